Context: an optimization exercise on an open-source flow, tuned for small area and a short achievable clock period. The choices shown serve that exercise and are no tape-out recipe. RTL that was checked went through simulation tests only; none was proved equivalent to the original. The runs stand in the order in which they began. Some may have run side by side, so a run need not build on the results above it, and the first need not be the original design. The series may have gaps, and a smaller design here may also do less where the tests do not look. Only the layout flow was run in runs 12, 13, 16, 18, 23 and 30; the RTL was not checked for function there.

### flow/config.mk
export PLATFORM = sky130hd
export DESIGN_NAME = enigmaMachine
export DESIGN_NICKNAME = enigmaMachine
export VERILOG_FILES = /design/flow/design.v
export SDC_FILE = /design/flow/constraint.sdc
export NUM_CORES = 4
export LEC_CHECK = 0
export CAP_MARGIN = 20
export CORE_MARGIN = 2
export CORE_UTILIZATION = 20
export SLEW_MARGIN = 20
### flow/constraint.sdc
create_clock -name core_clock -period 30.0 [get_ports {load}]
set_input_delay 6.0000 -clock core_clock [delete_from_list [all_inputs] [get_ports {load}]]
set_output_delay 6.0000 -clock core_clock [all_outputs]
set_load 0.01 [all_outputs]
### flow/design.v
`default_nettype none
package enigmaPkg;
    typedef logic [8-1:0] asciiChar;
    typedef logic [26-1:0] letterOneHot;
    typedef logic [5-1:0] rotorPos;
endpackage
`default_nettype wire
`timescale 1ns/1ps
`default_nettype none
module letterDecoder (
    input  enigmaPkg::asciiChar    keyChar,
    output enigmaPkg::letterOneHot letter,
    output logic                   isLetter
);
    always_comb begin
        letter = '0;
        for (int i = 0; i < 26; i++) begin
            if (keyChar == enigmaPkg::asciiChar'(65 + i)) begin
                letter[i] = 1'b1;
            end
        end
    end
    assign isLetter = |letter;
endmodule
`default_nettype wire
`timescale 1ns/1ps
`default_nettype none
module letterEncoder (
    input  enigmaPkg::letterOneHot letter,
    output enigmaPkg::asciiChar    encodedChar
);
    always_comb begin
        encodedChar = '0;
        for (int i = 0; i < 26; i++) begin
            if (letter[i]) begin
                encodedChar = encodedChar | enigmaPkg::asciiChar'(65 + i);
            end
        end
    end
endmodule
`default_nettype wire
`timescale 1ns/1ps
`default_nettype none
module plugBoard (
    input  enigmaPkg::letterOneHot forwardIn,
    input  enigmaPkg::letterOneHot backwardIn,
    output enigmaPkg::letterOneHot forwardOut,
    output enigmaPkg::letterOneHot backwardOut
);
    localparam logic [5*26-1:0] sourceContact = {
        5'd9, 5'd2, 5'd17, 5'd1, 5'd8, 5'd0, 5'd15, 5'd18, 5'd20,
        5'd23, 5'd7, 5'd24, 5'd22, 5'd14, 5'd19, 5'd13, 5'd25, 5'd21,
        5'd16, 5'd3, 5'd6, 5'd11, 5'd5, 5'd12, 5'd10, 5'd4
    };
    for (genvar i = 0; i < 26; i++) begin : gPlug
        assign forwardOut[i] = forwardIn[sourceContact[5*i +: 5]];
        assign backwardOut[sourceContact[5*i +: 5]] = backwardIn[i];
    end
endmodule
`default_nettype wire
`timescale 1ns/1ps
`default_nettype none
module rotorWheel #(
    parameter int rotorType = 1
) (
    input  logic                   load,
    input  logic                   reset,
    input  logic                   setPositions,
    input  logic                   stepIn,
    input  enigmaPkg::rotorPos     startPosition,
    input  enigmaPkg::letterOneHot forwardIn,
    input  enigmaPkg::letterOneHot backwardIn,
    output enigmaPkg::letterOneHot forwardOut,
    output enigmaPkg::letterOneHot backwardOut,
    output logic                   carryOut
);
    localparam logic [5*26-1:0] wiringType1 = {
        5'd1, 5'd24, 5'd16, 5'd19, 5'd5, 5'd6, 5'd10, 5'd4, 5'd8,
        5'd11, 5'd13, 5'd14, 5'd3, 5'd15, 5'd25, 5'd9, 5'd18, 5'd23,
        5'd20, 5'd22, 5'd2, 5'd0, 5'd17, 5'd21, 5'd12, 5'd7
    };
    localparam logic [5*26-1:0] wiringType2 = {
        5'd23, 5'd11, 5'd16, 5'd21, 5'd10, 5'd3, 5'd13, 5'd15, 5'd18,
        5'd24, 5'd22, 5'd14, 5'd9, 5'd25, 5'd20, 5'd1, 5'd0, 5'd2,
        5'd5, 5'd8, 5'd17, 5'd12, 5'd6, 5'd7, 5'd4, 5'd19
    };
    localparam logic [5*26-1:0] wiringType3 = {
        5'd12, 5'd14, 5'd10, 5'd17, 5'd11, 5'd22, 5'd9, 5'd23, 5'd8,
        5'd24, 5'd7, 5'd25, 5'd13, 5'd21, 5'd5, 5'd20, 5'd4, 5'd16,
        5'd3, 5'd18, 5'd2, 5'd15, 5'd1, 5'd6, 5'd0, 5'd19
    };
    enigmaPkg::rotorPos     position;
    enigmaPkg::rotorPos     loadPosition;
    enigmaPkg::letterOneHot innerFwd;
    enigmaPkg::letterOneHot wiredFwd;
    enigmaPkg::letterOneHot innerBack;
    enigmaPkg::letterOneHot wiredBack;
    function automatic enigmaPkg::letterOneHot rotateBack(
        input enigmaPkg::letterOneHot contacts,
        input enigmaPkg::rotorPos     amount
    );
        logic [2*26-1:0] doubled;
        logic [2*26-1:0] shifted;
        doubled = {contacts, contacts};
        shifted = doubled >> amount;
        rotateBack = shifted[26-1:0];
    endfunction
    function automatic enigmaPkg::letterOneHot rotateForward(
        input enigmaPkg::letterOneHot contacts,
        input enigmaPkg::rotorPos     amount
    );
        logic [2*26-1:0] doubled;
        logic [2*26-1:0] shifted;
        doubled = {contacts, contacts};
        shifted = doubled >> (26 - amount);
        rotateForward = shifted[26-1:0];
    endfunction
    assign innerFwd   = rotateBack(forwardIn, position);
    assign forwardOut = rotateForward(wiredFwd, position);
    assign innerBack   = rotateBack(backwardIn, position);
    assign backwardOut = rotateForward(wiredBack, position);
    for (genvar i = 0; i < 26; i++) begin : gWire
        localparam int src = (rotorType == 2) ? int'(wiringType2[5*i +: 5]) :
                             (rotorType == 3) ? int'(wiringType3[5*i +: 5]) : int'(wiringType1[5*i +: 5]);
        assign wiredFwd[i]   = innerFwd[src];
        assign wiredBack[src] = innerBack[i];
    end
    assign loadPosition = (startPosition >= enigmaPkg::rotorPos'(26)) ?
                          enigmaPkg::rotorPos'(startPosition - 26) :
                          startPosition;
    assign carryOut = stepIn && (position == enigmaPkg::rotorPos'(26 - 1));
    always_ff @(posedge load) begin
        if (reset) begin
            position <= '0;
        end else if (setPositions) begin
            position <= loadPosition;
        end else if (stepIn) begin
            position <= carryOut ? '0 : position + 1'b1;
        end
    end
endmodule
`default_nettype wire
`timescale 1ns/1ps
`default_nettype none
module reflector (
    input  enigmaPkg::letterOneHot contactsIn,
    output enigmaPkg::letterOneHot contactsOut
);
    localparam logic [5*26-1:0] partner = {
        5'd19, 5'd0, 5'd9, 5'd21, 5'd22, 5'd2, 5'd25, 5'd5, 5'd1,
        5'd4, 5'd8, 5'd12, 5'd10, 5'd14, 5'd6, 5'd13, 5'd23, 5'd15,
        5'd3, 5'd11, 5'd18, 5'd16, 5'd7, 5'd20, 5'd17, 5'd24
    };
    for (genvar i = 0; i < 26; i++) begin : gReflect
        assign contactsOut[i] = contactsIn[partner[5*i +: 5]];
    end
endmodule
`default_nettype wire
`timescale 1ns/1ps
`default_nettype none
module enigmaMachine (
    input  logic                load,
    input  logic                reset,
    input  logic                keyValid,
    input  logic                setPositions,
    input  enigmaPkg::asciiChar keyChar,
    input  enigmaPkg::rotorPos  startPosition1,
    input  enigmaPkg::rotorPos  startPosition2,
    input  enigmaPkg::rotorPos  startPosition3,
    output logic                outValid,
    output enigmaPkg::asciiChar outChar
);
    enigmaPkg::letterOneHot keyLetter;
    enigmaPkg::letterOneHot plugToRotor1;
    enigmaPkg::letterOneHot rotor1ToRotor2;
    enigmaPkg::letterOneHot rotor2ToRotor3;
    enigmaPkg::letterOneHot rotor3ToReflector;
    enigmaPkg::letterOneHot reflectorToRotor3;
    enigmaPkg::letterOneHot rotor3ToRotor2;
    enigmaPkg::letterOneHot rotor2ToRotor1;
    enigmaPkg::letterOneHot rotor1ToPlug;
    enigmaPkg::letterOneHot cipherLetter;
    enigmaPkg::asciiChar    cipherChar;
    logic                   isLetter;
    logic                   keyAccepted;
    logic                   step1;
    logic                   carry1;
    logic                   carry2;
    assign keyAccepted = keyValid && !setPositions;
    assign step1       = keyAccepted && isLetter;
    letterDecoder decoder (
        .keyChar  (keyChar),
        .letter   (keyLetter),
        .isLetter (isLetter)
    );
    plugBoard plugs (
        .forwardIn   (keyLetter),
        .backwardIn  (rotor1ToPlug),
        .forwardOut  (plugToRotor1),
        .backwardOut (cipherLetter)
    );
    rotorWheel #(.rotorType(1)) rotor1 (
        .load          (load),
        .reset         (reset),
        .setPositions  (setPositions),
        .stepIn        (step1),
        .startPosition (startPosition1),
        .forwardIn     (plugToRotor1),
        .backwardIn    (rotor2ToRotor1),
        .forwardOut    (rotor1ToRotor2),
        .backwardOut   (rotor1ToPlug),
        .carryOut      (carry1)
    );
    rotorWheel #(.rotorType(2)) rotor2 (
        .load          (load),
        .reset         (reset),
        .setPositions  (setPositions),
        .stepIn        (carry1),
        .startPosition (startPosition2),
        .forwardIn     (rotor1ToRotor2),
        .backwardIn    (rotor3ToRotor2),
        .forwardOut    (rotor2ToRotor3),
        .backwardOut   (rotor2ToRotor1),
        .carryOut      (carry2)
    );
    rotorWheel #(.rotorType(3)) rotor3 (
        .load          (load),
        .reset         (reset),
        .setPositions  (setPositions),
        .stepIn        (carry2),
        .startPosition (startPosition3),
        .forwardIn     (rotor2ToRotor3),
        .backwardIn    (reflectorToRotor3),
        .forwardOut    (rotor3ToReflector),
        .backwardOut   (rotor3ToRotor2),
        .carryOut      ()
    );
    reflector turnaround (
        .contactsIn  (rotor3ToReflector),
        .contactsOut (reflectorToRotor3)
    );
    letterEncoder encoder (
        .letter      (cipherLetter),
        .encodedChar (cipherChar)
    );
    always_ff @(posedge load) begin
        if (reset) begin
            outValid <= 1'b0;
            outChar  <= '0;
        end else begin
            outValid <= keyAccepted;
            if (keyAccepted) begin
                outChar <= isLetter ? cipherChar : keyChar;
            end
        end
    end
endmodule
`default_nettype wire
### flow/run.sh
#!/bin/bash
# synth_recipe.tcl (not shown) runs the flow's synth.tcl, then flattens the netlist and writes it again
# the make line also repeats each setting of config.mk as NAME=value (left out here)
make -C /OpenROAD-flow-scripts/flow DESIGN_CONFIG=/design/flow/config.mk WORK_HOME=/design/flow/orfs CLKGATE_MAP_FILE= SYNTH_SCRIPT=/design/flow/synth_recipe.tcl finish
==> impl_metrics.env, run 1 <==
export IMPL_critPathMaxFanout=19
export IMPL_synth_seq_cells=24
export IMPL_drc_errors=0
export IMPL_syn_nets=7199
export IMPL_worst_pin_slew_ns=1.33
export IMPL_critPathMostFrequentCell="buf_4"
export IMPL_r2r_start="rotor1.position[4]$_SDFFE_PP0P_"
export IMPL_crit_type="in2reg"
export IMPL_start_util_pct=20.1
export IMPL_synth_cell_area_sq_um=43700
export IMPL_synth_area_leaders="nand2_1 (7.5%), nor2_1 (7.2%), a21oi_1 (5.8%)"
export IMPL_die_height_um=472
export IMPL_finalCriticalPeriod_ns=28.66
export IMPL_dpl_worst_slack_ns=2.17
export IMPL_critPathBufInv=23
export IMPL_clock_fmax_ghz=0.0349
export IMPL_wl_per_cell_um=47.0
export IMPL_fillCellCount=24700
export IMPL_fin_crit_sh_pct=95.5
export IMPL_cpPeakStageDelay_ns=1.04
export IMPL_required_ns=30.18
export IMPL_die_area_sq_um=222000
export IMPL_startpoint="keyChar[3]"
export IMPL_finalMaxSlewViolations=0
export IMPL_async_flop_share_pct=0
export IMPL_hold_path_class="reg2reg"
export IMPL_design_area_sq_um=66100
export IMPL_root_buffer="clkbuf_16"
export IMPL_yosysSeqAreaShare_pct=1.10
export IMPL_synth_edff_count=0
export IMPL_skew_ns=0.0140
export IMPL_yosysMostFrequentCell="nand2_1"
export IMPL_status="timing/DRC/antenna clean"
export IMPL_dp_hpwl_um=462000
export IMPL_cap_violations=0
export IMPL_ys_top_cells_by_count="nand2_1 (877), nor2_1 (844), a21oi_1 (509)"
export IMPL_leakage_nw=25.6
export IMPL_yosys_area_top_type_share_pct=7.53
export IMPL_ant_nets=0
export IMPL_antenna_found_initial=69
export IMPL_synthCells=7163
export IMPL_final_core_util_pct=30.4
export IMPL_cellPowerDensity_nw_per_um2=73.5
export IMPL_dpl_instance_area_sq_um=65900
export IMPL_setup_viol=0
export IMPL_cp_top_family="compound AO/OA/AOI/OAI gates"
export IMPL_nets=9253
export IMPL_wl_um=569000
export IMPL_first_iter_violations=17700
export IMPL_critPathCaptureType="flop"
export IMPL_fp_dieW_um=472
export IMPL_firstDrtPassIters=10
export IMPL_hold_path_startpoint="outChar[5]$_SDFFE_PP0P_"
export IMPL_slew_headroom_pct=11.1
export IMPL_cts_resized=0
export IMPL_io_pins=36
export IMPL_clk_latency_ns=0.32
export IMPL_cts_hold_buf=0
export IMPL_rows=171
export IMPL_gp_congestion=1.12
export IMPL_power_w=0.00486
export IMPL_vias=86100
export IMPL_drive_above_1_share_pct=32.5
export IMPL_grt_overflow_total=0
export IMPL_cts_tree="built"
export IMPL_finalHoldViolCount=0
export IMPL_clock_sinks=24
export IMPL_ir_drop_v=0.0000281
export IMPL_area_delta_synth_final_pct=51.2
export IMPL_start_kind="primary input"
export IMPL_grt_pass1_wl_um=746000
export IMPL_setup_ws_ns=1.34
export IMPL_htree_levels=1
export IMPL_synth_ff_type="dfxtp_1"
export IMPL_arrival_ns=28.84
export IMPL_synth_cell_types=138
export IMPL_cts_max_path_buffers=2
export IMPL_regArea_sq_um=509
export IMPL_rsz0062_at_grt="no"
export IMPL_syn_area_per_cell_sq_um=6.11
export IMPL_synth_largest_area_cell="nand2_1"
export IMPL_clkTransAtPathRegs_ns=0.11
export IMPL_numCtsBuffers=3
export IMPL_grt_pass1_vias=79400
export IMPL_cts_setup_buffers=0
export IMPL_track_usage_pct=48.4
export IMPL_design_core_area_sq_um=217000
export IMPL_grt_max_degree=77
export IMPL_cpMaxStageDelayCell="clkdlybuf4s50_1"
export IMPL_place_port_buffers=35
export IMPL_viasPerCell=7.11
export IMPL_finalSetupTns_ns=0
export IMPL_multi_input_area_sq_um=41500
export IMPL_ys_warn_count=6
[stage by stage]
step	hold WS (ns)	instances
after floorplan	0.470	7163
after global placement	0.447	12100
after detailed placement	0.450	12100
after CTS	0.465	12100
after global routing	0.478	12100
final	0.470	12100
[path summary, 6_finish.rpt]
kind / depth (start not counted) / slack [ns] / endpoint
max: 74 / 1.34 / outChar[3]$_SDFFE_PP0P_
min: 2 / 0.47 / outChar[5]$_SDFFE_PP0P_
max reg2reg: 76 / 6.31 / outChar[3]$_SDFFE_PP0P_
min reg2reg: 2 / 0.47 / outChar[5]$_SDFFE_PP0P_
[metal layers]
| layer | vias up | track usage [%] | routed length [um] |
|---|---|---|---|
| li1 | 33700 | - | - |
| met3 | 1636 | 24.2 | 92000 |
| met5 | - | 0 | 273 |
| met1 | 42800 | 65.9 | 240000 |
| met4 | 40 | 20.7 | 30700 |
| met2 | 7967 | 62.3 | 206000 |
[area by class of cell]
type	instances	area share, %
sequential	24	0.770
timing repair buffer	2608	30.5
antenna	39	0.148
clock buffer	3	0.113
multi-input combinational	6526	62.7
clock inverter	1	0.0454
tap	2854	5.40
inverter	54	0.314
[cell families (layout without fill, tap and decap cells)]
family	count (synthesis)	after routing	synth area share [%]
simple gates	3225	3225	36.0
compound gates	3211	3211	54.9
buf+inv	613	2666	5.64
mux	53	53	1.50
xor+xnor	28	28	0.595
flops	24	24	1.10
fa+ha+maj	9	9	0.257
other cells	0	39	0
[power breakdown]
part	internal (W)	switching, W
clock	0.0000269	0.0000216
combinational	0.00176	0.00301
sequential	0.0000339	0.00000738
[cells in the final DEF (no fill, tap or decap), drive strengths merged, types with 39 or more instances in the layout]
cell / instances
nand2: 884
o32ai: 71
o221ai: 135
nand4: 211
nor2: 846
a21oi: 516
nor4: 158
o22ai: 179
a32oi: 122
or3: 50
nor3: 310
inv: 49
o31ai: 104
nand3: 392
buf: 2575
diode: 39
a2111oi: 108
o2111ai: 125
mux2i: 39
and3: 57
o211ai: 186
a41oi: 45
a22oi: 135
a211oi: 237
or2: 39
o21ai: 461
a31oi: 148
and2: 52
a311oi: 47
a221oi: 131
o311ai: 52
[worst min-delay path, stage by stage, from the launching register on]
cell	delay (ns)
dfxtp_1	0.33
nand2_1	0.05
a21oi_1	0.06
[sequential cells by signal, indices dropped and copies added (netlist names)]
signal	cells
rotor3.position	5
outValid	1
rotor1.position	5
rotor2.position	5
outChar	8
==> run 2, diff against run 1 <==
==> flow/design.v (replaced) <==
`default_nettype none
package enigmaPkg;
    typedef logic [8-1:0] asciiChar;
    typedef logic [26-1:0] letterOneHot;
    typedef logic [5-1:0] rotorPos;
endpackage
`default_nettype wire
`timescale 1ns/1ps
`default_nettype none
module enigmaMachine (
    input  logic                load,
    input  logic                reset,
    input  logic                keyValid,
    input  logic                setPositions,
    input  enigmaPkg::asciiChar keyChar,
    input  enigmaPkg::rotorPos  startPosition1,
    input  enigmaPkg::rotorPos  startPosition2,
    input  enigmaPkg::rotorPos  startPosition3,
    output logic                outValid,
    output enigmaPkg::asciiChar outChar
);
    function automatic logic [4:0] lutPlugIn(input logic [4:0] v);
        case (v)
            5'd1: lutPlugIn = 5'd20;
            5'd2: lutPlugIn = 5'd22;
            5'd3: lutPlugIn = 5'd24;
            5'd4: lutPlugIn = 5'd6;
            5'd5: lutPlugIn = 5'd0;
            5'd6: lutPlugIn = 5'd3;
            5'd7: lutPlugIn = 5'd5;
            5'd8: lutPlugIn = 5'd15;
            5'd9: lutPlugIn = 5'd21;
            5'd10: lutPlugIn = 5'd25;
            5'd11: lutPlugIn = 5'd1;
            5'd12: lutPlugIn = 5'd4;
            5'd13: lutPlugIn = 5'd2;
            5'd14: lutPlugIn = 5'd10;
            5'd15: lutPlugIn = 5'd12;
            5'd16: lutPlugIn = 5'd19;
            5'd17: lutPlugIn = 5'd7;
            5'd18: lutPlugIn = 5'd23;
            5'd19: lutPlugIn = 5'd18;
            5'd20: lutPlugIn = 5'd11;
            5'd21: lutPlugIn = 5'd17;
            5'd22: lutPlugIn = 5'd8;
            5'd23: lutPlugIn = 5'd13;
            5'd24: lutPlugIn = 5'd16;
            5'd25: lutPlugIn = 5'd14;
            5'd26: lutPlugIn = 5'd9;
            default: lutPlugIn = 5'd0;
        endcase
    endfunction
    function automatic logic [4:0] lutR1Inv(input logic [4:0] v);
        case (v)
            5'd0: lutR1Inv = 5'd4;
            5'd1: lutR1Inv = 5'd25;
            5'd2: lutR1Inv = 5'd5;
            5'd3: lutR1Inv = 5'd13;
            5'd4: lutR1Inv = 5'd18;
            5'd5: lutR1Inv = 5'd21;
            5'd6: lutR1Inv = 5'd20;
            5'd7: lutR1Inv = 5'd0;
            5'd8: lutR1Inv = 5'd17;
            5'd9: lutR1Inv = 5'd10;
            5'd10: lutR1Inv = 5'd19;
            5'd11: lutR1Inv = 5'd16;
            5'd12: lutR1Inv = 5'd1;
            5'd13: lutR1Inv = 5'd15;
            5'd14: lutR1Inv = 5'd14;
            5'd15: lutR1Inv = 5'd12;
            5'd16: lutR1Inv = 5'd23;
            5'd17: lutR1Inv = 5'd3;
            5'd18: lutR1Inv = 5'd9;
            5'd19: lutR1Inv = 5'd22;
            5'd20: lutR1Inv = 5'd7;
            5'd21: lutR1Inv = 5'd2;
            5'd22: lutR1Inv = 5'd6;
            5'd23: lutR1Inv = 5'd8;
            5'd24: lutR1Inv = 5'd24;
            5'd25: lutR1Inv = 5'd11;
            default: lutR1Inv = 5'd0;
        endcase
    endfunction
    function automatic logic [4:0] lutR2Inv(input logic [4:0] v);
        case (v)
            5'd0: lutR2Inv = 5'd9;
            5'd1: lutR2Inv = 5'd10;
            5'd2: lutR2Inv = 5'd8;
            5'd3: lutR2Inv = 5'd20;
            5'd4: lutR2Inv = 5'd1;
            5'd5: lutR2Inv = 5'd7;
            5'd6: lutR2Inv = 5'd3;
            5'd7: lutR2Inv = 5'd2;
            5'd8: lutR2Inv = 5'd6;
            5'd9: lutR2Inv = 5'd13;
            5'd10: lutR2Inv = 5'd21;
            5'd11: lutR2Inv = 5'd24;
            5'd12: lutR2Inv = 5'd4;
            5'd13: lutR2Inv = 5'd19;
            5'd14: lutR2Inv = 5'd14;
            5'd15: lutR2Inv = 5'd18;
            5'd16: lutR2Inv = 5'd23;
            5'd17: lutR2Inv = 5'd5;
            5'd18: lutR2Inv = 5'd17;
            5'd19: lutR2Inv = 5'd0;
            5'd20: lutR2Inv = 5'd11;
            5'd21: lutR2Inv = 5'd22;
            5'd22: lutR2Inv = 5'd15;
            5'd23: lutR2Inv = 5'd25;
            5'd24: lutR2Inv = 5'd16;
            5'd25: lutR2Inv = 5'd12;
            default: lutR2Inv = 5'd0;
        endcase
    endfunction
    function automatic logic [4:0] lutR3Inv(input logic [4:0] v);
        case (v)
            5'd0: lutR3Inv = 5'd1;
            5'd1: lutR3Inv = 5'd3;
            5'd2: lutR3Inv = 5'd5;
            5'd3: lutR3Inv = 5'd7;
            5'd4: lutR3Inv = 5'd9;
            5'd5: lutR3Inv = 5'd11;
            5'd6: lutR3Inv = 5'd2;
            5'd7: lutR3Inv = 5'd15;
            5'd8: lutR3Inv = 5'd17;
            5'd9: lutR3Inv = 5'd19;
            5'd10: lutR3Inv = 5'd23;
            5'd11: lutR3Inv = 5'd21;
            5'd12: lutR3Inv = 5'd25;
            5'd13: lutR3Inv = 5'd13;
            5'd14: lutR3Inv = 5'd24;
            5'd15: lutR3Inv = 5'd4;
            5'd16: lutR3Inv = 5'd8;
            5'd17: lutR3Inv = 5'd22;
            5'd18: lutR3Inv = 5'd6;
            5'd19: lutR3Inv = 5'd0;
            5'd20: lutR3Inv = 5'd10;
            5'd21: lutR3Inv = 5'd12;
            5'd22: lutR3Inv = 5'd20;
            5'd23: lutR3Inv = 5'd18;
            5'd24: lutR3Inv = 5'd16;
            5'd25: lutR3Inv = 5'd14;
            default: lutR3Inv = 5'd0;
        endcase
    endfunction
    function automatic logic [4:0] lutRefl(input logic [4:0] v);
        case (v)
            5'd0: lutRefl = 5'd24;
            5'd1: lutRefl = 5'd17;
            5'd2: lutRefl = 5'd20;
            5'd3: lutRefl = 5'd7;
            5'd4: lutRefl = 5'd16;
            5'd5: lutRefl = 5'd18;
            5'd6: lutRefl = 5'd11;
            5'd7: lutRefl = 5'd3;
            5'd8: lutRefl = 5'd15;
            5'd9: lutRefl = 5'd23;
            5'd10: lutRefl = 5'd13;
            5'd11: lutRefl = 5'd6;
            5'd12: lutRefl = 5'd14;
            5'd13: lutRefl = 5'd10;
            5'd14: lutRefl = 5'd12;
            5'd15: lutRefl = 5'd8;
            5'd16: lutRefl = 5'd4;
            5'd17: lutRefl = 5'd1;
            5'd18: lutRefl = 5'd5;
            5'd19: lutRefl = 5'd25;
            5'd20: lutRefl = 5'd2;
            5'd21: lutRefl = 5'd22;
            5'd22: lutRefl = 5'd21;
            5'd23: lutRefl = 5'd9;
            5'd24: lutRefl = 5'd0;
            5'd25: lutRefl = 5'd19;
            default: lutRefl = 5'd0;
        endcase
    endfunction
    function automatic logic [4:0] lutR3(input logic [4:0] v);
        case (v)
            5'd0: lutR3 = 5'd19;
            5'd1: lutR3 = 5'd0;
            5'd2: lutR3 = 5'd6;
            5'd3: lutR3 = 5'd1;
            5'd4: lutR3 = 5'd15;
            5'd5: lutR3 = 5'd2;
            5'd6: lutR3 = 5'd18;
            5'd7: lutR3 = 5'd3;
            5'd8: lutR3 = 5'd16;
            5'd9: lutR3 = 5'd4;
            5'd10: lutR3 = 5'd20;
            5'd11: lutR3 = 5'd5;
            5'd12: lutR3 = 5'd21;
            5'd13: lutR3 = 5'd13;
            5'd14: lutR3 = 5'd25;
            5'd15: lutR3 = 5'd7;
            5'd16: lutR3 = 5'd24;
            5'd17: lutR3 = 5'd8;
            5'd18: lutR3 = 5'd23;
            5'd19: lutR3 = 5'd9;
            5'd20: lutR3 = 5'd22;
            5'd21: lutR3 = 5'd11;
            5'd22: lutR3 = 5'd17;
            5'd23: lutR3 = 5'd10;
            5'd24: lutR3 = 5'd14;
            5'd25: lutR3 = 5'd12;
            default: lutR3 = 5'd0;
        endcase
    endfunction
    function automatic logic [4:0] lutR2(input logic [4:0] v);
        case (v)
            5'd0: lutR2 = 5'd19;
            5'd1: lutR2 = 5'd4;
            5'd2: lutR2 = 5'd7;
            5'd3: lutR2 = 5'd6;
            5'd4: lutR2 = 5'd12;
            5'd5: lutR2 = 5'd17;
            5'd6: lutR2 = 5'd8;
            5'd7: lutR2 = 5'd5;
            5'd8: lutR2 = 5'd2;
            5'd9: lutR2 = 5'd0;
            5'd10: lutR2 = 5'd1;
            5'd11: lutR2 = 5'd20;
            5'd12: lutR2 = 5'd25;
            5'd13: lutR2 = 5'd9;
            5'd14: lutR2 = 5'd14;
            5'd15: lutR2 = 5'd22;
            5'd16: lutR2 = 5'd24;
            5'd17: lutR2 = 5'd18;
            5'd18: lutR2 = 5'd15;
            5'd19: lutR2 = 5'd13;
            5'd20: lutR2 = 5'd3;
            5'd21: lutR2 = 5'd10;
            5'd22: lutR2 = 5'd21;
            5'd23: lutR2 = 5'd16;
            5'd24: lutR2 = 5'd11;
            5'd25: lutR2 = 5'd23;
            default: lutR2 = 5'd0;
        endcase
    endfunction
    function automatic logic [4:0] lutR1(input logic [4:0] v);
        case (v)
            5'd0: lutR1 = 5'd7;
            5'd1: lutR1 = 5'd12;
            5'd2: lutR1 = 5'd21;
            5'd3: lutR1 = 5'd17;
            5'd4: lutR1 = 5'd0;
            5'd5: lutR1 = 5'd2;
            5'd6: lutR1 = 5'd22;
            5'd7: lutR1 = 5'd20;
            5'd8: lutR1 = 5'd23;
            5'd9: lutR1 = 5'd18;
            5'd10: lutR1 = 5'd9;
            5'd11: lutR1 = 5'd25;
            5'd12: lutR1 = 5'd15;
            5'd13: lutR1 = 5'd3;
            5'd14: lutR1 = 5'd14;
            5'd15: lutR1 = 5'd13;
            5'd16: lutR1 = 5'd11;
            5'd17: lutR1 = 5'd8;
            5'd18: lutR1 = 5'd4;
            5'd19: lutR1 = 5'd10;
            5'd20: lutR1 = 5'd6;
            5'd21: lutR1 = 5'd5;
            5'd22: lutR1 = 5'd19;
            5'd23: lutR1 = 5'd16;
            5'd24: lutR1 = 5'd24;
            5'd25: lutR1 = 5'd1;
            default: lutR1 = 5'd0;
        endcase
    endfunction
    function automatic logic [4:0] lutPlugOut(input logic [4:0] v);
        case (v)
            5'd0: lutPlugOut = 5'd5;
            5'd1: lutPlugOut = 5'd11;
            5'd2: lutPlugOut = 5'd13;
            5'd3: lutPlugOut = 5'd6;
            5'd4: lutPlugOut = 5'd12;
            5'd5: lutPlugOut = 5'd7;
            5'd6: lutPlugOut = 5'd4;
            5'd7: lutPlugOut = 5'd17;
            5'd8: lutPlugOut = 5'd22;
            5'd9: lutPlugOut = 5'd26;
            5'd10: lutPlugOut = 5'd14;
            5'd11: lutPlugOut = 5'd20;
            5'd12: lutPlugOut = 5'd15;
            5'd13: lutPlugOut = 5'd23;
            5'd14: lutPlugOut = 5'd25;
            5'd15: lutPlugOut = 5'd8;
            5'd16: lutPlugOut = 5'd24;
            5'd17: lutPlugOut = 5'd21;
            5'd18: lutPlugOut = 5'd19;
            5'd19: lutPlugOut = 5'd16;
            5'd20: lutPlugOut = 5'd1;
            5'd21: lutPlugOut = 5'd9;
            5'd22: lutPlugOut = 5'd2;
            5'd23: lutPlugOut = 5'd18;
            5'd24: lutPlugOut = 5'd3;
            5'd25: lutPlugOut = 5'd10;
            default: lutPlugOut = 5'd0;
        endcase
    endfunction
    function automatic logic [5:0] addBits(input logic [4:0] a, input logic [4:0] b, input logic cin);
        logic c;
        c = cin;
        for (int i = 0; i < 5; i++) begin
            addBits[i] = a[i] ^ b[i] ^ c;
            c = (a[i] & b[i]) | (c & (a[i] ^ b[i]));
        end
        addBits[5] = c;
    endfunction
    function automatic logic [4:0] add26(input logic [4:0] a, input logic [4:0] b);
        logic [5:0] s;
        logic [5:0] t;
        s = addBits(a, b, 1'b0);
        t = addBits(s[4:0], 5'd6, 1'b0);
        add26 = (s[5] | t[5]) ? t[4:0] : s[4:0];
    endfunction
    function automatic logic [4:0] sub26(input logic [4:0] a, input logic [4:0] b);
        logic [5:0] s;
        logic [5:0] t;
        s = addBits(a, ~b, 1'b1);
        t = addBits(s[4:0], 5'd26, 1'b0);
        sub26 = s[5] ? s[4:0] : t[4:0];
    endfunction
    function automatic logic [4:0] wrap26(input logic [4:0] p);
        wrap26 = (p >= 5'd26) ? 5'(p - 5'd26) : p;
    endfunction
    logic [4:0] p1, p2, p3;
    logic [4:0] d12, d23;
    logic [4:0] s0, s1, s2, s3, s4, s5, s6, s7;
    logic [4:0] cipherIdx;
    logic       isLetter;
    logic       keyAccepted;
    logic       step1, carry1, carry2;
    assign isLetter    = (keyChar[7:5] == 3'b010) && (keyChar[4:0] != 5'd0) && (keyChar[4:0] <= 5'd26);
    assign keyAccepted = keyValid && !setPositions;
    assign step1       = keyAccepted && isLetter;
    assign carry1      = step1 && (p1 == 5'd25);
    assign carry2      = carry1 && (p2 == 5'd25);
    assign d12 = sub26(p1, p2);
    assign d23 = sub26(p2, p3);
    assign s0 = sub26(lutPlugIn(keyChar[4:0]), p1);
    assign s1 = add26(lutR1Inv(s0), d12);
    assign s2 = add26(lutR2Inv(s1), d23);
    assign s3 = add26(lutR3Inv(s2), p3);
    assign s4 = sub26(lutRefl(s3), p3);
    assign s5 = sub26(lutR3(s4), d23);
    assign s6 = sub26(lutR2(s5), d12);
    assign s7 = add26(lutR1(s6), p1);
    assign cipherIdx = lutPlugOut(s7);
    always_ff @(posedge load) begin
        if (reset) begin
            p1 <= '0;
            p2 <= '0;
            p3 <= '0;
        end else if (setPositions) begin
            p1 <= wrap26(startPosition1);
            p2 <= wrap26(startPosition2);
            p3 <= wrap26(startPosition3);
        end else begin
            if (step1)  p1 <= carry1 ? 5'd0 : p1 + 5'd1;
            if (carry1) p2 <= carry2 ? 5'd0 : p2 + 5'd1;
            if (carry2) p3 <= (p3 == 5'd25) ? 5'd0 : p3 + 5'd1;
        end
    end
    always_ff @(posedge load) begin
        if (reset) begin
            outValid <= 1'b0;
            outChar  <= '0;
        end else begin
            outValid <= keyAccepted;
            if (keyAccepted) begin
                outChar <= isLetter ? {3'b010, cipherIdx} : keyChar;
            end
        end
    end
endmodule
`default_nettype wire
==> run 2 against run 1 <==
  * Clock skew down 0.013 ns
  * Clock-buffer cell count did not move
  * Synthesized cell count down 89%
  * Area after synthesis fell by 85%
  * Die area down 85%
  * Critical endpoint unchanged
  * Largest cell class unchanged
==> impl_metrics.env, run 2 <==
export IMPL_reg2reg_to="outChar[3]$_SDFFE_PP0P_"
export IMPL_final_common_cell="buf_4"
export IMPL_synth_ff_type="dfxtp_1"
export IMPL_cts_hold_buf=0
export IMPL_track_usage_pct=10.2
export IMPL_yosysMostFrequentCell="inv_1"
export IMPL_synth_largest_area_cell="ha_1"
export IMPL_design_core_area_sq_um=31700
export IMPL_grt_pass1_vias=6406
export IMPL_dp_hpwl_um=14700
export IMPL_place_port_buffers=35
export IMPL_setup_viol=0
export IMPL_wl_per_cell_um=12.6
export IMPL_synth_edff_count=0
export IMPL_ys_top_cells_by_count="inv_1 (99), ha_1 (97), nand2_1 (65)"
export IMPL_fp_dieW_um=184
export IMPL_synth_seq_cells=24
export IMPL_required_ns=30.17
export IMPL_grt_overflow_total=0
export IMPL_finalHoldViolCount=0
export IMPL_finalMaxSlewViolations=0
export IMPL_gp_congestion=0.928
export IMPL_largest_reg_flops=8
export IMPL_io_pins=36
export IMPL_synth_cell_types=78
export IMPL_cpPeakStageDelay_ns=0.58
export IMPL_grt_pass1_wl_um=29600
export IMPL_r2r_start="p1[0]$_SDFFE_PP0P_"
export IMPL_clock_sinks=24
export IMPL_wl_um=17900
export IMPL_crit_type="in2reg"
export IMPL_cpMaxStageDelayCell="fa_2"
export IMPL_viasPerCell=4.64
export IMPL_synthCells=820
export IMPL_rows=65
export IMPL_start_util_pct=20.4
export IMPL_critPathMostFrequentCell="fa_2"
export IMPL_final_cell_mix="buf_4 (184), inv_1 (89), ha_1 (81), nand2_1 (62), nor2_1 (51)"
export IMPL_root_buffer="clkbuf_16"
export IMPL_syn_area_per_cell_sq_um=7.91
export IMPL_r2r_slack_ns=7.36
export IMPL_first_iter_violations=268
export IMPL_firstDrtPassIters=5
export IMPL_htree_levels=1
export IMPL_status="timing/DRC/antenna clean"
export IMPL_hold_path_class="reg2reg"
export IMPL_ant_nets=0
export IMPL_arrival_ns=29.06
export IMPL_hold_depth=2
export IMPL_hold_path_endpoint="outChar[5]$_SDFFE_PP0P_"
export IMPL_cap_violations=0
export IMPL_skew_ns=0.000875
export IMPL_fin_crit_sh_pct=96.3
export IMPL_vias=6587
export IMPL_area_delta_synth_final_pct=41.8
export IMPL_yosysSeqAreaShare_pct=7.41
export IMPL_clock_fmax_ghz=0.0346
export IMPL_antennaDiodeCount=0
export IMPL_yosys_area_top_type_share_pct=18.7
export IMPL_slew_headroom_pct=39.3
export IMPL_hold_path_startpoint="outChar[5]$_SDFFE_PP0P_"
export IMPL_die_height_um=184
export IMPL_final_core_util_pct=29.0
export IMPL_synth_cell_area_sq_um=6480
export IMPL_drc_errors=0
export IMPL_async_flop_share_pct=0
export IMPL_largest_register="outChar"
export IMPL_ys_warn_count=1
export IMPL_start_kind="primary input"
export IMPL_die_area_sq_um=33900
export IMPL_critPathMaxFanout=8
export IMPL_fillCellCount=3366
export IMPL_cts_max_path_buffers=2
export IMPL_clkTransAtPathRegs_ns=0.06
export IMPL_numCtsBuffers=3
export IMPL_finalSetupTns_ns=0
export IMPL_antenna_found_initial=0
export IMPL_clk_latency_ns=0.26
export IMPL_worst_pin_slew_ns=0.907
export IMPL_finalCriticalPeriod_ns=28.89
export IMPL_syn_nets=984
export IMPL_synth_area_leaders="ha_1 (19%), fa_1 (12%), dfxtp_1 (7.4%)"
export IMPL_cts_tree="built"
export IMPL_critPathCaptureType="flop"
export IMPL_drive_above_1_share_pct=30.8
export IMPL_nets=1184
export IMPL_ff2ff_path_depth=107
export IMPL_grt_max_degree=36
[run 2: cell count changes in the layout (fill, tap and decap cells not counted), sizes merged, moves of 292 or more]
| cell | delta |
|---|---|
| nand3 | -369 |
| buf | -2387 |
| nor2 | -791 |
| o21ai | -419 |
| nand2 | -819 |
| a21oi | -463 |
| nor3 | -292 |
[run 2: worst max-delay path by stage]
| stage | from | endpoint | slack [ns] | cells past startpoint |
|---|---|---|---|---|
| after global placement | keyChar[1] | outChar[3]$_SDFFE_PP0P_ | -0.62 | 110 |
| after detailed placement | keyChar[1] | outChar[3]$_SDFFE_PP0P_ | -0.99 | 109 |
| final | keyChar[2] | outChar[3]$_SDFFE_PP0P_ | 1.11 | 111 |
| after global routing | keyChar[2] | outChar[3]$_SDFFE_PP0P_ | -0.06 | 119 |
| after floorplan | keyChar[0] | outChar[1]$_SDFFE_PP0P_ | 0.004 | 116 |
| after CTS | keyChar[0] | outChar[0]$_SDFFE_PP0P_ | 0.02 | 118 |
[run 2: metrics by stage]
step / instances / cell area [sq um] / hold slack [ns] / worst slack [ns]
6_report: 1420 / 9190 / 0.466 / 1.11
5_1_grt: 1420 / 9190 / 0.486 / -0.0648
4_1_cts: 1414 / 8910 / 0.469 / 0.0196
3_5_place_dp: 1407 / 8760 / 0.457 / -0.993
3_3_place_gp: 1407 / 8760 / 0.448 / -0.618
2_1_floorplan: 820 / 6730 / 0.481 / 0.00441
[run 2: cells by family after synthesis]
kind of cell / synth area share [%]
AOI/OAI and AO/OA: 23.8
and+or+nand+nor: 16.5
adders and majority gates: 31.1
buffers and inverters: 7.86
muxes: 10.1
xor gates and xnor gates: 3.36
DFF: 7.41
[run 2: metal layers]
metal / global-route usage [%] / up-vias / share of wire, %
li1: - / 3347 / -
met1: 13.8 / 3106 / 50
met2: 18.0 / 114 / 47
met3: 0.456 / 20 / 2.0
met4: 2.11 / 0 / 1.3
met5: 0 / - / 0
[run 2: critical path: cells and delay by family]
family,cells,cell delay (ns)
muxes,4,0.68
and+or+nand+nor,7,0.96
xor gates and xnor gates,6,1.23
adders and majority gates,48,14.12
AOI/OAI and AO/OA,18,2.87
buffers and inverters,28,3.21
[run 2: area by class of cell]
class | count | area [sq um] | area share (%)
Clock buffer | 3 | 75.1 | 0.817
Inverter | 103 | 388 | 4.22
Timing Repair Buffer | 223 | 1780 | 19.4
Tap cell | 402 | 503 | 5.47
Multi-Input combinational cell | 665 | 5960 | 64.9
Sequential cell | 24 | 480 | 5.23
[run 2: what timing repair did]
| item | in CTS | in global routing |
|---|---|---|
| resized for setup | 16 | 62 |
| endpoints found under the hold margin | 0 | 0 |
| setup buffers | 4 | 6 |
| setup endpoints to repair | 5 | 5 |
| pin swaps | 16 | 47 |
Power of run 2 is not shown: default switching activity piles up to over one toggle a cycle in this logic, so the estimate is an artifact.
==> run 3, diff against run 2 <==
--- a/flow/design.v
+++ b/flow/design.v
@@ -300,2 +300,39 @@
     endfunction
+    function automatic logic [4:0] lutStart(input logic [4:0] v);
+        case (v)
+            5'd0: lutStart = 5'd0;
+            5'd1: lutStart = 5'd1;
+            5'd2: lutStart = 5'd2;
+            5'd3: lutStart = 5'd3;
+            5'd4: lutStart = 5'd4;
+            5'd5: lutStart = 5'd5;
+            5'd6: lutStart = 5'd6;
+            5'd7: lutStart = 5'd7;
+            5'd8: lutStart = 5'd8;
+            5'd9: lutStart = 5'd9;
+            5'd10: lutStart = 5'd10;
+            5'd11: lutStart = 5'd11;
+            5'd12: lutStart = 5'd12;
+            5'd13: lutStart = 5'd13;
+            5'd14: lutStart = 5'd14;
+            5'd15: lutStart = 5'd15;
+            5'd16: lutStart = 5'd16;
+            5'd17: lutStart = 5'd17;
+            5'd18: lutStart = 5'd18;
+            5'd19: lutStart = 5'd19;
+            5'd20: lutStart = 5'd20;
+            5'd21: lutStart = 5'd21;
+            5'd22: lutStart = 5'd22;
+            5'd23: lutStart = 5'd23;
+            5'd24: lutStart = 5'd24;
+            5'd25: lutStart = 5'd25;
+            5'd26: lutStart = 5'd0;
+            5'd27: lutStart = 5'd1;
+            5'd28: lutStart = 5'd2;
+            5'd29: lutStart = 5'd3;
+            5'd30: lutStart = 5'd4;
+            5'd31: lutStart = 5'd5;
+            default: lutStart = 5'd0;
+        endcase
+    endfunction
     function automatic logic [5:0] addBits(input logic [4:0] a, input logic [4:0] b, input logic cin);
@@ -323,5 +360,6 @@
     endfunction
-    function automatic logic [4:0] wrap26(input logic [4:0] p);
-        wrap26 = (p >= 5'd26) ? 5'(p - 5'd26) : p;
+    function automatic logic [4:0] inc26(input logic [4:0] p);
+        inc26 = (p == 5'd25) ? 5'd0 : p + 5'd1;
     endfunction
+    localparam logic [4:0] LAST = 5'd25;
     logic [4:0] p1, p2, p3;
@@ -336,4 +374,4 @@
     assign step1       = keyAccepted && isLetter;
-    assign carry1      = step1 && (p1 == 5'd25);
-    assign carry2      = carry1 && (p2 == 5'd25);
+    assign carry1      = step1 && (p1 == LAST);
+    assign carry2      = carry1 && (p2 == LAST);
     assign d12 = sub26(p1, p2);
@@ -355,9 +393,9 @@
         end else if (setPositions) begin
-            p1 <= wrap26(startPosition1);
-            p2 <= wrap26(startPosition2);
-            p3 <= wrap26(startPosition3);
+            p1 <= lutStart(startPosition1);
+            p2 <= lutStart(startPosition2);
+            p3 <= lutStart(startPosition3);
         end else begin
-            if (step1)  p1 <= carry1 ? 5'd0 : p1 + 5'd1;
-            if (carry1) p2 <= carry2 ? 5'd0 : p2 + 5'd1;
-            if (carry2) p3 <= (p3 == 5'd25) ? 5'd0 : p3 + 5'd1;
+            if (step1)  p1 <= inc26(p1);
+            if (carry1) p2 <= inc26(p2);
+            if (carry2) p3 <= inc26(p3);
         end
==> flow/flow/run.sh (new file) <==
#!/bin/bash
# Standard layout, with the synthesis left to map adders as plain gates:
# without ADDER_MAP_FILE Yosys extracts no half or full adder cells, so ABC
# can restructure the modulo-26 adders for delay and area.
# Each ORFS step keeps its own log under orfs/logs; make's output goes to make.log.
set -euo pipefail
bash standard.sh ADDER_MAP_FILE= finish > make.log 2>&1
==> flow/standard.sh (new file) <==
#!/bin/bash
# synth_recipe.tcl (not shown) runs the flow's synth.tcl, then flattens the netlist and writes it again
# the make line also repeats each setting of config.mk as NAME=value (left out here)
make -C /OpenROAD-flow-scripts/flow DESIGN_CONFIG=/design/flow/config.mk WORK_HOME=/design/flow/orfs CLKGATE_MAP_FILE= SYNTH_SCRIPT=/design/flow/synth_recipe.tcl "${@:-finish}"
--- a/flow/config.mk
+++ b/flow/config.mk
@@ -7,2 +7,3 @@
 export LEC_CHECK = 0
+export ABC_AREA = 1
 export CAP_MARGIN = 20
removed: flow/run.sh
==> run 3 against run 2 <==
  * Still clean on timing, DRC and antenna
  * Synthesized cell count grew 47%
  * Global-route usage shrank 0.56 points
  * Via count grew 13%
  * Non-clock buffer count shrank 188
  * Final cell count grew 18%
==> impl_metrics.env, run 3 <==
export IMPL_status="timing/DRC/antenna clean"
export IMPL_yosys_area_top_type_share_pct=21.8
export IMPL_arrival_ns=19.20
export IMPL_gp_congestion=0.878
export IMPL_syn_area_per_cell_sq_um=5.56
export IMPL_die_height_um=187
export IMPL_final_cell_mix="nand2_1 (389), nand3_1 (171), inv_1 (105), nand2_2 (73), nor2_1 (73)"
export IMPL_drive_above_1_share_pct=18.5
export IMPL_place_port_buffers=35
export IMPL_clk_latency_ns=0.26
export IMPL_viasPerCell=4.43
export IMPL_grt_max_degree=22
export IMPL_clock_sinks=24
export IMPL_nets=1258
export IMPL_critPathCaptureType="flop"
export IMPL_grt_pass1_vias=6869
export IMPL_wl_um=17300
export IMPL_critPathMostFrequentCell="nand2_1"
export IMPL_io_pins=36
export IMPL_cpPeakStageDelay_ns=0.71
export IMPL_cts_tree="built"
export IMPL_firstDrtPassIters=5
export IMPL_synth_ff_type="dfxtp_1"
export IMPL_fillCellCount=3800
export IMPL_synth_cell_area_sq_um=6710
export IMPL_htree_levels=1
export IMPL_rows=67
export IMPL_required_ns=30.18
export IMPL_synth_cell_types=60
export IMPL_first_iter_violations=384
export IMPL_grt_pass1_wl_um=30100
export IMPL_yosysSeqAreaShare_pct=7.16
export IMPL_ant_nets=0
export IMPL_ys_top_cells_by_count="nand2_1 (389), nand3_1 (171), inv_1 (105)"
export IMPL_cp_top_family="simple AND/OR/NAND/NOR gates"
export IMPL_antennaDiodeCount=0
export IMPL_finalHoldViolCount=0
export IMPL_use_met3_pct=0.507
export IMPL_numCtsBuffers=3
export IMPL_instances_no_fill=1678
export IMPL_synthCells=1206
export IMPL_root_buffer="clkbuf_16"
export IMPL_syn_nets=1233
export IMPL_final_common_cell="nand2_1"
export IMPL_area_delta_synth_final_pct=13.3
export IMPL_largest_reg_flops=8
export IMPL_hold_path_class="reg2reg"
export IMPL_finalCriticalPeriod_ns=19.02
export IMPL_synth_largest_area_cell="nand2_1"
export IMPL_design_core_area_sq_um=33300
export IMPL_start_util_pct=20.2
export IMPL_use_met1_pct=12.7
export IMPL_cts_setup_buffers=0
export IMPL_dp_hpwl_um=14600
export IMPL_grt_overflow_total=0
export IMPL_synth_area_leaders="nand2_1 (22%), nand3_1 (13%), dfxtp_1 (7.2%)"
export IMPL_critPathBufInv=19
export IMPL_finalMaxSlewViolations=0
export IMPL_finalSetupTns_ns=0
export IMPL_cts_max_path_buffers=2
export IMPL_final_core_util_pct=22.8
export IMPL_grt_use_met2_pct=17.5
export IMPL_busiest_layer="met2"
export IMPL_clock_fmax_ghz=0.0526
export IMPL_cts_hold_buf=0
export IMPL_synth_edff_count=0
export IMPL_worst_pin_slew_ns=0.739
export IMPL_setup_viol=0
export IMPL_critPathMaxFanout=11
export IMPL_skew_ns=0.00532
export IMPL_drc_errors=0
export IMPL_async_flop_share_pct=0
export IMPL_largest_register="outChar"
export IMPL_synth_seq_cells=24
export IMPL_setup_ws_ns=10.98
export IMPL_wl_per_cell_um=10.3
export IMPL_die_area_sq_um=35000
export IMPL_fp_dieW_um=187
export IMPL_dp_cells=1674
export IMPL_multi_input_area_sq_um=5470
export IMPL_clkTransAtPathRegs_ns=0.06
export IMPL_track_usage_pct=9.65
export IMPL_rsz0062_at_grt="no"
export IMPL_dpl_worst_slack_ns=10.77
export IMPL_cpMaxStageDelayCell="clkdlybuf4s50_1"
export IMPL_start_kind="primary input"
export IMPL_regArea_sq_um=480
export IMPL_yosysMostFrequentCell="nand2_1"
export IMPL_fin_crit_sh_pct=63.4
export IMPL_slew_headroom_pct=50.6
export IMPL_antenna_found_initial=0
export IMPL_vias=7438
export IMPL_ys_warn_count=1
export IMPL_crit_type="in2reg"
export IMPL_cap_violations=0
export IMPL_cts_resized=0
[run 3: area by class of cell]
class	count	share of cell area (%)
Timing Repair Buffer	35	4.61
Sequential cell	24	6.32
Clock buffer	3	0.987
Clock inverter	1	0.395
Inverter	158	8.41
Multi-Input combinational cell	1009	71.9
Tap cell	448	7.37
[run 3: stage by stage]
| stage | hold slack [ns] | area [sq um] |
|---|---|---|
| 2_1_floorplan | 0.477 | 6710 |
| 3_3_place_gp | 0.461 | 7500 |
| 3_5_place_dp | 0.462 | 7500 |
| 4_1_cts | 0.475 | 7600 |
| 5_1_grt | 0.492 | 7600 |
| 6_report | 0.476 | 7600 |
[run 3: final timing paths]
check / start / end / slack (ns) / cells past startpoint
min reg2reg: outChar[1]$_SDFFE_PP0P_ / outChar[1]$_SDFFE_PP0P_ / 0.48 / 2
max: keyChar[4] / outChar[0]$_SDFFE_PP0P_ / 10.98 / 118
max reg2reg: p1[2]$_SDFFE_PP0P_ / outChar[0]$_SDFFE_PP0P_ / 17.19 / 115
min: outChar[1]$_SDFFE_PP0P_ / outChar[1]$_SDFFE_PP0P_ / 0.48 / 2
[run 3: logic make-up after synthesis]
| kind of cell | after synthesis | share of synthesized area (%) |
|---|---|---|
| AO/OA/AOI/OAI | 164 | 15.6 |
| buffers and inverters | 173 | 11.4 |
| flip-flops | 24 | 7.16 |
| AND/OR/NAND/NOR | 809 | 60.9 |
| XOR/XNOR | 36 | 4.92 |
[run 3: per-layer routing]
| layer | part of all wire [%] | wire [um] |
|---|---|---|
| met2 | 49 | 8430 |
| met5 | 0 | 0 |
| met4 | 0.83 | 144 |
| met1 | 48 | 8340 |
| met3 | 2.5 | 428 |
[run 3: worst min-delay path: cells and delay by family, from the launching register on]
family	cells	cell delay, ns
AOI/OAI and AO/OA	1	0.06
and+or+nand+nor	1	0.06
DFF	1	0.31
Power of run 3 is left out for the same reason.
==> run 4, diff against run 3 <==
--- a/flow/design.v
+++ b/flow/design.v
@@ -80,2 +80,8 @@
             5'd25: lutR1Inv = 5'd11;
+            5'd26: lutR1Inv = 5'd4;
+            5'd27: lutR1Inv = 5'd25;
+            5'd28: lutR1Inv = 5'd5;
+            5'd29: lutR1Inv = 5'd13;
+            5'd30: lutR1Inv = 5'd18;
+            5'd31: lutR1Inv = 5'd21;
             default: lutR1Inv = 5'd0;
@@ -111,2 +117,8 @@
             5'd25: lutR2Inv = 5'd12;
+            5'd26: lutR2Inv = 5'd9;
+            5'd27: lutR2Inv = 5'd10;
+            5'd28: lutR2Inv = 5'd8;
+            5'd29: lutR2Inv = 5'd20;
+            5'd30: lutR2Inv = 5'd1;
+            5'd31: lutR2Inv = 5'd7;
             default: lutR2Inv = 5'd0;
@@ -142,2 +154,8 @@
             5'd25: lutR3Inv = 5'd14;
+            5'd26: lutR3Inv = 5'd1;
+            5'd27: lutR3Inv = 5'd3;
+            5'd28: lutR3Inv = 5'd5;
+            5'd29: lutR3Inv = 5'd7;
+            5'd30: lutR3Inv = 5'd9;
+            5'd31: lutR3Inv = 5'd11;
             default: lutR3Inv = 5'd0;
@@ -173,2 +191,8 @@
             5'd25: lutRefl = 5'd19;
+            5'd26: lutRefl = 5'd24;
+            5'd27: lutRefl = 5'd17;
+            5'd28: lutRefl = 5'd20;
+            5'd29: lutRefl = 5'd7;
+            5'd30: lutRefl = 5'd16;
+            5'd31: lutRefl = 5'd18;
             default: lutRefl = 5'd0;
@@ -204,2 +228,8 @@
             5'd25: lutR3 = 5'd12;
+            5'd26: lutR3 = 5'd19;
+            5'd27: lutR3 = 5'd0;
+            5'd28: lutR3 = 5'd6;
+            5'd29: lutR3 = 5'd1;
+            5'd30: lutR3 = 5'd15;
+            5'd31: lutR3 = 5'd2;
             default: lutR3 = 5'd0;
@@ -235,2 +265,8 @@
             5'd25: lutR2 = 5'd23;
+            5'd26: lutR2 = 5'd19;
+            5'd27: lutR2 = 5'd4;
+            5'd28: lutR2 = 5'd7;
+            5'd29: lutR2 = 5'd6;
+            5'd30: lutR2 = 5'd12;
+            5'd31: lutR2 = 5'd17;
             default: lutR2 = 5'd0;
@@ -266,2 +302,8 @@
             5'd25: lutR1 = 5'd1;
+            5'd26: lutR1 = 5'd7;
+            5'd27: lutR1 = 5'd12;
+            5'd28: lutR1 = 5'd21;
+            5'd29: lutR1 = 5'd17;
+            5'd30: lutR1 = 5'd0;
+            5'd31: lutR1 = 5'd2;
             default: lutR1 = 5'd0;
@@ -297,2 +339,8 @@
             5'd25: lutPlugOut = 5'd10;
+            5'd26: lutPlugOut = 5'd5;
+            5'd27: lutPlugOut = 5'd11;
+            5'd28: lutPlugOut = 5'd13;
+            5'd29: lutPlugOut = 5'd6;
+            5'd30: lutPlugOut = 5'd12;
+            5'd31: lutPlugOut = 5'd7;
             default: lutPlugOut = 5'd0;
@@ -300,39 +348,2 @@
     endfunction
-    function automatic logic [4:0] lutStart(input logic [4:0] v);
-        case (v)
-            5'd0: lutStart = 5'd0;
-            5'd1: lutStart = 5'd1;
-            5'd2: lutStart = 5'd2;
-            5'd3: lutStart = 5'd3;
-            5'd4: lutStart = 5'd4;
-            5'd5: lutStart = 5'd5;
-            5'd6: lutStart = 5'd6;
-            5'd7: lutStart = 5'd7;
-            5'd8: lutStart = 5'd8;
-            5'd9: lutStart = 5'd9;
-            5'd10: lutStart = 5'd10;
-            5'd11: lutStart = 5'd11;
-            5'd12: lutStart = 5'd12;
-            5'd13: lutStart = 5'd13;
-            5'd14: lutStart = 5'd14;
-            5'd15: lutStart = 5'd15;
-            5'd16: lutStart = 5'd16;
-            5'd17: lutStart = 5'd17;
-            5'd18: lutStart = 5'd18;
-            5'd19: lutStart = 5'd19;
-            5'd20: lutStart = 5'd20;
-            5'd21: lutStart = 5'd21;
-            5'd22: lutStart = 5'd22;
-            5'd23: lutStart = 5'd23;
-            5'd24: lutStart = 5'd24;
-            5'd25: lutStart = 5'd25;
-            5'd26: lutStart = 5'd0;
-            5'd27: lutStart = 5'd1;
-            5'd28: lutStart = 5'd2;
-            5'd29: lutStart = 5'd3;
-            5'd30: lutStart = 5'd4;
-            5'd31: lutStart = 5'd5;
-            default: lutStart = 5'd0;
-        endcase
-    endfunction
     function automatic logic [5:0] addBits(input logic [4:0] a, input logic [4:0] b, input logic cin);
@@ -346,3 +357,3 @@
     endfunction
-    function automatic logic [4:0] add26(input logic [4:0] a, input logic [4:0] b);
+    function automatic logic [4:0] addOff(input logic [4:0] a, input logic [4:0] b);
         logic [5:0] s;
@@ -350,4 +361,4 @@
         s = addBits(a, b, 1'b0);
-        t = addBits(s[4:0], 5'd6, 1'b0);
-        add26 = (s[5] | t[5]) ? t[4:0] : s[4:0];
+        t = addBits(s[4:0], {2'b00, s[5], s[5], 1'b0}, 1'b0);
+        addOff = t[4:0];
     endfunction
@@ -360,6 +371,10 @@
     endfunction
-    function automatic logic [4:0] inc26(input logic [4:0] p);
-        inc26 = (p == 5'd25) ? 5'd0 : p + 5'd1;
+    function automatic logic [4:0] neg26(input logic [4:0] b);
+        logic [5:0] s;
+        s = addBits(5'd26, ~b, 1'b1);
+        neg26 = s[4:0];
+    endfunction
+    function automatic logic [4:0] wrap26(input logic [4:0] p);
+        wrap26 = (p >= 5'd26) ? 5'(p - 5'd26) : p;
     endfunction
-    localparam logic [4:0] LAST = 5'd25;
     logic [4:0] p1, p2, p3;
@@ -374,14 +389,14 @@
     assign step1       = keyAccepted && isLetter;
-    assign carry1      = step1 && (p1 == LAST);
-    assign carry2      = carry1 && (p2 == LAST);
+    assign carry1      = step1 && (p1 == 5'd25);
+    assign carry2      = carry1 && (p2 == 5'd25);
     assign d12 = sub26(p1, p2);
     assign d23 = sub26(p2, p3);
-    assign s0 = sub26(lutPlugIn(keyChar[4:0]), p1);
-    assign s1 = add26(lutR1Inv(s0), d12);
-    assign s2 = add26(lutR2Inv(s1), d23);
-    assign s3 = add26(lutR3Inv(s2), p3);
-    assign s4 = sub26(lutRefl(s3), p3);
-    assign s5 = sub26(lutR3(s4), d23);
-    assign s6 = sub26(lutR2(s5), d12);
-    assign s7 = add26(lutR1(s6), p1);
+    assign s0 = addOff(lutPlugIn(keyChar[4:0]), neg26(p1));
+    assign s1 = addOff(lutR1Inv(s0), d12);
+    assign s2 = addOff(lutR2Inv(s1), d23);
+    assign s3 = addOff(lutR3Inv(s2), p3);
+    assign s4 = addOff(lutRefl(s3), neg26(p3));
+    assign s5 = addOff(lutR3(s4), neg26(d23));
+    assign s6 = addOff(lutR2(s5), neg26(d12));
+    assign s7 = addOff(lutR1(s6), p1);
     assign cipherIdx = lutPlugOut(s7);
@@ -393,9 +408,9 @@
         end else if (setPositions) begin
-            p1 <= lutStart(startPosition1);
-            p2 <= lutStart(startPosition2);
-            p3 <= lutStart(startPosition3);
+            p1 <= wrap26(startPosition1);
+            p2 <= wrap26(startPosition2);
+            p3 <= wrap26(startPosition3);
         end else begin
-            if (step1)  p1 <= inc26(p1);
-            if (carry1) p2 <= inc26(p2);
-            if (carry2) p3 <= inc26(p3);
+            if (step1)  p1 <= carry1 ? 5'd0 : p1 + 5'd1;
+            if (carry1) p2 <= carry2 ? 5'd0 : p2 + 5'd1;
+            if (carry2) p3 <= (p3 == 5'd25) ? 5'd0 : p3 + 5'd1;
         end
==> flow/flow/run.sh (replaced) <==
#!/bin/bash
# Standard layout with two changes to the synthesis step only:
#  * no ADDER_MAP_FILE, so Yosys extracts no half/full adder cells and ABC can
#    restructure the modulo-26 adders;
#  * ABC maps with flow/abc_area_resyn.script (the ORFS area script preceded by
#    a round of AIG rewriting).
# The synthesis script is synth_recipe.tcl with ORFS's synth.tcl inlined and only
# its abc call changed, so registers are mapped and named exactly as in the
# standard synthesis.  Each tool's log stays under orfs/logs; make's output is
# in make.log.
set -euo pipefail
here=$(pwd)
abc_script=$here/flow/abc_area_resyn.script
{
  head -n 1 synth_recipe.tcl
  sed "s|log_cmd abc {\*}\$abc_args|log_cmd abc -script $abc_script {*}[lrange \$abc_args 2 end]|" \
      "$FLOW_HOME/scripts/synth.tcl"
  tail -n +3 synth_recipe.tcl
} > synth_custom.tcl
grep -q "abc -script $abc_script" synth_custom.tcl
bash standard.sh ADDER_MAP_FILE= SYNTH_SCRIPT="$here/synth_custom.tcl" finish > make.log 2>&1
==> flow/flow/abc_area_resyn.script (new file) <==
strash
balance; rewrite; refactor; balance; rewrite; rewrite -z; balance; refactor -z; rewrite -z; balance
dch
map -B 0.9
topo
stime -c
buffer -c
upsize -c
dnsize -c
==> run 4 against run 3 <==
  * Via count fell by 0.42%
  * First-iteration DRC count rose by 37%
  * Final cell count fell by 2.3%
  * Register-to-register slack improved by 0.29 ns
  * Core utilization rose by 0.48 points
  * Sequential share of layout area rose by 0.38 points
  * Clock skew fell by 0.00076 ns
  * Synthesized cell count rose by 1.0%
  * Sequential cell count did not move
  * Still clean
  * Final area fell by 5.7%
  * Clock-buffer cell count did not move
==> impl_metrics.env, run 4 <==
export IMPL_fillCellCount=3556
export IMPL_io_pins=36
export IMPL_numCtsBuffers=3
export IMPL_wl_per_cell_um=10.3
export IMPL_final_cell_mix="nand2_1 (452), nand3_1 (190), inv_1 (133), nor2_1 (60), nand2_2 (60)"
export IMPL_synth_seq_cells=24
export IMPL_drive_above_1_share_pct=13.2
export IMPL_slew_headroom_pct=64.6
export IMPL_critPathCaptureType="flop"
export IMPL_skew_ns=0.00456
export IMPL_final_common_cell="nand2_1"
export IMPL_hold_path_class="reg2reg"
export IMPL_place_port_buffers=35
export IMPL_cts_resized=0
export IMPL_largest_reg_flops=8
export IMPL_design_core_area_sq_um=30700
export IMPL_finalMaxSlewViolations=0
export IMPL_viasPerCell=4.52
export IMPL_synth_edff_count=0
export IMPL_grt_pass1_vias=6634
export IMPL_track_usage_pct=9.88
export IMPL_grt_pass1_wl_um=29000
export IMPL_arrival_ns=18.54
export IMPL_first_iter_violations=527
export IMPL_wl_um=16800
export IMPL_multi_input_area_sq_um=5100
export IMPL_finalCriticalPeriod_ns=18.41
export IMPL_firstDrtPassIters=7
export IMPL_dp_hpwl_um=13900
export IMPL_cpPeakStageDelay_ns=0.65
export IMPL_grt_overflow_total=0
export IMPL_drc_errors=0
export IMPL_syn_nets=1245
export IMPL_largest_register="outChar"
export IMPL_r2r_slack_ns=17.48
export IMPL_antenna_found_initial=0
export IMPL_gp_congestion=0.891
export IMPL_cap_violations=0
export IMPL_hold_depth=2
export IMPL_yosys_area_top_type_share_pct=27.0
export IMPL_critPathMaxFanout=12
export IMPL_finalHoldViolCount=0
export IMPL_regArea_sq_um=480
export IMPL_setup_ws_ns=11.59
export IMPL_start_util_pct=20.5
export IMPL_hold_path_startpoint="outChar[0]$_SDFFE_PP0P_"
export IMPL_synth_largest_area_cell="nand2_1"
export IMPL_rsz0062_at_grt="no"
export IMPL_start_kind="primary input"
export IMPL_vias=7407
export IMPL_ff2ff_path_depth=123
export IMPL_antennaDiodeCount=0
export IMPL_critPathMostFrequentCell="nand2_1"
export IMPL_dp_cells=1636
export IMPL_instances_no_fill=1640
export IMPL_yosysSeqAreaShare_pct=7.64
export IMPL_clock_sinks=24
export IMPL_synth_cell_area_sq_um=6290
export IMPL_fp_dieW_um=181
export IMPL_cts_tree="built"
export IMPL_setup_viol=0
export IMPL_die_area_sq_um=32900
export IMPL_ys_top_cells_by_count="nand2_1 (452), nand3_1 (190), inv_1 (133)"
export IMPL_die_height_um=181
export IMPL_ant_nets=0
export IMPL_clock_fmax_ghz=0.0543
export IMPL_clk_latency_ns=0.26
export IMPL_whs_ns=0.476
export IMPL_cts_setup_buffers=0
export IMPL_htree_levels=1
export IMPL_hold_path_endpoint="outChar[0]$_SDFFE_PP0P_"
export IMPL_rows=64
export IMPL_status="timing/DRC/antenna clean"
export IMPL_cts_hold_buf=0
export IMPL_reg2reg_to="outChar[4]$_SDFFE_PP0P_"
export IMPL_synthCells=1218
export IMPL_required_ns=30.13
export IMPL_clkTransAtPathRegs_ns=0.06
export IMPL_finalSetupTns_ns=0
export IMPL_synth_ff_type="dfxtp_1"
export IMPL_synth_area_leaders="nand2_1 (27%), nand3_1 (15%), inv_1 (7.9%)"
export IMPL_worst_pin_slew_ns=0.529
export IMPL_ys_warn_count=1
export IMPL_nets=1272
export IMPL_root_buffer="clkbuf_16"
export IMPL_grt_max_degree=16
export IMPL_fin_crit_sh_pct=61.4
export IMPL_cpMaxStageDelayCell="clkdlybuf4s50_1"
export IMPL_area_delta_synth_final_pct=14.0
export IMPL_async_flop_share_pct=0
export IMPL_yosysMostFrequentCell="nand2_1"
export IMPL_syn_area_per_cell_sq_um=5.17
export IMPL_crit_type="in2reg"
export IMPL_synth_cell_types=58
export IMPL_r2r_start="p1[0]$_SDFFE_PP0P_"
export IMPL_cts_max_path_buffers=2
export IMPL_dpl_worst_slack_ns=11.37
-- run 4: cell types whose count changed after synthesis, moves of 7 or more --
cell / previous run / this run
nand2_1: 389 / 452
inv_1: 105 / 133
nand3_1: 171 / 190
inv_2: 44 / 30
nand2_2: 73 / 60
nor2_1: 73 / 60
o21ai_1: 32 / 19
nand2_4: 31 / 22
nand3_2: 21 / 14
-- run 4: layout make-up --
class                      count  share of cell area [%]
clock inverter                 1                   0.419
tap                          396                    6.91
multi-input combinational   1011                    71.1
sequential                    24                    6.70
timing repair buffer          35                    4.88
clock buffer                   3                    1.05
inverter                     170                    8.93
-- run 4: per-stage QoR --
step	cell area, sq um	util, %
final	7170	23.3
after global routing	7170	23.3
after CTS	7170	23.3
after detailed placement	7070	23.0
after global placement	7070	23.0
after floorplan	6290	-
-- run 4: worst max path at each step --
stage                          start                      end  depth (start not counted)
after global routing      keyChar[2]  outChar[0]$_SDFFE_PP0P_                        128
after floorplan           keyChar[2]  outChar[2]$_SDFFE_PP0P_                        137
after CTS                 keyChar[2]  outChar[4]$_SDFFE_PP0P_                        132
final                     keyChar[2]  outChar[4]$_SDFFE_PP0P_                        124
after detailed placement  keyChar[2]  outChar[4]$_SDFFE_PP0P_                        133
after global placement    keyChar[2]  outChar[2]$_SDFFE_PP0P_                        131
-- run 4: logic make-up (layout without fill, tap and decap cells) --
family / count (synthesis) / in the layout / synth area share (%)
AND/OR/NAND/NOR: 841 / 841 / 63.0
buffers and inverters: 183 / 209 / 11.3
AO/OA/AOI/OAI: 139 / 139 / 13.4
XOR/XNOR: 31 / 31 / 4.67
flip-flops: 24 / 24 / 7.64
-- run 4: worst max-delay path, delay by kind of cell --
kind,cells,cell delay (ns)
XOR/XNOR,2,0.42
buffers and inverters,12,1.65
AO/OA/AOI/OAI,8,1.16
AND/OR/NAND/NOR,102,9.25
-- run 4: layer usage --
layer	vias up	GRT usage, %	wire, um
met4	0	1.24	97
met1	3250	14.1	8530
met2	180	16.9	7550
met3	12	0.443	648
li1	3965	-	-
met5	-	0	0
Power of run 4 is left out for the same reason.
==> run 5, diff against run 4 <==
--- a/flow/config.mk
+++ b/flow/config.mk
@@ -10,3 +10,3 @@
 export CORE_MARGIN = 2
-export CORE_UTILIZATION = 20
+export CORE_UTILIZATION = 55
 export SLEW_MARGIN = 20
==> run 5 against run 4 <==
  * Die area down 63%
  * Via count is 1.1% lower
  * Critical path depth grew 3
  * Area after synthesis unchanged
  * Final area fell by 4.4%
  * Core utilization increased by 37 points
  * Worst hold slack worse by 0.012 ns
  * Critical endpoint is now outChar[3]$_SDFFE_PP0P_
==> impl_metrics.env, run 5 <==
export IMPL_status="timing/DRC/antenna clean"
export IMPL_required_ns=30.12
export IMPL_skew_ns=0.00448
export IMPL_cpMaxStageDelayCell="clkdlybuf4s50_1"
export IMPL_critPathMostFrequentCell="nand2_1"
export IMPL_first_iter_violations=701
export IMPL_start_kind="primary input"
export IMPL_place_port_buffers=35
export IMPL_slew_headroom_pct=64.7
export IMPL_instances_no_fill=1387
export IMPL_dp_hpwl_um=13200
export IMPL_startpoint="keyChar[2]"
export IMPL_reg2reg_to="outChar[3]$_SDFFE_PP0P_"
export IMPL_wl_um=15800
export IMPL_synth_cell_types=58
export IMPL_cts_hold_buf=0
export IMPL_r2r_start="p1[0]$_SDFFE_PP0P_"
export IMPL_final_cell_mix="nand2_1 (452), nand3_1 (190), inv_1 (133), nor2_1 (60), nand2_2 (60)"
export IMPL_synth_ff_type="dfxtp_1"
export IMPL_grt_max_degree=16
export IMPL_viasPerCell=5.28
export IMPL_clock_fmax_ghz=0.0542
export IMPL_synth_largest_area_cell="nand2_1"
export IMPL_cts_tree="built"
export IMPL_cts_setup_buffers=0
export IMPL_die_area_sq_um=12300
export IMPL_cp_depth=127
export IMPL_area_delta_synth_final_pct=8.97
export IMPL_async_flop_share_pct=0
export IMPL_critPathMaxFanout=12
export IMPL_synth_edff_count=0
export IMPL_final_common_cell="nand2_1"
export IMPL_synth_cell_area_sq_um=6290
export IMPL_synth_seq_cells=24
export IMPL_yosysMostFrequentCell="nand2_1"
export IMPL_r2r_slack_ns=17.46
export IMPL_finalHoldViolCount=0
export IMPL_root_buffer="clkbuf_16"
export IMPL_finalSetupTns_ns=0
export IMPL_fillCellCount=1164
export IMPL_fin_crit_sh_pct=61.5
export IMPL_gp_congestion=0.944
export IMPL_die_height_um=111
export IMPL_critPathBufInv=9
export IMPL_vias=7328
export IMPL_htree_levels=1
export IMPL_finalCriticalPeriod_ns=18.45
export IMPL_wl_per_cell_um=11.4
export IMPL_drc_errors=0
export IMPL_arrival_ns=18.57
export IMPL_cts_resized=0
export IMPL_design_core_area_sq_um=11300
export IMPL_rows=39
export IMPL_synthCells=1218
export IMPL_fp_dieW_um=111
export IMPL_track_usage_pct=25.7
export IMPL_synth_area_leaders="nand2_1 (27%), nand3_1 (15%), inv_1 (7.9%)"
export IMPL_grt_overflow_total=0
export IMPL_ant_nets=0
export IMPL_cts_max_path_buffers=2
export IMPL_cpPeakStageDelay_ns=0.66
export IMPL_critPathCaptureType="flop"
export IMPL_grt_pass1_vias=6423
export IMPL_largest_reg_flops=8
export IMPL_regArea_sq_um=480
export IMPL_rsz0062_at_grt="no"
export IMPL_finalMaxSlewViolations=0
export IMPL_largest_register="outChar"
export IMPL_syn_nets=1245
export IMPL_hold_path_class="reg2reg"
export IMPL_io_pins=36
export IMPL_ys_top_cells_by_count="nand2_1 (452), nand3_1 (190), inv_1 (133)"
export IMPL_yosysSeqAreaShare_pct=7.64
export IMPL_ys_warn_count=1
export IMPL_nets=1272
export IMPL_clock_sinks=24
export IMPL_clkTransAtPathRegs_ns=0.06
export IMPL_grt_pass1_wl_um=28200
export IMPL_setup_viol=0
export IMPL_clk_latency_ns=0.26
export IMPL_antenna_found_initial=0
export IMPL_dp_cells=1383
export IMPL_multi_input_area_sq_um=5100
export IMPL_numCtsBuffers=3
export IMPL_cp_top_family="simple AND/OR/NAND/NOR gates"
export IMPL_start_util_pct=55.8
export IMPL_drive_above_1_share_pct=13.2
export IMPL_ff2ff_path_depth=122
export IMPL_syn_area_per_cell_sq_um=5.17
export IMPL_antennaDiodeCount=0
export IMPL_cap_violations=0
export IMPL_yosys_area_top_type_share_pct=27.0
export IMPL_worst_pin_slew_ns=0.524
export IMPL_crit_type="in2reg"
export IMPL_firstDrtPassIters=5
export IMPL_crit_path_end="outChar[3]$_SDFFE_PP0P_"
==> run 5: cell counts in the layout (fill, tap and decap cells not counted) <==
No cell type changed its count.
==> run 5: worst min path at each step <==
| stage | cells after the start | slack (ns) | from | end |
|---|---|---|---|---|
| floorplan | 2 | 0.49 | outChar[0]$_SDFFE_PP0P_ | outChar[0]$_SDFFE_PP0P_ |
| global placement | 2 | 0.45 | outChar[0]$_SDFFE_PP0P_ | outChar[0]$_SDFFE_PP0P_ |
| detailed placement | 2 | 0.46 | outChar[0]$_SDFFE_PP0P_ | outChar[0]$_SDFFE_PP0P_ |
| CTS | 2 | 0.47 | outChar[0]$_SDFFE_PP0P_ | outChar[0]$_SDFFE_PP0P_ |
| global route | 2 | 0.49 | outChar[0]$_SDFFE_PP0P_ | outChar[0]$_SDFFE_PP0P_ |
| finish | 2 | 0.46 | outChar[0]$_SDFFE_PP0P_ | outChar[0]$_SDFFE_PP0P_ |
==> run 5: layer usage <==
layer | share of wire, % | GRT usage [%] | vias up
met5 | 0 | 0 | -
met4 | 0.76 | 3.50 | 0
met3 | 4.5 | 1.91 | 16
met2 | 42 | 40.0 | 193
met1 | 53 | 39.7 | 3134
li1 | - | - | 3985
==> run 5: kinds of logic after synthesis <==
group	after synthesis	synth area share, %
compound gates	139	13.4
xor+xnor	31	4.67
buf+inv	183	11.3
flops	24	7.64
simple gates	841	63.0
==> run 5: cell type report <==
| type | count | share of cell area, % |
|---|---|---|
| clock buffers | 3 | 1.10 |
| clock inverters | 1 | 0.438 |
| inverters | 170 | 9.34 |
| multi-input cells | 1011 | 74.4 |
| flip-flops and latches | 24 | 7.01 |
| well taps | 143 | 2.61 |
| repair buffers | 35 | 5.11 |
==> run 5: worst reg2reg max path: cells and delay by family, from the launching register on <==
| kind | cells | cell delay [ns] |
|---|---|---|
| AND/OR/NAND/NOR | 108 | 10.20 |
| buffers and inverters | 9 | 0.65 |
| XOR/XNOR | 2 | 0.60 |
| flip-flops | 1 | 0.51 |
| AO/OA/AOI/OAI | 3 | 0.44 |
==> run 5: through the flow <==
step           utilization [%]  setup WS (ns)  hold slack [ns]  instance area, sq um
6_report                  60.8          11.55            0.465                  6860
5_1_grt                   60.8           9.64            0.491                  6860
4_1_cts                   60.8          11.67            0.468                  6860
3_5_place_dp              59.9          11.47            0.460                  6750
3_3_place_gp              59.9          11.51            0.452                  6750
2_1_floorplan                -          13.65            0.490                  6290
Power of run 5 is left out for the same reason.
==> run 6, diff against run 5 <==
==> flow/flow/abc_area_resyn.script (replaced) <==
strash
balance; rewrite; refactor; balance; rewrite; rewrite -z; balance; refactor -z; rewrite -z; balance
balance; rewrite; refactor; balance; rewrite; rewrite -z; balance; refactor -z; rewrite -z; balance
dch
map -B 0.9
topo
stime -c
buffer -c
upsize -c
dnsize -c
--- a/flow/config.mk
+++ b/flow/config.mk
@@ -10,3 +10,3 @@
 export CORE_MARGIN = 2
-export CORE_UTILIZATION = 55
+export CORE_UTILIZATION = 20
 export SLEW_MARGIN = 20
==> run 6 against run 5 <==
  * Non-clock buffer count is the same
  * Register-to-register slack lost 0.30 ns
  * Global-route usage is 16 points lower
  * Sequential cell count is the same
  * Still clean on timing, DRC and antenna
  * Synthesized cell count is 3.4% lower
  * Critical path type unchanged
  * Final area increased by 2.0%
  * Sequential share of layout area fell by 0.14 points
  * Critical path depth shrank 4
  * Final cell count is 15% higher
  * First-iteration DRC count is 40% lower
==> impl_metrics.env, run 6 <==
export IMPL_start_util_pct=20.2
export IMPL_clkTransAtPathRegs_ns=0.06
export IMPL_worst_pin_slew_ns=0.683
export IMPL_numCtsBuffers=3
export IMPL_slew_headroom_pct=54.3
export IMPL_async_flop_share_pct=0
export IMPL_drc_errors=0
export IMPL_viasPerCell=4.57
export IMPL_die_area_sq_um=32000
export IMPL_io_pins=36
export IMPL_finalCriticalPeriod_ns=18.68
export IMPL_ys_top_cells_by_count="nand2_1 (440), nand3_1 (173), inv_1 (113)"
export IMPL_final_common_cell="nand2_1"
export IMPL_finalHoldViolCount=0
export IMPL_fillCellCount=3426
export IMPL_cts_max_path_buffers=2
export IMPL_die_height_um=179
export IMPL_final_cell_mix="nand2_1 (440), nand3_1 (173), inv_1 (113), nand2_2 (59), nor2_1 (50)"
export IMPL_hold_depth=2
export IMPL_status="timing/DRC/antenna clean"
export IMPL_finalSetupTns_ns=0
export IMPL_multi_input_area_sq_um=5000
export IMPL_cts_setup_buffers=0
export IMPL_synth_edff_count=0
export IMPL_root_buffer="clkbuf_16"
export IMPL_yosys_area_top_type_share_pct=27.0
export IMPL_gp_congestion=0.891
export IMPL_yosysMostFrequentCell="nand2_1"
export IMPL_cts_hold_buf=0
export IMPL_ff2ff_path_depth=120
export IMPL_wl_um=16300
export IMPL_grt_use_met2_pct=18.0
export IMPL_critPathCaptureType="flop"
export IMPL_busiest_layer="met2"
export IMPL_cap_violations=0
export IMPL_place_port_buffers=35
export IMPL_largest_reg_flops=8
export IMPL_clock_fmax_ghz=0.0535
export IMPL_crit_type="in2reg"
export IMPL_synth_cell_area_sq_um=6120
export IMPL_critPathMaxFanout=11
export IMPL_nets=1232
export IMPL_rsz0062_at_grt="no"
export IMPL_design_core_area_sq_um=30300
export IMPL_ant_nets=0
export IMPL_syn_nets=1203
export IMPL_use_met1_pct=13.1
export IMPL_area_delta_synth_final_pct=14.3
export IMPL_synthCells=1176
export IMPL_grt_pass1_wl_um=27900
export IMPL_skew_ns=0.00328
export IMPL_grt_max_degree=19
export IMPL_hold_path_startpoint="outChar[4]$_SDFFE_PP0P_"
export IMPL_rows=64
export IMPL_cpPeakStageDelay_ns=0.61
export IMPL_synth_area_leaders="nand2_1 (27%), nand3_1 (14%), dfxtp_1 (7.9%)"
export IMPL_antennaDiodeCount=0
export IMPL_dp_hpwl_um=13600
export IMPL_firstDrtPassIters=5
export IMPL_r2r_start="p1[0]$_SDFFE_PP0P_"
export IMPL_wl_per_cell_um=10.2
export IMPL_grt_pass1_vias=6478
export IMPL_fin_crit_sh_pct=62.3
export IMPL_arrival_ns=18.79
export IMPL_largest_register="outChar"
export IMPL_synth_ff_type="dfxtp_1"
export IMPL_cts_tree="built"
export IMPL_vias=7309
export IMPL_cpMaxStageDelayCell="clkdlybuf4s50_1"
export IMPL_first_iter_violations=423
export IMPL_setup_viol=0
export IMPL_cts_resized=0
export IMPL_grt_overflow_total=0
export IMPL_startpoint="keyChar[3]"
export IMPL_start_kind="primary input"
export IMPL_track_usage_pct=9.91
export IMPL_hold_path_class="reg2reg"
export IMPL_clk_latency_ns=0.25
export IMPL_syn_area_per_cell_sq_um=5.20
export IMPL_antenna_found_initial=0
export IMPL_critPathMostFrequentCell="nand2_1"
export IMPL_final_core_util_pct=23.1
export IMPL_ys_warn_count=1
export IMPL_yosysSeqAreaShare_pct=7.85
export IMPL_finalMaxSlewViolations=0
export IMPL_required_ns=30.11
export IMPL_synth_cell_types=52
export IMPL_use_met3_pct=0.530
export IMPL_drive_above_1_share_pct=13.5
export IMPL_htree_levels=1
export IMPL_fp_dieW_um=179
export IMPL_clock_sinks=24
export IMPL_synth_seq_cells=24
export IMPL_regArea_sq_um=480
export IMPL_synth_largest_area_cell="nand2_1"
-- run 6: cell families after synthesis --
logic type | synth area share (%)
simple gates | 61.5
buf+inv | 10.5
compound gates | 14.3
xor+xnor | 5.81
flops | 7.85
-- run 6: routing by layer --
metal	share of wire (%)	up-vias	wire, um
li1	-	3879	-
met1	48	3227	7840
met2	47	187	7610
met3	4.1	16	670
met4	1.0	0	168
met5	0	-	0
-- run 6: layout make-up --
type	count	share of cell area, %
Timing Repair Buffer	35	5.01
Sequential cell	24	6.87
Inverter	154	8.33
Clock buffer	4	1.27
Multi-Input combinational cell	987	71.4
Tap cell	396	7.08
-- run 6: metrics by stage --
step / hold slack [ns] / setup WS, ns / area (sq um) / std cells
floorplan: 0.490 / 13.58 / 6120 / 1176
detailed placement: 0.467 / 11.26 / 6910 / 1596
CTS: 0.479 / 11.48 / 7000 / 1600
global route: 0.496 / 9.44 / 7000 / 1600
finish: 0.473 / 11.32 / 7000 / 1600
global placement: 0.457 / 11.46 / 6910 / 1596
-- run 6: worst max-delay path: cells and delay by family --
family | cells | cell delay [ns]
xor+xnor | 2 | 0.55
simple gates | 103 | 9.61
buf+inv | 10 | 1.38
compound gates | 8 | 1.26
-- run 6: path summary, 6_finish.rpt --
| path | to | slack, ns |
|---|---|---|
| max | outChar[4]$_SDFFE_PP0P_ | 11.32 |
| max reg2reg | outChar[4]$_SDFFE_PP0P_ | 17.16 |
| min | outChar[4]$_SDFFE_PP0P_ | 0.47 |
| min reg2reg | outChar[4]$_SDFFE_PP0P_ | 0.47 |
Power of run 6 is left out for the same reason.
==> run 7, diff against run 6 <==
--- a/flow/flow/run.sh
+++ b/flow/flow/run.sh
@@ -20,2 +20,2 @@
 grep -q "abc -script $abc_script" synth_custom.tcl
-bash standard.sh ADDER_MAP_FILE= SYNTH_SCRIPT="$here/synth_custom.tcl" finish > make.log 2>&1
+bash standard.sh BUFFER_PORTS_ARGS="-buffer_cell sky130_fd_sc_hd__buf_2" ADDER_MAP_FILE= SYNTH_SCRIPT="$here/synth_custom.tcl" finish > make.log 2>&1
==> run 7 against run 6 <==
  * Still clean
  * Final cell count hardly changed
  * Non-clock buffer count unchanged
  * Sequential share of layout area is 0.19 points higher
  * First-iteration DRC count increased by 32%
  * Global-route usage rose by 0.18 points
  * Worst hold slack lost 0.0029 ns
  * Final area shrank 2.7%
  * Sequential cell count stayed put
  * Core utilization fell by 0.62 points
  * Critical path type unchanged
  * Highest routed layer unchanged
==> impl_metrics.env, run 7 <==
export IMPL_status="timing/DRC/antenna clean"
export IMPL_finalSetupTns_ns=0
export IMPL_design_core_area_sq_um=30300
export IMPL_top_layer="met4"
export IMPL_synth_largest_area_cell="nand2_1"
export IMPL_ys_top_cells_by_count="nand2_1 (440), nand3_1 (173), inv_1 (113)"
export IMPL_synth_xor_area_share_pct=5.81
export IMPL_design_area_sq_um=6810
export IMPL_critPathBufInv=10
export IMPL_area_delta_synth_final_pct=11.2
export IMPL_synth_area_leaders="nand2_1 (27%), nand3_1 (14%), dfxtp_1 (7.9%)"
export IMPL_hold_path_class="reg2reg"
export IMPL_ys_warn_count=1
export IMPL_track_usage_pct=10.1
export IMPL_finalCriticalPeriod_ns=18.16
export IMPL_rsz0062_at_grt="no"
export IMPL_clock_fmax_ghz=0.0551
export IMPL_regArea_sq_um=480
export IMPL_ant_nets=0
export IMPL_wl_met2_um=7530
export IMPL_grt_pass1_vias=6590
export IMPL_cts_resized=0
export IMPL_fin_crit_sh_pct=60.5
export IMPL_cpPeakStageDelay_ns=0.35
export IMPL_vias=7211
export IMPL_place_port_buffers=35
export IMPL_setup_viol=0
export IMPL_die_height_um=179
export IMPL_antenna_found_initial=0
export IMPL_synth_compound_area_share_pct=14.3
export IMPL_cts_setup_buffers=0
export IMPL_met3RoutedLength_um=439
export IMPL_crit_type="in2reg"
export IMPL_largest_reg_flops=8
export IMPL_final_cell_mix="nand2_1 (440), nand3_1 (173), inv_1 (113), nand2_2 (59), nor2_1 (50)"
export IMPL_cts_max_path_buffers=2
export IMPL_drc_errors=0
export IMPL_yosys_area_top_type_share_pct=27.0
export IMPL_grt_overflow_total=0
export IMPL_htree_levels=1
export IMPL_yosysSeqAreaShare_pct=7.85
export IMPL_final_common_cell="nand2_1"
export IMPL_start_kind="primary input"
export IMPL_cts_tree="built"
export IMPL_clk_latency_ns=0.25
export IMPL_synth_adder_area_share_pct=0
export IMPL_start_util_pct=20.2
export IMPL_dpl_instance_area_sq_um=6730
export IMPL_dp_hpwl_um=13300
export IMPL_yosys_area_share_simple_pct=61.5
export IMPL_synthCells=1176
export IMPL_viasPerCell=4.51
export IMPL_critPathCaptureType="flop"
export IMPL_antennaDiodeCount=0
export IMPL_fillCellCount=3450
export IMPL_io_pins=36
export IMPL_finalHoldViolCount=0
export IMPL_syn_nets=1203
export IMPL_cpMaxStageDelayCell="xor2_1"
export IMPL_finalMaxSlewViolations=0
export IMPL_multi_input_area_sq_um=5000
export IMPL_clkTransAtPathRegs_ns=0.06
export IMPL_die_area_sq_um=32000
export IMPL_arrival_ns=18.35
export IMPL_synth_cell_area_sq_um=6120
export IMPL_met1_length_um=7970
export IMPL_slew_headroom_pct=59.4
export IMPL_skew_ns=0.00289
export IMPL_async_flop_share_pct=0
export IMPL_rows=64
export IMPL_cap_violations=0
export IMPL_synth_seq_cells=24
export IMPL_synthMuxAreaShare_pct=0
export IMPL_first_iter_violations=558
export IMPL_drive_above_1_share_pct=16.3
export IMPL_syn_area_per_cell_sq_um=5.20
export IMPL_cp_top_family="simple AND/OR/NAND/NOR gates"
export IMPL_clock_sinks=24
export IMPL_final_core_util_pct=22.4
export IMPL_yosysMostFrequentCell="nand2_1"
export IMPL_required_ns=30.18
export IMPL_grt_pass1_wl_um=28400
export IMPL_synth_cell_types=52
export IMPL_nets=1232
export IMPL_synth_comb_area_leader="simple AND/OR/NAND/NOR gates"
export IMPL_grt_max_degree=19
export IMPL_wl_per_cell_um=10.0
export IMPL_root_buffer="clkbuf_16"
export IMPL_firstDrtPassIters=5
export IMPL_worst_pin_slew_ns=0.608
export IMPL_fp_dieW_um=179
export IMPL_largest_register="outChar"
export IMPL_wl_um=16100
export IMPL_numCtsBuffers=3
export IMPL_synth_edff_count=0
export IMPL_synth_ff_type="dfxtp_1"
export IMPL_critPathMostFrequentCell="nand2_1"
export IMPL_critPathMaxFanout=11
export IMPL_cts_hold_buf=0
export IMPL_gp_congestion=0.900
-- run 7: logic make-up after synthesis --
logic type | Yosys count
AOI/OAI and AO/OA | 145
xor gates and xnor gates | 38
buffers and inverters | 165
DFF | 24
and+or+nand+nor | 804
-- run 7: path summary, 6_finish.rpt --
kind | start | end | slack [ns] | cells past startpoint
worst max register to register | p1[0]$_SDFFE_PP0P_ | outChar[0]$_SDFFE_PP0P_ | 17.16 | 120
worst max-delay path | keyChar[3] | outChar[0]$_SDFFE_PP0P_ | 11.84 | 123
worst min register to register | outChar[3]$_SDFFE_PP0P_ | outChar[3]$_SDFFE_PP0P_ | 0.47 | 2
worst min-delay path | outChar[3]$_SDFFE_PP0P_ | outChar[3]$_SDFFE_PP0P_ | 0.47 | 2
-- run 7: layer usage --
metal  track usage [%]  up-vias
met2              18.1      136
li1                  -     3871
met1              13.7     3189
met5                 0        -
met3             0.297       15
met4              1.22        0
-- run 7: layout make-up --
cell class / instances / area share [%]
tap: 396 / 7.28
multi-input combinational: 987 / 73.4
timing repair buffer: 35 / 2.57
clock buffer: 3 / 1.10
inverter: 154 / 8.57
sequential: 24 / 7.06
-- run 7: tightest hold or removal path, cell delays in order, from the launching register on --
cell and delay, ns:
dfxtp_1 0.31, nand2_1 0.06, a21oi_1 0.06
-- run 7: metrics by stage --
| step | std cells | hold slack (ns) | worst slack [ns] |
|---|---|---|---|
| after CTS | 1599 | 0.468 | 11.91 |
| after global routing | 1599 | 0.481 | 9.83 |
| after global placement | 1596 | 0.453 | 11.87 |
| after floorplan | 1176 | 0.490 | 13.58 |
| final | 1599 | 0.470 | 11.84 |
| after detailed placement | 1596 | 0.458 | 11.67 |
Power of run 7 is left out for the same reason.
==> run 8, diff against run 7 <==
--- a/flow/flow/run.sh
+++ b/flow/flow/run.sh
@@ -5,3 +5,5 @@
 #  * ABC maps with flow/abc_area_resyn.script (the ORFS area script preceded by
-#    a round of AIG rewriting).
+#    two rounds of AIG rewriting);
+#  * every port still gets its buffer, but as buf_2 (BUFFER_PORTS_ARGS) rather
+#    than the slow delay-cell buffer the default choice ends up with.
 # The synthesis script is synth_recipe.tcl with ORFS's synth.tcl inlined and only
==> run 8 against run 7 <==
  * Non-clock buffer count did not move
  * Fmax unchanged
  * Global-route usage unchanged
  * Final cell count did not move
  * Via count is the same
  * Setup slack did not move
  * Final area unchanged
  * Clock-buffer cell count stayed put
  * Critical path depth unchanged
  * Clock skew unchanged
  * Synthesized cell count stayed put
  * Routed wire length did not move
==> impl_metrics.env, run 8 <==
export IMPL_status="timing/DRC/antenna clean"
export IMPL_finalMaxSlewViolations=0
export IMPL_wl_um=16100
export IMPL_place_port_buffers=35
export IMPL_synth_ff_type="dfxtp_1"
export IMPL_cts_tree="built"
export IMPL_fillCellCount=3450
export IMPL_first_iter_violations=558
export IMPL_skew_ns=0.00289
export IMPL_ys_top_cells_by_count="nand2_1 (440), nand3_1 (173), inv_1 (113)"
export IMPL_required_ns=30.18
export IMPL_multi_input_area_sq_um=5000
export IMPL_firstDrtPassIters=5
export IMPL_cts_setup_buffers=0
export IMPL_finalCriticalPeriod_ns=18.16
export IMPL_largest_register="outChar"
export IMPL_grt_max_degree=19
export IMPL_hold_path_class="reg2reg"
export IMPL_final_common_cell="nand2_1"
export IMPL_synthCells=1176
export IMPL_antennaDiodeCount=0
export IMPL_die_height_um=179
export IMPL_cpPeakStageDelay_ns=0.35
export IMPL_dp_hpwl_um=13300
export IMPL_track_usage_pct=10.1
export IMPL_synth_largest_area_cell="nand2_1"
export IMPL_cts_hold_buf=0
export IMPL_synth_edff_count=0
export IMPL_synth_seq_cells=24
export IMPL_drive_above_1_share_pct=16.3
export IMPL_io_pins=36
export IMPL_start_util_pct=20.2
export IMPL_yosysMostFrequentCell="nand2_1"
export IMPL_setup_viol=0
export IMPL_clock_sinks=24
export IMPL_ys_warn_count=1
export IMPL_clk_latency_ns=0.25
export IMPL_largest_reg_flops=8
export IMPL_critPathCaptureType="flop"
export IMPL_grt_pass1_wl_um=28400
export IMPL_nets=1232
export IMPL_clock_fmax_ghz=0.0551
export IMPL_cts_max_path_buffers=2
export IMPL_die_area_sq_um=32000
export IMPL_design_core_area_sq_um=30300
export IMPL_start_kind="primary input"
export IMPL_grt_overflow_total=0
export IMPL_instances_no_fill=1599
export IMPL_gp_congestion=0.900
export IMPL_clkTransAtPathRegs_ns=0.06
export IMPL_wl_per_cell_um=10.0
export IMPL_cts_resized=0
export IMPL_finalHoldViolCount=0
export IMPL_vias=7211
export IMPL_rows=64
export IMPL_yosys_area_top_type_share_pct=27.0
export IMPL_cpMaxStageDelayCell="xor2_1"
export IMPL_slew_headroom_pct=59.4
export IMPL_critPathMostFrequentCell="nand2_1"
export IMPL_arrival_ns=18.35
export IMPL_regArea_sq_um=480
export IMPL_fin_crit_sh_pct=60.5
export IMPL_numCtsBuffers=3
export IMPL_grt_pass1_vias=6590
export IMPL_synth_cell_area_sq_um=6120
export IMPL_finalSetupTns_ns=0
export IMPL_cap_violations=0
export IMPL_crit_type="in2reg"
export IMPL_worst_pin_slew_ns=0.608
export IMPL_rsz0062_at_grt="no"
export IMPL_drc_errors=0
export IMPL_yosysSeqAreaShare_pct=7.85
export IMPL_antenna_found_initial=0
export IMPL_dp_cells=1596
export IMPL_syn_nets=1203
export IMPL_area_delta_synth_final_pct=11.2
export IMPL_htree_levels=1
export IMPL_root_buffer="clkbuf_16"
export IMPL_syn_area_per_cell_sq_um=5.20
export IMPL_critPathMaxFanout=11
export IMPL_final_cell_mix="nand2_1 (440), nand3_1 (173), inv_1 (113), nand2_2 (59), nor2_1 (50)"
export IMPL_synth_cell_types=52
export IMPL_fp_dieW_um=179
export IMPL_synth_area_leaders="nand2_1 (27%), nand3_1 (14%), dfxtp_1 (7.9%)"
export IMPL_async_flop_share_pct=0
export IMPL_ant_nets=0
export IMPL_viasPerCell=4.51
[run 8: cell counts after synthesis]
No cell type changed its count.
[run 8: kinds of logic after synthesis]
family,count (synthesis),share of synthesized area (%)
AOI/OAI and AO/OA,145,14.3
xor gates and xnor gates,38,5.81
and+or+nand+nor,804,61.5
buffers and inverters,165,10.5
DFF,24,7.85
[run 8: worst paths after layout]
path	cells past startpoint	start	end	slack [ns]
worst min register to register	2	outChar[3]$_SDFFE_PP0P_	outChar[3]$_SDFFE_PP0P_	0.47
worst max-delay path	123	keyChar[3]	outChar[0]$_SDFFE_PP0P_	11.84
worst max register to register	120	p1[0]$_SDFFE_PP0P_	outChar[0]$_SDFFE_PP0P_	17.16
worst min-delay path	2	outChar[3]$_SDFFE_PP0P_	outChar[3]$_SDFFE_PP0P_	0.47
[run 8: per-stage QoR]
| step | hold slack [ns] | utilization, % | setup WS, ns | area (sq um) |
|---|---|---|---|---|
| after floorplan | 0.490 | - | 13.58 | 6120 |
| after global placement | 0.453 | 22.2 | 11.87 | 6730 |
| after detailed placement | 0.458 | 22.2 | 11.67 | 6730 |
| after CTS | 0.468 | 22.4 | 11.91 | 6810 |
| after global routing | 0.481 | 22.4 | 9.83 | 6810 |
| final | 0.470 | 22.4 | 11.84 | 6810 |
[run 8: per-layer routing]
layer | track usage (%) | vias to the layer above | part of all wire (%)
met1 | 13.7 | 3189 | 50
met4 | 1.22 | 0 | 0.75
met5 | 0 | - | 0
met3 | 0.297 | 15 | 2.7
met2 | 18.1 | 136 | 47
li1 | - | 3871 | -
[run 8: area by class of cell]
cell class	instances	share of cell area (%)
multi-input combinational	987	73.4
timing repair buffer	35	2.57
tap	396	7.28
inverter	154	8.57
clock buffer	3	1.10
sequential	24	7.06
[run 8: worst max-delay path, delay by kind of cell]
family	cells	cell delay, ns
compound gates	12	1.81
simple gates	99	9.07
buf+inv	10	0.87
xor+xnor	2	0.57
Power of run 8 is left out for the same reason.
==> run 9, diff against run 8 <==
--- a/flow/design.v
+++ b/flow/design.v
@@ -379,6 +379,8 @@
     endfunction
+    function automatic logic [4:0] inc26(input logic [4:0] p);
+        inc26 = (p == 5'd25) ? 5'd0 : p + 5'd1;
+    endfunction
+    localparam logic [4:0] LAST = 5'd25;
     logic [4:0] p1, p2, p3;
     logic [4:0] d12, d23;
-    logic [4:0] s0, s1, s2, s3, s4, s5, s6, s7;
-    logic [4:0] cipherIdx;
     logic       isLetter;
@@ -389,6 +391,14 @@
     assign step1       = keyAccepted && isLetter;
-    assign carry1      = step1 && (p1 == 5'd25);
-    assign carry2      = carry1 && (p2 == 5'd25);
+    assign carry1      = step1 && (p1 == LAST);
+    assign carry2      = carry1 && (p2 == LAST);
     assign d12 = sub26(p1, p2);
     assign d23 = sub26(p2, p3);
+    logic [4:0] s0, s1, s2, s3, s4, s5, s6, s7;
+    logic [4:0] cipherIdx;
+    logic [7:0] held;
+    logic       heldLetter;
+    logic [4:0] heldOff4;
+    logic [4:0] heldOff5;
+    logic [4:0] heldOff6;
+    logic [4:0] heldOff7;
     assign s0 = addOff(lutPlugIn(keyChar[4:0]), neg26(p1));
@@ -397,7 +407,29 @@
     assign s3 = addOff(lutR3Inv(s2), p3);
-    assign s4 = addOff(lutRefl(s3), neg26(p3));
-    assign s5 = addOff(lutR3(s4), neg26(d23));
-    assign s6 = addOff(lutR2(s5), neg26(d12));
-    assign s7 = addOff(lutR1(s6), p1);
+    always_ff @(posedge load) begin
+        if (reset) begin
+            outValid   <= 1'b0;
+            held       <= '0;
+            heldLetter <= 1'b0;
+        end else begin
+            outValid <= keyAccepted;
+            if (keyAccepted) begin
+                held       <= isLetter ? {3'b000, lutRefl(s3)} : keyChar;
+                heldLetter <= isLetter;
+            end
+        end
+    end
+    always_ff @(posedge load) begin
+        if (step1) begin
+            heldOff4 <= neg26(p3);
+            heldOff5 <= neg26(d23);
+            heldOff6 <= neg26(d12);
+            heldOff7 <= p1;
+        end
+    end
+    assign s4 = addOff(held[4:0], heldOff4);
+    assign s5 = addOff(lutR3(s4), heldOff5);
+    assign s6 = addOff(lutR2(s5), heldOff6);
+    assign s7 = addOff(lutR1(s6), heldOff7);
     assign cipherIdx = lutPlugOut(s7);
+    assign outChar = heldLetter ? {3'b010, cipherIdx} : held;
     always_ff @(posedge load) begin
@@ -412,16 +444,5 @@
         end else begin
-            if (step1)  p1 <= carry1 ? 5'd0 : p1 + 5'd1;
-            if (carry1) p2 <= carry2 ? 5'd0 : p2 + 5'd1;
-            if (carry2) p3 <= (p3 == 5'd25) ? 5'd0 : p3 + 5'd1;
-        end
-    end
-    always_ff @(posedge load) begin
-        if (reset) begin
-            outValid <= 1'b0;
-            outChar  <= '0;
-        end else begin
-            outValid <= keyAccepted;
-            if (keyAccepted) begin
-                outChar <= isLetter ? {3'b010, cipherIdx} : keyChar;
-            end
+            if (step1)  p1 <= inc26(p1);
+            if (carry1) p2 <= inc26(p2);
+            if (carry2) p3 <= inc26(p3);
         end
==> run 9 against run 8 <==
  * Final area increased by 14%
  * Routed wire length increased by 16%
  * First-iteration DRC count decreased by 6.5%
  * Still clean on timing, DRC and antenna
  * Setup slack improved by 5.0 ns
==> impl_metrics.env, run 9 <==
export IMPL_status="timing/DRC/antenna clean"
export IMPL_rsz0062_at_grt="no"
export IMPL_start_util_pct=20.2
export IMPL_ff2ff_path_depth=70
export IMPL_firstDrtPassIters=5
export IMPL_synthCells=1230
export IMPL_antenna_found_initial=0
export IMPL_yosysMostFrequentCell="nand2_1"
export IMPL_busiest_layer="met2"
export IMPL_critPathMaxFanout=7
export IMPL_synth_cell_area_sq_um=6960
export IMPL_first_iter_violations=522
export IMPL_fp_dieW_um=191
export IMPL_grt_max_degree=25
export IMPL_hold_path_endpoint="held[5]$_SDFFE_PP0P_"
export IMPL_hold_depth=2
export IMPL_start_kind="flop"
export IMPL_finalSetupTns_ns=0
export IMPL_antennaDiodeCount=0
export IMPL_ys_warn_count=1
export IMPL_critPathCaptureType="primary output"
export IMPL_largest_register="held"
export IMPL_ys_top_cells_by_count="nand2_1 (433), nand3_1 (155), inv_1 (129)"
export IMPL_htree_levels=2
export IMPL_cpPeakStageDelay_ns=0.41
export IMPL_fillCellCount=3888
export IMPL_worst_pin_slew_ns=0.657
export IMPL_grt_overflow_total=0
export IMPL_die_height_um=191
export IMPL_grt_use_met2_pct=17.6
export IMPL_syn_nets=1257
export IMPL_grt_pass1_wl_um=31800
export IMPL_arrival_ns=7.18
export IMPL_dp_hpwl_um=15500
export IMPL_ant_nets=0
export IMPL_syn_area_per_cell_sq_um=5.66
export IMPL_cts_hold_buf=0
export IMPL_synth_cell_types=52
export IMPL_cts_resized=0
export IMPL_setup_viol=0
export IMPL_clk_latency_ns=0.29
export IMPL_place_port_buffers=35
export IMPL_dp_cells=1708
export IMPL_yosys_area_top_type_share_pct=23.4
export IMPL_finalHoldViolCount=0
export IMPL_clock_fmax_ghz=0.0759
export IMPL_use_met1_pct=14.0
export IMPL_io_pins=36
export IMPL_rows=68
export IMPL_reg2reg_to="held[2]$_SDFFE_PP0P_"
export IMPL_cts_max_path_buffers=2
export IMPL_vias=7699
export IMPL_slew_headroom_pct=56.0
export IMPL_numCtsBuffers=5
export IMPL_synth_area_leaders="nand2_1 (23%), nand3_1 (11%), edfxtp_1 (8.6%)"
export IMPL_wl_per_cell_um=10.9
export IMPL_synth_largest_area_cell="nand2_1"
export IMPL_use_met3_pct=0.755
export IMPL_area_delta_synth_final_pct=11.9
export IMPL_clkTransAtPathRegs_ns=0.07
export IMPL_cpMaxStageDelayCell="edfxtp_1"
export IMPL_cts_tree="built"
export IMPL_hold_path_startpoint="held[5]$_SDFFE_PP0P_"
export IMPL_design_core_area_sq_um=34400
export IMPL_cts_setup_buffers=0
export IMPL_final_cell_mix="nand2_1 (433), nand3_1 (155), inv_1 (129), nand2_2 (72), nor2_1 (56)"
export IMPL_die_area_sq_um=36300
export IMPL_wl_um=18600
export IMPL_drc_errors=0
export IMPL_finalMaxSlewViolations=0
export IMPL_root_buffer="clkbuf_16"
export IMPL_largest_reg_flops=8
export IMPL_grt_pass1_vias=6968
export IMPL_instances_no_fill=1716
export IMPL_skew_ns=0.00758
export IMPL_drive_above_1_share_pct=17.9
export IMPL_nets=1287
export IMPL_synth_seq_cells=45
export IMPL_fin_crit_sh_pct=43.9
export IMPL_cap_violations=0
export IMPL_crit_type="reg2out"
export IMPL_finalCriticalPeriod_ns=13.18
export IMPL_clock_sinks=45
export IMPL_track_usage_pct=10.2
export IMPL_async_flop_share_pct=0
export IMPL_viasPerCell=4.49
export IMPL_synth_ff_type="dfxtp_1"
export IMPL_final_common_cell="nand2_1"
export IMPL_hold_path_class="reg2reg"
export IMPL_r2r_start="p1[0]$_SDFFE_PP0P_"
export IMPL_critPathMostFrequentCell="nand2_1"
export IMPL_required_ns=24.00
export IMPL_synth_edff_count=20
export IMPL_yosysSeqAreaShare_pct=15.8
export IMPL_r2r_slack_ns=23.43
export IMPL_gp_congestion=0.894
==> run 9: cell types whose count changed in the layout (fill, tap and decap cells not counted), sizes merged, moves of 3 or more <==
cell | previous run | this run
nand3 | 187 | 168
inv | 151 | 169
a31o | 0 | 3
edfxtp | 0 | 20
o21ai | 56 | 64
xor2 | 27 | 33
a211oi | 3 | 6
nand2 | 519 | 528
nand4 | 14 | 7
a21oi | 47 | 51
nor2 | 56 | 65
==> run 9: cell families (layout without fill, tap and decap cells) <==
logic type / Yosys count / count (layout) / synth area share, %
AND/OR/NAND/NOR: 798 / 798 / 54.3
buffers and inverters: 182 / 213 / 10.3
AO/OA/AOI/OAI: 161 / 161 / 13.8
flip-flops: 45 / 45 / 15.8
XOR/XNOR: 44 / 44 / 5.86
==> run 9: cell type report <==
class	instances	area, sq um	share of cell area, %
multi-input cells	1003	5150	66.1
flip-flops and latches	45	1100	14.1
inverters	169	642	8.24
well taps	455	569	7.31
repair buffers	36	183	2.35
clock buffers	5	125	1.61
clock inverters	3	20.0	0.257
==> run 9: worst max-delay path, delay by kind of cell (launching register included) <==
family	cells	cell delay (ns)
buf+inv	8	0.84
xor+xnor	2	0.60
flops	1	0.41
compound gates	7	1.03
simple gates	45	3.98
==> run 9: per-stage QoR <==
step / hold WS [ns] / setup slack (ns) / util, % / instance area [sq um]
2_1_floorplan: 0.409 / 18.25 / - / 6960
3_3_place_gp: 0.456 / 17.22 / 22.2 / 7640
3_5_place_dp: 0.464 / 17.19 / 22.2 / 7640
4_1_cts: 0.479 / 16.88 / 22.7 / 7790
5_1_grt: 0.498 / 15.80 / 22.7 / 7790
6_report: 0.477 / 16.82 / 22.7 / 7790
==> run 9: worst max path at each step <==
stage	startpoint	endpoint	slack, ns	cells after the start
CTS	heldOff4[1]$_DFFE_PP_	outChar[2]	16.88	62
floorplan	heldOff4[1]$_DFFE_PP_	outChar[0]	18.25	63
global placement	held[1]$_SDFFE_PP0P_	outChar[2]	17.22	59
finish	heldOff4[1]$_DFFE_PP_	outChar[2]	16.82	62
global route	held[1]$_SDFFE_PP0P_	outChar[3]	15.80	65
detailed placement	heldOff4[1]$_DFFE_PP_	outChar[2]	17.19	62
==> run 9: per-layer routing <==
layer  part of all wire [%]  wire length, um
met3                    4.0              748
met5                      0                0
met4                   0.50               93
met1                     49             9120
met2                     47             8670
Power of run 9 is left out for the same reason.
==> run 10, diff against run 9 <==
--- a/flow/flow/run.sh
+++ b/flow/flow/run.sh
@@ -1,8 +1,8 @@
 #!/bin/bash
-# Standard layout with two changes to the synthesis step only:
-#  * no ADDER_MAP_FILE, so Yosys extracts no half/full adder cells and ABC can
+# Standard layout with these changes:
+#  * synthesis: no ADDER_MAP_FILE, so Yosys extracts no half/full adder cells and ABC can
 #    restructure the modulo-26 adders;
-#  * ABC maps with flow/abc_area_resyn.script (the ORFS area script preceded by
+#  * synthesis: ABC maps with flow/abc_area_resyn.script (the ORFS area script preceded by
 #    two rounds of AIG rewriting);
-#  * every port still gets its buffer, but as buf_2 (BUFFER_PORTS_ARGS) rather
+#  * placement: every port still gets its buffer, but as buf_2 (BUFFER_PORTS_ARGS) rather
 #    than the slow delay-cell buffer the default choice ends up with.
==> run 10 against run 9 <==
  * Largest cell class unchanged
  * Core utilization is the same
  * Critical path depth is the same
  * Die area is the same
  * Sequential share of layout area is the same
  * Routed wire length is the same
==> impl_metrics.env, run 10 <==
export IMPL_status="timing/DRC/antenna clean"
export IMPL_reg2reg_to="held[2]$_SDFFE_PP0P_"
export IMPL_final_common_cell="nand2_1"
export IMPL_r2r_start="p1[0]$_SDFFE_PP0P_"
export IMPL_vias=7699
export IMPL_rows=68
export IMPL_async_flop_share_pct=0
export IMPL_nets=1287
export IMPL_ant_nets=0
export IMPL_viasPerCell=4.49
export IMPL_finalHoldViolCount=0
export IMPL_synth_cell_types=52
export IMPL_grt_pass1_wl_um=31800
export IMPL_arrival_ns=7.18
export IMPL_antenna_found_initial=0
export IMPL_synth_ff_type="dfxtp_1"
export IMPL_design_core_area_sq_um=34400
export IMPL_yosys_area_share_simple_pct=54.3
export IMPL_htree_levels=2
export IMPL_grt_max_degree=25
export IMPL_synth_area_leaders="nand2_1 (23%), nand3_1 (11%), edfxtp_1 (8.6%)"
export IMPL_finalMaxSlewViolations=0
export IMPL_finalCriticalPeriod_ns=13.18
export IMPL_synthMuxAreaShare_pct=0
export IMPL_cts_hold_buf=0
export IMPL_syn_nets=1257
export IMPL_crit_type="reg2out"
export IMPL_grt_overflow_total=0
export IMPL_dp_hpwl_um=15500
export IMPL_cp_depth=62
export IMPL_cts_resized=0
export IMPL_synth_xor_area_share_pct=5.86
export IMPL_synth_edff_count=20
export IMPL_r2r_slack_ns=23.43
export IMPL_drc_errors=0
export IMPL_fin_crit_sh_pct=43.9
export IMPL_gp_congestion=0.894
export IMPL_start_util_pct=20.2
export IMPL_track_usage_pct=10.2
export IMPL_fp_dieW_um=191
export IMPL_grt_pass1_vias=6968
export IMPL_ys_warn_count=1
export IMPL_clock_fmax_ghz=0.0759
export IMPL_cts_tree="built"
export IMPL_synth_comb_area_leader="simple AND/OR/NAND/NOR gates"
export IMPL_antennaDiodeCount=0
export IMPL_io_pins=36
export IMPL_clkTransAtPathRegs_ns=0.07
export IMPL_cpMaxStageDelayCell="edfxtp_1"
export IMPL_numCtsBuffers=5
export IMPL_die_area_sq_um=36300
export IMPL_crit_path_end="outChar[2]"
export IMPL_skew_ns=0.00758
export IMPL_rsz0062_at_grt="no"
export IMPL_firstDrtPassIters=5
export IMPL_critPathCaptureType="primary output"
export IMPL_syn_area_per_cell_sq_um=5.66
export IMPL_hold_path_class="reg2reg"
export IMPL_critPathMaxFanout=7
export IMPL_cap_violations=0
export IMPL_die_height_um=191
export IMPL_critPathBufInv=8
export IMPL_cpPeakStageDelay_ns=0.41
export IMPL_place_port_buffers=35
export IMPL_synth_seq_cells=45
export IMPL_synth_largest_area_cell="nand2_1"
export IMPL_setup_viol=0
export IMPL_cts_max_path_buffers=2
export IMPL_synth_compound_area_share_pct=13.8
export IMPL_worst_pin_slew_ns=0.657
export IMPL_critPathMostFrequentCell="nand2_1"
export IMPL_finalSetupTns_ns=0
export IMPL_clock_sinks=45
export IMPL_cp_top_family="simple AND/OR/NAND/NOR gates"
export IMPL_largest_reg_flops=8
export IMPL_wl_per_cell_um=10.9
export IMPL_yosysMostFrequentCell="nand2_1"
export IMPL_wl_um=18600
export IMPL_required_ns=24.00
export IMPL_yosys_area_top_type_share_pct=23.4
export IMPL_root_buffer="clkbuf_16"
export IMPL_startpoint="heldOff4[1]$_DFFE_PP_"
export IMPL_drive_above_1_share_pct=17.9
export IMPL_cts_setup_buffers=0
export IMPL_synth_cell_area_sq_um=6960
export IMPL_fillCellCount=3888
export IMPL_clk_latency_ns=0.29
export IMPL_ys_top_cells_by_count="nand2_1 (433), nand3_1 (155), inv_1 (129)"
export IMPL_first_iter_violations=522
export IMPL_slew_headroom_pct=56.0
export IMPL_largest_register="held"
export IMPL_final_cell_mix="nand2_1 (433), nand3_1 (155), inv_1 (129), nand2_2 (72), nor2_1 (56)"
export IMPL_ff2ff_path_depth=70
export IMPL_start_kind="flop"
export IMPL_area_delta_synth_final_pct=11.9
export IMPL_yosysSeqAreaShare_pct=15.8
export IMPL_synthCells=1230
export IMPL_synth_adder_area_share_pct=0
==> run 10: cell counts after synthesis <==
Identical to the previous run, type by type.
==> run 10: area by class of cell <==
class	count	area, sq um	share of cell area (%)
multi-input cells	1003	5150	66.1
repair buffers	36	183	2.35
inverters	169	642	8.24
flip-flops and latches	45	1100	14.1
clock inverters	3	20.0	0.257
clock buffers	5	125	1.61
well taps	455	569	7.31
==> run 10: routing by layer <==
metal / up-vias / routed length, um / GRT usage, %
li1: 4039 / - / -
met1: 3466 / 9120 / 14.0
met2: 186 / 8670 / 17.6
met3: 8 / 748 / 0.755
met4: 0 / 93 / 1.64
met5: - / 0 / 0
==> run 10: cell families (layout without fill, tap and decap cells) <==
family	Yosys count	after routing
buffers and inverters	182	213
XOR/XNOR	44	44
AO/OA/AOI/OAI	161	161
AND/OR/NAND/NOR	798	798
flip-flops	45	45
==> run 10: worst reg2reg max path: cells and delay by family, from the launching register on <==
kind                   cells  cell delay, ns
and+or+nand+nor           57            4.81
buffers and inverters      8            0.61
AOI/OAI and AO/OA          5            0.64
DFF                        1            0.47
==> run 10: worst min path at each step <==
| stage | slack [ns] | start | endpoint | cells after the start |
|---|---|---|---|---|
| final | 0.48 | held[5]$_SDFFE_PP0P_ | held[5]$_SDFFE_PP0P_ | 2 |
| after global routing | 0.50 | held[5]$_SDFFE_PP0P_ | held[5]$_SDFFE_PP0P_ | 2 |
| after global placement | 0.46 | held[5]$_SDFFE_PP0P_ | held[5]$_SDFFE_PP0P_ | 2 |
| after CTS | 0.48 | held[5]$_SDFFE_PP0P_ | held[5]$_SDFFE_PP0P_ | 2 |
| after detailed placement | 0.46 | held[5]$_SDFFE_PP0P_ | held[5]$_SDFFE_PP0P_ | 2 |
| after floorplan | 0.41 | p3[0]$_SDFFE_PP0P_ | heldOff4[0]$_DFFE_PP_ | 0 |
==> run 10: stage by stage <==
stage          utilization [%]  setup WS [ns]  cell area (sq um)  instances  hold slack, ns
2_1_floorplan                -          18.25               6960       1230           0.409
3_3_place_gp              22.2          17.22               7640       1708           0.456
3_5_place_dp              22.2          17.19               7640       1708           0.464
4_1_cts                   22.7          16.88               7790       1716           0.479
5_1_grt                   22.7          15.80               7790       1716           0.498
6_report                  22.7          16.82               7790       1716           0.477
Power of run 10 is left out for the same reason.
==> run 11, diff against run 10 <==
--- a/flow/config.mk
+++ b/flow/config.mk
@@ -10,3 +10,5 @@
 export CORE_MARGIN = 2
-export CORE_UTILIZATION = 20
+export CORE_UTILIZATION = 50
+export GPL_TIMING_DRIVEN = 1
+export PLACE_DENSITY = 0.75
 export SLEW_MARGIN = 20
==> run 11 against run 10 <==
  * Sequential cell count unchanged
  * Still clean
  * Area after synthesis is the same
  * Critical endpoint is now outChar[0]
  * Clock skew shrank 0.0016 ns
==> impl_metrics.env, run 11 <==
export IMPL_status="timing/DRC/antenna clean"
export IMPL_cts_setup_buffers=0
export IMPL_cts_tree="built"
export IMPL_dp_hpwl_um=13600
export IMPL_die_height_um=122
export IMPL_finalHoldViolCount=0
export IMPL_antennaDiodeCount=0
export IMPL_ys_top_cells_by_count="nand2_1 (433), nand3_1 (155), inv_1 (129)"
export IMPL_die_area_sq_um=14900
export IMPL_clkTransAtPathRegs_ns=0.07
export IMPL_cap_violations=0
export IMPL_cts_resized=0
export IMPL_synth_cell_types=52
export IMPL_synth_seq_cells=45
export IMPL_grt_pass1_wl_um=29000
export IMPL_area_delta_synth_final_pct=7.24
export IMPL_yosysSeqAreaShare_pct=15.8
export IMPL_first_iter_violations=624
export IMPL_grt_max_degree=25
export IMPL_antenna_found_initial=0
export IMPL_slew_headroom_pct=63.0
export IMPL_start_kind="flop"
export IMPL_clk_latency_ns=0.29
export IMPL_fp_dieW_um=122
export IMPL_hold_path_class="reg2reg"
export IMPL_setup_viol=0
export IMPL_synth_largest_area_cell="nand2_1"
export IMPL_syn_area_per_cell_sq_um=5.66
export IMPL_htree_levels=2
export IMPL_yosys_area_top_type_share_pct=23.4
export IMPL_whs_ns=0.472
export IMPL_synth_cell_area_sq_um=6960
export IMPL_grt_pass1_vias=6660
export IMPL_clock_sinks=45
export IMPL_r2r_slack_ns=23.29
export IMPL_largest_reg_flops=8
export IMPL_critPathMaxFanout=7
export IMPL_ys_warn_count=1
export IMPL_finalSetupTns_ns=0
export IMPL_wl_um=16900
export IMPL_synth_edff_count=20
export IMPL_grt_overflow_total=0
export IMPL_wl_per_cell_um=11.7
export IMPL_cts_hold_buf=0
export IMPL_synthCells=1230
export IMPL_drc_errors=0
export IMPL_critPathMostFrequentCell="nand2_1"
export IMPL_cts_max_path_buffers=2
export IMPL_rows=43
export IMPL_design_core_area_sq_um=13700
export IMPL_arrival_ns=7.04
export IMPL_vias=7707
export IMPL_worst_pin_slew_ns=0.553
export IMPL_gp_congestion=0.974
export IMPL_finalMaxSlewViolations=0
export IMPL_yosysMostFrequentCell="nand2_1"
export IMPL_io_pins=36
export IMPL_drive_above_1_share_pct=17.9
export IMPL_finalCriticalPeriod_ns=13.04
export IMPL_start_util_pct=50.7
export IMPL_largest_register="held"
export IMPL_final_common_cell="nand2_1"
export IMPL_final_cell_mix="nand2_1 (433), nand3_1 (155), inv_1 (129), nand2_2 (72), nor2_1 (56)"
export IMPL_critPathCaptureType="primary output"
export IMPL_nets=1287
export IMPL_rsz0062_at_grt="no"
export IMPL_numCtsBuffers=5
export IMPL_fin_crit_sh_pct=43.5
export IMPL_synth_ff_type="dfxtp_1"
export IMPL_async_flop_share_pct=0
export IMPL_viasPerCell=5.35
export IMPL_track_usage_pct=23.1
export IMPL_cpPeakStageDelay_ns=0.41
export IMPL_ant_nets=0
export IMPL_fillCellCount=1415
export IMPL_firstDrtPassIters=5
export IMPL_skew_ns=0.00601
export IMPL_root_buffer="clkbuf_16"
export IMPL_clock_fmax_ghz=0.0767
export IMPL_crit_type="reg2out"
export IMPL_syn_nets=1257
export IMPL_cpMaxStageDelayCell="edfxtp_1"
export IMPL_required_ns=24.00
export IMPL_place_port_buffers=35
export IMPL_synth_area_leaders="nand2_1 (23%), nand3_1 (11%), edfxtp_1 (8.6%)"
==> run 11: cell counts after synthesis <==
No cell type changed its count.
==> run 11: cell type report <==
type	count	area, sq um	share of cell area [%]
Clock buffer	6	150	2.01
Clock inverter	2	17.5	0.235
Inverter	169	642	8.60
Multi-Input combinational cell	1003	5150	68.9
Sequential cell	45	1100	14.8
Tap cell	180	225	3.02
Timing Repair Buffer	36	183	2.45
==> run 11: worst max-delay path, delay by kind of cell, from the launching register on <==
kind / cells / cell delay, ns
XOR/XNOR: 3 / 0.77
AO/OA/AOI/OAI: 6 / 0.91
flip-flops: 1 / 0.41
AND/OR/NAND/NOR: 47 / 4.20
buffers and inverters: 5 / 0.50
==> run 11: worst paths after layout <==
kind | start | end | depth (start not counted)
worst min register to register | held[5]$_SDFFE_PP0P_ | held[5]$_SDFFE_PP0P_ | 2
worst max register to register | p1[0]$_SDFFE_PP0P_ | held[1]$_SDFFE_PP0P_ | 62
worst min-delay path | held[5]$_SDFFE_PP0P_ | held[5]$_SDFFE_PP0P_ | 2
worst max-delay path | heldOff4[1]$_DFFE_PP_ | outChar[0] | 61
==> run 11: per-layer routing <==
metal  up-vias  global-route usage, %  share of wire, %
met5         -                      0                 0
met4         0                   4.24               1.0
met3        22                   1.83               5.1
met2       236                   40.3                47
met1      3411                   31.4                47
li1       4038                      -                 -
==> run 11: cell families after synthesis <==
group,synth area share (%)
flops,15.8
simple gates,54.3
buf+inv,10.3
compound gates,13.8
xor+xnor,5.86
==> run 11: per-stage QoR <==
step	std cells	instance area, sq um	worst slack (ns)	utilization, %
after global placement	1433	7300	17.43	53.2
after global routing	1441	7460	15.96	54.4
after floorplan	1230	6960	18.25	-
final	1441	7460	16.96	54.4
after CTS	1441	7460	17.01	54.4
after detailed placement	1433	7300	17.35	53.2
Power of run 11 is left out for the same reason.
==> run 12, diff against run 11 <==
--- a/flow/design.v
+++ b/flow/design.v
@@ -200,38 +200,5 @@
     endfunction
+    localparam logic [159:0] lutR3Tab = {5'd2, 5'd15, 5'd1, 5'd6, 5'd0, 5'd19, 5'd12, 5'd14, 5'd10, 5'd17, 5'd11, 5'd22, 5'd9, 5'd23, 5'd8, 5'd24, 5'd7, 5'd25, 5'd13, 5'd21, 5'd5, 5'd20, 5'd4, 5'd16, 5'd3, 5'd18, 5'd2, 5'd15, 5'd1, 5'd6, 5'd0, 5'd19};
     function automatic logic [4:0] lutR3(input logic [4:0] v);
-        case (v)
-            5'd0: lutR3 = 5'd19;
-            5'd1: lutR3 = 5'd0;
-            5'd2: lutR3 = 5'd6;
-            5'd3: lutR3 = 5'd1;
-            5'd4: lutR3 = 5'd15;
-            5'd5: lutR3 = 5'd2;
-            5'd6: lutR3 = 5'd18;
-            5'd7: lutR3 = 5'd3;
-            5'd8: lutR3 = 5'd16;
-            5'd9: lutR3 = 5'd4;
-            5'd10: lutR3 = 5'd20;
-            5'd11: lutR3 = 5'd5;
-            5'd12: lutR3 = 5'd21;
-            5'd13: lutR3 = 5'd13;
-            5'd14: lutR3 = 5'd25;
-            5'd15: lutR3 = 5'd7;
-            5'd16: lutR3 = 5'd24;
-            5'd17: lutR3 = 5'd8;
-            5'd18: lutR3 = 5'd23;
-            5'd19: lutR3 = 5'd9;
-            5'd20: lutR3 = 5'd22;
-            5'd21: lutR3 = 5'd11;
-            5'd22: lutR3 = 5'd17;
-            5'd23: lutR3 = 5'd10;
-            5'd24: lutR3 = 5'd14;
-            5'd25: lutR3 = 5'd12;
-            5'd26: lutR3 = 5'd19;
-            5'd27: lutR3 = 5'd0;
-            5'd28: lutR3 = 5'd6;
-            5'd29: lutR3 = 5'd1;
-            5'd30: lutR3 = 5'd15;
-            5'd31: lutR3 = 5'd2;
-            default: lutR3 = 5'd0;
-        endcase
+        lutR3 = lutR3Tab[5 * v +: 5];
     endfunction
@@ -364,2 +331,9 @@
     endfunction
+    function automatic logic [4:0] subOff(input logic [4:0] a, input logic [4:0] b);
+        logic [5:0] s;
+        logic [5:0] t;
+        s = addBits(a, ~b, 1'b1);
+        t = addBits(s[4:0], {~s[5], ~s[5], 1'b0, ~s[5], 1'b0}, 1'b0);
+        subOff = t[4:0];
+    endfunction
     function automatic logic [4:0] sub26(input logic [4:0] a, input logic [4:0] b);
@@ -399,3 +373,2 @@
     logic       heldLetter;
-    logic [4:0] heldOff4;
     logic [4:0] heldOff5;
@@ -403,3 +376,3 @@
     logic [4:0] heldOff7;
-    assign s0 = addOff(lutPlugIn(keyChar[4:0]), neg26(p1));
+    assign s0 = subOff(lutPlugIn(keyChar[4:0]), p1);
     assign s1 = addOff(lutR1Inv(s0), d12);
@@ -407,2 +380,3 @@
     assign s3 = addOff(lutR3Inv(s2), p3);
+    assign s4 = subOff(lutRefl(s3), p3);
     always_ff @(posedge load) begin
@@ -415,3 +389,3 @@
             if (keyAccepted) begin
-                held       <= isLetter ? {3'b000, lutRefl(s3)} : keyChar;
+                held       <= isLetter ? {3'b000, s4} : keyChar;
                 heldLetter <= isLetter;
@@ -422,5 +396,4 @@
         if (step1) begin
-            heldOff4 <= neg26(p3);
-            heldOff5 <= neg26(d23);
-            heldOff6 <= neg26(d12);
+            heldOff5 <= d23;
+            heldOff6 <= d12;
             heldOff7 <= p1;
@@ -428,5 +401,4 @@
     end
-    assign s4 = addOff(held[4:0], heldOff4);
-    assign s5 = addOff(lutR3(s4), heldOff5);
-    assign s6 = addOff(lutR2(s5), heldOff6);
+    assign s5 = subOff(lutR3(held[4:0]), heldOff5);
+    assign s6 = subOff(lutR2(s5), heldOff6);
     assign s7 = addOff(lutR1(s6), heldOff7);
--- a/flow/config.mk
+++ b/flow/config.mk
@@ -10,5 +10,3 @@
 export CORE_MARGIN = 2
-export CORE_UTILIZATION = 50
-export GPL_TIMING_DRIVEN = 1
-export PLACE_DENSITY = 0.75
+export CORE_UTILIZATION = 20
 export SLEW_MARGIN = 20
==> run 12 against run 11 <==
  * Sequential share of layout area shrank 1.2 points
  * Register-to-register slack lost 0.86 ns
  * Setup slack lost 1.0 ns
  * Final cell count grew 6.5%
  * Fmax shrank 7.1%
  * Worst hold slack lost 0.0034 ns
  * Non-clock buffer count is the same
  * Clock-buffer cell count is the same
  * Still clean
  * Routed wire length grew 4.7%
  * Global-route usage shrank 12 points
==> impl_metrics.env, run 12 <==
export IMPL_drc_errors=0
export IMPL_cts_resized=0
export IMPL_grt_pass1_wl_um=29700
export IMPL_fin_crit_sh_pct=46.8
export IMPL_vias=7242
export IMPL_async_flop_share_pct=0
export IMPL_critPathMaxFanout=7
export IMPL_wl_um=17700
export IMPL_wl_per_cell_um=11.5
export IMPL_track_usage_pct=10.7
export IMPL_clk_latency_ns=0.30
export IMPL_rsz0062_at_grt="no"
export IMPL_r2r_start="p1[1]$_SDFFE_PP0P_"
export IMPL_skew_ns=0.0105
export IMPL_cts_max_path_buffers=2
export IMPL_grt_pass1_vias=6354
export IMPL_synth_area_leaders="nand2_1 (20%), nand3_1 (9.9%), dfxtp_1 (8.0%)"
export IMPL_arrival_ns=8.04
export IMPL_grt_max_degree=19
export IMPL_synth_ff_type="dfxtp_1"
export IMPL_required_ns=24.00
export IMPL_io_pins=36
export IMPL_ant_nets=0
export IMPL_viasPerCell=4.72
export IMPL_die_area_sq_um=32800
export IMPL_dp_hpwl_um=14400
export IMPL_synth_edff_count=15
export IMPL_instances_no_fill=1535
export IMPL_finalMaxSlewViolations=0
export IMPL_hold_path_startpoint="held[7]$_SDFFE_PP0P_"
export IMPL_largest_reg_flops=8
export IMPL_yosysMostFrequentCell="nand2_1"
export IMPL_finalHoldViolCount=0
export IMPL_clock_sinks=40
export IMPL_finalCriticalPeriod_ns=14.04
export IMPL_cts_hold_buf=0
export IMPL_ff2ff_path_depth=69
export IMPL_worst_pin_slew_ns=0.606
export IMPL_finalSetupTns_ns=0
export IMPL_clock_fmax_ghz=0.0712
export IMPL_synthCells=1112
export IMPL_syn_nets=1139
export IMPL_critPathCaptureType="primary output"
export IMPL_gp_congestion=0.900
export IMPL_hold_depth=2
export IMPL_status="timing/DRC/antenna clean"
export IMPL_place_port_buffers=35
export IMPL_crit_type="reg2out"
export IMPL_synth_seq_cells=40
export IMPL_syn_area_per_cell_sq_um=5.64
export IMPL_numCtsBuffers=5
export IMPL_setup_viol=0
export IMPL_die_height_um=181
export IMPL_nets=1164
export IMPL_largest_register="held"
export IMPL_dp_cells=1526
export IMPL_cts_setup_buffers=0
export IMPL_yosysSeqAreaShare_pct=15.2
export IMPL_startpoint="held[0]$_SDFFE_PP0P_"
export IMPL_final_core_util_pct=22.9
export IMPL_start_util_pct=20.4
export IMPL_design_core_area_sq_um=30700
export IMPL_cpMaxStageDelayCell="dfxtp_1"
export IMPL_firstDrtPassIters=5
export IMPL_ys_top_cells_by_count="nand2_1 (340), inv_1 (132), nand3_1 (124)"
export IMPL_start_kind="flop"
export IMPL_rows=64
export IMPL_drive_above_1_share_pct=14.4
export IMPL_first_iter_violations=670
export IMPL_final_common_cell="nand2_1"
export IMPL_grt_overflow_total=0
export IMPL_synth_cell_types=58
export IMPL_yosys_area_top_type_share_pct=20.3
export IMPL_hold_path_class="reg2reg"
export IMPL_root_buffer="clkbuf_16"
export IMPL_cts_tree="built"
export IMPL_synth_cell_area_sq_um=6270
export IMPL_fp_dieW_um=181
export IMPL_clkTransAtPathRegs_ns=0.07
export IMPL_synth_largest_area_cell="nand2_1"
export IMPL_slew_headroom_pct=59.1
export IMPL_ys_warn_count=1
export IMPL_cap_violations=0
export IMPL_critPathMostFrequentCell="nand2_1"
export IMPL_area_delta_synth_final_pct=12.0
export IMPL_htree_levels=2
export IMPL_antenna_found_initial=1
export IMPL_final_cell_mix="nand2_1 (340), inv_1 (132), nand3_1 (124), nor2_1 (79), o21ai_0 (59)"
export IMPL_cpPeakStageDelay_ns=0.46
run 12: cell count changes in the layout (fill, tap and decap cells not counted), moves of 5 or more:
cell / delta
o21ai_0: +18
xor2_1: -6
a21oi_1: +6
xnor2_1: +9
nand2_4: -14
edfxtp_1: -5
nand2_2: -31
nand3_1: -31
nor2_1: +23
o221ai_1: +5
inv_2: -9
nor2_2: -7
nand2_1: -93
run 12: worst max-delay path, delay by kind of cell, from the launching register on:
family / cells / cell delay [ns]
buf+inv: 9 / 0.87
simple gates: 31 / 3.80
fa+ha+maj: 2 / 0.70
flops: 1 / 0.46
xor+xnor: 2 / 0.43
compound gates: 12 / 1.46
run 12: worst paths after layout:
path / to / slack (ns)
setup / recovery: outChar[3] / 15.96
hold / removal: held[7]$_SDFFE_PP0P_ / 0.47
setup reg to reg: held[4]$_SDFFE_PP0P_ / 22.43
hold reg to reg: held[7]$_SDFFE_PP0P_ / 0.47
run 12: logic make-up (layout without fill, tap and decap cells):
logic type,count (synthesis),count (layout),synth area share (%)
simple gates,650,650,47.4
buf+inv,176,202,10.9
xor+xnor,49,49,7.44
fa+ha+maj,2,2,0.339
flops,40,40,15.2
compound gates,195,195,18.8
other cells,0,1,0
run 12: layout make-up:
cell class / count / area [sq um]
fill: 3569 / 23700
multi-input combinational: 896 / 4640
sequential: 40 / 951
inverter: 158 / 593
tap: 396 / 495
timing repair buffer: 36 / 183
clock buffer: 6 / 150
clock inverter: 2 / 17.5
antenna: 1 / 2.50
run 12: per-layer routing:
metal | track usage (%) | routed length (um) | up-vias
li1 | - | - | 3705
met1 | 14.5 | 8290 | 3281
met2 | 17.6 | 7980 | 229
met3 | 1.45 | 1080 | 27
met4 | 3.45 | 372 | 0
met5 | 0 | 0 | -
run 12: metrics by stage:
step           cell area (sq um)  setup WS [ns]  hold WS, ns
2_1_floorplan               6270          17.36        0.406
3_3_place_gp                6860          16.38        0.450
3_5_place_dp                6860          16.34        0.461
4_1_cts                     7030          15.99        0.472
5_1_grt                     7030          14.98        0.487
6_report                    7030          15.96        0.469
Power of run 12 is left out for the same reason.
==> run 13, diff against run 12 <==
--- a/flow/design.v
+++ b/flow/design.v
@@ -200,5 +200,38 @@
     endfunction
-    localparam logic [159:0] lutR3Tab = {5'd2, 5'd15, 5'd1, 5'd6, 5'd0, 5'd19, 5'd12, 5'd14, 5'd10, 5'd17, 5'd11, 5'd22, 5'd9, 5'd23, 5'd8, 5'd24, 5'd7, 5'd25, 5'd13, 5'd21, 5'd5, 5'd20, 5'd4, 5'd16, 5'd3, 5'd18, 5'd2, 5'd15, 5'd1, 5'd6, 5'd0, 5'd19};
     function automatic logic [4:0] lutR3(input logic [4:0] v);
-        lutR3 = lutR3Tab[5 * v +: 5];
+        case (v)
+            5'd0: lutR3 = 5'd19;
+            5'd1: lutR3 = 5'd0;
+            5'd2: lutR3 = 5'd6;
+            5'd3: lutR3 = 5'd1;
+            5'd4: lutR3 = 5'd15;
+            5'd5: lutR3 = 5'd2;
+            5'd6: lutR3 = 5'd18;
+            5'd7: lutR3 = 5'd3;
+            5'd8: lutR3 = 5'd16;
+            5'd9: lutR3 = 5'd4;
+            5'd10: lutR3 = 5'd20;
+            5'd11: lutR3 = 5'd5;
+            5'd12: lutR3 = 5'd21;
+            5'd13: lutR3 = 5'd13;
+            5'd14: lutR3 = 5'd25;
+            5'd15: lutR3 = 5'd7;
+            5'd16: lutR3 = 5'd24;
+            5'd17: lutR3 = 5'd8;
+            5'd18: lutR3 = 5'd23;
+            5'd19: lutR3 = 5'd9;
+            5'd20: lutR3 = 5'd22;
+            5'd21: lutR3 = 5'd11;
+            5'd22: lutR3 = 5'd17;
+            5'd23: lutR3 = 5'd10;
+            5'd24: lutR3 = 5'd14;
+            5'd25: lutR3 = 5'd12;
+            5'd26: lutR3 = 5'd19;
+            5'd27: lutR3 = 5'd0;
+            5'd28: lutR3 = 5'd6;
+            5'd29: lutR3 = 5'd1;
+            5'd30: lutR3 = 5'd15;
+            5'd31: lutR3 = 5'd2;
+            default: lutR3 = 5'd0;
+        endcase
     endfunction
@@ -389,3 +422,3 @@
             if (keyAccepted) begin
-                held       <= isLetter ? {3'b000, s4} : keyChar;
+                held       <= {keyChar[7:5], isLetter ? lutR3(s4) : keyChar[4:0]};
                 heldLetter <= isLetter;
@@ -401,3 +434,3 @@
     end
-    assign s5 = subOff(lutR3(held[4:0]), heldOff5);
+    assign s5 = subOff(held[4:0], heldOff5);
     assign s6 = subOff(lutR2(s5), heldOff6);
@@ -405,3 +438,3 @@
     assign cipherIdx = lutPlugOut(s7);
-    assign outChar = heldLetter ? {3'b010, cipherIdx} : held;
+    assign outChar = {held[7:5], heldLetter ? cipherIdx : held[4:0]};
     always_ff @(posedge load) begin
==> run 13 against run 12 <==
  * Synthesized cell count up 1.3%
  * Global-route usage down 0.20 points
  * Register-to-register slack worse by 0.44 ns
  * Highest routed layer unchanged
  * Non-clock buffer count unchanged
  * Via count down 0.83%
  * First-iteration DRC count down 21%
  * Worst hold slack better by 0.050 ns
  * Core utilization down 0.26 points
  * Clock skew down 0.0029 ns
  * Critical path type unchanged
  * Routed wire length about the same
==> impl_metrics.env, run 13 <==
export IMPL_crit_type="reg2out"
export IMPL_fin_crit_sh_pct=49.4
export IMPL_required_ns=24.00
export IMPL_hold_path_class="reg2reg"
export IMPL_track_usage_pct=10.5
export IMPL_design_core_area_sq_um=32300
export IMPL_io_pins=36
export IMPL_largest_register="held"
export IMPL_critPathMostFrequentCell="nand2_1"
export IMPL_yosysMostFrequentCell="nand2_1"
export IMPL_cts_setup_buffers=0
export IMPL_die_area_sq_um=34000
export IMPL_synth_seq_cells=40
export IMPL_synth_area_leaders="nand2_1 (19%), nand3_1 (11%), dfxtp_1 (7.7%)"
export IMPL_r2r_start="p1[2]$_SDFFE_PP0P_"
export IMPL_cts_max_path_buffers=2
export IMPL_fillCellCount=3639
export IMPL_cpPeakStageDelay_ns=0.56
export IMPL_critPathCaptureType="primary output"
export IMPL_wl_um=17700
export IMPL_async_flop_share_pct=0
export IMPL_numCtsBuffers=5
export IMPL_cts_hold_buf=0
export IMPL_viasPerCell=4.51
export IMPL_synth_ff_type="dfxtp_1"
export IMPL_cap_violations=0
export IMPL_root_buffer="clkbuf_16"
export IMPL_area_delta_synth_final_pct=12.1
export IMPL_gp_congestion=0.905
export IMPL_final_common_cell="nand2_1"
export IMPL_syn_area_per_cell_sq_um=5.78
export IMPL_grt_max_degree=19
export IMPL_setup_viol=0
export IMPL_synth_largest_area_cell="nand2_1"
export IMPL_wl_per_cell_um=11.1
export IMPL_finalSetupTns_ns=0
export IMPL_finalMaxSlewViolations=0
export IMPL_synth_cell_area_sq_um=6500
export IMPL_ys_top_cells_by_count="nand2_1 (334), nand3_1 (138), inv_1 (124)"
export IMPL_htree_levels=2
export IMPL_clock_fmax_ghz=0.0674
export IMPL_syn_nets=1153
export IMPL_ant_nets=0
export IMPL_antenna_found_initial=0
export IMPL_synth_edff_count=15
export IMPL_grt_pass1_wl_um=30500
export IMPL_fp_dieW_um=184
export IMPL_rsz0062_at_grt="no"
export IMPL_drive_above_1_share_pct=16.0
export IMPL_grt_pass1_vias=6752
export IMPL_antennaDiodeCount=0
export IMPL_drc_errors=0
export IMPL_synth_cell_types=60
export IMPL_firstDrtPassIters=5
export IMPL_start_util_pct=20.1
export IMPL_first_iter_violations=529
export IMPL_cpMaxStageDelayCell="xor2_1"
export IMPL_vias=7182
export IMPL_final_cell_mix="nand2_1 (334), nand3_1 (138), inv_1 (124), nor2_1 (77), o21ai_0 (72)"
export IMPL_dp_hpwl_um=14600
export IMPL_finalCriticalPeriod_ns=14.83
export IMPL_worst_pin_slew_ns=0.691
export IMPL_slew_headroom_pct=53.6
export IMPL_clkTransAtPathRegs_ns=0.05
export IMPL_rows=66
export IMPL_cts_tree="built"
export IMPL_arrival_ns=8.83
export IMPL_yosysSeqAreaShare_pct=14.6
export IMPL_skew_ns=0.00762
export IMPL_clk_latency_ns=0.28
export IMPL_finalHoldViolCount=0
export IMPL_die_height_um=184
export IMPL_ys_warn_count=1
export IMPL_clock_sinks=40
export IMPL_yosys_area_top_type_share_pct=19.3
export IMPL_hold_path_startpoint="held[5]$_SDFFE_PP0P_"
export IMPL_cts_resized=0
export IMPL_startpoint="held[1]$_SDFFE_PP0P_"
export IMPL_grt_overflow_total=0
export IMPL_place_port_buffers=35
export IMPL_start_kind="flop"
export IMPL_critPathMaxFanout=11
export IMPL_largest_reg_flops=8
export IMPL_status="timing/DRC/antenna clean"
export IMPL_synthCells=1126
export IMPL_nets=1178
-- run 13: cell count changes after synthesis, moves of 4 or more --
cell	change
o21ai_0	+13
nand2_4	+13
nand3b_1	+4
nand4_1	+8
o221ai_1	-5
a21oi_1	-8
inv_1	-8
o21ai_1	-11
nand3_1	+14
nand2_1	-6
-- run 13: kinds of logic after synthesis --
logic type | share of synthesized area, %
AOI/OAI and AO/OA | 17.5
xor gates and xnor gates | 7.56
adders and majority gates | 0.154
buffers and inverters | 10.6
DFF | 14.6
and+or+nand+nor | 49.6
-- run 13: worst paths after layout --
kind / end / depth (start not counted) / slack, ns
worst min-delay path: held[5]$_SDFFE_PP0P_ / 2 / 0.52
worst max-delay path: outChar[2] / 46 / 15.17
worst max register to register: held[2]$_SDFFE_PP0P_ / 65 / 21.99
worst min register to register: held[5]$_SDFFE_PP0P_ / 2 / 0.52
-- run 13: layout make-up --
cell class                 instances  area [sq um]  area share, %
multi-input combinational        913          4870           66.7
inverter                         155           584           8.01
sequential                        40           951           13.0
timing repair buffer              36           183           2.50
clock buffer                       8           156           2.14
tap                              442           553           7.58
-- run 13: critical path: cells and delay by family, from the launching register on --
| kind | cells | cell delay [ns] |
|---|---|---|
| buf+inv | 6 | 0.64 |
| compound gates | 15 | 2.76 |
| simple gates | 21 | 3.00 |
| xor+xnor | 4 | 1.73 |
| flops | 1 | 0.40 |
-- run 13: layer usage --
layer,GRT usage (%),vias up,share of wire [%]
met5,0,-,0
met4,2.53,0,1.5
met3,0.553,20,2.5
met2,18.6,145,48
met1,14.0,3267,48
li1,-,3750,-
-- run 13: metrics by stage --
stage	area (sq um)	worst slack, ns	hold WS [ns]	cells	utilization, %
detailed placement	7140	15.51	0.508	1586	22.1
finish	7290	15.17	0.519	1594	22.6
floorplan	6500	16.95	0.409	1126	-
global placement	7140	15.65	0.500	1586	22.1
global route	7290	14.14	0.563	1594	22.6
CTS	7290	15.19	0.522	1594	22.6
Power of run 13 is left out for the same reason.
==> run 14, diff against run 13 <==
==> flow/design.v (replaced) <==
`default_nettype none
package enigmaPkg;
    typedef logic [8-1:0] asciiChar;
    typedef logic [26-1:0] letterOneHot;
    typedef logic [5-1:0] rotorPos;
endpackage
`default_nettype wire
`timescale 1ns/1ps
`default_nettype none
module enigmaMachine (
    input  logic                load,
    input  logic                reset,
    input  logic                keyValid,
    input  logic                setPositions,
    input  enigmaPkg::asciiChar keyChar,
    input  enigmaPkg::rotorPos  startPosition1,
    input  enigmaPkg::rotorPos  startPosition2,
    input  enigmaPkg::rotorPos  startPosition3,
    output logic                outValid,
    output enigmaPkg::asciiChar outChar
);
    function automatic logic [4:0] lutPlugIn(input logic [4:0] v);
        case (v)
            5'd1: lutPlugIn = 5'd14;
            5'd2: lutPlugIn = 5'd18;
            5'd3: lutPlugIn = 5'd22;
            5'd4: lutPlugIn = 5'd12;
            5'd5: lutPlugIn = 5'd0;
            5'd6: lutPlugIn = 5'd7;
            5'd7: lutPlugIn = 5'd11;
            5'd8: lutPlugIn = 5'd5;
            5'd9: lutPlugIn = 5'd17;
            5'd10: lutPlugIn = 5'd25;
            5'd11: lutPlugIn = 5'd3;
            5'd12: lutPlugIn = 5'd8;
            5'd13: lutPlugIn = 5'd4;
            5'd14: lutPlugIn = 5'd20;
            5'd15: lutPlugIn = 5'd24;
            5'd16: lutPlugIn = 5'd13;
            5'd17: lutPlugIn = 5'd15;
            5'd18: lutPlugIn = 5'd21;
            5'd19: lutPlugIn = 5'd10;
            5'd20: lutPlugIn = 5'd23;
            5'd21: lutPlugIn = 5'd9;
            5'd22: lutPlugIn = 5'd16;
            5'd23: lutPlugIn = 5'd1;
            5'd24: lutPlugIn = 5'd6;
            5'd25: lutPlugIn = 5'd2;
            5'd26: lutPlugIn = 5'd19;
            default: lutPlugIn = 5'd0;
        endcase
    endfunction
    function automatic logic [4:0] lutR1Inv(input logic [4:0] v);
        case (v)
            5'd0: lutR1Inv = 5'd8;
            5'd1: lutR1Inv = 5'd5;
            5'd2: lutR1Inv = 5'd2;
            5'd3: lutR1Inv = 5'd25;
            5'd4: lutR1Inv = 5'd11;
            5'd5: lutR1Inv = 5'd24;
            5'd6: lutR1Inv = 5'd21;
            5'd7: lutR1Inv = 5'd1;
            5'd8: lutR1Inv = 5'd10;
            5'd9: lutR1Inv = 5'd7;
            5'd10: lutR1Inv = 5'd19;
            5'd11: lutR1Inv = 5'd17;
            5'd12: lutR1Inv = 5'd14;
            5'd13: lutR1Inv = 5'd18;
            5'd14: lutR1Inv = 5'd15;
            5'd15: lutR1Inv = 5'd0;
            5'd16: lutR1Inv = 5'd9;
            5'd17: lutR1Inv = 5'd4;
            5'd18: lutR1Inv = 5'd12;
            5'd19: lutR1Inv = 5'd20;
            5'd20: lutR1Inv = 5'd13;
            5'd21: lutR1Inv = 5'd16;
            5'd22: lutR1Inv = 5'd22;
            5'd23: lutR1Inv = 5'd6;
            5'd24: lutR1Inv = 5'd3;
            5'd25: lutR1Inv = 5'd23;
            5'd26: lutR1Inv = 5'd8;
            5'd27: lutR1Inv = 5'd5;
            5'd28: lutR1Inv = 5'd2;
            5'd29: lutR1Inv = 5'd25;
            5'd30: lutR1Inv = 5'd11;
            5'd31: lutR1Inv = 5'd24;
            default: lutR1Inv = 5'd0;
        endcase
    endfunction
    function automatic logic [4:0] lutR2Inv(input logic [4:0] v);
        case (v)
            5'd0: lutR2Inv = 5'd19;
            5'd1: lutR2Inv = 5'd13;
            5'd2: lutR2Inv = 5'd2;
            5'd3: lutR2Inv = 5'd20;
            5'd4: lutR2Inv = 5'd16;
            5'd5: lutR2Inv = 5'd10;
            5'd6: lutR2Inv = 5'd21;
            5'd7: lutR2Inv = 5'd14;
            5'd8: lutR2Inv = 5'd3;
            5'd9: lutR2Inv = 5'd11;
            5'd10: lutR2Inv = 5'd9;
            5'd11: lutR2Inv = 5'd15;
            5'd12: lutR2Inv = 5'd7;
            5'd13: lutR2Inv = 5'd0;
            5'd14: lutR2Inv = 5'd23;
            5'd15: lutR2Inv = 5'd4;
            5'd16: lutR2Inv = 5'd12;
            5'd17: lutR2Inv = 5'd18;
            5'd18: lutR2Inv = 5'd5;
            5'd19: lutR2Inv = 5'd1;
            5'd20: lutR2Inv = 5'd17;
            5'd21: lutR2Inv = 5'd25;
            5'd22: lutR2Inv = 5'd6;
            5'd23: lutR2Inv = 5'd22;
            5'd24: lutR2Inv = 5'd8;
            5'd25: lutR2Inv = 5'd24;
            5'd26: lutR2Inv = 5'd19;
            5'd27: lutR2Inv = 5'd13;
            5'd28: lutR2Inv = 5'd2;
            5'd29: lutR2Inv = 5'd20;
            5'd30: lutR2Inv = 5'd16;
            5'd31: lutR2Inv = 5'd10;
            default: lutR2Inv = 5'd0;
        endcase
    endfunction
    function automatic logic [4:0] lutR3Inv(input logic [4:0] v);
        case (v)
            5'd0: lutR3Inv = 5'd3;
            5'd1: lutR3Inv = 5'd1;
            5'd2: lutR3Inv = 5'd22;
            5'd3: lutR3Inv = 5'd7;
            5'd4: lutR3Inv = 5'd11;
            5'd5: lutR3Inv = 5'd8;
            5'd6: lutR3Inv = 5'd16;
            5'd7: lutR3Inv = 5'd15;
            5'd8: lutR3Inv = 5'd19;
            5'd9: lutR3Inv = 5'd18;
            5'd10: lutR3Inv = 5'd12;
            5'd11: lutR3Inv = 5'd23;
            5'd12: lutR3Inv = 5'd4;
            5'd13: lutR3Inv = 5'd0;
            5'd14: lutR3Inv = 5'd20;
            5'd15: lutR3Inv = 5'd5;
            5'd16: lutR3Inv = 5'd9;
            5'd17: lutR3Inv = 5'd24;
            5'd18: lutR3Inv = 5'd14;
            5'd19: lutR3Inv = 5'd13;
            5'd20: lutR3Inv = 5'd21;
            5'd21: lutR3Inv = 5'd10;
            5'd22: lutR3Inv = 5'd6;
            5'd23: lutR3Inv = 5'd17;
            5'd24: lutR3Inv = 5'd25;
            5'd25: lutR3Inv = 5'd2;
            5'd26: lutR3Inv = 5'd3;
            5'd27: lutR3Inv = 5'd1;
            5'd28: lutR3Inv = 5'd22;
            5'd29: lutR3Inv = 5'd7;
            5'd30: lutR3Inv = 5'd11;
            5'd31: lutR3Inv = 5'd8;
            default: lutR3Inv = 5'd0;
        endcase
    endfunction
    function automatic logic [4:0] lutRefl(input logic [4:0] v);
        case (v)
            5'd0: lutRefl = 5'd22;
            5'd1: lutRefl = 5'd20;
            5'd2: lutRefl = 5'd24;
            5'd3: lutRefl = 5'd9;
            5'd4: lutRefl = 5'd14;
            5'd5: lutRefl = 5'd16;
            5'd6: lutRefl = 5'd8;
            5'd7: lutRefl = 5'd15;
            5'd8: lutRefl = 5'd6;
            5'd9: lutRefl = 5'd3;
            5'd10: lutRefl = 5'd11;
            5'd11: lutRefl = 5'd10;
            5'd12: lutRefl = 5'd23;
            5'd13: lutRefl = 5'd25;
            5'd14: lutRefl = 5'd4;
            5'd15: lutRefl = 5'd7;
            5'd16: lutRefl = 5'd5;
            5'd17: lutRefl = 5'd18;
            5'd18: lutRefl = 5'd17;
            5'd19: lutRefl = 5'd21;
            5'd20: lutRefl = 5'd1;
            5'd21: lutRefl = 5'd19;
            5'd22: lutRefl = 5'd0;
            5'd23: lutRefl = 5'd12;
            5'd24: lutRefl = 5'd2;
            5'd25: lutRefl = 5'd13;
            5'd26: lutRefl = 5'd22;
            5'd27: lutRefl = 5'd20;
            5'd28: lutRefl = 5'd24;
            5'd29: lutRefl = 5'd9;
            5'd30: lutRefl = 5'd14;
            5'd31: lutRefl = 5'd16;
            default: lutRefl = 5'd0;
        endcase
    endfunction
    function automatic logic [4:0] lutR3(input logic [4:0] v);
        case (v)
            5'd0: lutR3 = 5'd13;
            5'd1: lutR3 = 5'd1;
            5'd2: lutR3 = 5'd25;
            5'd3: lutR3 = 5'd0;
            5'd4: lutR3 = 5'd12;
            5'd5: lutR3 = 5'd15;
            5'd6: lutR3 = 5'd22;
            5'd7: lutR3 = 5'd3;
            5'd8: lutR3 = 5'd5;
            5'd9: lutR3 = 5'd16;
            5'd10: lutR3 = 5'd21;
            5'd11: lutR3 = 5'd4;
            5'd12: lutR3 = 5'd10;
            5'd13: lutR3 = 5'd19;
            5'd14: lutR3 = 5'd18;
            5'd15: lutR3 = 5'd7;
            5'd16: lutR3 = 5'd6;
            5'd17: lutR3 = 5'd23;
            5'd18: lutR3 = 5'd9;
            5'd19: lutR3 = 5'd8;
            5'd20: lutR3 = 5'd14;
            5'd21: lutR3 = 5'd20;
            5'd22: lutR3 = 5'd2;
            5'd23: lutR3 = 5'd11;
            5'd24: lutR3 = 5'd17;
            5'd25: lutR3 = 5'd24;
            5'd26: lutR3 = 5'd13;
            5'd27: lutR3 = 5'd1;
            5'd28: lutR3 = 5'd25;
            5'd29: lutR3 = 5'd0;
            5'd30: lutR3 = 5'd12;
            5'd31: lutR3 = 5'd15;
            default: lutR3 = 5'd0;
        endcase
    endfunction
    function automatic logic [4:0] lutR2(input logic [4:0] v);
        case (v)
            5'd0: lutR2 = 5'd13;
            5'd1: lutR2 = 5'd19;
            5'd2: lutR2 = 5'd2;
            5'd3: lutR2 = 5'd8;
            5'd4: lutR2 = 5'd15;
            5'd5: lutR2 = 5'd18;
            5'd6: lutR2 = 5'd22;
            5'd7: lutR2 = 5'd12;
            5'd8: lutR2 = 5'd24;
            5'd9: lutR2 = 5'd10;
            5'd10: lutR2 = 5'd5;
            5'd11: lutR2 = 5'd9;
            5'd12: lutR2 = 5'd16;
            5'd13: lutR2 = 5'd1;
            5'd14: lutR2 = 5'd7;
            5'd15: lutR2 = 5'd11;
            5'd16: lutR2 = 5'd4;
            5'd17: lutR2 = 5'd20;
            5'd18: lutR2 = 5'd17;
            5'd19: lutR2 = 5'd0;
            5'd20: lutR2 = 5'd3;
            5'd21: lutR2 = 5'd6;
            5'd22: lutR2 = 5'd23;
            5'd23: lutR2 = 5'd14;
            5'd24: lutR2 = 5'd25;
            5'd25: lutR2 = 5'd21;
            5'd26: lutR2 = 5'd13;
            5'd27: lutR2 = 5'd19;
            5'd28: lutR2 = 5'd2;
            5'd29: lutR2 = 5'd8;
            5'd30: lutR2 = 5'd15;
            5'd31: lutR2 = 5'd18;
            default: lutR2 = 5'd0;
        endcase
    endfunction
    function automatic logic [4:0] lutR1(input logic [4:0] v);
        case (v)
            5'd0: lutR1 = 5'd15;
            5'd1: lutR1 = 5'd7;
            5'd2: lutR1 = 5'd2;
            5'd3: lutR1 = 5'd24;
            5'd4: lutR1 = 5'd17;
            5'd5: lutR1 = 5'd1;
            5'd6: lutR1 = 5'd23;
            5'd7: lutR1 = 5'd9;
            5'd8: lutR1 = 5'd0;
            5'd9: lutR1 = 5'd16;
            5'd10: lutR1 = 5'd8;
            5'd11: lutR1 = 5'd4;
            5'd12: lutR1 = 5'd18;
            5'd13: lutR1 = 5'd20;
            5'd14: lutR1 = 5'd12;
            5'd15: lutR1 = 5'd14;
            5'd16: lutR1 = 5'd21;
            5'd17: lutR1 = 5'd11;
            5'd18: lutR1 = 5'd13;
            5'd19: lutR1 = 5'd10;
            5'd20: lutR1 = 5'd19;
            5'd21: lutR1 = 5'd6;
            5'd22: lutR1 = 5'd22;
            5'd23: lutR1 = 5'd25;
            5'd24: lutR1 = 5'd5;
            5'd25: lutR1 = 5'd3;
            5'd26: lutR1 = 5'd15;
            5'd27: lutR1 = 5'd7;
            5'd28: lutR1 = 5'd2;
            5'd29: lutR1 = 5'd24;
            5'd30: lutR1 = 5'd17;
            5'd31: lutR1 = 5'd1;
            default: lutR1 = 5'd0;
        endcase
    endfunction
    function automatic logic [4:0] lutPlugOut(input logic [4:0] v);
        case (v)
            5'd0: lutPlugOut = 5'd5;
            5'd1: lutPlugOut = 5'd23;
            5'd2: lutPlugOut = 5'd25;
            5'd3: lutPlugOut = 5'd11;
            5'd4: lutPlugOut = 5'd13;
            5'd5: lutPlugOut = 5'd8;
            5'd6: lutPlugOut = 5'd24;
            5'd7: lutPlugOut = 5'd6;
            5'd8: lutPlugOut = 5'd12;
            5'd9: lutPlugOut = 5'd21;
            5'd10: lutPlugOut = 5'd19;
            5'd11: lutPlugOut = 5'd7;
            5'd12: lutPlugOut = 5'd4;
            5'd13: lutPlugOut = 5'd16;
            5'd14: lutPlugOut = 5'd1;
            5'd15: lutPlugOut = 5'd17;
            5'd16: lutPlugOut = 5'd22;
            5'd17: lutPlugOut = 5'd9;
            5'd18: lutPlugOut = 5'd2;
            5'd19: lutPlugOut = 5'd26;
            5'd20: lutPlugOut = 5'd14;
            5'd21: lutPlugOut = 5'd18;
            5'd22: lutPlugOut = 5'd3;
            5'd23: lutPlugOut = 5'd20;
            5'd24: lutPlugOut = 5'd15;
            5'd25: lutPlugOut = 5'd10;
            5'd26: lutPlugOut = 5'd5;
            5'd27: lutPlugOut = 5'd23;
            5'd28: lutPlugOut = 5'd25;
            5'd29: lutPlugOut = 5'd11;
            5'd30: lutPlugOut = 5'd13;
            5'd31: lutPlugOut = 5'd8;
            default: lutPlugOut = 5'd0;
        endcase
    endfunction
    function automatic logic [4:0] addBits(input logic [3:0] a, input logic [3:0] b, input logic cin);
        logic c;
        c = cin;
        for (int i = 0; i < 4; i++) begin
            addBits[i] = a[i] ^ b[i] ^ c;
            c = (a[i] & b[i]) | (c & (a[i] ^ b[i]));
        end
        addBits[4] = c;
    endfunction
    function automatic logic [4:0] addOff(input logic [4:0] a, input logic [4:0] b);
        logic [4:0] s;
        logic [4:0] t;
        s = addBits(a[4:1], b[4:1], 1'b0);
        t = addBits(s[3:0], {2'b00, s[4], s[4]}, 1'b0);
        addOff = {t[3:0], a[0] ^ b[0]};
    endfunction
    function automatic logic [4:0] subOff(input logic [4:0] a, input logic [4:0] b);
        logic [4:0] s;
        logic [4:0] t;
        s = addBits(a[4:1], ~b[4:1], 1'b1);
        t = addBits(s[3:0], {~s[4], ~s[4], 1'b0, ~s[4]}, 1'b0);
        subOff = {t[3:0], a[0] ^ b[0]};
    endfunction
    function automatic logic [4:0] sub26(input logic [4:0] a, input logic [4:0] b);
        logic [4:0] s;
        logic [4:0] t;
        s = addBits(a[4:1], ~b[4:1], 1'b1);
        t = addBits(s[3:0], 4'd13, 1'b0);
        sub26 = {s[4] ? s[3:0] : t[3:0], a[0] ^ b[0]};
    endfunction
    function automatic logic [4:0] neg26(input logic [4:0] b);
        neg26 = {4'(4'd13 - b[4:1]), b[0]};
    endfunction
    function automatic logic [4:0] wrap26(input logic [4:0] p);
        case (p)
            5'd0: wrap26 = 5'd0;
            5'd1: wrap26 = 5'd3;
            5'd2: wrap26 = 5'd4;
            5'd3: wrap26 = 5'd7;
            5'd4: wrap26 = 5'd8;
            5'd5: wrap26 = 5'd11;
            5'd6: wrap26 = 5'd12;
            5'd7: wrap26 = 5'd15;
            5'd8: wrap26 = 5'd16;
            5'd9: wrap26 = 5'd19;
            5'd10: wrap26 = 5'd20;
            5'd11: wrap26 = 5'd23;
            5'd12: wrap26 = 5'd24;
            5'd13: wrap26 = 5'd1;
            5'd14: wrap26 = 5'd2;
            5'd15: wrap26 = 5'd5;
            5'd16: wrap26 = 5'd6;
            5'd17: wrap26 = 5'd9;
            5'd18: wrap26 = 5'd10;
            5'd19: wrap26 = 5'd13;
            5'd20: wrap26 = 5'd14;
            5'd21: wrap26 = 5'd17;
            5'd22: wrap26 = 5'd18;
            5'd23: wrap26 = 5'd21;
            5'd24: wrap26 = 5'd22;
            5'd25: wrap26 = 5'd25;
            5'd26: wrap26 = 5'd0;
            5'd27: wrap26 = 5'd3;
            5'd28: wrap26 = 5'd4;
            5'd29: wrap26 = 5'd7;
            5'd30: wrap26 = 5'd8;
            5'd31: wrap26 = 5'd11;
            default: wrap26 = 5'd0;
        endcase
    endfunction
    function automatic logic [4:0] inc26(input logic [4:0] p);
        inc26 = {(p[4:1] == 4'd12) ? 4'd0 : 4'(p[4:1] + 4'd1), ~p[0]};
    endfunction
    localparam logic [4:0] LAST = 5'b11001;
    logic [4:0] p1, p2, p3;
    logic [4:0] d12, d23;
    logic       isLetter;
    logic       keyAccepted;
    logic       step1, carry1, carry2;
    assign isLetter    = (keyChar[7:5] == 3'b010) && (keyChar[4:0] != 5'd0) && (keyChar[4:0] <= 5'd26);
    assign keyAccepted = keyValid && !setPositions;
    assign step1       = keyAccepted && isLetter;
    assign carry1      = step1 && (p1 == LAST);
    assign carry2      = carry1 && (p2 == LAST);
    assign d12 = sub26(p1, p2);
    assign d23 = sub26(p2, p3);
    logic [4:0] s0, s1, s2, s3, s4, s5, s6, s7;
    logic [4:0] cipherIdx;
    logic [7:0] held;
    logic       heldLetter;
    logic [4:0] heldOff4;
    logic [4:0] heldOff5;
    logic [4:0] heldOff6;
    logic [4:0] heldOff7;
    assign s0 = subOff(lutPlugIn(keyChar[4:0]), p1);
    assign s1 = addOff(lutR1Inv(s0), d12);
    assign s2 = addOff(lutR2Inv(s1), d23);
    assign s3 = addOff(lutR3Inv(s2), p3);
    always_ff @(posedge load) begin
        if (reset) begin
            outValid   <= 1'b0;
            held       <= '0;
            heldLetter <= 1'b0;
        end else begin
            outValid <= keyAccepted;
            if (keyAccepted) begin
                held       <= isLetter ? {3'b000, lutRefl(s3)} : keyChar;
                heldLetter <= isLetter;
            end
        end
    end
    always_ff @(posedge load) begin
        if (step1) begin
            heldOff4 <= p3;
            heldOff5 <= d23;
            heldOff6 <= d12;
            heldOff7 <= p1;
        end
    end
    assign s4 = subOff(held[4:0], heldOff4);
    assign s5 = subOff(lutR3(s4), heldOff5);
    assign s6 = subOff(lutR2(s5), heldOff6);
    assign s7 = addOff(lutR1(s6), heldOff7);
    assign cipherIdx = lutPlugOut(s7);
    assign outChar = heldLetter ? {3'b010, cipherIdx} : held;
    always_ff @(posedge load) begin
        if (reset) begin
            p1 <= '0;
            p2 <= '0;
            p3 <= '0;
        end else if (setPositions) begin
            p1 <= wrap26(startPosition1);
            p2 <= wrap26(startPosition2);
            p3 <= wrap26(startPosition3);
        end else begin
            if (step1)  p1 <= inc26(p1);
            if (carry1) p2 <= inc26(p2);
            if (carry2) p3 <= inc26(p3);
        end
    end
endmodule
`default_nettype wire
==> run 14 against run 13 <==
  * Critical endpoint unchanged
  * Register-to-register slack improved by 1.7 ns
  * Still clean on timing, DRC and antenna
  * Largest cell class unchanged
  * Fmax increased by 17%
  * Sequential share of layout area increased by 1.4 points
  * Core utilization increased by 0.17 points
  * Worst hold slack got worse by 0.057 ns
  * Setup slack improved by 2.2 ns
==> impl_metrics.env, run 14 <==
export IMPL_finalMaxSlewViolations=0
export IMPL_fp_dieW_um=189
export IMPL_antennaDiodeCount=0
export IMPL_largest_register="held"
export IMPL_cp_depth=50
export IMPL_required_ns=24.00
export IMPL_track_usage_pct=10.3
export IMPL_hold_depth=2
export IMPL_firstDrtPassIters=5
export IMPL_clock_sinks=45
export IMPL_synth_compound_area_share_pct=16.6
export IMPL_status="timing/DRC/antenna clean"
export IMPL_syn_nets=1213
export IMPL_grt_pass1_wl_um=30900
export IMPL_clkTransAtPathRegs_ns=0.06
export IMPL_wl_um=18500
export IMPL_io_pins=36
export IMPL_place_port_buffers=35
export IMPL_synthMuxAreaShare_pct=0
export IMPL_root_buffer="clkbuf_16"
export IMPL_synth_edff_count=20
export IMPL_finalHoldViolCount=0
export IMPL_drc_errors=0
export IMPL_slew_headroom_pct=58.4
export IMPL_design_core_area_sq_um=33500
export IMPL_hold_path_class="reg2reg"
export IMPL_ys_top_cells_by_count="nand2_1 (386), nand3_1 (149), inv_1 (127)"
export IMPL_yosysMostFrequentCell="nand2_1"
export IMPL_setup_viol=0
export IMPL_synth_ff_type="dfxtp_1"
export IMPL_yosys_area_top_type_share_pct=21.3
export IMPL_final_common_cell="nand2_1"
export IMPL_worst_pin_slew_ns=0.620
export IMPL_largest_reg_flops=8
export IMPL_start_util_pct=20.3
export IMPL_nets=1245
export IMPL_grt_pass1_vias=6640
export IMPL_clk_latency_ns=0.30
export IMPL_cts_setup_buffers=0
export IMPL_crit_type="reg2out"
export IMPL_drive_above_1_share_pct=16.4
export IMPL_finalCriticalPeriod_ns=12.63
export IMPL_rows=67
export IMPL_yosys_area_share_simple_pct=51.3
export IMPL_synth_largest_area_cell="nand2_1"
export IMPL_grt_max_degree=26
export IMPL_critPathBufInv=6
export IMPL_synth_cell_area_sq_um=6810
export IMPL_skew_ns=0.00397
export IMPL_finalSetupTns_ns=0
export IMPL_ant_nets=0
export IMPL_wl_per_cell_um=11.1
export IMPL_grt_overflow_total=0
export IMPL_fillCellCount=3868
export IMPL_synth_seq_cells=45
export IMPL_synth_adder_area_share_pct=0
export IMPL_final_cell_mix="nand2_1 (386), nand3_1 (149), inv_1 (127), nor2_1 (70), a21oi_1 (61)"
export IMPL_start_kind="flop"
export IMPL_arrival_ns=6.62
export IMPL_cts_tree="built"
export IMPL_cpMaxStageDelayCell="xnor2_1"
export IMPL_synth_comb_area_leader="simple AND/OR/NAND/NOR gates"
export IMPL_synth_xor_area_share_pct=5.80
export IMPL_dp_hpwl_um=15100
export IMPL_htree_levels=2
export IMPL_first_iter_violations=403
export IMPL_synth_area_leaders="nand2_1 (21%), nand3_1 (11%), edfxtp_1 (8.8%)"
export IMPL_cp_top_family="simple AND/OR/NAND/NOR gates"
export IMPL_clock_fmax_ghz=0.0792
export IMPL_async_flop_share_pct=0
export IMPL_vias=7588
export IMPL_syn_area_per_cell_sq_um=5.75
export IMPL_gp_congestion=0.890
export IMPL_fin_crit_sh_pct=42.1
export IMPL_area_delta_synth_final_pct=12.0
export IMPL_critPathMostFrequentCell="nand2_1"
export IMPL_cts_hold_buf=0
export IMPL_ys_warn_count=1
export IMPL_cts_max_path_buffers=2
export IMPL_setup_ws_ns=17.38
export IMPL_dpl_worst_slack_ns=17.64
export IMPL_synth_cell_types=50
export IMPL_critPathMaxFanout=10
export IMPL_yosysSeqAreaShare_pct=16.2
export IMPL_rsz0062_at_grt="no"
export IMPL_viasPerCell=4.55
export IMPL_cts_resized=0
export IMPL_synthCells=1186
export IMPL_ff2ff_path_depth=46
export IMPL_antenna_found_initial=0
export IMPL_cpPeakStageDelay_ns=0.51
export IMPL_cap_violations=0
export IMPL_die_height_um=189
export IMPL_numCtsBuffers=5
export IMPL_critPathCaptureType="primary output"
export IMPL_die_area_sq_um=35600
run 14: cell type report:
type | count | area [sq um] | share of cell area, %
Multi-Input combinational cell | 967 | 5020 | 65.8
Inverter | 163 | 619 | 8.12
Timing Repair Buffer | 36 | 183 | 2.39
Tap cell | 448 | 561 | 7.35
Clock buffer | 7 | 136 | 1.79
Clock inverter | 1 | 6.26 | 0.0820
Sequential cell | 45 | 1100 | 14.4
run 14: worst register-to-register path: cells and delay by family (launching register included):
family	cells	cell delay, ns
buffers and inverters	3	0.49
AOI/OAI and AO/OA	5	0.76
xor gates and xnor gates	2	0.83
and+or+nand+nor	36	3.68
DFF	1	0.51
run 14: cells by family (layout without fill, tap and decap cells):
group	after synthesis	in the layout
AND/OR/NAND/NOR	738	738
AO/OA/AOI/OAI	189	189
buffers and inverters	174	207
flip-flops	45	45
XOR/XNOR	40	40
run 14: layer usage:
metal / GRT usage (%) / routed length (um)
met2: 17.3 / 8660
met5: 0 / 0
met1: 14.0 / 8990
met4: 2.46 / 185
met3: 1.04 / 644
run 14: final timing paths:
check	from	endpoint	slack, ns
worst max-delay path	heldOff4[2]$_DFFE_PP_	outChar[2]	17.38
worst min-delay path	held[6]$_SDFFE_PP0P_	held[6]$_SDFFE_PP0P_	0.46
worst max register to register	p1[1]$_SDFFE_PP0P_	held[0]$_SDFFE_PP0P_	23.65
worst min register to register	held[6]$_SDFFE_PP0P_	held[6]$_SDFFE_PP0P_	0.46
run 14: stage by stage:
stage | cells | utilization, % | hold WS [ns] | area, sq um
floorplan | 1186 | - | 0.440 | 6810
global placement | 1659 | 22.3 | 0.454 | 7490
detailed placement | 1659 | 22.3 | 0.455 | 7490
CTS | 1667 | 22.8 | 0.464 | 7630
global route | 1667 | 22.8 | 0.480 | 7630
finish | 1667 | 22.8 | 0.462 | 7630
Power of run 14 is left out for the same reason.
==> run 15, diff against run 14 <==
--- a/flow/config.mk
+++ b/flow/config.mk
@@ -10,3 +10,5 @@
 export CORE_MARGIN = 2
-export CORE_UTILIZATION = 20
+export CORE_UTILIZATION = 50
+export GPL_TIMING_DRIVEN = 1
+export PLACE_DENSITY = 0.75
 export SLEW_MARGIN = 20
==> run 15 against run 14 <==
  * Still clean
  * Synthesized cell count unchanged
  * Register-to-register slack better by 0.15 ns
  * First-iteration DRC count grew 22%
  * Non-clock buffer count stayed put
  * Critical path depth grew 3
  * Setup slack worse by 0.076 ns
  * Die area is 59% lower
  * Sequential cell count stayed put
  * Area after synthesis is the same
  * Worst hold slack better by 0.0039 ns
  * Global-route usage up 14 points
  * Critical endpoint is now outChar[0]
==> impl_metrics.env, run 15 <==
export IMPL_clkTransAtPathRegs_ns=0.06
export IMPL_drive_above_1_share_pct=16.3
export IMPL_die_height_um=121
export IMPL_wl_um=16800
export IMPL_design_core_area_sq_um=13300
export IMPL_synth_compound_area_share_pct=16.6
export IMPL_start_kind="flop"
export IMPL_cap_violations=0
export IMPL_crit_type="reg2out"
export IMPL_syn_area_per_cell_sq_um=5.75
export IMPL_yosysMostFrequentCell="nand2_1"
export IMPL_clk_latency_ns=0.29
export IMPL_drc_errors=0
export IMPL_design_area_sq_um=7290
export IMPL_synth_seq_cells=45
export IMPL_setup_viol=0
export IMPL_yosys_area_share_simple_pct=51.3
export IMPL_final_cell_mix="nand2_1 (386), nand3_1 (149), inv_1 (127), nor2_1 (70), a21oi_1 (61)"
export IMPL_track_usage_pct=23.8
export IMPL_firstDrtPassIters=5
export IMPL_use_met3_pct=2.55
export IMPL_viasPerCell=5.44
export IMPL_status="timing/DRC/antenna clean"
export IMPL_antenna_found_initial=0
export IMPL_wl_per_cell_um=12.0
export IMPL_yosysSeqAreaShare_pct=16.2
export IMPL_ys_top_cells_by_count="nand2_1 (386), nand3_1 (149), inv_1 (127)"
export IMPL_finalCriticalPeriod_ns=12.70
export IMPL_largest_register="held"
export IMPL_rows=42
export IMPL_synth_adder_area_share_pct=0
export IMPL_grt_max_degree=26
export IMPL_place_port_buffers=35
export IMPL_ys_warn_count=1
export IMPL_antennaDiodeCount=0
export IMPL_synth_comb_area_leader="simple AND/OR/NAND/NOR gates"
export IMPL_critPathMaxFanout=10
export IMPL_io_pins=36
export IMPL_synthCells=1186
export IMPL_syn_nets=1213
export IMPL_cts_tree="built"
export IMPL_grt_use_met2_pct=41.6
export IMPL_yosys_area_top_type_share_pct=21.3
export IMPL_dp_hpwl_um=13500
export IMPL_finalMaxSlewViolations=0
export IMPL_skew_ns=0.00453
export IMPL_cts_hold_buf=0
export IMPL_synth_area_leaders="nand2_1 (21%), nand3_1 (11%), edfxtp_1 (8.8%)"
export IMPL_fin_crit_sh_pct=42.3
export IMPL_ant_nets=0
export IMPL_cts_setup_buffers=0
export IMPL_cpMaxStageDelayCell="xnor2_1"
export IMPL_clock_sinks=45
export IMPL_synthMuxAreaShare_pct=0
export IMPL_largest_reg_flops=8
export IMPL_synth_cell_types=50
export IMPL_die_area_sq_um=14600
export IMPL_critPathBufInv=6
export IMPL_critPathMostFrequentCell="nand2_1"
export IMPL_dpl_instance_area_sq_um=7150
export IMPL_area_delta_synth_final_pct=6.92
export IMPL_finalHoldViolCount=0
export IMPL_required_ns=24.00
export IMPL_cts_resized=0
export IMPL_cts_max_path_buffers=2
export IMPL_nets=1245
export IMPL_numCtsBuffers=5
export IMPL_critPathCaptureType="primary output"
export IMPL_synth_cell_area_sq_um=6810
export IMPL_gp_congestion=0.979
export IMPL_cpPeakStageDelay_ns=0.51
export IMPL_grt_overflow_total=0
export IMPL_synth_xor_area_share_pct=5.80
export IMPL_root_buffer="clkbuf_16"
export IMPL_rsz0062_at_grt="no"
export IMPL_use_met1_pct=31.2
export IMPL_worst_pin_slew_ns=0.723
export IMPL_slew_headroom_pct=51.5
export IMPL_hold_path_class="reg2reg"
export IMPL_synth_edff_count=20
export IMPL_start_util_pct=51.3
export IMPL_synth_ff_type="dfxtp_1"
export IMPL_synth_largest_area_cell="nand2_1"
export IMPL_cp_top_family="simple AND/OR/NAND/NOR gates"
export IMPL_finalSetupTns_ns=0
export IMPL_fp_dieW_um=121
export IMPL_htree_levels=2
export IMPL_final_common_cell="nand2_1"
export IMPL_clock_fmax_ghz=0.0787
export IMPL_first_iter_violations=493
export IMPL_grt_pass1_vias=6811
export IMPL_grt_pass1_wl_um=29400
export IMPL_vias=7594
export IMPL_arrival_ns=6.70
export IMPL_async_flop_share_pct=0
export IMPL_busiest_layer="met2"
[run 15: cell counts after synthesis]
Identical to the previous run, type by type.
[run 15: final timing paths]
path | from | to | slack [ns] | cells after the start
setup / recovery | held[1]$_SDFFE_PP0P_ | outChar[0] | 17.30 | 53
setup reg to reg | p1[1]$_SDFFE_PP0P_ | held[4]$_SDFFE_PP0P_ | 23.80 | 45
hold reg to reg | held[7]$_SDFFE_PP0P_ | held[7]$_SDFFE_PP0P_ | 0.47 | 2
hold / removal | held[7]$_SDFFE_PP0P_ | held[7]$_SDFFE_PP0P_ | 0.47 | 2
[run 15: per-layer routing]
metal,vias up,wire (um)
li1,3980,-
met1,3378,7690
met2,217,8030
met3,19,855
met4,0,199
met5,-,0
[run 15: area by class of cell]
cell class	count	area, sq um
fill	1380	6010
multi-input combinational	967	5020
timing repair buffer	36	183
sequential	45	1100
tap	176	220
inverter	163	619
clock inverter	3	12.5
clock buffer	5	125
[run 15: per-stage QoR]
| stage | std cells | util [%] | hold WS (ns) | setup slack (ns) |
|---|---|---|---|---|
| global placement | 1387 | 53.8 | 0.452 | 17.73 |
| global route | 1395 | 54.8 | 0.512 | 16.51 |
| CTS | 1395 | 54.8 | 0.465 | 17.37 |
| floorplan | 1186 | - | 0.440 | 18.65 |
| finish | 1395 | 54.8 | 0.466 | 17.30 |
| detailed placement | 1387 | 53.8 | 0.455 | 17.69 |
[run 15: cells by family after synthesis]
family / Yosys count
compound gates: 189
xor+xnor: 40
buf+inv: 174
flops: 45
simple gates: 738
[run 15: worst reg2reg max path, delay by kind of cell, from the launching register on]
family / cells / cell delay (ns)
buffers and inverters: 3 / 0.34
XOR/XNOR: 4 / 1.25
AND/OR/NAND/NOR: 33 / 3.33
AO/OA/AOI/OAI: 5 / 0.63
flip-flops: 1 / 0.52
Power of run 15 is left out for the same reason.
==> run 16, diff against run 15 <==
--- a/flow/design.v
+++ b/flow/design.v
@@ -200,38 +200,5 @@
     endfunction
+    localparam logic [159:0] lutR3Tab = {5'd15, 5'd12, 5'd0, 5'd25, 5'd1, 5'd13, 5'd24, 5'd17, 5'd11, 5'd2, 5'd20, 5'd14, 5'd8, 5'd9, 5'd23, 5'd6, 5'd7, 5'd18, 5'd19, 5'd10, 5'd4, 5'd21, 5'd16, 5'd5, 5'd3, 5'd22, 5'd15, 5'd12, 5'd0, 5'd25, 5'd1, 5'd13};
     function automatic logic [4:0] lutR3(input logic [4:0] v);
-        case (v)
-            5'd0: lutR3 = 5'd13;
-            5'd1: lutR3 = 5'd1;
-            5'd2: lutR3 = 5'd25;
-            5'd3: lutR3 = 5'd0;
-            5'd4: lutR3 = 5'd12;
-            5'd5: lutR3 = 5'd15;
-            5'd6: lutR3 = 5'd22;
-            5'd7: lutR3 = 5'd3;
-            5'd8: lutR3 = 5'd5;
-            5'd9: lutR3 = 5'd16;
-            5'd10: lutR3 = 5'd21;
-            5'd11: lutR3 = 5'd4;
-            5'd12: lutR3 = 5'd10;
-            5'd13: lutR3 = 5'd19;
-            5'd14: lutR3 = 5'd18;
-            5'd15: lutR3 = 5'd7;
-            5'd16: lutR3 = 5'd6;
-            5'd17: lutR3 = 5'd23;
-            5'd18: lutR3 = 5'd9;
-            5'd19: lutR3 = 5'd8;
-            5'd20: lutR3 = 5'd14;
-            5'd21: lutR3 = 5'd20;
-            5'd22: lutR3 = 5'd2;
-            5'd23: lutR3 = 5'd11;
-            5'd24: lutR3 = 5'd17;
-            5'd25: lutR3 = 5'd24;
-            5'd26: lutR3 = 5'd13;
-            5'd27: lutR3 = 5'd1;
-            5'd28: lutR3 = 5'd25;
-            5'd29: lutR3 = 5'd0;
-            5'd30: lutR3 = 5'd12;
-            5'd31: lutR3 = 5'd15;
-            default: lutR3 = 5'd0;
-        endcase
+        lutR3 = lutR3Tab[5 * v +: 5];
     endfunction
@@ -418,2 +385,5 @@
     endfunction
+    function automatic logic [4:0] dec26(input logic [4:0] p);
+        dec26 = {(p[4:1] == 4'd0) ? 4'd12 : 4'(p[4:1] - 4'd1), ~p[0]};
+    endfunction
     function automatic logic [4:0] inc26(input logic [4:0] p);
@@ -438,6 +408,11 @@
     logic       heldLetter;
-    logic [4:0] heldOff4;
     logic [4:0] heldOff5;
-    logic [4:0] heldOff6;
-    logic [4:0] heldOff7;
+    logic       p1Zero, p2Zero;
+    logic [4:0] p1Old, d12Old, d23Old, p3Old;
+    assign p1Zero = (p1 == 5'd0);
+    assign p2Zero = (p2 == 5'd0);
+    assign p1Old  = dec26(p1);
+    assign d12Old = p1Zero ? d12 : dec26(d12);
+    assign d23Old = (p1Zero && !p2Zero) ? dec26(d23) : d23;
+    assign p3Old  = (p1Zero && p2Zero) ? dec26(p3) : p3;
     assign s0 = subOff(lutPlugIn(keyChar[4:0]), p1);
@@ -446,2 +421,3 @@
     assign s3 = addOff(lutR3Inv(s2), p3);
+    assign s4 = subOff(lutRefl(s3), p3);
     always_ff @(posedge load) begin
@@ -454,4 +430,7 @@
             if (keyAccepted) begin
-                held       <= isLetter ? {3'b000, lutRefl(s3)} : keyChar;
+                held       <= isLetter ? {3'b000, s4} : keyChar;
                 heldLetter <= isLetter;
+            end else if (setPositions && heldLetter) begin
+                held       <= outChar;
+                heldLetter <= 1'b0;
             end
@@ -461,12 +440,8 @@
         if (step1) begin
-            heldOff4 <= p3;
             heldOff5 <= d23;
-            heldOff6 <= d12;
-            heldOff7 <= p1;
         end
     end
-    assign s4 = subOff(held[4:0], heldOff4);
-    assign s5 = subOff(lutR3(s4), heldOff5);
-    assign s6 = subOff(lutR2(s5), heldOff6);
-    assign s7 = addOff(lutR1(s6), heldOff7);
+    assign s5 = subOff(lutR3(held[4:0]), heldOff5);
+    assign s6 = subOff(lutR2(s5), d12Old);
+    assign s7 = addOff(lutR1(s6), p1Old);
     assign cipherIdx = lutPlugOut(s7);
--- a/flow/config.mk
+++ b/flow/config.mk
@@ -10,5 +10,3 @@
 export CORE_MARGIN = 2
-export CORE_UTILIZATION = 50
-export GPL_TIMING_DRIVEN = 1
-export PLACE_DENSITY = 0.75
+export CORE_UTILIZATION = 20
 export SLEW_MARGIN = 20
==> run 16 against run 15 <==
  * Via count shrank 0.30%
  * Clock skew increased by 0.0039 ns
  * Synthesized cell count fell by 0.25%
  * Setup slack lost 0.78 ns
  * Final cell count rose by 16%
  * Highest routed layer unchanged
==> impl_metrics.env, run 16 <==
export IMPL_synth_ff_type="dfxtp_1"
export IMPL_finalSetupTns_ns=0
export IMPL_status="timing/DRC/antenna clean"
export IMPL_worst_pin_slew_ns=0.873
export IMPL_grt_pass1_wl_um=30800
export IMPL_instances_no_fill=1614
export IMPL_synth_edff_count=5
export IMPL_clkTransAtPathRegs_ns=0.05
export IMPL_rsz0062_at_grt="no"
export IMPL_synth_largest_area_cell="nand2_1"
export IMPL_largest_reg_flops=8
export IMPL_skew_ns=0.00847
export IMPL_drc_errors=0
export IMPL_start_util_pct=20.3
export IMPL_critPathMostFrequentCell="nand2_1"
export IMPL_finalMaxSlewViolations=0
export IMPL_antenna_found_initial=0
export IMPL_finalCriticalPeriod_ns=13.48
export IMPL_start_kind="flop"
export IMPL_yosysMostFrequentCell="nand2_1"
export IMPL_firstDrtPassIters=5
export IMPL_htree_levels=2
export IMPL_die_area_sq_um=33500
export IMPL_critPathCaptureType="primary output"
export IMPL_largest_register="held"
export IMPL_dp_cells=1606
export IMPL_vias=7571
export IMPL_root_buffer="clkbuf_16"
export IMPL_final_common_cell="nand2_1"
export IMPL_crit_type="reg2out"
export IMPL_yosys_area_top_type_share_pct=21.6
export IMPL_synth_area_leaders="nand2_1 (22%), nand3_1 (8.9%), inv_1 (7.9%)"
export IMPL_regArea_sq_um=651
export IMPL_track_usage_pct=10.9
export IMPL_ys_top_cells_by_count="nand2_1 (369), inv_1 (135), nand3_1 (114)"
export IMPL_startpoint="held[3]$_SDFFE_PP0P_"
export IMPL_drive_above_1_share_pct=14.2
export IMPL_cpMaxStageDelayCell="dfxtp_1"
export IMPL_antennaDiodeCount=0
export IMPL_critPathMaxFanout=9
export IMPL_cts_setup_buffers=0
export IMPL_ff2ff_path_depth=43
export IMPL_die_height_um=183
export IMPL_arrival_ns=7.48
export IMPL_gp_congestion=0.921
export IMPL_first_iter_violations=515
export IMPL_final_cell_mix="nand2_1 (369), inv_1 (135), nand3_1 (114), nor2_1 (98), a21oi_1 (63)"
export IMPL_io_pins=36
export IMPL_hold_path_class="reg2reg"
export IMPL_dp_hpwl_um=15400
export IMPL_required_ns=24.00
export IMPL_fillCellCount=3632
export IMPL_cts_tree="built"
export IMPL_fp_dieW_um=183
export IMPL_cts_hold_buf=0
export IMPL_nets=1238
export IMPL_cpPeakStageDelay_ns=0.46
export IMPL_viasPerCell=4.69
export IMPL_slew_headroom_pct=41.6
export IMPL_grt_overflow_total=0
export IMPL_yosysSeqAreaShare_pct=10.2
export IMPL_setup_viol=0
export IMPL_clock_fmax_ghz=0.0742
export IMPL_clock_sinks=30
export IMPL_grt_max_degree=20
export IMPL_async_flop_share_pct=0
export IMPL_r2r_start="held[3]$_SDFFE_PP0P_"
export IMPL_synthCells=1183
export IMPL_cts_resized=0
export IMPL_clk_latency_ns=0.28
export IMPL_reg2reg_to="held[4]$_SDFFE_PP0P_"
export IMPL_wl_um=18600
export IMPL_hold_path_startpoint="held[7]$_SDFFE_PP0P_"
export IMPL_fin_crit_sh_pct=44.9
export IMPL_numCtsBuffers=5
export IMPL_hold_depth=2
export IMPL_cts_max_path_buffers=2
export IMPL_ant_nets=0
export IMPL_synth_cell_area_sq_um=6400
export IMPL_place_port_buffers=35
export IMPL_crit_path_end="outChar[4]"
export IMPL_wl_per_cell_um=11.5
export IMPL_synth_cell_types=58
export IMPL_grt_pass1_vias=6656
export IMPL_finalHoldViolCount=0
export IMPL_rows=65
export IMPL_synth_seq_cells=30
export IMPL_multi_input_area_sq_um=5050
export IMPL_syn_area_per_cell_sq_um=5.41
export IMPL_r2r_slack_ns=22.71
export IMPL_syn_nets=1210
export IMPL_area_delta_synth_final_pct=11.9
export IMPL_ys_warn_count=1
export IMPL_design_core_area_sq_um=31600
export IMPL_cap_violations=0
## run 16: cell types whose count changed after synthesis, sizes merged, moves of 5 or more
cell,delta
nand3,-37
o21ai,+28
nand2,-22
nor2,+22
edfxtp,-15
o211ai,-5
or2,+5
## run 16: worst min path at each step
stage	end
2_1_floorplan	held[5]$_SDFFE_PP0P_
6_report	held[7]$_SDFFE_PP0P_
4_1_cts	held[7]$_SDFFE_PP0P_
3_3_place_gp	held[5]$_SDFFE_PP0P_
5_1_grt	held[7]$_SDFFE_PP0P_
3_5_place_dp	held[7]$_SDFFE_PP0P_
## run 16: critical path: cells and delay by family, from the launching register on
family / cells / cell delay (ns)
buffers and inverters: 6 / 0.88
and+or+nand+nor: 24 / 2.55
DFF: 1 / 0.46
AOI/OAI and AO/OA: 10 / 1.74
xor gates and xnor gates: 4 / 1.57
## run 16: per-stage QoR
step	utilization, %	setup slack [ns]	hold WS, ns	cell area, sq um
floorplan	-	18.25	0.444	6400
global placement	22.2	16.88	0.459	7010
detailed placement	22.2	16.92	0.468	7010
CTS	22.7	16.55	0.476	7170
global route	22.7	15.49	0.493	7170
finish	22.7	16.52	0.466	7170
## run 16: area by class of cell
cell class                      instances  share of cell area [%]
Tap cell                              402                    7.02
Clock buffer                            7                    2.15
Sequential cell                        30                    9.08
Timing Repair Buffer                   35                    2.44
Multi-Input combinational cell        973                    70.5
Clock inverter                          1                   0.105
Inverter                              166                    8.73
## run 16: kinds of logic (layout without fill, tap and decap cells)
group / Yosys count / in the layout / share of synthesized area (%)
AOI/OAI and AO/OA: 231 / 231 / 21.3
xor gates and xnor gates: 37 / 37 / 5.53
buffers and inverters: 180 / 209 / 10.9
DFF: 30 / 30 / 10.2
muxes: 1 / 1 / 0.156
and+or+nand+nor: 704 / 704 / 51.9
## run 16: layer usage
metal | up-vias | share of wire [%] | GRT usage [%] | routed length [um]
met5 | - | 0 | 0 | 0
met4 | 0 | 2.1 | 3.20 | 394
li1 | 3977 | - | - | -
met2 | 222 | 46 | 19.1 | 8660
met3 | 25 | 5.5 | 1.37 | 1030
met1 | 3347 | 46 | 13.9 | 8550
Power of run 16 is left out for the same reason.
==> run 17, diff against run 16 <==
--- a/flow/design.v
+++ b/flow/design.v
@@ -200,5 +200,38 @@
     endfunction
-    localparam logic [159:0] lutR3Tab = {5'd15, 5'd12, 5'd0, 5'd25, 5'd1, 5'd13, 5'd24, 5'd17, 5'd11, 5'd2, 5'd20, 5'd14, 5'd8, 5'd9, 5'd23, 5'd6, 5'd7, 5'd18, 5'd19, 5'd10, 5'd4, 5'd21, 5'd16, 5'd5, 5'd3, 5'd22, 5'd15, 5'd12, 5'd0, 5'd25, 5'd1, 5'd13};
     function automatic logic [4:0] lutR3(input logic [4:0] v);
-        lutR3 = lutR3Tab[5 * v +: 5];
+        case (v)
+            5'd0: lutR3 = 5'd13;
+            5'd1: lutR3 = 5'd1;
+            5'd2: lutR3 = 5'd25;
+            5'd3: lutR3 = 5'd0;
+            5'd4: lutR3 = 5'd12;
+            5'd5: lutR3 = 5'd15;
+            5'd6: lutR3 = 5'd22;
+            5'd7: lutR3 = 5'd3;
+            5'd8: lutR3 = 5'd5;
+            5'd9: lutR3 = 5'd16;
+            5'd10: lutR3 = 5'd21;
+            5'd11: lutR3 = 5'd4;
+            5'd12: lutR3 = 5'd10;
+            5'd13: lutR3 = 5'd19;
+            5'd14: lutR3 = 5'd18;
+            5'd15: lutR3 = 5'd7;
+            5'd16: lutR3 = 5'd6;
+            5'd17: lutR3 = 5'd23;
+            5'd18: lutR3 = 5'd9;
+            5'd19: lutR3 = 5'd8;
+            5'd20: lutR3 = 5'd14;
+            5'd21: lutR3 = 5'd20;
+            5'd22: lutR3 = 5'd2;
+            5'd23: lutR3 = 5'd11;
+            5'd24: lutR3 = 5'd17;
+            5'd25: lutR3 = 5'd24;
+            5'd26: lutR3 = 5'd13;
+            5'd27: lutR3 = 5'd1;
+            5'd28: lutR3 = 5'd25;
+            5'd29: lutR3 = 5'd0;
+            5'd30: lutR3 = 5'd12;
+            5'd31: lutR3 = 5'd15;
+            default: lutR3 = 5'd0;
+        endcase
     endfunction
@@ -408,3 +441,3 @@
     logic       heldLetter;
-    logic [4:0] heldOff5;
+    logic [4:0] heldOff4;
     logic       p1Zero, p2Zero;
@@ -421,3 +454,2 @@
     assign s3 = addOff(lutR3Inv(s2), p3);
-    assign s4 = subOff(lutRefl(s3), p3);
     always_ff @(posedge load) begin
@@ -430,3 +462,3 @@
             if (keyAccepted) begin
-                held       <= isLetter ? {3'b000, s4} : keyChar;
+                held       <= isLetter ? {3'b000, lutRefl(s3)} : keyChar;
                 heldLetter <= isLetter;
@@ -440,6 +472,7 @@
         if (step1) begin
-            heldOff5 <= d23;
+            heldOff4 <= p3;
         end
     end
-    assign s5 = subOff(lutR3(held[4:0]), heldOff5);
+    assign s4 = subOff(held[4:0], heldOff4);
+    assign s5 = subOff(lutR3(s4), d23Old);
     assign s6 = subOff(lutR2(s5), d12Old);
==> run 17 against run 16 <==
  * Area after synthesis grew 3.3%
  * Sequential cell count is the same
  * Sequential share of layout area shrank 0.34 points
  * Non-clock buffer count grew 1
  * Synthesized cell count grew 6.6%
  * Critical path depth grew 13
  * Die area grew 3.2%
==> impl_metrics.env, run 17 <==
export IMPL_status="timing/DRC/antenna clean"
export IMPL_crit_type="reg2out"
export IMPL_first_iter_violations=468
export IMPL_cts_setup_buffers=0
export IMPL_die_area_sq_um=34500
export IMPL_cts_hold_buf=0
export IMPL_critPathMaxFanout=7
export IMPL_ant_nets=0
export IMPL_wl_per_cell_um=11.1
export IMPL_fp_dieW_um=186
export IMPL_synth_cell_types=52
export IMPL_antennaDiodeCount=0
export IMPL_viasPerCell=4.57
export IMPL_dp_cells=1729
export IMPL_firstDrtPassIters=5
export IMPL_fillCellCount=3770
export IMPL_place_port_buffers=35
export IMPL_critPathMostFrequentCell="nand2_1"
export IMPL_synth_largest_area_cell="nand2_1"
export IMPL_rows=66
export IMPL_setup_viol=0
export IMPL_rsz0062_at_grt="no"
export IMPL_synth_seq_cells=30
export IMPL_wl_um=19300
export IMPL_drc_errors=0
export IMPL_r2r_start="held[1]$_SDFFE_PP0P_"
export IMPL_yosysMostFrequentCell="nand2_1"
export IMPL_cpMaxStageDelayCell="dfxtp_1"
export IMPL_hold_path_class="reg2reg"
export IMPL_r2r_slack_ns=23.61
export IMPL_async_flop_share_pct=0
export IMPL_reg2reg_to="held[4]$_SDFFE_PP0P_"
export IMPL_regArea_sq_um=651
export IMPL_ys_top_cells_by_count="nand2_1 (419), nand3_1 (170), inv_1 (156)"
export IMPL_worst_pin_slew_ns=0.645
export IMPL_design_core_area_sq_um=32500
export IMPL_io_pins=36
export IMPL_cts_max_path_buffers=2
export IMPL_setup_ws_ns=17.26
export IMPL_ys_warn_count=1
export IMPL_track_usage_pct=11.0
export IMPL_arrival_ns=6.74
export IMPL_hold_path_endpoint="held[5]$_SDFFE_PP0P_"
export IMPL_grt_pass1_wl_um=32200
export IMPL_grt_pass1_vias=7093
export IMPL_synth_cell_area_sq_um=6610
export IMPL_antenna_found_initial=0
export IMPL_largest_reg_flops=8
export IMPL_final_core_util_pct=22.9
export IMPL_root_buffer="clkbuf_16"
export IMPL_synth_edff_count=5
export IMPL_cpPeakStageDelay_ns=0.40
export IMPL_ff2ff_path_depth=57
export IMPL_clk_latency_ns=0.28
export IMPL_final_cell_mix="nand2_1 (419), nand3_1 (170), inv_1 (156), nor2_1 (84), nand2_2 (63)"
export IMPL_required_ns=24.00
export IMPL_nets=1321
export IMPL_cap_violations=0
export IMPL_synthCells=1261
export IMPL_finalMaxSlewViolations=0
export IMPL_fin_crit_sh_pct=42.5
export IMPL_clkTransAtPathRegs_ns=0.05
export IMPL_area_delta_synth_final_pct=12.6
export IMPL_drive_above_1_share_pct=14.4
export IMPL_grt_overflow_total=0
export IMPL_synth_area_leaders="nand2_1 (24%), nand3_1 (13%), inv_1 (8.9%)"
export IMPL_multi_input_area_sq_um=5230
export IMPL_die_height_um=186
export IMPL_finalHoldViolCount=0
export IMPL_syn_nets=1288
export IMPL_yosys_area_top_type_share_pct=23.8
export IMPL_numCtsBuffers=5
export IMPL_grt_max_degree=17
export IMPL_cts_tree="built"
export IMPL_start_util_pct=20.3
export IMPL_instances_no_fill=1737
export IMPL_finalSetupTns_ns=0
export IMPL_slew_headroom_pct=56.9
export IMPL_critPathCaptureType="primary output"
export IMPL_yosysSeqAreaShare_pct=9.84
export IMPL_final_common_cell="nand2_1"
export IMPL_start_kind="flop"
export IMPL_synth_ff_type="dfxtp_1"
export IMPL_clock_sinks=30
export IMPL_hold_path_startpoint="held[5]$_SDFFE_PP0P_"
export IMPL_finalCriticalPeriod_ns=12.74
export IMPL_largest_register="held"
export IMPL_hold_depth=2
export IMPL_vias=7943
export IMPL_dp_hpwl_um=16100
export IMPL_skew_ns=0.00485
export IMPL_htree_levels=2
export IMPL_dpl_worst_slack_ns=17.60
export IMPL_gp_congestion=0.889
export IMPL_clock_fmax_ghz=0.0785
export IMPL_syn_area_per_cell_sq_um=5.24
export IMPL_cts_resized=0
## run 17: cell types whose count changed after synthesis, moves of 10 or more
| cell | change |
|---|---|
| nand2_1 | +50 |
| inv_1 | +21 |
| nand2_2 | +22 |
| o21ai_0 | -10 |
| nor2_1 | -14 |
| nand2_4 | -16 |
| nand3_1 | +56 |
## run 17: area by class of cell
class,count,share of cell area [%]
Clock inverter,2,0.168
Clock buffer,6,1.87
Timing Repair Buffer,36,2.45
Sequential cell,30,8.74
Tap cell,442,7.43
Inverter,179,9.06
Multi-Input combinational cell,1042,70.3
## run 17: through the flow
stage	instance area (sq um)	hold WS [ns]
2_1_floorplan	6610	0.444
3_3_place_gp	7290	0.456
3_5_place_dp	7290	0.465
4_1_cts	7440	0.474
5_1_grt	7440	0.497
6_report	7440	0.468
## run 17: kinds of logic (layout without fill, tap and decap cells)
kind of cell    after synthesis  count (layout)  synth area share [%]
flops                        30              30                  9.84
buf+inv                     189             223                  11.0
simple gates                806             806                  55.5
compound gates              201             201                  18.5
xor+xnor                     35              35                  5.09
## run 17: worst max path at each step
stage | startpoint | depth (start not counted) | to
3_3_place_gp | held[1]$_SDFFE_PP0P_ | 59 | outChar[3]
5_1_grt | held[1]$_SDFFE_PP0P_ | 63 | outChar[4]
4_1_cts | held[1]$_SDFFE_PP0P_ | 55 | outChar[0]
2_1_floorplan | heldOff4[2]$_DFFE_PP_ | 53 | outChar[4]
3_5_place_dp | held[1]$_SDFFE_PP0P_ | 55 | outChar[0]
6_report | held[1]$_SDFFE_PP0P_ | 57 | outChar[0]
## run 17: layer usage
layer | share of wire (%) | vias to the layer above | global-route usage [%]
li1 | - | 4195 | -
met1 | 48 | 3533 | 14.7
met4 | 1.5 | 0 | 2.43
met3 | 3.1 | 23 | 0.489
met2 | 47 | 192 | 19.4
met5 | 0 | - | 0
## run 17: worst max-delay path: cells and delay by family (launching register included)
kind	cells	cell delay, ns
buf+inv	6	0.70
compound gates	2	0.38
xor+xnor	1	0.38
simple gates	48	4.61
flops	1	0.40
Power of run 17 is left out for the same reason.
==> run 18, diff against run 17 <==
--- a/flow/design.v
+++ b/flow/design.v
@@ -201,37 +201,9 @@
     function automatic logic [4:0] lutR3(input logic [4:0] v);
-        case (v)
-            5'd0: lutR3 = 5'd13;
-            5'd1: lutR3 = 5'd1;
-            5'd2: lutR3 = 5'd25;
-            5'd3: lutR3 = 5'd0;
-            5'd4: lutR3 = 5'd12;
-            5'd5: lutR3 = 5'd15;
-            5'd6: lutR3 = 5'd22;
-            5'd7: lutR3 = 5'd3;
-            5'd8: lutR3 = 5'd5;
-            5'd9: lutR3 = 5'd16;
-            5'd10: lutR3 = 5'd21;
-            5'd11: lutR3 = 5'd4;
-            5'd12: lutR3 = 5'd10;
-            5'd13: lutR3 = 5'd19;
-            5'd14: lutR3 = 5'd18;
-            5'd15: lutR3 = 5'd7;
-            5'd16: lutR3 = 5'd6;
-            5'd17: lutR3 = 5'd23;
-            5'd18: lutR3 = 5'd9;
-            5'd19: lutR3 = 5'd8;
-            5'd20: lutR3 = 5'd14;
-            5'd21: lutR3 = 5'd20;
-            5'd22: lutR3 = 5'd2;
-            5'd23: lutR3 = 5'd11;
-            5'd24: lutR3 = 5'd17;
-            5'd25: lutR3 = 5'd24;
-            5'd26: lutR3 = 5'd13;
-            5'd27: lutR3 = 5'd1;
-            5'd28: lutR3 = 5'd25;
-            5'd29: lutR3 = 5'd0;
-            5'd30: lutR3 = 5'd12;
-            5'd31: lutR3 = 5'd15;
-            default: lutR3 = 5'd0;
-        endcase
+        logic [31:0] hot;
+        hot = 32'd1 << v;
+        lutR3[0] = |(hot & 32'h9d86a5a7);
+        lutR3[1] = |(hot & 32'h80d3f0e0);
+        lutR3[2] = |(hot & 32'hc4338d71);
+        lutR3[3] = |(hot & 32'hd69c1035);
+        lutR3[4] = |(hot & 32'h13226644);
     endfunction
@@ -441,3 +413,3 @@
     logic       heldLetter;
-    logic [4:0] heldOff4;
+    logic [4:0] heldOff5;
     logic       p1Zero, p2Zero;
@@ -454,2 +426,3 @@
     assign s3 = addOff(lutR3Inv(s2), p3);
+    assign s4 = subOff(lutRefl(s3), p3);
     always_ff @(posedge load) begin
@@ -462,3 +435,3 @@
             if (keyAccepted) begin
-                held       <= isLetter ? {3'b000, lutRefl(s3)} : keyChar;
+                held       <= isLetter ? {3'b000, s4} : keyChar;
                 heldLetter <= isLetter;
@@ -472,7 +445,6 @@
         if (step1) begin
-            heldOff4 <= p3;
+            heldOff5 <= d23;
         end
     end
-    assign s4 = subOff(held[4:0], heldOff4);
-    assign s5 = subOff(lutR3(s4), d23Old);
+    assign s5 = subOff(lutR3(held[4:0]), heldOff5);
     assign s6 = subOff(lutR2(s5), d12Old);
==> run 18 against run 17 <==
  * Sequential share of layout area rose by 0.58 points
  * Critical path type unchanged
  * Register-to-register slack got worse by 1.3 ns
  * Clock skew is 0.0037 ns higher
  * Critical endpoint is now outChar[4]
  * Still clean on timing, DRC and antenna
  * Non-clock buffer count shrank 1
  * Core utilization shrank 0.11 points
  * Final cell count is 7.5% lower
  * Fmax decreased by 8.3%
==> impl_metrics.env, run 18 <==
export IMPL_start_kind="flop"
export IMPL_clock_fmax_ghz=0.0719
export IMPL_largest_reg_flops=8
export IMPL_fin_crit_sh_pct=46.3
export IMPL_synth_seq_cells=30
export IMPL_crit_type="reg2out"
export IMPL_instances_no_fill=1606
export IMPL_grt_overflow_total=0
export IMPL_viasPerCell=4.71
export IMPL_grt_pass1_wl_um=30700
export IMPL_setup_ws_ns=16.10
export IMPL_nets=1236
export IMPL_wl_um=18100
export IMPL_synth_cell_area_sq_um=6230
export IMPL_htree_levels=2
export IMPL_finalCriticalPeriod_ns=13.90
export IMPL_fp_dieW_um=181
export IMPL_critPathMostFrequentCell="nand2_1"
export IMPL_synth_cell_types=58
export IMPL_syn_area_per_cell_sq_um=5.27
export IMPL_yosysMostFrequentCell="nand2_1"
export IMPL_cts_resized=0
export IMPL_yosysSeqAreaShare_pct=10.4
export IMPL_async_flop_share_pct=0
export IMPL_gp_congestion=0.909
export IMPL_fillCellCount=3447
export IMPL_required_ns=24.00
export IMPL_dpl_worst_slack_ns=16.44
export IMPL_final_cell_mix="nand2_1 (349), inv_1 (148), nand3_1 (132), nor2_1 (121), o21ai_0 (76)"
export IMPL_final_common_cell="nand2_1"
export IMPL_syn_nets=1209
export IMPL_arrival_ns=7.90
export IMPL_area_delta_synth_final_pct=12.0
export IMPL_cts_hold_buf=0
export IMPL_rsz0062_at_grt="no"
export IMPL_r2r_slack_ns=22.36
export IMPL_cpPeakStageDelay_ns=0.62
export IMPL_die_height_um=181
export IMPL_place_port_buffers=35
export IMPL_design_core_area_sq_um=30700
export IMPL_synthCells=1182
export IMPL_finalMaxSlewViolations=0
export IMPL_vias=7564
export IMPL_drc_errors=0
export IMPL_cpMaxStageDelayCell="o41ai_1"
export IMPL_synth_edff_count=5
export IMPL_antennaDiodeCount=0
export IMPL_wl_per_cell_um=11.3
export IMPL_numCtsBuffers=5
export IMPL_yosys_area_top_type_share_pct=21.0
export IMPL_first_iter_violations=506
export IMPL_finalSetupTns_ns=0
export IMPL_clkTransAtPathRegs_ns=0.06
export IMPL_io_pins=36
export IMPL_clock_sinks=30
export IMPL_skew_ns=0.00854
export IMPL_synth_largest_area_cell="nand2_1"
export IMPL_cap_violations=0
export IMPL_cts_tree="built"
export IMPL_dp_cells=1598
export IMPL_finalHoldViolCount=0
export IMPL_track_usage_pct=10.9
export IMPL_largest_register="held"
export IMPL_ys_top_cells_by_count="nand2_1 (349), inv_1 (148), nand3_1 (132)"
export IMPL_synth_ff_type="dfxtp_1"
export IMPL_firstDrtPassIters=6
export IMPL_critPathMaxFanout=13
export IMPL_root_buffer="clkbuf_16"
export IMPL_grt_pass1_vias=6812
export IMPL_grt_max_degree=21
export IMPL_slew_headroom_pct=27.5
export IMPL_worst_pin_slew_ns=1.08
export IMPL_setup_viol=0
export IMPL_synth_area_leaders="nand2_1 (21%), nand3_1 (11%), inv_1 (8.9%)"
export IMPL_start_util_pct=20.3
export IMPL_ys_warn_count=1
export IMPL_die_area_sq_um=32600
export IMPL_critPathCaptureType="primary output"
export IMPL_antenna_found_initial=0
export IMPL_status="timing/DRC/antenna clean"
export IMPL_dp_hpwl_um=14900
export IMPL_clk_latency_ns=0.28
export IMPL_rows=64
export IMPL_cts_max_path_buffers=2
export IMPL_cts_setup_buffers=0
export IMPL_drive_above_1_share_pct=11.7
export IMPL_hold_path_class="reg2reg"
export IMPL_ant_nets=0
run 18: cell types whose count changed after synthesis, sizes merged, moves of 7 or more:
cell   previous run  this run
nand2           488       391
nand3           185       142
nor2             92       121
o21ai            79        98
inv             179       169
a31oi            10        19
xor2             24        33
nand4            16         9
nor3              6        13
run 18: logic make-up (layout without fill, tap and decap cells):
group | Yosys count | after routing | synth area share (%)
compound gates | 219 | 219 | 20.5
xor+xnor | 49 | 49 | 7.91
buf+inv | 188 | 216 | 11.6
flops | 30 | 30 | 10.4
simple gates | 696 | 696 | 49.6
run 18: critical path: cells and delay by family (launching register included):
kind,cells,cell delay (ns)
xor+xnor,3,0.99
flops,1,0.60
buf+inv,5,0.55
compound gates,10,1.99
simple gates,28,3.48
run 18: routing by layer:
layer	routed length, um	GRT usage (%)	up-vias
li1	-	-	3923
met1	8240	14.1	3377
met2	8420	18.9	242
met3	1200	1.68	22
met4	257	2.42	0
met5	0	0	-
run 18: cell type report:
| class | instances | area, sq um | area share (%) |
|---|---|---|---|
| Clock inverter | 2 | 11.3 | 0.161 |
| Tap cell | 396 | 495 | 7.10 |
| Inverter | 173 | 653 | 9.35 |
| Clock buffer | 6 | 139 | 1.99 |
| Sequential cell | 30 | 651 | 9.32 |
| Timing Repair Buffer | 35 | 175 | 2.51 |
| Multi-Input combinational cell | 964 | 4860 | 69.6 |
run 18: final timing paths:
path	cells past startpoint	start	end
setup / recovery	46	held[1]$_SDFFE_PP0P_	outChar[4]
hold / removal	2	held[5]$_SDFFE_PP0P_	held[5]$_SDFFE_PP0P_
setup reg to reg	45	held[1]$_SDFFE_PP0P_	held[4]$_SDFFE_PP0P_
hold reg to reg	2	held[5]$_SDFFE_PP0P_	held[5]$_SDFFE_PP0P_
run 18: per-stage QoR:
step | utilization, % | cell area [sq um] | hold WS, ns
floorplan | - | 6230 | 0.444
global placement | 22.3 | 6830 | 0.457
detailed placement | 22.3 | 6830 | 0.459
CTS | 22.8 | 6980 | 0.468
global route | 22.8 | 6980 | 0.494
finish | 22.8 | 6980 | 0.468
Power of run 18 is left out for the same reason.
==> run 19, diff against run 18 <==
--- a/flow/design.v
+++ b/flow/design.v
@@ -201,9 +201,37 @@
     function automatic logic [4:0] lutR3(input logic [4:0] v);
-        logic [31:0] hot;
-        hot = 32'd1 << v;
-        lutR3[0] = |(hot & 32'h9d86a5a7);
-        lutR3[1] = |(hot & 32'h80d3f0e0);
-        lutR3[2] = |(hot & 32'hc4338d71);
-        lutR3[3] = |(hot & 32'hd69c1035);
-        lutR3[4] = |(hot & 32'h13226644);
+        case (v)
+            5'd0: lutR3 = 5'd13;
+            5'd1: lutR3 = 5'd1;
+            5'd2: lutR3 = 5'd25;
+            5'd3: lutR3 = 5'd0;
+            5'd4: lutR3 = 5'd12;
+            5'd5: lutR3 = 5'd15;
+            5'd6: lutR3 = 5'd22;
+            5'd7: lutR3 = 5'd3;
+            5'd8: lutR3 = 5'd5;
+            5'd9: lutR3 = 5'd16;
+            5'd10: lutR3 = 5'd21;
+            5'd11: lutR3 = 5'd4;
+            5'd12: lutR3 = 5'd10;
+            5'd13: lutR3 = 5'd19;
+            5'd14: lutR3 = 5'd18;
+            5'd15: lutR3 = 5'd7;
+            5'd16: lutR3 = 5'd6;
+            5'd17: lutR3 = 5'd23;
+            5'd18: lutR3 = 5'd9;
+            5'd19: lutR3 = 5'd8;
+            5'd20: lutR3 = 5'd14;
+            5'd21: lutR3 = 5'd20;
+            5'd22: lutR3 = 5'd2;
+            5'd23: lutR3 = 5'd11;
+            5'd24: lutR3 = 5'd17;
+            5'd25: lutR3 = 5'd24;
+            5'd26: lutR3 = 5'd13;
+            5'd27: lutR3 = 5'd1;
+            5'd28: lutR3 = 5'd25;
+            5'd29: lutR3 = 5'd0;
+            5'd30: lutR3 = 5'd12;
+            5'd31: lutR3 = 5'd15;
+            default: lutR3 = 5'd0;
+        endcase
     endfunction
@@ -413,3 +441,3 @@
     logic       heldLetter;
-    logic [4:0] heldOff5;
+    logic [4:0] heldOff4;
     logic       p1Zero, p2Zero;
@@ -426,3 +454,2 @@
     assign s3 = addOff(lutR3Inv(s2), p3);
-    assign s4 = subOff(lutRefl(s3), p3);
     always_ff @(posedge load) begin
@@ -435,3 +462,3 @@
             if (keyAccepted) begin
-                held       <= isLetter ? {3'b000, s4} : keyChar;
+                held       <= isLetter ? {3'b000, lutRefl(s3)} : keyChar;
                 heldLetter <= isLetter;
@@ -445,6 +472,7 @@
         if (step1) begin
-            heldOff5 <= d23;
+            heldOff4 <= p3;
         end
     end
-    assign s5 = subOff(lutR3(held[4:0]), heldOff5);
+    assign s4 = subOff(held[4:0], heldOff4);
+    assign s5 = subOff(lutR3(s4), d23Old);
     assign s6 = subOff(lutR2(s5), d12Old);
--- a/flow/flow/run.sh
+++ b/flow/flow/run.sh
@@ -22,2 +22,2 @@
 grep -q "abc -script $abc_script" synth_custom.tcl
-bash standard.sh BUFFER_PORTS_ARGS="-buffer_cell sky130_fd_sc_hd__buf_2" ADDER_MAP_FILE= SYNTH_SCRIPT="$here/synth_custom.tcl" finish > make.log 2>&1
+bash standard.sh SETUP_SLACK_MARGIN=19.5 BUFFER_PORTS_ARGS="-buffer_cell sky130_fd_sc_hd__buf_2" ADDER_MAP_FILE= SYNTH_SCRIPT="$here/synth_custom.tcl" finish > make.log 2>&1
==> run 19 against run 18 <==
  * Still clean
  * Synthesized cell count grew 6.7%
  * Critical path depth up 7
  * Worst hold slack got worse by 0.0025 ns
  * Final cell count rose by 12%
  * Area after synthesis grew 6.1%
  * Core utilization up 6.5 points
  * First-iteration DRC count rose by 12%
  * Clock skew decreased by 0.0050 ns
  * Register-to-register slack gained 1.4 ns
  * Routed wire length up 22%
  * Largest cell class unchanged
==> impl_metrics.env, run 19 <==
export IMPL_nets=1390
export IMPL_async_flop_share_pct=0
export IMPL_synth_comb_area_leader="simple AND/OR/NAND/NOR gates"
export IMPL_firstDrtPassIters=7
export IMPL_arrival_ns=6.35
export IMPL_finalSetupTns_ns=0
export IMPL_worst_pin_slew_ns=0.645
export IMPL_grt_overflow_total=0
export IMPL_cts_hold_buf=0
export IMPL_clk_latency_ns=0.27
export IMPL_r2r_slack_ns=23.78
export IMPL_synth_largest_area_cell="nand2_1"
export IMPL_yosys_area_share_simple_pct=55.5
export IMPL_io_pins=36
export IMPL_startpoint="heldOff4[2]$_DFFE_PP_"
export IMPL_clock_fmax_ghz=0.0810
export IMPL_fp_dieW_um=186
export IMPL_grt_pass1_vias=7699
export IMPL_track_usage_pct=11.9
export IMPL_drive_above_1_share_pct=36.0
export IMPL_status="timing/DRC/antenna clean"
export IMPL_hold_path_startpoint="held[5]$_SDFFE_PP0P_"
export IMPL_final_core_util_pct=29.3
export IMPL_regArea_sq_um=658
export IMPL_synth_area_leaders="nand2_1 (24%), nand3_1 (13%), inv_1 (8.9%)"
export IMPL_finalHoldViolCount=0
export IMPL_synth_xor_area_share_pct=5.09
export IMPL_synth_compound_area_share_pct=18.5
export IMPL_die_height_um=186
export IMPL_synthMuxAreaShare_pct=0
export IMPL_antenna_found_initial=0
export IMPL_rsz0062_at_grt="yes"
export IMPL_ys_warn_count=1
export IMPL_critPathCaptureType="primary output"
export IMPL_slew_headroom_pct=56.9
export IMPL_critPathMaxFanout=7
export IMPL_cp_top_family="simple AND/OR/NAND/NOR gates"
export IMPL_wl_per_cell_um=12.3
export IMPL_crit_type="reg2out"
export IMPL_area_delta_synth_final_pct=44.0
export IMPL_htree_levels=2
export IMPL_start_util_pct=20.3
export IMPL_drc_errors=0
export IMPL_ys_top_cells_by_count="nand2_1 (419), nand3_1 (170), inv_1 (156)"
export IMPL_final_common_cell="nand2_1"
export IMPL_place_port_buffers=35
export IMPL_cts_max_path_buffers=2
export IMPL_fin_crit_sh_pct=41.2
export IMPL_yosysMostFrequentCell="nand2_1"
export IMPL_critPathBufInv=7
export IMPL_first_iter_violations=569
export IMPL_synth_edff_count=5
export IMPL_multi_input_area_sq_um=6740
export IMPL_die_area_sq_um=34500
export IMPL_dp_hpwl_um=15700
export IMPL_dp_cells=1728
export IMPL_yosysSeqAreaShare_pct=9.84
export IMPL_viasPerCell=4.71
export IMPL_critPathMostFrequentCell="nand2_2"
export IMPL_wl_um=22200
export IMPL_grt_max_degree=17
export IMPL_final_cell_mix="nand2_1 (315), inv_1 (137), nand3_1 (121), nand2_2 (113), nor2_1 (66)"
export IMPL_vias=8502
export IMPL_cts_tree="built"
export IMPL_synth_ff_type="dfxtp_1"
export IMPL_design_core_area_sq_um=32500
export IMPL_r2r_start="heldOff4[2]$_DFFE_PP_"
export IMPL_finalCriticalPeriod_ns=12.35
export IMPL_synth_cell_types=52
export IMPL_hold_path_class="reg2reg"
export IMPL_syn_area_per_cell_sq_um=5.24
export IMPL_cpPeakStageDelay_ns=0.43
export IMPL_synth_seq_cells=30
export IMPL_required_ns=24.00
export IMPL_finalMaxSlewViolations=0
export IMPL_cap_violations=0
export IMPL_synthCells=1261
export IMPL_gp_congestion=0.934
export IMPL_fillCellCount=3589
export IMPL_root_buffer="clkbuf_16"
export IMPL_yosys_area_top_type_share_pct=23.8
export IMPL_instances_no_fill=1806
export IMPL_clock_sinks=30
export IMPL_cpMaxStageDelayCell="edfxtp_1"
export IMPL_synth_cell_area_sq_um=6610
export IMPL_syn_nets=1288
export IMPL_ant_nets=0
export IMPL_rows=66
export IMPL_synth_adder_area_share_pct=0
export IMPL_numCtsBuffers=5
export IMPL_grt_pass1_wl_um=35100
export IMPL_setup_ws_ns=17.65
export IMPL_setup_viol=0
export IMPL_clkTransAtPathRegs_ns=0.05
export IMPL_start_kind="flop"
export IMPL_dpl_worst_slack_ns=17.69
export IMPL_antennaDiodeCount=0
export IMPL_largest_register="held"
export IMPL_largest_reg_flops=8
export IMPL_skew_ns=0.00353
## run 19: cell count changes in the layout (fill, tap and decap cells not counted), sizes merged, moves of 19 or more
| cell | before | now |
|---|---|---|
| buf | 35 | 100 |
| nand2 | 391 | 492 |
| nand3 | 142 | 185 |
| nor2 | 121 | 92 |
| o21ai | 98 | 79 |
## run 19: per-layer routing
metal / wire length, um / vias up / global-route usage (%) / part of all wire [%]
met5: 0 / - / 0 / 0
li1: - / 4355 / - / -
met1: 9750 / 3864 / 15.4 / 44
met4: 461 / 0 / 3.12 / 2.1
met3: 849 / 36 / 0.959 / 3.8
met2: 11100 / 247 / 21.2 / 50
## run 19: timing repair
action	in CTS	in global routing
setup endpoints to repair	10	10
resized for setup	159	191
pin swaps	76	108
gates cloned	1	3
endpoints found under the hold margin	0	0
setup buffers	39	27
## run 19: worst paths after layout
| check | depth (start not counted) | endpoint |
|---|---|---|
| max | 53 | outChar[1] |
| min | 2 | held[5]$_SDFFE_PP0P_ |
| max reg2reg | 55 | held[0]$_SDFFE_PP0P_ |
| min reg2reg | 2 | held[5]$_SDFFE_PP0P_ |
## run 19: logic make-up after synthesis
group | after synthesis
AND/OR/NAND/NOR | 806
AO/OA/AOI/OAI | 201
buffers and inverters | 189
XOR/XNOR | 35
flip-flops | 30
## run 19: layout make-up
class                           count  area share (%)
Multi-Input combinational cell   1046            70.8
Timing Repair Buffer              101            7.63
Inverter                          179            7.38
Sequential cell                    30            6.91
Tap cell                          442            5.81
Clock buffer                        6            1.35
Clock inverter                      2          0.0920
## run 19: metrics by stage
stage	instance area (sq um)	hold slack, ns
after detailed placement	7460	0.460
after global placement	7460	0.454
after CTS	8500	0.468
final	9520	0.465
after floorplan	6790	0.444
after global routing	9520	0.499
## run 19: worst min-delay path, stage by stage (launching register included)
cell     delay [ns]
dfxtp_1        0.30
nand2_1        0.06
a21oi_1        0.05
Power of run 19 is left out for the same reason.
==> run 20, diff against run 19 <==
--- a/flow/flow/run.sh
+++ b/flow/flow/run.sh
@@ -22,2 +22,2 @@
 grep -q "abc -script $abc_script" synth_custom.tcl
-bash standard.sh SETUP_SLACK_MARGIN=19.5 BUFFER_PORTS_ARGS="-buffer_cell sky130_fd_sc_hd__buf_2" ADDER_MAP_FILE= SYNTH_SCRIPT="$here/synth_custom.tcl" finish > make.log 2>&1
+bash standard.sh SETUP_SLACK_MARGIN=18 BUFFER_PORTS_ARGS="-buffer_cell sky130_fd_sc_hd__buf_2" ADDER_MAP_FILE= SYNTH_SCRIPT="$here/synth_custom.tcl" finish > make.log 2>&1
==> run 20 against run 19 <==
  * Critical path depth unchanged
  * Clock skew up 0.0020 ns
  * Worst hold slack better by 0.0015 ns
  * Sequential cell count unchanged
  * Die area unchanged
==> impl_metrics.env, run 20 <==
export IMPL_rsz0062_at_grt="yes"
export IMPL_skew_ns=0.00549
export IMPL_fin_crit_sh_pct=40.8
export IMPL_hold_path_endpoint="held[5]$_SDFFE_PP0P_"
export IMPL_cts_hold_buf=0
export IMPL_setup_viol=0
export IMPL_wl_per_cell_um=12.5
export IMPL_grt_overflow_total=0
export IMPL_track_usage_pct=12.0
export IMPL_antennaDiodeCount=0
export IMPL_synth_ff_type="dfxtp_1"
export IMPL_r2r_start="p1[2]$_SDFFE_PP0P_"
export IMPL_finalMaxSlewViolations=0
export IMPL_clock_fmax_ghz=0.0817
export IMPL_synth_area_leaders="nand2_1 (24%), nand3_1 (13%), inv_1 (8.9%)"
export IMPL_fillCellCount=3511
export IMPL_gp_congestion=0.889
export IMPL_clkTransAtPathRegs_ns=0.05
export IMPL_hold_path_startpoint="held[5]$_SDFFE_PP0P_"
export IMPL_dp_hpwl_um=16100
export IMPL_required_ns=24.00
export IMPL_worst_pin_slew_ns=0.727
export IMPL_critPathCaptureType="primary output"
export IMPL_firstDrtPassIters=5
export IMPL_synth_cell_area_sq_um=6610
export IMPL_finalHoldViolCount=0
export IMPL_hold_path_class="reg2reg"
export IMPL_drc_errors=0
export IMPL_finalCriticalPeriod_ns=12.24
export IMPL_grt_pass1_wl_um=35100
export IMPL_cpPeakStageDelay_ns=0.37
export IMPL_root_buffer="clkbuf_16"
export IMPL_rows=66
export IMPL_cap_violations=0
export IMPL_critPathMostFrequentCell="nand2_2"
export IMPL_nets=1417
export IMPL_viasPerCell=4.75
export IMPL_whs_ns=0.467
export IMPL_synth_largest_area_cell="nand2_1"
export IMPL_cts_max_path_buffers=2
export IMPL_arrival_ns=6.24
export IMPL_fp_dieW_um=186
export IMPL_ys_warn_count=1
export IMPL_critPathMaxFanout=8
export IMPL_area_delta_synth_final_pct=51.3
export IMPL_r2r_slack_ns=23.86
export IMPL_cpMaxStageDelayCell="dfxtp_4"
export IMPL_clock_sinks=30
export IMPL_async_flop_share_pct=0
export IMPL_finalSetupTns_ns=0
export IMPL_io_pins=36
export IMPL_largest_reg_flops=8
export IMPL_cts_tree="built"
export IMPL_synth_seq_cells=30
export IMPL_place_port_buffers=35
export IMPL_largest_register="held"
export IMPL_design_core_area_sq_um=32500
export IMPL_start_kind="flop"
export IMPL_status="timing/DRC/antenna clean"
export IMPL_synth_edff_count=5
export IMPL_yosys_area_top_type_share_pct=23.8
export IMPL_first_iter_violations=607
export IMPL_start_util_pct=20.3
export IMPL_ff2ff_path_depth=55
export IMPL_antenna_found_initial=0
export IMPL_dpl_instance_area_sq_um=7290
export IMPL_yosysSeqAreaShare_pct=9.84
export IMPL_synthCells=1261
export IMPL_wl_um=22900
export IMPL_ant_nets=0
export IMPL_final_common_cell="nand2_1"
export IMPL_slew_headroom_pct=51.5
export IMPL_htree_levels=2
export IMPL_grt_max_degree=17
export IMPL_numCtsBuffers=5
export IMPL_crit_type="reg2out"
export IMPL_die_height_um=186
export IMPL_ys_top_cells_by_count="nand2_1 (419), nand3_1 (170), inv_1 (156)"
export IMPL_drive_above_1_share_pct=40.0
export IMPL_grt_pass1_vias=7773
export IMPL_vias=8713
export IMPL_clk_latency_ns=0.28
export IMPL_syn_area_per_cell_sq_um=5.24
export IMPL_reg2reg_to="held[2]$_SDFFE_PP0P_"
export IMPL_syn_nets=1288
export IMPL_yosysMostFrequentCell="nand2_1"
export IMPL_design_area_sq_um=10000
export IMPL_final_cell_mix="nand2_1 (299), inv_1 (130), nand2_2 (118), nand3_1 (114), buf_4 (85)"
export IMPL_hold_depth=2
export IMPL_synth_cell_types=52
export IMPL_die_area_sq_um=34500
[run 20: cell count changes in the layout (fill, tap and decap cells not counted), sizes merged]
cell      change
buf          +29
nand2         -2
clkinv        -1
clkinvlp      +1
[run 20: critical path, delay by kind of cell, from the launching register on]
kind	cells	cell delay (ns)
and+or+nand+nor	35	3.47
buffers and inverters	13	1.18
DFF	1	0.37
xor gates and xnor gates	1	0.11
AOI/OAI and AO/OA	4	0.83
[run 20: worst max-delay path by stage]
stage | depth (start not counted) | startpoint | slack [ns] | end
6_report | 53 | p1[2]$_SDFFE_PP0P_ | 17.76 | outChar[1]
3_3_place_gp | 59 | held[1]$_SDFFE_PP0P_ | 17.63 | outChar[3]
2_1_floorplan | 53 | heldOff4[2]$_DFFE_PP_ | 18.63 | outChar[4]
3_5_place_dp | 55 | held[1]$_SDFFE_PP0P_ | 17.60 | outChar[0]
4_1_cts | 56 | heldOff4[2]$_DFFE_PP_ | 17.84 | outChar[2]
5_1_grt | 52 | heldOff4[2]$_DFFE_PP_ | 17.26 | outChar[1]
[run 20: layout make-up]
cell class                 instances  area [sq um]  share of cell area [%]
inverter                         179           711                    7.10
sequential                        30           672                    6.72
timing repair buffer             130           981                    9.81
multi-input combinational       1044          6940                    69.3
clock buffer                       6           139                    1.39
tap                              442           553                    5.53
clock inverter                     2          12.5                   0.125
[run 20: logic make-up after synthesis]
kind of cell	Yosys count	synth area share, %
flops	30	9.84
compound gates	201	18.5
simple gates	806	55.5
xor+xnor	35	5.09
buf+inv	189	11.0
[run 20: routing by layer]
metal / up-vias / global-route usage [%] / share of wire (%)
met3: 33 / 0.646 / 3.2
met1: 4069 / 15.2 / 44
met2: 217 / 21.8 / 51
met5: - / 0 / 0
met4: 0 / 3.43 / 1.8
li1: 4394 / - / -
[run 20: metrics by stage]
stage / instances / utilization (%) / worst slack (ns)
after floorplan: 1261 / - / 18.63
after global placement: 1729 / 22.4 / 17.63
after detailed placement: 1729 / 22.4 / 17.60
after CTS: 1781 / 26.1 / 17.84
after global routing: 1833 / 30.7 / 17.26
final: 1833 / 30.7 / 17.76
[run 20: repair_timing]
action / 4_1_cts / 5_1_grt
setup buffers: 44 / 50
gates resized for setup: 183 / 280
setup endpoints to repair: 6 / 10
pin swaps: 75 / 138
cloned: 0 / 2
Power of run 20 is left out for the same reason.
==> run 21, diff against run 20 <==
--- a/flow/flow/run.sh
+++ b/flow/flow/run.sh
@@ -22,2 +22,2 @@
 grep -q "abc -script $abc_script" synth_custom.tcl
-bash standard.sh SETUP_SLACK_MARGIN=18 BUFFER_PORTS_ARGS="-buffer_cell sky130_fd_sc_hd__buf_2" ADDER_MAP_FILE= SYNTH_SCRIPT="$here/synth_custom.tcl" finish > make.log 2>&1
+bash standard.sh SETUP_SLACK_MARGIN=18.2 SETUP_MOVE_SEQUENCE=sizeup SKIP_LAST_GASP=1 BUFFER_PORTS_ARGS="-buffer_cell sky130_fd_sc_hd__buf_2" ADDER_MAP_FILE= SYNTH_SCRIPT="$here/synth_custom.tcl" finish > make.log 2>&1
==> run 21 against run 20 <==
  * Via count shrank 6.8%
  * Register-to-register slack is essentially flat
  * Setup slack lost 0.14 ns
  * Synthesized cell count is the same
  * First-iteration DRC count shrank 18%
  * Routed wire length shrank 9.3%
  * Die area is the same
  * Worst hold slack gained 0.00099 ns
  * Sequential share of layout area grew 0.81 points
  * Largest cell class unchanged
==> impl_metrics.env, run 21 <==
export IMPL_required_ns=24.00
export IMPL_cpMaxStageDelayCell="edfxtp_1"
export IMPL_critPathMostFrequentCell="nand2_4"
export IMPL_track_usage_pct=11.5
export IMPL_grt_pass1_vias=7436
export IMPL_die_height_um=186
export IMPL_design_core_area_sq_um=32500
export IMPL_setup_viol=0
export IMPL_synth_seq_cells=30
export IMPL_critPathCaptureType="primary output"
export IMPL_worst_pin_slew_ns=0.711
export IMPL_cts_setup_buffers=0
export IMPL_rows=66
export IMPL_critPathMaxFanout=9
export IMPL_synth_ff_type="dfxtp_1"
export IMPL_firstDrtPassIters=5
export IMPL_fin_crit_sh_pct=41.3
export IMPL_htree_levels=2
export IMPL_cts_hold_buf=0
export IMPL_drive_above_1_share_pct=30.0
export IMPL_synth_largest_area_cell="nand2_1"
export IMPL_wl_um=20800
export IMPL_syn_nets=1288
export IMPL_fp_dieW_um=186
export IMPL_cts_max_path_buffers=2
export IMPL_first_iter_violations=499
export IMPL_startpoint="heldOff4[2]$_DFFE_PP_"
export IMPL_r2r_start="heldOff4[2]$_DFFE_PP_"
export IMPL_skew_ns=0.00550
export IMPL_finalCriticalPeriod_ns=12.38
export IMPL_synthCells=1261
export IMPL_critPathBufInv=4
export IMPL_grt_max_degree=17
export IMPL_wl_per_cell_um=12.0
export IMPL_clock_fmax_ghz=0.0808
export IMPL_vias=8122
export IMPL_reg2reg_to="held[4]$_SDFFE_PP0P_"
export IMPL_finalSetupTns_ns=0
export IMPL_start_util_pct=20.3
export IMPL_crit_type="reg2out"
export IMPL_final_common_cell="nand2_1"
export IMPL_largest_reg_flops=8
export IMPL_start_kind="flop"
export IMPL_cts_tree="built"
export IMPL_finalMaxSlewViolations=0
export IMPL_arrival_ns=6.38
export IMPL_syn_area_per_cell_sq_um=5.24
export IMPL_numCtsBuffers=5
export IMPL_hold_path_startpoint="held[5]$_SDFFE_PP0P_"
export IMPL_yosysMostFrequentCell="nand2_1"
export IMPL_cp_top_family="simple AND/OR/NAND/NOR gates"
export IMPL_die_area_sq_um=34500
export IMPL_async_flop_share_pct=0
export IMPL_hold_path_class="reg2reg"
export IMPL_place_port_buffers=35
export IMPL_dp_hpwl_um=16100
export IMPL_synth_cell_area_sq_um=6610
export IMPL_status="timing/DRC/antenna clean"
export IMPL_hold_path_endpoint="held[5]$_SDFFE_PP0P_"
export IMPL_io_pins=36
export IMPL_cts_resized=181
export IMPL_synth_edff_count=5
export IMPL_yosys_area_top_type_share_pct=23.8
export IMPL_finalHoldViolCount=0
export IMPL_grt_pass1_wl_um=33600
export IMPL_viasPerCell=4.68
export IMPL_ff2ff_path_depth=49
export IMPL_rsz0062_at_grt="yes"
export IMPL_slew_headroom_pct=52.5
export IMPL_area_delta_synth_final_pct=32.1
export IMPL_clock_sinks=30
export IMPL_synth_area_leaders="nand2_1 (24%), nand3_1 (13%), inv_1 (8.9%)"
export IMPL_clkTransAtPathRegs_ns=0.05
export IMPL_ant_nets=0
export IMPL_grt_overflow_total=0
export IMPL_ys_warn_count=1
export IMPL_r2r_slack_ns=23.87
export IMPL_clk_latency_ns=0.28
export IMPL_hold_depth=2
export IMPL_synth_cell_types=52
export IMPL_nets=1321
export IMPL_final_cell_mix="nand2_1 (340), inv_1 (134), nand3_1 (129), nand2_2 (89), nor2_1 (62)"
export IMPL_yosysSeqAreaShare_pct=9.84
export IMPL_largest_register="held"
export IMPL_antenna_found_initial=0
export IMPL_drc_errors=0
export IMPL_antennaDiodeCount=0
export IMPL_gp_congestion=0.889
export IMPL_ys_top_cells_by_count="nand2_1 (419), nand3_1 (170), inv_1 (156)"
export IMPL_cpPeakStageDelay_ns=0.37
export IMPL_cap_violations=0
export IMPL_root_buffer="clkbuf_16"
==> run 21: how the worst max path moves through the flow <==
stage	slack, ns	cells after the start	endpoint
after detailed placement	17.60	55	outChar[0]
after global routing	17.15	53	outChar[3]
after CTS	17.85	50	outChar[3]
final	17.62	45	outChar[3]
after floorplan	18.63	53	outChar[4]
after global placement	17.63	59	outChar[3]
==> run 21: layout make-up <==
type                       instances  area [sq um]
clock buffer                       6           139
clock inverter                     2          12.5
fill                            3659         23800
inverter                         179           711
multi-input combinational       1042          6450
sequential                        30           657
tap                              442           553
timing repair buffer              36           211
==> run 21: kinds of logic after synthesis <==
family | synth area share [%]
AND/OR/NAND/NOR | 55.5
AO/OA/AOI/OAI | 18.5
buffers and inverters | 11.0
XOR/XNOR | 5.09
flip-flops | 9.84
==> run 21: layer usage <==
metal	share of wire [%]	global-route usage, %	vias to the layer above
li1	-	-	4205
met1	45	14.8	3708
met2	50	21.0	184
met3	2.9	0.607	25
met4	1.5	2.61	0
met5	0	0	-
==> run 21: tightest hold or removal path, delay by kind of cell, from the launching register on <==
kind,cells,cell delay [ns]
and+or+nand+nor,1,0.06
DFF,1,0.30
AOI/OAI and AO/OA,1,0.06
==> run 21: through the flow <==
step | util, % | cell area [sq um] | hold slack, ns | worst slack (ns) | cells
after floorplan | - | 6610 | 0.444 | 18.63 | 1261
after global placement | 22.4 | 7290 | 0.456 | 17.63 | 1729
after detailed placement | 22.4 | 7290 | 0.465 | 17.60 | 1729
after CTS | 25.1 | 8180 | 0.474 | 17.85 | 1737
after global routing | 26.8 | 8730 | 0.497 | 17.15 | 1737
final | 26.8 | 8730 | 0.468 | 17.62 | 1737
Power of run 21 is left out for the same reason.
==> run 22, diff against run 21 <==
--- a/flow/flow/run.sh
+++ b/flow/flow/run.sh
@@ -22,2 +22,2 @@
 grep -q "abc -script $abc_script" synth_custom.tcl
-bash standard.sh SETUP_SLACK_MARGIN=18.2 SETUP_MOVE_SEQUENCE=sizeup SKIP_LAST_GASP=1 BUFFER_PORTS_ARGS="-buffer_cell sky130_fd_sc_hd__buf_2" ADDER_MAP_FILE= SYNTH_SCRIPT="$here/synth_custom.tcl" finish > make.log 2>&1
+bash standard.sh SETUP_SLACK_MARGIN=17.6 SETUP_MOVE_SEQUENCE=sizeup SKIP_LAST_GASP=1 BUFFER_PORTS_ARGS="-buffer_cell sky130_fd_sc_hd__buf_2" ADDER_MAP_FILE= SYNTH_SCRIPT="$here/synth_custom.tcl" finish > make.log 2>&1
==> run 22 against run 21 <==
  * Sequential cell count did not move
  * Worst hold slack barely moved
  * Non-clock buffer count did not move
  * Fmax rose by 0.37%
  * Clock-buffer cell count did not move
  * Sequential share of layout area rose by 0.11 points
  * Largest cell class unchanged
  * Global-route usage fell by 0.37 points
  * Critical path depth rose by 2
==> impl_metrics.env, run 22 <==
export IMPL_status="timing/DRC/antenna clean"
export IMPL_crit_type="reg2out"
export IMPL_synthCells=1261
export IMPL_worst_pin_slew_ns=0.710
export IMPL_design_core_area_sq_um=32500
export IMPL_final_core_util_pct=26.4
export IMPL_setup_viol=0
export IMPL_grt_max_degree=17
export IMPL_critPathMostFrequentCell="nand2_4"
export IMPL_clk_latency_ns=0.28
export IMPL_cap_violations=0
export IMPL_clock_fmax_ghz=0.0811
export IMPL_ys_top_cells_by_count="nand2_1 (419), nand3_1 (170), inv_1 (156)"
export IMPL_finalSetupTns_ns=0
export IMPL_grt_pass1_vias=7150
export IMPL_die_area_sq_um=34500
export IMPL_fin_crit_sh_pct=41.1
export IMPL_synth_ff_type="dfxtp_1"
export IMPL_wl_per_cell_um=11.9
export IMPL_dp_hpwl_um=16100
export IMPL_critPathCaptureType="primary output"
export IMPL_final_common_cell="nand2_1"
export IMPL_yosys_area_top_type_share_pct=23.8
export IMPL_multi_input_area_sq_um=6320
export IMPL_rows=66
export IMPL_antennaDiodeCount=0
export IMPL_largest_register="held"
export IMPL_vias=8142
export IMPL_yosysMostFrequentCell="nand2_1"
export IMPL_ant_nets=0
export IMPL_syn_nets=1288
export IMPL_hold_path_class="reg2reg"
export IMPL_clock_sinks=30
export IMPL_start_kind="flop"
export IMPL_cpPeakStageDelay_ns=0.37
export IMPL_finalHoldViolCount=0
export IMPL_slew_headroom_pct=52.6
export IMPL_fp_dieW_um=186
export IMPL_area_delta_synth_final_pct=30.1
export IMPL_grt_pass1_wl_um=32600
export IMPL_regArea_sq_um=657
export IMPL_largest_reg_flops=8
export IMPL_synth_area_leaders="nand2_1 (24%), nand3_1 (13%), inv_1 (8.9%)"
export IMPL_track_usage_pct=11.1
export IMPL_cts_setup_buffers=0
export IMPL_wl_um=20600
export IMPL_required_ns=24.00
export IMPL_async_flop_share_pct=0
export IMPL_numCtsBuffers=5
export IMPL_dp_cells=1729
export IMPL_fillCellCount=3668
export IMPL_io_pins=36
export IMPL_cts_max_path_buffers=2
export IMPL_clkTransAtPathRegs_ns=0.05
export IMPL_start_util_pct=20.3
export IMPL_synth_edff_count=5
export IMPL_design_area_sq_um=8600
export IMPL_critPathMaxFanout=10
export IMPL_drive_above_1_share_pct=28.7
export IMPL_synth_largest_area_cell="nand2_1"
export IMPL_firstDrtPassIters=5
export IMPL_final_cell_mix="nand2_1 (340), inv_1 (139), nand3_1 (135), nand2_2 (96), nor2_1 (65)"
export IMPL_first_iter_violations=486
export IMPL_die_height_um=186
export IMPL_dpl_instance_area_sq_um=7290
export IMPL_viasPerCell=4.69
export IMPL_ys_warn_count=1
export IMPL_gp_congestion=0.889
export IMPL_place_port_buffers=35
export IMPL_nets=1321
export IMPL_yosysSeqAreaShare_pct=9.84
export IMPL_finalCriticalPeriod_ns=12.34
export IMPL_root_buffer="clkbuf_16"
export IMPL_rsz0062_at_grt="yes"
export IMPL_antenna_found_initial=0
export IMPL_htree_levels=2
export IMPL_drc_errors=0
export IMPL_skew_ns=0.00583
export IMPL_cts_tree="built"
export IMPL_synth_cell_area_sq_um=6610
export IMPL_syn_area_per_cell_sq_um=5.24
export IMPL_instances_no_fill=1737
export IMPL_arrival_ns=6.34
export IMPL_cpMaxStageDelayCell="edfxtp_1"
export IMPL_synth_seq_cells=30
export IMPL_synth_cell_types=52
export IMPL_finalMaxSlewViolations=0
export IMPL_grt_overflow_total=0
## run 22: kinds of logic after synthesis
| kind of cell | after synthesis | synth area share [%] |
|---|---|---|
| compound gates | 201 | 18.5 |
| flops | 30 | 9.84 |
| xor+xnor | 35 | 5.09 |
| simple gates | 806 | 55.5 |
| buf+inv | 189 | 11.0 |
## run 22: final cells by class
cell class	count	share of cell area, %
clock inverters	2	0.145
flip-flops and latches	30	7.64
repair buffers	36	2.49
clock buffers	6	1.61
well taps	442	6.43
inverters	179	8.17
multi-input cells	1042	73.5
## run 22: path summary, 6_finish.rpt
kind,startpoint,end,slack [ns],cells after the start
max,heldOff4[2]$_DFFE_PP_,outChar[4],17.66,47
min,held[5]$_SDFFE_PP0P_,held[5]$_SDFFE_PP0P_,0.47,2
max reg2reg,p1[1]$_SDFFE_PP0P_,held[3]$_SDFFE_PP0P_,23.73,46
min reg2reg,held[5]$_SDFFE_PP0P_,held[5]$_SDFFE_PP0P_,0.47,2
## run 22: stage by stage
step                hold WS (ns)  setup slack [ns]
floorplan                  0.444             18.63
global placement           0.456             17.63
detailed placement         0.465             17.60
CTS                        0.474             17.60
global route               0.497             17.12
finish                     0.467             17.66
## run 22: repair_timing
item	in CTS	in global routing
resized for setup	55	244
endpoints found under the setup margin	5	10
hold buffers	0	0
## run 22: metal layers
layer | track usage [%] | wire [um]
met3 | 0.470 | 577
met1 | 14.7 | 9500
met4 | 2.17 | 274
met5 | 0 | 0
met2 | 20.0 | 10200
## run 22: critical path, delay by kind of cell (launching register included)
family | cells | cell delay (ns)
and+or+nand+nor | 33 | 3.64
xor gates and xnor gates | 1 | 0.28
buffers and inverters | 6 | 0.54
AOI/OAI and AO/OA | 7 | 1.19
DFF | 1 | 0.37
Power of run 22 is left out for the same reason.
==> run 23, diff against run 22 <==
==> flow/design.v (replaced) <==
`default_nettype none
package enigmaPkg;
    typedef logic [8-1:0] asciiChar;
    typedef logic [26-1:0] letterOneHot;
    typedef logic [5-1:0] rotorPos;
endpackage
`default_nettype wire
`timescale 1ns/1ps
`default_nettype none
module enigmaMachine (
    input  logic                load,
    input  logic                reset,
    input  logic                keyValid,
    input  logic                setPositions,
    input  enigmaPkg::asciiChar keyChar,
    input  enigmaPkg::rotorPos  startPosition1,
    input  enigmaPkg::rotorPos  startPosition2,
    input  enigmaPkg::rotorPos  startPosition3,
    output logic                outValid,
    output enigmaPkg::asciiChar outChar
);
    function automatic logic [4:0] lutPlugIn(input logic [4:0] v);
        case (v)
            5'd1: lutPlugIn = 5'd20;
            5'd2: lutPlugIn = 5'd22;
            5'd3: lutPlugIn = 5'd24;
            5'd4: lutPlugIn = 5'd6;
            5'd5: lutPlugIn = 5'd0;
            5'd6: lutPlugIn = 5'd3;
            5'd7: lutPlugIn = 5'd5;
            5'd8: lutPlugIn = 5'd15;
            5'd9: lutPlugIn = 5'd21;
            5'd10: lutPlugIn = 5'd25;
            5'd11: lutPlugIn = 5'd1;
            5'd12: lutPlugIn = 5'd4;
            5'd13: lutPlugIn = 5'd2;
            5'd14: lutPlugIn = 5'd10;
            5'd15: lutPlugIn = 5'd12;
            5'd16: lutPlugIn = 5'd19;
            5'd17: lutPlugIn = 5'd7;
            5'd18: lutPlugIn = 5'd23;
            5'd19: lutPlugIn = 5'd18;
            5'd20: lutPlugIn = 5'd11;
            5'd21: lutPlugIn = 5'd17;
            5'd22: lutPlugIn = 5'd8;
            5'd23: lutPlugIn = 5'd13;
            5'd24: lutPlugIn = 5'd16;
            5'd25: lutPlugIn = 5'd14;
            5'd26: lutPlugIn = 5'd9;
            default: lutPlugIn = 5'd0;
        endcase
    endfunction
    function automatic logic [4:0] lutR1Inv(input logic [4:0] v);
        case (v)
            5'd0: lutR1Inv = 5'd4;
            5'd1: lutR1Inv = 5'd25;
            5'd2: lutR1Inv = 5'd5;
            5'd3: lutR1Inv = 5'd13;
            5'd4: lutR1Inv = 5'd18;
            5'd5: lutR1Inv = 5'd21;
            5'd6: lutR1Inv = 5'd20;
            5'd7: lutR1Inv = 5'd0;
            5'd8: lutR1Inv = 5'd17;
            5'd9: lutR1Inv = 5'd10;
            5'd10: lutR1Inv = 5'd19;
            5'd11: lutR1Inv = 5'd16;
            5'd12: lutR1Inv = 5'd1;
            5'd13: lutR1Inv = 5'd15;
            5'd14: lutR1Inv = 5'd14;
            5'd15: lutR1Inv = 5'd12;
            5'd16: lutR1Inv = 5'd23;
            5'd17: lutR1Inv = 5'd3;
            5'd18: lutR1Inv = 5'd9;
            5'd19: lutR1Inv = 5'd22;
            5'd20: lutR1Inv = 5'd7;
            5'd21: lutR1Inv = 5'd2;
            5'd22: lutR1Inv = 5'd6;
            5'd23: lutR1Inv = 5'd8;
            5'd24: lutR1Inv = 5'd24;
            5'd25: lutR1Inv = 5'd11;
            5'd26: lutR1Inv = 5'd4;
            5'd27: lutR1Inv = 5'd25;
            5'd28: lutR1Inv = 5'd5;
            5'd29: lutR1Inv = 5'd13;
            5'd30: lutR1Inv = 5'd18;
            5'd31: lutR1Inv = 5'd21;
            default: lutR1Inv = 5'd0;
        endcase
    endfunction
    function automatic logic [4:0] lutR2Inv(input logic [4:0] v);
        case (v)
            5'd0: lutR2Inv = 5'd9;
            5'd1: lutR2Inv = 5'd10;
            5'd2: lutR2Inv = 5'd8;
            5'd3: lutR2Inv = 5'd20;
            5'd4: lutR2Inv = 5'd1;
            5'd5: lutR2Inv = 5'd7;
            5'd6: lutR2Inv = 5'd3;
            5'd7: lutR2Inv = 5'd2;
            5'd8: lutR2Inv = 5'd6;
            5'd9: lutR2Inv = 5'd13;
            5'd10: lutR2Inv = 5'd21;
            5'd11: lutR2Inv = 5'd24;
            5'd12: lutR2Inv = 5'd4;
            5'd13: lutR2Inv = 5'd19;
            5'd14: lutR2Inv = 5'd14;
            5'd15: lutR2Inv = 5'd18;
            5'd16: lutR2Inv = 5'd23;
            5'd17: lutR2Inv = 5'd5;
            5'd18: lutR2Inv = 5'd17;
            5'd19: lutR2Inv = 5'd0;
            5'd20: lutR2Inv = 5'd11;
            5'd21: lutR2Inv = 5'd22;
            5'd22: lutR2Inv = 5'd15;
            5'd23: lutR2Inv = 5'd25;
            5'd24: lutR2Inv = 5'd16;
            5'd25: lutR2Inv = 5'd12;
            5'd26: lutR2Inv = 5'd9;
            5'd27: lutR2Inv = 5'd10;
            5'd28: lutR2Inv = 5'd8;
            5'd29: lutR2Inv = 5'd20;
            5'd30: lutR2Inv = 5'd1;
            5'd31: lutR2Inv = 5'd7;
            default: lutR2Inv = 5'd0;
        endcase
    endfunction
    function automatic logic [4:0] lutR3Inv(input logic [4:0] v);
        case (v)
            5'd0: lutR3Inv = 5'd1;
            5'd1: lutR3Inv = 5'd3;
            5'd2: lutR3Inv = 5'd5;
            5'd3: lutR3Inv = 5'd7;
            5'd4: lutR3Inv = 5'd9;
            5'd5: lutR3Inv = 5'd11;
            5'd6: lutR3Inv = 5'd2;
            5'd7: lutR3Inv = 5'd15;
            5'd8: lutR3Inv = 5'd17;
            5'd9: lutR3Inv = 5'd19;
            5'd10: lutR3Inv = 5'd23;
            5'd11: lutR3Inv = 5'd21;
            5'd12: lutR3Inv = 5'd25;
            5'd13: lutR3Inv = 5'd13;
            5'd14: lutR3Inv = 5'd24;
            5'd15: lutR3Inv = 5'd4;
            5'd16: lutR3Inv = 5'd8;
            5'd17: lutR3Inv = 5'd22;
            5'd18: lutR3Inv = 5'd6;
            5'd19: lutR3Inv = 5'd0;
            5'd20: lutR3Inv = 5'd10;
            5'd21: lutR3Inv = 5'd12;
            5'd22: lutR3Inv = 5'd20;
            5'd23: lutR3Inv = 5'd18;
            5'd24: lutR3Inv = 5'd16;
            5'd25: lutR3Inv = 5'd14;
            5'd26: lutR3Inv = 5'd1;
            5'd27: lutR3Inv = 5'd3;
            5'd28: lutR3Inv = 5'd5;
            5'd29: lutR3Inv = 5'd7;
            5'd30: lutR3Inv = 5'd9;
            5'd31: lutR3Inv = 5'd11;
            default: lutR3Inv = 5'd0;
        endcase
    endfunction
    function automatic logic [4:0] lutRefl(input logic [4:0] v);
        case (v)
            5'd0: lutRefl = 5'd24;
            5'd1: lutRefl = 5'd17;
            5'd2: lutRefl = 5'd20;
            5'd3: lutRefl = 5'd7;
            5'd4: lutRefl = 5'd16;
            5'd5: lutRefl = 5'd18;
            5'd6: lutRefl = 5'd11;
            5'd7: lutRefl = 5'd3;
            5'd8: lutRefl = 5'd15;
            5'd9: lutRefl = 5'd23;
            5'd10: lutRefl = 5'd13;
            5'd11: lutRefl = 5'd6;
            5'd12: lutRefl = 5'd14;
            5'd13: lutRefl = 5'd10;
            5'd14: lutRefl = 5'd12;
            5'd15: lutRefl = 5'd8;
            5'd16: lutRefl = 5'd4;
            5'd17: lutRefl = 5'd1;
            5'd18: lutRefl = 5'd5;
            5'd19: lutRefl = 5'd25;
            5'd20: lutRefl = 5'd2;
            5'd21: lutRefl = 5'd22;
            5'd22: lutRefl = 5'd21;
            5'd23: lutRefl = 5'd9;
            5'd24: lutRefl = 5'd0;
            5'd25: lutRefl = 5'd19;
            5'd26: lutRefl = 5'd24;
            5'd27: lutRefl = 5'd17;
            5'd28: lutRefl = 5'd20;
            5'd29: lutRefl = 5'd7;
            5'd30: lutRefl = 5'd16;
            5'd31: lutRefl = 5'd18;
            default: lutRefl = 5'd0;
        endcase
    endfunction
    function automatic logic [4:0] lutR3(input logic [4:0] v);
        case (v)
            5'd0: lutR3 = 5'd19;
            5'd1: lutR3 = 5'd0;
            5'd2: lutR3 = 5'd6;
            5'd3: lutR3 = 5'd1;
            5'd4: lutR3 = 5'd15;
            5'd5: lutR3 = 5'd2;
            5'd6: lutR3 = 5'd18;
            5'd7: lutR3 = 5'd3;
            5'd8: lutR3 = 5'd16;
            5'd9: lutR3 = 5'd4;
            5'd10: lutR3 = 5'd20;
            5'd11: lutR3 = 5'd5;
            5'd12: lutR3 = 5'd21;
            5'd13: lutR3 = 5'd13;
            5'd14: lutR3 = 5'd25;
            5'd15: lutR3 = 5'd7;
            5'd16: lutR3 = 5'd24;
            5'd17: lutR3 = 5'd8;
            5'd18: lutR3 = 5'd23;
            5'd19: lutR3 = 5'd9;
            5'd20: lutR3 = 5'd22;
            5'd21: lutR3 = 5'd11;
            5'd22: lutR3 = 5'd17;
            5'd23: lutR3 = 5'd10;
            5'd24: lutR3 = 5'd14;
            5'd25: lutR3 = 5'd12;
            5'd26: lutR3 = 5'd19;
            5'd27: lutR3 = 5'd0;
            5'd28: lutR3 = 5'd6;
            5'd29: lutR3 = 5'd1;
            5'd30: lutR3 = 5'd15;
            5'd31: lutR3 = 5'd2;
            default: lutR3 = 5'd0;
        endcase
    endfunction
    function automatic logic [4:0] lutR2(input logic [4:0] v);
        case (v)
            5'd0: lutR2 = 5'd19;
            5'd1: lutR2 = 5'd4;
            5'd2: lutR2 = 5'd7;
            5'd3: lutR2 = 5'd6;
            5'd4: lutR2 = 5'd12;
            5'd5: lutR2 = 5'd17;
            5'd6: lutR2 = 5'd8;
            5'd7: lutR2 = 5'd5;
            5'd8: lutR2 = 5'd2;
            5'd9: lutR2 = 5'd0;
            5'd10: lutR2 = 5'd1;
            5'd11: lutR2 = 5'd20;
            5'd12: lutR2 = 5'd25;
            5'd13: lutR2 = 5'd9;
            5'd14: lutR2 = 5'd14;
            5'd15: lutR2 = 5'd22;
            5'd16: lutR2 = 5'd24;
            5'd17: lutR2 = 5'd18;
            5'd18: lutR2 = 5'd15;
            5'd19: lutR2 = 5'd13;
            5'd20: lutR2 = 5'd3;
            5'd21: lutR2 = 5'd10;
            5'd22: lutR2 = 5'd21;
            5'd23: lutR2 = 5'd16;
            5'd24: lutR2 = 5'd11;
            5'd25: lutR2 = 5'd23;
            5'd26: lutR2 = 5'd19;
            5'd27: lutR2 = 5'd4;
            5'd28: lutR2 = 5'd7;
            5'd29: lutR2 = 5'd6;
            5'd30: lutR2 = 5'd12;
            5'd31: lutR2 = 5'd17;
            default: lutR2 = 5'd0;
        endcase
    endfunction
    function automatic logic [4:0] lutR1(input logic [4:0] v);
        case (v)
            5'd0: lutR1 = 5'd7;
            5'd1: lutR1 = 5'd12;
            5'd2: lutR1 = 5'd21;
            5'd3: lutR1 = 5'd17;
            5'd4: lutR1 = 5'd0;
            5'd5: lutR1 = 5'd2;
            5'd6: lutR1 = 5'd22;
            5'd7: lutR1 = 5'd20;
            5'd8: lutR1 = 5'd23;
            5'd9: lutR1 = 5'd18;
            5'd10: lutR1 = 5'd9;
            5'd11: lutR1 = 5'd25;
            5'd12: lutR1 = 5'd15;
            5'd13: lutR1 = 5'd3;
            5'd14: lutR1 = 5'd14;
            5'd15: lutR1 = 5'd13;
            5'd16: lutR1 = 5'd11;
            5'd17: lutR1 = 5'd8;
            5'd18: lutR1 = 5'd4;
            5'd19: lutR1 = 5'd10;
            5'd20: lutR1 = 5'd6;
            5'd21: lutR1 = 5'd5;
            5'd22: lutR1 = 5'd19;
            5'd23: lutR1 = 5'd16;
            5'd24: lutR1 = 5'd24;
            5'd25: lutR1 = 5'd1;
            5'd26: lutR1 = 5'd7;
            5'd27: lutR1 = 5'd12;
            5'd28: lutR1 = 5'd21;
            5'd29: lutR1 = 5'd17;
            5'd30: lutR1 = 5'd0;
            5'd31: lutR1 = 5'd2;
            default: lutR1 = 5'd0;
        endcase
    endfunction
    function automatic logic [4:0] lutPlugOut(input logic [4:0] v);
        case (v)
            5'd0: lutPlugOut = 5'd5;
            5'd1: lutPlugOut = 5'd11;
            5'd2: lutPlugOut = 5'd13;
            5'd3: lutPlugOut = 5'd6;
            5'd4: lutPlugOut = 5'd12;
            5'd5: lutPlugOut = 5'd7;
            5'd6: lutPlugOut = 5'd4;
            5'd7: lutPlugOut = 5'd17;
            5'd8: lutPlugOut = 5'd22;
            5'd9: lutPlugOut = 5'd26;
            5'd10: lutPlugOut = 5'd14;
            5'd11: lutPlugOut = 5'd20;
            5'd12: lutPlugOut = 5'd15;
            5'd13: lutPlugOut = 5'd23;
            5'd14: lutPlugOut = 5'd25;
            5'd15: lutPlugOut = 5'd8;
            5'd16: lutPlugOut = 5'd24;
            5'd17: lutPlugOut = 5'd21;
            5'd18: lutPlugOut = 5'd19;
            5'd19: lutPlugOut = 5'd16;
            5'd20: lutPlugOut = 5'd1;
            5'd21: lutPlugOut = 5'd9;
            5'd22: lutPlugOut = 5'd2;
            5'd23: lutPlugOut = 5'd18;
            5'd24: lutPlugOut = 5'd3;
            5'd25: lutPlugOut = 5'd10;
            5'd26: lutPlugOut = 5'd5;
            5'd27: lutPlugOut = 5'd11;
            5'd28: lutPlugOut = 5'd13;
            5'd29: lutPlugOut = 5'd6;
            5'd30: lutPlugOut = 5'd12;
            5'd31: lutPlugOut = 5'd7;
            default: lutPlugOut = 5'd0;
        endcase
    endfunction
    function automatic logic [5:0] addBits(input logic [4:0] a, input logic [4:0] b, input logic cin);
        logic c;
        c = cin;
        for (int i = 0; i < 5; i++) begin
            addBits[i] = a[i] ^ b[i] ^ c;
            c = (a[i] & b[i]) | (c & (a[i] ^ b[i]));
        end
        addBits[5] = c;
    endfunction
    function automatic logic [4:0] addOff(input logic [4:0] a, input logic [4:0] b);
        logic [5:0] s;
        logic [5:0] t;
        s = addBits(a, b, 1'b0);
        t = addBits(s[4:0], {2'b00, s[5], s[5], 1'b0}, 1'b0);
        addOff = t[4:0];
    endfunction
    function automatic logic [4:0] subOff(input logic [4:0] a, input logic [4:0] b);
        logic [5:0] s;
        logic [5:0] t;
        s = addBits(a, ~b, 1'b1);
        t = addBits(s[4:0], {~s[5], ~s[5], 1'b0, ~s[5], 1'b0}, 1'b0);
        subOff = t[4:0];
    endfunction
    function automatic logic [4:0] sub26(input logic [4:0] a, input logic [4:0] b);
        logic [5:0] s;
        logic [5:0] t;
        s = addBits(a, ~b, 1'b1);
        t = addBits(s[4:0], 5'd26, 1'b0);
        sub26 = s[5] ? s[4:0] : t[4:0];
    endfunction
    function automatic logic [4:0] neg26(input logic [4:0] b);
        logic [5:0] s;
        s = addBits(5'd26, ~b, 1'b1);
        neg26 = s[4:0];
    endfunction
    function automatic logic [4:0] wrap26(input logic [4:0] p);
        wrap26 = (p >= 5'd26) ? 5'(p - 5'd26) : p;
    endfunction
    function automatic logic [4:0] dec26(input logic [4:0] p);
        dec26 = (p == 5'd0) ? 5'd25 : 5'(p - 5'd1);
    endfunction
    function automatic logic [4:0] inc26(input logic [4:0] p);
        inc26 = (p == 5'd25) ? 5'd0 : p + 5'd1;
    endfunction
    localparam logic [4:0] LAST = 5'd25;
    logic [4:0] p1, p2, p3;
    logic [4:0] d12, d23;
    logic       isLetter;
    logic       keyAccepted;
    logic       step1, carry1, carry2;
    assign isLetter    = (keyChar[7:5] == 3'b010) && (keyChar[4:0] != 5'd0) && (keyChar[4:0] <= 5'd26);
    assign keyAccepted = keyValid && !setPositions;
    assign step1       = keyAccepted && isLetter;
    assign carry1      = step1 && (p1 == LAST);
    assign carry2      = carry1 && (p2 == LAST);
    assign d12 = sub26(p1, p2);
    assign d23 = sub26(p2, p3);
    logic [4:0] s0, s1, s2, s3, s4, s5, s6, s7;
    logic [4:0] cipherIdx;
    logic [7:0] held;
    logic       heldLetter;
    logic [4:0] heldOff4;
    logic       p1Zero, p2Zero;
    logic [4:0] p1Old, d12Old, d23Old, p3Old;
    assign p1Zero = (p1 == 5'd0);
    assign p2Zero = (p2 == 5'd0);
    assign p1Old  = dec26(p1);
    assign d12Old = p1Zero ? d12 : dec26(d12);
    assign d23Old = (p1Zero && !p2Zero) ? dec26(d23) : d23;
    assign p3Old  = (p1Zero && p2Zero) ? dec26(p3) : p3;
    assign s0 = subOff(lutPlugIn(keyChar[4:0]), p1);
    assign s1 = addOff(lutR1Inv(s0), d12);
    assign s2 = addOff(lutR2Inv(s1), d23);
    assign s3 = addOff(lutR3Inv(s2), p3);
    always_ff @(posedge load) begin
        if (reset) begin
            outValid   <= 1'b0;
            held       <= '0;
            heldLetter <= 1'b0;
        end else begin
            outValid <= keyAccepted;
            if (keyAccepted) begin
                held       <= isLetter ? {3'b000, lutRefl(s3)} : keyChar;
                heldLetter <= isLetter;
            end else if (setPositions && heldLetter) begin
                held       <= outChar;
                heldLetter <= 1'b0;
            end
        end
    end
    always_ff @(posedge load) begin
        if (step1) begin
            heldOff4 <= p3;
        end
    end
    assign s4 = subOff(held[4:0], heldOff4);
    assign s5 = subOff(lutR3(s4), d23Old);
    assign s6 = subOff(lutR2(s5), d12Old);
    assign s7 = addOff(lutR1(s6), p1Old);
    assign cipherIdx = lutPlugOut(s7);
    assign outChar = heldLetter ? {3'b010, cipherIdx} : held;
    always_ff @(posedge load) begin
        if (reset) begin
            p1 <= '0;
            p2 <= '0;
            p3 <= '0;
        end else if (setPositions) begin
            p1 <= wrap26(startPosition1);
            p2 <= wrap26(startPosition2);
            p3 <= wrap26(startPosition3);
        end else begin
            if (step1)  p1 <= inc26(p1);
            if (carry1) p2 <= inc26(p2);
            if (carry2) p3 <= inc26(p3);
        end
    end
endmodule
`default_nettype wire
--- a/flow/flow/run.sh
+++ b/flow/flow/run.sh
@@ -22,2 +22,2 @@
 grep -q "abc -script $abc_script" synth_custom.tcl
-bash standard.sh SETUP_SLACK_MARGIN=17.6 SETUP_MOVE_SEQUENCE=sizeup SKIP_LAST_GASP=1 BUFFER_PORTS_ARGS="-buffer_cell sky130_fd_sc_hd__buf_2" ADDER_MAP_FILE= SYNTH_SCRIPT="$here/synth_custom.tcl" finish > make.log 2>&1
+bash standard.sh BUFFER_PORTS_ARGS="-buffer_cell sky130_fd_sc_hd__buf_2" ADDER_MAP_FILE= SYNTH_SCRIPT="$here/synth_custom.tcl" finish > make.log 2>&1
==> run 23 against run 22 <==
  * Still clean on timing, DRC and antenna
  * Synthesized cell count down 1.3%
  * Fmax down 9.2%
  * Routed wire length decreased by 8.8%
  * Die area up 0.17%
  * First-iteration DRC count grew 1.4%
  * Via count down 4.3%
  * Setup slack got worse by 1.2 ns
  * Sequential share of layout area increased by 1.1 points
  * Non-clock buffer count is the same
==> impl_metrics.env, run 23 <==
export IMPL_place_port_buffers=35
export IMPL_slew_headroom_pct=58.0
export IMPL_root_buffer="clkbuf_16"
export IMPL_finalHoldViolCount=0
export IMPL_rsz0062_at_grt="no"
export IMPL_hold_path_startpoint="held[7]$_SDFFE_PP0P_"
export IMPL_grt_pass1_wl_um=32100
export IMPL_wl_um=18800
export IMPL_antenna_found_initial=2
export IMPL_clk_latency_ns=0.28
export IMPL_finalSetupTns_ns=0
export IMPL_largest_reg_flops=8
export IMPL_wl_per_cell_um=10.9
export IMPL_ys_top_cells_by_count="nand2_1 (446), nand3_1 (157), inv_1 (136)"
export IMPL_cap_violations=0
export IMPL_clkTransAtPathRegs_ns=0.06
export IMPL_skew_ns=0.00993
export IMPL_syn_area_per_cell_sq_um=5.32
export IMPL_cpMaxStageDelayCell="dfxtp_1"
export IMPL_drive_above_1_share_pct=16.3
export IMPL_grt_pass1_vias=7123
export IMPL_first_iter_violations=493
export IMPL_fp_dieW_um=186
export IMPL_synth_adder_area_share_pct=0
export IMPL_synthCells=1245
export IMPL_clock_sinks=30
export IMPL_yosys_area_top_type_share_pct=25.3
export IMPL_finalMaxSlewViolations=0
export IMPL_arrival_ns=7.58
export IMPL_dpl_worst_slack_ns=16.83
export IMPL_firstDrtPassIters=7
export IMPL_setup_ws_ns=16.42
export IMPL_worst_pin_slew_ns=0.625
export IMPL_die_height_um=186
export IMPL_syn_nets=1272
export IMPL_hold_path_endpoint="held[7]$_SDFFE_PP0P_"
export IMPL_io_pins=36
export IMPL_finalCriticalPeriod_ns=13.58
export IMPL_final_common_cell="nand2_1"
export IMPL_critPathMostFrequentCell="nand2_1"
export IMPL_cts_tree="built"
export IMPL_antennaDiodeCount=0
export IMPL_r2r_start="p3[0]$_SDFFE_PP0P_"
export IMPL_synth_edff_count=5
export IMPL_design_core_area_sq_um=32500
export IMPL_synth_seq_cells=30
export IMPL_largest_register="held"
export IMPL_crit_type="reg2out"
export IMPL_gp_congestion=0.916
export IMPL_status="timing/DRC/antenna clean"
export IMPL_synth_xor_area_share_pct=5.04
export IMPL_r2r_slack_ns=22.63
export IMPL_yosys_area_share_simple_pct=58.8
export IMPL_track_usage_pct=10.9
export IMPL_start_kind="flop"
export IMPL_cts_resized=0
export IMPL_grt_max_degree=16
export IMPL_cts_hold_buf=0
export IMPL_required_ns=24.00
export IMPL_die_area_sq_um=34600
export IMPL_htree_levels=2
export IMPL_setup_viol=0
export IMPL_ant_nets=0
export IMPL_fin_crit_sh_pct=45.3
export IMPL_ff2ff_path_depth=63
export IMPL_cts_max_path_buffers=2
export IMPL_reg2reg_to="held[0]$_SDFFE_PP0P_"
export IMPL_drc_errors=0
export IMPL_synth_comb_area_leader="simple AND/OR/NAND/NOR gates"
export IMPL_synthMuxAreaShare_pct=0
export IMPL_clock_fmax_ghz=0.0736
export IMPL_synth_cell_types=57
export IMPL_nets=1303
export IMPL_cts_setup_buffers=0
export IMPL_final_cell_mix="nand2_1 (446), nand3_1 (157), inv_1 (136), nor2_1 (76), nand2_2 (53)"
export IMPL_ys_warn_count=1
export IMPL_cpPeakStageDelay_ns=0.55
export IMPL_fillCellCount=3706
export IMPL_synth_area_leaders="nand2_1 (25%), nand3_1 (12%), inv_1 (7.7%)"
export IMPL_async_flop_share_pct=0
export IMPL_rows=66
export IMPL_start_util_pct=20.4
export IMPL_yosysSeqAreaShare_pct=9.82
export IMPL_hold_path_class="reg2reg"
export IMPL_synth_cell_area_sq_um=6620
export IMPL_numCtsBuffers=5
export IMPL_critPathMaxFanout=11
export IMPL_area_delta_synth_final_pct=12.7
export IMPL_synth_ff_type="dfxtp_1"
export IMPL_hold_depth=2
export IMPL_grt_overflow_total=0
export IMPL_critPathCaptureType="primary output"
export IMPL_synth_compound_area_share_pct=15.5
export IMPL_dp_hpwl_um=15700
export IMPL_synth_largest_area_cell="nand2_1"
export IMPL_viasPerCell=4.53
export IMPL_vias=7794
export IMPL_yosysMostFrequentCell="nand2_1"
==> run 23: cell count changes after synthesis, moves of 6 or more <==
cell / before / now
xor2_1: 21 / 13
a211oi_1: 6 / 0
nor2_1: 84 / 76
o21ai_0: 52 / 44
nand3_1: 170 / 157
nand2_2: 63 / 53
nand2_1: 419 / 446
inv_2: 22 / 37
nand2_4: 6 / 20
a21oi_1: 58 / 47
inv_1: 156 / 136
==> run 23: cells by family after synthesis <==
| group | Yosys count |
|---|---|
| and+or+nand+nor | 826 |
| buffers and inverters | 187 |
| AOI/OAI and AO/OA | 169 |
| xor gates and xnor gates | 33 |
| DFF | 30 |
==> run 23: worst max path at each step <==
stage	start	to	slack, ns
5_1_grt	p3[0]$_SDFFE_PP0P_	outChar[2]	15.40
6_report	p3[0]$_SDFFE_PP0P_	outChar[0]	16.42
2_1_floorplan	p3[0]$_SDFFE_PP0P_	outChar[0]	18.08
4_1_cts	p3[0]$_SDFFE_PP0P_	outChar[2]	16.51
3_5_place_dp	p3[0]$_SDFFE_PP0P_	outChar[2]	16.83
3_3_place_gp	p3[0]$_SDFFE_PP0P_	outChar[2]	16.91
==> run 23: metal layers <==
metal / track usage [%] / vias up / share of wire (%)
li1: - / 4111 / -
met1: 14.7 / 3448 / 47
met2: 19.3 / 212 / 47
met3: 0.978 / 19 / 5.0
met4: 1.45 / 4 / 0.84
met5: 0 / - / 0.15
==> run 23: metrics by stage <==
step	area (sq um)	std cells	util (%)	hold slack, ns
finish	7470	1719	22.9	0.465
floorplan	6620	1245	-	0.445
CTS	7470	1719	22.9	0.466
global placement	7300	1711	22.5	0.457
global route	7470	1719	22.9	0.484
detailed placement	7300	1711	22.5	0.457
==> run 23: layout make-up <==
cell class	instances	area (sq um)	area share [%]
repair buffers	36	183	2.45
flip-flops and latches	30	651	8.71
well taps	442	553	7.41
inverters	175	657	8.80
clock buffers	7	154	2.06
multi-input cells	1028	5260	70.5
clock inverters	1	7.51	0.101
==> run 23: worst max-delay path: cells and delay by family, from the launching register on <==
kind | cells | cell delay [ns]
buffers and inverters | 6 | 0.57
AND/OR/NAND/NOR | 45 | 4.61
XOR/XNOR | 1 | 0.25
AO/OA/AOI/OAI | 10 | 1.31
flip-flops | 1 | 0.55
Power of run 23 is left out for the same reason.
==> run 24, diff against run 23 <==
==> flow/design.v: back to that of run 17 <==
--- a/flow/flow/run.sh
+++ b/flow/flow/run.sh
@@ -5,3 +5,3 @@
 #  * synthesis: ABC maps with flow/abc_area_resyn.script (the ORFS area script preceded by
-#    two rounds of AIG rewriting);
+#    three rounds of AIG rewriting);
 #  * placement: every port still gets its buffer, but as buf_2 (BUFFER_PORTS_ARGS) rather
--- a/flow/flow/abc_area_resyn.script
+++ b/flow/flow/abc_area_resyn.script
@@ -1,2 +1,3 @@
 strash
+balance; rewrite; refactor; balance; rewrite; rewrite -z; balance; refactor -z; rewrite -z; balance
 balance; rewrite; refactor; balance; rewrite; rewrite -z; balance; refactor -z; rewrite -z; balance
==> run 24 against run 23 <==
  * Synthesized cell count up 2.0%
  * Critical endpoint is now outChar[4]
  * Fmax increased by 4.9%
  * Sequential share of layout area down 0.22 points
  * Non-clock buffer count unchanged
  * Critical path type unchanged
  * Final area rose by 2.6%
  * Core utilization decreased by 0.16 points
==> impl_metrics.env, run 24 <==
export IMPL_status="timing/DRC/antenna clean"
export IMPL_critPathMostFrequentCell="nand2_1"
export IMPL_grt_overflow_total=0
export IMPL_arrival_ns=6.95
export IMPL_antenna_found_initial=0
export IMPL_htree_levels=2
export IMPL_finalCriticalPeriod_ns=12.95
export IMPL_synth_seq_cells=30
export IMPL_finalMaxSlewViolations=0
export IMPL_wl_per_cell_um=11.0
export IMPL_ant_nets=0
export IMPL_dpl_worst_slack_ns=17.44
export IMPL_cts_max_path_buffers=2
export IMPL_drc_errors=0
export IMPL_yosys_area_top_type_share_pct=23.2
export IMPL_setup_ws_ns=17.05
export IMPL_synthCells=1270
export IMPL_multi_input_area_sq_um=5430
export IMPL_synth_edff_count=5
export IMPL_syn_area_per_cell_sq_um=5.39
export IMPL_io_pins=36
export IMPL_die_area_sq_um=35700
export IMPL_syn_nets=1297
export IMPL_critPathMaxFanout=12
export IMPL_first_iter_violations=633
export IMPL_synth_ff_type="dfxtp_1"
export IMPL_ys_top_cells_by_count="nand2_1 (423), nand3_1 (170), inv_1 (129)"
export IMPL_yosysMostFrequentCell="nand2_1"
export IMPL_worst_pin_slew_ns=0.639
export IMPL_numCtsBuffers=5
export IMPL_largest_register="held"
export IMPL_nets=1328
export IMPL_finalSetupTns_ns=0
export IMPL_drive_above_1_share_pct=18.2
export IMPL_cpPeakStageDelay_ns=0.42
export IMPL_vias=8036
export IMPL_setup_viol=0
export IMPL_rsz0062_at_grt="no"
export IMPL_async_flop_share_pct=0
export IMPL_rows=67
export IMPL_skew_ns=0.00744
export IMPL_start_kind="flop"
export IMPL_slew_headroom_pct=56.9
export IMPL_largest_reg_flops=8
export IMPL_cpMaxStageDelayCell="edfxtp_1"
export IMPL_grt_pass1_vias=7352
export IMPL_grt_pass1_wl_um=32700
export IMPL_cp_top_family="simple AND/OR/NAND/NOR gates"
export IMPL_finalHoldViolCount=0
export IMPL_fp_dieW_um=189
export IMPL_dp_hpwl_um=16000
export IMPL_final_common_cell="nand2_1"
export IMPL_cts_tree="built"
export IMPL_clkTransAtPathRegs_ns=0.05
export IMPL_ys_warn_count=1
export IMPL_root_buffer="clkbuf_16"
export IMPL_clock_fmax_ghz=0.0772
export IMPL_antennaDiodeCount=0
export IMPL_synth_cell_types=55
export IMPL_grt_max_degree=20
export IMPL_cts_setup_buffers=0
export IMPL_critPathCaptureType="primary output"
export IMPL_viasPerCell=4.59
export IMPL_clock_sinks=30
export IMPL_hold_path_class="reg2reg"
export IMPL_critPathBufInv=4
export IMPL_fin_crit_sh_pct=43.2
export IMPL_cts_resized=0
export IMPL_cap_violations=0
export IMPL_die_height_um=189
export IMPL_design_core_area_sq_um=33600
export IMPL_place_port_buffers=35
export IMPL_required_ns=24.00
export IMPL_firstDrtPassIters=5
export IMPL_gp_congestion=0.916
export IMPL_clk_latency_ns=0.28
export IMPL_final_cell_mix="nand2_1 (423), nand3_1 (170), inv_1 (129), nor2_1 (85), nand2_2 (55)"
export IMPL_regArea_sq_um=651
export IMPL_track_usage_pct=10.6
export IMPL_yosysSeqAreaShare_pct=9.50
export IMPL_synth_area_leaders="nand2_1 (23%), nand3_1 (12%), dfxtp_1 (7.3%)"
export IMPL_area_delta_synth_final_pct=11.9
export IMPL_start_util_pct=20.4
export IMPL_synth_largest_area_cell="nand2_1"
export IMPL_fillCellCount=3790
export IMPL_crit_type="reg2out"
export IMPL_cts_hold_buf=0
export IMPL_synth_cell_area_sq_um=6850
export IMPL_wl_um=19300
-- run 24: routing by layer --
metal  vias to the layer above  global-route usage [%]  part of all wire (%)
met3                        18                    1.02                   4.1
li1                       4207                       -                     -
met2                       197                    18.6                    48
met1                      3614                    13.9                    47
met5                         -                       0                     0
met4                         0                    2.52                   1.2
-- run 24: worst min-delay path: cells and delay by family, from the launching register on --
kind            cells  cell delay [ns]
simple gates        1             0.06
flops               1             0.31
compound gates      1             0.06
-- run 24: logic make-up (layout without fill, tap and decap cells) --
kind of cell / count (synthesis) / in the layout / share of synthesized area, %
AND/OR/NAND/NOR: 818 / 818 / 56.2
XOR/XNOR: 39 / 39 / 6.25
flip-flops: 30 / 30 / 9.50
AO/OA/AOI/OAI: 189 / 189 / 16.8
buffers and inverters: 194 / 226 / 11.2
-- run 24: cell type report --
class | instances | area share, %
inverter | 182 | 9.02
sequential | 30 | 8.50
timing repair buffer | 36 | 2.39
tap | 448 | 7.32
clock buffer | 7 | 1.86
clock inverter | 1 | 0.0653
multi-input combinational | 1046 | 70.9
-- run 24: through the flow --
| stage | cell area [sq um] | utilization (%) | std cells | hold WS, ns |
|---|---|---|---|---|
| after global placement | 7510 | 22.3 | 1742 | 0.455 |
| after detailed placement | 7510 | 22.3 | 1742 | 0.464 |
| after floorplan | 6850 | - | 1270 | 0.444 |
| after CTS | 7660 | 22.8 | 1750 | 0.472 |
| after global routing | 7660 | 22.8 | 1750 | 0.489 |
| final | 7660 | 22.8 | 1750 | 0.472 |
-- run 24: path summary, 6_finish.rpt --
path | startpoint | to | slack, ns | cells past startpoint
setup / recovery | heldOff4[2]$_DFFE_PP_ | outChar[4] | 17.05 | 58
hold reg to reg | held[5]$_SDFFE_PP0P_ | held[5]$_SDFFE_PP0P_ | 0.47 | 2
hold / removal | held[5]$_SDFFE_PP0P_ | held[5]$_SDFFE_PP0P_ | 0.47 | 2
setup reg to reg | heldOff4[2]$_DFFE_PP_ | held[4]$_SDFFE_PP0P_ | 23.31 | 59
Power of run 24 is left out for the same reason.
==> run 25, diff against run 24 <==
--- a/flow/design.v
+++ b/flow/design.v
@@ -23,2 +23,3 @@
         case (v)
+            5'd0: lutPlugIn = 5'd14;
             5'd1: lutPlugIn = 5'd14;
@@ -49,2 +50,7 @@
             5'd26: lutPlugIn = 5'd19;
+            5'd27: lutPlugIn = 5'd19;
+            5'd28: lutPlugIn = 5'd6;
+            5'd29: lutPlugIn = 5'd2;
+            5'd30: lutPlugIn = 5'd19;
+            5'd31: lutPlugIn = 5'd19;
             default: lutPlugIn = 5'd0;
@@ -80,8 +86,8 @@
             5'd25: lutR1Inv = 5'd23;
-            5'd26: lutR1Inv = 5'd8;
-            5'd27: lutR1Inv = 5'd5;
-            5'd28: lutR1Inv = 5'd2;
-            5'd29: lutR1Inv = 5'd25;
-            5'd30: lutR1Inv = 5'd11;
-            5'd31: lutR1Inv = 5'd24;
+            5'd26: lutR1Inv = 5'd3;
+            5'd27: lutR1Inv = 5'd23;
+            5'd28: lutR1Inv = 5'd3;
+            5'd29: lutR1Inv = 5'd23;
+            5'd30: lutR1Inv = 5'd3;
+            5'd31: lutR1Inv = 5'd23;
             default: lutR1Inv = 5'd0;
@@ -117,8 +123,8 @@
             5'd25: lutR2Inv = 5'd24;
-            5'd26: lutR2Inv = 5'd19;
-            5'd27: lutR2Inv = 5'd13;
-            5'd28: lutR2Inv = 5'd2;
-            5'd29: lutR2Inv = 5'd20;
-            5'd30: lutR2Inv = 5'd16;
-            5'd31: lutR2Inv = 5'd10;
+            5'd26: lutR2Inv = 5'd8;
+            5'd27: lutR2Inv = 5'd24;
+            5'd28: lutR2Inv = 5'd8;
+            5'd29: lutR2Inv = 5'd24;
+            5'd30: lutR2Inv = 5'd8;
+            5'd31: lutR2Inv = 5'd24;
             default: lutR2Inv = 5'd0;
@@ -154,8 +160,8 @@
             5'd25: lutR3Inv = 5'd2;
-            5'd26: lutR3Inv = 5'd3;
-            5'd27: lutR3Inv = 5'd1;
-            5'd28: lutR3Inv = 5'd22;
-            5'd29: lutR3Inv = 5'd7;
-            5'd30: lutR3Inv = 5'd11;
-            5'd31: lutR3Inv = 5'd8;
+            5'd26: lutR3Inv = 5'd25;
+            5'd27: lutR3Inv = 5'd2;
+            5'd28: lutR3Inv = 5'd25;
+            5'd29: lutR3Inv = 5'd2;
+            5'd30: lutR3Inv = 5'd25;
+            5'd31: lutR3Inv = 5'd2;
             default: lutR3Inv = 5'd0;
@@ -191,8 +197,8 @@
             5'd25: lutRefl = 5'd13;
-            5'd26: lutRefl = 5'd22;
-            5'd27: lutRefl = 5'd20;
-            5'd28: lutRefl = 5'd24;
-            5'd29: lutRefl = 5'd9;
-            5'd30: lutRefl = 5'd14;
-            5'd31: lutRefl = 5'd16;
+            5'd26: lutRefl = 5'd2;
+            5'd27: lutRefl = 5'd13;
+            5'd28: lutRefl = 5'd2;
+            5'd29: lutRefl = 5'd13;
+            5'd30: lutRefl = 5'd2;
+            5'd31: lutRefl = 5'd13;
             default: lutRefl = 5'd0;
@@ -228,8 +234,8 @@
             5'd25: lutR3 = 5'd24;
-            5'd26: lutR3 = 5'd13;
-            5'd27: lutR3 = 5'd1;
-            5'd28: lutR3 = 5'd25;
-            5'd29: lutR3 = 5'd0;
-            5'd30: lutR3 = 5'd12;
-            5'd31: lutR3 = 5'd15;
+            5'd26: lutR3 = 5'd17;
+            5'd27: lutR3 = 5'd24;
+            5'd28: lutR3 = 5'd17;
+            5'd29: lutR3 = 5'd24;
+            5'd30: lutR3 = 5'd17;
+            5'd31: lutR3 = 5'd24;
             default: lutR3 = 5'd0;
@@ -265,8 +271,8 @@
             5'd25: lutR2 = 5'd21;
-            5'd26: lutR2 = 5'd13;
-            5'd27: lutR2 = 5'd19;
-            5'd28: lutR2 = 5'd2;
-            5'd29: lutR2 = 5'd8;
-            5'd30: lutR2 = 5'd15;
-            5'd31: lutR2 = 5'd18;
+            5'd26: lutR2 = 5'd25;
+            5'd27: lutR2 = 5'd21;
+            5'd28: lutR2 = 5'd25;
+            5'd29: lutR2 = 5'd21;
+            5'd30: lutR2 = 5'd25;
+            5'd31: lutR2 = 5'd21;
             default: lutR2 = 5'd0;
@@ -302,8 +308,8 @@
             5'd25: lutR1 = 5'd3;
-            5'd26: lutR1 = 5'd15;
-            5'd27: lutR1 = 5'd7;
-            5'd28: lutR1 = 5'd2;
-            5'd29: lutR1 = 5'd24;
-            5'd30: lutR1 = 5'd17;
-            5'd31: lutR1 = 5'd1;
+            5'd26: lutR1 = 5'd5;
+            5'd27: lutR1 = 5'd3;
+            5'd28: lutR1 = 5'd5;
+            5'd29: lutR1 = 5'd3;
+            5'd30: lutR1 = 5'd5;
+            5'd31: lutR1 = 5'd3;
             default: lutR1 = 5'd0;
@@ -339,8 +345,8 @@
             5'd25: lutPlugOut = 5'd10;
-            5'd26: lutPlugOut = 5'd5;
-            5'd27: lutPlugOut = 5'd23;
-            5'd28: lutPlugOut = 5'd25;
-            5'd29: lutPlugOut = 5'd11;
-            5'd30: lutPlugOut = 5'd13;
-            5'd31: lutPlugOut = 5'd8;
+            5'd26: lutPlugOut = 5'd15;
+            5'd27: lutPlugOut = 5'd10;
+            5'd28: lutPlugOut = 5'd15;
+            5'd29: lutPlugOut = 5'd10;
+            5'd30: lutPlugOut = 5'd15;
+            5'd31: lutPlugOut = 5'd10;
             default: lutPlugOut = 5'd0;
@@ -360,4 +366,6 @@
         logic [4:0] t;
+        logic       ge;
         s = addBits(a[4:1], b[4:1], 1'b0);
-        t = addBits(s[3:0], {2'b00, s[4], s[4]}, 1'b0);
+        ge = s[4] | (s[3] & s[2] & (s[1] | s[0]));
+        t = addBits(s[3:0], {2'b00, ge, ge}, 1'b0);
         addOff = {t[3:0], a[0] ^ b[0]};
==> run 25 against run 24 <==
  * Still clean
  * Worst hold slack better by 0.022 ns
  * Synthesized cell count down 3.5%
  * Sequential cell count unchanged
  * Largest cell class unchanged
==> impl_metrics.env, run 25 <==
export IMPL_clock_sinks=30
export IMPL_place_port_buffers=35
export IMPL_io_pins=36
export IMPL_cts_setup_buffers=0
export IMPL_fp_dieW_um=184
export IMPL_rsz0062_at_grt="no"
export IMPL_crit_type="reg2out"
export IMPL_critPathMostFrequentCell="nand2_1"
export IMPL_wl_um=18600
export IMPL_yosysSeqAreaShare_pct=10.1
export IMPL_htree_levels=2
export IMPL_grt_max_degree=18
export IMPL_cpMaxStageDelayCell="dfxtp_1"
export IMPL_start_util_pct=20.4
export IMPL_status="timing/DRC/antenna clean"
export IMPL_grt_pass1_vias=6898
export IMPL_cp_top_family="simple AND/OR/NAND/NOR gates"
export IMPL_drive_above_1_share_pct=14.5
export IMPL_clkTransAtPathRegs_ns=0.05
export IMPL_clock_fmax_ghz=0.0766
export IMPL_finalSetupTns_ns=0
export IMPL_nets=1286
export IMPL_antenna_found_initial=0
export IMPL_critPathMaxFanout=10
export IMPL_regArea_sq_um=651
export IMPL_synth_edff_count=5
export IMPL_first_iter_violations=631
export IMPL_start_kind="flop"
export IMPL_yosys_area_top_type_share_pct=24.3
export IMPL_grt_overflow_total=0
export IMPL_async_flop_share_pct=0
export IMPL_required_ns=24.00
export IMPL_fillCellCount=3578
export IMPL_synth_largest_area_cell="nand2_1"
export IMPL_r2r_slack_ns=23.26
export IMPL_design_core_area_sq_um=31600
export IMPL_gp_congestion=0.922
export IMPL_rows=65
export IMPL_yosysMostFrequentCell="nand2_1"
export IMPL_antennaDiodeCount=0
export IMPL_startpoint="p1[1]$_SDFFE_PP0P_"
export IMPL_ant_nets=0
export IMPL_grt_pass1_wl_um=31100
export IMPL_setup_viol=0
export IMPL_skew_ns=0.00567
export IMPL_hold_path_class="reg2reg"
export IMPL_final_cell_mix="nand2_1 (417), inv_1 (175), nand3_1 (138), nor2_1 (77), a21oi_1 (58)"
export IMPL_firstDrtPassIters=6
export IMPL_reg2reg_to="held[2]$_SDFFE_PP0P_"
export IMPL_synth_cell_types=58
export IMPL_wl_per_cell_um=11.2
export IMPL_multi_input_area_sq_um=5010
export IMPL_largest_reg_flops=8
export IMPL_synth_cell_area_sq_um=6450
export IMPL_numCtsBuffers=5
export IMPL_cap_violations=0
export IMPL_cp_depth=56
export IMPL_worst_pin_slew_ns=0.883
export IMPL_cpPeakStageDelay_ns=0.35
export IMPL_root_buffer="clkbuf_16"
export IMPL_ys_top_cells_by_count="nand2_1 (417), inv_1 (175), nand3_1 (138)"
export IMPL_area_delta_synth_final_pct=12.2
export IMPL_ff2ff_path_depth=55
export IMPL_ys_warn_count=1
export IMPL_viasPerCell=4.65
export IMPL_finalHoldViolCount=0
export IMPL_die_height_um=184
export IMPL_cts_resized=0
export IMPL_r2r_start="p1[1]$_SDFFE_PP0P_"
export IMPL_cts_hold_buf=0
export IMPL_die_area_sq_um=33700
export IMPL_cts_max_path_buffers=2
export IMPL_clk_latency_ns=0.28
export IMPL_critPathCaptureType="primary output"
export IMPL_slew_headroom_pct=40.9
export IMPL_finalCriticalPeriod_ns=13.05
export IMPL_synthCells=1225
export IMPL_final_common_cell="nand2_1"
export IMPL_syn_nets=1252
export IMPL_vias=7731
export IMPL_cts_tree="built"
export IMPL_largest_register="held"
export IMPL_synth_ff_type="dfxtp_1"
export IMPL_fin_crit_sh_pct=43.5
export IMPL_crit_path_end="outChar[2]"
export IMPL_track_usage_pct=10.8
export IMPL_syn_area_per_cell_sq_um=5.26
export IMPL_synth_seq_cells=30
export IMPL_dp_hpwl_um=15500
export IMPL_arrival_ns=7.05
export IMPL_finalMaxSlewViolations=0
export IMPL_drc_errors=0
export IMPL_critPathBufInv=11
export IMPL_synth_area_leaders="nand2_1 (24%), nand3_1 (11%), inv_1 (10%)"
run 25: cell count changes in the layout (fill, tap and decap cells not counted), moves of 5 or more:
| cell | previous run | this run |
|---|---|---|
| nand3_2 | 15 | 23 |
| nor2_1 | 85 | 77 |
| o21ai_1 | 26 | 19 |
| o21ai_2 | 9 | 4 |
| nand2_4 | 21 | 5 |
| inv_1 | 129 | 175 |
| a21oi_1 | 52 | 58 |
| nand2_1 | 423 | 417 |
| inv_2 | 48 | 24 |
| nand3_1 | 170 | 138 |
run 25: stage by stage:
| stage | instance area (sq um) | utilization [%] | hold slack (ns) | cells | setup WS, ns |
|---|---|---|---|---|---|
| floorplan | 6450 | - | 0.460 | 1225 | 18.45 |
| global placement | 7090 | 22.4 | 0.481 | 1654 | 17.46 |
| detailed placement | 7090 | 22.4 | 0.486 | 1654 | 17.37 |
| CTS | 7240 | 22.9 | 0.494 | 1662 | 17.05 |
| global route | 7240 | 22.9 | 0.512 | 1662 | 16.08 |
| finish | 7240 | 22.9 | 0.494 | 1662 | 16.95 |
run 25: cell type report:
| cell class | count | area share [%] |
|---|---|---|
| Sequential cell | 30 | 8.99 |
| Inverter | 201 | 10.4 |
| Multi-Input combinational cell | 986 | 69.2 |
| Clock buffer | 8 | 2.02 |
| Timing Repair Buffer | 35 | 2.42 |
| Tap cell | 402 | 6.95 |
run 25: worst min path at each step:
stage	end	depth (start not counted)	start	slack, ns
detailed placement	held[7]$_SDFFE_PP0P_	2	held[7]$_SDFFE_PP0P_	0.49
global placement	held[5]$_SDFFE_PP0P_	2	held[5]$_SDFFE_PP0P_	0.48
CTS	held[7]$_SDFFE_PP0P_	2	held[7]$_SDFFE_PP0P_	0.49
finish	held[7]$_SDFFE_PP0P_	2	held[7]$_SDFFE_PP0P_	0.49
floorplan	held[5]$_SDFFE_PP0P_	2	held[5]$_SDFFE_PP0P_	0.46
global route	held[7]$_SDFFE_PP0P_	2	held[7]$_SDFFE_PP0P_	0.51
run 25: kinds of logic (layout without fill, tap and decap cells):
family                    count (synthesis)  count (layout)  synth area share [%]
DFF                                      30              30                  10.1
buffers and inverters                   209             244                  12.3
xor gates and xnor gates                 31              31                  4.68
and+or+nand+nor                         757             757                  53.4
AOI/OAI and AO/OA                       198             198                  19.6
run 25: routing by layer:
metal  vias up  routed length (um)  track usage (%)
met4         0                 298             2.46
li1       4051                   -                -
met1      3453                8400             14.2
met2       206                9000             19.3
met5         -                   0                0
met3        21                 937            0.674
run 25: worst min-delay path, delay by kind of cell (launching register included):
family                 cells  cell delay [ns]
buffers and inverters      1             0.06
AOI/OAI and AO/OA          1             0.08
DFF                        1             0.30
Power of run 25 is left out for the same reason.
==> run 26, diff against run 25 <==
==> flow/design.v: back to that of run 17 <==
--- a/flow/flow/run.sh
+++ b/flow/flow/run.sh
@@ -5,3 +5,3 @@
 #  * synthesis: ABC maps with flow/abc_area_resyn.script (the ORFS area script preceded by
-#    three rounds of AIG rewriting);
+#    two rounds of AIG rewriting, with a 5750 ps delay target for mapping and sizing);
 #  * placement: every port still gets its buffer, but as buf_2 (BUFFER_PORTS_ARGS) rather
==> flow/flow/abc_area_resyn.script (replaced) <==
strash
balance; rewrite; refactor; balance; rewrite; rewrite -z; balance; refactor -z; rewrite -z; balance
balance; rewrite; refactor; balance; rewrite; rewrite -z; balance; refactor -z; rewrite -z; balance
dch
map -B 0.9 -D 5750
topo
stime -c
buffer -c
upsize -c -D 5750
dnsize -c -D 5750
==> run 26 against run 25 <==
  * Sequential share of layout area is 0.25 points higher
  * Critical endpoint unchanged
  * Setup slack worse by 0.20 ns
  * Fmax is 1.5% lower
  * Global-route usage is 0.36 points higher
  * Clock-buffer cell count stayed put
  * Die area is 2.5% lower
  * Non-clock buffer count stayed put
  * Final area is 2.7% lower
==> impl_metrics.env, run 26 <==
export IMPL_antenna_found_initial=0
export IMPL_use_met1_pct=15.2
export IMPL_cts_tree="built"
export IMPL_root_buffer="clkbuf_16"
export IMPL_cts_hold_buf=0
export IMPL_setup_ws_ns=16.75
export IMPL_die_height_um=181
export IMPL_io_pins=36
export IMPL_start_kind="flop"
export IMPL_track_usage_pct=11.2
export IMPL_crit_type="reg2out"
export IMPL_vias=8007
export IMPL_busiest_layer="met2"
export IMPL_firstDrtPassIters=5
export IMPL_yosys_area_top_type_share_pct=27.7
export IMPL_nets=1320
export IMPL_numCtsBuffers=5
export IMPL_critPathBufInv=8
export IMPL_final_core_util_pct=22.9
export IMPL_synth_area_leaders="nand2_1 (28%), nand3_1 (15%), inv_1 (10%)"
export IMPL_ys_top_cells_by_count="nand2_1 (464), nand3_1 (184), inv_1 (171)"
export IMPL_grt_overflow_total=0
export IMPL_cap_violations=0
export IMPL_synth_cell_types=45
export IMPL_setup_viol=0
export IMPL_die_area_sq_um=32900
export IMPL_syn_area_per_cell_sq_um=4.98
export IMPL_async_flop_share_pct=0
export IMPL_synth_ff_type="dfxtp_1"
export IMPL_clkTransAtPathRegs_ns=0.05
export IMPL_grt_use_met2_pct=19.1
export IMPL_required_ns=24.00
export IMPL_hold_path_class="reg2reg"
export IMPL_dp_hpwl_um=15300
export IMPL_use_met3_pct=0.645
export IMPL_clk_latency_ns=0.27
export IMPL_antennaDiodeCount=0
export IMPL_ant_nets=0
export IMPL_synth_edff_count=5
export IMPL_final_common_cell="nand2_1"
export IMPL_rows=64
export IMPL_cp_top_family="simple AND/OR/NAND/NOR gates"
export IMPL_place_port_buffers=35
export IMPL_synth_seq_cells=30
export IMPL_start_util_pct=20.4
export IMPL_fillCellCount=3621
export IMPL_dpl_worst_slack_ns=17.10
export IMPL_clock_sinks=30
export IMPL_fin_crit_sh_pct=44.2
export IMPL_critPathMostFrequentCell="nand2_1"
export IMPL_ys_warn_count=1
export IMPL_synth_largest_area_cell="nand2_1"
export IMPL_skew_ns=0.00559
export IMPL_hold_path_startpoint="held[7]$_SDFFE_PP0P_"
export IMPL_slew_headroom_pct=51.5
export IMPL_design_core_area_sq_um=30700
export IMPL_dpl_instance_area_sq_um=6890
export IMPL_design_area_sq_um=7040
export IMPL_rsz0062_at_grt="no"
export IMPL_startpoint="p1[2]$_SDFFE_PP0P_"
export IMPL_worst_pin_slew_ns=0.726
export IMPL_drive_above_1_share_pct=6.80
export IMPL_clock_fmax_ghz=0.0754
export IMPL_regArea_sq_um=651
export IMPL_fp_dieW_um=181
export IMPL_htree_levels=2
export IMPL_cts_resized=0
export IMPL_syn_nets=1288
export IMPL_wl_um=18700
export IMPL_yosysMostFrequentCell="nand2_1"
export IMPL_largest_register="held"
export IMPL_gp_congestion=0.929
export IMPL_yosysSeqAreaShare_pct=10.4
export IMPL_wl_per_cell_um=11.1
export IMPL_cpPeakStageDelay_ns=0.47
export IMPL_critPathMaxFanout=7
export IMPL_finalCriticalPeriod_ns=13.25
export IMPL_viasPerCell=4.74
export IMPL_grt_pass1_vias=7256
export IMPL_arrival_ns=7.25
export IMPL_cts_setup_buffers=0
export IMPL_cts_max_path_buffers=2
export IMPL_grt_max_degree=17
export IMPL_drc_errors=0
export IMPL_finalHoldViolCount=0
export IMPL_finalSetupTns_ns=0
export IMPL_largest_reg_flops=8
export IMPL_r2r_start="p1[2]$_SDFFE_PP0P_"
export IMPL_final_cell_mix="nand2_1 (464), nand3_1 (184), inv_1 (171), nor2_1 (90), o21ai_0 (68)"
export IMPL_area_delta_synth_final_pct=12.0
export IMPL_grt_pass1_wl_um=32200
export IMPL_cpMaxStageDelayCell="a41oi_1"
export IMPL_synth_cell_area_sq_um=6280
export IMPL_multi_input_area_sq_um=4900
export IMPL_first_iter_violations=515
export IMPL_critPathCaptureType="primary output"
export IMPL_status="timing/DRC/antenna clean"
export IMPL_finalMaxSlewViolations=0
export IMPL_synthCells=1261
run 26: logic make-up (layout without fill, tap and decap cells):
logic type                Yosys count  after routing  share of synthesized area (%)
AOI/OAI and AO/OA                 201            201                           18.5
DFF                                30             30                           10.4
xor gates and xnor gates           35             35                           4.88
and+or+nand+nor                   806            806                           54.6
buffers and inverters             189            222                           11.7
run 26: worst register-to-register path, delay by kind of cell, from the launching register on:
family / cells / cell delay [ns]
buffers and inverters: 8 / 0.93
and+or+nand+nor: 38 / 4.30
xor gates and xnor gates: 1 / 0.45
DFF: 1 / 0.34
AOI/OAI and AO/OA: 4 / 0.94
run 26: metal layers:
metal / up-vias / part of all wire, %
met2: 227 / 45
li1: 4191 / -
met4: 0 / 2.1
met1: 3559 / 49
met3: 30 / 4.0
met5: - / 0
run 26: final timing paths:
kind,to,slack [ns],cells after the start
hold / removal,held[7]$_SDFFE_PP0P_,0.46,2
setup / recovery,outChar[2],16.75,50
setup reg to reg,held[2]$_SDFFE_PP0P_,22.99,51
hold reg to reg,held[7]$_SDFFE_PP0P_,0.46,2
run 26: layout make-up:
cell class	instances	share of cell area, %
Clock buffer	8	2.08
Sequential cell	30	9.24
Inverter	179	9.54
Timing Repair Buffer	35	2.49
Multi-Input combinational cell	1042	69.6
Tap cell	396	7.04
run 26: stage by stage:
stage               hold slack (ns)  cells
floorplan                     0.444   1261
global placement              0.456   1682
detailed placement            0.458   1682
CTS                           0.465   1690
global route                  0.483   1690
finish                        0.462   1690
Power of run 26 is left out for the same reason.
==> run 27, diff against run 26 <==
--- a/flow/config.mk
+++ b/flow/config.mk
@@ -8,5 +8,5 @@
 export ABC_AREA = 1
-export CAP_MARGIN = 20
+export CAP_MARGIN = 50
 export CORE_MARGIN = 2
 export CORE_UTILIZATION = 20
-export SLEW_MARGIN = 20
+export SLEW_MARGIN = 75
==> run 27 against run 26 <==
  * Still clean on timing, DRC and antenna
  * First-iteration DRC count shrank 0.39%
  * Worst hold slack better by 0.00088 ns
  * Via count grew 0.47%
  * Clock skew is 0.0019 ns higher
==> impl_metrics.env, run 27 <==
export IMPL_status="timing/DRC/antenna clean"
export IMPL_vias=8045
export IMPL_clk_latency_ns=0.27
export IMPL_r2r_slack_ns=23.12
export IMPL_regArea_sq_um=654
export IMPL_grt_max_degree=17
export IMPL_drc_errors=0
export IMPL_final_common_cell="nand2_1"
export IMPL_hold_path_class="reg2reg"
export IMPL_track_usage_pct=11.1
export IMPL_antenna_found_initial=0
export IMPL_required_ns=24.00
export IMPL_antennaDiodeCount=0
export IMPL_reg2reg_to="held[2]$_SDFFE_PP0P_"
export IMPL_yosysSeqAreaShare_pct=10.4
export IMPL_gp_congestion=0.929
export IMPL_finalHoldViolCount=0
export IMPL_crit_type="reg2out"
export IMPL_clock_fmax_ghz=0.0762
export IMPL_grt_pass1_wl_um=32000
export IMPL_grt_pass1_vias=7242
export IMPL_area_delta_synth_final_pct=14.5
export IMPL_first_iter_violations=513
export IMPL_rsz0062_at_grt="no"
export IMPL_place_port_buffers=35
export IMPL_slew_headroom_pct=75.1
export IMPL_firstDrtPassIters=6
export IMPL_finalSetupTns_ns=0
export IMPL_grt_overflow_total=0
export IMPL_start_util_pct=20.4
export IMPL_die_height_um=181
export IMPL_critPathMostFrequentCell="nand2_1"
export IMPL_nets=1320
export IMPL_r2r_start="p3[2]$_SDFFE_PP0P_"
export IMPL_cts_setup_buffers=0
export IMPL_fp_dieW_um=181
export IMPL_io_pins=36
export IMPL_cts_resized=0
export IMPL_ys_top_cells_by_count="nand2_1 (464), nand3_1 (184), inv_1 (171)"
export IMPL_multi_input_area_sq_um=5050
export IMPL_hold_depth=2
export IMPL_startpoint="p3[2]$_SDFFE_PP0P_"
export IMPL_worst_pin_slew_ns=0.374
export IMPL_cpMaxStageDelayCell="dfxtp_1"
export IMPL_start_kind="flop"
export IMPL_viasPerCell=4.76
export IMPL_syn_nets=1288
export IMPL_root_buffer="clkbuf_16"
export IMPL_numCtsBuffers=5
export IMPL_synth_cell_types=45
export IMPL_final_cell_mix="nand2_1 (463), nand3_1 (184), inv_1 (169), nor2_1 (90), o21ai_0 (64)"
export IMPL_critPathCaptureType="primary output"
export IMPL_async_flop_share_pct=0
export IMPL_finalMaxSlewViolations=0
export IMPL_hold_path_startpoint="held[7]$_SDFFE_PP0P_"
export IMPL_setup_viol=0
export IMPL_arrival_ns=7.12
export IMPL_wl_um=18600
export IMPL_synth_largest_area_cell="nand2_1"
export IMPL_cap_violations=0
export IMPL_finalCriticalPeriod_ns=13.12
export IMPL_rows=64
export IMPL_cts_tree="built"
export IMPL_yosysMostFrequentCell="nand2_1"
export IMPL_synth_cell_area_sq_um=6280
export IMPL_die_area_sq_um=32900
export IMPL_design_core_area_sq_um=30700
export IMPL_dp_hpwl_um=15200
export IMPL_fin_crit_sh_pct=43.7
export IMPL_ff2ff_path_depth=58
export IMPL_htree_levels=2
export IMPL_fillCellCount=3573
export IMPL_syn_area_per_cell_sq_um=4.98
export IMPL_skew_ns=0.00752
export IMPL_synth_edff_count=5
export IMPL_yosys_area_top_type_share_pct=27.7
export IMPL_crit_path_end="outChar[2]"
export IMPL_clkTransAtPathRegs_ns=0.05
export IMPL_critPathMaxFanout=7
export IMPL_cpPeakStageDelay_ns=0.51
export IMPL_cts_max_path_buffers=2
export IMPL_largest_register="held"
export IMPL_clock_sinks=30
export IMPL_synth_ff_type="dfxtp_1"
export IMPL_synth_seq_cells=30
export IMPL_ys_warn_count=1
export IMPL_synthCells=1261
export IMPL_cts_hold_buf=0
export IMPL_largest_reg_flops=8
export IMPL_dpl_worst_slack_ns=17.25
export IMPL_wl_per_cell_um=11.0
export IMPL_drive_above_1_share_pct=8.66
export IMPL_synth_area_leaders="nand2_1 (28%), nand3_1 (15%), inv_1 (10%)"
export IMPL_ant_nets=0
export IMPL_setup_ws_ns=16.88
-- run 27: cell counts after synthesis --
No cell type changed its count.
-- run 27: worst min path at each step --
stage                                end  slack [ns]
floorplan           held[5]$_SDFFE_PP0P_        0.44
global placement    held[5]$_SDFFE_PP0P_        0.46
detailed placement  held[7]$_SDFFE_PP0P_        0.46
CTS                 held[7]$_SDFFE_PP0P_        0.47
global route        held[7]$_SDFFE_PP0P_        0.48
finish              held[7]$_SDFFE_PP0P_        0.46
-- run 27: kinds of logic (layout without fill, tap and decap cells) --
group	count (synthesis)	after routing	synth area share (%)
and+or+nand+nor	806	806	54.6
DFF	30	30	10.4
AOI/OAI and AO/OA	201	201	18.5
buffers and inverters	189	222	11.7
xor gates and xnor gates	35	35	4.88
-- run 27: cell type report --
| class | instances | area share, % |
|---|---|---|
| timing repair buffer | 35 | 2.50 |
| inverter | 179 | 9.34 |
| multi-input combinational | 1042 | 70.1 |
| tap | 396 | 6.89 |
| sequential | 30 | 9.09 |
| clock buffer | 7 | 1.98 |
| clock inverter | 1 | 0.0696 |
-- run 27: per-layer routing --
layer | vias up | global-route usage, % | share of wire (%)
met1 | 3598 | 14.9 | 48
met3 | 22 | 0.786 | 4.8
li1 | 4197 | - | -
met2 | 228 | 19.1 | 46
met4 | 0 | 2.80 | 1.6
met5 | - | 0 | 0
-- run 27: critical path: cells and delay by family, from the launching register on --
family,cells,cell delay (ns)
buffers and inverters,5,0.58
AND/OR/NAND/NOR,47,5.00
flip-flops,1,0.51
AO/OA/AOI/OAI,5,0.76
-- run 27: metrics by stage --
step                utilization (%)  hold slack, ns  cell area [sq um]  std cells
floorplan                         -           0.444               6280       1261
finish                         23.4           0.463               7200       1690
global route                   23.4           0.483               7200       1690
detailed placement             22.8           0.458               7010       1682
global placement               22.4           0.456               6890       1682
CTS                            23.3           0.465               7150       1690
Power of run 27 is left out for the same reason.
==> run 28, diff against run 27 <==
==> flow/design.v: back to that of run 25 <==
--- a/flow/flow/run.sh
+++ b/flow/flow/run.sh
@@ -5,3 +5,3 @@
 #  * synthesis: ABC maps with flow/abc_area_resyn.script (the ORFS area script preceded by
-#    two rounds of AIG rewriting, with a 5750 ps delay target for mapping and sizing);
+#    two rounds of AIG rewriting, with a 6000 ps delay target for mapping and sizing);
 #  * placement: every port still gets its buffer, but as buf_2 (BUFFER_PORTS_ARGS) rather
--- a/flow/flow/abc_area_resyn.script
+++ b/flow/flow/abc_area_resyn.script
@@ -4,3 +4,3 @@
 dch
-map -B 0.9 -D 5750
+map -B 0.9 -D 6000
 topo
@@ -8,3 +8,3 @@
 buffer -c
-upsize -c -D 5750
-dnsize -c -D 5750
+upsize -c -D 6000
+dnsize -c -D 6000
--- a/flow/config.mk
+++ b/flow/config.mk
@@ -8,5 +8,5 @@
 export ABC_AREA = 1
-export CAP_MARGIN = 50
+export CAP_MARGIN = 20
 export CORE_MARGIN = 2
 export CORE_UTILIZATION = 20
-export SLEW_MARGIN = 75
+export SLEW_MARGIN = 20
==> run 28 against run 27 <==
  * First-iteration DRC count grew 22%
  * Area after synthesis shrank 3.8%
  * Clock skew decreased by 0.0019 ns
  * Largest cell class unchanged
==> impl_metrics.env, run 28 <==
export IMPL_status="timing/DRC/antenna clean"
export IMPL_vias=7737
export IMPL_nets=1283
export IMPL_clock_sinks=30
export IMPL_final_cell_mix="nand2_1 (468), inv_1 (187), nand3_1 (168), nor2_1 (83), a21oi_1 (60)"
export IMPL_ys_warn_count=1
export IMPL_antenna_found_initial=0
export IMPL_cpMaxStageDelayCell="xor2_1"
export IMPL_cap_violations=0
export IMPL_io_pins=36
export IMPL_synthCells=1225
export IMPL_yosysSeqAreaShare_pct=10.8
export IMPL_antennaDiodeCount=0
export IMPL_area_delta_synth_final_pct=12.6
export IMPL_htree_levels=2
export IMPL_async_flop_share_pct=0
export IMPL_critPathMaxFanout=9
export IMPL_ant_nets=0
export IMPL_design_core_area_sq_um=29700
export IMPL_worst_pin_slew_ns=0.788
export IMPL_syn_area_per_cell_sq_um=4.94
export IMPL_synth_largest_area_cell="nand2_1"
export IMPL_whs_ns=0.504
export IMPL_grt_overflow_total=0
export IMPL_fp_dieW_um=178
export IMPL_clkTransAtPathRegs_ns=0.05
export IMPL_finalSetupTns_ns=0
export IMPL_finalMaxSlewViolations=0
export IMPL_start_kind="flop"
export IMPL_critPathCaptureType="primary output"
export IMPL_die_height_um=178
export IMPL_final_core_util_pct=22.9
export IMPL_cpPeakStageDelay_ns=0.37
export IMPL_start_util_pct=20.3
export IMPL_grt_max_degree=17
export IMPL_synth_seq_cells=30
export IMPL_synth_area_leaders="nand2_1 (29%), nand3_1 (14%), inv_1 (12%)"
export IMPL_numCtsBuffers=5
export IMPL_cts_max_path_buffers=2
export IMPL_cts_setup_buffers=0
export IMPL_firstDrtPassIters=7
export IMPL_gp_congestion=0.923
export IMPL_grt_pass1_vias=6765
export IMPL_yosysMostFrequentCell="nand2_1"
export IMPL_cts_tree="built"
export IMPL_wl_um=17500
export IMPL_final_common_cell="nand2_1"
export IMPL_drc_errors=0
export IMPL_clock_fmax_ghz=0.0755
export IMPL_hold_path_class="reg2reg"
export IMPL_clk_latency_ns=0.28
export IMPL_skew_ns=0.00561
export IMPL_grt_pass1_wl_um=29800
export IMPL_crit_type="reg2out"
export IMPL_finalHoldViolCount=0
export IMPL_rows=63
export IMPL_wl_per_cell_um=10.6
export IMPL_synth_ff_type="dfxtp_1"
export IMPL_fin_crit_sh_pct=44.2
export IMPL_rsz0062_at_grt="no"
export IMPL_arrival_ns=7.25
export IMPL_die_area_sq_um=31600
export IMPL_viasPerCell=4.70
export IMPL_slew_headroom_pct=47.3
export IMPL_track_usage_pct=11.0
export IMPL_finalCriticalPeriod_ns=13.25
export IMPL_synth_edff_count=5
export IMPL_required_ns=24.00
export IMPL_largest_reg_flops=8
export IMPL_critPathMostFrequentCell="nand2_1"
export IMPL_root_buffer="clkbuf_16"
export IMPL_synth_cell_area_sq_um=6050
export IMPL_cts_hold_buf=0
export IMPL_first_iter_violations=625
export IMPL_cts_resized=0
export IMPL_setup_viol=0
export IMPL_synth_cell_types=49
export IMPL_ys_top_cells_by_count="nand2_1 (468), inv_1 (187), nand3_1 (168)"
export IMPL_place_port_buffers=35
export IMPL_drive_above_1_share_pct=5.09
export IMPL_yosys_area_top_type_share_pct=29.1
export IMPL_dp_hpwl_um=14600
export IMPL_syn_nets=1252
export IMPL_largest_register="held"
run 28: cell types whose count changed in the layout (fill, tap and decap cells not counted), moves of 6 or more:
cell	previous run	this run
inv_2	10	3
xor2_1	14	20
nor2_1	90	83
nand2_2	25	11
inv_1	169	187
nand3_1	184	168
xor2_2	9	1
or2_2	9	2
run 28: final cells by class:
cell class	count	area [sq um]
Clock inverter	1	5.00
Inverter	190	713
Tap cell	390	488
Multi-Input combinational cell	994	4640
Clock buffer	7	143
Sequential cell	30	651
Fill cell	3336	22900
Timing Repair Buffer	35	175
run 28: final timing paths:
kind	endpoint	slack, ns	start	cells after the start
setup / recovery	outChar[0]	16.75	held[1]$_SDFFE_PP0P_	57
hold / removal	held[7]$_SDFFE_PP0P_	0.50	held[7]$_SDFFE_PP0P_	1
setup reg to reg	held[1]$_SDFFE_PP0P_	22.82	p1[1]$_SDFFE_PP0P_	53
hold reg to reg	held[7]$_SDFFE_PP0P_	0.50	held[7]$_SDFFE_PP0P_	1
run 28: metrics by stage:
stage	setup slack, ns	std cells	area, sq um
floorplan	18.16	1225	6050
global placement	16.66	1639	6660
detailed placement	16.77	1639	6660
CTS	16.87	1647	6810
global route	15.53	1647	6810
finish	16.75	1647	6810
run 28: kinds of logic (layout without fill, tap and decap cells):
logic type | count (synthesis) | in the layout | synth area share, %
flops | 30 | 30 | 10.8
compound gates | 198 | 198 | 19.3
xor+xnor | 28 | 28 | 4.18
buf+inv | 201 | 233 | 12.6
simple gates | 768 | 768 | 53.2
run 28: layer usage:
layer	track usage (%)	wire, um	share of wire (%)	vias up
li1	-	-	-	4069
met1	15.3	8160	47	3384
met2	18.9	8050	46	267
met3	0.985	1170	6.7	17
met4	1.64	156	0.89	0
met5	0	0	0	-
run 28: critical path: cells and delay by family, from the launching register on:
kind | cells | cell delay [ns]
AO/OA/AOI/OAI | 6 | 0.94
flip-flops | 1 | 0.35
AND/OR/NAND/NOR | 44 | 4.62
XOR/XNOR | 1 | 0.37
buffers and inverters | 6 | 0.66
Power of run 28 is left out for the same reason.
==> run 29, diff against run 28 <==
--- a/flow/flow/run.sh
+++ b/flow/flow/run.sh
@@ -5,3 +5,3 @@
 #  * synthesis: ABC maps with flow/abc_area_resyn.script (the ORFS area script preceded by
-#    two rounds of AIG rewriting, with a 6000 ps delay target for mapping and sizing);
+#    two rounds of AIG rewriting, with a 5750 ps delay target for mapping and sizing);
 #  * placement: every port still gets its buffer, but as buf_2 (BUFFER_PORTS_ARGS) rather
--- a/flow/flow/abc_area_resyn.script
+++ b/flow/flow/abc_area_resyn.script
@@ -4,3 +4,3 @@
 dch
-map -B 0.9 -D 6000
+map -B 0.9 -D 5750
 topo
@@ -8,3 +8,3 @@
 buffer -c
-upsize -c -D 6000
-dnsize -c -D 6000
+upsize -c -D 5750
+dnsize -c -D 5750
==> run 29 against run 28 <==
  * Still clean on timing, DRC and antenna
  * Clock-buffer cell count did not move
  * Fmax rose by 1.5%
  * Critical path depth rose by 1
  * Routed wire length rose by 1.1%
  * Critical path type unchanged
==> impl_metrics.env, run 29 <==
export IMPL_wl_per_cell_um=10.7
export IMPL_root_buffer="clkbuf_16"
export IMPL_final_common_cell="nand2_1"
export IMPL_synth_cell_types=52
export IMPL_die_height_um=180
export IMPL_skew_ns=0.00553
export IMPL_clock_fmax_ghz=0.0766
export IMPL_clk_latency_ns=0.27
export IMPL_synth_seq_cells=30
export IMPL_yosysMostFrequentCell="nand2_1"
export IMPL_track_usage_pct=10.7
export IMPL_arrival_ns=7.05
export IMPL_grt_max_degree=17
export IMPL_cts_resized=0
export IMPL_synthCells=1225
export IMPL_numCtsBuffers=5
export IMPL_first_iter_violations=536
export IMPL_finalSetupTns_ns=0
export IMPL_final_cell_mix="nand2_1 (447), inv_1 (179), nand3_1 (161), nor2_1 (80), a21oi_1 (57)"
export IMPL_fillCellCount=3458
export IMPL_synth_cell_area_sq_um=6170
export IMPL_cpPeakStageDelay_ns=0.39
export IMPL_cts_max_path_buffers=2
export IMPL_syn_nets=1252
export IMPL_setup_ws_ns=16.95
export IMPL_start_kind="flop"
export IMPL_gp_congestion=0.879
export IMPL_largest_register="held"
export IMPL_yosysSeqAreaShare_pct=10.5
export IMPL_design_area_sq_um=6940
export IMPL_regArea_sq_um=651
export IMPL_rsz0062_at_grt="no"
export IMPL_grt_pass1_wl_um=30600
export IMPL_synth_area_leaders="nand2_1 (27%), nand3_1 (13%), inv_1 (11%)"
export IMPL_cts_tree="built"
export IMPL_area_delta_synth_final_pct=12.5
export IMPL_wl_um=17700
export IMPL_finalHoldViolCount=0
export IMPL_multi_input_area_sq_um=4760
export IMPL_die_area_sq_um=32300
export IMPL_worst_pin_slew_ns=0.741
export IMPL_grt_pass1_vias=6792
export IMPL_fin_crit_sh_pct=43.5
export IMPL_synth_largest_area_cell="nand2_1"
export IMPL_ys_top_cells_by_count="nand2_1 (447), inv_1 (179), nand3_1 (161)"
export IMPL_startpoint="held[1]$_SDFFE_PP0P_"
export IMPL_critPathMostFrequentCell="nand2_1"
export IMPL_drive_above_1_share_pct=8.75
export IMPL_vias=7715
export IMPL_cap_violations=0
export IMPL_finalCriticalPeriod_ns=13.05
export IMPL_clkTransAtPathRegs_ns=0.05
export IMPL_antennaDiodeCount=0
export IMPL_critPathMaxFanout=9
export IMPL_crit_type="reg2out"
export IMPL_firstDrtPassIters=5
export IMPL_syn_area_per_cell_sq_um=5.04
export IMPL_ys_warn_count=1
export IMPL_r2r_start="p1[1]$_SDFFE_PP0P_"
export IMPL_hold_path_class="reg2reg"
export IMPL_status="timing/DRC/antenna clean"
export IMPL_dpl_worst_slack_ns=17.06
export IMPL_grt_overflow_total=0
export IMPL_synth_ff_type="dfxtp_1"
export IMPL_io_pins=36
export IMPL_start_util_pct=20.2
export IMPL_async_flop_share_pct=0
export IMPL_yosys_area_top_type_share_pct=27.2
export IMPL_required_ns=24.00
export IMPL_hold_path_startpoint="held[7]$_SDFFE_PP0P_"
export IMPL_antenna_found_initial=0
export IMPL_critPathCaptureType="primary output"
export IMPL_rows=64
export IMPL_design_core_area_sq_um=30500
export IMPL_largest_reg_flops=8
export IMPL_clock_sinks=30
export IMPL_setup_viol=0
export IMPL_dpl_instance_area_sq_um=6800
export IMPL_cts_hold_buf=0
export IMPL_fp_dieW_um=180
export IMPL_final_core_util_pct=22.8
export IMPL_cpMaxStageDelayCell="dfxtp_1"
export IMPL_cts_setup_buffers=0
export IMPL_finalMaxSlewViolations=0
export IMPL_nets=1283
export IMPL_htree_levels=2
export IMPL_drc_errors=0
export IMPL_synth_edff_count=5
export IMPL_place_port_buffers=35
export IMPL_dp_hpwl_um=14600
export IMPL_slew_headroom_pct=50.4
export IMPL_viasPerCell=4.67
export IMPL_ant_nets=0
==> run 29: changes by cell type after synthesis, moves of 7 or more <==
cell,before,now
nand3_1,168,161
nand2_1,468,447
inv_1,187,179
nand2_2,11,32
inv_2,3,11
nand3_2,1,8
==> run 29: critical path: cells and delay by family (launching register included) <==
family / cells / cell delay, ns
AND/OR/NAND/NOR: 44 / 4.51
AO/OA/AOI/OAI: 7 / 0.88
buffers and inverters: 6 / 0.67
flip-flops: 1 / 0.39
XOR/XNOR: 1 / 0.36
==> run 29: layout make-up <==
class	instances	area share, %
multi-input cells	994	68.6
inverters	190	10.3
flip-flops and latches	30	9.37
well taps	396	7.14
repair buffers	35	2.52
clock buffers	7	2.05
clock inverters	1	0.0721
==> run 29: path summary, 6_finish.rpt <==
| kind | slack, ns | cells past startpoint | end |
|---|---|---|---|
| max | 16.95 | 58 | outChar[2] |
| min | 0.51 | 1 | held[7]$_SDFFE_PP0P_ |
| max reg2reg | 23.04 | 54 | held[0]$_SDFFE_PP0P_ |
| min reg2reg | 0.51 | 1 | held[7]$_SDFFE_PP0P_ |
==> run 29: layer usage <==
metal	GRT usage, %	part of all wire [%]
met3	0.972	4.7
met5	0	0
met4	2.28	1.7
met1	14.7	48
met2	18.2	46
==> run 29: metrics by stage <==
stage | hold slack (ns) | cells
5_1_grt | 0.532 | 1653
3_5_place_dp | 0.497 | 1645
2_1_floorplan | 0.477 | 1225
6_report | 0.506 | 1653
4_1_cts | 0.508 | 1653
3_3_place_gp | 0.488 | 1645
==> run 29: cells by family after synthesis <==
family          Yosys count  synth area share [%]
simple gates            768                  53.8
xor+xnor                 28                  4.09
flops                    30                  10.5
buf+inv                 201                  12.3
compound gates          198                  19.2
Power of run 29 is left out for the same reason.
==> run 30, diff against run 29 <==
--- a/flow/design.v
+++ b/flow/design.v
@@ -470,3 +470,3 @@
             if (keyAccepted) begin
-                held       <= isLetter ? {3'b000, lutRefl(s3)} : keyChar;
+                held       <= {keyChar[7:5], isLetter ? lutRefl(s3) : keyChar[4:0]};
                 heldLetter <= isLetter;
@@ -488,3 +488,3 @@
     assign cipherIdx = lutPlugOut(s7);
-    assign outChar = heldLetter ? {3'b010, cipherIdx} : held;
+    assign outChar = {held[7:5], heldLetter ? cipherIdx : held[4:0]};
     always_ff @(posedge load) begin
--- a/flow/flow/run.sh
+++ b/flow/flow/run.sh
@@ -5,3 +5,3 @@
 #  * synthesis: ABC maps with flow/abc_area_resyn.script (the ORFS area script preceded by
-#    two rounds of AIG rewriting, with a 5750 ps delay target for mapping and sizing);
+#    two rounds of AIG rewriting, with a 6000 ps delay target for mapping and sizing);
 #  * placement: every port still gets its buffer, but as buf_2 (BUFFER_PORTS_ARGS) rather
--- a/flow/flow/abc_area_resyn.script
+++ b/flow/flow/abc_area_resyn.script
@@ -4,3 +4,3 @@
 dch
-map -B 0.9 -D 5750
+map -B 0.9 -D 6000
 topo
@@ -8,3 +8,3 @@
 buffer -c
-upsize -c -D 5750
-dnsize -c -D 5750
+upsize -c -D 6000
+dnsize -c -D 6000
==> run 30 against run 29 <==
  * Final area is 1.9% lower
  * Highest routed layer unchanged
  * Routed wire length is essentially flat
  * First-iteration DRC count unchanged
  * Setup slack worse by 0.59 ns
  * Global-route usage increased by 0.36 points
  * Sequential share of layout area rose by 0.18 points
  * Still clean
  * Register-to-register slack got worse by 0.29 ns
  * Die area fell by 1.7%
  * Worst hold slack better by 0.0055 ns
  * Critical endpoint is now outChar[1]
==> impl_metrics.env, run 30 <==
export IMPL_final_core_util_pct=22.9
export IMPL_largest_register="held"
export IMPL_async_flop_share_pct=0
export IMPL_area_delta_synth_final_pct=12.3
export IMPL_use_met3_pct=1.04
export IMPL_ys_top_cells_by_count="nand2_1 (473), inv_1 (179), nand3_1 (154)"
export IMPL_synth_edff_count=5
export IMPL_hold_depth=2
export IMPL_finalCriticalPeriod_ns=13.65
export IMPL_io_pins=36
export IMPL_clock_sinks=30
export IMPL_antenna_found_initial=0
export IMPL_cpMaxStageDelayCell="edfxtp_1"
export IMPL_firstDrtPassIters=5
export IMPL_finalHoldViolCount=0
export IMPL_wl_per_cell_um=10.8
export IMPL_nets=1274
export IMPL_critPathCaptureType="primary output"
export IMPL_cts_tree="built"
export IMPL_largest_reg_flops=8
export IMPL_yosysMostFrequentCell="nand2_1"
export IMPL_dp_hpwl_um=14900
export IMPL_grt_use_met2_pct=18.8
export IMPL_grt_pass1_vias=6700
export IMPL_required_ns=24.00
export IMPL_htree_levels=2
export IMPL_die_height_um=178
export IMPL_vias=7585
export IMPL_rsz0062_at_grt="no"
export IMPL_cap_violations=0
export IMPL_regArea_sq_um=651
export IMPL_critPathMaxFanout=9
export IMPL_synth_cell_area_sq_um=6060
export IMPL_ys_warn_count=1
export IMPL_drive_above_1_share_pct=6.17
export IMPL_synthCells=1215
export IMPL_r2r_slack_ns=22.75
export IMPL_use_met1_pct=15.2
export IMPL_grt_overflow_total=0
export IMPL_multi_input_area_sq_um=4670
export IMPL_cts_max_path_buffers=2
export IMPL_cts_resized=0
export IMPL_track_usage_pct=11.1
export IMPL_cts_setup_buffers=0
export IMPL_start_util_pct=20.4
export IMPL_synth_seq_cells=30
export IMPL_yosys_area_top_type_share_pct=29.3
export IMPL_design_area_sq_um=6810
export IMPL_crit_type="reg2out"
export IMPL_clock_fmax_ghz=0.0733
export IMPL_yosysSeqAreaShare_pct=10.7
export IMPL_final_common_cell="nand2_1"
export IMPL_clkTransAtPathRegs_ns=0.05
export IMPL_skew_ns=0.00748
export IMPL_syn_area_per_cell_sq_um=4.99
export IMPL_gp_congestion=0.940
export IMPL_place_port_buffers=35
export IMPL_dpl_instance_area_sq_um=6670
export IMPL_design_core_area_sq_um=29700
export IMPL_final_cell_mix="nand2_1 (473), inv_1 (179), nand3_1 (154), nor2_1 (87), o21ai_0 (68)"
export IMPL_ant_nets=0
export IMPL_critPathMostFrequentCell="nand2_1"
export IMPL_syn_nets=1242
export IMPL_rows=63
export IMPL_first_iter_violations=536
export IMPL_arrival_ns=7.65
export IMPL_numCtsBuffers=5
export IMPL_finalMaxSlewViolations=0
export IMPL_wl_um=17700
export IMPL_clk_latency_ns=0.28
export IMPL_grt_max_degree=20
export IMPL_status="timing/DRC/antenna clean"
export IMPL_viasPerCell=4.63
export IMPL_synth_cell_types=47
export IMPL_setup_viol=0
export IMPL_hold_path_class="reg2reg"
export IMPL_start_kind="flop"
export IMPL_root_buffer="clkbuf_16"
export IMPL_finalSetupTns_ns=0
export IMPL_ff2ff_path_depth=57
export IMPL_synth_area_leaders="nand2_1 (29%), nand3_1 (13%), inv_1 (11%)"
export IMPL_fillCellCount=3433
export IMPL_slew_headroom_pct=51.9
export IMPL_busiest_layer="met2"
export IMPL_antennaDiodeCount=0
export IMPL_die_area_sq_um=31700
export IMPL_fp_dieW_um=178
export IMPL_synth_largest_area_cell="nand2_1"
export IMPL_drc_errors=0
export IMPL_grt_pass1_wl_um=29700
export IMPL_cpPeakStageDelay_ns=0.44
export IMPL_fin_crit_sh_pct=45.5
export IMPL_worst_pin_slew_ns=0.719
export IMPL_synth_ff_type="dfxtp_1"
export IMPL_cts_hold_buf=0
run 30: path summary, 6_finish.rpt:
check	from	endpoint
min reg2reg	held[7]$_SDFFE_PP0P_	held[7]$_SDFFE_PP0P_
max	heldOff4[2]$_DFFE_PP_	outChar[1]
max reg2reg	heldOff4[2]$_DFFE_PP_	held[1]$_SDFFE_PP0P_
min	held[7]$_SDFFE_PP0P_	held[7]$_SDFFE_PP0P_
run 30: final cells by class:
class                   count  area share, %
flip-flops and latches     30           9.55
inverters                 184           10.1
clock inverters             2          0.129
clock buffers               6           1.89
multi-input cells         991           68.6
well taps                 390           7.16
repair buffers             35           2.57
run 30: kinds of logic (layout without fill, tap and decap cells):
family | Yosys count | after routing | share of synthesized area [%]
xor+xnor | 30 | 30 | 4.46
simple gates | 766 | 766 | 53.1
buf+inv | 194 | 227 | 12.3
flops | 30 | 30 | 10.7
compound gates | 195 | 195 | 19.4
run 30: worst max-delay path: cells and delay by family, from the launching register on:
family	cells	cell delay [ns]
buf+inv	8	1.07
compound gates	5	0.63
simple gates	47	4.82
flops	1	0.44
xor+xnor	1	0.37
run 30: metal layers:
layer  vias up  routed length [um]
met1      3315                8340
met3        20                1100
met5         -                   0
met2       221                8060
li1       4029                   -
met4         0                 248
run 30: per-stage QoR:
stage,setup WS (ns),hold slack (ns),std cells
finish,16.35,0.512,1638
CTS,16.42,0.517,1638
detailed placement,16.72,0.506,1630
global placement,16.83,0.496,1630
global route,15.17,0.544,1638
floorplan,18.14,0.456,1215
Power of run 30 is left out for the same reason.
==> run 31, diff against run 30 <==
--- a/flow/design.v
+++ b/flow/design.v
@@ -470,3 +470,3 @@
             if (keyAccepted) begin
-                held       <= {keyChar[7:5], isLetter ? lutRefl(s3) : keyChar[4:0]};
+                held       <= isLetter ? {3'b000, lutRefl(s3)} : keyChar;
                 heldLetter <= isLetter;
@@ -488,3 +488,3 @@
     assign cipherIdx = lutPlugOut(s7);
-    assign outChar = {held[7:5], heldLetter ? cipherIdx : held[4:0]};
+    assign outChar = heldLetter ? {3'b010, cipherIdx} : held;
     always_ff @(posedge load) begin
--- a/flow/config.mk
+++ b/flow/config.mk
@@ -11,2 +11,3 @@
 export CORE_UTILIZATION = 20
+export CTS_BUF_LIST = sky130_fd_sc_hd__clkbuf_2 sky130_fd_sc_hd__clkbuf_4
 export SLEW_MARGIN = 20
==> run 31 against run 30 <==
  * Clock-buffer cell count is the same
  * Core utilization shrank 0.32 points
  * Register-to-register slack gained 0.04 ns
  * Fmax grew 2.4%
  * Critical path depth shrank 4
  * Global-route usage shrank 0.067 points
==> impl_metrics.env, run 31 <==
export IMPL_start_kind="flop"
export IMPL_dp_cells=1639
export IMPL_clock_fmax_ghz=0.0751
export IMPL_rows=63
export IMPL_fillCellCount=3352
export IMPL_slew_headroom_pct=48.2
export IMPL_die_height_um=178
export IMPL_skew_ns=0.0136
export IMPL_first_iter_violations=607
export IMPL_finalCriticalPeriod_ns=13.32
export IMPL_cpMaxStageDelayCell="dfxtp_1"
export IMPL_antennaDiodeCount=0
export IMPL_crit_type="reg2out"
export IMPL_synth_largest_area_cell="nand2_1"
export IMPL_firstDrtPassIters=5
export IMPL_vias=7705
export IMPL_yosysMostFrequentCell="nand2_1"
export IMPL_largest_reg_flops=8
export IMPL_drc_errors=0
export IMPL_cap_violations=0
export IMPL_synth_ff_type="dfxtp_1"
export IMPL_ys_top_cells_by_count="nand2_1 (468), inv_1 (187), nand3_1 (168)"
export IMPL_worst_pin_slew_ns=0.774
export IMPL_finalHoldViolCount=0
export IMPL_place_port_buffers=35
export IMPL_wl_per_cell_um=10.6
export IMPL_cts_hold_buf=0
export IMPL_wl_um=17500
export IMPL_synth_xor_area_share_pct=4.18
export IMPL_grt_pass1_vias=6754
export IMPL_arrival_ns=7.32
export IMPL_final_cell_mix="nand2_1 (468), inv_1 (187), nand3_1 (168), nor2_1 (83), a21oi_1 (60)"
export IMPL_finalMaxSlewViolations=0
export IMPL_antenna_found_initial=0
export IMPL_htree_levels=2
export IMPL_hold_path_class="reg2reg"
export IMPL_fin_crit_sh_pct=44.4
export IMPL_synth_cell_types=49
export IMPL_synth_edff_count=5
export IMPL_synth_seq_cells=30
export IMPL_critPathBufInv=6
export IMPL_area_delta_synth_final_pct=11.1
export IMPL_rsz0062_at_grt="no"
export IMPL_async_flop_share_pct=0
export IMPL_final_common_cell="nand2_1"
export IMPL_root_buffer="clkbuf_4"
export IMPL_yosys_area_share_simple_pct=53.2
export IMPL_clkTransAtPathRegs_ns=0.10
export IMPL_finalSetupTns_ns=0
export IMPL_design_core_area_sq_um=29700
export IMPL_cp_top_family="simple AND/OR/NAND/NOR gates"
export IMPL_critPathCaptureType="primary output"
export IMPL_cts_max_path_buffers=2
export IMPL_cpPeakStageDelay_ns=0.37
export IMPL_critPathMaxFanout=9
export IMPL_clock_sinks=30
export IMPL_synthCells=1225
export IMPL_cts_resized=0
export IMPL_gp_congestion=0.923
export IMPL_grt_overflow_total=0
export IMPL_synthMuxAreaShare_pct=0
export IMPL_largest_register="held"
export IMPL_clk_latency_ns=0.34
export IMPL_critPathMostFrequentCell="nand2_1"
export IMPL_track_usage_pct=11.0
export IMPL_synth_cell_area_sq_um=6050
export IMPL_synth_compound_area_share_pct=19.3
export IMPL_syn_nets=1252
export IMPL_grt_pass1_wl_um=29700
export IMPL_syn_area_per_cell_sq_um=4.94
export IMPL_numCtsBuffers=5
export IMPL_grt_max_degree=17
export IMPL_ys_warn_count=1
export IMPL_cts_setup_buffers=0
export IMPL_setup_ws_ns=16.68
export IMPL_synth_area_leaders="nand2_1 (29%), nand3_1 (14%), inv_1 (12%)"
export IMPL_die_area_sq_um=31600
export IMPL_nets=1283
export IMPL_ant_nets=0
export IMPL_status="timing/DRC/antenna clean"
export IMPL_dpl_worst_slack_ns=16.77
export IMPL_yosysSeqAreaShare_pct=10.8
export IMPL_setup_viol=0
export IMPL_viasPerCell=4.68
export IMPL_synth_adder_area_share_pct=0
export IMPL_yosys_area_top_type_share_pct=29.1
export IMPL_cts_tree="built"
export IMPL_synth_comb_area_leader="simple AND/OR/NAND/NOR gates"
export IMPL_start_util_pct=20.3
export IMPL_drive_above_1_share_pct=5.09
export IMPL_dp_hpwl_um=14600
export IMPL_required_ns=24.00
export IMPL_io_pins=36
export IMPL_instances_no_fill=1647
export IMPL_fp_dieW_um=178
## run 31: changes by cell type in the layout (fill, tap and decap cells not counted), moves of 6 or more
cell and change:
a21oi_1 +12, clkbuf_4 +6, inv_1 +8, nand3_1 +14
o21ai_0 -9, o21ai_1 +11
## run 31: stage by stage
stage               cell area [sq um]  util, %  hold WS (ns)
floorplan                        6050        -         0.477
global placement                 6660     22.4         0.488
detailed placement               6660     22.4         0.494
CTS                              6720     22.6         0.516
global route                     6720     22.6         0.547
finish                           6720     22.6         0.517
## run 31: layer usage
layer  GRT usage (%)  part of all wire, %
met1            15.2                   48
met2            18.9                   46
met3           0.900                  5.3
met4            1.64                 0.94
met5               0                    0
## run 31: logic make-up after synthesis
kind of cell / count (synthesis)
buffers and inverters: 201
flip-flops: 30
AND/OR/NAND/NOR: 768
XOR/XNOR: 28
AO/OA/AOI/OAI: 198
## run 31: final timing paths
path                        startpoint                    to  slack [ns]  depth (start not counted)
hold reg to reg   held[7]$_SDFFE_PP0P_  held[7]$_SDFFE_PP0P_        0.52                          1
setup reg to reg    p1[1]$_SDFFE_PP0P_  held[1]$_SDFFE_PP0P_       22.79                         53
setup / recovery  held[1]$_SDFFE_PP0P_            outChar[1]       16.68                         57
hold / removal    held[7]$_SDFFE_PP0P_  held[7]$_SDFFE_PP0P_        0.52                          1
## run 31: worst register-to-register path: cells and delay by family (launching register included)
kind / cells / cell delay [ns]
flops: 1 / 0.51
buf+inv: 5 / 0.70
simple gates: 40 / 4.48
compound gates: 8 / 1.45
## run 31: layout make-up
cell class	count	area, sq um	share of cell area (%)
clock buffer	6	45.0	0.671
clock inverter	2	8.76	0.130
inverter	190	713	10.6
multi-input combinational	994	4640	69.0
sequential	30	651	9.69
tap	390	488	7.26
timing repair buffer	35	175	2.61
Power of run 31 is left out for the same reason.
==> run 32, diff against run 31 <==
--- a/flow/config.mk
+++ b/flow/config.mk
@@ -10,3 +10,3 @@
 export CORE_MARGIN = 2
-export CORE_UTILIZATION = 20
+export CORE_UTILIZATION = 35
 export CTS_BUF_LIST = sky130_fd_sc_hd__clkbuf_2 sky130_fd_sc_hd__clkbuf_4
==> run 32 against run 31 <==
  * Still clean
  * Worst hold slack better by 0.0047 ns
  * Via count is 0.86% lower
  * Critical path type unchanged
  * Die area is 42% lower
==> impl_metrics.env, run 32 <==
export IMPL_status="timing/DRC/antenna clean"
export IMPL_numCtsBuffers=5
export IMPL_yosys_area_top_type_share_pct=29.1
export IMPL_setup_viol=0
export IMPL_skew_ns=0.0143
export IMPL_cts_max_path_buffers=2
export IMPL_cts_setup_buffers=0
export IMPL_vias=7639
export IMPL_grt_pass1_vias=6613
export IMPL_yosysMostFrequentCell="nand2_1"
export IMPL_cts_resized=0
export IMPL_largest_register="held"
export IMPL_synth_comb_area_leader="simple AND/OR/NAND/NOR gates"
export IMPL_synth_xor_area_share_pct=4.18
export IMPL_final_cell_mix="nand2_1 (468), inv_1 (187), nand3_1 (168), nor2_1 (83), a21oi_1 (60)"
export IMPL_final_core_util_pct=38.0
export IMPL_arrival_ns=7.51
export IMPL_dp_hpwl_um=14300
export IMPL_io_pins=36
export IMPL_syn_nets=1252
export IMPL_clkTransAtPathRegs_ns=0.11
export IMPL_finalHoldViolCount=0
export IMPL_synth_edff_count=5
export IMPL_grt_max_degree=17
export IMPL_largest_reg_flops=8
export IMPL_grt_overflow_total=0
export IMPL_synth_cell_area_sq_um=6050
export IMPL_htree_levels=2
export IMPL_ys_top_cells_by_count="nand2_1 (468), inv_1 (187), nand3_1 (168)"
export IMPL_critPathCaptureType="primary output"
export IMPL_final_common_cell="nand2_1"
export IMPL_fp_dieW_um=135
export IMPL_cap_violations=0
export IMPL_synth_ff_type="dfxtp_1"
export IMPL_ant_nets=0
export IMPL_cpPeakStageDelay_ns=0.46
export IMPL_wl_per_cell_um=11.8
export IMPL_worst_pin_slew_ns=0.809
export IMPL_die_height_um=135
export IMPL_finalCriticalPeriod_ns=13.51
export IMPL_area_delta_synth_final_pct=7.68
export IMPL_required_ns=24.00
export IMPL_ys_warn_count=1
export IMPL_syn_area_per_cell_sq_um=4.94
export IMPL_synthMuxAreaShare_pct=0
export IMPL_nets=1283
export IMPL_die_area_sq_um=18300
export IMPL_rsz0062_at_grt="no"
export IMPL_clk_latency_ns=0.33
export IMPL_grt_pass1_wl_um=29300
export IMPL_synth_cell_types=49
export IMPL_gp_congestion=0.951
export IMPL_slew_headroom_pct=45.9
export IMPL_firstDrtPassIters=6
export IMPL_drive_above_1_share_pct=5.09
export IMPL_viasPerCell=5.15
export IMPL_critPathMaxFanout=10
export IMPL_cts_tree="built"
export IMPL_wl_um=17500
export IMPL_critPathMostFrequentCell="nand2_1"
export IMPL_yosysSeqAreaShare_pct=10.8
export IMPL_antennaDiodeCount=0
export IMPL_synthCells=1225
export IMPL_hold_path_class="reg2reg"
export IMPL_start_util_pct=35.3
export IMPL_antenna_found_initial=0
export IMPL_clock_sinks=30
export IMPL_cpMaxStageDelayCell="edfxtp_1"
export IMPL_crit_type="reg2out"
export IMPL_async_flop_share_pct=0
export IMPL_synth_largest_area_cell="nand2_1"
export IMPL_synth_adder_area_share_pct=0
export IMPL_start_kind="flop"
export IMPL_synth_compound_area_share_pct=19.3
export IMPL_clock_fmax_ghz=0.0740
export IMPL_place_port_buffers=35
export IMPL_synth_seq_cells=30
export IMPL_root_buffer="clkbuf_4"
export IMPL_design_core_area_sq_um=17100
export IMPL_yosys_area_share_simple_pct=53.2
export IMPL_drc_errors=0
export IMPL_rows=48
export IMPL_finalSetupTns_ns=0
export IMPL_fin_crit_sh_pct=45.0
export IMPL_track_usage_pct=18.9
export IMPL_cts_hold_buf=0
export IMPL_first_iter_violations=580
export IMPL_finalMaxSlewViolations=0
export IMPL_synth_area_leaders="nand2_1 (29%), nand3_1 (14%), inv_1 (12%)"
## run 32: cell counts after synthesis
No cell type changed its count.
## run 32: cell families after synthesis
family,after synthesis
buf+inv,201
simple gates,768
compound gates,198
xor+xnor,28
flops,30
## run 32: through the flow
| stage | hold slack (ns) | setup slack (ns) | cells | area, sq um |
|---|---|---|---|---|
| detailed placement | 0.499 | 16.96 | 1474 | 6460 |
| global route | 0.534 | 15.25 | 1482 | 6510 |
| CTS | 0.525 | 16.56 | 1482 | 6510 |
| finish | 0.522 | 16.49 | 1482 | 6510 |
| global placement | 0.506 | 17.00 | 1474 | 6460 |
| floorplan | 0.477 | 18.16 | 1225 | 6050 |
## run 32: final timing paths
kind	startpoint	to	slack [ns]	cells past startpoint
setup reg to reg	heldOff4[1]$_DFFE_PP_	held[3]$_SDFFE_PP0P_	22.77	55
hold reg to reg	held[7]$_SDFFE_PP0P_	held[7]$_SDFFE_PP0P_	0.52	1
hold / removal	held[7]$_SDFFE_PP0P_	held[7]$_SDFFE_PP0P_	0.52	1
setup / recovery	heldOff4[1]$_DFFE_PP_	outChar[2]	16.49	56
## run 32: critical path: cells and delay by family, from the launching register on
kind | cells | cell delay (ns)
AO/OA/AOI/OAI | 6 | 0.88
XOR/XNOR | 1 | 0.36
buffers and inverters | 3 | 0.36
flip-flops | 1 | 0.46
AND/OR/NAND/NOR | 46 | 5.13
## run 32: per-layer routing
layer,global-route usage [%],wire length [um],vias up
li1,-,-,4063
met1,25.0,8370,3357
met2,32.7,8080,199
met3,1.27,668,20
met4,5.84,405,0
met5,0,0,-
## run 32: cell type report
class | instances | area [sq um]
well taps | 225 | 282
multi-input cells | 994 | 4640
repair buffers | 35 | 175
clock buffers | 5 | 37.5
fillers | 1934 | 10600
inverters | 190 | 713
flip-flops and latches | 30 | 651
clock inverters | 3 | 16.3
Power of run 32 is left out for the same reason.
==> run 33, diff against run 32 <==
--- a/flow/config.mk
+++ b/flow/config.mk
@@ -10,4 +10,4 @@
 export CORE_MARGIN = 2
-export CORE_UTILIZATION = 35
-export CTS_BUF_LIST = sky130_fd_sc_hd__clkbuf_2 sky130_fd_sc_hd__clkbuf_4
+export CORE_UTILIZATION = 20
+export CTS_BUF_LIST = sky130_fd_sc_hd__clkbuf_4 sky130_fd_sc_hd__clkbuf_8
 export SLEW_MARGIN = 20
==> run 33 against run 32 <==
  * Still clean on timing, DRC and antenna
  * Die area is 72% higher
  * Routed wire length down 0.17%
  * Worst hold slack got worse by 0.018 ns
  * Core utilization shrank 15 points
  * Via count is 1.1% higher
  * Non-clock buffer count unchanged
  * First-iteration DRC count is 5.9% higher
  * Global-route usage shrank 7.9 points
  * Largest cell class unchanged
  * Highest routed layer unchanged
==> impl_metrics.env, run 33 <==
export IMPL_status="timing/DRC/antenna clean"
export IMPL_cpMaxStageDelayCell="xor2_1"
export IMPL_drc_errors=0
export IMPL_antennaDiodeCount=0
export IMPL_dpl_worst_slack_ns=16.77
export IMPL_cap_violations=0
export IMPL_async_flop_share_pct=0
export IMPL_critPathMaxFanout=10
export IMPL_root_buffer="clkbuf_8"
export IMPL_ant_nets=0
export IMPL_grt_pass1_wl_um=29700
export IMPL_critPathBufInv=4
export IMPL_syn_nets=1252
export IMPL_synth_seq_cells=30
export IMPL_synth_cell_types=49
export IMPL_viasPerCell=4.69
export IMPL_largest_reg_flops=8
export IMPL_synth_cell_area_sq_um=6050
export IMPL_finalCriticalPeriod_ns=13.24
export IMPL_yosysMostFrequentCell="nand2_1"
export IMPL_grt_pass1_vias=6755
export IMPL_area_delta_synth_final_pct=11.8
export IMPL_regArea_sq_um=651
export IMPL_largest_register="held"
export IMPL_finalMaxSlewViolations=0
export IMPL_start_kind="flop"
export IMPL_grt_max_degree=17
export IMPL_htree_levels=2
export IMPL_synth_largest_area_cell="nand2_1"
export IMPL_worst_pin_slew_ns=0.748
export IMPL_antenna_found_initial=0
export IMPL_yosysSeqAreaShare_pct=10.8
export IMPL_arrival_ns=7.24
export IMPL_rsz0062_at_grt="no"
export IMPL_wl_per_cell_um=10.6
export IMPL_setup_viol=0
export IMPL_critPathCaptureType="primary output"
export IMPL_numCtsBuffers=5
export IMPL_clk_latency_ns=0.28
export IMPL_synth_ff_type="dfxtp_1"
export IMPL_ys_warn_count=1
export IMPL_cts_max_path_buffers=2
export IMPL_cpPeakStageDelay_ns=0.37
export IMPL_critPathMostFrequentCell="nand2_1"
export IMPL_clkTransAtPathRegs_ns=0.06
export IMPL_cts_tree="built"
export IMPL_synthCells=1225
export IMPL_crit_type="reg2out"
export IMPL_slew_headroom_pct=49.9
export IMPL_r2r_slack_ns=22.81
export IMPL_yosys_area_top_type_share_pct=29.1
export IMPL_design_core_area_sq_um=29700
export IMPL_cts_resized=0
export IMPL_required_ns=24.00
export IMPL_skew_ns=0.00773
export IMPL_firstDrtPassIters=5
export IMPL_cts_setup_buffers=0
export IMPL_synth_edff_count=5
export IMPL_final_common_cell="nand2_1"
export IMPL_die_height_um=178
export IMPL_syn_area_per_cell_sq_um=4.94
export IMPL_gp_congestion=0.923
export IMPL_fillCellCount=3343
export IMPL_fin_crit_sh_pct=44.1
export IMPL_first_iter_violations=614
export IMPL_track_usage_pct=11.0
export IMPL_vias=7725
export IMPL_cts_hold_buf=0
export IMPL_nets=1283
export IMPL_wl_um=17500
export IMPL_ys_top_cells_by_count="nand2_1 (468), inv_1 (187), nand3_1 (168)"
export IMPL_rows=63
export IMPL_cp_top_family="simple AND/OR/NAND/NOR gates"
export IMPL_dp_hpwl_um=14600
export IMPL_setup_ws_ns=16.76
export IMPL_multi_input_area_sq_um=4640
export IMPL_finalSetupTns_ns=0
export IMPL_finalHoldViolCount=0
export IMPL_io_pins=36
export IMPL_start_util_pct=20.3
export IMPL_grt_overflow_total=0
export IMPL_clock_fmax_ghz=0.0755
export IMPL_clock_sinks=30
export IMPL_synth_area_leaders="nand2_1 (29%), nand3_1 (14%), inv_1 (12%)"
export IMPL_place_port_buffers=35
export IMPL_fp_dieW_um=178
export IMPL_die_area_sq_um=31600
export IMPL_final_cell_mix="nand2_1 (468), inv_1 (187), nand3_1 (168), nor2_1 (83), a21oi_1 (60)"
export IMPL_hold_path_class="reg2reg"
export IMPL_drive_above_1_share_pct=5.17
==> run 33: cell types whose count changed in the layout (fill, tap and decap cells not counted), sizes merged <==
cell,delta
clkbuf,+2
clkinv,-1
clkinvlp,-1
==> run 33: worst paths after layout <==
| check | endpoint | cells after the start | start |
|---|---|---|---|
| worst max register to register | held[1]$_SDFFE_PP0P_ | 53 | p1[1]$_SDFFE_PP0P_ |
| worst min register to register | held[5]$_SDFFE_PP0P_ | 1 | held[5]$_SDFFE_PP0P_ |
| worst min-delay path | held[5]$_SDFFE_PP0P_ | 1 | held[5]$_SDFFE_PP0P_ |
| worst max-delay path | outChar[0] | 55 | held[1]$_SDFFE_PP0P_ |
==> run 33: cell type report <==
type | count | area share (%)
Multi-Input combinational cell | 994 | 68.6
Inverter | 190 | 10.6
Sequential cell | 30 | 9.63
Tap cell | 390 | 7.22
Timing Repair Buffer | 35 | 2.59
Clock buffer | 7 | 1.33
Clock inverter | 1 | 0.0740
==> run 33: cells by family after synthesis <==
kind of cell,count (synthesis),synth area share [%]
flops,30,10.8
simple gates,768,53.2
buf+inv,201,12.6
compound gates,198,19.3
xor+xnor,28,4.18
==> run 33: layer usage <==
layer | track usage, % | vias to the layer above | routed length, um
met5 | 0 | - | 0
met4 | 1.54 | 0 | 133
met3 | 0.921 | 14 | 965
met2 | 18.8 | 239 | 8040
met1 | 15.2 | 3412 | 8350
li1 | - | 4060 | -
==> run 33: stage by stage <==
step | instance area, sq um | util (%) | cells | hold WS, ns
after floorplan | 6050 | - | 1225 | 0.477
after global placement | 6660 | 22.4 | 1639 | 0.488
after detailed placement | 6660 | 22.4 | 1639 | 0.494
after CTS | 6760 | 22.7 | 1647 | 0.508
after global routing | 6760 | 22.7 | 1647 | 0.539
final | 6760 | 22.7 | 1647 | 0.504
Power of run 33 is left out for the same reason.
==> run 34, diff against run 33 <==
--- a/flow/flow/run.sh
+++ b/flow/flow/run.sh
@@ -5,3 +5,3 @@
 #  * synthesis: ABC maps with flow/abc_area_resyn.script (the ORFS area script preceded by
-#    two rounds of AIG rewriting, with a 6000 ps delay target for mapping and sizing);
+#    three rounds of AIG rewriting, with a 6000 ps delay target for mapping and sizing);
 #  * placement: every port still gets its buffer, but as buf_2 (BUFFER_PORTS_ARGS) rather
--- a/flow/flow/abc_area_resyn.script
+++ b/flow/flow/abc_area_resyn.script
@@ -1,2 +1,3 @@
 strash
+balance; rewrite; refactor; balance; rewrite; rewrite -z; balance; refactor -z; rewrite -z; balance
 balance; rewrite; refactor; balance; rewrite; rewrite -z; balance; refactor -z; rewrite -z; balance
==> run 34 against run 33 <==
  * Critical endpoint is now outChar[4]
  * Critical path type unchanged
  * Routed wire length is 0.75% higher
  * Largest cell class unchanged
  * Critical path depth is 1 higher
  * Via count is 0.70% lower
  * First-iteration DRC count is 9.3% higher
  * Core utilization is 0.076 points higher
  * Still clean
  * Register-to-register slack better by 0.08 ns
==> impl_metrics.env, run 34 <==
export IMPL_finalSetupTns_ns=0
export IMPL_use_met3_pct=0.980
export IMPL_finalCriticalPeriod_ns=13.40
export IMPL_r2r_slack_ns=22.89
export IMPL_firstDrtPassIters=6
export IMPL_r2r_start="heldOff4[2]$_DFFE_PP_"
export IMPL_rows=63
export IMPL_final_core_util_pct=22.8
export IMPL_antenna_found_initial=0
export IMPL_grt_max_degree=18
export IMPL_numCtsBuffers=5
export IMPL_place_port_buffers=35
export IMPL_crit_path_end="outChar[4]"
export IMPL_grt_pass1_wl_um=29300
export IMPL_area_delta_synth_final_pct=12.0
export IMPL_cap_violations=0
export IMPL_synth_cell_area_sq_um=6060
export IMPL_clock_sinks=30
export IMPL_cts_hold_buf=0
export IMPL_synth_edff_count=5
export IMPL_worst_pin_slew_ns=0.733
export IMPL_hold_path_class="reg2reg"
export IMPL_synth_area_leaders="nand2_1 (29%), nand3_1 (13%), inv_1 (12%)"
export IMPL_cts_tree="built"
export IMPL_synth_ff_type="dfxtp_1"
export IMPL_drc_errors=0
export IMPL_yosys_area_top_type_share_pct=28.6
export IMPL_grt_use_met2_pct=19.2
export IMPL_first_iter_violations=671
export IMPL_yosys_area_share_simple_pct=52.4
export IMPL_ff2ff_path_depth=57
export IMPL_finalHoldViolCount=0
export IMPL_largest_register="held"
export IMPL_critPathMostFrequentCell="nand2_1"
export IMPL_critPathMaxFanout=10
export IMPL_cts_resized=0
export IMPL_clock_fmax_ghz=0.0746
export IMPL_htree_levels=2
export IMPL_design_core_area_sq_um=29700
export IMPL_busiest_layer="met2"
export IMPL_arrival_ns=7.40
export IMPL_clkTransAtPathRegs_ns=0.06
export IMPL_viasPerCell=4.65
export IMPL_synth_largest_area_cell="nand2_1"
export IMPL_status="timing/DRC/antenna clean"
export IMPL_cts_max_path_buffers=2
export IMPL_synthCells=1225
export IMPL_gp_congestion=0.954
export IMPL_ys_top_cells_by_count="nand2_1 (462), inv_1 (195), nand3_1 (158)"
export IMPL_setup_viol=0
export IMPL_dp_hpwl_um=14700
export IMPL_start_kind="flop"
export IMPL_grt_overflow_total=0
export IMPL_die_height_um=178
export IMPL_wl_per_cell_um=10.7
export IMPL_synth_xor_area_share_pct=4.61
export IMPL_synth_adder_area_share_pct=0
export IMPL_drive_above_1_share_pct=6.11
export IMPL_synth_comb_area_leader="simple AND/OR/NAND/NOR gates"
export IMPL_async_flop_share_pct=0
export IMPL_synth_compound_area_share_pct=19.3
export IMPL_slew_headroom_pct=50.9
export IMPL_synth_cell_types=47
export IMPL_reg2reg_to="held[4]$_SDFFE_PP0P_"
export IMPL_cts_setup_buffers=0
export IMPL_fin_crit_sh_pct=44.7
export IMPL_antennaDiodeCount=0
export IMPL_rsz0062_at_grt="no"
export IMPL_clk_latency_ns=0.30
export IMPL_use_met1_pct=14.5
export IMPL_nets=1286
export IMPL_io_pins=36
export IMPL_skew_ns=0.00908
export IMPL_synthMuxAreaShare_pct=0
export IMPL_ys_warn_count=1
export IMPL_syn_nets=1252
export IMPL_root_buffer="clkbuf_8"
export IMPL_cpPeakStageDelay_ns=0.42
export IMPL_syn_area_per_cell_sq_um=4.94
export IMPL_wl_um=17600
export IMPL_final_common_cell="nand2_1"
export IMPL_vias=7671
export IMPL_crit_type="reg2out"
export IMPL_final_cell_mix="nand2_1 (462), inv_1 (195), nand3_1 (158), nor2_1 (86), a21oi_1 (62)"
export IMPL_critPathCaptureType="primary output"
export IMPL_yosysMostFrequentCell="nand2_1"
export IMPL_grt_pass1_vias=6763
export IMPL_die_area_sq_um=31700
export IMPL_track_usage_pct=10.9
export IMPL_startpoint="heldOff4[2]$_DFFE_PP_"
export IMPL_start_util_pct=20.4
export IMPL_ant_nets=0
export IMPL_finalMaxSlewViolations=0
export IMPL_largest_reg_flops=8
export IMPL_required_ns=24.00
export IMPL_yosysSeqAreaShare_pct=10.7
export IMPL_fp_dieW_um=178
export IMPL_synth_seq_cells=30
export IMPL_cpMaxStageDelayCell="edfxtp_1"
==> run 34: routing by layer <==
layer | part of all wire, % | wire, um
met1 | 46 | 8070
met3 | 6.0 | 1050
met2 | 47 | 8300
met4 | 1.2 | 205
met5 | 0 | 0
==> run 34: cells by family (layout without fill, tap and decap cells) <==
logic type / count (synthesis) / in the layout
simple gates: 757 / 757
buf+inv: 209 / 244
xor+xnor: 31 / 31
compound gates: 198 / 198
flops: 30 / 30
==> run 34: worst max-delay path: cells and delay by family, from the launching register on <==
kind | cells | cell delay, ns
XOR/XNOR | 1 | 0.34
flip-flops | 1 | 0.42
AND/OR/NAND/NOR | 42 | 4.65
AO/OA/AOI/OAI | 6 | 1.00
buffers and inverters | 7 | 0.71
==> run 34: worst min-delay path by stage <==
stage	start	end	slack, ns	cells past startpoint
3_3_place_gp	held[7]$_SDFFE_PP0P_	held[7]$_SDFFE_PP0P_	0.48	2
2_1_floorplan	held[5]$_SDFFE_PP0P_	held[5]$_SDFFE_PP0P_	0.46	2
4_1_cts	held[7]$_SDFFE_PP0P_	held[7]$_SDFFE_PP0P_	0.50	2
5_1_grt	held[7]$_SDFFE_PP0P_	held[7]$_SDFFE_PP0P_	0.53	2
6_report	held[7]$_SDFFE_PP0P_	held[7]$_SDFFE_PP0P_	0.49	2
3_5_place_dp	held[7]$_SDFFE_PP0P_	held[7]$_SDFFE_PP0P_	0.49	2
==> run 34: final cells by class <==
class,instances,area [sq um]
Fill cell,3369,22900
Multi-Input combinational cell,986,4620
Inverter,201,754
Sequential cell,30,651
Tap cell,390,488
Timing Repair Buffer,35,175
Clock buffer,6,82.6
Clock inverter,2,11.3
==> run 34: metrics by stage <==
step                      instance area [sq um]  hold WS [ns]  setup WS [ns]  cells
after floorplan                            6060         0.460          18.12   1225
after global placement                     6690         0.482          17.10   1642
after detailed placement                   6690         0.491          16.94   1642
after CTS                                  6780         0.501          16.62   1650
after global routing                       6780         0.528          15.53   1650
final                                      6780         0.494          16.60   1650
Power of run 34 is left out for the same reason.
==> run 35, diff against run 34 <==
--- a/flow/flow/run.sh
+++ b/flow/flow/run.sh
@@ -5,3 +5,3 @@
 #  * synthesis: ABC maps with flow/abc_area_resyn.script (the ORFS area script preceded by
-#    three rounds of AIG rewriting, with a 6000 ps delay target for mapping and sizing);
+#    two rounds of AIG rewriting, with a 6000 ps delay target for mapping and sizing);
 #  * placement: every port still gets its buffer, but as buf_2 (BUFFER_PORTS_ARGS) rather
==> flow/flow/abc_area_resyn.script (replaced) <==
strash
balance; rewrite; refactor; balance; rewrite; rewrite -z; balance; refactor -z; rewrite -z; balance
balance; rewrite; refactor; balance; rewrite; rewrite -z; balance; refactor -z; rewrite -z; balance
dch
map -B 0.9 -D 6000
topo
stime -c
buffer -c
upsize -c -D 6000
dnsize -c -D 6000
--- a/flow/config.mk
+++ b/flow/config.mk
@@ -12,2 +12,3 @@
 export CTS_BUF_LIST = sky130_fd_sc_hd__clkbuf_4 sky130_fd_sc_hd__clkbuf_8
+export PLACE_DENSITY = 0.85
 export SLEW_MARGIN = 20
==> run 35 against run 34 <==
  * Still clean on timing, DRC and antenna
  * Die area fell by 0.15%
  * Worst hold slack improved by 0.018 ns
  * Register-to-register slack barely moved
  * Sequential share of layout area barely moved
  * Clock skew rose by 0.0088 ns
  * Non-clock buffer count rose by 1
  * Critical endpoint is now outChar[2]
==> impl_metrics.env, run 35 <==
export IMPL_synthCells=1225
export IMPL_dp_hpwl_um=14200
export IMPL_gp_congestion=0.978
export IMPL_fillCellCount=3351
export IMPL_synth_cell_types=49
export IMPL_synth_cell_area_sq_um=6050
export IMPL_grt_pass1_vias=6722
export IMPL_synth_area_leaders="nand2_1 (29%), nand3_1 (14%), inv_1 (12%)"
export IMPL_drive_above_1_share_pct=5.25
export IMPL_cap_violations=0
export IMPL_whs_ns=0.512
export IMPL_yosys_area_top_type_share_pct=29.1
export IMPL_r2r_start="p1[3]$_SDFFE_PP0P_"
export IMPL_vias=7771
export IMPL_startpoint="heldOff4[2]$_DFFE_PP_"
export IMPL_firstDrtPassIters=8
export IMPL_setup_viol=0
export IMPL_dpl_instance_area_sq_um=6670
export IMPL_cts_tree="built"
export IMPL_cts_max_path_buffers=2
export IMPL_viasPerCell=4.72
export IMPL_ys_warn_count=1
export IMPL_rsz0062_at_grt="no"
export IMPL_largest_reg_flops=8
export IMPL_cts_setup_buffers=0
export IMPL_cpPeakStageDelay_ns=0.40
export IMPL_start_util_pct=20.3
export IMPL_clk_latency_ns=0.30
export IMPL_arrival_ns=7.19
export IMPL_start_kind="flop"
export IMPL_rows=63
export IMPL_critPathMostFrequentCell="nand2_1"
export IMPL_final_common_cell="nand2_1"
export IMPL_worst_pin_slew_ns=0.767
export IMPL_die_height_um=178
export IMPL_critPathCaptureType="primary output"
export IMPL_r2r_slack_ns=22.88
export IMPL_htree_levels=2
export IMPL_slew_headroom_pct=48.2
export IMPL_required_ns=24.00
export IMPL_crit_path_end="outChar[2]"
export IMPL_synth_seq_cells=30
export IMPL_finalHoldViolCount=0
export IMPL_design_core_area_sq_um=29700
export IMPL_design_area_sq_um=6770
export IMPL_grt_overflow_total=0
export IMPL_nets=1284
export IMPL_antenna_found_initial=0
export IMPL_track_usage_pct=10.8
export IMPL_die_area_sq_um=31600
export IMPL_ant_nets=0
export IMPL_reg2reg_to="held[0]$_SDFFE_PP0P_"
export IMPL_wl_per_cell_um=10.4
export IMPL_crit_type="reg2out"
export IMPL_place_port_buffers=35
export IMPL_synth_edff_count=5
export IMPL_clkTransAtPathRegs_ns=0.07
export IMPL_final_cell_mix="nand2_1 (468), inv_1 (187), nand3_1 (168), nor2_1 (83), a21oi_1 (60)"
export IMPL_clock_sinks=30
export IMPL_grt_pass1_wl_um=29100
export IMPL_fin_crit_sh_pct=44.0
export IMPL_finalSetupTns_ns=0
export IMPL_antennaDiodeCount=0
export IMPL_hold_path_class="reg2reg"
export IMPL_ys_top_cells_by_count="nand2_1 (468), inv_1 (187), nand3_1 (168)"
export IMPL_first_iter_violations=691
export IMPL_synth_ff_type="dfxtp_1"
export IMPL_cpMaxStageDelayCell="edfxtp_1"
export IMPL_yosysMostFrequentCell="nand2_1"
export IMPL_drc_errors=0
export IMPL_syn_area_per_cell_sq_um=4.94
export IMPL_syn_nets=1252
export IMPL_yosysSeqAreaShare_pct=10.8
export IMPL_wl_um=17200
export IMPL_skew_ns=0.0178
export IMPL_critPathMaxFanout=9
export IMPL_fp_dieW_um=178
export IMPL_async_flop_share_pct=0
export IMPL_ff2ff_path_depth=56
export IMPL_cts_hold_buf=0
export IMPL_finalMaxSlewViolations=0
export IMPL_cts_resized=0
export IMPL_status="timing/DRC/antenna clean"
export IMPL_synth_largest_area_cell="nand2_1"
export IMPL_root_buffer="clkbuf_8"
export IMPL_numCtsBuffers=5
export IMPL_largest_register="held"
export IMPL_area_delta_synth_final_pct=11.9
export IMPL_grt_max_degree=17
export IMPL_finalCriticalPeriod_ns=13.19
export IMPL_io_pins=36
export IMPL_clock_fmax_ghz=0.0758
## run 35: logic make-up (layout without fill, tap and decap cells)
kind of cell | count (synthesis) | in the layout | synth area share (%)
AOI/OAI and AO/OA | 198 | 198 | 19.3
xor gates and xnor gates | 28 | 28 | 4.18
buffers and inverters | 201 | 234 | 12.6
DFF | 30 | 30 | 10.8
and+or+nand+nor | 768 | 768 | 53.2
## run 35: worst min path at each step
stage,startpoint,endpoint,slack [ns],cells after the start
2_1_floorplan,held[5]$_SDFFE_PP0P_,held[5]$_SDFFE_PP0P_,0.48,1
3_3_place_gp,held[5]$_SDFFE_PP0P_,held[5]$_SDFFE_PP0P_,0.49,1
3_5_place_dp,held[5]$_SDFFE_PP0P_,held[5]$_SDFFE_PP0P_,0.50,1
4_1_cts,held[5]$_SDFFE_PP0P_,held[5]$_SDFFE_PP0P_,0.51,1
5_1_grt,held[5]$_SDFFE_PP0P_,held[5]$_SDFFE_PP0P_,0.54,1
6_report,held[5]$_SDFFE_PP0P_,held[5]$_SDFFE_PP0P_,0.51,1
## run 35: area by class of cell
class	instances	area (sq um)	area share, %
multi-input cells	994	4640	68.5
inverters	190	713	10.5
clock inverters	1	5.00	0.0740
well taps	390	488	7.21
repair buffers	36	183	2.70
flip-flops and latches	30	651	9.62
clock buffers	7	90.1	1.33
## run 35: per-stage QoR
stage | worst slack [ns] | utilization (%) | cells
6_report | 16.81 | 22.8 | 1648
5_1_grt | 15.60 | 22.8 | 1648
4_1_cts | 16.88 | 22.8 | 1648
3_5_place_dp | 16.91 | 22.4 | 1640
3_3_place_gp | 16.96 | 22.4 | 1640
2_1_floorplan | 18.16 | - | 1225
## run 35: routing by layer
metal  vias to the layer above  share of wire [%]  global-route usage (%)  wire length (um)
met5                         -                  0                       0                 0
met4                         0                3.3                    4.13               571
met3                        36                5.7                   0.900               980
met2                       283                 46                    18.8              7900
met1                      3397                 45                    13.6              7760
li1                       4055                  -                       -                 -
## run 35: critical path: cells and delay by family, from the launching register on
family / cells / cell delay (ns)
xor gates and xnor gates: 1 / 0.35
DFF: 1 / 0.40
buffers and inverters: 6 / 0.67
and+or+nand+nor: 47 / 4.92
AOI/OAI and AO/OA: 4 / 0.56
Power of run 35 is left out for the same reason.

[port drivers added, routing unchanged]
The results above use ideal ports. As a check the final layouts listed here were re-extracted and re-timed, cells and wires unchanged.
Step 1: set_driving_cell puts a clkbuf_16 on load and a buf_2 on each other input, an assumption about the parent block.
Step 2 times the ports against the registers' clock, not the clock port: input delays grow and output delays shrink by t, the midpoint of the rising clock arrivals with the driver on.
Three values: ideal ports, drivers, drivers and shift; two values: the first two.
run | t (ns) | slack for setup (ns) | hold slack, ns | slew at the worst register clock pin (ns) | worst data-port slew with drivers (ns)
run 1 | 0.362 | 1.340 / 1.358 / 0.996 | 0.470 / 0.470 / 0.470 | 0.11 / 0.11 | 0.18
run 2 | 0.292 | 1.107 / 1.114 / 0.822 | 0.466 / 0.466 / 0.466 | 0.06 / 0.06 | 0.08
run 3 | 0.282 | 10.976 / 10.979 / 10.697 | 0.476 / 0.476 / 0.476 | 0.06 / 0.06 | 0.05
run 4 | 0.288 | 11.595 / 11.594 / 11.306 | 0.476 / 0.476 / 0.476 | 0.07 / 0.07 | 0.04
run 5 | 0.282 | 11.548 / 11.555 / 11.272 | 0.465 / 0.465 / 0.465 | 0.06 / 0.06 | 0.04
run 6 | 0.282 | 11.322 / 11.325 / 11.043 | 0.473 / 0.473 / 0.473 | 0.06 / 0.06 | 0.04
run 7 | 0.281 | 11.837 / 11.841 / 11.560 | 0.470 / 0.470 / 0.470 | 0.06 / 0.06 | 0.04
run 8 | 0.281 | 11.837 / 11.841 / 11.560 | 0.470 / 0.470 / 0.470 | 0.06 / 0.06 | 0.04
run 9 | 0.320 | 16.822 / 16.788 / 17.107 | 0.477 / 0.477 / 0.477 | 0.07 / 0.07 | 0.04
run 10 | 0.320 | 16.822 / 16.788 / 17.107 | 0.477 / 0.477 / 0.477 | 0.07 / 0.07 | 0.04
run 11 | 0.325 | 16.964 / 16.928 / 17.252 | 0.472 / 0.472 / 0.472 | 0.07 / 0.07 | 0.04
run 12 | 0.337 | 15.960 / 15.916 / 16.253 | 0.469 / 0.469 / 0.469 | 0.07 / 0.07 | 0.10
run 13 | 0.311 | 15.166 / 15.130 / 15.441 | 0.519 / 0.519 / 0.519 | 0.06 / 0.06 | 0.04
run 14 | 0.341 | 17.375 / 17.332 / 17.532 | 0.462 / 0.462 / 0.462 | 0.06 / 0.06 | 0.05
run 15 | 0.330 | 17.299 / 17.260 / 17.589 | 0.466 / 0.466 / 0.466 | 0.06 / 0.06 | 0.03
run 16 | 0.315 | 16.519 / 16.484 / 16.798 | 0.466 / 0.466 / 0.466 | 0.06 / 0.06 | 0.04
run 17 | 0.303 | 17.255 / 17.229 / 17.532 | 0.468 / 0.468 / 0.468 | 0.05 / 0.05 | 0.06
run 18 | 0.318 | 16.099 / 16.061 / 16.379 | 0.468 / 0.468 / 0.468 | 0.06 / 0.06 | 0.04
run 19 | 0.305 | 17.649 / 17.616 / 17.872 | 0.465 / 0.465 / 0.465 | 0.05 / 0.05 | 0.08
run 20 | 0.304 | 17.761 / 17.735 / 18.039 | 0.467 / 0.467 / 0.467 | 0.05 / 0.05 | 0.06
run 21 | 0.303 | 17.618 / 17.592 / 17.895 | 0.468 / 0.468 / 0.468 | 0.05 / 0.05 | 0.06
run 22 | 0.302 | 17.663 / 17.638 / 17.761 | 0.467 / 0.467 / 0.467 | 0.05 / 0.05 | 0.06
run 23 | 0.306 | 16.418 / 16.388 / 16.694 | 0.465 / 0.465 / 0.465 | 0.06 / 0.06 | 0.06
run 24 | 0.309 | 17.054 / 17.018 / 17.327 | 0.472 / 0.472 / 0.472 | 0.05 / 0.05 | 0.04
run 25 | 0.300 | 16.948 / 16.920 / 17.220 | 0.494 / 0.494 / 0.494 | 0.05 / 0.05 | 0.06
run 26 | 0.301 | 16.745 / 16.713 / 17.015 | 0.462 / 0.462 / 0.462 | 0.05 / 0.05 | 0.07
run 27 | 0.300 | 16.882 / 16.849 / 17.150 | 0.463 / 0.463 / 0.463 | 0.05 / 0.05 | 0.08
run 28 | 0.312 | 16.753 / 16.715 / 16.655 | 0.504 / 0.504 / 0.504 | 0.05 / 0.05 | 0.06
run 29 | 0.306 | 16.945 / 16.908 / 17.006 | 0.506 / 0.506 / 0.506 | 0.05 / 0.05 | 0.04
run 30 | 0.308 | 16.353 / 16.321 / 16.629 | 0.512 / 0.512 / 0.512 | 0.05 / 0.05 | 0.03
run 31 | 0.366 | 16.678 / 16.644 / 16.680 | 0.517 / 0.517 / 0.517 | 0.11 / 0.11 | 0.07
run 32 | 0.354 | 16.493 / 16.463 / 16.782 | 0.522 / 0.522 / 0.522 | 0.11 / 0.11 | 0.03
run 33 | 0.313 | 16.760 / 16.726 / 16.634 | 0.504 / 0.504 / 0.504 | 0.07 / 0.07 | 0.06
run 34 | 0.324 | 16.595 / 16.565 / 16.888 | 0.494 / 0.494 / 0.494 | 0.07 / 0.07 | 0.04
run 35 | 0.325 | 16.808 / 16.774 / 16.702 | 0.512 / 0.512 / 0.512 | 0.08 / 0.08 | 0.06
After both steps setup and hold are still met in every run listed. The setup slack of run 1, which loses most, moves by +0.018 ns with the drivers and by -0.344 ns with both steps.
